What follows belongs to an exercise in optimizing a design on an open flow for small area and a short achievable clock period; a production flow would make more cautious choices. At most, simulation tests tie the RTL to the original design; equivalence was not proved. Runs are listed by start time; runs that overlapped did not see each other's results, and the first one shown may already differ from the original design. The series may have gaps, and a smaller design here may also do less where the tests do not look. The RTL of runs 2, 5, 10, 11 and 17 was laid out without a check of its function. Power is estimated from default activity; no workload was simulated.

==> design.v <==
`timescale 1ns/1ps
package emac_pkg;
  localparam int ADR_W  = 11;
  localparam int DATA_W = 32;
  localparam int MAC_W  = 48;
  localparam logic [ADR_W-1:0] REG_STAT    = 11'h081;
  localparam logic [ADR_W-1:0] REG_MYMACL  = 11'h082;
  localparam logic [ADR_W-1:0] REG_MYMACH  = 11'h083;
  localparam logic [ADR_W-1:0] REG_BUF     = 11'h084;
  localparam logic [ADR_W-1:0] REG_STARTTX = 11'h086;
  localparam logic [ADR_W-1:0] REG_DSTL    = 11'h08A;
  localparam logic [ADR_W-1:0] REG_DSTH    = 11'h08B;
  localparam logic [ADR_W-1:0] REG_TYPE    = 11'h08C;
  localparam int BUF_DEPTH = 64;
  localparam int BUF_CNT_W = 7;
  localparam logic [7:0] PREAMBLE_BYTE = 8'h55;
  localparam int         PREAMBLE_LEN  = 7;
  localparam logic [7:0] SFD_BYTE      = 8'hD5;
  localparam int HDR_LEN = 14;
  localparam logic [31:0] CRC_POLY = 32'hEDB8_8320;
  localparam logic [31:0] CRC_INIT = 32'hFFFF_FFFF;
  typedef logic [DATA_W-1:0] word_t;
  typedef logic [7:0] byte_t;
  typedef logic [MAC_W-1:0] mac_addr_t;
  typedef logic [15:0] ether_type_t;
endpackage
`timescale 1ns/1ps
module emac_regs (
  input  logic                 tx_clk_i,
  input  logic                 reset_i,
  input  logic                 wr_en_i,
  input  logic                 rd_en_i,
  input  logic [emac_pkg::ADR_W-1:0]     adr_i,
  input  emac_pkg::word_t                wr_data_i,
  output emac_pkg::word_t                rd_data_o,
  input  logic                 busy_i,
  input  logic [emac_pkg::BUF_CNT_W-1:0] buf_count_i,
  output logic                 buf_push_o,
  output emac_pkg::word_t                buf_data_o,
  output logic                 start_o,
  output emac_pkg::mac_addr_t            my_mac_o,
  output emac_pkg::mac_addr_t            dst_mac_o,
  output emac_pkg::ether_type_t          ether_type_o
);
  emac_pkg::word_t stat_word;
  emac_pkg::word_t rd_mux;
  logic  start_req;
  always_comb begin
    stat_word = '0;
    stat_word[0] = busy_i;
    stat_word[8 +: emac_pkg::BUF_CNT_W] = buf_count_i;
  end
  assign buf_push_o = wr_en_i && (adr_i == emac_pkg::REG_BUF) && !busy_i;
  assign buf_data_o = wr_data_i;
  assign start_req = wr_en_i && (adr_i == emac_pkg::REG_STARTTX) && !busy_i &&
                     (buf_count_i != '0);
  always_ff @(posedge tx_clk_i or negedge reset_i) begin
    if (!reset_i) begin
      my_mac_o     <= '0;
      dst_mac_o    <= '0;
      ether_type_o <= '0;
    end else if (wr_en_i) begin
      case (adr_i)
        emac_pkg::REG_MYMACL: my_mac_o[31:0]   <= wr_data_i;
        emac_pkg::REG_MYMACH: my_mac_o[47:32]  <= wr_data_i[15:0];
        emac_pkg::REG_DSTL:   dst_mac_o[31:0]  <= wr_data_i;
        emac_pkg::REG_DSTH:   dst_mac_o[47:32] <= wr_data_i[15:0];
        emac_pkg::REG_TYPE:   ether_type_o     <= wr_data_i[15:0];
        default: ;
      endcase
    end
  end
  always_ff @(posedge tx_clk_i or negedge reset_i) begin
    if (!reset_i) begin
      start_o <= 1'b0;
    end else begin
      start_o <= start_req;
    end
  end
  always_comb begin
    rd_mux = '0;
    case (adr_i)
      emac_pkg::REG_STAT:   rd_mux = stat_word;
      emac_pkg::REG_MYMACL: rd_mux = my_mac_o[31:0];
      emac_pkg::REG_MYMACH: rd_mux[15:0] = my_mac_o[47:32];
      emac_pkg::REG_DSTL:   rd_mux = dst_mac_o[31:0];
      emac_pkg::REG_DSTH:   rd_mux[15:0] = dst_mac_o[47:32];
      emac_pkg::REG_TYPE:   rd_mux[15:0] = ether_type_o;
      default: ;
    endcase
  end
  always_ff @(posedge tx_clk_i or negedge reset_i) begin
    if (!reset_i) begin
      rd_data_o <= '0;
    end else if (rd_en_i) begin
      rd_data_o <= rd_mux;
    end
  end
endmodule
`timescale 1ns/1ps
module emac_tx_buffer #(
  parameter int DEPTH = emac_pkg::BUF_DEPTH
) (
  input  logic                 tx_clk_i,
  input  logic                 reset_i,
  input  logic                 push_i,
  input  emac_pkg::word_t                data_i,
  input  logic                 pop_i,
  output emac_pkg::word_t                head_o,
  output logic [emac_pkg::BUF_CNT_W-1:0] count_o
);
  localparam int PTR_W = $clog2(DEPTH);
  emac_pkg::word_t            mem [DEPTH];
  logic [PTR_W-1:0] wr_ptr;
  logic [PTR_W-1:0] rd_ptr;
  logic             do_push;
  logic             do_pop;
  assign do_push = push_i && (count_o != DEPTH[emac_pkg::BUF_CNT_W-1:0]);
  assign do_pop  = pop_i && (count_o != '0);
  always_ff @(posedge tx_clk_i) begin
    if (do_push) begin
      mem[wr_ptr] <= data_i;
    end
  end
  assign head_o = mem[rd_ptr];
  always_ff @(posedge tx_clk_i or negedge reset_i) begin
    if (!reset_i) begin
      wr_ptr  <= '0;
      rd_ptr  <= '0;
      count_o <= '0;
    end else begin
      if (do_push) wr_ptr <= wr_ptr + 1'b1;
      if (do_pop)  rd_ptr <= rd_ptr + 1'b1;
      case ({do_push, do_pop})
        2'b10:   count_o <= count_o + 1'b1;
        2'b01:   count_o <= count_o - 1'b1;
        default: count_o <= count_o;
      endcase
    end
  end
endmodule
`timescale 1ns/1ps
module emac_crc32 (
  input  logic  tx_clk_i,
  input  logic  reset_i,
  input  logic  clear_i,
  input  logic  en_i,
  input  emac_pkg::byte_t data_i,
  output emac_pkg::word_t crc_o
);
  function automatic emac_pkg::word_t crc_step(emac_pkg::word_t crc, emac_pkg::byte_t d);
    emac_pkg::word_t c;
    c = crc;
    for (int i = 0; i < 8; i++) begin
      if (c[0] ^ d[i]) begin
        c = (c >> 1) ^ emac_pkg::CRC_POLY;
      end else begin
        c = c >> 1;
      end
    end
    crc_step = c;
  endfunction
  always_ff @(posedge tx_clk_i or negedge reset_i) begin
    if (!reset_i) begin
      crc_o <= emac_pkg::CRC_INIT;
    end else if (clear_i) begin
      crc_o <= emac_pkg::CRC_INIT;
    end else if (en_i) begin
      crc_o <= crc_step(crc_o, data_i);
    end
  end
endmodule
`timescale 1ns/1ps
module emac_tx_framer (
  input  logic                 tx_clk_i,
  input  logic                 reset_i,
  input  logic                 start_i,
  input  emac_pkg::mac_addr_t            my_mac_i,
  input  emac_pkg::mac_addr_t            dst_mac_i,
  input  emac_pkg::ether_type_t          ether_type_i,
  input  emac_pkg::word_t                buf_head_i,
  input  logic [emac_pkg::BUF_CNT_W-1:0] buf_count_i,
  output logic                 buf_pop_o,
  input  emac_pkg::word_t                crc_i,
  output logic                 crc_clear_o,
  output logic                 crc_en_o,
  output emac_pkg::byte_t                crc_data_o,
  output logic                 busy_o,
  output logic                 tx_en_o,
  output emac_pkg::byte_t                tx_d_o
);
  typedef enum logic [2:0] {
    ST_IDLE, ST_PRE, ST_SFD, ST_HDR, ST_PAY, ST_FCS
  } state_t;
  state_t       state_q;
  state_t       state_d;
  logic [3:0]   cnt_q;
  logic [3:0]   cnt_d;
  logic         tx_en_d;
  emac_pkg::byte_t        tx_d_d;
  logic [111:0] hdr;
  logic [3:0]   hdr_next;
  logic [3:0]   hdr_sel;
  logic [1:0]   pay_next;
  logic [1:0]   fcs_next;
  emac_pkg::byte_t        hdr_byte;
  emac_pkg::byte_t        pay_byte;
  emac_pkg::byte_t        fcs_byte;
  assign hdr      = {dst_mac_i, my_mac_i, ether_type_i};
  assign hdr_next = (state_q == ST_HDR) ? cnt_q + 4'd1 : 4'd0;
  assign hdr_sel  = 4'd13 - hdr_next;
  assign hdr_byte = hdr[{hdr_sel, 3'b000} +: 8];
  assign pay_next = (state_q == ST_PAY) ? cnt_q[1:0] + 2'd1 : 2'd0;
  assign pay_byte = buf_head_i[{~pay_next, 3'b000} +: 8];
  assign fcs_next = (state_q == ST_FCS) ? cnt_q[1:0] + 2'd1 : 2'd0;
  assign fcs_byte = ~crc_i[{fcs_next, 3'b000} +: 8];
  assign busy_o     = (state_q != ST_IDLE) || start_i;
  assign crc_data_o = tx_d_d;
  always_comb begin
    state_d     = state_q;
    cnt_d       = cnt_q;
    tx_en_d     = tx_en_o;
    tx_d_d      = tx_d_o;
    crc_clear_o = 1'b0;
    crc_en_o    = 1'b0;
    buf_pop_o   = 1'b0;
    case (state_q)
      ST_IDLE: begin
        if (start_i) begin
          state_d     = ST_PRE;
          cnt_d       = '0;
          tx_en_d     = 1'b1;
          tx_d_d      = emac_pkg::PREAMBLE_BYTE;
          crc_clear_o = 1'b1;
        end
      end
      ST_PRE: begin
        if (cnt_q == emac_pkg::PREAMBLE_LEN - 1) begin
          state_d = ST_SFD;
          tx_d_d  = emac_pkg::SFD_BYTE;
        end else begin
          cnt_d  = cnt_q + 4'd1;
          tx_d_d = emac_pkg::PREAMBLE_BYTE;
        end
      end
      ST_SFD: begin
        state_d  = ST_HDR;
        cnt_d    = '0;
        tx_d_d   = hdr_byte;
        crc_en_o = 1'b1;
      end
      ST_HDR: begin
        crc_en_o = 1'b1;
        if (cnt_q == emac_pkg::HDR_LEN - 1) begin
          state_d = ST_PAY;
          cnt_d   = '0;
          tx_d_d  = pay_byte;
        end else begin
          cnt_d  = cnt_q + 4'd1;
          tx_d_d = hdr_byte;
        end
      end
      ST_PAY: begin
        buf_pop_o = (cnt_q[1:0] == 2'd2);
        if (cnt_q[1:0] == 2'd3 && buf_count_i == '0) begin
          state_d = ST_FCS;
          cnt_d   = '0;
          tx_d_d  = fcs_byte;
        end else begin
          cnt_d    = {2'b00, pay_next};
          tx_d_d   = pay_byte;
          crc_en_o = 1'b1;
        end
      end
      ST_FCS: begin
        if (cnt_q[1:0] == 2'd3) begin
          state_d = ST_IDLE;
          tx_en_d = 1'b0;
          tx_d_d  = '0;
        end else begin
          cnt_d  = cnt_q + 4'd1;
          tx_d_d = fcs_byte;
        end
      end
      default: state_d = ST_IDLE;
    endcase
  end
  always_ff @(posedge tx_clk_i or negedge reset_i) begin
    if (!reset_i) begin
      state_q <= ST_IDLE;
      cnt_q   <= '0;
      tx_en_o <= 1'b0;
      tx_d_o  <= '0;
    end else begin
      state_q <= state_d;
      cnt_q   <= cnt_d;
      tx_en_o <= tx_en_d;
      tx_d_o  <= tx_d_d;
    end
  end
endmodule
`timescale 1ns/1ps
module emac_tx_top (
  input  logic             tx_clk_i,
  input  logic             reset_i,
  input  logic             wr_en_i,
  input  logic             rd_en_i,
  input  logic [emac_pkg::ADR_W-1:0] adr_i,
  input  emac_pkg::word_t            wr_data_i,
  output emac_pkg::word_t            rd_data_o,
  output logic             tx_en_o,
  output emac_pkg::byte_t            tx_d_o
);
  logic                 busy;
  logic                 start;
  logic                 buf_push;
  logic                 buf_pop;
  logic [emac_pkg::BUF_CNT_W-1:0] buf_count;
  emac_pkg::word_t                buf_data;
  emac_pkg::word_t                buf_head;
  emac_pkg::mac_addr_t            my_mac;
  emac_pkg::mac_addr_t            dst_mac;
  emac_pkg::ether_type_t          ether_type;
  logic                 crc_clear;
  logic                 crc_en;
  emac_pkg::byte_t                crc_data;
  emac_pkg::word_t                crc;
  emac_regs i_regs (
    .tx_clk_i     (tx_clk_i),
    .reset_i      (reset_i),
    .wr_en_i      (wr_en_i),
    .rd_en_i      (rd_en_i),
    .adr_i        (adr_i),
    .wr_data_i    (wr_data_i),
    .rd_data_o    (rd_data_o),
    .busy_i       (busy),
    .buf_count_i  (buf_count),
    .buf_push_o   (buf_push),
    .buf_data_o   (buf_data),
    .start_o      (start),
    .my_mac_o     (my_mac),
    .dst_mac_o    (dst_mac),
    .ether_type_o (ether_type)
  );
  emac_tx_buffer #(
    .DEPTH (emac_pkg::BUF_DEPTH)
  ) i_buf (
    .tx_clk_i (tx_clk_i),
    .reset_i  (reset_i),
    .push_i   (buf_push),
    .data_i   (buf_data),
    .pop_i    (buf_pop),
    .head_o   (buf_head),
    .count_o  (buf_count)
  );
  emac_crc32 i_crc (
    .tx_clk_i (tx_clk_i),
    .reset_i  (reset_i),
    .clear_i  (crc_clear),
    .en_i     (crc_en),
    .data_i   (crc_data),
    .crc_o    (crc)
  );
  emac_tx_framer i_framer (
    .tx_clk_i     (tx_clk_i),
    .reset_i      (reset_i),
    .start_i      (start),
    .my_mac_i     (my_mac),
    .dst_mac_i    (dst_mac),
    .ether_type_i (ether_type),
    .buf_head_i   (buf_head),
    .buf_count_i  (buf_count),
    .buf_pop_o    (buf_pop),
    .crc_i        (crc),
    .crc_clear_o  (crc_clear),
    .crc_en_o     (crc_en),
    .crc_data_o   (crc_data),
    .busy_o       (busy),
    .tx_en_o      (tx_en_o),
    .tx_d_o       (tx_d_o)
  );
endmodule
==> run.sh <==
#!/bin/bash
# synth_recipe.tcl (not shown) runs the flow's synth.tcl, then flattens the netlist and writes it again
# the make line also repeats each setting of config.mk as NAME=value (left out here)
make -C /OpenROAD-flow-scripts/flow DESIGN_CONFIG=/design/flow/config.mk WORK_HOME=/design/flow/orfs CLKGATE_MAP_FILE= SYNTH_SCRIPT=/design/flow/synth_recipe.tcl finish
==> config.mk <==
export PLATFORM = sky130hd
export DESIGN_NAME = emac_tx_top
export DESIGN_NICKNAME = emac_tx_top
export VERILOG_FILES = /design/flow/design.v
export SDC_FILE = /design/flow/constraint.sdc
export NUM_CORES = 4
export LEC_CHECK = 0
export CAP_MARGIN = 20
export CORE_MARGIN = 2
export CORE_UTILIZATION = 40
export SLEW_MARGIN = 20
==> constraint.sdc <==
create_clock -name core_clock -period 5.4 [get_ports {tx_clk_i}]
set_input_delay 1.0800 -clock core_clock [delete_from_list [all_inputs] [get_ports {tx_clk_i}]]
set_output_delay 1.0800 -clock core_clock [all_outputs]
set_load 0.01 [all_outputs]
==> results of run 1 <==
==> worst min-delay path by stage <==
stage / slack [ns] / from / end / depth (start not counted)
6_report: 0.16 / reset_i / i_buf.count_o[1]$_DFFE_PN0P_ / 1
5_1_grt: 0.19 / reset_i / i_buf.count_o[1]$_DFFE_PN0P_ / 1
4_1_cts: 0.17 / reset_i / i_buf.count_o[1]$_DFFE_PN0P_ / 1
3_5_place_dp: 0.50 / i_buf.wr_ptr[2]$_DFFE_PN0P_ / i_buf.wr_ptr[2]$_DFFE_PN0P_ / 1
3_3_place_gp: 0.49 / i_buf.wr_ptr[2]$_DFFE_PN0P_ / i_buf.wr_ptr[2]$_DFFE_PN0P_ / 1
2_1_floorplan: 0.46 / i_buf.wr_ptr[2]$_DFFE_PN0P_ / i_buf.wr_ptr[2]$_DFFE_PN0P_ / 1
==> worst max-delay path: stages (launching register included) <==
cell,delay (ns)
dfrtp_4,0.84
buf_12,0.28
buf_4,0.21
buf_4,0.21
mux4_2,0.52
mux4_2,0.60
o21ai_0,0.59
o311ai_1,0.28
a31oi_4,0.37
xor3_1,0.42
xnor3_1,0.29
xnor3_1,0.24
mux2i_1,0.15
==> cell usage in the layout (no fill, tap or decap), types with 21 or more instances in the layout <==
cell,n
xnor2_1,45
inv_1,25
mux2_2,157
dfstp_2,32
a21oi_1,101
o22ai_1,70
nand3_1,39
dfrtp_1,173
o221ai_1,21
nor2_1,125
a211oi_1,33
nor3_1,31
a22oi_1,129
buf_12,85
o21ai_0,67
mux2i_1,307
a221oi_1,32
clkinv_1,55
nand2_1,175
buf_2,32
nor2_4,65
mux4_2,373
clkinv_2,32
clkdlybuf4s50_1,53
clkbuf_16,226
bufinv_16,26
buf_4,333
edfxtp_1,2048
and3_1,22
clkbuf_1,49
==> power by group <==
part | internal [µW] | total (µW) | switching (µW)
clock | 8940 | 15700 | 6810
sequential | 19100 | 19100 | 16.8
combinational | 74.0 | 497 | 424
==> cell type report <==
cell class                      instances  area (µm²)
Fill cell                           18900      121000
Tap cell                             3009        3760
Multi-Input combinational cell       2196       23000
Clock inverter                        135        1510
Sequential cell                      2260       66900
Timing Repair Buffer                  504        4910
Antenna cell                            8        20.0
Clock buffer                          275        5840
Inverter                               31         116
==> stage by stage <==
stage          hold WS, ns  setup WS, ns  instance area, µm²  power [µW]
6_report             0.163         0.258              106000       35400
5_1_grt              0.187         0.258              106000       36300
4_1_cts              0.172         0.419              106000       35600
3_5_place_dp         0.504         0.308               98600       20000
3_3_place_gp         0.490         0.120               98600       20000
2_1_floorplan        0.459         0.543               91300       19500
==> metal layers <==
metal | up-vias | wire length [µm]
met5 | - | 0
met4 | 0 | 11100
met3 | 527 | 28200
met2 | 2854 | 132000
met1 | 27100 | 113000
li1 | 20500 | -
==> kinds of logic (layout without fill, tap and decap cells) <==
| group | count (synthesis) | after routing |
|---|---|---|
| other | 0 | 8 |
| AND/OR/NAND/NOR | 609 | 609 |
| AO/OA/AOI/OAI | 639 | 639 |
| adder cells (fa/ha/maj) | 13 | 13 |
| XOR/XNOR | 81 | 81 |
| flip-flops | 2260 | 2260 |
| multiplexers | 854 | 854 |
| buffers and inverters | 310 | 945 |
==> synth_stat cells, types with 10 or more instances <==
| cell | instances | share of area |
|---|---|---|
| o211ai_1 | 17 | 0.0014 |
| buf_6 | 34 | 0.0042 |
| buf_12 | 13 | 0.0029 |
| dfstp_2 | 32 | 0.0092 |
| o31ai_1 | 15 | 0.0012 |
| nand2b_1 | 17 | 0.0012 |
| a22oi_1 | 129 | 0.011 |
| a32oi_1 | 10 | 0.00096 |
| mux4_1 | 17 | 0.0049 |
| o21ai_1 | 10 | 0.00055 |
| buf_1 | 27 | 0.0011 |
| and3_1 | 22 | 0.0015 |
| buf_2 | 66 | 0.0036 |
| a31oi_1 | 15 | 0.0010 |
| a22o_1 | 18 | 0.0017 |
| xnor2_1 | 45 | 0.0043 |
| a222oi_1 | 10 | 0.0011 |
| xor2_1 | 14 | 0.0013 |
| a21oi_1 | 101 | 0.0055 |
| nand4_1 | 11 | 0.00075 |
| nor2_1 | 191 | 0.0079 |
| ha_1 | 12 | 0.0016 |
| o22ai_1 | 70 | 0.0048 |
| dfrtp_1 | 180 | 0.049 |
| nor4_1 | 14 | 0.00096 |
| nor3_1 | 31 | 0.0017 |
| buf_4 | 45 | 0.0037 |
| a211oi_1 | 33 | 0.0027 |
| and2_1 | 17 | 0.0012 |
| o221ai_1 | 21 | 0.0020 |
| nor2b_1 | 21 | 0.0014 |
| clkbuf_1 | 86 | 0.0035 |
| mux2_2 | 157 | 0.019 |
| nand2_1 | 175 | 0.0072 |
| edfxtp_1 | 2048 | 0.67 |
| mux4_2 | 373 | 0.092 |
| o21ai_0 | 68 | 0.0037 |
| nand3b_1 | 10 | 0.00082 |
| a221oi_1 | 32 | 0.0031 |
| mux2i_1 | 307 | 0.034 |
| inv_1 | 26 | 0.0011 |
| nand3_1 | 40 | 0.0022 |
==> flip-flops by register name, summed over array words and instances (netlist names) <==
register and cells:
i_buf.mem 2048, i_framer.tx_d_o 8, i_regs.my_mac_o 48, i_buf.count_o 7, i_framer.state_q 3, i_buf.rd_ptr 6
i_framer.tx_en_o 1, i_buf.wr_ptr 6, i_crc.crc_o 32, i_framer.cnt_q 4, i_regs.start_o 1, i_regs.ether_type_o 16
i_regs.rd_data_o 32, i_regs.dst_mac_o 48
==> summary.txt, run 1 <==
Status
The flow ran to the end and the layout has no timing, DRC or antenna violations.

Clock tree
The number of CTS-inserted buffers is approximately 220. TritonCTS built the clock tree. The clock transition at the registers of the reported paths is 0.06 ns.

The clock insertion delay at the later pin of the skew report is 0.89 ns. Counting every sink on the clock net gives about 2,300. The clock tree synthesis step divided the H-tree into 4 levels. After clock tree synthesis, the setup repair step added 0 buffers. The maximum number of buffers from clock root to sink is 3.

The post-cts repair resize count is 0. The master cell of the clock root buffer is clkbuf_16. The number of hold buffers added after CTS is 0.

Run
The count of maximum capacitance violations is 0.

Timing
For this run, the top clock speed supported by timing is between 0.15 and 0.2 GHz. The clock arrives with roughly 0.063 ns of skew. The number of max-slew violations in the final report is 0. The setup total negative slack is 0 ns. The ratio of final minimum period to clock period is 0.952. The number of endpoints with negative hold slack in the final report is 0. The worst relative slew slack is 0.208. Setup repair after global routing left no endpoint under its margin.

The number of failing setup endpoints in the final timing report is 0. The slew of the pin with the lowest slew margin is ~1.2 ns. The final critical-path required period is 5.14 ns.

Route
The remaining antenna violation count after routing is 0. Across all layers, the routed design uses around 51,000 vias. After detailed routing, the number of remaining DRC violations is 0. The via density per instance is ~6.1.

The total wirelength of the detailed-routed design is approximately 280,000 µm. The number of detailed-routing iterations run before antenna repair is 6. The initial DRC count is between 7,000 and 8,000. The wire length per cell after detailed routing is 33.8 µm.

Setup path
The end point of the critical path is i_crc.crc_o[19]$_DFFE_PN1P_. STA classifies the critical path startpoint as a register. The worst register-to-register path ends at i_crc.crc_o[19]$_DFFE_PN1P_.

The startpoint-to-endpoint class of the critical path is register to register. STA classifies the critical path endpoint as a register. The data arrival time of the worst path is 5.94 ns. The slack of the worst reg-to-reg path is 0.26 ns. The startpoint of the worst-slack reg-to-reg timing path is i_buf.rd_ptr[0]$_DFFE_PN0P_. The required time at the worst-slack endpoint is 6.20 ns.

The most critical setup path has its startpoint at i_buf.rd_ptr[0]$_DFFE_PN0P_. Of all nets on the critical path, the largest fanout is 27. The number of cells on the worst reg-to-reg path is 12.

Placement
The count of buffers added on input and output ports is between 80 and 90. Routability-driven placement finished with a final weighted congestion of ~0.95. Summed over all nets, the half-perimeter wirelength after detailed placement is approximately 180,000 µm. The number of instances in the placed design is 8,000.

Yosys
The cell area that synthesis handed to floorplanning was ~90,000 µm². The distinct cell type count of the synthesized netlist is ~110. The area fraction in and, or, nand and nor cells after synthesis is 0.0325. Synthesis inferred 2,260 register bits. The sequential fraction of the synthesis area is 0.732. The mean cell area of the mapped netlist is about 19 µm². Of the total synthesized cell area, the portion taken by full adders, half adders and majority gates is 0.00186. Of the post-synthesis cell area, the part taken by muxes is 0.150. The parity-gate share of the synthesized area counting xor and xnor cells is 0.0110.

The count of warnings emitted by yosys is 4. The most used flip-flop cell after synthesis is edfxtp_1. Counting flops with a built-in enable in the synthesized netlist gives 2,048. The instance count of the mapped netlist is 4,766. The combinational family with the most area after synthesis is multiplexers. Synthesis produced a netlist with a net count of 4,826. The synthesized-area fraction occupied by ao, oa, aoi and oai cells was 0.0505. The share of async-settable or async-resettable flops after synthesis is 0.0938.

Global route
The met3 track utilization from global routing is 0.0510. For met1 alone, demand over resource in global routing was 0.342. The remaining global-route overflow is 0. The combined global-route utilization of all metal layers is 0.244. For this run, global-route usage on met2 was measured as 0.380.

After global routing, the most crowded layer is met2. The via count of the first global-routing pass was 49,400. The number of antenna violations at the first check in global routing is 17. The pin count of the biggest net entering global routing is between 90 and 100. The first global-routing pass estimated 396,000 µm of wire.

Layout
At the end of the flow the core is filled with cells to 0.467. From synthesis to final layout, the design area changed by 16.2%. The net count of the finished layout is roughly 5,300. The share of final-layout standard cells stronger than drive strength 1 is 0.270. The finished layout holds 8,418 standard cells, fillers aside.

Die
Measured along the x axis, the die boundary spans 482 µm. The core area is ~230,000 µm². The number of top-level pins is 88.

The height of the die is 482 µm. The starting density of the core is 0.402. The floorplan step defined a die boundary enclosing 232,000 µm².

The number of rows created at floorplan is 175.

Worst hold path
The worst hold path class is input pin to asynchronous set/reset pin.

Pwr
The worst vdd rail ir drop is between 0.3 and 0.4 mV. The leakage component of the power is 0.0338 µW. The ratio of total power to cell area is about 330 nW/µm².
==> inputs of run 2 (changes only) <==
==> design.v (replaced) <==
`timescale 1ns/1ps
package emac_pkg;
  localparam int ADR_W  = 11;
  localparam int DATA_W = 32;
  localparam int MAC_W  = 48;
  localparam logic [ADR_W-1:0] REG_STAT    = 11'h081;
  localparam logic [ADR_W-1:0] REG_MYMACL  = 11'h082;
  localparam logic [ADR_W-1:0] REG_MYMACH  = 11'h083;
  localparam logic [ADR_W-1:0] REG_BUF     = 11'h084;
  localparam logic [ADR_W-1:0] REG_STARTTX = 11'h086;
  localparam logic [ADR_W-1:0] REG_DSTL    = 11'h08A;
  localparam logic [ADR_W-1:0] REG_DSTH    = 11'h08B;
  localparam logic [ADR_W-1:0] REG_TYPE    = 11'h08C;
  localparam int BUF_DEPTH = 64;
  localparam int BUF_CNT_W = 7;
  localparam logic [7:0] PREAMBLE_BYTE = 8'h55;
  localparam int         PREAMBLE_LEN  = 7;
  localparam logic [7:0] SFD_BYTE      = 8'hD5;
  localparam int HDR_LEN = 14;
  localparam logic [31:0] CRC_POLY = 32'hEDB8_8320;
  localparam logic [31:0] CRC_INIT = 32'hFFFF_FFFF;
  typedef logic [DATA_W-1:0] word_t;
  typedef logic [7:0] byte_t;
  typedef logic [MAC_W-1:0] mac_addr_t;
  typedef logic [15:0] ether_type_t;
endpackage
`timescale 1ns/1ps
module emac_regs (
  input  logic                 tx_clk_i,
  input  logic                 reset_i,
  input  logic                 wr_en_i,
  input  logic                 rd_en_i,
  input  logic [emac_pkg::ADR_W-1:0]     adr_i,
  input  emac_pkg::word_t                wr_data_i,
  output emac_pkg::word_t                rd_data_o,
  input  logic                 busy_i,
  input  logic                 buf_pop_i,
  output logic [emac_pkg::BUF_CNT_W-1:0] buf_count_o,
  output logic                 buf_push_o,
  output logic                 start_o,
  output emac_pkg::mac_addr_t            my_mac_o,
  output emac_pkg::mac_addr_t            dst_mac_o,
  output emac_pkg::ether_type_t          ether_type_o
);
  emac_pkg::word_t stat_word;
  emac_pkg::word_t rd_mux;
  logic  start_req;
  always_comb begin
    stat_word = '0;
    stat_word[0] = busy_i;
    stat_word[8 +: emac_pkg::BUF_CNT_W] = buf_count_o;
  end
  assign buf_push_o = wr_en_i && (adr_i == emac_pkg::REG_BUF) && !busy_i &&
                      (buf_count_o != emac_pkg::BUF_DEPTH[emac_pkg::BUF_CNT_W-1:0]);
  always_ff @(posedge tx_clk_i or negedge reset_i) begin
    if (!reset_i) begin
      buf_count_o <= '0;
    end else if (buf_push_o) begin
      buf_count_o <= buf_count_o + 1'b1;
    end else if (buf_pop_i) begin
      buf_count_o <= buf_count_o - 1'b1;
    end
  end
  assign start_req = wr_en_i && (adr_i == emac_pkg::REG_STARTTX) && !busy_i &&
                     (buf_count_o != '0);
  always_ff @(posedge tx_clk_i or negedge reset_i) begin
    if (!reset_i) begin
      my_mac_o     <= '0;
      dst_mac_o    <= '0;
      ether_type_o <= '0;
    end else if (wr_en_i) begin
      case (adr_i)
        emac_pkg::REG_MYMACL: my_mac_o[31:0]   <= wr_data_i;
        emac_pkg::REG_MYMACH: my_mac_o[47:32]  <= wr_data_i[15:0];
        emac_pkg::REG_DSTL:   dst_mac_o[31:0]  <= wr_data_i;
        emac_pkg::REG_DSTH:   dst_mac_o[47:32] <= wr_data_i[15:0];
        emac_pkg::REG_TYPE:   ether_type_o     <= wr_data_i[15:0];
        default: ;
      endcase
    end
  end
  always_ff @(posedge tx_clk_i or negedge reset_i) begin
    if (!reset_i) begin
      start_o <= 1'b0;
    end else begin
      start_o <= start_req;
    end
  end
  always_comb begin
    rd_mux = '0;
    case (adr_i)
      emac_pkg::REG_STAT:   rd_mux = stat_word;
      emac_pkg::REG_MYMACL: rd_mux = my_mac_o[31:0];
      emac_pkg::REG_MYMACH: rd_mux[15:0] = my_mac_o[47:32];
      emac_pkg::REG_DSTL:   rd_mux = dst_mac_o[31:0];
      emac_pkg::REG_DSTH:   rd_mux[15:0] = dst_mac_o[47:32];
      emac_pkg::REG_TYPE:   rd_mux[15:0] = ether_type_o;
      default: ;
    endcase
  end
  always_ff @(posedge tx_clk_i or negedge reset_i) begin
    if (!reset_i) begin
      rd_data_o <= '0;
    end else if (rd_en_i) begin
      rd_data_o <= rd_mux;
    end
  end
endmodule
`timescale 1ns/1ps
module emac_tx_buffer (
  input  logic            tx_clk_i,
  input  logic            reset_i,
  input  logic            push_i,
  input  emac_pkg::word_t data_i,
  input  logic            fetch_i,
  input  logic            load_i,
  output emac_pkg::word_t cur_o
);
  localparam int DEPTH = emac_pkg::BUF_DEPTH;
  localparam int W     = emac_pkg::DATA_W;
  logic [DEPTH*W-1:0] ring;
  logic [DEPTH*W-1:0] ring_d;
  emac_pkg::word_t    wd0, wd1, wd2, wd3;
  emac_pkg::word_t    wsel;
  logic [3:0]         v;
  logic [3:0]         v_d;
  logic [6:0]         z;
  logic [6:0]         y;
  logic               wen;
  logic               cap;
  logic               nv;
  emac_pkg::word_t    nxt;
  emac_pkg::word_t    tap;
  assign wen = (|v) && (z[1:0] == 2'd1);
  always_comb begin
    v_d = {v[2:0], push_i};
    if (v[3]) begin
      wsel = wd3;
      v_d[3] = v[2];
    end else if (v[2]) begin
      wsel = wd2;
      v_d[3] = v[2] && !wen;
    end else if (v[1]) begin
      wsel = wd1;
      v_d[2] = v[1] && !wen;
    end else begin
      wsel = wd0;
      v_d[1] = v[0] && !wen;
    end
  end
  always_comb begin
    for (int p = 0; p < DEPTH; p++) begin
      if (p % 4 == 0 && wen && z[5:2] == p / 4) begin
        ring_d[p*W +: W] = wsel;
      end else begin
        ring_d[p*W +: W] = ring[((p + 1) % DEPTH)*W +: W];
      end
    end
  end
  always_ff @(posedge tx_clk_i) begin
    ring <= ring_d;
    wd0  <= data_i;
    wd1  <= wd0;
    wd2  <= wd1;
    wd3  <= wd2;
  end
  assign tap = ring[{y[5:2], 2'b00}*W +: W];
  assign cap = fetch_i && (!nv || load_i) && (y[1:0] == 2'd0) && (y != z);
  always_ff @(posedge tx_clk_i or negedge reset_i) begin
    if (!reset_i) begin
      v  <= '0;
      z  <= '0;
      y  <= '0;
      nv <= 1'b0;
    end else begin
      v  <= v_d;
      z  <= wen ? z : z - 7'd1;
      y  <= cap ? y : y - 7'd1;
      nv <= cap || (nv && !load_i);
    end
  end
  always_ff @(posedge tx_clk_i) begin
    if (cap)    nxt   <= tap;
    if (load_i) cur_o <= nxt;
  end
endmodule
`timescale 1ns/1ps
module emac_crc32 (
  input  logic            tx_clk_i,
  input  logic            reset_i,
  input  logic            clear_i,
  input  logic            en_i,
  input  emac_pkg::byte_t data_i,
  output emac_pkg::word_t crc_o,
  output emac_pkg::word_t crc_next_o
);
  function automatic emac_pkg::word_t crc_step(emac_pkg::word_t crc, emac_pkg::byte_t d);
    emac_pkg::word_t c;
    c = crc;
    for (int i = 0; i < 8; i++) begin
      if (c[0] ^ d[i]) begin
        c = (c >> 1) ^ emac_pkg::CRC_POLY;
      end else begin
        c = c >> 1;
      end
    end
    crc_step = c;
  endfunction
  assign crc_next_o = crc_step(crc_o, data_i);
  always_ff @(posedge tx_clk_i or negedge reset_i) begin
    if (!reset_i) begin
      crc_o <= emac_pkg::CRC_INIT;
    end else if (clear_i) begin
      crc_o <= emac_pkg::CRC_INIT;
    end else if (en_i) begin
      crc_o <= crc_next_o;
    end
  end
endmodule
`timescale 1ns/1ps
module emac_tx_framer (
  input  logic                           tx_clk_i,
  input  logic                           reset_i,
  input  logic                           start_i,
  input  emac_pkg::mac_addr_t            my_mac_i,
  input  emac_pkg::mac_addr_t            dst_mac_i,
  input  emac_pkg::ether_type_t          ether_type_i,
  input  emac_pkg::word_t                cur_i,
  input  logic [emac_pkg::BUF_CNT_W-1:0] buf_count_i,
  output logic                           buf_pop_o,
  output logic                           fetch_o,
  output logic                           load_o,
  input  emac_pkg::word_t                crc_i,
  input  emac_pkg::word_t                crc_next_i,
  output logic                           crc_clear_o,
  output logic                           crc_en_o,
  output logic                           busy_o,
  output logic                           tx_en_o,
  output emac_pkg::byte_t                tx_d_o
);
  typedef enum logic [2:0] {
    ST_IDLE, ST_PRE, ST_SFD, ST_HDR, ST_PAY, ST_FCS
  } state_t;
  state_t          state_q;
  state_t          state_d;
  logic [3:0]      cnt_q;
  logic [3:0]      cnt_d;
  logic            tx_en_d;
  emac_pkg::byte_t tx_d_d;
  logic            crc_en_d;
  logic [111:0]    hdr;
  logic [3:0]      hdr_next;
  logic [3:0]      hdr_sel;
  logic [1:0]      pay_next;
  logic [1:0]      fcs_next;
  emac_pkg::byte_t hdr_byte;
  emac_pkg::byte_t pay_byte;
  emac_pkg::byte_t fcs_byte;
  assign hdr      = {dst_mac_i, my_mac_i, ether_type_i};
  assign hdr_next = (state_q == ST_HDR) ? cnt_q + 4'd1 : 4'd0;
  assign hdr_sel  = 4'd13 - hdr_next;
  assign hdr_byte = hdr[{hdr_sel, 3'b000} +: 8];
  assign pay_next = (state_q == ST_PAY) ? cnt_q[1:0] + 2'd1 : 2'd0;
  assign pay_byte = cur_i[{~pay_next, 3'b000} +: 8];
  assign fcs_next = cnt_q[1:0] + 2'd1;
  assign fcs_byte = ~crc_i[{fcs_next, 3'b000} +: 8];
  assign busy_o      = (state_q != ST_IDLE) || start_i;
  assign crc_clear_o = (state_q == ST_IDLE) && start_i;
  assign fetch_o     = (state_q == ST_SFD) || (state_q == ST_HDR) || (state_q == ST_PAY);
  assign load_o      = ((state_q == ST_HDR) && (cnt_q == 4'd12)) ||
                       ((state_q == ST_PAY) && (cnt_q[1:0] == 2'd2));
  assign buf_pop_o   = (state_q == ST_PAY) && (cnt_q[1:0] == 2'd2);
  always_comb begin
    state_d  = state_q;
    cnt_d    = cnt_q;
    tx_en_d  = tx_en_o;
    tx_d_d   = tx_d_o;
    crc_en_d = 1'b0;
    case (state_q)
      ST_IDLE: begin
        if (start_i) begin
          state_d = ST_PRE;
          cnt_d   = '0;
          tx_en_d = 1'b1;
          tx_d_d  = emac_pkg::PREAMBLE_BYTE;
        end
      end
      ST_PRE: begin
        if (cnt_q == emac_pkg::PREAMBLE_LEN - 1) begin
          state_d = ST_SFD;
          tx_d_d  = emac_pkg::SFD_BYTE;
        end else begin
          cnt_d  = cnt_q + 4'd1;
          tx_d_d = emac_pkg::PREAMBLE_BYTE;
        end
      end
      ST_SFD: begin
        state_d  = ST_HDR;
        cnt_d    = '0;
        tx_d_d   = hdr_byte;
        crc_en_d = 1'b1;
      end
      ST_HDR: begin
        crc_en_d = 1'b1;
        if (cnt_q == emac_pkg::HDR_LEN - 1) begin
          state_d = ST_PAY;
          cnt_d   = '0;
          tx_d_d  = pay_byte;
        end else begin
          cnt_d  = cnt_q + 4'd1;
          tx_d_d = hdr_byte;
        end
      end
      ST_PAY: begin
        if (cnt_q[1:0] == 2'd3 && buf_count_i == '0) begin
          state_d = ST_FCS;
          cnt_d   = '0;
          tx_d_d  = ~crc_next_i[7:0];
        end else begin
          cnt_d    = {2'b00, pay_next};
          tx_d_d   = pay_byte;
          crc_en_d = 1'b1;
        end
      end
      ST_FCS: begin
        if (cnt_q[1:0] == 2'd3) begin
          state_d = ST_IDLE;
          tx_en_d = 1'b0;
          tx_d_d  = '0;
        end else begin
          cnt_d  = cnt_q + 4'd1;
          tx_d_d = fcs_byte;
        end
      end
      default: state_d = ST_IDLE;
    endcase
  end
  always_ff @(posedge tx_clk_i or negedge reset_i) begin
    if (!reset_i) begin
      state_q  <= ST_IDLE;
      cnt_q    <= '0;
      tx_en_o  <= 1'b0;
      tx_d_o   <= '0;
      crc_en_o <= 1'b0;
    end else begin
      state_q  <= state_d;
      cnt_q    <= cnt_d;
      tx_en_o  <= tx_en_d;
      tx_d_o   <= tx_d_d;
      crc_en_o <= crc_en_d;
    end
  end
endmodule
`timescale 1ns/1ps
module emac_tx_top (
  input  logic                       tx_clk_i,
  input  logic                       reset_i,
  input  logic                       wr_en_i,
  input  logic                       rd_en_i,
  input  logic [emac_pkg::ADR_W-1:0] adr_i,
  input  emac_pkg::word_t            wr_data_i,
  output emac_pkg::word_t            rd_data_o,
  output logic                       tx_en_o,
  output emac_pkg::byte_t            tx_d_o
);
  logic                           busy;
  logic                           start;
  logic                           buf_push;
  logic                           buf_pop;
  logic [emac_pkg::BUF_CNT_W-1:0] buf_count;
  logic                           fetch;
  logic                           load;
  emac_pkg::word_t                cur;
  emac_pkg::mac_addr_t            my_mac;
  emac_pkg::mac_addr_t            dst_mac;
  emac_pkg::ether_type_t          ether_type;
  logic                           crc_clear;
  logic                           crc_en;
  emac_pkg::word_t                crc;
  emac_pkg::word_t                crc_next;
  emac_regs i_regs (
    .tx_clk_i     (tx_clk_i),
    .reset_i      (reset_i),
    .wr_en_i      (wr_en_i),
    .rd_en_i      (rd_en_i),
    .adr_i        (adr_i),
    .wr_data_i    (wr_data_i),
    .rd_data_o    (rd_data_o),
    .busy_i       (busy),
    .buf_pop_i    (buf_pop),
    .buf_count_o  (buf_count),
    .buf_push_o   (buf_push),
    .start_o      (start),
    .my_mac_o     (my_mac),
    .dst_mac_o    (dst_mac),
    .ether_type_o (ether_type)
  );
  emac_tx_buffer i_buf (
    .tx_clk_i (tx_clk_i),
    .reset_i  (reset_i),
    .push_i   (buf_push),
    .data_i   (wr_data_i),
    .fetch_i  (fetch),
    .load_i   (load),
    .cur_o    (cur)
  );
  emac_crc32 i_crc (
    .tx_clk_i   (tx_clk_i),
    .reset_i    (reset_i),
    .clear_i    (crc_clear),
    .en_i       (crc_en),
    .data_i     (tx_d_o),
    .crc_o      (crc),
    .crc_next_o (crc_next)
  );
  emac_tx_framer i_framer (
    .tx_clk_i     (tx_clk_i),
    .reset_i      (reset_i),
    .start_i      (start),
    .my_mac_i     (my_mac),
    .dst_mac_i    (dst_mac),
    .ether_type_i (ether_type),
    .cur_i        (cur),
    .buf_count_i  (buf_count),
    .buf_pop_o    (buf_pop),
    .fetch_o      (fetch),
    .load_o       (load),
    .crc_i        (crc),
    .crc_next_i   (crc_next),
    .crc_clear_o  (crc_clear),
    .crc_en_o     (crc_en),
    .busy_o       (busy),
    .tx_en_o      (tx_en_o),
    .tx_d_o       (tx_d_o)
  );
endmodule
==> summary.txt, run 2 <==
Timing
Setup violations remaining at the end of the flow were counted as 0. The number of max-slew violations in the final report was 0. The ratio of final minimum period to clock period is 0.759.

Setup repair after global routing left no endpoint under its margin. The worst relative slew slack is 0.271. The final critical-path required period is 4.10 ns. The slew of the pin with the lowest slew margin is 1.09 ns. The maximum operating frequency is roughly 0.24 GHz. On the final layout, the worst hold slack is 0.293 ns. The setup total negative slack is 0 ns.

The worst clock skew is 0.0359 ns. The number of endpoints with negative hold slack in the final report was 0.

Clock tree
The count of buffers added by post-CTS timing repair for setup is 0. After clock tree synthesis, the clock-pin slew on the worst setup and hold paths is 0.06 ns. Clock tree synthesis inserted a total of approximately 220 buffers.

Clock tree synthesis found a total of 2,460 sinks. Hold repair after CTS inserted 0 buffers. In this run the number of H-tree levels came out at 4. Gates resized during post-CTS repair numbered 0. The maximum number of buffers from clock root to sink is 3. The CTS tree is built. The master cell of the clock root buffer is clkbuf_16. The clock insertion delay at the later pin of the skew report is 0.84 ns.

Yosys
The distinct cell type count of the synthesized netlist is 83. The count of warnings emitted by yosys is 4. The share of the Yosys chip area taken by registers is 0.756.

The top cell type by total area after synthesis is dfxtp_1. By instance count, the leading cell after synthesis is dfxtp_1. Of the post-synthesis cell area, the dominant cell type holds 0.645. The synthesized area is 67,500 µm². After synthesis, the mean cell area works out to 13.7 µm². Counting flops and latches in the post-synthesis netlist gives 2,460. Counting every instance in the synthesized netlist gives 4,928. Counting flops with a built-in enable in the synthesized netlist gives 64.

Yosys attributes the largest share of cell area to dfxtp_1, dfrtp_1, mux4_2. Counting flops with an async set or reset pin after synthesis yields a share of 0.0894. The number of nets in the synthesized netlist is around 5,000.

The commonest cells after synthesis are dfxtp_1, nand2_1, o21ai_0. The dominant register cell in the synthesized netlist is dfxtp_1.

Layout
The register with the most flip-flops in the layout has 2,048 of them. The final instance count without filler cells is 7,443. The final cell utilization of the core is 0.470. After routing the design area is 78,600 µm².

In the layout the commonest cells are dfxtp_1, nand2_1, o21ai_0, nor2_1, a21oi_1. Of the cells placed in the final design, the portion with a size suffix greater than 1 is 0.155. The register with the most flip-flops in the final layout is i_buf.ring. The post-synthesis to final-layout area growth is 16.4%. The filler cells instantiated in the layout total about 15,000. The largest registers in the layout are i_buf.ring: 2048 flops, i_regs.dst_mac_o: 48 flops, i_regs.my_mac_o: 48 flops. The most common library cell in the layout ignoring fill and taps is dfxtp_1.

The net count of the finished layout is 5,117.

Setup path
The most critical setup path has its endpoint at i_regs.buf_count_o[6]$_DFFE_PN0P_. The critical path in this run is classified as input pin to register. The gate family responsible for the most delay along the worst path is compound AO/OA/AOI/OAI gates.

The required time at the worst-slack endpoint is 6.16 ns. The endpoint identified for the worst register-to-register timing path is i_framer.tx_d_o[1]$_DFFE_PN0P_. The cell with the most instances on the worst path is a21oi_1. Together, buffers and inverters on the worst path number 1. The signal on the critical path passes through clkdlybuf4s50_1 > or4b_4 > nor4_1 > nand4_1 > a2111o_1 > fa_1 > a21o_1 > a21oi_1 > o21bai_1 > a21oi_1 > mux2i_1 > xor2_1.

The startpoint of the worst-slack reg-to-reg timing path is i_framer.cnt_q[1]$_DFFE_PN0P_. Of all nets on the critical path, the largest fanout is 8. The category of the worst setup path launch point is an input pin.

The critical path startpoint is adr_i[6]. The largest stage delay on the critical path is 0.62 ns. STA classifies the critical path endpoint as a register. The number of cells on the worst reg-to-reg path is 6. The critical path's slowest cell is a2111o_1.

Setup slack on the worst reg-to-reg path comes out at 1.59 ns. The critical path depth is 12. STA puts the critical path data arrival time at 4.86 ns.

Global route
The global-route wire length before repair is 229,000 µm. The pin count of the biggest net entering global routing is 97. The combined global-route utilization of all metal layers is 0.174. The via count of the first global-routing pass is 36,400. The number of antenna violations at the first check in global routing is 8.

The remaining global-route overflow is 0.

Route
The routed layout has between 30,000 and 40,000 vias. After detailed routing, the number of remaining DRC violations is 0. The total wirelength of the detailed-routed design is 150,000 µm. The first detailed-routing pass ran for 7 iterations. The via density per instance is 4.86. Once detail routing completed, the nets flagged for antenna violations numbered 0. The initial DRC count is about 2,600.

The wire length per cell after detailed routing is 20.2 µm.

Worst hold path
The worst hold path class is input pin to asynchronous set/reset pin.

Placement
Summing all placed instances gives a cell area of 71,100 µm². Including well taps, the total number of placed cells is 7,040. Summed over all nets, the half-perimeter wirelength after detailed placement is 86,800 µm. Buffers placed on the I/O ports in this run total 87. At the end of routability-driven placement, the weighted congestion stood at 0.978.

Die
The floorplan step defined a die boundary enclosing 172,000 µm². The number of rows created at floorplan is 150. The die width is 415 µm. The die is 415 µm tall. The starting density of the core is 0.403.

The number of top-level pins is 88. The core area is 167,000 µm².

Pwr
In this run the power density over the cells is 446 nW/µm². The worst vdd rail ir drop is 0.359 mV. In this run the static leakage power is approximately 0.03 µW.

Run
The tool flagged a number of max-cap violations equal to 0.

Status
The flow ran to the end and the layout has no timing, DRC or antenna violations.
[run 2: routing by layer]
metal  wire (µm)  share of wire  GRT usage
met1       72200           0.48      0.246
met2       67100           0.45      0.271
met3        6610          0.044     0.0286
met4        4330          0.029     0.0584
met5           0              0          0
[run 2: how the worst min path moves through the flow]
stage	start	to	slack [ns]
floorplan	i_buf.ring[1088]$_DFF_P_	i_buf.ring[1056]$_DFF_P_	0.31
global placement	i_buf.ring[1657]$_DFF_P_	i_buf.ring[1625]$_DFF_P_	0.31
detailed placement	i_buf.ring[1398]$_DFF_P_	i_buf.ring[1366]$_DFF_P_	0.31
CTS	reset_i	i_regs.dst_mac_o[0]$_DFFE_PN0P_	0.26
global route	reset_i	i_regs.rd_data_o[14]$_DFFE_PN0P_	0.31
finish	reset_i	i_regs.rd_data_o[24]$_DFFE_PN0P_	0.29
[run 2: final cells by class]
class                   instances  area (µm²)  area share
clock buffers                 332        6630      0.0843
diodes                          1        2.50   0.0000318
inverters                      27         101     0.00129
repair buffers                174        1650      0.0210
flip-flops and latches       2460       51000       0.649
well taps                    2204        2760      0.0351
multi-input cells            2177       15500       0.198
clock inverters                68         880      0.0112
[run 2: logic make-up (layout without fill, tap and decap cells)]
kind of cell               count (synthesis)  after routing  share of synthesized area
DFF                                     2460           2460                      0.756
adders and majority gates                 14             14                    0.00271
xor gates and xnor gates                  96             96                     0.0131
AOI/OAI and AO/OA                        861            861                     0.0713
buffers and inverters                    291            601                     0.0167
and+or+nand+nor                          848            848                     0.0525
muxes                                    358            358                     0.0879
other                                      0              1                          0
[run 2: stage by stage]
stage | total power, µW | setup slack [ns]
final | 35100 | 1.30
after CTS | 35400 | 1.42
after global routing | 36200 | 1.07
after floorplan | 19300 | 1.34
after global placement | 19600 | 0.464
after detailed placement | 19600 | 0.521
[run 2: power by group]
group          internal, µW  total (µW)  switching [µW]
Sequential            18300       18400            69.3
Clock                  9190       15800            6620
Combinational           318         848             530
Total                 27800       35100            7220
==> inputs of run 3 (changes only) <==
--- a/design.v
+++ b/design.v
@@ -112,8 +112,9 @@
   input  logic            reset_i,
   input  logic            push_i,
   input  emac_pkg::word_t data_i,
-  input  logic            fetch_i,
-  input  logic            load_i,
+  input  logic            fetch_d_i,    
+  input  logic            load_i,       
+  input  logic            load_d_i,     
   output emac_pkg::word_t cur_o
 );
   localparam int DEPTH = emac_pkg::BUF_DEPTH;
@@ -124,33 +125,41 @@
   emac_pkg::word_t    wsel;
   logic [3:0]         v;
   logic [3:0]         v_d;
-  logic [6:0]         z;
-  logic [6:0]         y;
+  logic [6:0]         z, z_d;
+  logic [6:0]         y, y_d;
   logic               wen;
-  logic               cap;
-  logic               nv;
+  logic [15:0]        ins_q;        
+  logic [3:0]         src_q;        
+  logic [3:0]         src_d;
+  logic               cap_q;        
+  logic               cap_d;
+  logic [15:0]        tsel_q;       
+  logic               nv, nv_d;
   emac_pkg::word_t    nxt;
   emac_pkg::word_t    tap;
-  assign wen = (|v) && (z[1:0] == 2'd1);
+  assign wen = |ins_q;
   always_comb begin
     v_d = {v[2:0], push_i};
     if (v[3]) begin
-      wsel = wd3;
       v_d[3] = v[2];
     end else if (v[2]) begin
-      wsel = wd2;
       v_d[3] = v[2] && !wen;
     end else if (v[1]) begin
-      wsel = wd1;
       v_d[2] = v[1] && !wen;
     end else begin
-      wsel = wd0;
       v_d[1] = v[0] && !wen;
     end
+    z_d = wen ? z : z - 7'd1;
+    if (v_d[3])      src_d = 4'b1000;
+    else if (v_d[2]) src_d = 4'b0100;
+    else if (v_d[1]) src_d = 4'b0010;
+    else             src_d = 4'b0001;
   end
   always_comb begin
+    wsel = ({W{src_q[0]}} & wd0) | ({W{src_q[1]}} & wd1) |
+           ({W{src_q[2]}} & wd2) | ({W{src_q[3]}} & wd3);
     for (int p = 0; p < DEPTH; p++) begin
-      if (p % 4 == 0 && wen && z[5:2] == p / 4) begin
+      if (p % 4 == 0 && ins_q[p / 4]) begin
         ring_d[p*W +: W] = wsel;
       end else begin
         ring_d[p*W +: W] = ring[((p + 1) % DEPTH)*W +: W];
@@ -164,23 +173,40 @@
     wd2  <= wd1;
     wd3  <= wd2;
   end
-  assign tap = ring[{y[5:2], 2'b00}*W +: W];
-  assign cap = fetch_i && (!nv || load_i) && (y[1:0] == 2'd0) && (y != z);
+  always_comb begin
+    tap = '0;
+    for (int k = 0; k < DEPTH / 4; k++) begin
+      tap = tap | ({W{tsel_q[k]}} & ring[(4*k)*W +: W]);
+    end
+  end
+  assign y_d   = cap_q ? y : y - 7'd1;
+  assign nv_d  = cap_q || (nv && !load_i);
+  assign cap_d = fetch_d_i && (!nv_d || load_d_i) && (y_d[1:0] == 2'd0) && (y_d != z_d);
   always_ff @(posedge tx_clk_i or negedge reset_i) begin
     if (!reset_i) begin
-      v  <= '0;
-      z  <= '0;
-      y  <= '0;
-      nv <= 1'b0;
+      v      <= '0;
+      z      <= '0;
+      y      <= '0;
+      nv     <= 1'b0;
+      ins_q  <= '0;
+      src_q  <= 4'b0001;
+      cap_q  <= 1'b0;
+      tsel_q <= '0;
     end else begin
-      v  <= v_d;
-      z  <= wen ? z : z - 7'd1;
-      y  <= cap ? y : y - 7'd1;
-      nv <= cap || (nv && !load_i);
+      v      <= v_d;
+      z      <= z_d;
+      y      <= y_d;
+      nv     <= nv_d;
+      src_q  <= src_d;
+      cap_q  <= cap_d;
+      for (int k = 0; k < DEPTH / 4; k++) begin
+        ins_q[k]  <= (|v_d) && (z_d[1:0] == 2'd1) && (z_d[5:2] == k);
+        tsel_q[k] <= cap_d && (y_d[5:2] == k);
+      end
     end
   end
   always_ff @(posedge tx_clk_i) begin
-    if (cap)    nxt   <= tap;
+    if (cap_q)  nxt   <= tap;
     if (load_i) cur_o <= nxt;
   end
 endmodule
@@ -228,8 +254,9 @@
   input  emac_pkg::word_t                cur_i,
   input  logic [emac_pkg::BUF_CNT_W-1:0] buf_count_i,
   output logic                           buf_pop_o,
-  output logic                           fetch_o,
+  output logic                           fetch_d_o,
   output logic                           load_o,
+  output logic                           load_d_o,
   input  emac_pkg::word_t                crc_i,
   input  emac_pkg::word_t                crc_next_i,
   output logic                           crc_clear_o,
@@ -249,32 +276,52 @@
   emac_pkg::byte_t tx_d_d;
   logic            crc_en_d;
   logic [111:0]    hdr;
-  logic [3:0]      hdr_next;
-  logic [3:0]      hdr_sel;
   logic [1:0]      pay_next;
-  logic [1:0]      fcs_next;
   emac_pkg::byte_t hdr_byte;
   emac_pkg::byte_t pay_byte;
   emac_pkg::byte_t fcs_byte;
+  logic            r_hdr, r_pay, r_fcs0, r_fcs;
+  logic [3:0]      r_hsel;
+  logic [1:0]      r_pidx, r_fidx;
+  logic            n_hdr, n_pay, n_fcs0, n_fcs;
+  logic [3:0]      n_hsel;
+  logic [1:0]      n_pidx, n_fidx;
+  logic            pre_byte, sfd_byte;
   assign hdr      = {dst_mac_i, my_mac_i, ether_type_i};
-  assign hdr_next = (state_q == ST_HDR) ? cnt_q + 4'd1 : 4'd0;
-  assign hdr_sel  = 4'd13 - hdr_next;
-  assign hdr_byte = hdr[{hdr_sel, 3'b000} +: 8];
   assign pay_next = (state_q == ST_PAY) ? cnt_q[1:0] + 2'd1 : 2'd0;
-  assign pay_byte = cur_i[{~pay_next, 3'b000} +: 8];
-  assign fcs_next = cnt_q[1:0] + 2'd1;
-  assign fcs_byte = ~crc_i[{fcs_next, 3'b000} +: 8];
+  always_comb begin
+    n_hdr  = (state_d == ST_SFD) || (state_d == ST_HDR && cnt_d != emac_pkg::HDR_LEN - 1);
+    n_hsel = (state_d == ST_HDR) ? 4'd12 - cnt_d : 4'd13;
+    n_pay  = (state_d == ST_HDR && cnt_d == emac_pkg::HDR_LEN - 1) ||
+             (state_d == ST_PAY && !(cnt_d[1:0] == 2'd3 && buf_count_i == 7'd1 &&
+                                     state_q == ST_PAY && cnt_q[1:0] == 2'd2));
+    n_pidx = (state_d == ST_PAY) ? ~(cnt_d[1:0] + 2'd1) : 2'd3;
+    n_fcs0 = (state_q == ST_PAY) && (cnt_q[1:0] == 2'd2) && (buf_count_i == 7'd1);
+    n_fcs  = (state_d == ST_FCS) && (cnt_d[1:0] != 2'd3);
+    n_fidx = cnt_d[1:0] + 2'd1;
+  end
+  assign hdr_byte = hdr[{r_hsel, 3'b000} +: 8];
+  assign pay_byte = cur_i[{r_pidx, 3'b000} +: 8];
+  assign fcs_byte = ~crc_i[{r_fidx, 3'b000} +: 8];
+  assign pre_byte = ((state_q == ST_IDLE) && start_i) ||
+                    ((state_q == ST_PRE) && (cnt_q != emac_pkg::PREAMBLE_LEN - 1));
+  assign sfd_byte = (state_q == ST_PRE) && (cnt_q == emac_pkg::PREAMBLE_LEN - 1);
+  assign tx_d_d = ({8{pre_byte}} & emac_pkg::PREAMBLE_BYTE) |
+                  ({8{sfd_byte}} & emac_pkg::SFD_BYTE) |
+                  ({8{r_hdr}}    & hdr_byte) |
+                  ({8{r_pay}}    & pay_byte) |
+                  ({8{r_fcs0}}   & ~crc_next_i[7:0]) |
+                  ({8{r_fcs}}    & fcs_byte);
   assign busy_o      = (state_q != ST_IDLE) || start_i;
   assign crc_clear_o = (state_q == ST_IDLE) && start_i;
-  assign fetch_o     = (state_q == ST_SFD) || (state_q == ST_HDR) || (state_q == ST_PAY);
-  assign load_o      = ((state_q == ST_HDR) && (cnt_q == 4'd12)) ||
-                       ((state_q == ST_PAY) && (cnt_q[1:0] == 2'd2));
+  assign fetch_d_o   = (state_d == ST_SFD) || (state_d == ST_HDR) || (state_d == ST_PAY);
+  assign load_d_o    = ((state_d == ST_HDR) && (cnt_d == 4'd12)) ||
+                       ((state_d == ST_PAY) && (cnt_d[1:0] == 2'd2));
   assign buf_pop_o   = (state_q == ST_PAY) && (cnt_q[1:0] == 2'd2);
   always_comb begin
     state_d  = state_q;
     cnt_d    = cnt_q;
     tx_en_d  = tx_en_o;
-    tx_d_d   = tx_d_o;
     crc_en_d = 1'b0;
     case (state_q)
       ST_IDLE: begin
@@ -282,22 +329,18 @@
           state_d = ST_PRE;
           cnt_d   = '0;
           tx_en_d = 1'b1;
-          tx_d_d  = emac_pkg::PREAMBLE_BYTE;
         end
       end
       ST_PRE: begin
         if (cnt_q == emac_pkg::PREAMBLE_LEN - 1) begin
           state_d = ST_SFD;
-          tx_d_d  = emac_pkg::SFD_BYTE;
         end else begin
           cnt_d  = cnt_q + 4'd1;
-          tx_d_d = emac_pkg::PREAMBLE_BYTE;
         end
       end
       ST_SFD: begin
         state_d  = ST_HDR;
         cnt_d    = '0;
-        tx_d_d   = hdr_byte;
         crc_en_d = 1'b1;
       end
       ST_HDR: begin
@@ -305,20 +348,16 @@
         if (cnt_q == emac_pkg::HDR_LEN - 1) begin
           state_d = ST_PAY;
           cnt_d   = '0;
-          tx_d_d  = pay_byte;
         end else begin
           cnt_d  = cnt_q + 4'd1;
-          tx_d_d = hdr_byte;
         end
       end
       ST_PAY: begin
         if (cnt_q[1:0] == 2'd3 && buf_count_i == '0) begin
           state_d = ST_FCS;
           cnt_d   = '0;
-          tx_d_d  = ~crc_next_i[7:0];
         end else begin
           cnt_d    = {2'b00, pay_next};
-          tx_d_d   = pay_byte;
           crc_en_d = 1'b1;
         end
       end
@@ -326,10 +365,8 @@
         if (cnt_q[1:0] == 2'd3) begin
           state_d = ST_IDLE;
           tx_en_d = 1'b0;
-          tx_d_d  = '0;
         end else begin
           cnt_d  = cnt_q + 4'd1;
-          tx_d_d = fcs_byte;
         end
       end
       default: state_d = ST_IDLE;
@@ -342,7 +379,23 @@
       tx_en_o  <= 1'b0;
       tx_d_o   <= '0;
       crc_en_o <= 1'b0;
+      r_hdr    <= 1'b0;
+      r_pay    <= 1'b0;
+      r_fcs0   <= 1'b0;
+      r_fcs    <= 1'b0;
+      r_hsel   <= '0;
+      r_pidx   <= '0;
+      r_fidx   <= '0;
+      load_o   <= 1'b0;
     end else begin
+      load_o   <= load_d_o;
+      r_hdr    <= n_hdr;
+      r_pay    <= n_pay;
+      r_fcs0   <= n_fcs0;
+      r_fcs    <= n_fcs;
+      r_hsel   <= n_hsel;
+      r_pidx   <= n_pidx;
+      r_fidx   <= n_fidx;
       state_q  <= state_d;
       cnt_q    <= cnt_d;
       tx_en_o  <= tx_en_d;
@@ -368,8 +421,9 @@
   logic                           buf_push;
   logic                           buf_pop;
   logic [emac_pkg::BUF_CNT_W-1:0] buf_count;
-  logic                           fetch;
+  logic                           fetch_d;
   logic                           load;
+  logic                           load_d;
   emac_pkg::word_t                cur;
   emac_pkg::mac_addr_t            my_mac;
   emac_pkg::mac_addr_t            dst_mac;
@@ -400,8 +454,9 @@
     .reset_i  (reset_i),
     .push_i   (buf_push),
     .data_i   (wr_data_i),
-    .fetch_i  (fetch),
-    .load_i   (load),
+    .fetch_d_i (fetch_d),
+    .load_i    (load),
+    .load_d_i  (load_d),
     .cur_o    (cur)
   );
   emac_crc32 i_crc (
@@ -423,8 +478,9 @@
     .cur_i        (cur),
     .buf_count_i  (buf_count),
     .buf_pop_o    (buf_pop),
-    .fetch_o      (fetch),
+    .fetch_d_o    (fetch_d),
     .load_o       (load),
+    .load_d_o     (load_d),
     .crc_i        (crc),
     .crc_next_i   (crc_next),
     .crc_clear_o  (crc_clear),
--- a/config.mk
+++ b/config.mk
@@ -5,6 +5,7 @@
 export SDC_FILE = /design/flow/constraint.sdc
 export NUM_CORES = 4
 export LEC_CHECK = 0
+export ABC_CLOCK_PERIOD_IN_PS = 2400
 export CAP_MARGIN = 20
 export CORE_MARGIN = 2
 export CORE_UTILIZATION = 40
==> summary.txt, run 3 <==
Clock tree
The CTS tree is built. The number of hold buffers added after CTS is 0. The number of setup buffers added after CTS is 0. Gates resized during post-CTS repair numbered 0. The clock sink count is 2,509. After clock tree synthesis, the clock-pin slew on the worst setup and hold paths is ~0.07 ns. The later pin in the worst-skew pair is clocked with a latency of between 0.8 and 0.9 ns. CTS placed an instance of clkbuf_16 at the clock tree root. The maximum number of buffers from clock root to sink is 3.

The clock tree synthesis step divided the H-tree into 4 levels. The number of CTS-inserted buffers is 226.

Setup path
Counting cells, the worst reg-to-reg path comes to 9. The worst register-to-register path ends at i_buf.tsel_q[6]$_DFF_PN0_. The startpoint-to-endpoint class of the critical path is register to register. The slack of the worst reg-to-reg path is 1.36 ns.

Along the worst path, the maximum fanout reaches 9. The data arrival time of the worst path is ~4.7 ns. STA classifies the critical path startpoint as a register.

The startpoint of the worst-slack reg-to-reg timing path is i_regs.buf_count_o[2]$_DFFE_PN0P_. The worst setup path is captured at a register. STA puts the critical path data required time at around 6.1 ns.

Yosys
Of the total synthesized cell area, the portion taken by XOR and XNOR cells is 0.0156. After synthesis, the share of flip-flops with an asynchronous set or reset is 0.107. Measured against the total synthesized area, the mux share comes to 0.0393. After synthesis, the cell types taking the most area are dfxtp_1, dfrtp_1, a21oi_1.

For this run, the number of Yosys warnings is 4. Ranked by instance count, the synthesized netlist is headed by dfxtp_1, nor2_1, a21oi_1. The distinct cell type count of the synthesized netlist is 84.

The dominant register cell in the synthesized netlist is dfxtp_1. In this run, synthesis produced a sequential element count of around 2,500. The combinational family with the most area after synthesis is compound AO/OA/AOI/OAI gates.

The synthesized-area fraction occupied by ao, oa, aoi and oai cells is 0.100. Among all cell types in the netlist, the one instantiated most often is dfxtp_1. The adder-cell share of the synthesized area is 0.00258. The top cell type by total area after synthesis is dfxtp_1. The instance count of the mapped netlist is 5,014. The sequential fraction of the synthesis area is 0.770. The area share of the leading cell type in the synthesized netlist is 0.642. The number of nets in the synthesized netlist is 5,075. The synthesized area is 67,900 µm². The number of synthesized flops with an enable pin is 64. In this run the mean area of a mapped cell was around 14 µm². The area fraction in and, or, nand and nor cells after synthesis is 0.0544.

Die
The die width is 416 µm. The die is roughly 420 µm tall. Row generation in the floorplan step produced 151 rows.

The die covers 173,000 µm². In this run the count of I/O pins placed on the die edge is 88. The starting density of the core is 0.402.

The core area is 169,000 µm².

Route
Across all layers, the routed design uses 38,100 vias. The routed metal-1 wirelength is approximately 78,000 µm. Routed signal wires occupy layers up through met5. The first routing iteration left 2,913 violations. Wires add up to between 150,000 and 200,000 µm. The wire length per cell after detailed routing is ~22 µm. For this run, design rule violations remaining after detail routing come to 0. Summed over all nets, wire length on met3 after detailed routing comes to 7380 µm. The remaining antenna violation count after routing is 0. The via density per instance is 5.04. The pre-antenna-repair detailed-routing pass consisted of 5 iterations.

The total length of routed met2 wires is 79,200 µm.

Worst hold path
The worst hold path depth is 0. The worst hold path begins at i_buf.ring[987]$_DFF_P_. The worst hold path class is register to register. The path with the worst hold slack has its endpoint at i_buf.ring[955]$_DFF_P_.

Timing
Setup repair after global routing left no endpoint under its margin. Setup violations remaining at the end of the flow were counted as 0. The final critical-path required period is 4.04 ns. The number of max-slew violations in the final report is 0. Summed over all failing endpoints, the final setup total negative slack is 0 ns.

The slew of the pin with the lowest slew margin is 1.20 ns. For the final database, setup skew stands at ~0.034 ns. The number of endpoints with negative hold slack in the final report came to 0. The worst relative slew slack is 0.202. In the finished design, the share of the clock period the worst path needs comes to 0.748. The setup slack after layout is 1.36 ns.

Based on the critical path, the design can be clocked at up to 0.248 GHz.

Placement
The detailed placer's ending HPWL is 93,000 µm. The congestion estimate from routability-driven global placement came to 0.845. Before CTS, the worst setup slack after placement is 0.804 ns. The placed instance area is a little over 70,000 µm². The count of port buffers added during placement is 87.

Layout
The design area is 79,200 µm². In the final layout, the registers with the most flip-flops are i_buf.ring: 2048 flops, i_regs.dst_mac_o: 48 flops, i_regs.my_mac_o: 48 flops. The multi-input combinational cells in the finished layout cover a total of 14,600 µm². The final layout contains 5,203 nets. The flip-flop and latch area is 52,300 µm². The number of flip-flops in the largest register is ~2,000. Of the cells placed in the final design, the portion with a size suffix greater than 1 is 0.138. The most common library cell in the layout ignoring fill and taps is dfxtp_1. From synthesis to final layout, the design area changed by 16.7%. The filler cells instantiated in the layout total roughly 15,000. In the layout the commonest cells are dfxtp_1, nor2_1, a21oi_1, clkbuf_16, dfrtp_1. Ranked by flip-flop count, first place goes to i_buf.ring.

Global route
The number of antenna violations at the first check in global routing came to 4. The first global-routing pass estimated around 250,000 µm of wire. The combined global-route utilization of all metal layers is 0.191. The via count of the first global-routing pass is between 30,000 and 40,000. The pin count of the biggest net entering global routing is between 100 and 150.

The total overflow left after global routing is 0.

Run
The count of maximum capacitance violations is 0.

Pwr
The worst vdd rail ir drop is about 0.27 mV. Dividing total power by cell area gives a power density of about 450 nW/µm². The leakage component of the power is 0.0319 µW.

Status
The run finished with no timing, DRC or antenna violations.
==> run 3: cell types whose count changed in the layout (fill, tap and decap cells not counted), moves of 35 or more <==
cell,before,now
o21ai_0,387,48
mux4_2,169,46
a221oi_1,12,138
nand2_1,422,112
mux2i_1,62,27
nor2_1,308,572
nand4_1,1,46
a22o_1,2,160
a21oi_1,307,556
==> run 3: how the worst max path moves through the flow <==
| stage | startpoint | to |
|---|---|---|
| 3_5_place_dp | adr_i[10] | i_regs.dst_mac_o[42]$_DFFE_PN0P_ |
| 2_1_floorplan | adr_i[10] | i_regs.my_mac_o[10]$_DFFE_PN0P_ |
| 5_1_grt | i_regs.buf_count_o[2]$_DFFE_PN0P_ | i_buf.tsel_q[6]$_DFF_PN0_ |
| 6_report | i_regs.buf_count_o[2]$_DFFE_PN0P_ | i_buf.tsel_q[6]$_DFF_PN0_ |
| 4_1_cts | i_regs.buf_count_o[2]$_DFFE_PN0P_ | i_buf.tsel_q[6]$_DFF_PN0_ |
| 3_3_place_gp | adr_i[10] | i_regs.dst_mac_o[47]$_DFFE_PN0P_ |
==> run 3: power breakdown <==
group          internal (µW)  switching, µW  leakage, µW
clock network           9530           6820      0.00381
logic                    309            476      0.00638
registers              18700            125       0.0217
==> run 3: metrics by stage <==
| stage | util | hold slack, ns | power (µW) | cells |
|---|---|---|---|---|
| 3_5_place_dp | 0.423 | 0.312 | 20000 | 7132 |
| 3_3_place_gp | 0.423 | 0.310 | 20000 | 7130 |
| 6_report | 0.469 | 0.304 | 36000 | 7554 |
| 4_1_cts | 0.469 | 0.299 | 36200 | 7553 |
| 5_1_grt | 0.469 | 0.310 | 37100 | 7553 |
| 2_1_floorplan | - | 0.310 | 19700 | 5014 |
==> run 3: critical path, cell delays in order, from the launching register on <==
cell and delay (ns):
dfrtp_1 0.48, or4_1 0.64, o41ai_1 0.58, nand2_1 0.17, a21oi_1 0.47, ha_1 0.28
nand2_1 0.07, a221oi_2 0.42, o21ai_1 0.42, a211oi_1 0.39
==> run 3: kinds of logic after synthesis <==
family / count (synthesis)
and+or+nand+nor: 849
adders and majority gates: 14
AOI/OAI and AO/OA: 1038
muxes: 187
xor gates and xnor gates: 101
buffers and inverters: 316
DFF: 2509
==> run 3: area by class of cell <==
class / count / share of cell area
clock buffers: 341 / 0.0856
inverters: 41 / 0.00194
diodes: 1 / 0.0000316
well taps: 2218 / 0.0350
clock inverters: 80 / 0.0125
flip-flops and latches: 2509 / 0.661
multi-input cells: 2189 / 0.184
repair buffers: 175 / 0.0194
==> run 3: per-layer routing <==
layer,vias up,GRT usage
met1,19200,0.265
met2,976,0.315
met4,4,0.0499
li1,17600,-
met5,-,0
met3,264,0.0274
==> inputs of run 4 (changes only) <==
--- a/config.mk
+++ b/config.mk
@@ -9,4 +9,5 @@
 export CAP_MARGIN = 20
 export CORE_MARGIN = 2
 export CORE_UTILIZATION = 40
+export SETUP_SLACK_MARGIN = 2.9
 export SLEW_MARGIN = 20
==> summary.txt, run 4 <==
Clock tree
The tree is rooted in a clkbuf_16. The number of hold buffers added after CTS is 0. The clock sink count is 2,509.

The clock insertion delay at the later pin of the skew report is between 0.8 and 0.9 ns. The H-tree depth is 4. The longest clock path from root to sink contains 3 buffers. Clock-pin slew was measured on the worst setup and hold paths at 0.06 ns. The number of CTS-inserted buffers is roughly 230. The CTS tree is built.

Die
The starting density of the core is 0.402. The total area inside the core boundary comes to 169,000 µm². From bottom edge to top edge, the die measures between 400 and 500 µm. The die area is approximately 170,000 µm². The floorplan has 151 rows. Pin placement for this block handled a little under 90 I/O pins.

From left edge to right edge, the die measures 416 µm.

Timing
The number of endpoints with negative hold slack in the final report is 0. Static timing analysis puts the maximum clock frequency at 0.352 GHz. Between clock sinks in the finished design, the worst skew comes to 0.0278 ns.

The final critical-path required period is between 2 and 3 ns. Setup violations remaining at the end of the flow were counted as 0. The number of max-slew violations in the final report came to 0.

The worst relative slew slack is 0.221. The slew of the pin with the lowest slew margin is 1.17 ns. The ratio of final minimum period to clock period is 0.526. After routing, the total negative slack on setup checks comes to 0 ns. Setup repair after global routing could not meet its margin everywhere.

The tightest hold path in the finished design has a slack of ~0.24 ns.

Setup path
The startpoint of the worst-slack reg-to-reg timing path is i_buf.ins_q[9]$_DFF_PN0_. The kind of capture point of the worst setup path is a register. The largest driver fanout on the critical path is 8. The critical path starts at i_buf.ins_q[9]$_DFF_PN0_. The category of the worst setup path launch point is a register.

The required time at the worst-slack endpoint is 6.09 ns. The data arrival time of the worst path is 3.53 ns. The critical path is of the register to register type.

Layout
The filler cells instantiated in the layout total around 15,000. Excluding fillers, the count of instances in the completed layout stands at 7,669. The register with the most flip-flops is i_buf.ring. The number of flip-flops in the largest register is 2,048. In the final layout, the registers with the most flip-flops are i_buf.ring: 2048 flops, i_regs.dst_mac_o: 48 flops, i_regs.my_mac_o: 48 flops. In the final design database the tool counted 5,311 nets. In the layout the commonest cells are dfxtp_1, nor2_1, a21oi_1, clkbuf_16, dfrtp_1.

Of the cells placed in the final design, the portion with a size suffix greater than 1 is 0.181. The post-synthesis to final-layout area growth is 18.9%. Once layout is done, the placed cells without fillers occupy 80,700 µm².

The most common library cell in the layout ignoring fill and taps is dfxtp_1.

Global route
The remaining global-route overflow is 0. The number of antenna violations at the first check in global routing is 9. The first global-routing pass estimated 257,000 µm of wire. The pin count of the biggest net entering global routing is 86. The combined global-route utilization of all metal layers is 0.201. The via count of the first global-routing pass is approximately 39,000.

Worst hold path
The worst hold path class is input pin to asynchronous set/reset pin.

Yosys
The share of synthesized area in the top cell type comes to 0.642. The distinct cell type count of the synthesized netlist is 84. The synthesized design spends more area on one cell type than any other, namely dfxtp_1. Sorting the synthesized cells by how often they occur yields dfxtp_1, nor2_1, a21oi_1.

After synthesis the netlist holds a flip-flop and latch count of 2,509. The most common cell in the synthesized netlist is dfxtp_1. In the synthesized netlist the dominant register cell turns out to be dfxtp_1. The count of warnings emitted by yosys is 4. The sequential fraction of the synthesis area is 0.770. By area the synthesized netlist is led by dfxtp_1, dfrtp_1, a21oi_1. Of all flip-flops after synthesis, the portion carrying an async set or reset was 0.107. The number of synthesized flops with an enable pin is 64. The instance count of the mapped netlist is between 5,000 and 6,000.

In this run the mean area of a mapped cell was 13.5 µm². The number of nets in the synthesized netlist is around 5,100. After synthesis the cells add up to ~68,000 µm².

Placement
Summing all placed instances gives a cell area of between 70,000 and 80,000 µm². The number of placed instances, taps included, is 7,133. The detailed placer's ending HPWL is 95,700 µm. The routability congestion estimate is 0.866. The count of buffers added on input and output ports is 87.

Pwr
The share of total power dissipated in sequential elements is 0.523. The internal power is 28,400 µW. Summed over all nets, the switching power comes to 7620 µW. IR analysis of the VDD net gives a maximum drop of 0.280 mV. The analysis attributes to cell leakage a power of 0.0328 µW. The ratio of total power to cell area is 447 nW/µm².

The combinational share of power is 0.026. The net switching share of the total power is 0.211. The clock group share of total power is 0.451.

Route
The via count of the routed design is 39,000. The routed design has 177,000 µm of wire. The initial DRC count is 3,087.

After detailed routing, the average wire length per cell comes to 23.1 µm. The first TritonRoute pass finished after 8 iterations. In this run the remaining antenna-violating nets after routing total 0. In the routed layout, each cell is associated on average with a via count of 5.09.

The number of remaining DRC errors is 0.

Status
The run finished with no timing, DRC or antenna violations.

Run
Max-cap violations in this run came to 0.
-- run 4: cell counts after synthesis --
Identical to the previous run, type by type.
-- run 4: cell families after synthesis --
| family | share of synthesized area |
|---|---|
| flip-flops | 0.770 |
| XOR/XNOR | 0.0156 |
| buffers and inverters | 0.0182 |
| adder cells (fa/ha/maj) | 0.00258 |
| multiplexers | 0.0393 |
| AO/OA/AOI/OAI | 0.100 |
| AND/OR/NAND/NOR | 0.0544 |
-- run 4: stage by stage --
stage / setup slack (ns) / util / power, µW
after floorplan: 2.14 / - / 19700
after global placement: 1.00 / 0.424 / 20100
after detailed placement: 0.977 / 0.424 / 20100
after CTS: 2.62 / 0.475 / 36200
after global routing: 2.46 / 0.478 / 37100
final: 2.56 / 0.478 / 36000
-- run 4: worst paths after layout --
path | slack (ns) | cells past startpoint | endpoint
setup / recovery | 2.56 | 10 | i_buf.tsel_q[9]$_DFF_PN0_
hold reg to reg | 0.30 | 0 | i_buf.ring[982]$_DFF_P_
setup reg to reg | 2.56 | 10 | i_buf.tsel_q[9]$_DFF_PN0_
hold / removal | 0.24 | 1 | i_regs.my_mac_o[23]$_DFFE_PN0P_
max in group asynchronous | 3.95 | 2 | i_regs.rd_data_o[3]$_DFFE_PN0P_
min in group core_clock | 0.30 | 0 | i_buf.ring[982]$_DFF_P_
-- run 4: layout make-up --
class                   count  area (µm²)  area share
flip-flops and latches   2509       52400       0.649
repair buffers            278        2430      0.0301
inverters                  41         158     0.00195
clock buffers             343        6710      0.0831
clock inverters            84         988      0.0122
diodes                      3        7.51   0.0000930
well taps                2218        2780      0.0344
multi-input cells        2193       15300       0.189
-- run 4: routing by layer --
layer,vias to the layer above,track usage,share of wire
met5,-,0,0.00024
met4,8,0.0647,0.028
met3,301,0.0397,0.065
met2,1203,0.314,0.45
met1,19700,0.281,0.46
li1,17800,-,-
-- run 4: critical path, stage by stage, from the launching register on --
cell	delay, ns
dfrtp_4	0.48
or4_4	0.58
nor4_4	0.33
buf_4	0.18
buf_4	0.16
o2111ai_1	0.12
o211a_2	0.16
nor4_4	0.26
buf_4	0.19
clkbuf_16	0.16
a21oi_1	0.07
-- run 4: timing repair --
action | CTS | global route
setup buffers | 69 | 32
cloned | 4 | 1
resized for setup | 253 | 55
endpoints found under the hold margin | 0 | 0
pin swaps | 13 | 19
setup endpoints to repair | 249 | 206
-- run 4: power groups by stage --
stage	clock network [µW]	logic (µW)	registers (µW)
2_1_floorplan	0	541	19200
3_3_place_gp	0	829	19200
3_5_place_dp	0	841	19300
4_1_cts	16500	865	18800
5_1_grt	17200	1020	18900
6_report	16200	949	18900
==> inputs of run 5 (changes only) <==
--- a/design.v
+++ b/design.v
@@ -131,8 +131,9 @@
   logic [15:0]        ins_q;        
   logic [3:0]         src_q;        
   logic [3:0]         src_d;
-  logic               cap_q;        
-  logic               cap_d;
+  logic               cap;          
+  logic               win_q, win_d;
+  logic               avail_q;      
   logic [15:0]        tsel_q;       
   logic               nv, nv_d;
   emac_pkg::word_t    nxt;
@@ -179,9 +180,10 @@
       tap = tap | ({W{tsel_q[k]}} & ring[(4*k)*W +: W]);
     end
   end
-  assign y_d   = cap_q ? y : y - 7'd1;
-  assign nv_d  = cap_q || (nv && !load_i);
-  assign cap_d = fetch_d_i && (!nv_d || load_d_i) && (y_d[1:0] == 2'd0) && (y_d != z_d);
+  assign cap   = win_q && avail_q && (y[1:0] == 2'd0);
+  assign y_d   = cap ? y : y - 7'd1;
+  assign nv_d  = cap || (nv && !load_i);
+  assign win_d = fetch_d_i && (!nv_d || load_d_i);
   always_ff @(posedge tx_clk_i or negedge reset_i) begin
     if (!reset_i) begin
       v      <= '0;
@@ -190,23 +192,25 @@
       nv     <= 1'b0;
       ins_q  <= '0;
       src_q  <= 4'b0001;
-      cap_q  <= 1'b0;
-      tsel_q <= '0;
+      win_q   <= 1'b0;
+      avail_q <= 1'b0;
+      tsel_q  <= '0;
     end else begin
       v      <= v_d;
       z      <= z_d;
       y      <= y_d;
       nv     <= nv_d;
       src_q  <= src_d;
-      cap_q  <= cap_d;
+      win_q   <= win_d;
+      avail_q <= (y_d != z_d);
       for (int k = 0; k < DEPTH / 4; k++) begin
-        ins_q[k]  <= (|v_d) && (z_d[1:0] == 2'd1) && (z_d[5:2] == k);
-        tsel_q[k] <= cap_d && (y_d[5:2] == k);
+        ins_q[k]  <= ((|v_d[3:1]) || push_i) && (z_d[1:0] == 2'd1) && (z_d[5:2] == k);
+        tsel_q[k] <= (y_d[5:2] == k);
       end
     end
   end
   always_ff @(posedge tx_clk_i) begin
-    if (cap_q)  nxt   <= tap;
+    if (cap)    nxt   <= tap;
     if (load_i) cur_o <= nxt;
   end
 endmodule
@@ -276,48 +280,25 @@
   emac_pkg::byte_t tx_d_d;
   logic            crc_en_d;
   logic [111:0]    hdr;
-  logic [1:0]      pay_next;
   emac_pkg::byte_t hdr_byte;
   emac_pkg::byte_t pay_byte;
   emac_pkg::byte_t fcs_byte;
+  logic            pre_byte;
+  logic            sfd_byte;
   logic            r_hdr, r_pay, r_fcs0, r_fcs;
   logic [3:0]      r_hsel;
   logic [1:0]      r_pidx, r_fidx;
   logic            n_hdr, n_pay, n_fcs0, n_fcs;
   logic [3:0]      n_hsel;
   logic [1:0]      n_pidx, n_fidx;
-  logic            pre_byte, sfd_byte;
-  assign hdr      = {dst_mac_i, my_mac_i, ether_type_i};
-  assign pay_next = (state_q == ST_PAY) ? cnt_q[1:0] + 2'd1 : 2'd0;
-  always_comb begin
-    n_hdr  = (state_d == ST_SFD) || (state_d == ST_HDR && cnt_d != emac_pkg::HDR_LEN - 1);
-    n_hsel = (state_d == ST_HDR) ? 4'd12 - cnt_d : 4'd13;
-    n_pay  = (state_d == ST_HDR && cnt_d == emac_pkg::HDR_LEN - 1) ||
-             (state_d == ST_PAY && !(cnt_d[1:0] == 2'd3 && buf_count_i == 7'd1 &&
-                                     state_q == ST_PAY && cnt_q[1:0] == 2'd2));
-    n_pidx = (state_d == ST_PAY) ? ~(cnt_d[1:0] + 2'd1) : 2'd3;
-    n_fcs0 = (state_q == ST_PAY) && (cnt_q[1:0] == 2'd2) && (buf_count_i == 7'd1);
-    n_fcs  = (state_d == ST_FCS) && (cnt_d[1:0] != 2'd3);
-    n_fidx = cnt_d[1:0] + 2'd1;
-  end
-  assign hdr_byte = hdr[{r_hsel, 3'b000} +: 8];
-  assign pay_byte = cur_i[{r_pidx, 3'b000} +: 8];
-  assign fcs_byte = ~crc_i[{r_fidx, 3'b000} +: 8];
-  assign pre_byte = ((state_q == ST_IDLE) && start_i) ||
-                    ((state_q == ST_PRE) && (cnt_q != emac_pkg::PREAMBLE_LEN - 1));
-  assign sfd_byte = (state_q == ST_PRE) && (cnt_q == emac_pkg::PREAMBLE_LEN - 1);
-  assign tx_d_d = ({8{pre_byte}} & emac_pkg::PREAMBLE_BYTE) |
-                  ({8{sfd_byte}} & emac_pkg::SFD_BYTE) |
-                  ({8{r_hdr}}    & hdr_byte) |
-                  ({8{r_pay}}    & pay_byte) |
-                  ({8{r_fcs0}}   & ~crc_next_i[7:0]) |
-                  ({8{r_fcs}}    & fcs_byte);
-  assign busy_o      = (state_q != ST_IDLE) || start_i;
-  assign crc_clear_o = (state_q == ST_IDLE) && start_i;
-  assign fetch_d_o   = (state_d == ST_SFD) || (state_d == ST_HDR) || (state_d == ST_PAY);
-  assign load_d_o    = ((state_d == ST_HDR) && (cnt_d == 4'd12)) ||
-                       ((state_d == ST_PAY) && (cnt_d[1:0] == 2'd2));
-  assign buf_pop_o   = (state_q == ST_PAY) && (cnt_q[1:0] == 2'd2);
+  logic            st_idle, st_pre, st_sfd, st_hdr, st_pay, st_fcs;
+  logic            last_byte;    
+  assign st_idle = (state_q == ST_IDLE);
+  assign st_pre  = (state_q == ST_PRE);
+  assign st_sfd  = (state_q == ST_SFD);
+  assign st_hdr  = (state_q == ST_HDR);
+  assign st_pay  = (state_q == ST_PAY);
+  assign st_fcs  = (state_q == ST_FCS);
   always_comb begin
     state_d  = state_q;
     cnt_d    = cnt_q;
@@ -335,7 +316,7 @@
         if (cnt_q == emac_pkg::PREAMBLE_LEN - 1) begin
           state_d = ST_SFD;
         end else begin
-          cnt_d  = cnt_q + 4'd1;
+          cnt_d = cnt_q + 4'd1;
         end
       end
       ST_SFD: begin
@@ -349,15 +330,15 @@
           state_d = ST_PAY;
           cnt_d   = '0;
         end else begin
-          cnt_d  = cnt_q + 4'd1;
+          cnt_d = cnt_q + 4'd1;
         end
       end
       ST_PAY: begin
-        if (cnt_q[1:0] == 2'd3 && buf_count_i == '0) begin
+        if (cnt_q[1:0] == 2'd3 && r_fcs0) begin
           state_d = ST_FCS;
           cnt_d   = '0;
         end else begin
-          cnt_d    = {2'b00, pay_next};
+          cnt_d    = {2'b00, cnt_q[1:0] + 2'd1};
           crc_en_d = 1'b1;
         end
       end
@@ -366,12 +347,67 @@
           state_d = ST_IDLE;
           tx_en_d = 1'b0;
         end else begin
-          cnt_d  = cnt_q + 4'd1;
+          cnt_d = cnt_q + 4'd1;
         end
       end
       default: state_d = ST_IDLE;
     endcase
   end
+  always_comb begin
+    n_hdr  = 1'b0;
+    n_pay  = 1'b0;
+    n_fcs0 = 1'b0;
+    n_fcs  = 1'b0;
+    n_hsel = 4'd13;
+    n_pidx = 2'd3;
+    n_fidx = 2'd1;
+    case (state_q)
+      ST_PRE: begin
+        n_hdr = (cnt_q == emac_pkg::PREAMBLE_LEN - 1);
+      end
+      ST_SFD: begin
+        n_hdr  = 1'b1;
+        n_hsel = 4'd12;
+      end
+      ST_HDR: begin
+        n_hdr  = (cnt_q < 4'd12);
+        n_hsel = 4'd11 - cnt_q;
+        n_pay  = (cnt_q >= 4'd12);
+        n_pidx = (cnt_q == 4'd12) ? 2'd3 : 2'd2;
+      end
+      ST_PAY: begin
+        n_fcs0 = (cnt_q[1:0] == 2'd2) && (buf_count_i == 7'd1);
+        n_fcs  = (cnt_q[1:0] == 2'd3) && r_fcs0;
+        n_pay  = !n_fcs0 && !n_fcs;
+        n_pidx = 2'd1 - cnt_q[1:0];
+      end
+      ST_FCS: begin
+        n_fcs  = (cnt_q[1:0] < 2'd2);
+        n_fidx = cnt_q[1:0] + 2'd2;
+      end
+      default: ;
+    endcase
+  end
+  assign hdr      = {dst_mac_i, my_mac_i, ether_type_i};
+  assign hdr_byte = hdr[{r_hsel, 3'b000} +: 8];
+  assign pay_byte = cur_i[{r_pidx, 3'b000} +: 8];
+  assign fcs_byte = ~crc_i[{r_fidx, 3'b000} +: 8];
+  assign pre_byte = (st_idle && start_i) ||
+                    (st_pre && (cnt_q != emac_pkg::PREAMBLE_LEN - 1));
+  assign sfd_byte = st_pre && (cnt_q == emac_pkg::PREAMBLE_LEN - 1);
+  assign tx_d_d = ({8{pre_byte}} & emac_pkg::PREAMBLE_BYTE) |
+                  ({8{sfd_byte}} & emac_pkg::SFD_BYTE) |
+                  ({8{r_hdr}}    & hdr_byte) |
+                  ({8{r_pay}}    & pay_byte) |
+                  ({8{r_fcs0}}   & ~crc_next_i[7:0]) |
+                  ({8{r_fcs}}    & fcs_byte);
+  assign busy_o      = !st_idle || start_i;
+  assign crc_clear_o = st_idle && start_i;
+  assign buf_pop_o   = st_pay && load_o;
+  assign fetch_d_o   = (st_pre && (cnt_q == emac_pkg::PREAMBLE_LEN - 1)) ||
+                       st_sfd || st_hdr || st_pay;
+  assign load_d_o    = (st_hdr && (cnt_q == 4'd11)) ||
+                       (st_pay && (cnt_q[1:0] == 2'd1));
   always_ff @(posedge tx_clk_i or negedge reset_i) begin
     if (!reset_i) begin
       state_q  <= ST_IDLE;
@@ -388,7 +424,11 @@
       r_fidx   <= '0;
       load_o   <= 1'b0;
     end else begin
-      load_o   <= load_d_o;
+      state_q  <= state_d;
+      cnt_q    <= cnt_d;
+      tx_en_o  <= tx_en_d;
+      tx_d_o   <= tx_d_d;
+      crc_en_o <= crc_en_d;
       r_hdr    <= n_hdr;
       r_pay    <= n_pay;
       r_fcs0   <= n_fcs0;
@@ -396,11 +436,7 @@
       r_hsel   <= n_hsel;
       r_pidx   <= n_pidx;
       r_fidx   <= n_fidx;
-      state_q  <= state_d;
-      cnt_q    <= cnt_d;
-      tx_en_o  <= tx_en_d;
-      tx_d_o   <= tx_d_d;
-      crc_en_o <= crc_en_d;
+      load_o   <= load_d_o;
     end
   end
 endmodule
==> flow/run.sh (new file) <==
#!/bin/bash
# Standard layout, with the port buffers made from buf_4 cells instead of
# the default pick, so the fixed input and output delays are not lengthened.
set -o pipefail
cp standard.sh standard.sh.log.txt 2>/dev/null
export BUFFER_PORTS_ARGS="-buffer_cell sky130_fd_sc_hd__buf_4"
bash standard.sh > standard.log 2>&1
==> standard.sh (new file) <==
#!/bin/bash
# synth_recipe.tcl (not shown) runs the flow's synth.tcl, then flattens the netlist and writes it again
# the make line also repeats each setting of config.mk as NAME=value (left out here)
make -C /OpenROAD-flow-scripts/flow DESIGN_CONFIG=/design/flow/config.mk WORK_HOME=/design/flow/orfs CLKGATE_MAP_FILE= SYNTH_SCRIPT=/design/flow/synth_recipe.tcl "${@:-finish}"
--- a/config.mk
+++ b/config.mk
@@ -9,5 +9,5 @@
 export CAP_MARGIN = 20
 export CORE_MARGIN = 2
 export CORE_UTILIZATION = 40
-export SETUP_SLACK_MARGIN = 2.9
+export SETUP_SLACK_MARGIN = 3.1
 export SLEW_MARGIN = 20
removed: run.sh
==> summary.txt, run 5 <==
Clock tree
The H-tree depth is 4. In this run, CTS created clock tree buffers numbering 221. The master cell of the clock root buffer is clkbuf_16.

Clock tree synthesis found a total of 2,510 sinks. The clock insertion delay at the later pin of the skew report is 0.83 ns. TritonCTS built the clock tree.

The clock passes through at most 3 buffers. The clock transition at the registers of the reported paths is 0.07 ns.

Global route
For this run, the total global-route usage over all layers was measured as 0.192. Global routing finished with a remaining overflow of 0. The global-route wire length before repair is approximately 250,000 µm. The pin count of the biggest net entering global routing is 126. The number of antenna violations at the first check in global routing came to 0. The via count of the first global-routing pass is 37,900.

Layout
Leaving out fill and tap cells, the most frequent cells in the layout are dfxtp_1, nor2_1, a21oi_1, clkbuf_16, dfrtp_1. The share of final-layout standard cells stronger than drive strength 1 is 0.180. The register with the most flip-flops in the layout has ~2,000 of them.

Leaving out fill and tap cells, the most frequent cell in the layout is dfxtp_1. The finished layout holds between 7,000 and 8,000 standard cells, fillers aside. Counting the fill cells in the layout gives 14,400. 0 antenna diodes ended up in the layout. The register with the most flip-flops is i_buf.ring.

After routing the design area is 79,700 µm². The net count of the finished layout is 5,235. The largest registers in the layout are i_buf.ring: 2048 flops, i_regs.dst_mac_o: 48 flops, i_regs.my_mac_o: 48 flops. The post-synthesis to final-layout area growth is 18.3%.

Pwr
The ratio of total power to cell area is 448 nW/µm². IR analysis of the VDD net gives a maximum drop of 0.297 mV. The leakage component of the power is 0.0323 µW.

Yosys
The register bit total from synthesis is 2,510. The average instance in the mapped netlist occupies between 10 and 15 µm². The share of async-settable or async-resettable flops after synthesis is 0.108. Of the post-synthesis cell area, the dominant cell type holds 0.646. Ranked by total cell area, the synthesized netlist is headed by dfxtp_1, dfrtp_1, a21oi_1. The count of warnings emitted by yosys is 4. The mapped netlist covers 67,400 µm². Counting every net in the synthesized netlist gives 5,051. dfxtp_1 takes more of the synthesized area than any other cell. The instance count of the mapped netlist is 4,991.

For this run, the leading register cell type out of synthesis is dfxtp_1. Yosys instantiated no cell more often than dfxtp_1. Of the synthesized area, sequential elements account for 0.776. The distinct cell type count of the synthesized netlist is 69. The synthesized design contains 64 enable-type register cells. The commonest cells after synthesis are dfxtp_1, nor2_1, a21oi_1.

Setup path
STA puts the critical path data required time at between 6 and 7 ns. The category of the worst setup path launch point is a register. The data arrival time of the worst path is 3.30 ns. The worst setup path is captured at a register. The worst setup path is of the register to register kind. The largest driver fanout on the critical path is 6.

Route
The detailed router finished its first iteration with 3,216 violations. Dividing the detail-routed wire length by the instance count gives 22.1 µm. After detailed routing, the number of remaining DRC violations is 0.

The via density per instance is 5.05. The via count of the routed design is 38,300. Summed over all layers, the routed wires come to between 150,000 and 200,000 µm. The first TritonRoute pass finished after 5 iterations. The detail route stage leaves a number of antenna-violating nets equal to 0.

Timing
The worst relative slew slack is 0.192. Static timing analysis puts the maximum clock frequency at 0.390 GHz. The number of max-slew violations in the final report was 0. The number of failing setup endpoints in the final timing report is 0. The setup total negative slack is 0 ns. For the pin with the worst max-slew slack, the measured transition is 1.21 ns. The ratio of final minimum period to clock period is 0.475. The worst clock skew is roughly 0.050 ns. The number of endpoints with negative hold slack in the final report is 0.

Setup slack closes at 2.83 ns. Setup repair after global routing could not meet its margin everywhere. The final critical-path required period is about 2.6 ns.

Worst hold path
The min-delay analysis places its worst path in the category register to register.

Status
The flow ran to the end and the layout has no timing, DRC or antenna violations.

Die
The die area is 172,000 µm². The number of rows created at floorplan is 150. The die is 414 µm wide.

The number of top-level pins is 88. For this configuration, the core starts out at a cell density of 0.403. The height of the die is 414 µm. The core area is 167,000 µm².

Placement
After detailed placement, the design holds a cell count of 7,078. Detailed placement ended at an HPWL of 93,100 µm. OpenSTA, run right after detailed placement, puts the worst setup slack at 1.75 ns.

The placed instance area is 70,700 µm². The congestion estimate from routability-driven global placement came to roughly 0.85. The count of port buffers added during placement is a little under 90.

Run
The count of maximum capacitance violations is 0.
## run 5: cell count changes in the layout (fill, tap and decap cells not counted), moves of 22 or more
cell             change
a221oi_1            +22
buf_6               +40
mux2_2              +34
nor2_1              +50
clkdlybuf4s50_1     -34
mux2_4              -27
buf_2               -30
o2bb2ai_1           +23
## run 5: routing by layer
layer	routed length (µm)	up-vias	global-route usage	part of all wire
li1	-	17600	-	-
met1	78800	19300	0.277	0.47
met2	75700	1048	0.298	0.45
met3	8940	265	0.0291	0.053
met4	4210	0	0.0594	0.025
met5	0	-	0	0
## run 5: logic make-up after synthesis
logic type                 after synthesis  synth area share
DFF                                   2510             0.776
AOI/OAI and AO/OA                     1018            0.0991
and+or+nand+nor                        859            0.0533
buffers and inverters                  308            0.0173
muxes                                  188            0.0380
xor gates and xnor gates                95            0.0140
adders and majority gates               13           0.00241
## run 5: layout make-up
| type | count | area (µm²) | area share |
|---|---|---|---|
| clock buffer | 308 | 6380 | 0.0801 |
| clock inverter | 113 | 1270 | 0.0159 |
| inverter | 31 | 120 | 0.00151 |
| multi-input combinational | 2173 | 14700 | 0.185 |
| sequential | 2510 | 52400 | 0.657 |
| tap | 2204 | 2760 | 0.0346 |
| timing repair buffer | 237 | 2090 | 0.0262 |
| timing repair inverter | 1 | 7.51 | 0.0000941 |
## run 5: worst paths after layout
| kind | slack, ns | from | cells past startpoint | end |
|---|---|---|---|---|
| min in group asynchronous | 0.37 | reset_i | 1 | i_regs.dst_mac_o[37]$_DFFE_PN0P_ |
| min | 0.30 | i_buf.ring[610]$_DFF_P_ | 0 | i_buf.ring[578]$_DFF_P_ |
| max | 2.83 | i_buf.ins_q[3]$_DFF_PN0_ | 7 | i_buf.ins_q[5]$_DFF_PN0_ |
| max in group asynchronous | 3.82 | reset_i | 2 | i_regs.rd_data_o[17]$_DFFE_PN0P_ |
| max reg2reg | 2.83 | i_buf.ins_q[3]$_DFF_PN0_ | 7 | i_buf.ins_q[5]$_DFF_PN0_ |
| min reg2reg | 0.30 | i_buf.ring[610]$_DFF_P_ | 0 | i_buf.ring[578]$_DFF_P_ |
## run 5: worst max-delay path, cell delays in order (launching register included)
cell and delay [ns]:
dfrtp_4 0.48, or4_4 0.57, or4_4 0.62, buf_6 0.17, buf_4 0.14, o41ai_4 0.24
o21ai_2 0.12, nor2_1 0.15
## run 5: repair_timing
item | CTS | global route
endpoints found under the setup margin | 221 | 205
setup buffers | 44 | 32
hold buffers | 0 | 0
pin swaps | 28 | 28
resized for setup | 101 | 60
cloned | 2 | 0
## run 5: power breakdown
part           total (µW)  internal [µW]  switching, µW
combinational         664            274            390
sequential          18900          18700            160
clock               16200           9240           6920
## run 5: through the flow
step | util | hold WS (ns) | power, µW
6_report | 0.477 | 0.301 | 35700
5_1_grt | 0.477 | 0.315 | 36800
3_3_place_gp | 0.423 | 0.309 | 19800
2_1_floorplan | - | 0.310 | 19600
3_5_place_dp | 0.423 | 0.312 | 19900
4_1_cts | 0.474 | 0.304 | 35900
==> inputs of run 6 (changes only) <==
--- a/design.v
+++ b/design.v
@@ -115,6 +115,7 @@
   input  logic            fetch_d_i,    
   input  logic            load_i,       
   input  logic            load_d_i,     
+  input  logic            sync_i,       
   output emac_pkg::word_t cur_o
 );
   localparam int DEPTH = emac_pkg::BUF_DEPTH;
@@ -125,36 +126,36 @@
   emac_pkg::word_t    wsel;
   logic [3:0]         v;
   logic [3:0]         v_d;
-  logic [6:0]         z, z_d;
-  logic [6:0]         y, y_d;
-  logic               wen;
+  logic               pend_d;
+  logic [5:0]         z, z_d;
+  logic [5:0]         y, y_d;
+  logic               wen_q;        
   logic [15:0]        ins_q;        
   logic [3:0]         src_q;        
   logic [3:0]         src_d;
   logic               cap;          
   logic               win_q, win_d;
-  logic               avail_q;      
   logic [15:0]        tsel_q;       
   logic               nv, nv_d;
   emac_pkg::word_t    nxt;
   emac_pkg::word_t    tap;
-  assign wen = |ins_q;
   always_comb begin
     v_d = {v[2:0], push_i};
     if (v[3]) begin
       v_d[3] = v[2];
     end else if (v[2]) begin
-      v_d[3] = v[2] && !wen;
+      v_d[3] = v[2] && !wen_q;
     end else if (v[1]) begin
-      v_d[2] = v[1] && !wen;
+      v_d[2] = v[1] && !wen_q;
     end else begin
-      v_d[1] = v[0] && !wen;
+      v_d[1] = v[0] && !wen_q;
     end
-    z_d = wen ? z : z - 7'd1;
+    z_d = wen_q ? z : z - 6'd1;
     if (v_d[3])      src_d = 4'b1000;
     else if (v_d[2]) src_d = 4'b0100;
     else if (v_d[1]) src_d = 4'b0010;
     else             src_d = 4'b0001;
+    pend_d = (|v_d[3:1]) || push_i;
   end
   always_comb begin
     wsel = ({W{src_q[0]}} & wd0) | ({W{src_q[1]}} & wd1) |
@@ -180,36 +181,36 @@
       tap = tap | ({W{tsel_q[k]}} & ring[(4*k)*W +: W]);
     end
   end
-  assign cap   = win_q && avail_q && (y[1:0] == 2'd0);
-  assign y_d   = cap ? y : y - 7'd1;
-  assign nv_d  = cap || (nv && !load_i);
+  assign cap   = win_q && (y[1:0] == 2'd0);
+  assign y_d   = sync_i ? z_d : (cap ? y : y - 6'd1);
+  assign nv_d  = !sync_i && (cap || (nv && !load_i));
   assign win_d = fetch_d_i && (!nv_d || load_d_i);
   always_ff @(posedge tx_clk_i or negedge reset_i) begin
     if (!reset_i) begin
-      v      <= '0;
-      z      <= '0;
-      y      <= '0;
-      nv     <= 1'b0;
-      ins_q  <= '0;
-      src_q  <= 4'b0001;
-      win_q   <= 1'b0;
-      avail_q <= 1'b0;
-      tsel_q  <= '0;
+      v     <= '0;
+      z     <= '0;
+      y     <= '0;
+      nv    <= 1'b0;
+      wen_q <= 1'b0;
+      ins_q <= '0;
+      win_q <= 1'b0;
     end else begin
-      v      <= v_d;
-      z      <= z_d;
-      y      <= y_d;
-      nv     <= nv_d;
-      src_q  <= src_d;
-      win_q   <= win_d;
-      avail_q <= (y_d != z_d);
+      v     <= v_d;
+      z     <= z_d;
+      y     <= y_d;
+      nv    <= nv_d;
+      win_q <= win_d;
+      wen_q <= pend_d && (wen_q ? (z[1:0] == 2'd1) : (z[1:0] == 2'd2));
       for (int k = 0; k < DEPTH / 4; k++) begin
-        ins_q[k]  <= ((|v_d[3:1]) || push_i) && (z_d[1:0] == 2'd1) && (z_d[5:2] == k);
-        tsel_q[k] <= (y_d[5:2] == k);
+        ins_q[k] <= pend_d && (wen_q ? (z == {k[3:0], 2'd1}) : (z == {k[3:0], 2'd2}));
       end
     end
   end
   always_ff @(posedge tx_clk_i) begin
+    src_q <= src_d;
+    for (int k = 0; k < DEPTH / 4; k++) begin
+      tsel_q[k] <= (y_d[5:2] == k);
+    end
     if (cap)    nxt   <= tap;
     if (load_i) cur_o <= nxt;
   end
@@ -237,10 +238,8 @@
     crc_step = c;
   endfunction
   assign crc_next_o = crc_step(crc_o, data_i);
-  always_ff @(posedge tx_clk_i or negedge reset_i) begin
-    if (!reset_i) begin
-      crc_o <= emac_pkg::CRC_INIT;
-    end else if (clear_i) begin
+  always_ff @(posedge tx_clk_i) begin
+    if (clear_i) begin
       crc_o <= emac_pkg::CRC_INIT;
     end else if (en_i) begin
       crc_o <= crc_next_o;
@@ -261,6 +260,8 @@
   output logic                           fetch_d_o,
   output logic                           load_o,
   output logic                           load_d_o,
+  output logic                           sync_o,
+  output emac_pkg::byte_t                crc_data_o,
   input  emac_pkg::word_t                crc_i,
   input  emac_pkg::word_t                crc_next_i,
   output logic                           crc_clear_o,
@@ -404,6 +405,7 @@
   assign busy_o      = !st_idle || start_i;
   assign crc_clear_o = st_idle && start_i;
   assign buf_pop_o   = st_pay && load_o;
+  assign sync_o      = st_fcs;
   assign fetch_d_o   = (st_pre && (cnt_q == emac_pkg::PREAMBLE_LEN - 1)) ||
                        st_sfd || st_hdr || st_pay;
   assign load_d_o    = (st_hdr && (cnt_q == 4'd11)) ||
@@ -439,6 +441,9 @@
       load_o   <= load_d_o;
     end
   end
+  always_ff @(posedge tx_clk_i) begin
+    crc_data_o <= tx_d_d;
+  end
 endmodule
 `timescale 1ns/1ps
 module emac_tx_top (
@@ -460,6 +465,8 @@
   logic                           fetch_d;
   logic                           load;
   logic                           load_d;
+  logic                           sync;
+  emac_pkg::byte_t                crc_data;
   emac_pkg::word_t                cur;
   emac_pkg::mac_addr_t            my_mac;
   emac_pkg::mac_addr_t            dst_mac;
@@ -493,6 +500,7 @@
     .fetch_d_i (fetch_d),
     .load_i    (load),
     .load_d_i  (load_d),
+    .sync_i    (sync),
     .cur_o    (cur)
   );
   emac_crc32 i_crc (
@@ -500,7 +508,7 @@
     .reset_i    (reset_i),
     .clear_i    (crc_clear),
     .en_i       (crc_en),
-    .data_i     (tx_d_o),
+    .data_i     (crc_data),
     .crc_o      (crc),
     .crc_next_o (crc_next)
   );
@@ -517,6 +525,8 @@
     .fetch_d_o    (fetch_d),
     .load_o       (load),
     .load_d_o     (load_d),
+    .sync_o       (sync),
+    .crc_data_o   (crc_data),
     .crc_i        (crc),
     .crc_next_i   (crc_next),
     .crc_clear_o  (crc_clear),
--- a/config.mk
+++ b/config.mk
@@ -8,6 +8,8 @@
 export ABC_CLOCK_PERIOD_IN_PS = 2400
 export CAP_MARGIN = 20
 export CORE_MARGIN = 2
-export CORE_UTILIZATION = 40
+export CORE_UTILIZATION = 55
+export CTS_BUF_LIST = sky130_fd_sc_hd__clkbuf_8 sky130_fd_sc_hd__clkbuf_16
+export CTS_CLUSTER_SIZE = 24
 export SETUP_SLACK_MARGIN = 3.1
 export SLEW_MARGIN = 20
==> summary.txt, run 6 <==
Setup path
Walking the worst path, the cells encountered are buf_6. On the critical path, the stage with the largest delay is an instance of dfrtp_1. The gate family responsible for the most delay along the worst path is flip-flops. The largest driver fanout on the critical path is 2. The data arrival time of the worst path is 1.44 ns. The sum of buffers and inverters on the critical path is 1. STA classifies the critical path endpoint as an output pin.

The category of the worst setup path launch point is a register. In this design, the stage delay of the slowest critical-path cell is 0.45 ns. The startpoint-to-endpoint class of the critical path is register to output pin.

STA puts the critical path data required time at 4.32 ns.

Clock tree
The clock transition at the registers of the reported paths is 0.07 ns. The clock tree synthesis step divided the H-tree into 4 levels. TritonCTS built the clock tree.

The clock sink count is 2,517. The number of hold buffers added after CTS was 0. The clock reaches the later pin of the worst-skew pair after 0.83 ns.

Counting the buffers created by CTS gives 223. The master cell of the clock root buffer is clkbuf_16. The maximum number of buffers from clock root to sink is 3.

Die
In this run the vertical extent of the chip is 354 µm. The die width is 354 µm. In this run the count of I/O pins placed on the die edge is 88. The core region is 122,000 µm². The floorplan has 128 rows.

The starting density of the core is 0.553. The floorplan step defined a die boundary enclosing ~120,000 µm².

Route
The pre-antenna-repair detailed-routing pass consisted of 7 iterations. After detailed routing, the average wire length per cell comes to ~24 µm. Using the TritonRoute via totals, the vias-per-cell ratio works out to 5.50.

The detail route stage leaves a number of antenna-violating nets equal to 0. The initial DRC count is 3,273. The total wirelength of the detailed-routed design is 170,000 µm. After detailed routing, the number of remaining DRC violations is 0. The via count of the routed design is 38,100.

Pwr
The clock group share of total power is 0.453. The internal power is ~28,000 µW. Of the total power, the share spent switching nets is 0.204. The ratio of total power to cell area is 449 nW/µm². Of the total power, combinational logic draws 0.012.

The sequential share of power is 0.535. The net switching component of the power is 7190 µW. The post-layout total power is 35,300 µW. The leakage component of the power is ~0.032 µW.

The worst vdd rail ir drop is 0.325 mV.

Layout
The post-synthesis to final-layout area growth is 16.9%. Summing all non-filler instances in the final layout gives an area of approximately 79,000 µm². The number of flip-flops in the largest register is 2,048.

In the final layout, the registers with the most flip-flops are i_buf.ring: 2048 flops, i_regs.dst_mac_o: 48 flops, i_regs.my_mac_o: 48 flops. In the final layout, the share of cells above drive strength 1 is 0.162. The final cell utilization of the core is 0.646.

The most common library cell in the layout ignoring fill and taps is dfxtp_1. i_buf.ring holds more flip-flops than any other register. The final layout contains 5,178 nets. In the layout the commonest cells are dfxtp_1, nor2_1, a21oi_1, clkbuf_16, dfrtp_1.

Yosys
Counting flops with a built-in enable in the synthesized netlist gives 64. For this run, the leading register cell type out of synthesis is dfxtp_1. After synthesis, the cell types taking the most area are dfxtp_1, dfrtp_1, a21oi_1. During synthesis, Yosys emitted a total of 4 warnings. The dominant cell by count in the synthesized netlist is dfxtp_1.

The area share of the leading cell type in the synthesized netlist is 0.666. The number of nets in the synthesized netlist is 5,030. Synthesis produced 4,969 cells. The biggest area contributor in the post-synthesis netlist is dfxtp_1. The distinct cell type count of the synthesized netlist is 72. Sorting the synthesized cells by how often they occur yields dfxtp_1, nor2_1, a21oi_1. The share of async-settable or async-resettable flops after synthesis is 0.0862.

The mean cell area of the mapped netlist is 13.5 µm². Counting flops and latches in the post-synthesis netlist gives 2,517. The sequential fraction of the synthesis area is 0.776. Summing every instance area after synthesis gives 67,200 µm².

Placement
Routability-driven placement finished with a final weighted congestion of 0.918. Once detailed placement completed, the half-perimeter wirelength came to 95,100 µm. In this run the tool buffered the top-level ports with between 80 and 90 buffer cells. After detailed placement, the total cell area comes to between 60,000 and 70,000 µm².

Timing
Setup total negative slack on the finished layout was measured at 0 ns. The worst clock skew is 0.0257 ns. The number of endpoints with negative hold slack in the final report came to 0. Setup violations remaining at the end of the flow were counted as 0. The routed design could run at a clock period as short as 2.52 ns.

Timing would allow up to 0.397 GHz. Setup repair after global routing could not meet its margin everywhere. The worst pin sits at a relative slew slack of 0.229. The ratio of final minimum period to clock period is 0.466. The number of max-slew violations in the final report came to 0. The worst hold margin is 0.304 ns. At the pin with the least slew margin, the transition time is 1.16 ns.

Global route
The via count of the first global-routing pass is 37,100. Global routing finished with a remaining overflow of 0. In the global route stage, overall resource usage came out at 0.271.

The first global-routing pass estimated approximately 250,000 µm of wire. Entering global routing, the biggest net connects 106 pins. The number of antenna violations at the first check in global routing is 8.

Status
The flow ran to the end and the layout has no timing, DRC or antenna violations.

Worst hold path
The path class of the tightest hold or removal check is register to register.

Run
The count of maximum capacitance violations is 0.
[run 6: stage by stage]
step | std cells | setup slack [ns]
6_report | 6939 | 2.88
5_1_grt | 6937 | 2.85
4_1_cts | 6918 | 2.85
3_5_place_dp | 6482 | 1.15
3_3_place_gp | 6478 | 1.13
2_1_floorplan | 4969 | 2.22
[run 6: path summary, 6_finish.rpt]
kind / startpoint / to / slack (ns) / cells past startpoint
hold reg to reg: i_buf.ring[592]$_DFF_P_ / i_buf.ring[560]$_DFF_P_ / 0.30 / 0
setup reg to reg: i_buf.tsel_q[0]$_DFF_P_ / i_buf.nxt[17]$_DFFE_PP_ / 3.15 / 4
min in group asynchronous: reset_i / i_regs.my_mac_o[23]$_DFFE_PN0P_ / 0.32 / 1
max in group asynchronous: reset_i / i_framer.r_hsel[0]$_DFF_PN0_ / 3.90 / 2
hold / removal: i_buf.ring[592]$_DFF_P_ / i_buf.ring[560]$_DFF_P_ / 0.30 / 0
setup / recovery: i_regs.rd_data_o[14]$_DFFE_PN0P_ / rd_data_o[14] / 2.88 / 1
[run 6: layout make-up]
class	count	area, µm²
clock buffers	285	6550
well taps	1625	2030
clock inverters	135	1070
fillers	9101	43000
diodes	2	5.00
inverters	42	161
repair buffers	192	1880
multi-input cells	2141	14600
flip-flops and latches	2517	52200
[run 6: layer usage]
layer	global-route usage	wire [µm]	share of wire	vias up
li1	-	-	-	17500
met1	0.401	79700	0.47	19100
met2	0.397	73600	0.43	1303
met3	0.0573	11900	0.070	286
met4	0.0900	4590	0.027	2
met5	0	13	0.000077	-
[run 6: logic make-up (layout without fill, tap and decap cells)]
family                   after synthesis  after routing  share of synthesized area
XOR/XNOR                              82             82                     0.0128
adder cells (fa/ha/maj)               14             14                    0.00261
multiplexers                         183            183                     0.0382
buffers and inverters                318            654                     0.0185
AND/OR/NAND/NOR                      798            805                     0.0500
flip-flops                          2517           2517                      0.776
AO/OA/AOI/OAI                       1057           1057                      0.102
other                                  0              2                          0
[run 6: power groups by stage]
| stage | clock network [µW] | logic, µW | registers, µW |
|---|---|---|---|
| floorplan | 0 | 228 | 19200 |
| global placement | 0 | 415 | 19300 |
| detailed placement | 0 | 419 | 19300 |
| CTS | 16200 | 435 | 18900 |
| finish | 16000 | 440 | 18900 |
| global route | 17000 | 473 | 18900 |
[run 6: repair_timing]
action / CTS / global route
setup endpoints to repair: 235 / 195
gates resized for setup: 101 / 51
cloned: 8 / 4
pin swaps: 6 / 36
setup buffers: 8 / 13
==> inputs of run 7 (changes only) <==
--- a/config.mk
+++ b/config.mk
@@ -8,8 +8,6 @@
 export ABC_CLOCK_PERIOD_IN_PS = 2400
 export CAP_MARGIN = 20
 export CORE_MARGIN = 2
-export CORE_UTILIZATION = 55
-export CTS_BUF_LIST = sky130_fd_sc_hd__clkbuf_8 sky130_fd_sc_hd__clkbuf_16
-export CTS_CLUSTER_SIZE = 24
+export CORE_UTILIZATION = 40
 export SETUP_SLACK_MARGIN = 3.1
 export SLEW_MARGIN = 20
==> summary.txt, run 7 <==
Status
The flow ran to the end and the layout has no timing, DRC or antenna violations.

Layout
Leaving out fill and tap cells, the most frequent cell in the layout is dfxtp_1. After filler insertion, the fill cell instance count of the layout stands at 14,600. More flip-flops sit in one register than any other, and that register is i_buf.ring. The largest registers in the layout are i_buf.ring: 2048 flops, i_regs.dst_mac_o: 48 flops, i_regs.my_mac_o: 48 flops. The area growth from synthesis to layout is 17.6%. In the layout the commonest cells are dfxtp_1, nor2_1, a21oi_1, clkbuf_16, dfrtp_1. At the end of the flow, the number of nets in the layout was 5,166.

The finished layout holds 7,501 standard cells, fillers aside. The number of flip-flops in the largest register is 2,048. The share of final-layout standard cells stronger than drive strength 1 is 0.158.

Clock tree
The clock transition at the registers of the reported paths is 0.06 ns. The clock insertion delay at the later pin of the skew report is 0.82 ns. The clock sink count is approximately 2,500. The clock passes through at most 3 buffers. The H-tree was split into 4 levels. The number of CTS-inserted buffers is ~220. Clock tree synthesis selected as its root buffer the cell clkbuf_16.

TritonCTS built the clock tree.

Setup path
The worst register-to-register path has a setup slack of 3.14 ns. The category of the worst setup path launch point is a register. The depth of the most critical reg-to-reg path is 5. The data arrival time of the worst path is 1.43 ns. The largest stage delay on the critical path is 0.45 ns. The critical path is of the register to output pin type.

The endpoint of the worst-slack reg-to-reg timing path is i_framer.tx_d_o[6]$_DFF_PN0_. Of all nets on the critical path, the largest fanout is 2. The startpoint of the worst-slack reg-to-reg timing path is i_framer.r_hsel[0]$_DFF_PN0_. The signal on the critical path passes through buf_6. The critical path's slowest cell is dfrtp_1. The sum of buffers and inverters on the critical path is 1. Grouping stages by cell kind, the critical path spends the most delay in flip-flops. For the worst setup path, the data required time is 4.32 ns. The kind of capture point of the worst setup path is an output pin.

Yosys
Counting instances in the post-synthesis netlist gives the leading cell types as dfxtp_1, nor2_1, a21oi_1. Sorting the synthesized cells by area gives the leading types as dfxtp_1, dfrtp_1, a21oi_1. Synthesis handed over a netlist of 4,969 instances. A synthesized cell averages between 10 and 15 µm². The register bit total from synthesis is 2,517. The number of synthesized flops with an enable pin is 64.

For this run, the number of Yosys warnings is 4. The share of synthesized area in the top cell type comes to 0.666. Yosys instantiated no cell more often than dfxtp_1. dfxtp_1 takes more of the synthesized area than any other cell. For this run, the leading register cell type out of synthesis is dfxtp_1. The number of nets in the synthesized netlist is around 5,000.

The synthesized area is 67,200 µm². The share of async-settable or async-resettable flops after synthesis is 0.0862. The sequential fraction of the synthesis area is 0.776. The synthesized netlist contains 72 unique library cells.

Placement
The count of port buffers added during placement is 87. After legalization and detailed placement, the total HPWL measured 93,800 µm. The number of instances in the placed design is 7,058. At the end of routability-driven placement, the weighted congestion stood at 0.896. OpenSTA, run right after detailed placement, puts the worst setup slack at 1.13 ns.

Route
The total wirelength of the detailed-routed design is 169,000 µm. The via density per instance is 5.04. The detail route stage leaves a number of antenna-violating nets equal to 0.

The number of detailed-routing iterations run before antenna repair is 10. The wire length per cell after detailed routing is 22.5 µm. The initial DRC count is slightly below 3,000. The via count of the routed design is approximately 38,000. The number of remaining DRC errors is 0.

Timing
Setup violations remaining at the end of the flow were counted as 0. In the finished design, the share of the clock period the worst path needs comes to 0.465. The number of endpoints with negative hold slack in the final report was 0. The final critical-path required period is 2.51 ns. The setup slack after layout is 2.89 ns.

Derived from the worst setup path, the maximum achievable clock frequency is 0.398 GHz. Setup repair after global routing could not meet its margin everywhere. For the pin with the worst max-slew slack, the measured transition is 1.20 ns. The number of max-slew violations in the final report is 0. The worst clock skew is 0.0413 ns.

Summed over all failing endpoints, the final setup total negative slack is 0 ns. The worst relative slew slack is 0.202.

Global route
The remaining global-route overflow is 0. The first global-routing pass estimated 248,000 µm of wire. The combined global-route utilization of all metal layers is 0.196. The number of antenna violations at the first check in global routing is 4. Entering global routing, the biggest net connects 95 pins. The via count of the first global-routing pass is 37,200.

Pwr
Across the VDD grid, the largest voltage drop is 0.387 mV. Summed over all cells, the static leakage comes to approximately 0.032 µW. For this design the ratio of total power to cell area is ~450 nW/µm².

The post-layout total power is 35,400 µW.

Die
The starting density of the core is 0.402. Measured along the y axis, the die boundary spans 414 µm. The core area is 167,000 µm². The die area is around 170,000 µm².

The die width is 414 µm. The number of rows created at floorplan is 150. The number of top-level pins is a little under 90.

Worst hold path
The path class of the tightest hold or removal check is input pin to asynchronous set/reset pin.

Run
The count of maximum capacitance violations is 0.
## run 7: cell counts after synthesis
Identical to the previous run, type by type.
## run 7: per-stage QoR
stage | cell area, µm² | hold slack, ns | util
6_report | 79000 | 0.280 | 0.473
5_1_grt | 79000 | 0.292 | 0.473
4_1_cts | 78700 | 0.267 | 0.471
3_5_place_dp | 70500 | 0.312 | 0.422
3_3_place_gp | 70500 | 0.310 | 0.422
2_1_floorplan | 67400 | 0.310 | -
## run 7: worst max path at each step
stage	start	endpoint	slack [ns]	cells after the start
floorplan	adr_i[5]	i_regs.dst_mac_o[10]$_DFFE_PN0P_	2.22	7
global placement	adr_i[5]	i_regs.my_mac_o[20]$_DFFE_PN0P_	1.17	7
detailed placement	adr_i[5]	i_regs.my_mac_o[20]$_DFFE_PN0P_	1.13	7
CTS	i_regs.rd_data_o[9]$_DFFE_PN0P_	rd_data_o[9]	2.85	1
global route	i_regs.rd_data_o[11]$_DFFE_PN0P_	rd_data_o[11]	2.85	1
finish	i_regs.rd_data_o[9]$_DFFE_PN0P_	rd_data_o[9]	2.89	1
## run 7: power breakdown
| group | leakage, µW | internal [µW] | switching, µW |
|---|---|---|---|
| sequential | 0.0216 | 18800 | 110 |
| clock | 0.00377 | 9280 | 6790 |
| combinational | 0.00663 | 156 | 289 |
## run 7: timing repair
action                                  CTS  global route
setup buffers                            11             9
endpoints found under the hold margin     0             0
hold buffers                              0             0
cloned                                    9             2
endpoints found under the setup margin  237           214
pin swaps                                 7            15
gates resized for setup                  91            37
## run 7: final cells by class
class | instances | area, µm² | area share
Clock buffer | 323 | 6580 | 0.0832
Timing Repair Buffer | 184 | 1760 | 0.0222
Clock inverter | 88 | 1020 | 0.0129
Inverter | 42 | 170 | 0.00215
Sequential cell | 2517 | 52200 | 0.661
Timing Repair inverter | 1 | 7.51 | 0.0000950
Multi-Input combinational cell | 2141 | 14500 | 0.184
Antenna cell | 1 | 2.50 | 0.0000317
Tap cell | 2204 | 2760 | 0.0349
## run 7: kinds of logic (layout without fill, tap and decap cells)
kind of cell | after synthesis | count (layout) | share of synthesized area
other | 0 | 1 | 0
flip-flops | 2517 | 2517 | 0.776
buffers and inverters | 318 | 638 | 0.0185
AND/OR/NAND/NOR | 798 | 805 | 0.0500
XOR/XNOR | 82 | 82 | 0.0128
adder cells (fa/ha/maj) | 14 | 14 | 0.00261
AO/OA/AOI/OAI | 1057 | 1057 | 0.102
multiplexers | 183 | 183 | 0.0382
## run 7: routing by layer
metal	up-vias	routed length (µm)	track usage
met4	0	3770	0.0522
li1	17500	-	-
met1	19000	80400	0.283
met5	-	0	0
met2	1060	74900	0.300
met3	260	9770	0.0368
==> inputs of run 8 (changes only) <==
--- a/config.mk
+++ b/config.mk
@@ -9,5 +9,6 @@
 export CAP_MARGIN = 20
 export CORE_MARGIN = 2
 export CORE_UTILIZATION = 40
+export CTS_BUF_LIST = sky130_fd_sc_hd__clkbuf_8
 export SETUP_SLACK_MARGIN = 3.1
 export SLEW_MARGIN = 20
==> summary.txt, run 8 <==
Pwr
The leakage component of the power is 0.0325 µW. The worst vdd rail ir drop is 0.285 mV. The ratio of total power to cell area is ~440 nW/µm².

Timing
The number of failing setup endpoints in the final timing report is 0. The final critical-path required period is 2.66 ns. The setup total negative slack is 0 ns.

Setup repair after global routing could not meet its margin everywhere. The number of endpoints with negative hold slack in the final report came to 0. For the pin with the worst max-slew slack, the measured transition is roughly 1.2 ns. The number of max-slew violations in the final report is 0. The worst clock skew is 0.0670 ns. The setup slack after layout is ~2.7 ns. In this run the tightest slew margin relative to its limit is 0.215. The ratio of final minimum period to clock period is 0.493.

Timing would allow up to 0.376 GHz.

Yosys
The top cell type by total area after synthesis is dfxtp_1. After synthesis, the cell types taking the most area are dfxtp_1, dfrtp_1, a21oi_1. The share of synthesized area in the top cell type comes to 0.666.

The distinct cell type count of the synthesized netlist is 72. Yosys printed 4 warnings. Synthesis produced 4,969 cells. Counting instances in the post-synthesis netlist gives the leading cell types as dfxtp_1, nor2_1, a21oi_1.

The dominant register cell in the synthesized netlist is dfxtp_1. Of the synthesized area, sequential elements account for 0.776. The number of nets in the synthesized netlist is 5,030. The mean cell area of the mapped netlist is 13.5 µm². The share of async-settable or async-resettable flops after synthesis is 0.0862. The register bit total from synthesis is 2,517.

The cell area that synthesis handed to floorplanning was approximately 67,000 µm². Yosys mapped a number of flops with a built-in enable equal to 64. By instance count, the leading cell after synthesis is dfxtp_1.

Global route
The first global-routing pass estimated between 200,000 and 300,000 µm of wire. The number of antenna violations at the first check in global routing came to 8. The combined global-route utilization of all metal layers is 0.197. Entering global routing, the biggest net connects 95 pins.

The remaining global-route overflow is 0. For this run, global-route usage on met1 was measured as 0.283. After global routing, the most crowded layer is met2. The global routing usage on met2 is 0.301. In the global route stage, met3 resource usage came out at 0.0365. The via count of the first global-routing pass was just under 40,000.

Layout
Once layout is complete, the cells apart from fillers number 7,747. The register with the most flip-flops in the layout has 2,048 of them. Ranked by flip-flop count, first place goes to i_buf.ring. The top cell types in the final layout, fill and taps aside, are dfxtp_1, nor2_1, a21oi_1, clkbuf_8, dfrtp_1. In the final layout, the registers with the most flip-flops are i_buf.ring: 2048 flops, i_regs.dst_mac_o: 48 flops, i_regs.my_mac_o: 48 flops. In the final layout, the share of cells above drive strength 1 is 0.175. The most common library cell in the layout ignoring fill and taps is dfxtp_1.

After the last flow step, the layout net total stands at roughly 5,300. The post-synthesis to final-layout area growth is 17.1%.

Placement
The routability congestion estimate is 0.896. The count of port buffers added during placement is 87. The setup slack after placement is 1.13 ns. In this run, placement finished with an instance count of 7,058. Detailed placement finished with a half-perimeter wire length of 93,800 µm.

Setup path
The critical path's slowest cell is dfrtp_2. STA classifies the critical path startpoint as a register. Data on the critical path arrives at its endpoint at about 1.6 ns. In this run the worst path has a maximum fanout of 2. The critical path in this run is classified as register to output pin. Grouping stages by cell kind, the critical path spends the most delay in flip-flops. The kind of capture point of the worst setup path is an output pin.

The number of buffers and inverters on the critical path is 1. The largest stage delay on the critical path is 0.46 ns. STA puts the critical path data required time at 4.32 ns. The signal on the critical path passes through buf_6.

Die
The number of top-level pins is 88. The height of the die is 414 µm. The die width is 414 µm. The die covers 171,000 µm². The number of rows created at floorplan is 150. The starting density of the core is 0.402. The total area inside the core boundary comes to 167,000 µm².

Clock tree
The number of hold buffers added after CTS is 0. The clock sink count is ~2,500. The maximum number of buffers from clock root to sink is 4.

The number of CTS-inserted buffers is 375. The CTS tree is built. The H-tree depth is 5. The clock reaches the later pin of the worst-skew pair after 1.00 ns. The clock transition at the registers of the reported paths is 0.06 ns. The master cell of the clock root buffer is clkbuf_8.

Route
Summed over all layers, the routed wires come to 170,000 µm. Dividing the detail-routed via count by the number of cells gives 4.99. Detailed routing inserted a total of 38,700 vias. The number of detailed-routing iterations run before antenna repair is 7. The number of remaining DRC errors is 0.

Dividing the detail-routed wire length by the instance count gives 22.0 µm. The initial DRC count is 3,007. In this run the remaining antenna-violating nets after routing total 0.

Status
The run finished with no timing, DRC or antenna violations.

Worst hold path
The worst hold path class is input pin to asynchronous set/reset pin.

Run
The tool flagged a number of max-cap violations equal to 0.
[run 8: cell counts after synthesis]
Identical to the previous run, type by type.
[run 8: area by class of cell]
cell class              instances  area (µm²)
well taps                    2204        2760
fillers                     14800       88400
repair buffers                185        1700
diodes                          2        5.00
flip-flops and latches       2517       52200
inverters                      42         170
clock buffers                 474        6520
multi-input cells            2140       14400
clock inverters               182         877
repair inverters                1        7.51
[run 8: per-stage QoR]
stage / instance area [µm²] / hold WS (ns) / power [µW] / utilization
global placement: 70500 / 0.310 / 19700 / 0.422
detailed placement: 70500 / 0.312 / 19700 / 0.422
global route: 78700 / 0.137 / 35400 / 0.471
finish: 78700 / 0.149 / 34200 / 0.471
floorplan: 67400 / 0.310 / 19400 / -
CTS: 78400 / 0.0641 / 34500 / 0.470
[run 8: cell families after synthesis]
family / share of synthesized area
multiplexers: 0.0382
AO/OA/AOI/OAI: 0.102
buffers and inverters: 0.0185
flip-flops: 0.776
adder cells (fa/ha/maj): 0.00261
XOR/XNOR: 0.0128
AND/OR/NAND/NOR: 0.0500
[run 8: repair_timing]
item                                    CTS  global route
endpoints found under the hold margin     0             0
pin swaps                                 5             7
gates resized for setup                  68            32
endpoints found under the setup margin  195           151
cloned                                    6             3
setup buffers                            11            11
[run 8: worst paths after layout]
path | from | end | slack [ns] | depth (start not counted)
min reg2reg | i_buf.ring[853]$_DFF_P_ | i_buf.ring[821]$_DFF_P_ | 0.28 | 0
min in group core_clock | wr_data_i[23] | i_buf.wd0[23]$_DFF_P_ | 0.25 | 1
max in group asynchronous | reset_i | i_framer.r_hsel[0]$_DFF_PN0_ | 4.21 | 2
max reg2reg | i_buf.tsel_q[6]$_DFF_P_ | i_buf.nxt[5]$_DFFE_PP_ | 3.13 | 4
max | i_regs.rd_data_o[11]$_DFFE_PN0P_ | rd_data_o[11] | 2.74 | 1
min | reset_i | i_regs.my_mac_o[10]$_DFFE_PN0P_ | 0.15 | 1
[run 8: report_power, final]
| part | switching (µW) | internal [µW] | total, µW |
|---|---|---|---|
| sequential | 110 | 18800 | 18900 |
| clock | 6870 | 8050 | 14900 |
| combinational | 287 | 155 | 442 |
| total | 7260 | 27000 | 34200 |
[run 8: per-layer routing]
metal	vias up	wire length, µm
met3	332	9550
met4	4	4100
li1	17800	-
met2	1177	75600
met5	-	23
met1	19300	80900
==> inputs of run 9 (changes only) <==
--- a/config.mk
+++ b/config.mk
@@ -9,6 +9,5 @@
 export CAP_MARGIN = 20
 export CORE_MARGIN = 2
 export CORE_UTILIZATION = 40
-export CTS_BUF_LIST = sky130_fd_sc_hd__clkbuf_8
-export SETUP_SLACK_MARGIN = 3.1
+export SETUP_SLACK_MARGIN = 2.9
 export SLEW_MARGIN = 20
==> summary.txt, run 9 <==
Status
The flow ran to the end and the layout has no timing, DRC or antenna violations.

Die
The die is between 400 and 500 µm tall. The number of top-level pins is 88. In this run the core area contains 150 standard-cell rows.

The starting density of the core is 0.402. The die covers 171,000 µm². The core region is 167,000 µm². The die width is 414 µm.

Timing
The number of endpoints with negative hold slack in the final report is 0. Setup repair after global routing could not meet its margin everywhere. The number of failing setup endpoints in the final timing report is 0. The worst relative slew slack is 0.242. The setup total negative slack is 0 ns. In the finished design, the share of the clock period the worst path needs comes to 0.467. The number of max-slew violations in the final report came to 0.

At the pin with the least slew margin, the transition time is 1.14 ns. The final critical-path required period is 2.52 ns. The maximum operating frequency is 0.397 GHz. The worst clock skew is 0.0465 ns.

Global route
The global-route wire length before repair is 244,000 µm. The pin count of the biggest net entering global routing is 108. The number of antenna violations at the first check in global routing is 4.

The via count of the first global-routing pass came to ~37,000. In the global route stage, overall resource usage came out at 0.192. Summed over all layers, the global routing overflow is 0.

Yosys
The number of nets in the synthesized netlist is 5,030. The register bit total from synthesis is 2,517. In this run the mean area of a mapped cell was about 14 µm². The share of the Yosys chip area taken by registers is 0.776.

Counting flops with an async set or reset pin after synthesis yields a share of 0.0862. dfxtp_1 takes more of the synthesized area than any other cell. In the synthesized netlist the dominant register cell turns out to be dfxtp_1. The share of synthesized area in the top cell type comes to 0.666. The instance count of the mapped netlist is slightly below 5,000. In the synthesized netlist, the cells that appear most often are dfxtp_1, nor2_1, a21oi_1. The distinct cell type count of the synthesized netlist is 72.

After synthesis, the cell types taking the most area are dfxtp_1, dfrtp_1, a21oi_1. The synthesized area is 67,200 µm². The count of warnings emitted by yosys is 4.

The number of synthesized flops with an enable pin is 64. The dominant cell by count in the synthesized netlist is dfxtp_1.

Layout
The largest registers in the layout are i_buf.ring: 2048 flops, i_regs.dst_mac_o: 48 flops, i_regs.my_mac_o: 48 flops. The number of flip-flops in the largest register is around 2,000. The final instance count without filler cells is 7,480. The final cell utilization of the core is 0.469. The share of final-layout standard cells stronger than drive strength 1 is 0.147. In the layout the commonest cells are dfxtp_1, nor2_1, a21oi_1, clkbuf_16, dfrtp_1.

Leaving out fill and tap cells, the most frequent cell in the layout is dfxtp_1. The number of fill cells is 14,600. From synthesis to final layout, the design area changed by 16.5%.

More flip-flops sit in one register than any other, and that register is i_buf.ring. For this run, the post-layout net count is 5,150.

Setup path
The critical path is of the register to output pin type. The slowest stage of the critical path belongs to the cell dfrtp_2. The slack of the worst reg-to-reg path is 2.99 ns. The startpoint identified for the worst register-to-register timing path is i_framer.r_pidx[0]$_DFF_PN0_. The largest stage delay on the critical path is 0.47 ns. The required time at the worst-slack endpoint is 4.32 ns. The endpoint of the worst-slack reg-to-reg timing path is i_framer.tx_d_o[3]$_DFF_PN0_. The sum of buffers and inverters on the critical path is 1. The gate family responsible for the most delay along the worst path is flip-flops. The depth of the most critical reg-to-reg path is 3.

The kind of capture point of the worst setup path is an output pin. The category of the worst setup path launch point is a register. Data arrives at the worst endpoint at around 1.4 ns. The critical path goes through buf_6. The largest driver fanout on the critical path is 2.

Route
Dividing the detail-routed wire length by the instance count gives 22.2 µm. The via density per instance is 5.02. The number of detailed-routing iterations run before antenna repair is 5. The number of remaining DRC errors is 0. The detailed router finished its first iteration with about 2,700 violations.

For this block, the routed nets add up to 166,000 µm of wire. The remaining antenna violation count after routing is 0. The via count of the routed design is 37,600.

Pwr
The internal power is 27,800 µW. In this run the power density over the cells is 446 nW/µm². The post-layout total power is 35,000 µW. The clock group share of total power is 0.448. The sequential share of power is 0.539. The leakage component of the power is ~0.032 µW. The combinational share of power is 0.012. The net switching share of the total power is 0.204. The net switching component of the power is around 7100 µW. VDD sags by at most 0.329 mV.

Clock tree
The number of hold buffers added after CTS is 0. The maximum number of buffers from clock root to sink is 3. The master cell of the clock root buffer is clkbuf_16. The number of clock buffers added by TritonCTS is 219.

TritonCTS built the clock tree. Clock-pin slew was measured on the worst setup and hold paths at 0.07 ns. The clock insertion delay at the later pin of the skew report is roughly 0.8 ns.

The H-tree depth is 4. Counting every sink on the clock net gives approximately 2,500.

Run
Across the run, the number of max-cap violations was 0.

Placement
Routability-driven placement finished with a final weighted congestion of 0.893. The number of instances in the placed design is 7,057. The count of port buffers added during placement is 87. The HPWL after detailed placement is 94,100 µm.

Worst hold path
The worst hold path passes through 0 cells. The min-delay analysis places its worst path in the category register to register. The worst hold path terminates at i_buf.ring[467]$_DFF_P_.

The worst min-delay path startpoint is i_buf.ring[499]$_DFF_P_.
run 9: how the worst max path moves through the flow:
| stage | from | endpoint | slack (ns) | depth (start not counted) |
|---|---|---|---|---|
| after floorplan | adr_i[5] | i_regs.dst_mac_o[10]$_DFFE_PN0P_ | 2.22 | 7 |
| after global placement | adr_i[5] | i_regs.my_mac_o[20]$_DFFE_PN0P_ | 1.14 | 7 |
| after detailed placement | adr_i[5] | i_regs.my_mac_o[10]$_DFFE_PN0P_ | 1.11 | 7 |
| after CTS | i_regs.rd_data_o[11]$_DFFE_PN0P_ | rd_data_o[11] | 2.80 | 1 |
| after global routing | i_regs.rd_data_o[11]$_DFFE_PN0P_ | rd_data_o[11] | 2.82 | 1 |
| final | i_regs.rd_data_o[11]$_DFFE_PN0P_ | rd_data_o[11] | 2.88 | 1 |
run 9: power groups by stage:
stage	Combinational [µW]	Sequential [µW]	Clock [µW]
6_report	434	18900	15700
5_1_grt	469	18900	16700
4_1_cts	436	18900	15900
3_5_place_dp	424	19300	0
3_3_place_gp	420	19300	0
2_1_floorplan	228	19200	0
run 9: layer usage:
metal	part of all wire	up-vias	GRT usage
li1	-	17400	-
met1	0.48	18900	0.276
met2	0.45	1015	0.298
met3	0.053	268	0.0316
met4	0.023	0	0.0565
met5	0	-	0
run 9: through the flow:
stage / setup slack, ns / area [µm²] / hold slack (ns)
after floorplan: 2.22 / 67400 / 0.310
after global placement: 1.14 / 70500 / 0.310
after detailed placement: 1.11 / 70500 / 0.312
after CTS: 2.80 / 78200 / 0.286
after global routing: 2.82 / 78300 / 0.317
final: 2.88 / 78300 / 0.295
run 9: kinds of logic (layout without fill, tap and decap cells):
group	count (synthesis)	in the layout	share of synthesized area
AOI/OAI and AO/OA	1057	1057	0.102
xor gates and xnor gates	82	82	0.0128
adders and majority gates	14	14	0.00261
buffers and inverters	318	622	0.0185
DFF	2517	2517	0.776
muxes	183	183	0.0382
other	0	1	0
and+or+nand+nor	798	800	0.0500
run 9: area by class of cell:
class,count,area [µm²],share of cell area
clock inverters,72,683,0.00872
well taps,2204,2760,0.0352
multi-input cells,2136,14300,0.182
repair buffers,173,1520,0.0194
clock buffers,335,6710,0.0857
flip-flops and latches,2517,52200,0.667
diodes,1,2.50,0.0000320
inverters,42,163,0.00208
run 9: what timing repair did:
action / 4_1_cts / 5_1_grt
pin swaps: 4 / 3
gates cloned: 4 / 0
gates resized for setup: 50 / 8
endpoints found under the setup margin: 115 / 115
setup buffers: 8 / 2
endpoints found under the hold margin: 0 / 0
==> inputs of run 10 (changes only) <==
--- a/design.v
+++ b/design.v
@@ -122,46 +122,48 @@
   localparam int W     = emac_pkg::DATA_W;
   logic [DEPTH*W-1:0] ring;
   logic [DEPTH*W-1:0] ring_d;
-  emac_pkg::word_t    wd0, wd1, wd2, wd3;
+  emac_pkg::word_t    wd0, wd1, wd2;
   emac_pkg::word_t    wsel;
-  logic [3:0]         v;
-  logic [3:0]         v_d;
-  logic               pend_d;
+  logic [2:0]         v;            
+  logic [2:0]         v_d;
   logic [5:0]         z, z_d;
   logic [5:0]         y, y_d;
-  logic               wen_q;        
-  logic [15:0]        ins_q;        
-  logic [3:0]         src_q;        
-  logic [3:0]         src_d;
+  logic               vany_q;       
+  logic               zc1_q;        
+  logic [15:0]        zc_q;         
+  logic [2:0]         src_q;        
+  logic [2:0]         src_d;
+  logic               go;           
+  logic               wen;
+  logic [15:0]        ins;
   logic               cap;          
   logic               win_q, win_d;
   logic [15:0]        tsel_q;       
   logic               nv, nv_d;
   emac_pkg::word_t    nxt;
   emac_pkg::word_t    tap;
+  assign go  = vany_q || push_i;
+  assign wen = zc1_q && go;
+  assign ins = zc_q & {16{go}};
   always_comb begin
-    v_d = {v[2:0], push_i};
-    if (v[3]) begin
-      v_d[3] = v[2];
-    end else if (v[2]) begin
-      v_d[3] = v[2] && !wen_q;
+    v_d = {v[1:0], push_i && !(wen && !vany_q)};
+    if (v[2]) begin
+      v_d[2] = v[1];
     end else if (v[1]) begin
-      v_d[2] = v[1] && !wen_q;
-    end else begin
-      v_d[1] = v[0] && !wen_q;
+      v_d[2] = v[1] && !wen;
+    end else if (v[0]) begin
+      v_d[1] = v[0] && !wen;
     end
-    z_d = wen_q ? z : z - 6'd1;
-    if (v_d[3])      src_d = 4'b1000;
-    else if (v_d[2]) src_d = 4'b0100;
-    else if (v_d[1]) src_d = 4'b0010;
-    else             src_d = 4'b0001;
-    pend_d = (|v_d[3:1]) || push_i;
+    z_d = wen ? z : z - 6'd1;
+    if (v_d[2])      src_d = 3'b100;
+    else if (v_d[1]) src_d = 3'b010;
+    else             src_d = 3'b001;
   end
   always_comb begin
-    wsel = ({W{src_q[0]}} & wd0) | ({W{src_q[1]}} & wd1) |
-           ({W{src_q[2]}} & wd2) | ({W{src_q[3]}} & wd3);
+    wsel = vany_q ? (({W{src_q[0]}} & wd0) | ({W{src_q[1]}} & wd1) | ({W{src_q[2]}} & wd2))
+                  : data_i;
     for (int p = 0; p < DEPTH; p++) begin
-      if (p % 4 == 0 && ins_q[p / 4]) begin
+      if (p % 4 == 0 && ins[p / 4]) begin
         ring_d[p*W +: W] = wsel;
       end else begin
         ring_d[p*W +: W] = ring[((p + 1) % DEPTH)*W +: W];
@@ -173,7 +175,6 @@
     wd0  <= data_i;
     wd1  <= wd0;
     wd2  <= wd1;
-    wd3  <= wd2;
   end
   always_comb begin
     tap = '0;
@@ -187,22 +188,24 @@
   assign win_d = fetch_d_i && (!nv_d || load_d_i);
   always_ff @(posedge tx_clk_i or negedge reset_i) begin
     if (!reset_i) begin
-      v     <= '0;
-      z     <= '0;
-      y     <= '0;
-      nv    <= 1'b0;
-      wen_q <= 1'b0;
-      ins_q <= '0;
-      win_q <= 1'b0;
+      v      <= '0;
+      z      <= '0;
+      y      <= '0;
+      nv     <= 1'b0;
+      vany_q <= 1'b0;
+      zc1_q  <= 1'b0;
+      zc_q   <= '0;
+      win_q  <= 1'b0;
     end else begin
-      v     <= v_d;
-      z     <= z_d;
-      y     <= y_d;
-      nv    <= nv_d;
-      win_q <= win_d;
-      wen_q <= pend_d && (wen_q ? (z[1:0] == 2'd1) : (z[1:0] == 2'd2));
+      v      <= v_d;
+      z      <= z_d;
+      y      <= y_d;
+      nv     <= nv_d;
+      win_q  <= win_d;
+      vany_q <= |v_d;
+      zc1_q  <= (z_d[1:0] == 2'd1);
       for (int k = 0; k < DEPTH / 4; k++) begin
-        ins_q[k] <= pend_d && (wen_q ? (z == {k[3:0], 2'd1}) : (z == {k[3:0], 2'd2}));
+        zc_q[k] <= (z_d == {k[3:0], 2'd1});
       end
     end
   end
@@ -421,9 +424,6 @@
       r_pay    <= 1'b0;
       r_fcs0   <= 1'b0;
       r_fcs    <= 1'b0;
-      r_hsel   <= '0;
-      r_pidx   <= '0;
-      r_fidx   <= '0;
       load_o   <= 1'b0;
     end else begin
       state_q  <= state_d;
@@ -435,13 +435,15 @@
       r_pay    <= n_pay;
       r_fcs0   <= n_fcs0;
       r_fcs    <= n_fcs;
-      r_hsel   <= n_hsel;
-      r_pidx   <= n_pidx;
-      r_fidx   <= n_fidx;
       load_o   <= load_d_o;
     end
   end
   always_ff @(posedge tx_clk_i) begin
+    r_hsel <= n_hsel;
+    r_pidx <= n_pidx;
+    r_fidx <= n_fidx;
+  end
+  always_ff @(posedge tx_clk_i) begin
     crc_data_o <= tx_d_d;
   end
 endmodule
--- a/config.mk
+++ b/config.mk
@@ -9,5 +9,5 @@
 export CAP_MARGIN = 20
 export CORE_MARGIN = 2
 export CORE_UTILIZATION = 40
-export SETUP_SLACK_MARGIN = 2.9
+export SETUP_SLACK_MARGIN = 3.1
 export SLEW_MARGIN = 20
==> summary.txt, run 10 <==
Timing
In the final timing run, aggregate negative setup slack is 0 ns. Derived from the worst setup path, the maximum achievable clock frequency is 0.343 GHz. Headroom to the max-slew limit came out at 0.233. The clock arrives with roughly 0.059 ns of skew. Setup repair after global routing could not meet its margin everywhere. The number of max-slew violations in the final report is 0. The slew of the pin with the lowest slew margin is 1.15 ns. Final hold analysis gives a worst-case slack of 0.296 ns. Setup slack on the critical path of the routed design comes to ~2.5 ns. After layout, the minimum clock period comes to 2.91 ns. The ratio of final minimum period to clock period is 0.539. The number of endpoints with negative hold slack in the final report was 0. Setup violations remaining at the end of the flow were counted as 0.

Clock tree
The clock sink count is ~2,500. Clock tree synthesis selected as its root buffer the cell clkbuf_16. After clock tree synthesis, the flow added hold-fix buffers numbering 0.

The clock reaches the later pin of the worst-skew pair after ~0.85 ns. Buffers inserted during clock tree synthesis total 221. Counting along the longest clock path gives a buffer depth of 3. The clock tree synthesis step divided the H-tree into 4 levels. The clock transition at the registers of the reported paths is 0.07 ns. TritonCTS built the clock tree.

Pwr
The combinational share of power is 0.017. The net switching share of the total power is 0.213. The worst vdd rail ir drop is 0.307 mV. The share of total power dissipated in sequential elements is 0.527. The internal power of the cells totals 28,100 µW. The net switching component of the power is 7590 µW. Dividing total power by cell area gives a power density of 420 nW/µm². The clock group share of total power is 0.456. In this run the static leakage power is 0.0358 µW.

Route
Dividing the detail-routed wire length by the instance count gives ~26 µm. After detailed routing, the number of vias per cell comes to 5.08. The total wirelength of the detailed-routed design is 184,000 µm. For this run, the detailed router's first-pass iteration total came to 5.

For this block, the via count after detailed routing is ~36,000. For this run, design rule violations remaining after detail routing come to 0. The initial DRC count is between 2,000 and 3,000.

The remaining antenna violation count after routing is 0.

Global route
Entering global routing, the biggest net connects 114 pins. The remaining global-route overflow is 0. The number of antenna violations at the first check in global routing was 6.

The global-route wire length before repair is approximately 260,000 µm. The via count of the first global-routing pass is 36,700. In the global route stage, overall resource usage came out at 0.208.

Yosys
The share of synthesized area in the top cell type comes to 0.655. Sorting the synthesized cells by area gives the leading types as dfxtp_1, mux2_2, dfrtp_1. The synthesized area is 67,500 µm². In the synthesized netlist, the cells that appear most often are dfxtp_1, mux2_2, dfrtp_1. The top cell type by total area after synthesis is dfxtp_1. The mean cell area of the mapped netlist is about 15 µm². The share of the Yosys chip area taken by registers is 0.761. The dominant register cell in the synthesized netlist is dfxtp_1. By instance count, the leading cell after synthesis is dfxtp_1. The share of async-settable or async-resettable flops after synthesis is 0.0841. Yosys mapped a number of flops with a built-in enable equal to 64.

When the netlist entered floorplanning its net count stood at 4,453. The register bit total from synthesis is 2,484. The distinct cell type count of the synthesized netlist is 72.

The instance count of the mapped netlist is roughly 4,400. For this run, the number of Yosys warnings is 4.

Die
In this run the vertical extent of the chip is 415 µm. The starting density of the core is 0.403. The die is 415 µm wide. The floorplan has 150 rows. The number of top-level pins is 88. The die area is 172,000 µm². The core area is 167,000 µm².

Layout
Leaving out fill and tap cells, the most frequent cell in the layout is dfxtp_1. Of the cells placed in the final design, the portion with a size suffix greater than 1 is 0.321. The number of flip-flops in the largest register is a little over 2,000.

In the final layout, the multi-input gates occupy 18,600 µm². The flip-flop and latch area is about 50,000 µm². The filler cells instantiated in the layout total 13,700.

The register with the most flip-flops is i_buf.ring. In the layout the commonest cells are dfxtp_1, mux2_4, clkbuf_16, dfrtp_1, buf_4. For this run, the number of standard cells in the final layout without fillers is 7,176. The final layout contains 4,836 nets. The largest registers in the layout are i_buf.ring: 2048 flops, i_regs.dst_mac_o: 48 flops, i_regs.my_mac_o: 48 flops. The design area is 84,900 µm². Compared with the post-synthesis result, the final layout area differs by 25.7%.

Setup path
The worst setup path is launched from a register. The startpoint identified for the worst register-to-register timing path is i_regs.buf_count_o[5]$_DFFE_PN0P_. At the worst endpoint, the required time is between 6 and 7 ns. The depth of the most critical reg-to-reg path is 9.

Along the worst path, the maximum fanout reaches 8. The worst setup path is of the register to register kind. Data arrives at the worst endpoint at 3.61 ns. The kind of capture point of the worst setup path is a register. The endpoint identified for the worst register-to-register timing path is i_buf.tsel_q[10]$_DFF_P_.

The slack of the worst reg-to-reg path is between 2 and 2.5 ns.

Status
The flow ran to the end and the layout has no timing, DRC or antenna violations.

Placement
At the end of routability-driven placement, the weighted congestion stood at 0.834. The detailed placer's ending HPWL is 90,700 µm. The number of instances in the placed design is ~6,500. At the placement stage, the worst setup path has a slack of about 1.1 ns. The placed instance area is a little over 70,000 µm². The count of port buffers added during placement is 87.

Run
The count of maximum capacitance violations is 0.

Worst hold path
The path class of the tightest hold or removal check is input pin to asynchronous set/reset pin.
## run 10: cell count changes after synthesis, moves of 17 or more
cell / previous run / this run
a21oi_1: 559 / 71
a221oi_1: 165 / 144
a222oi_1: 14 / 35
a22o_1: 169 / 128
buf_2: 10 / 55
clkbuf_1: 239 / 142
dfxtp_1: 2236 / 2211
mux2_1: 39 / 22
mux2_2: 52 / 612
mux2_4: 24 / 0
nand2_1: 67 / 100
nor2_1: 590 / 121
nor3_1: 25 / 7
## run 10: layout make-up
type | instances | area share
Antenna cell | 4 | 0.000118
Clock buffer | 316 | 0.0772
Clock inverter | 98 | 0.0135
Inverter | 34 | 0.00171
Multi-Input combinational cell | 1690 | 0.219
Sequential cell | 2484 | 0.606
Tap cell | 2204 | 0.0325
Timing Repair Buffer | 345 | 0.0500
Timing Repair inverter | 1 | 0.0000737
## run 10: power by group through the flow
stage	Clock, µW	Sequential [µW]	Combinational, µW
2_1_floorplan	0	19000	257
3_3_place_gp	0	19000	468
3_5_place_dp	0	19000	471
4_1_cts	16400	18800	551
5_1_grt	17200	18800	646
6_report	16300	18800	608
## run 10: metrics by stage
step / total power, µW / utilization
6_report: 35700 / 0.507
5_1_grt: 36700 / 0.507
4_1_cts: 35800 / 0.500
3_5_place_dp: 19500 / 0.424
3_3_place_gp: 19500 / 0.424
2_1_floorplan: 19200 / -
## run 10: routing by layer
metal	global-route usage	up-vias	routed length [µm]
li1	-	16300	-
met1	0.295	18800	85000
met2	0.324	1050	82900
met3	0.0383	284	10600
met4	0.0651	2	5150
met5	0	-	13
## run 10: critical path: stages, from the launching register on
cell and delay (ns):
dfrtp_1 0.38, or4_4 0.59, buf_12 0.16, o211ai_4 0.31, buf_6 0.15, o211ai_1 0.13
xnor2_1 0.30, o21ai_2 0.18, buf_6 0.21, nor4_2 0.37
## run 10: how the worst max path moves through the flow
| stage | startpoint | end | depth (start not counted) |
|---|---|---|---|
| 3_3_place_gp | adr_i[6] | i_buf.ring[787]$_DFF_P_ | 8 |
| 3_5_place_dp | adr_i[6] | i_buf.ring[662]$_DFF_P_ | 8 |
| 4_1_cts | i_regs.buf_count_o[2]$_DFFE_PN0P_ | i_buf.ring[1027]$_DFF_P_ | 10 |
| 6_report | i_regs.buf_count_o[5]$_DFFE_PN0P_ | i_buf.tsel_q[10]$_DFF_P_ | 9 |
| 2_1_floorplan | adr_i[6] | i_buf.ring[1025]$_DFF_P_ | 9 |
| 5_1_grt | i_regs.buf_count_o[5]$_DFFE_PN0P_ | i_buf.tsel_q[10]$_DFF_P_ | 9 |
## run 10: logic make-up (layout without fill, tap and decap cells)
logic type	Yosys count	in the layout	share of synthesized area
xor+xnor	81	81	0.0112
other cells	0	4	0
simple gates	350	375	0.0248
buf+inv	245	794	0.0148
compound gates	512	512	0.0601
mux	710	710	0.126
flops	2484	2484	0.761
fa+ha+maj	12	12	0.00222
## run 10: repair_timing
action | 4_1_cts | 5_1_grt
setup endpoints to repair | 724 | 659
resized for setup | 609 | 192
gates cloned | 42 | 1
setup buffers | 137 | 34
pin swaps | 62 | 27
==> inputs of run 11 (changes only) <==
==> flow/run.sh (replaced) <==
#!/bin/bash
# Standard layout, with the port buffers made from buf_4 cells instead of
# the default pick, and the clock tree's leaf buffers from clkbuf_8.
set -o pipefail
export BUFFER_PORTS_ARGS="-buffer_cell sky130_fd_sc_hd__buf_4"
export CTS_ARGS="-sink_clustering_enable -repair_clock_nets -sink_clustering_buffer sky130_fd_sc_hd__clkbuf_8"
bash standard.sh > standard.log 2>&1
==> summary.txt, run 11 <==
Yosys
During synthesis, Yosys emitted a total of 4 warnings. The register bit total from synthesis is 2,484. The area share of the leading cell type in the synthesized netlist is 0.655.

The mean cell area of the mapped netlist is approximately 15 µm². The share of the Yosys chip area taken by registers is 0.761. The share of async-settable or async-resettable flops after synthesis is 0.0841. When the netlist entered floorplanning its net count stood at between 4,000 and 5,000. The cell count after synthesis came out at 4,394.

By area the synthesized netlist is led by dfxtp_1, mux2_2, dfrtp_1. The number of synthesized flops with an enable pin is 64. Counting instances in the post-synthesis netlist gives the leading cell types as dfxtp_1, mux2_2, dfrtp_1. Summing every instance area after synthesis gives just under 70,000 µm². The top cell type by total area after synthesis is dfxtp_1.

The dominant register cell in the synthesized netlist is dfxtp_1. Yosys mapped the design onto 72 distinct sky130hd cell types. The dominant cell by count in the synthesized netlist is dfxtp_1.

Route
The via density per instance is ~5. The detailed router placed 37,500 vias in this run. In this run the remaining antenna-violating nets after routing total 0. Dividing the detail-routed wire length by the instance count gives 25.1 µm. The first TritonRoute pass finished after 8 iterations. The total wirelength of the detailed-routed design is around 190,000 µm. For this run, design rule violations remaining after detail routing come to 0. The initial DRC count is 2,819.

Layout
In the final layout, the registers with the most flip-flops are i_buf.ring: 2048 flops, i_regs.dst_mac_o: 48 flops, i_regs.my_mac_o: 48 flops. The net count of the finished layout is 4,988. After the flow finishes, the layout carries non-filler instances totaling 7,412. The area growth from synthesis to layout is 26.4%. The register with the most flip-flops is i_buf.ring. The share of final-layout standard cells stronger than drive strength 1 is 0.335.

The register with the most flip-flops in the layout has 2,048 of them. The most common library cell in the layout ignoring fill and taps is dfxtp_1. Leaving out fill and tap cells, the most frequent cells in the layout are dfxtp_1, mux2_4, clkbuf_8, dfrtp_1, buf_4.

Setup path
The largest driver fanout on the critical path is 9. STA classifies the critical path startpoint as a register. The data arrival time of the worst path is 3.50 ns. The worst setup path is captured at a register.

The required time at the worst-slack endpoint is approximately 6.1 ns. The critical path is of the register to register type.

Pwr
The internal power of the cells totals around 28,000 µW. The worst vdd rail ir drop is between 0.2 and 0.3 mV. The analysis attributes to net switching a power of 7700 µW.

The combinational share of power is 0.017. Power comes to between 30,000 and 40,000 µW. In this run the static leakage power is 0.0362 µW. The sequential share of power is 0.522.

The net switching share of the total power is 0.214. For this design the ratio of total power to cell area is between 400 and 500 nW/µm². The clock group share of total power is 0.462.

Timing
Summed over all failing endpoints, the final setup total negative slack is 0 ns. For this run, the top clock speed supported by timing is ~0.36 GHz. Setup repair after global routing could not meet its margin everywhere. The number of endpoints with negative hold slack in the final report came to 0. Hold is met by 0.283 ns. The slew of the pin with the lowest slew margin is 1.13 ns. The number of failing setup endpoints in the final timing report is 0. The clock arrives with 0.0667 ns of skew. The final critical-path required period is between 2 and 3 ns. Setup slack closes at 2.65 ns. The number of max-slew violations in the final report was 0. Dividing the final minimum period by the clock period gives 0.510. The worst relative slew slack is 0.245.

Die
The floorplan step defined a die boundary enclosing 172,000 µm². The core region is roughly 170,000 µm². During I/O placement, the number of pins put on the boundary was 88. The die is 415 µm tall. The initial utilization of the core area, before any placement, comes to 0.403. The number of rows created at floorplan is 150. The die is 415 µm wide.

Placement
The detailed placer's ending HPWL is a little over 90,000 µm. At the end of routability-driven placement, the weighted congestion stood at between 0.8 and 0.9. The setup slack after placement is 1.10 ns. Including well taps, the total number of placed cells is 6,544. The count of buffers added on input and output ports is 87.

Clock tree
The number of CTS-inserted buffers is approximately 380. The clock sink count is 2,484. After clock tree synthesis, the clock-pin slew on the worst setup and hold paths is 0.06 ns. The master cell of the clock root buffer is clkbuf_16.

In this run the deepest clock path goes through 4 buffers. The CTS tree is built. The H-tree depth is 5.

The number of hold buffers added after CTS is 0. The clock reaches the later pin of the worst-skew pair after 0.89 ns.

Global route
Entering global routing, the biggest net connects 114 pins. The remaining global-route overflow is 0. The combined global-route utilization of all metal layers is 0.213.

The number of antenna violations at the first check in global routing was 8. The global-route wire length before repair is about 270,000 µm. The via count of the first global-routing pass was 38,100.

Worst hold path
The worst hold path class is input pin to asynchronous set/reset pin.

Run
Max-cap violations in this run came to 0.

Status
The run finished with no timing, DRC or antenna violations.
run 11: cell counts after synthesis:
No cell type changed its count.
run 11: routing by layer:
| layer | vias up | GRT usage | part of all wire | wire (µm) |
|---|---|---|---|---|
| met3 | 355 | 0.0425 | 0.061 | 11300 |
| met1 | 19200 | 0.304 | 0.47 | 87100 |
| met4 | 6 | 0.0742 | 0.029 | 5310 |
| met2 | 1262 | 0.321 | 0.44 | 82600 |
| li1 | 16700 | - | - | - |
| met5 | - | 0 | 0.00023 | 43 |
run 11: power groups by stage:
stage               Sequential [µW]  Combinational [µW]  Clock (µW)
floorplan                     19000                 257           0
global placement              19000                 468           0
detailed placement            19000                 471           0
CTS                           18800                 562       16900
global route                  18800                 643       17700
finish                        18800                 601       16600
run 11: final cells by class:
class / count / area, µm²
fillers: 13700 / 82000
flip-flops and latches: 2484 / 51500
multi-input cells: 1687 / 18600
clock buffers: 600 / 7700
repair buffers: 341 / 4190
well taps: 2204 / 2760
clock inverters: 58 / 549
inverters: 34 / 138
repair inverters: 3 / 21.3
diodes: 1 / 2.50
run 11: path summary, 6_finish.rpt:
check	from	endpoint	slack, ns	cells after the start
worst max-delay path	i_regs.buf_count_o[4]$_DFFE_PN0P_	i_buf.tsel_q[3]$_DFF_P_	2.65	7
worst min-delay path	reset_i	i_regs.rd_data_o[31]$_DFFE_PN0P_	0.28	1
worst max register to register	i_regs.buf_count_o[4]$_DFFE_PN0P_	i_buf.tsel_q[3]$_DFF_P_	2.65	7
worst min register to register	i_buf.ring[1895]$_DFF_P_	i_buf.ring[1863]$_DFF_P_	0.30	0
max in group asynchronous	reset_i	i_regs.my_mac_o[6]$_DFFE_PN0P_	4.03	2
min in group core_clock	i_buf.ring[1895]$_DFF_P_	i_buf.ring[1863]$_DFF_P_	0.30	0
run 11: cell families (layout without fill, tap and decap cells):
group	count (synthesis)	count (layout)	synth area share
xor gates and xnor gates	81	81	0.0112
and+or+nand+nor	350	372	0.0248
other	0	1	0
adders and majority gates	12	12	0.00222
AOI/OAI and AO/OA	512	512	0.0601
DFF	2484	2484	0.761
muxes	710	710	0.126
buffers and inverters	245	1036	0.0148
run 11: per-stage QoR:
stage | instance area (µm²) | util
2_1_floorplan | 68200 | -
5_1_grt | 85400 | 0.510
4_1_cts | 84500 | 0.505
3_3_place_gp | 71000 | 0.424
6_report | 85400 | 0.510
3_5_place_dp | 71000 | 0.424
run 11: what timing repair did:
item,in CTS,in global routing
pin swaps,68,26
gates resized for setup,627,155
setup buffers,150,19
endpoints found under the hold margin,0,0
gates cloned,38,2
endpoints found under the setup margin,724,676
run 11: critical path: stages, from the launching register on:
cell and delay (ns):
dfrtp_2 0.40, or4_4 0.58, o211ai_4 0.37, o21ai_4 0.17
o31a_1 0.31, o31ai_4 0.29, inv_4 0.16, nor4_1 0.34
==> inputs of run 12 (changes only) <==
==> design.v: back to that of run 6 <==
==> flow/run.sh (replaced) <==
#!/bin/bash
# Standard layout, with the port buffers made from buf_4 cells instead of
# the default pick, so the fixed input and output delays are not lengthened.
set -o pipefail
cp standard.sh standard.sh.log.txt 2>/dev/null
export BUFFER_PORTS_ARGS="-buffer_cell sky130_fd_sc_hd__buf_4"
bash standard.sh > standard.log 2>&1
--- a/config.mk
+++ b/config.mk
@@ -5,7 +5,7 @@
 export SDC_FILE = /design/flow/constraint.sdc
 export NUM_CORES = 4
 export LEC_CHECK = 0
-export ABC_CLOCK_PERIOD_IN_PS = 2400
+export ABC_CLOCK_PERIOD_IN_PS = 1500
 export CAP_MARGIN = 20
 export CORE_MARGIN = 2
 export CORE_UTILIZATION = 40
==> summary.txt, run 12 <==
Yosys
Counting distinct cell types in the post-synthesis netlist gives 72. The cell count after synthesis came out at 4,969. The number of nets handed over by synthesis was 5,030. The dominant register cell in the synthesized netlist is dfxtp_1. The area share of the leading cell type in the synthesized netlist is 0.666.

The share of async-settable or async-resettable flops after synthesis is 0.0862. Yosys mapped a number of flops with a built-in enable equal to 64. The sequential fraction of the synthesis area is 0.776. Ranked by total cell area, the synthesized netlist is headed by dfxtp_1, dfrtp_1, a21oi_1. Counting instances in the post-synthesis netlist gives the leading cell types as dfxtp_1, nor2_1, a21oi_1.

The biggest area contributor in the post-synthesis netlist is dfxtp_1. The synthesized area is 67,200 µm². The Yosys step of the flow raised 4 warnings. The dominant cell by count in the synthesized netlist is dfxtp_1. The average instance in the mapped netlist occupies between 10 and 15 µm². The register bit total from synthesis is 2,517.

Global route
The number of antenna violations at the first check in global routing is 4. The via count of the first global-routing pass came to ~37,000. The pin count of the biggest net entering global routing is 95. For this run, the total global-route usage over all layers was measured as 0.196. Summed over all layers, the global routing overflow is 0. The global-route wire length before repair is 248,000 µm.

Timing
Setup repair after global routing could not meet its margin everywhere. Across the routed clock network, the largest skew measured is 0.0413 ns. Setup violations remaining at the end of the flow were counted as 0. The maximum operating frequency is 0.398 GHz.

The final critical-path required period is 2.51 ns. The number of endpoints with negative hold slack in the final report is 0. The number of max-slew violations in the final report was 0. Summed over all failing endpoints, the final setup total negative slack is 0 ns. The slew of the pin with the lowest slew margin is 1.20 ns. In this run the tightest slew margin relative to its limit is 0.202. The ratio of final minimum period to clock period is 0.465.

Die
88 I/O pins were placed. The die area is 171,000 µm². The core area is 167,000 µm².

The number of rows created at floorplan is 150. Measured along the y axis, the die boundary spans 414 µm. For this configuration, the core starts out at a cell density of 0.402. The die is 414 µm wide.

Route
Before antenna repair, the detailed router went through 10 iterations. The detailed router placed ~38,000 vias in this run. After the first detailed-routing iteration, the DRC count stood at 2,917. The wire length per cell after detailed routing is around 23 µm.

Wires add up to 169,000 µm. The detail route stage leaves a number of antenna-violating nets equal to 0. The number of remaining DRC errors is 0.

After detailed routing, the number of vias per cell comes to 5.04.

Setup path
The gate family responsible for the most delay along the worst path is flip-flops. Walking the worst path, the cells encountered are buf_6. The kind of capture point of the worst setup path is an output pin. The number of buffers and inverters on the critical path is 1.

For this design, the slowest cell found on the critical path is dfrtp_1. In this design, the stage delay of the slowest critical-path cell is approximately 0.45 ns. The startpoint-to-endpoint class of the critical path is register to output pin. The required time at the worst-slack endpoint is 4.32 ns.

The largest driver fanout on the critical path is 2. STA classifies the critical path startpoint as a register. The data arrival time of the worst path is 1.43 ns.

Clock tree
The maximum number of buffers from clock root to sink is 3. The clock sink count is 2,517. The number of hold buffers added after CTS is 0. Clock-pin slew was measured on the worst setup and hold paths at 0.06 ns. The CTS tree is built. The clock insertion delay at the later pin of the skew report is 0.82 ns. The clock tree synthesis step divided the H-tree into 4 levels. The master cell of the clock root buffer is clkbuf_16.

The number of CTS-inserted buffers is 218.

Pwr
Overall power consumption after layout is estimated at 35,400 µW. For this design the ratio of total power to cell area is 448 nW/µm². The leakage component of the power is 0.0320 µW. The worst vdd rail ir drop is 0.387 mV.

Placement
The count of port buffers added during placement is slightly below 90. The congestion estimate from routability-driven global placement came to ~0.90. The detailed placer's ending HPWL is about 94,000 µm.

Layout
The largest registers in the layout are i_buf.ring: 2048 flops, i_regs.dst_mac_o: 48 flops, i_regs.my_mac_o: 48 flops. Of the cells placed in the final design, the portion with a size suffix greater than 1 is 0.158. The net count of the finished layout is 5,166. The register with the most flip-flops in the final layout is i_buf.ring. The number of flip-flops in the largest register is approximately 2,000. The post-synthesis to final-layout area growth is 17.6%. The library cells used most frequently in the layout, excluding fill and tap cells, are dfxtp_1, nor2_1, a21oi_1, clkbuf_16, dfrtp_1.

The most common library cell in the layout ignoring fill and taps is dfxtp_1. The filler cells instantiated in the layout total 14,600.

Status
The flow ran to the end and the layout has no timing, DRC or antenna violations.

Worst hold path
The worst hold path class is input pin to asynchronous set/reset pin.

Run
The tool flagged a number of max-cap violations equal to 0.
-- run 12: area by class of cell --
| cell class | instances | area (µm²) | area share |
|---|---|---|---|
| tap | 2204 | 2760 | 0.0349 |
| clock inverter | 88 | 1020 | 0.0129 |
| multi-input combinational | 2141 | 14500 | 0.184 |
| timing repair buffer | 184 | 1760 | 0.0222 |
| clock buffer | 323 | 6580 | 0.0832 |
| sequential | 2517 | 52200 | 0.661 |
| antenna | 1 | 2.50 | 0.0000317 |
| timing repair inverter | 1 | 7.51 | 0.0000950 |
| inverter | 42 | 170 | 0.00215 |
-- run 12: final timing paths --
kind | to | slack [ns] | depth (start not counted) | startpoint
hold reg to reg | i_buf.ring[974]$_DFF_P_ | 0.29 | 0 | i_buf.ring[1006]$_DFF_P_
hold / removal | i_regs.my_mac_o[20]$_DFFE_PN0P_ | 0.28 | 1 | reset_i
min in group core_clock | i_buf.ring[974]$_DFF_P_ | 0.29 | 0 | i_buf.ring[1006]$_DFF_P_
setup reg to reg | i_framer.tx_d_o[6]$_DFF_PN0_ | 3.14 | 5 | i_framer.r_hsel[0]$_DFF_PN0_
setup / recovery | rd_data_o[9] | 2.89 | 1 | i_regs.rd_data_o[9]$_DFFE_PN0P_
max in group asynchronous | i_framer.r_hsel[0]$_DFF_PN0_ | 4.06 | 2 | reset_i
-- run 12: cells by family after synthesis --
| kind of cell | after synthesis | synth area share |
|---|---|---|
| buffers and inverters | 318 | 0.0185 |
| muxes | 183 | 0.0382 |
| AOI/OAI and AO/OA | 1057 | 0.102 |
| DFF | 2517 | 0.776 |
| and+or+nand+nor | 798 | 0.0500 |
| xor gates and xnor gates | 82 | 0.0128 |
| adders and majority gates | 14 | 0.00261 |
-- run 12: layer usage --
metal	routed length (µm)	vias up	global-route usage
met5	0	-	0
met4	3770	0	0.0522
met3	9770	260	0.0368
met2	74900	1060	0.300
met1	80400	19000	0.283
li1	-	17500	-
-- run 12: power breakdown --
part	internal, µW	switching (µW)
Combinational	156	289
Clock	9280	6790
Sequential	18800	110
Total	28200	7190
-- run 12: what timing repair did --
action                                  4_1_cts  5_1_grt
gates cloned                                  9        2
setup buffers                                11        9
endpoints found under the setup margin      237      214
gates resized for setup                      91       37
pin swaps                                     7       15
-- run 12: metrics by stage --
| stage | utilization | instance area, µm² | worst slack (ns) | cells | hold slack [ns] |
|---|---|---|---|---|---|
| 2_1_floorplan | - | 67400 | 2.22 | 4969 | 0.310 |
| 3_3_place_gp | 0.422 | 70500 | 1.17 | 7058 | 0.310 |
| 3_5_place_dp | 0.422 | 70500 | 1.13 | 7058 | 0.312 |
| 4_1_cts | 0.471 | 78700 | 2.85 | 7489 | 0.267 |
| 5_1_grt | 0.473 | 79000 | 2.85 | 7501 | 0.292 |
| 6_report | 0.473 | 79000 | 2.89 | 7501 | 0.280 |
==> inputs of run 13 (changes only) <==
--- a/design.v
+++ b/design.v
@@ -421,9 +421,6 @@
       r_pay    <= 1'b0;
       r_fcs0   <= 1'b0;
       r_fcs    <= 1'b0;
-      r_hsel   <= '0;
-      r_pidx   <= '0;
-      r_fidx   <= '0;
       load_o   <= 1'b0;
     end else begin
       state_q  <= state_d;
@@ -435,13 +432,15 @@
       r_pay    <= n_pay;
       r_fcs0   <= n_fcs0;
       r_fcs    <= n_fcs;
-      r_hsel   <= n_hsel;
-      r_pidx   <= n_pidx;
-      r_fidx   <= n_fidx;
       load_o   <= load_d_o;
     end
   end
   always_ff @(posedge tx_clk_i) begin
+    r_hsel <= n_hsel;
+    r_pidx <= n_pidx;
+    r_fidx <= n_fidx;
+  end
+  always_ff @(posedge tx_clk_i) begin
     crc_data_o <= tx_d_d;
   end
 endmodule
--- a/config.mk
+++ b/config.mk
@@ -5,9 +5,9 @@
 export SDC_FILE = /design/flow/constraint.sdc
 export NUM_CORES = 4
 export LEC_CHECK = 0
-export ABC_CLOCK_PERIOD_IN_PS = 1500
+export ABC_CLOCK_PERIOD_IN_PS = 2400
 export CAP_MARGIN = 20
 export CORE_MARGIN = 2
 export CORE_UTILIZATION = 40
-export SETUP_SLACK_MARGIN = 3.1
+export SETUP_SLACK_MARGIN = 3.3
 export SLEW_MARGIN = 20
==> summary.txt, run 13 <==
Yosys
In the synthesized netlist, the cells that appear most often are dfxtp_1, nor2_1, a21oi_1. The number of synthesized flops with an enable pin is 64. Of the total synthesized cell area, the portion taken by AND, OR, NAND and NOR gates is 0.0495. The mux share of post-synthesis cell area is 0.0392.

The synthesized-area fraction occupied by ao, oa, aoi and oai cells is 0.101. The synthesized design spends more area on one cell type than any other, namely dfxtp_1. The distinct cell type count of the synthesized netlist is 73. Of the total synthesized cell area, the portion taken by full adders, half adders and majority gates is 0.00261.

For this run, asynchronously set or reset flops after synthesis account for 0.0830. By instance count, the leading cell after synthesis is dfxtp_1. Summing every instance area after synthesis gives 67,100 µm². Synthesis produced a netlist whose cell count is between 4,000 and 5,000. The count of warnings emitted by yosys is 4. The register bit total from synthesis is 2,517. The mean cell area of the mapped netlist is 13.5 µm².

Of the post-synthesis cell area, the dominant cell type holds 0.670. Of the synthesized area, sequential elements account for 0.776. Ranked by total cell area, the synthesized netlist is headed by dfxtp_1, dfrtp_1, a21oi_1. The dominant register cell in the synthesized netlist is dfxtp_1. When the netlist entered floorplanning its net count stood at about 5,000. By area, the combinational part of the netlist is dominated by compound AO/OA/AOI/OAI gates. The parity-gate share of the synthesized area counting xor and xnor cells is 0.0133.

Setup path
The number of buffers and inverters on the critical path is 1. The kind of capture point of the worst setup path is an output pin. Grouping stages by cell kind, the critical path spends the most delay in flip-flops. The worst register-to-register path has a depth of 5.

The category of the worst setup path launch point is a register. The critical path depth is 1. Traced cell by cell, the critical path runs through buf_6. In this run the worst path has a maximum fanout of 2. The endpoint of the worst-slack reg-to-reg timing path is i_framer.crc_data_o[0]$_DFF_P_.

The critical path's slowest cell is dfrtp_1. STA puts the critical path data required time at approximately 4.3 ns. The slack of the worst reg-to-reg path is between 3 and 4 ns. The largest stage delay on the critical path is ~0.44 ns. The startpoint of the worst-slack reg-to-reg timing path is i_framer.r_hsel[0]$_DFF_P_. The data arrival time of the worst path is 1.43 ns. The critical path is of the register to output pin type.

Route
The routed metal-1 wirelength is 78,500 µm. Detailed routing placed a total of 8810 µm of wire on met3. Using the TritonRoute via totals, the vias-per-cell ratio works out to 5.03.

Dividing the detail-routed wire length by the instance count gives 22.4 µm. The final layout contains routed wiring with a total length of 169,000 µm. The topmost layer with routed signal wires is met4. After the first detailed-routing iteration, the DRC count stood at 2,924. The remaining antenna violation count after routing is 0.

The number of detailed-routing iterations run before antenna repair is 5. The detailed router placed 38,000 vias in this run. The total length of routed met2 wires is 78,200 µm. The number of remaining DRC errors is 0.

Timing
The worst relative slew slack is 0.209. The worst hold margin is 0.271 ns. The final critical-path required period is 2.51 ns. The number of max-slew violations in the final report is 0. The number of endpoints with negative hold slack in the final report is 0. Setup violations remaining at the end of the flow were counted as 0. The slew of the pin with the lowest slew margin is between 1 and 1.5 ns.

The ratio of final minimum period to clock period is 0.465. Once routing completed, OpenROAD measured the worst setup slack at 2.89 ns. Setup repair after global routing could not meet its margin everywhere. Setup total negative slack on the finished layout was measured at 0 ns. The maximum operating frequency is 0.398 GHz. The worst clock skew is 0.0372 ns.

Run
The tool flagged a number of max-cap violations equal to 0.

Pwr
The ratio of total power to cell area is 450 nW/µm². The analysis attributes to cell leakage a power of 0.0318 µW. The worst vdd rail ir drop is 0.318 mV.

Placement
The detailed placer's ending HPWL is roughly 94,000 µm. OpenSTA, run right after detailed placement, puts the worst setup slack at 1.54 ns. The placed instances occupy a cell area of 70,400 µm². The congestion estimate from routability-driven global placement came to 0.880. The count of port buffers added during placement is just under 90.

Status
The run finished with no timing, DRC or antenna violations.

Global route
The number of antenna violations at the first check in global routing is 6. The global-route wire length before repair is 248,000 µm. The combined global-route utilization of all metal layers is 0.196. After global routing the overflow that remains totals 0. Entering global routing, the biggest net connects 114 pins. The via count of the first global-routing pass is 37,500.

Layout
The finished cells cover 79,100 µm². The register with the most flip-flops in the layout has 2,048 of them. After filler insertion, the fill cell instance count of the layout stands at 14,400. In the layout the commonest cells are dfxtp_1, nor2_1, a21oi_1, clkbuf_16, dfrtp_1. The largest registers in the layout are i_buf.ring: 2048 flops, i_regs.dst_mac_o: 48 flops, i_regs.my_mac_o: 48 flops. The share of final-layout standard cells stronger than drive strength 1 is 0.168. The register with the most flip-flops in the final layout is i_buf.ring. Leaving out fill and tap cells, the most frequent cell in the layout is dfxtp_1.

The area growth from synthesis to layout is 18.0%. After the last flow step, the layout net total stands at ~5,200.

Clock tree
After clock tree synthesis, the clock-pin slew on the worst setup and hold paths is 0.06 ns. The master cell of the clock root buffer is clkbuf_16. The later pin in the worst-skew pair is clocked with a latency of roughly 0.84 ns. The clock tree synthesis step divided the H-tree into 4 levels.

The number of CTS-inserted buffers is between 200 and 250. TritonCTS built the clock tree. The clock passes through at most 3 buffers.

For this design, the CTS-stage hold fixing added 0 buffers. The clock sink count is 2,517.

Worst hold path
The worst hold path class is input pin to asynchronous set/reset pin.

Die
The die width is 413 µm. The die is around 410 µm tall. After floorplanning, the core was divided into 150 placement rows.

The number of top-level pins is 88. After floorplanning, the core was sized to cover ~170,000 µm². The starting density of the core is 0.402. The die area is 171,000 µm².
==> run 13: cell types whose count changed after synthesis, moves of 7 or more <==
| cell | change |
|---|---|
| mux2i_1 | -9 |
| a222oi_1 | -7 |
| a22o_1 | -9 |
| nor2_1 | -12 |
| mux2_1 | -39 |
| nor3_1 | +12 |
| mux2_2 | +82 |
| dfxtp_1 | +8 |
| dfrtp_1 | -8 |
| mux2_4 | -24 |
| a21oi_1 | -7 |
| o21ai_0 | +7 |
| nand2_1 | +13 |
| buf_2 | +7 |
==> run 13: worst max path at each step <==
stage,start,to,slack [ns]
after floorplan,adr_i[10],i_regs.dst_mac_o[10]$_DFFE_PN0P_,2.81
after global placement,adr_i[5],i_regs.dst_mac_o[9]$_DFFE_PN0P_,1.64
after detailed placement,adr_i[0],i_regs.my_mac_o[37]$_DFFE_PN0P_,1.54
after CTS,i_regs.rd_data_o[21]$_DFFE_PN0P_,rd_data_o[21],2.84
after global routing,i_regs.rd_data_o[28]$_DFFE_PN0P_,rd_data_o[28],2.86
final,i_regs.rd_data_o[29]$_DFFE_PN0P_,rd_data_o[29],2.89
==> run 13: per-stage QoR <==
step                power (µW)  cells  utilization
global route             36700   7544        0.474
global placement         19700   7065        0.422
detailed placement       19700   7065        0.422
CTS                      35900   7516        0.472
finish                   35600   7548        0.474
floorplan                19500   4971            -
==> run 13: area by class of cell <==
cell class / count / area (µm²) / share of cell area
Antenna cell: 4 / 10.0 / 0.000126
Clock buffer: 335 / 6680 / 0.0844
Clock inverter: 85 / 1060 / 0.0134
Inverter: 48 / 191 / 0.00242
Multi-Input combinational cell: 2133 / 14300 / 0.181
Sequential cell: 2517 / 52200 / 0.659
Tap cell: 2204 / 2760 / 0.0348
Timing Repair Buffer: 222 / 1930 / 0.0243
==> run 13: metal layers <==
metal	track usage	vias up
li1	-	17500
met1	0.278	19100
met4	0.0526	0
met5	0	-
met3	0.0302	239
met2	0.312	1090
==> run 13: cell families (layout without fill, tap and decap cells) <==
logic type / count (synthesis) / count (layout)
flip-flops: 2517 / 2517
adder cells (fa/ha/maj): 14 / 14
buffers and inverters: 321 / 690
AND/OR/NAND/NOR: 796 / 796
XOR/XNOR: 84 / 84
other: 0 / 4
AO/OA/AOI/OAI: 1045 / 1045
multiplexers: 194 / 194
==> run 13: repair_timing <==
action | 4_1_cts | 5_1_grt
setup buffers | 31 | 27
gates resized for setup | 89 | 30
pin swaps | 7 | 4
setup endpoints to repair | 233 | 158
==> run 13: report_power, final <==
part / switching [µW] / internal, µW
Combinational: 319 / 172
Clock: 6900 / 9400
Sequential: 84.6 / 18700
Total: 7310 / 28300
==> inputs of run 14 (changes only) <==
==> flow/run.sh (replaced) <==
#!/bin/bash
# Standard layout, with the port buffers made from buf_4 cells instead of
# the default pick, and larger clock sink clusters.
set -o pipefail
export BUFFER_PORTS_ARGS="-buffer_cell sky130_fd_sc_hd__buf_4"
export CTS_ARGS="-sink_clustering_enable -repair_clock_nets -sink_clustering_size 20 -sink_clustering_max_diameter 120"
bash standard.sh > standard.log 2>&1
==> summary.txt, run 14 <==
Status
The flow ran to the end and the layout has no timing, DRC or antenna violations.

Clock tree
The tree built by TritonCTS fans out to between 2,000 and 3,000 sinks. The clock passes through at most 3 buffers. TritonCTS built the clock tree. The clock transition at the registers of the reported paths is 0.09 ns. The cell sitting at the root of the clock tree is a clkbuf_16.

Buffers inserted during clock tree synthesis total 143. The number of hold buffers added after CTS is 0. The clock reaches the later pin of the worst-skew pair after 0.80 ns. The H-tree depth is 4.

Setup path
STA puts the critical path data required time at 4.32 ns. The kind of capture point of the worst setup path is an output pin. The critical path's slowest cell is dfrtp_1.

Along the worst path, the maximum fanout reaches 2. The critical path goes through buf_6. Data arrives at the worst endpoint at 1.40 ns. The sum of buffers and inverters on the critical path is 1. The largest stage delay on the critical path is 0.46 ns. STA classifies the critical path startpoint as a register. The gate family responsible for the most delay along the worst path is flip-flops. The startpoint-to-endpoint class of the critical path is register to output pin.

Timing
The number of endpoints with negative hold slack in the final report is 0. Timing would allow up to ~0.40 GHz. Setup violations remaining at the end of the flow were counted as 0. Setup total negative slack on the finished layout was measured at 0 ns. Setup repair after global routing could not meet its margin everywhere. The slew of the pin with the lowest slew margin is 1.16 ns. Between clock sinks in the finished design, the worst skew comes to around 0.030 ns. Hold timing on the final database bottoms out at a slack of 0.311 ns.

The worst pin sits at a relative slew slack of 0.225. The ratio of final minimum period to clock period is 0.459. The final critical-path required period is 2.48 ns.

The number of max-slew violations in the final report came to 0.

Yosys
Among all cell types in the netlist, the one instantiated most often is dfxtp_1. The commonest cells after synthesis are dfxtp_1, nor2_1, a21oi_1. The synthesized area is 67,100 µm². The number of nets in the synthesized netlist is 5,032.

Sorting the synthesized cells by area gives the leading types as dfxtp_1, dfrtp_1, a21oi_1. The top cell type by total area after synthesis is dfxtp_1. After synthesis, the mean cell area works out to 13.5 µm².

The instance count of the mapped netlist is 4,971. Yosys mapped a number of flops with a built-in enable equal to 64. For this run, the leading register cell type out of synthesis is dfxtp_1. The share of async-settable or async-resettable flops after synthesis is 0.0830. The count of warnings emitted by yosys is 4. After synthesis the netlist holds a flip-flop and latch count of between 2,000 and 3,000. Of the post-synthesis cell area, the dominant cell type holds 0.670. The distinct cell type count of the synthesized netlist is 73. The sequential fraction of the synthesis area is 0.776.

Route
The initial DRC count is between 2,000 and 3,000. The remaining antenna violation count after routing is 0. The via count of the routed design is 37,100.

The final layout contains routed wiring with a total length of between 150,000 and 200,000 µm. In the routed design, unresolved DRC markers number 0. The number of detailed-routing iterations run before antenna repair is 6.

The wire length per cell after detailed routing is about 23 µm. The via density per instance is 5.07.

Run
Max-cap violations in this run came to 0.

Layout
The number of diodes is 0. The top cell types in the final layout, fill and taps aside, are dfxtp_1, nor2_1, a21oi_1, dfrtp_1, a22o_1. The most common library cell in the layout ignoring fill and taps is dfxtp_1.

The post-synthesis to final-layout area growth is 12.4%. The register with the most flip-flops is i_buf.ring. The number of flip-flops in the largest register is 2,048. The net count of the finished layout is 5,120. In the final layout, the share of cells above drive strength 1 is 0.135. In the final layout, the registers with the most flip-flops are i_buf.ring: 2048 flops, i_regs.dst_mac_o: 48 flops, i_regs.my_mac_o: 48 flops. The layout has 14,800 filler cells.

Placement
After legalization and detailed placement, the total HPWL measured 94,400 µm. Input and output buffers added on the ports amount to slightly below 90. At the end of routability-driven placement, the weighted congestion stood at 0.880.

Worst hold path
The path class of the tightest hold or removal check is register to register.

Die
In this run the horizontal extent of the chip is 413 µm. The number of top-level pins is 88. The height of the die is 413 µm. The core area is ~170,000 µm². The initial utilization of the core area, before any placement, comes to 0.402. The floorplan step defined a die boundary enclosing 171,000 µm².

The floorplan has 150 rows.

Global route
For this run the aggregate overflow at the end of global routing stands at 0. The number of antenna violations at the first check in global routing was 7. The via count of the first global-routing pass is 36,200.

For this run, the total global-route usage over all layers was measured as 0.192. The pin count of the biggest net entering global routing is 114. The first global-routing pass estimated 243,000 µm of wire.

Pwr
The ratio of total power to cell area is 401 nW/µm². In this run the static leakage power is 0.0299 µW. The worst vdd rail ir drop is 0.336 mV.
==> run 14: changes by cell type in the layout (fill, tap and decap cells not counted), sizes merged <==
cell,delta
clkinvlp,-4
clkbuf,-142
clkinv,-53
inv,-1
bufinv,-17
diode,-4
buf,-6
==> run 14: logic make-up (layout without fill, tap and decap cells) <==
family / after synthesis / in the layout / share of synthesized area
adders and majority gates: 14 / 14 / 0.00261
xor gates and xnor gates: 84 / 84 / 0.0133
buffers and inverters: 321 / 467 / 0.0183
and+or+nand+nor: 796 / 796 / 0.0495
DFF: 2517 / 2517 / 0.776
AOI/OAI and AO/OA: 1045 / 1045 / 0.101
muxes: 194 / 194 / 0.0392
==> run 14: timing repair <==
| action | in CTS | in global routing |
|---|---|---|
| setup endpoints to repair | 242 | 179 |
| pin swaps | 6 | 9 |
| resized for setup | 88 | 34 |
| setup buffers | 27 | 25 |
==> run 14: cell type report <==
class | count | area, µm² | share of cell area
Timing Repair Buffer | 216 | 1910 | 0.0253
Tap cell | 2204 | 2760 | 0.0366
Sequential cell | 2517 | 52200 | 0.692
Clock buffer | 193 | 3880 | 0.0515
Clock inverter | 10 | 148 | 0.00196
Multi-Input combinational cell | 2133 | 14300 | 0.190
Inverter | 48 | 191 | 0.00254
==> run 14: report_power, final <==
group | switching, µW | total (µW) | internal (µW)
clock | 5860 | 10900 | 5060
combinational | 317 | 489 | 172
sequential | 84.0 | 18800 | 18700
total | 6260 | 30200 | 24000
==> run 14: path summary, 6_finish.rpt <==
| path | depth (start not counted) | to | slack (ns) | start |
|---|---|---|---|---|
| min reg2reg | 0 | i_buf.ring[555]$_DFF_P_ | 0.31 | i_buf.ring[587]$_DFF_P_ |
| max in group asynchronous | 2 | i_framer.state_q[1]$_DFFE_PN0P_ | 3.79 | reset_i |
| max reg2reg | 4 | i_buf.nxt[13]$_DFFE_PP_ | 3.34 | i_buf.tsel_q[1]$_DFF_P_ |
| max | 1 | rd_data_o[29] | 2.92 | i_regs.rd_data_o[29]$_DFFE_PN0P_ |
| min in group asynchronous | 1 | i_regs.rd_data_o[14]$_DFFE_PN0P_ | 0.32 | reset_i |
| min | 0 | i_buf.ring[555]$_DFF_P_ | 0.31 | i_buf.ring[587]$_DFF_P_ |
==> run 14: stage by stage <==
| step | power [µW] | instances | utilization | setup WS, ns | cell area, µm² |
|---|---|---|---|---|---|
| after floorplan | 19500 | 4971 | - | 2.81 | 67400 |
| after global placement | 19700 | 7065 | 0.422 | 1.64 | 70400 |
| after detailed placement | 19700 | 7065 | 0.422 | 1.54 | 70400 |
| after CTS | 30400 | 7295 | 0.450 | 2.87 | 75000 |
| after global routing | 31100 | 7321 | 0.452 | 2.90 | 75400 |
| final | 30200 | 7321 | 0.452 | 2.92 | 75400 |
==> run 14: layer usage <==
layer  part of all wire  track usage  vias to the layer above
met5           0.000072            0                        -
met4              0.021       0.0510                        2
met3              0.049       0.0246                      227
met2               0.46        0.304                      976
met1               0.47        0.277                    18700
li1                   -            -                    17200
==> inputs of run 15 (changes only) <==
==> flow/run.sh (replaced) <==
#!/bin/bash
# Standard layout, with the port buffers made from buf_4 cells instead of
# the default pick, and larger clock sink clusters.
set -o pipefail
export BUFFER_PORTS_ARGS="-buffer_cell sky130_fd_sc_hd__buf_4"
export CTS_ARGS="-sink_clustering_enable -repair_clock_nets -sink_clustering_size 28 -sink_clustering_max_diameter 180"
bash standard.sh > standard.log 2>&1
==> summary.txt, run 15 <==
Global route
The number of antenna violations at the first check in global routing came to 6. Entering global routing, the biggest net connects 114 pins. The via count of the first global-routing pass is 35,500. For this run, global-route usage on met2 was measured as 0.302. The global-route met1 utilization is 0.276. The met3 track utilization from global routing is 0.0233. For this run, the total global-route usage over all layers was measured as 0.189. After global routing, the most crowded layer is met2. The remaining global-route overflow is 0. The first global-routing pass estimated 240,000 µm of wire.

Clock tree
In this run the clock root is driven by a clkbuf_16. The clock passes through at most 3 buffers. The number of CTS-inserted buffers is between 90 and 100. The clock transition at the registers of the reported paths is 0.12 ns. TritonCTS built the clock tree. The clock sink count is around 2,500. The number of hold buffers added after CTS is 0. The H-tree depth is 3. For the worst-skew pair, the clock arrives at the later sink with an insertion delay of 0.76 ns.

Die
After floorplanning, the core was divided into 150 placement rows. The die width is slightly above 400 µm. The region available for standard cell placement spans between 150,000 and 200,000 µm². For this configuration, the core starts out at a cell density of 0.402. The height of the die is 413 µm. The floorplan step defined a die boundary enclosing 171,000 µm². The number of top-level pins is 88.

Yosys
By area the synthesized netlist is led by dfxtp_1, dfrtp_1, a21oi_1. After synthesis, the mean cell area works out to 13.5 µm². Counting flops with a built-in enable in the synthesized netlist gives 64. The sequential fraction of the synthesis area is 0.776. The most common cell in the synthesized netlist is dfxtp_1. After synthesis, the share of flip-flops with an asynchronous set or reset is 0.0830.

By count the netlist is led by dfxtp_1, nor2_1, a21oi_1. The biggest area contributor in the post-synthesis netlist is dfxtp_1. The cell area that synthesis handed to floorplanning was 67,100 µm².

Counting every instance in the synthesized netlist gives 4,971. In this run, distinct cell masters in the synthesized netlist total 73. The register bit total from synthesis is 2,517.

The number of nets handed over by synthesis was 5,032. The most used flip-flop cell after synthesis is dfxtp_1. The count of warnings emitted by yosys is 4. The area share of the leading cell type in the synthesized netlist is 0.670.

Setup path
Together, buffers and inverters on the worst path number 1. On the critical path the largest part of the delay comes from flip-flops. The largest stage delay on the critical path is 0.46 ns. The largest driver fanout on the critical path is 2.

The slack of the worst reg-to-reg path is around 3.3 ns. The category of the worst setup path launch point is a register. STA classifies the critical path endpoint as an output pin. The critical path startpoint is i_regs.rd_data_o[21]$_DFFE_PN0P_. The signal on the critical path passes through buf_6. The startpoint identified for the worst register-to-register timing path is i_framer.state_q[1]$_DFFE_PN0P_. For this design, the slowest cell found on the critical path is dfrtp_1. The required time at the worst-slack endpoint is between 4 and 5 ns. The startpoint-to-endpoint class of the critical path is register to output pin.

Data arrives at the worst endpoint at 1.37 ns.

Layout
0 antenna diodes ended up in the layout. The final layout contains 5,086 nets. The top cell types in the final layout, fill and taps aside, are dfxtp_1, nor2_1, a21oi_1, dfrtp_1, buf_4. The largest registers in the layout are i_buf.ring: 2048 flops, i_regs.dst_mac_o: 48 flops, i_regs.my_mac_o: 48 flops. Relative to the synthesized area, the layout overhead comes to 10.7%. The share of final-layout standard cells stronger than drive strength 1 is 0.128. The number of flip-flops in the largest register is 2,048.

Counting the fill cells in the layout gives 14,900. The register with the most flip-flops is i_buf.ring. Once layout is complete, the utilization of the core stands at 0.445. The library cell used most frequently in the layout, excluding fill and tap cells, is dfxtp_1.

The final instance count without filler cells is 7,270.

Pwr
The leakage component of the power is 0.0294 µW. The ratio of total power to cell area is ~380 nW/µm². The worst vdd rail ir drop is ~0.26 mV.

Status
The run finished with no timing, DRC or antenna violations.

Timing
Once routing completed, OpenROAD measured the worst setup slack at 2.95 ns. The final critical-path required period is 2.45 ns. The worst relative slew slack is 0.208. For the final database, setup skew stands at 0.0328 ns. Setup repair after global routing could not meet its margin everywhere. The number of max-slew violations in the final report is 0. The setup total negative slack is 0 ns. The slew of the pin with the lowest slew margin is 1.19 ns.

The ratio of final minimum period to clock period is 0.453. The number of endpoints with negative hold slack in the final report is 0. The maximum operating frequency is 0.409 GHz. Setup violations remaining at the end of the flow were counted as 0.

Route
Dividing the detail-routed via count by the number of cells gives 5.08. The final route contains between 30,000 and 40,000 vias. The initial DRC count is between 3,000 and 4,000. The count of nets left with antenna violations once routing finished came out at 0.

After detailed routing, the total wire length is 164,000 µm. After detailed routing, the average wire length per cell comes to 22.6 µm. In the routed design, unresolved DRC markers number 0. The number of detailed-routing iterations run before antenna repair is 7.

Run
The count of maximum capacitance violations is 0.

Placement
The number of instances in the placed design is 7,065. At the placement stage, the worst setup path has a slack of between 1.5 and 2 ns. The detailed placer's ending HPWL is 94,400 µm. At the end of routability-driven placement, the weighted congestion stood at 0.880.

The count of port buffers added during placement is 87.

Worst hold path
The startpoint identified for the worst hold timing path is i_buf.ring[986]$_DFF_P_. The path class of the tightest hold or removal check is register to register.
## run 15: cell counts after synthesis
Identical to the previous run, type by type.
## run 15: where the power goes
| part | switching (µW) | internal (µW) |
|---|---|---|
| clock | 5440 | 3500 |
| sequential | 84.7 | 18700 |
| combinational | 331 | 174 |
| total | 5860 | 22400 |
## run 15: final timing paths
check,endpoint,cells after the start
max,rd_data_o[21],1
min in group asynchronous,i_regs.ether_type_o[6]$_DFFE_PN0P_,1
max in group asynchronous,i_buf.ins_q[14]$_DFF_PN0_,2
max reg2reg,i_buf.ins_q[8]$_DFF_PN0_,7
min,i_buf.ring[954]$_DFF_P_,0
min reg2reg,i_buf.ring[954]$_DFF_P_,0
## run 15: cell families (layout without fill, tap and decap cells)
family	count (synthesis)	after routing	share of synthesized area
DFF	2517	2517	0.776
muxes	194	194	0.0392
and+or+nand+nor	796	797	0.0495
AOI/OAI and AO/OA	1045	1045	0.101
buffers and inverters	321	415	0.0183
adders and majority gates	14	14	0.00261
xor gates and xnor gates	84	84	0.0133
## run 15: area by class of cell
class / instances / area (µm²) / share of cell area
sequential: 2517 / 52200 / 0.703
multi-input combinational: 2134 / 14400 / 0.193
tap: 2204 / 2760 / 0.0371
clock buffer: 136 / 2660 / 0.0358
timing repair buffer: 225 / 1970 / 0.0265
inverter: 48 / 191 / 0.00258
clock inverter: 6 / 111 / 0.00150
## run 15: per-layer routing
metal	routed length, µm	vias up	share of wire
met3	7950	213	0.048
li1	-	17100	-
met1	77600	18700	0.47
met5	0	-	0
met4	3380	0	0.021
met2	75300	943	0.46
## run 15: stage by stage
step,instance area [µm²],hold WS [ns],total power (µW)
floorplan,67400,0.310,19500
global placement,70400,0.310,19700
detailed placement,70400,0.312,19700
CTS,73800,0.322,28500
global route,74200,0.330,29100
finish,74200,0.322,28300
## run 15: repair_timing
| item | CTS | global route |
|---|---|---|
| resized for setup | 93 | 35 |
| setup buffers | 31 | 29 |
| hold endpoints to repair | 0 | 0 |
| endpoints found under the setup margin | 243 | 178 |
| gates cloned | 0 | 2 |
| pin swaps | 9 | 10 |
==> inputs of run 16 (changes only) <==
==> flow/run.sh (replaced) <==
#!/bin/bash
# Standard layout, with the port buffers made from buf_4 cells instead of
# the default pick, and larger clock sink clusters.
set -o pipefail
export BUFFER_PORTS_ARGS="-buffer_cell sky130_fd_sc_hd__buf_4"
export CTS_ARGS="-sink_clustering_enable -repair_clock_nets -sink_clustering_size 24 -sink_clustering_max_diameter 150"
bash standard.sh > standard.log 2>&1
--- a/config.mk
+++ b/config.mk
@@ -8,6 +8,6 @@
 export ABC_CLOCK_PERIOD_IN_PS = 2400
 export CAP_MARGIN = 20
 export CORE_MARGIN = 2
-export CORE_UTILIZATION = 40
+export CORE_UTILIZATION = 50
 export SETUP_SLACK_MARGIN = 3.3
 export SLEW_MARGIN = 20
==> summary.txt, run 16 <==
Setup path
The critical path's slowest cell is dfrtp_1. In this design, the largest share of critical-path delay is due to flip-flops. The critical path startpoint is i_regs.rd_data_o[19]$_DFFE_PN0P_. On the worst path, the slowest cell contributes a delay of 0.45 ns.

The worst setup path is launched from a register. The depth of the most critical reg-to-reg path is 9. The startpoint-to-endpoint class of the critical path is register to output pin. In this run the number of cells on the critical path is 1. Data on the critical path arrives at its endpoint at around 1.4 ns.

Together, buffers and inverters on the worst path number 1. The kind of capture point of the worst setup path is an output pin. The slack of the worst reg-to-reg path is 3.25 ns. The startpoint of the worst-slack reg-to-reg timing path is i_framer.state_q[0]$_DFFE_PN0P_. In this run the worst path has a maximum fanout of 2.

At the worst endpoint, the required time is about 4.3 ns. The critical path goes through buf_6.

Global route
For this run, the total global-route usage over all layers was measured as 0.234. The pin count of the biggest net entering global routing is between 100 and 150. The first global-routing pass estimated roughly 240,000 µm of wire. The via count of the first global-routing pass is 35,900. The number of antenna violations at the first check in global routing was 4.

The remaining global-route overflow is 0.

Yosys
Of all flip-flops after synthesis, the portion carrying an async set or reset was 0.0830. Ranked by instance count, the synthesized netlist is headed by dfxtp_1, nor2_1, a21oi_1. The combinational family with the most area after synthesis is compound AO/OA/AOI/OAI gates. The mux share of post-synthesis cell area is 0.0392. The cell area that synthesis handed to floorplanning was 67,100 µm². The synthesized-area fraction occupied by ao, oa, aoi and oai cells is 0.101.

In the post-synthesis netlist, the cell with the most instances is dfxtp_1. Of the total synthesized cell area, the portion taken by XOR and XNOR cells is 0.0133. The number of nets in the synthesized netlist is 5,032.

The adder-cell share of the synthesized area is 0.00261. Of the post-synthesis cell area, the dominant cell type holds 0.670. After synthesis the netlist holds a flip-flop and latch count of roughly 2,500.

The count of warnings emitted by yosys is 4. Of the total synthesized cell area, the portion taken by AND, OR, NAND and NOR gates is 0.0495. The synthesized design contains 64 enable-type register cells.

By area the synthesized netlist is led by dfxtp_1, dfrtp_1, a21oi_1. The instance count of the mapped netlist is 4,971. Of all cell types, the one taking the most synthesized area is dfxtp_1. The dominant register cell in the synthesized netlist is dfxtp_1. The number of different library cells used by synthesis comes to 73. The sequential fraction of the synthesis area is 0.776. In this run the mean area of a mapped cell was 13.5 µm².

Layout
In the final layout, the registers with the most flip-flops are i_buf.ring: 2048 flops, i_regs.dst_mac_o: 48 flops, i_regs.my_mac_o: 48 flops. The number of fill cells is 11,000. The post-synthesis to final-layout area growth is 10.7%. The net count of the finished layout is 5,093. The register with the most flip-flops in the layout has 2,048 of them. After routing the design area is roughly 74,000 µm². The register with the most flip-flops is i_buf.ring. Leaving out fill and tap cells, the most frequent cell in the layout is dfxtp_1. The share of final-layout standard cells stronger than drive strength 1 is 0.131. In the layout the commonest cells are dfxtp_1, nor2_1, a21oi_1, dfrtp_1, a22o_1.

Die
The floorplan step set the die height to 370 µm. The core region is 133,000 µm². The initial utilization of the core area, before any placement, comes to 0.503.

The floorplan has 134 rows. The floorplan step defined a die boundary enclosing 137,000 µm². The die width is 370 µm. During I/O placement, the number of pins put on the boundary was 88.

Clock tree
The number of clock buffers added by TritonCTS is between 100 and 150. The CTS tree is built. The clock insertion delay at the later pin of the skew report is 0.78 ns. In this run the number of H-tree levels came out at 3.

In this run the deepest clock path goes through 3 buffers. Clock-pin slew was measured on the worst setup and hold paths at 0.10 ns. The master cell of the clock root buffer is clkbuf_16. Counting every sink on the clock net gives 2,517.

Route
The detailed router finished its first iteration with 2,926 violations. For this run, design rule violations remaining after detail routing come to 0. The wire length per cell after detailed routing is 23.6 µm. The number of detailed-routing iterations run before antenna repair is 6. The remaining antenna violation count after routing is 0.

The detailed router placed 36,600 vias in this run. After detailed routing, the number of vias per cell comes to approximately 5.4. The total wirelength of the detailed-routed design is 162,000 µm.

Timing
Dividing the final minimum period by the clock period gives 0.452. After layout, the minimum clock period comes to 2.44 ns. The worst clock skew is 0.0390 ns. Setup repair after global routing could not meet its margin everywhere. The maximum operating frequency is 0.410 GHz. Headroom to the max-slew limit came out at 0.249. The number of max-slew violations in the final report is 0. The number of endpoints with negative hold slack in the final report is 0.

The worst hold margin is approximately 0.3 ns. The number of failing setup endpoints in the final timing report is 0. At the pin with the least slew margin, the transition time is between 1 and 1.5 ns. Adding up every negative setup slack in the final design gives 0 ns.

Placement
Detailed placement finished with a half-perimeter wire length of 93,000 µm. In this run the tool buffered the top-level ports with 87 buffer cells. Summing all placed instances gives a cell area of around 70,000 µm². Routability-driven placement finished with a final weighted congestion of 0.893.

Run
The tool flagged a number of max-cap violations equal to 0.

Worst hold path
The worst min-delay path startpoint is i_buf.ring[1255]$_DFF_P_. The worst hold path depth is 0. The worst hold path class is register to register.

Pwr
The leakage component of the power is 0.0297 µW. The ratio of total power to cell area is 389 nW/µm². The worst-case IR drop observed on VDD is between 0.2 and 0.3 mV.

Status
The flow ran to the end and the layout has no timing, DRC or antenna violations.
-- run 16: cell counts after synthesis --
Identical to the previous run, type by type.
-- run 16: path summary, 6_finish.rpt --
| kind | to |
|---|---|
| setup / recovery | rd_data_o[19] |
| hold reg to reg | i_buf.ring[1223]$_DFF_P_ |
| max in group asynchronous | i_framer.cnt_q[0]$_DFFE_PN0P_ |
| min in group asynchronous | i_regs.rd_data_o[15]$_DFFE_PN0P_ |
| hold / removal | i_buf.ring[1223]$_DFF_P_ |
| setup reg to reg | i_regs.buf_count_o[2]$_DFFE_PN0P_ |
-- run 16: where the power goes --
part,switching [µW],internal [µW],leakage [µW]
logic,350,179,0.00659
clock network,5570,3960,0.00152
registers,81.7,18700,0.0215
total,6000,22900,0.0297
-- run 16: cell families (layout without fill, tap and decap cells) --
kind of cell,Yosys count,in the layout
flip-flops,2517,2517
buffers and inverters,321,422
adder cells (fa/ha/maj),14,14
other,0,1
AO/OA/AOI/OAI,1045,1045
multiplexers,194,194
XOR/XNOR,84,84
AND/OR/NAND/NOR,796,798
-- run 16: layer usage --
metal	GRT usage	routed length [µm]
met1	0.339	76200
met2	0.369	73200
met3	0.0338	8140
met4	0.0650	4020
met5	0	0
-- run 16: worst reg2reg max path, cell delays in order, from the launching register on --
cell       delay, ns
dfrtp_2         0.44
buf_8           0.14
nor4_4          0.37
and3_1          0.24
nand4_1         0.24
inv_2           0.22
buf_6           0.12
buf_6           0.08
o2bb2ai_4       0.09
xor2_1          0.14
-- run 16: metrics by stage --
step	util	power [µW]	std cells	setup slack [ns]
2_1_floorplan	-	19500	4971	2.81
3_3_place_gp	0.524	19700	6625	1.69
3_5_place_dp	0.524	19700	6627	1.60
4_1_cts	0.553	29000	6813	2.90
5_1_grt	0.557	29800	6842	2.91
6_report	0.557	28900	6843	2.96
-- run 16: repair_timing --
item / 4_1_cts / 5_1_grt
setup buffers: 25 / 28
resized for setup: 100 / 52
hold buffers: 0 / 0
hold endpoints to repair: 0 / 0
setup endpoints to repair: 250 / 187
gates cloned: 3 / 1
pin swaps: 13 / 18
-- run 16: layout make-up --
class / instances / area [µm²] / share of cell area
Tap cell: 1768 / 2210 / 0.0298
Sequential cell: 2517 / 52200 / 0.703
Multi-Input combinational cell: 2135 / 14500 / 0.195
Clock buffer: 152 / 3040 / 0.0409
Antenna cell: 1 / 2.50 / 0.0000337
Clock inverter: 6 / 120 / 0.00162
Inverter: 48 / 189 / 0.00255
Timing Repair Buffer: 216 / 1980 / 0.0266
==> inputs of run 17 (changes only) <==
--- a/design.v
+++ b/design.v
@@ -116,13 +116,14 @@
   input  logic            load_i,       
   input  logic            load_d_i,     
   input  logic            sync_i,       
+  input  logic            dmode_i,      
   output emac_pkg::word_t cur_o
 );
   localparam int DEPTH = emac_pkg::BUF_DEPTH;
   localparam int W     = emac_pkg::DATA_W;
   logic [DEPTH*W-1:0] ring;
   logic [DEPTH*W-1:0] ring_d;
-  emac_pkg::word_t    wd0, wd1, wd2, wd3;
+  emac_pkg::word_t    wd0, wd1;
   emac_pkg::word_t    wsel;
   logic [3:0]         v;
   logic [3:0]         v_d;
@@ -133,7 +134,8 @@
   logic [15:0]        ins_q;        
   logic [3:0]         src_q;        
   logic [3:0]         src_d;
-  logic               cap;          
+  logic               cap_q;        
+  logic               cap_d;
   logic               win_q, win_d;
   logic [15:0]        tsel_q;       
   logic               nv, nv_d;
@@ -159,7 +161,7 @@
   end
   always_comb begin
     wsel = ({W{src_q[0]}} & wd0) | ({W{src_q[1]}} & wd1) |
-           ({W{src_q[2]}} & wd2) | ({W{src_q[3]}} & wd3);
+           ({W{src_q[2]}} & nxt) | ({W{src_q[3]}} & cur_o);
     for (int p = 0; p < DEPTH; p++) begin
       if (p % 4 == 0 && ins_q[p / 4]) begin
         ring_d[p*W +: W] = wsel;
@@ -172,19 +174,17 @@
     ring <= ring_d;
     wd0  <= data_i;
     wd1  <= wd0;
-    wd2  <= wd1;
-    wd3  <= wd2;
   end
   always_comb begin
-    tap = '0;
+    tap = {W{dmode_i}} & wd1;
     for (int k = 0; k < DEPTH / 4; k++) begin
       tap = tap | ({W{tsel_q[k]}} & ring[(4*k)*W +: W]);
     end
   end
-  assign cap   = win_q && (y[1:0] == 2'd0);
-  assign y_d   = sync_i ? z_d : (cap ? y : y - 6'd1);
-  assign nv_d  = !sync_i && (cap || (nv && !load_i));
+  assign y_d   = sync_i ? z_d : (cap_q ? y : y - 6'd1);
+  assign nv_d  = !sync_i && (cap_q || (nv && !load_i));
   assign win_d = fetch_d_i && (!nv_d || load_d_i);
+  assign cap_d = win_d && (y_d[1:0] == 2'd0);
   always_ff @(posedge tx_clk_i or negedge reset_i) begin
     if (!reset_i) begin
       v     <= '0;
@@ -194,12 +194,14 @@
       wen_q <= 1'b0;
       ins_q <= '0;
       win_q <= 1'b0;
+      cap_q <= 1'b0;
     end else begin
       v     <= v_d;
       z     <= z_d;
       y     <= y_d;
       nv    <= nv_d;
       win_q <= win_d;
+      cap_q <= cap_d;
       wen_q <= pend_d && (wen_q ? (z[1:0] == 2'd1) : (z[1:0] == 2'd2));
       for (int k = 0; k < DEPTH / 4; k++) begin
         ins_q[k] <= pend_d && (wen_q ? (z == {k[3:0], 2'd1}) : (z == {k[3:0], 2'd2}));
@@ -209,10 +211,10 @@
   always_ff @(posedge tx_clk_i) begin
     src_q <= src_d;
     for (int k = 0; k < DEPTH / 4; k++) begin
-      tsel_q[k] <= (y_d[5:2] == k);
+      tsel_q[k] <= cap_d && (y_d[5:2] == k);
     end
-    if (cap)    nxt   <= tap;
-    if (load_i) cur_o <= nxt;
+    if (cap_q || dmode_i)  nxt   <= tap;
+    if (load_i || dmode_i) cur_o <= nxt;
   end
 endmodule
 `timescale 1ns/1ps
@@ -261,6 +263,7 @@
   output logic                           load_o,
   output logic                           load_d_o,
   output logic                           sync_o,
+  output logic                           dmode_o,
   output emac_pkg::byte_t                crc_data_o,
   input  emac_pkg::word_t                crc_i,
   input  emac_pkg::word_t                crc_next_i,
@@ -406,6 +409,7 @@
   assign crc_clear_o = st_idle && start_i;
   assign buf_pop_o   = st_pay && load_o;
   assign sync_o      = st_fcs;
+  assign dmode_o     = st_idle || st_pre;
   assign fetch_d_o   = (st_pre && (cnt_q == emac_pkg::PREAMBLE_LEN - 1)) ||
                        st_sfd || st_hdr || st_pay;
   assign load_d_o    = (st_hdr && (cnt_q == 4'd11)) ||
@@ -465,6 +469,7 @@
   logic                           load;
   logic                           load_d;
   logic                           sync;
+  logic                           dmode;
   emac_pkg::byte_t                crc_data;
   emac_pkg::word_t                cur;
   emac_pkg::mac_addr_t            my_mac;
@@ -500,6 +505,7 @@
     .load_i    (load),
     .load_d_i  (load_d),
     .sync_i    (sync),
+    .dmode_i   (dmode),
     .cur_o    (cur)
   );
   emac_crc32 i_crc (
@@ -525,6 +531,7 @@
     .load_o       (load),
     .load_d_o     (load_d),
     .sync_o       (sync),
+    .dmode_o      (dmode),
     .crc_data_o   (crc_data),
     .crc_i        (crc),
     .crc_next_i   (crc_next),
--- a/config.mk
+++ b/config.mk
@@ -8,6 +8,6 @@
 export ABC_CLOCK_PERIOD_IN_PS = 2400
 export CAP_MARGIN = 20
 export CORE_MARGIN = 2
-export CORE_UTILIZATION = 50
+export CORE_UTILIZATION = 40
 export SETUP_SLACK_MARGIN = 3.3
 export SLEW_MARGIN = 20
==> summary.txt, run 17 <==
Timing
The maximum operating frequency is between 0.4 and 0.5 GHz. Measured against its own limit, the worst slew margin works out to 0.230. Clock skew on the completed layout was measured at roughly 0.044 ns. Setup repair after global routing could not meet its margin everywhere. The setup total negative slack is 0 ns. The number of failing setup endpoints in the final timing report is 0. The number of max-slew violations in the final report is 0. Dividing the final minimum period by the clock period gives 0.459.

The smallest clock period supported by the final layout is computed as 2.48 ns. For the pin with the worst max-slew slack, the measured transition is about 1.2 ns. Across all setup checks in the final design, the least slack found is between 2 and 3 ns.

The number of endpoints with negative hold slack in the final report was 0.

Setup path
For this run, the slowest stage of the critical path takes 0.48 ns. The slack of the worst reg-to-reg path is about 3.3 ns. The number of buffers and inverters on the critical path is 1.

Traced cell by cell, the critical path runs through buf_6. STA puts the critical path data arrival time at 1.40 ns. The critical path's slowest cell is dfrtp_2.

The required time at the worst-slack endpoint is approximately 4.3 ns. STA classifies the critical path startpoint as a register. Along the worst path, the maximum fanout reaches 2. The kind of capture point of the worst setup path is an output pin. The startpoint-to-endpoint class of the critical path is register to output pin. The gate family responsible for the most delay along the worst path is flip-flops.

Run
Across the run, the number of max-cap violations was 0.

Yosys
The synthesized design contains 64 enable-type register cells. The sequential fraction of the synthesis area is 0.766. In the synthesized netlist the dominant register cell turns out to be dfxtp_1. After synthesis the cells add up to 66,300 µm². By count the netlist is led by dfxtp_1, nor2_1, a21oi_1. The synthesized design spends more area on one cell type than any other, namely dfxtp_1. For this run, asynchronously set or reset flops after synthesis account for 0.0852.

For this run, the number of Yosys warnings is 4. After synthesis the netlist holds a flip-flop and latch count of approximately 2,500. The mean cell area of the mapped netlist is 13.3 µm². After synthesis, the cell types taking the most area are dfxtp_1, dfrtp_1, a21oi_1. The number of nets handed over by synthesis was approximately 5,100.

Yosys instantiated no cell more often than dfxtp_1. The area share of the leading cell type in the synthesized netlist is 0.658. Synthesis handed over a netlist of 4,991 instances.

Counting distinct cell types in the post-synthesis netlist gives between 70 and 80.

Clock tree
The clock drives 2,453 sinks. The clock transition at the registers of the reported paths is around 0.10 ns. The maximum number of buffers from clock root to sink is 3.

CTS placed an instance of clkbuf_16 at the clock tree root. In this run the number of H-tree levels came out at 3. The CTS tree is built. The later pin in the worst-skew pair is clocked with a latency of 0.77 ns. TritonCTS created 112 clock buffers.

Layout
The register with the most flip-flops is i_buf.ring. The share of final-layout standard cells stronger than drive strength 1 is 0.143. The top cell types in the final layout, fill and taps aside, are dfxtp_1, nor2_1, a21oi_1, dfrtp_1, buf_4. The number of fill cells is 14,900.

The register with the most flip-flops in the layout has around 2,000 of them. The most common library cell in the layout ignoring fill and taps is dfxtp_1. The largest registers in the layout are i_buf.ring: 2048 flops, i_regs.dst_mac_o: 48 flops, i_regs.my_mac_o: 48 flops.

The post-synthesis to final-layout area growth is 12.4%. The final cell utilization of the core is 0.452. The net count of the finished layout is 5,136.

Route
The number of detailed-routing iterations run before antenna repair is 6. The number of remaining DRC errors is 0. The initial DRC count is 3,222. The wire length per cell after detailed routing is 23.6 µm. Summing over every cut layer, the via total after detailed routing is about 38,000. After detailed routing, the number of vias per cell comes to ~5.1. The routed design has 172,000 µm of wire. The remaining antenna violation count after routing is 0.

Die
For this design the top-level I/O count stands at 88. The die covers 169,000 µm². The floorplan has between 100 and 150 rows. The core area is 165,000 µm². The die width is between 400 and 500 µm. The die is slightly above 400 µm tall. The starting density of the core is 0.402.

Global route
For this run, the total global-route usage over all layers was measured as 0.201. The via count of the first global-routing pass is between 30,000 and 40,000. The global-route wire length before repair is 251,000 µm. The pin count of the biggest net entering global routing is 121.

The number of antenna violations at the first check in global routing came to 7. The total overflow left after global routing is 0.

Pwr
For this design the ratio of total power to cell area is 381 nW/µm². The leakage component of the power is 0.0297 µW. The worst vdd rail ir drop is 0.299 mV.

Worst hold path
The worst hold path class is register to register.

Placement
Port buffering added 87 buffers. The setup slack after placement is roughly 1.6 ns. Routability-driven placement finished with a final weighted congestion of 0.891. The wire-length estimate of the detail-placed layout is 101,000 µm.

Status
The run finished with no timing, DRC or antenna violations.
run 17: cell count changes after synthesis, moves of 7 or more:
cell,previous run,this run
dfxtp_1,2244,2180
a211o_1,11,43
a22o_1,160,109
buf_1,20,40
a32oi_1,2,9
o21ai_0,59,51
a221oi_1,169,102
a22oi_1,25,156
nand2_1,80,102
mux2_2,134,121
nand2b_1,6,13
run 17: cell type report:
| cell class | count | area, µm² | area share |
|---|---|---|---|
| multi-input combinational | 2208 | 15100 | 0.202 |
| sequential | 2453 | 51000 | 0.684 |
| antenna | 3 | 7.51 | 0.000101 |
| timing repair buffer | 249 | 2370 | 0.0319 |
| inverter | 49 | 196 | 0.00264 |
| clock buffer | 161 | 3030 | 0.0407 |
| timing repair inverter | 1 | 7.51 | 0.000101 |
| clock inverter | 6 | 97.6 | 0.00131 |
| tap | 2189 | 2740 | 0.0368 |
run 17: kinds of logic (layout without fill, tap and decap cells):
kind of cell	Yosys count	count (layout)	synth area share
xor gates and xnor gates	84	84	0.0149
other	0	3	0
DFF	2453	2453	0.766
buffers and inverters	332	466	0.0190
adders and majority gates	15	15	0.00283
AOI/OAI and AO/OA	1081	1082	0.105
and+or+nand+nor	841	842	0.0539
muxes	185	185	0.0380
run 17: report_power, final:
part           switching [µW]  total, µW  internal [µW]
sequential                120      18400          18300
clock                    5470       9400           3930
combinational             362        556            194
run 17: worst paths after layout:
path | from | endpoint | cells after the start
worst min-delay path | i_buf.ring[1015]$_DFF_P_ | i_buf.ring[983]$_DFF_P_ | 0
max in group asynchronous | reset_i | i_regs.rd_data_o[27]$_DFFE_PN0P_ | 2
worst max register to register | i_buf.tsel_q[10]$_DFF_P_ | i_buf.nxt[0]$_DFFE_PP_ | 4
min in group asynchronous | reset_i | i_framer.tx_d_o[5]$_DFF_PN0_ | 1
worst max-delay path | i_regs.rd_data_o[20]$_DFFE_PN0P_ | rd_data_o[20] | 1
worst min register to register | i_buf.ring[1015]$_DFF_P_ | i_buf.ring[983]$_DFF_P_ | 0
run 17: per-layer routing:
layer,GRT usage,part of all wire
met1,0.289,0.47
met3,0.0288,0.056
met2,0.314,0.45
met5,0,0.00016
met4,0.0570,0.026
run 17: per-stage QoR:
| stage | hold WS [ns] | area, µm² | power [µW] | cells |
|---|---|---|---|---|
| 4_1_cts | 0.316 | 73700 | 28500 | 7276 |
| 3_5_place_dp | 0.312 | 69600 | 19300 | 7064 |
| 3_3_place_gp | 0.310 | 69600 | 19300 | 7058 |
| 2_1_floorplan | 0.310 | 66600 | 19000 | 4991 |
| 6_report | 0.314 | 74500 | 28300 | 7319 |
| 5_1_grt | 0.319 | 74500 | 29200 | 7317 |
run 17: repair_timing:
action	4_1_cts	5_1_grt
endpoints found under the hold margin	0	0
hold buffers	0	0
setup endpoints to repair	302	246
pin swaps	17	28
setup buffers	43	37
gates cloned	2	2
gates resized for setup	130	86
==> inputs of run 18 (changes only) <==
==> design.v: back to that of run 13 <==
==> summary.txt, run 18 <==
Setup path
For this run, the slowest stage of the critical path takes 0.46 ns. The worst setup path is of the register to output pin kind. The largest individual stage delay along the critical path comes from the cell dfrtp_1.

At the worst endpoint, the arrival time is 1.36 ns. The required time at the worst-slack endpoint is between 4 and 5 ns. The signal on the critical path passes through buf_6. In this run the worst path has a maximum fanout of 2. The sum of buffers and inverters on the critical path is 1. The gate family responsible for the most delay along the worst path is flip-flops. STA classifies the critical path endpoint as an output pin. The category of the worst setup path launch point is a register.

Placement
The count of port buffers added during placement is a little under 90. The routability congestion estimate is 0.880. The number of instances in the placed design is 7,065. Summed over all nets, the half-perimeter wirelength after detailed placement is ~94,000 µm.

Clock tree
Counting the buffers created by CTS gives 114. The number of hold buffers added after CTS is 0. The H-tree depth is 3. The clock net in this run drives a total of 2,517 sinks.

The cell sitting at the root of the clock tree is a clkbuf_16. The clock insertion delay at the later pin of the skew report is 0.79 ns. The maximum number of buffers from clock root to sink is 3. The CTS tree is built. The clock transition at the registers of the reported paths is 0.10 ns.

Yosys
In the post-synthesis netlist, the cell with the most instances is dfxtp_1. The area share of the leading cell type in the synthesized netlist is 0.670. The number of nets in the synthesized netlist is 5,032.

The mean cell area of the mapped netlist is 13.5 µm². For this run, asynchronously set or reset flops after synthesis account for 0.0830. In the post-synthesis netlist, the biggest area contributors are dfxtp_1, dfrtp_1, a21oi_1. The number of synthesized flops with an enable pin is 64. The register bit total from synthesis is 2,517. Sorting the synthesized cells by how often they occur yields dfxtp_1, nor2_1, a21oi_1. The synthesized area is 67,100 µm². dfxtp_1 takes more of the synthesized area than any other cell. The sequential fraction of the synthesis area is 0.776. The most used flip-flop cell after synthesis is dfxtp_1. The distinct cell type count of the synthesized netlist is between 70 and 80. The instance count of the mapped netlist is just under 5,000. The Yosys step of the flow raised 4 warnings.

Timing
The number of failing setup endpoints in the final timing report is 0. The worst relative slew slack is 0.211. For this run, the top clock speed supported by timing is around 0.4 GHz.

For the pin with the worst max-slew slack, the measured transition is 1.18 ns. The worst hold margin is roughly 0.28 ns. The number of max-slew violations in the final report is 0.

The ratio of final minimum period to clock period is 0.453. The worst clock skew is 0.0543 ns. After routing, the total negative slack on setup checks comes to 0 ns. The final critical-path required period is 2.44 ns. Setup repair after global routing could not meet its margin everywhere.

The number of endpoints with negative hold slack in the final report is 0.

Pwr
The post-layout total power is 28,900 µW. Dividing total power by cell area gives a power density of ~390 nW/µm². The leakage component of the power is 0.0295 µW. VDD sags by at most 0.321 mV.

Die
The floorplan has 150 rows. The starting density of the core is 0.402. The height of the die is a little over 400 µm.

88 I/O pins were placed. The core region is roughly 170,000 µm². The die width is 413 µm. The die area is 171,000 µm².

Run
The count of maximum capacitance violations is 0.

Route
After detailed routing, the average wire length per cell comes to approximately 23 µm. The via density per instance is 5.07. The first TritonRoute pass finished after 8 iterations. The number of remaining DRC errors is 0. The detailed router finished its first iteration with 2,873 violations. The via count of the routed design is 36,900. For this block, the routed nets add up to 165,000 µm of wire. In this run the remaining antenna-violating nets after routing total 0.

Worst hold path
The tightest min-delay check is of the register to register type.

Layout
The largest registers in the layout are i_buf.ring: 2048 flops, i_regs.dst_mac_o: 48 flops, i_regs.my_mac_o: 48 flops. Ranked by flip-flop count, first place goes to i_buf.ring. The post-synthesis to final-layout area growth is 11.1%.

The library cell used most frequently in the layout, excluding fill and tap cells, is dfxtp_1. For this run, the number of standard cells in the final layout without fillers is 7,279. In the layout the commonest cells are dfxtp_1, nor2_1, a21oi_1, dfrtp_1, a22o_1. After filler insertion, the fill cell instance count of the layout stands at 14,900.

The number of flip-flops in the largest register is slightly above 2,000. 0 antenna diodes ended up in the layout. Of the cells placed in the final design, the portion with a size suffix greater than 1 is 0.128. Once layout is complete, the utilization of the core stands at 0.447. The net count of the finished layout is roughly 5,100.

Global route
The global-route wire length before repair is 241,000 µm. Entering global routing, the biggest net connects 114 pins. For this run the aggregate overflow at the end of global routing stands at 0.

The number of antenna violations at the first check in global routing is 6. The combined global-route utilization of all metal layers is 0.190. The via count of the first global-routing pass is 35,800.

Status
The flow ran to the end and the layout has no timing, DRC or antenna violations.
[run 18: changes by cell type after synthesis, sizes merged, moves of 10 or more]
cell,change
a22oi,-131
a221oi,+66
dfxtp,+64
a22o,+51
a211o,-33
nand2,-22
buf,-14
mux2,+13
o21ai,+10
[run 18: power breakdown]
part | switching, µW | internal (µW) | leakage [µW] | total (µW)
Combinational | 321 | 174 | 0.00644 | 495
Sequential | 84.7 | 18700 | 0.0216 | 18800
Clock | 5590 | 3960 | 0.00153 | 9550
[run 18: metal layers]
metal	GRT usage	share of wire	up-vias	wire, µm
met5	0	0	-	0
met4	0.0445	0.020	0	3280
met3	0.0222	0.049	209	8070
met2	0.304	0.46	927	75500
met1	0.277	0.47	18600	78000
li1	-	-	17100	-
[run 18: final timing paths]
kind	from	end	slack [ns]	cells after the start
setup / recovery	i_regs.rd_data_o[27]$_DFFE_PN0P_	rd_data_o[27]	2.96	1
hold / removal	i_buf.ring[115]$_DFF_P_	i_buf.ring[83]$_DFF_P_	0.28	0
setup reg to reg	i_buf.tsel_q[4]$_DFF_P_	i_buf.nxt[26]$_DFFE_PP_	3.35	4
hold reg to reg	i_buf.ring[115]$_DFF_P_	i_buf.ring[83]$_DFF_P_	0.28	0
max in group asynchronous	reset_i	i_framer.state_q[1]$_DFFE_PN0P_	3.76	2
min in group asynchronous	reset_i	i_regs.rd_data_o[7]$_DFFE_PN0P_	0.34	1
[run 18: metrics by stage]
step,setup slack (ns),area (µm²)
global placement,1.64,70400
CTS,2.92,74200
finish,2.96,74500
detailed placement,1.54,70400
floorplan,2.81,67400
global route,2.94,74500
[run 18: cell type report]
type / count / area (µm²) / area share
clock buffer: 156 / 3040 / 0.0408
clock inverter: 5 / 130 / 0.00175
inverter: 48 / 191 / 0.00257
multi-input combinational: 2134 / 14300 / 0.192
sequential: 2517 / 52200 / 0.700
tap: 2204 / 2760 / 0.0370
timing repair buffer: 215 / 1900 / 0.0255
[run 18: cell families (layout without fill, tap and decap cells)]
family          Yosys count  after routing  share of synthesized area
mux                     194            194                     0.0392
simple gates            796            797                     0.0495
fa+ha+maj                14             14                    0.00261
compound gates         1045           1045                      0.101
xor+xnor                 84             84                     0.0133
buf+inv                 321            424                     0.0183
flops                  2517           2517                      0.776
[run 18: timing repair]
| item | in CTS | in global routing |
|---|---|---|
| cloned | 0 | 1 |
| gates resized for setup | 92 | 31 |
| endpoints found under the hold margin | 0 | 0 |
| setup buffers | 32 | 19 |
| endpoints found under the setup margin | 242 | 236 |
| pin swaps | 9 | 6 |
==> inputs of run 19 (changes only) <==
--- a/design.v
+++ b/design.v
@@ -116,13 +116,18 @@
   input  logic            load_i,       
   input  logic            load_d_i,     
   input  logic            sync_i,       
+  input  logic            dmode_i,      
+  input  emac_pkg::word_t wd1_i,        
+  output emac_pkg::word_t wd0_o,
   output emac_pkg::word_t cur_o
 );
   localparam int DEPTH = emac_pkg::BUF_DEPTH;
   localparam int W     = emac_pkg::DATA_W;
   logic [DEPTH*W-1:0] ring;
   logic [DEPTH*W-1:0] ring_d;
-  emac_pkg::word_t    wd0, wd1, wd2, wd3;
+  emac_pkg::word_t    wd0, wd1;
+  assign wd1   = wd1_i;
+  assign wd0_o = wd0;
   emac_pkg::word_t    wsel;
   logic [3:0]         v;
   logic [3:0]         v_d;
@@ -133,7 +138,8 @@
   logic [15:0]        ins_q;        
   logic [3:0]         src_q;        
   logic [3:0]         src_d;
-  logic               cap;          
+  logic               cap_q;        
+  logic               cap_d;
   logic               win_q, win_d;
   logic [15:0]        tsel_q;       
   logic               nv, nv_d;
@@ -159,7 +165,7 @@
   end
   always_comb begin
     wsel = ({W{src_q[0]}} & wd0) | ({W{src_q[1]}} & wd1) |
-           ({W{src_q[2]}} & wd2) | ({W{src_q[3]}} & wd3);
+           ({W{src_q[2]}} & nxt) | ({W{src_q[3]}} & cur_o);
     for (int p = 0; p < DEPTH; p++) begin
       if (p % 4 == 0 && ins_q[p / 4]) begin
         ring_d[p*W +: W] = wsel;
@@ -171,20 +177,17 @@
   always_ff @(posedge tx_clk_i) begin
     ring <= ring_d;
     wd0  <= data_i;
-    wd1  <= wd0;
-    wd2  <= wd1;
-    wd3  <= wd2;
   end
   always_comb begin
-    tap = '0;
+    tap = {W{dmode_i}} & wd1;
     for (int k = 0; k < DEPTH / 4; k++) begin
       tap = tap | ({W{tsel_q[k]}} & ring[(4*k)*W +: W]);
     end
   end
-  assign cap   = win_q && (y[1:0] == 2'd0);
-  assign y_d   = sync_i ? z_d : (cap ? y : y - 6'd1);
-  assign nv_d  = !sync_i && (cap || (nv && !load_i));
+  assign y_d   = sync_i ? z_d : (cap_q ? y : y - 6'd1);
+  assign nv_d  = !sync_i && (cap_q || (nv && !load_i));
   assign win_d = fetch_d_i && (!nv_d || load_d_i);
+  assign cap_d = win_d && (y_d[1:0] == 2'd0);
   always_ff @(posedge tx_clk_i or negedge reset_i) begin
     if (!reset_i) begin
       v     <= '0;
@@ -194,12 +197,14 @@
       wen_q <= 1'b0;
       ins_q <= '0;
       win_q <= 1'b0;
+      cap_q <= 1'b0;
     end else begin
       v     <= v_d;
       z     <= z_d;
       y     <= y_d;
       nv    <= nv_d;
       win_q <= win_d;
+      cap_q <= cap_d;
       wen_q <= pend_d && (wen_q ? (z[1:0] == 2'd1) : (z[1:0] == 2'd2));
       for (int k = 0; k < DEPTH / 4; k++) begin
         ins_q[k] <= pend_d && (wen_q ? (z == {k[3:0], 2'd1}) : (z == {k[3:0], 2'd2}));
@@ -209,10 +214,10 @@
   always_ff @(posedge tx_clk_i) begin
     src_q <= src_d;
     for (int k = 0; k < DEPTH / 4; k++) begin
-      tsel_q[k] <= (y_d[5:2] == k);
+      tsel_q[k] <= cap_d && (y_d[5:2] == k);
     end
-    if (cap)    nxt   <= tap;
-    if (load_i) cur_o <= nxt;
+    if (cap_q || dmode_i)  nxt   <= tap;
+    if (load_i || dmode_i) cur_o <= nxt;
   end
 endmodule
 `timescale 1ns/1ps
@@ -222,6 +227,8 @@
   input  logic            clear_i,
   input  logic            en_i,
   input  emac_pkg::byte_t data_i,
+  input  logic            dmode_i,      
+  input  emac_pkg::word_t dly_i,
   output emac_pkg::word_t crc_o,
   output emac_pkg::word_t crc_next_o
 );
@@ -243,6 +250,8 @@
       crc_o <= emac_pkg::CRC_INIT;
     end else if (en_i) begin
       crc_o <= crc_next_o;
+    end else if (dmode_i) begin
+      crc_o <= dly_i;
     end
   end
 endmodule
@@ -261,6 +270,7 @@
   output logic                           load_o,
   output logic                           load_d_o,
   output logic                           sync_o,
+  output logic                           dmode_o,
   output emac_pkg::byte_t                crc_data_o,
   input  emac_pkg::word_t                crc_i,
   input  emac_pkg::word_t                crc_next_i,
@@ -403,9 +413,10 @@
                   ({8{r_fcs0}}   & ~crc_next_i[7:0]) |
                   ({8{r_fcs}}    & fcs_byte);
   assign busy_o      = !st_idle || start_i;
-  assign crc_clear_o = st_idle && start_i;
+  assign crc_clear_o = st_pre && (cnt_q == emac_pkg::PREAMBLE_LEN - 1);
   assign buf_pop_o   = st_pay && load_o;
   assign sync_o      = st_fcs;
+  assign dmode_o     = st_idle || st_pre;
   assign fetch_d_o   = (st_pre && (cnt_q == emac_pkg::PREAMBLE_LEN - 1)) ||
                        st_sfd || st_hdr || st_pay;
   assign load_d_o    = (st_hdr && (cnt_q == 4'd11)) ||
@@ -465,7 +476,9 @@
   logic                           load;
   logic                           load_d;
   logic                           sync;
+  logic                           dmode;
   emac_pkg::byte_t                crc_data;
+  emac_pkg::word_t                wd0;
   emac_pkg::word_t                cur;
   emac_pkg::mac_addr_t            my_mac;
   emac_pkg::mac_addr_t            dst_mac;
@@ -500,6 +513,9 @@
     .load_i    (load),
     .load_d_i  (load_d),
     .sync_i    (sync),
+    .dmode_i   (dmode),
+    .wd1_i     (crc),
+    .wd0_o     (wd0),
     .cur_o    (cur)
   );
   emac_crc32 i_crc (
@@ -508,6 +524,8 @@
     .clear_i    (crc_clear),
     .en_i       (crc_en),
     .data_i     (crc_data),
+    .dmode_i    (dmode),
+    .dly_i      (wd0),
     .crc_o      (crc),
     .crc_next_o (crc_next)
   );
@@ -525,6 +543,7 @@
     .load_o       (load),
     .load_d_o     (load_d),
     .sync_o       (sync),
+    .dmode_o      (dmode),
     .crc_data_o   (crc_data),
     .crc_i        (crc),
     .crc_next_i   (crc_next),
--- a/config.mk
+++ b/config.mk
@@ -9,5 +9,5 @@
 export CAP_MARGIN = 20
 export CORE_MARGIN = 2
 export CORE_UTILIZATION = 40
-export SETUP_SLACK_MARGIN = 3.3
+export SETUP_SLACK_MARGIN = 3.6
 export SLEW_MARGIN = 20
==> summary.txt, run 19 <==
Status
The run finished with no timing, DRC or antenna violations.

Timing
The number of endpoints with negative hold slack in the final report was 0. Derived from the worst setup path, the maximum achievable clock frequency is 0.405 GHz. The slew of the pin with the lowest slew margin is between 1 and 1.5 ns. In the finished design, the share of the clock period the worst path needs comes to 0.457.

Hold is met by ~0.31 ns. After layout, the minimum clock period comes to 2.47 ns. The worst clock skew is between 0.03 and 0.04 ns. The worst relative slew slack is 0.264. The setup total negative slack is 0 ns. The number of max-slew violations in the final report is 0.

Setup repair after global routing could not meet its margin everywhere. The number of failing setup endpoints in the final timing report is 0.

Layout
At the end of the flow, the number of nets in the layout was 5,323. The register with the most flip-flops is i_buf.ring. The post-synthesis to final-layout area growth is 18.4%. The number of diodes is 0. The register with the most flip-flops in the layout has 2,048 of them. The count of cells in the finished layout, fillers not included, comes to 7,470. Counting the fill cells in the layout gives between 10,000 and 15,000. Leaving out fill and tap cells, the most frequent cell in the layout is dfxtp_1. Of the cells placed in the final design, the portion with a size suffix greater than 1 is 0.212.

The largest registers in the layout are i_buf.ring: 2048 flops, i_regs.dst_mac_o: 48 flops, i_regs.my_mac_o: 48 flops. The top cell types in the final layout, fill and taps aside, are dfxtp_1, nor2_1, a21oi_1, buf_4, dfrtp_1.

Yosys
Ranked by total cell area, the synthesized netlist is headed by dfxtp_1, dfrtp_1, a21oi_1. The synthesized area is between 60,000 and 70,000 µm². The dominant cell by count in the synthesized netlist is dfxtp_1.

The instance count of the mapped netlist is 4,981. The top cell type by total area after synthesis is dfxtp_1. For this run, the register share of the synthesized area comes to 0.762. Among all flip-flop cells after synthesis, the most frequent one is dfxtp_1. The share of async-settable or async-resettable flops after synthesis is 0.0863.

The number of synthesized flops with an enable pin is 64. The mean cell area of the mapped netlist is 13.2 µm². Counting every net in the synthesized netlist gives slightly above 5,000. Of the post-synthesis cell area, the dominant cell type holds 0.654. The distinct cell type count of the synthesized netlist is 71. The Yosys step of the flow raised 4 warnings. The register bit total from synthesis is 2,421.

Sorting the synthesized cells by how often they occur yields dfxtp_1, nor2_1, a21oi_1.

Route
The routed design has 182,000 µm of wire. The detail route stage leaves a number of antenna-violating nets equal to 0. Dividing the detail-routed via count by the number of cells gives 5.21.

The via count of the routed design is between 30,000 and 40,000. The wire length per cell after detailed routing is 24.4 µm. The initial DRC count is 3,419. The number of detailed-routing iterations run before antenna repair is 8. The number of remaining DRC errors is 0.

Worst hold path
The worst hold path class is register to register.

Setup path
In this run the number of cells on the critical path is 1. On the critical path the largest part of the delay comes from flip-flops. The critical path's slowest cell is dfrtp_2.

The startpoint-to-endpoint class of the critical path is register to output pin. The category of the worst setup path launch point is a register. Traced cell by cell, the critical path runs through buf_6. The end point of the critical path is rd_data_o[16]. Data on the critical path is required at its endpoint by ~4.3 ns. STA classifies the critical path endpoint as an output pin. Together, buffers and inverters on the worst path number 1.

The largest stage delay on the critical path is approximately 0.48 ns. The endpoint of the worst-slack reg-to-reg timing path is i_buf.ins_q[6]$_DFF_PN0_. The data arrival time of the worst path is 1.39 ns. Of all nets on the critical path, the largest fanout is 2. The worst register-to-register path has a setup slack of around 3.3 ns. The startpoint of the worst-slack reg-to-reg timing path is i_framer.state_q[1]$_DFFE_PN0P_. Tracing the worst setup path back leads to its startpoint at i_regs.rd_data_o[16]$_DFFE_PN0P_. The depth of the most critical reg-to-reg path is 8.

Placement
The detailed placer's ending HPWL is 100,000 µm. The routability congestion estimate is between 0.8 and 0.9. Including well taps, the total number of placed cells is 7,050.

The count of buffers added on input and output ports is 87.

Pwr
The share of total power dissipated in combinational logic is 0.028. The leakage component of the power is 0.0312 µW. The net switching share of the total power is 0.213. The clock group share of total power is 0.327. For this design the ratio of total power to cell area is 361 nW/µm². Of the total power, registers draw 0.645. The worst vdd rail ir drop is 0.328 mV. In this run the power spent charging and discharging nets is around 6000 µW. The internal power is 22,200 µW.

Global route
The first global-routing pass estimated roughly 260,000 µm of wire. The number of antenna violations at the first check in global routing is 2. Entering global routing, the biggest net connects 109 pins. The combined global-route utilization of all metal layers is 0.210. The remaining global-route overflow is 0. The via count of the first global-routing pass is between 30,000 and 40,000.

Run
Across the run, the number of max-cap violations was 0.

Clock tree
In this run, post-CTS hold repair placed 0 buffers. In this run the number of H-tree levels came out at 3. In this run the clock root is driven by a clkbuf_16.

CTS saw about 2,400 sinks. After clock tree synthesis, the clock-pin slew on the worst setup and hold paths is 0.10 ns. TritonCTS built the clock tree. The number of clock buffers added by TritonCTS is 110. The clock insertion delay at the later pin of the skew report is 0.77 ns. The maximum number of buffers from clock root to sink is 3.

Die
The die width is 410 µm. The core region is around 160,000 µm². In this run the core area contains 148 standard-cell rows. The number of top-level pins is 88. The die area is roughly 170,000 µm². The die is between 400 and 500 µm tall. The initial utilization of the core area, before any placement, comes to 0.403.
## run 19: cell type report
class | instances | area (µm²) | area share
clock buffer | 141 | 2910 | 0.0374
multi-input combinational | 2253 | 16600 | 0.213
clock inverter | 5 | 91.3 | 0.00117
sequential | 2421 | 50300 | 0.646
tap | 2175 | 2720 | 0.0349
inverter | 35 | 135 | 0.00173
timing repair buffer | 440 | 5110 | 0.0656
## run 19: routing by layer
layer | part of all wire | wire, µm | up-vias | GRT usage
met1 | 0.45 | 82500 | 19700 | 0.300
met3 | 0.062 | 11300 | 284 | 0.0282
li1 | - | - | 17600 | -
met4 | 0.037 | 6830 | 2 | 0.0774
met2 | 0.45 | 81600 | 1322 | 0.324
met5 | 0.000071 | 13 | - | 0
## run 19: cells by family after synthesis
logic type / synth area share
compound gates: 0.103
xor+xnor: 0.0142
fa+ha+maj: 0.00285
buf+inv: 0.0184
flops: 0.762
mux: 0.0445
simple gates: 0.0545
## run 19: worst min path at each step
stage                                  start                       end  slack [ns]  cells after the start
CTS                  i_buf.ring[995]$_DFF_P_   i_buf.ring[963]$_DFF_P_        0.31                      0
floorplan           i_buf.ring[1088]$_DFF_P_  i_buf.ring[1056]$_DFF_P_        0.31                      0
global route        i_buf.ring[1625]$_DFF_P_  i_buf.ring[1593]$_DFF_P_        0.32                      0
detailed placement  i_buf.ring[1106]$_DFF_P_  i_buf.ring[1074]$_DFF_P_        0.31                      0
finish              i_buf.ring[1390]$_DFF_P_  i_buf.ring[1358]$_DFF_P_        0.31                      0
global placement     i_buf.ring[718]$_DFF_P_   i_buf.ring[686]$_DFF_P_        0.31                      0
## run 19: repair_timing
item / CTS / global route
setup endpoints to repair: 514 / 415
cloned: 22 / 7
setup buffers: 161 / 84
pin swaps: 140 / 120
hold endpoints to repair: 0 / 0
resized for setup: 435 / 192
## run 19: power by group through the flow
stage	Sequential, µW	Combinational, µW	Clock, µW
2_1_floorplan	18500	392	0
3_3_place_gp	18600	602	0
3_5_place_dp	18600	603	0
4_1_cts	18200	709	9370
5_1_grt	18200	831	10000
6_report	18200	785	9200
## run 19: metrics by stage
step                setup WS (ns)  instance area (µm²)   util  total power [µW]
finish                       2.93                77900  0.478             28200
global route                 2.89                77900  0.478             29000
CTS                          2.87                76200  0.467             28200
detailed placement           1.97                69200  0.424             19200
global placement             1.99                69200  0.424             19200
floorplan                    2.86                66200      -             18900
==> inputs of run 20 (changes only) <==
--- a/config.mk
+++ b/config.mk
@@ -9,5 +9,5 @@
 export CAP_MARGIN = 20
 export CORE_MARGIN = 2
 export CORE_UTILIZATION = 40
-export SETUP_SLACK_MARGIN = 3.6
+export SETUP_SLACK_MARGIN = 3.3
 export SLEW_MARGIN = 20
==> summary.txt, run 20 <==
Status
The run finished with no timing, DRC or antenna violations.

Run
The count of maximum capacitance violations is 0.

Yosys
The mean cell area of the mapped netlist is 13.2 µm². The number of nets in the synthesized netlist is about 5,000. The Yosys step of the flow raised 4 warnings. The sequential fraction of the synthesis area is 0.762. In the synthesized netlist, the cells that appear most often are dfxtp_1, nor2_1, a21oi_1. The synthesized design contains 64 enable-type register cells. The dominant cell by count in the synthesized netlist is dfxtp_1.

The top cell type by total area after synthesis is dfxtp_1. The area share of the leading cell type in the synthesized netlist is 0.654. For this run, asynchronously set or reset flops after synthesis account for 0.0863. The synthesized area is 65,800 µm². Counting flops and latches in the post-synthesis netlist gives 2,421. Synthesis instantiated slightly above 70 different standard cells from the library. In the post-synthesis netlist, the biggest area contributors are dfxtp_1, dfrtp_1, a21oi_1. The dominant register cell in the synthesized netlist is dfxtp_1. Synthesis produced between 4,000 and 5,000 cells.

Placement
The setup slack after placement is a little under 2 ns. The number of instances in the placed design is 7,048. After detailed placement, the total cell area comes to 69,200 µm². The detailed placer's ending HPWL is ~100,000 µm. At the end of routability-driven placement, the weighted congestion stood at 0.858. The count of buffers added on input and output ports is 87.

Global route
The first global-routing pass estimated between 200,000 and 250,000 µm of wire. The via count of the first global-routing pass is 36,000. The pin count of the biggest net entering global routing is 107. The number of antenna violations at the first check in global routing is 3. The combined global-route utilization of all metal layers is 0.199. The remaining global-route overflow is 0.

Setup path
The slack of the worst reg-to-reg path is 3.21 ns. The category of the worst setup path launch point is a register. In this run the critical register-to-register path is launched from i_buf.tsel_q[8]$_DFF_P_. The sum of buffers and inverters on the critical path is 1. In this run the number of cells on the critical path is 1. At the worst endpoint, the arrival time is 1.40 ns.

The endpoint of the worst-slack reg-to-reg timing path is i_buf.nxt[4]$_DFFE_PP_. The worst setup path is captured at an output pin. The critical path goes through buf_6. Along the worst path, the maximum fanout reaches 2. The startpoint-to-endpoint class of the critical path is register to output pin.

The largest stage delay on the critical path is approximately 0.48 ns. The critical path startpoint is i_regs.rd_data_o[16]$_DFFE_PN0P_. The required time at the worst-slack endpoint is 4.32 ns.

The depth of the most critical reg-to-reg path is 5. The end point of the critical path is rd_data_o[16]. On the critical path the largest part of the delay comes from flip-flops.

The slowest stage of the critical path is the dfrtp_2 cell.

Die
The number of rows created at floorplan is 148. The die area is 168,000 µm². The starting density of the core is 0.403. The core area is ~160,000 µm². The number of top-level pins is 88. The floorplan step set the die width to 410 µm. The height of the die is 410 µm.

Route
The remaining antenna violation count after routing is 0. The topmost layer with routed signal wires is met4. The routed layout has 37,300 vias.

The number of remaining DRC errors is 0. The number of detailed-routing iterations run before antenna repair is 6. The total length of routed met3 wires is 9850 µm.

After detailed routing, the average wire length per cell comes to 23.3 µm. The routed metal-1 wirelength is approximately 80,000 µm. The detailed router finished its first iteration with 3,420 violations.

After detailed routing, the number of vias per cell comes to 5.11. The total wirelength of the detailed-routed design is between 150,000 and 200,000 µm. The total length of routed met2 wires is about 76,000 µm.

Layout
The post-synthesis to final-layout area growth is 12.2%. The most common library cell in the layout ignoring fill and taps is dfxtp_1. The top cell types in the final layout, fill and taps aside, are dfxtp_1, nor2_1, a21oi_1, buf_4, dfrtp_1.

The final instance count without filler cells is 7,293. In the final layout, the share of cells above drive strength 1 is 0.149. For this run, the post-layout net count is about 5,000. After routing the design area is 73,800 µm². In the final layout, the registers with the most flip-flops are i_buf.ring: 2048 flops, i_regs.dst_mac_o: 48 flops, i_regs.my_mac_o: 48 flops. The number of antenna diodes in the final layout is 0. The filler cells instantiated in the layout total between 10,000 and 15,000.

Summing all flip-flop and latch instances after layout gives approximately 50,000 µm². Summing all multi-input logic gate instances after layout gives 15,200 µm². The register with the most flip-flops in the final layout is i_buf.ring.

The number of flip-flops in the largest register is about 2,000.

Timing
For the final routed database, the setup TNS stands at 0 ns. The clock period could shrink to 2.48 ns. The worst clock skew is 0.0423 ns. For the pin with the worst max-slew slack, the measured transition is between 1 and 1.5 ns. The number of failing setup endpoints in the final timing report is 0.

The number of max-slew violations in the final report is 0. The ratio of final minimum period to clock period is 0.459. Setup repair after global routing could not meet its margin everywhere. Once routing completed, OpenROAD measured the worst setup slack at 2.92 ns.

The worst pin sits at a relative slew slack of 0.326. The number of endpoints with negative hold slack in the final report is 0. The maximum operating frequency is about 0.40 GHz.

Pwr
The worst vdd rail ir drop is between 0.2 and 0.3 mV. The leakage component of the power is 0.0294 µW. The ratio of total power to cell area is roughly 380 nW/µm².

Clock tree
The master cell of the clock root buffer is clkbuf_16. The clock sink count is approximately 2,400. Clock tree synthesis inserted a total of 110 buffers. The clock insertion delay at the later pin of the skew report is around 0.76 ns. TritonCTS built the clock tree. The maximum number of buffers from clock root to sink is 3.

The H-tree was split into 3 levels. Clock-pin slew was measured on the worst setup and hold paths at 0.10 ns.

Worst hold path
The worst hold path class is register to register.
run 20: cell count changes in the layout (fill, tap and decap cells not counted), sizes merged:
cell    change
buf       -163
bufbuf      -4
clkbuf      -5
clkinv      -1
nand2       -1
nand3       -3
run 20: metal layers:
layer  global-route usage  vias up
li1                     -    17200
met1                0.287    18800
met2                0.309     1076
met3               0.0295      209
met5                    0        -
met4               0.0574        0
run 20: per-stage QoR:
| step | hold WS (ns) | util | power (µW) |
|---|---|---|---|
| finish | 0.318 | 0.453 | 27900 |
| global route | 0.326 | 0.453 | 28800 |
| CTS | 0.322 | 0.449 | 28100 |
| detailed placement | 0.312 | 0.424 | 19200 |
| global placement | 0.310 | 0.424 | 19200 |
| floorplan | 0.310 | - | 18900 |
run 20: logic make-up after synthesis:
group / synth area share
and+or+nand+nor: 0.0545
muxes: 0.0445
xor gates and xnor gates: 0.0142
DFF: 0.762
buffers and inverters: 0.0184
AOI/OAI and AO/OA: 0.103
adders and majority gates: 0.00285
run 20: power by group:
group | internal, µW | switching (µW) | leakage, µW
combinational | 259 | 389 | 0.00720
sequential | 18000 | 157 | 0.0208
clock | 3790 | 5310 | 0.00144
total | 22100 | 5860 | 0.0294
run 20: timing repair:
action	4_1_cts	5_1_grt
setup endpoints to repair	295	209
hold buffers	0	0
gates cloned	3	3
setup buffers	50	45
resized for setup	155	57
endpoints found under the hold margin	0	0
pin swaps	21	20
run 20: layout make-up:
| class | instances | area share |
|---|---|---|
| Clock buffer | 140 | 0.0394 |
| Clock inverter | 4 | 0.000678 |
| Inverter | 35 | 0.00183 |
| Multi-Input combinational cell | 2249 | 0.206 |
| Sequential cell | 2421 | 0.681 |
| Tap cell | 2175 | 0.0369 |
| Timing Repair Buffer | 269 | 0.0339 |
run 20: how the worst min path moves through the flow:
stage,from,endpoint,cells past startpoint
3_5_place_dp,i_buf.ring[1503]$_DFF_P_,i_buf.ring[1471]$_DFF_P_,0
3_3_place_gp,i_buf.ring[2008]$_DFF_P_,i_buf.ring[1976]$_DFF_P_,0
5_1_grt,i_buf.ring[2046]$_DFF_P_,i_buf.ring[2014]$_DFF_P_,0
6_report,i_buf.ring[884]$_DFF_P_,i_buf.ring[852]$_DFF_P_,0
4_1_cts,i_buf.ring[459]$_DFF_P_,i_buf.ring[427]$_DFF_P_,0
2_1_floorplan,i_buf.ring[1088]$_DFF_P_,i_buf.ring[1056]$_DFF_P_,0
run 20: worst reg2reg max path: stages (launching register included):
cell and delay [ns]:
dfxtp_4 0.43, buf_12 0.21, a22o_1 0.27, a221oi_1 0.27
nand4_1 0.40, a211o_1 0.39
==> inputs of run 21 (changes only) <==
--- a/config.mk
+++ b/config.mk
@@ -5,7 +5,7 @@
 export SDC_FILE = /design/flow/constraint.sdc
 export NUM_CORES = 4
 export LEC_CHECK = 0
-export ABC_CLOCK_PERIOD_IN_PS = 2400
+export ABC_AREA = 1
 export CAP_MARGIN = 20
 export CORE_MARGIN = 2
 export CORE_UTILIZATION = 40
==> summary.txt, run 21 <==
Placement
The count of port buffers added during placement is 87. Counting tap cells, the placed design contains a total of 8,112 instances. The HPWL after detailed placement is 118,000 µm. The routability congestion estimate is 0.986.

Worst hold path
Counting instances, the worst hold path has a depth of 0. The path with the worst hold slack has its endpoint at i_buf.ring[1463]$_DFF_P_. The worst min-delay path startpoint is i_buf.ring[1495]$_DFF_P_.

In this run the worst hold path is classified as register to register.

Pwr
The worst vdd rail ir drop is 0.303 mV. In this run the power density over the cells is 378 nW/µm². For this design the static power due to leakage is 0.0297 µW. The post-layout total power is around 28,000 µW.

Route
The routed metal-1 wirelength is 87,800 µm. For this block, the via count after detailed routing is 42,100. The total wirelength of the detailed-routed design is 190,000 µm. The number of remaining DRC errors is 0. Wire segments on met2 add up to 82,000 µm in the final route. The remaining antenna violation count after routing is 0. In the routed layout, each cell is associated on average with a via count of a little over 5. The number of detailed-routing iterations run before antenna repair is 6. In this run, the number of DRC markers left after iteration 0 of detailed routing was between 4,000 and 5,000.

The wire length per cell after detailed routing is around 23 µm. The topmost layer with routed signal wires is met4. In the detailed route, the total length drawn on met3 is 11,600 µm.

Yosys
The area share of the leading cell type in the synthesized netlist is 0.641. After synthesis, the share of cell area in mux cells is 0. Of the total synthesized cell area, the portion taken by full adders, half adders and majority gates is 0.00280. The synthesized-area fraction occupied by ao, oa, aoi and oai cells came to 0.102.

By count the netlist is led by dfxtp_1, nand2_1, o21ai_0. The count of warnings emitted by yosys is 4. The sequential fraction of the synthesis area is 0.747. The dominant register cell in the synthesized netlist is dfxtp_1. Of the total synthesized cell area, the portion taken by AND, OR, NAND and NOR gates is 0.112. After synthesis the netlist holds a flip-flop and latch count of between 2,000 and 2,500. The cell count after synthesis came out at 6,009. The parity-gate share of the synthesized area counting xor and xnor cells is 0.00483. For this run, asynchronously set or reset flops after synthesis account for 0.0863. The combinational family with the most area after synthesis is simple AND/OR/NAND/NOR gates. Yosys instantiated no cell more often than dfxtp_1.

The synthesized netlist contains 58 unique library cells. The number of synthesized flops with an enable pin is 64. The number of nets in the synthesized netlist is around 6,000. The mean cell area of the mapped netlist is ~11 µm². dfxtp_1 takes more of the synthesized area than any other cell.

Summing every instance area after synthesis gives 67,100 µm². By area the synthesized netlist is led by dfxtp_1, dfrtp_1, nand2_1.

Die
Measured along the y axis, the die boundary spans 414 µm. The die covers 171,000 µm². 88 I/O pins were placed. The number of rows created at floorplan is 150. The die width is between 400 and 500 µm.

The core area is 167,000 µm². The starting density of the core is 0.402.

Global route
The number of antenna violations at the first check in global routing is 3. Summed over all layers, the global routing overflow is 0. The pin count of the biggest net entering global routing is 101. The combined global-route utilization of all metal layers is 0.220. The first global-routing pass estimated 277,000 µm of wire. The via count of the first global-routing pass is 40,600.

Layout
Counting the fill cells in the layout gives 15,500. In the final layout, the registers with the most flip-flops are i_buf.ring: 2048 flops, i_regs.dst_mac_o: 48 flops, i_regs.my_mac_o: 48 flops. In the layout the commonest cells are dfxtp_1, nand2_1, o21ai_0, inv_1, dfrtp_1.

i_buf.ring holds more flip-flops than any other register. The final instance count without filler cells is 8,315. The flip-flop and latch area is around 50,000 µm². Relative to the synthesized area, the layout overhead comes to 10.8%. For this run, the post-layout net count is 6,129. The number of flip-flops in the largest register is 2,048. The area of the multi-input gates is approximately 15,000 µm².

In the final layout, the share of cells above drive strength 1 is 0.0889. The library cell used most frequently in the layout, excluding fill and tap cells, is dfxtp_1.

Setup path
STA puts the critical path data arrival time at 1.42 ns. Broken down by cell family, the worst path's largest delay share belongs to flip-flops. Together, buffers and inverters on the worst path number 1.

The worst setup path is launched from a register. The signal on the critical path passes through buf_6. In this run the critical register-to-register path is launched from i_framer.r_pidx[0]$_DFF_P_. The endpoint of the worst-slack reg-to-reg timing path is i_framer.tx_d_o[7]$_DFF_PN0_.

The critical path's slowest cell is dfrtp_2. The largest driver fanout on the critical path is 1. In this design, the stage delay of the slowest critical-path cell is 0.48 ns. The worst setup path is captured at an output pin.

The required time at the worst-slack endpoint is 4.32 ns. The depth of the most critical reg-to-reg path is 9. The startpoint-to-endpoint class of the critical path is register to output pin. The slack of the worst reg-to-reg path is around 3.3 ns.

Timing
The worst clock skew is 0.0551 ns. Setup violations remaining at the end of the flow were counted as 0. Adding up every negative setup slack in the final design gives 0 ns. The number of max-slew violations in the final report is 0. The maximum operating frequency is 0.400 GHz. Setup repair after global routing could not meet its margin everywhere. The number of endpoints with negative hold slack in the final report was 0.

For the finished layout, the period the worst path requires is 2.50 ns. The ratio of final minimum period to clock period is 0.463. The worst relative slew slack is 0.312.

The slew of the pin with the lowest slew margin is 1.03 ns.

Clock tree
The number of hold buffers added after CTS is 0. TritonCTS created 110 clock buffers. After clock tree synthesis, the clock-pin slew on the worst setup and hold paths is approximately 0.11 ns. No sink is reached through more buffers than the 3 on the longest clock path. TritonCTS built the clock tree. The tree is rooted in a clkbuf_16. Clock latency on the worst-skew pair, taken at its later pin, is ~0.80 ns. The H-tree depth is 3. The clock sink count is 2,421.

Status
The run finished with no timing, DRC or antenna violations.

Run
The tool flagged a number of max-cap violations equal to 0.
## run 21: per-stage QoR
stage,utilization,hold slack (ns),worst slack (ns),area [µm²]
after floorplan,-,0.310,3.20,67300
after global routing,0.446,0.304,2.85,74400
after detailed placement,0.421,0.312,2.03,70200
final,0.446,0.291,2.90,74400
after CTS,0.443,0.285,2.86,73900
after global placement,0.420,0.310,2.04,70100
## run 21: timing repair
action	4_1_cts	5_1_grt
setup buffers	14	22
pin swaps	6	9
gates resized for setup	118	59
endpoints found under the setup margin	485	207
gates cloned	6	2
## run 21: worst max path at each step
stage	start	to	slack (ns)	cells after the start
global route	i_framer.tx_d_o[6]$_DFF_PN0_	tx_d_o[6]	2.85	1
finish	i_framer.tx_d_o[6]$_DFF_PN0_	tx_d_o[6]	2.90	1
detailed placement	adr_i[7]	i_regs.my_mac_o[3]$_DFFE_PN0P_	2.03	9
CTS	i_regs.rd_data_o[13]$_DFFE_PN0P_	rd_data_o[13]	2.86	1
floorplan	adr_i[7]	i_regs.my_mac_o[16]$_DFFE_PN0P_	3.20	10
global placement	adr_i[7]	i_regs.my_mac_o[22]$_DFFE_PN0P_	2.04	9
## run 21: cell type report
type	instances	share of cell area
diodes	1	0.0000336
clock buffers	149	0.0395
clock inverters	6	0.00177
inverters	265	0.0148
multi-input cells	3056	0.205
flip-flops and latches	2421	0.675
well taps	2204	0.0371
repair buffers	210	0.0264
repair inverters	3	0.000269
## run 21: where the power goes
group | internal, µW | leakage [µW] | total, µW | switching [µW]
Clock | 3840 | 0.00148 | 9290 | 5450
Sequential | 18000 | 0.0208 | 18100 | 102
Combinational | 214 | 0.00743 | 687 | 473
Total | 22100 | 0.0297 | 28100 | 6020
## run 21: cells by family (layout without fill, tap and decap cells)
logic type                 count (synthesis)  count (layout)
other                                      0               1
xor gates and xnor gates                  34              34
buffers and inverters                    535             633
and+or+nand+nor                         1839            1842
DFF                                     2421            2421
AOI/OAI and AO/OA                       1165            1165
adders and majority gates                 15              15
## run 21: metal layers
metal	GRT usage	vias to the layer above
li1	-	19700
met1	0.314	20600
met2	0.333	1451
met3	0.0323	349
met4	0.0939	0
met5	0	-
==> inputs of run 22 (changes only) <==
==> flow/run.sh (replaced) <==
#!/bin/bash
# Standard layout, with the port buffers made from buf_4 cells instead of
# the default pick, and larger clock sink clusters.
set -o pipefail
export BUFFER_PORTS_ARGS="-buffer_cell sky130_fd_sc_hd__buf_4"
export CTS_ARGS="-sink_clustering_enable -repair_clock_nets -sink_clustering_size 24 -sink_clustering_max_diameter 150 -balance_levels"
bash standard.sh > standard.log 2>&1
--- a/config.mk
+++ b/config.mk
@@ -5,7 +5,7 @@
 export SDC_FILE = /design/flow/constraint.sdc
 export NUM_CORES = 4
 export LEC_CHECK = 0
-export ABC_AREA = 1
+export ABC_CLOCK_PERIOD_IN_PS = 2400
 export CAP_MARGIN = 20
 export CORE_MARGIN = 2
 export CORE_UTILIZATION = 40
==> summary.txt, run 22 <==
Die
The total area inside the core boundary comes to 163,000 µm². The die covers 168,000 µm². The die width is roughly 410 µm. The initial utilization of the core area, before any placement, comes to 0.403. The floorplan has roughly 150 rows.

In this run the vertical extent of the chip is 410 µm. For this design the top-level I/O count stands at 88.

Worst hold path
The path class of the tightest hold or removal check is register to register. The worst min-delay path startpoint is i_buf.ring[884]$_DFF_P_.

Pwr
The leakage component of the power is 0.0294 µW. IR analysis of the VDD net gives a maximum drop of 0.285 mV. Dividing total power by cell area gives a power density of approximately 380 nW/µm².

Yosys
Among all cell types in the netlist, the one instantiated most often is dfxtp_1. The adder-cell share of the synthesized area is 0.00285. The number of synthesized flops with an enable pin is 64. For this run, the number of Yosys warnings is 4. The share of async-settable or async-resettable flops after synthesis is 0.0863.

The mapped netlist covers approximately 66,000 µm². The commonest cells after synthesis are dfxtp_1, nor2_1, a21oi_1. The parity-gate share of the synthesized area counting xor and xnor cells is 0.0142. In this run the mean area of a mapped cell was 13.2 µm². Of all cell types, the one taking the most synthesized area is dfxtp_1. The register bit total from synthesis is between 2,000 and 2,500. By area, the combinational part of the netlist is dominated by compound AO/OA/AOI/OAI gates. The number of nets in the synthesized netlist is 5,043. The sequential fraction of the synthesis area is 0.762. Among all flip-flop cells after synthesis, the most frequent one is dfxtp_1. The area fraction in and, or, nand and nor cells after synthesis is 0.0545. The distinct cell type count of the synthesized netlist is 71. The mux share of post-synthesis cell area is 0.0445. Yosys attributes the largest share of cell area to dfxtp_1, dfrtp_1, a21oi_1. Synthesis produced around 5,000 cells. Of the post-synthesis cell area, the dominant cell type holds 0.654. The synthesized-area fraction occupied by ao, oa, aoi and oai cells is 0.103.

Route
Using the TritonRoute via totals, the vias-per-cell ratio works out to 5.11. The count of nets left with antenna violations once routing finished came out at 0. For this run, the detailed router's first-pass iteration total came to 6.

The total wirelength of the detailed-routed design is 170,000 µm. The number of remaining DRC errors is 0. Dividing the detail-routed wire length by the instance count gives about 23 µm. The total length of routed met2 wires is 76,300 µm. The via count of the routed design is between 30,000 and 40,000.

After detailed routing, the met3 layer carries 9850 µm of wire. The topmost layer with routed signal wires is met4. After detailed routing, the wire length on met1 is 79,600 µm. In this run, the number of DRC markers left after iteration 0 of detailed routing was 3,420.

Timing
The slew of the pin with the lowest slew margin is 1.01 ns. Setup violations remaining at the end of the flow were counted as 0. Setup repair after global routing could not meet its margin everywhere. In this run the tightest slew margin relative to its limit is 0.326. Summed over all failing endpoints, the final setup total negative slack is 0 ns. Clock skew on the completed layout was measured at 0.0423 ns.

The number of max-slew violations in the final report came to 0. The worst path in the final design needs a cycle of 2.48 ns, including I/O delays and setup. The maximum operating frequency is 0.403 GHz. The number of endpoints with negative hold slack in the final report is 0. The ratio of final minimum period to clock period is 0.459.

Clock tree
Clock-pin slew was measured on the worst setup and hold paths at roughly 0.1 ns. No sink is reached through more buffers than the 3 on the longest clock path. The root buffer cell chosen for the clock tree is clkbuf_16.

The clock sink count is around 2,400. TritonCTS built the clock tree. The H-tree depth is 3. At the later pin of the worst-skew pair, clock insertion delay measures 0.76 ns.

Clock tree synthesis inserted a total of 110 buffers.

Layout
Leaving out fill and tap cells, the most frequent cells in the layout are dfxtp_1, nor2_1, a21oi_1, buf_4, dfrtp_1. The net count of the finished layout is 5,148. The number of antenna diodes in the final layout is 0.

The multi-input combinational cells in the finished layout cover a total of 15,200 µm². Excluding fillers, the count of instances in the completed layout stands at 7,293. The most common library cell in the layout ignoring fill and taps is dfxtp_1. In the final layout, flip-flops and latches occupy 50,300 µm².

The post-synthesis to final-layout area growth is 12.2%. The largest registers in the layout are i_buf.ring: 2048 flops, i_regs.dst_mac_o: 48 flops, i_regs.my_mac_o: 48 flops. Ranked by flip-flop count, first place goes to i_buf.ring. The number of flip-flops in the largest register is 2,048. The filler cells instantiated in the layout total 14,600. Of the cells placed in the final design, the portion with a size suffix greater than 1 is 0.149.

Global route
The number of antenna violations at the first check in global routing is 3. Summed over all layers, the global routing overflow is 0. Entering global routing, the biggest net connects 107 pins. The via count of the first global-routing pass is 36,000. For this run, the total global-route usage over all layers was measured as 0.199. The first global-routing pass estimated 247,000 µm of wire.

Placement
Counting tap cells, the placed design contains a total of about 7,000 instances. The detailed placer's ending HPWL is 100,000 µm. Input and output buffers added on the ports amount to 87. The congestion estimate from routability-driven global placement came to 0.858.

Setup path
The category of the worst setup path launch point is a register. STA puts the critical path data required time at 4.32 ns. The worst setup path is captured at an output pin. In this run the worst path has a maximum fanout of 2. Data arrives at the worst endpoint at 1.40 ns.

The startpoint-to-endpoint class of the critical path is register to output pin. The largest single stage delay on the critical path is ~0.48 ns. The critical path goes through buf_6.

The critical path starts at i_regs.rd_data_o[16]$_DFFE_PN0P_. In this run the critical register-to-register path is launched from i_buf.tsel_q[8]$_DFF_P_. The sum of buffers and inverters on the critical path is 1. The kind of cell with the highest combined delay along the critical path is flip-flops. The critical path's slowest cell is dfrtp_2.

Run
The count of maximum capacitance violations is 0.

Status
The flow ran to the end and the layout has no timing, DRC or antenna violations.
==> run 22: cell count changes after synthesis, moves of 147 or more <==
| cell | change |
|---|---|
| mux2_2 | +150 |
| inv_1 | -189 |
| nor2_1 | +453 |
| nand3_1 | -159 |
| a21oi_1 | +452 |
| a22oi_1 | +147 |
| o21ai_0 | -729 |
| nand2_1 | -1273 |
==> run 22: cell type report <==
| class | count | share of cell area |
|---|---|---|
| clock buffers | 140 | 0.0394 |
| flip-flops and latches | 2421 | 0.681 |
| multi-input cells | 2249 | 0.206 |
| well taps | 2175 | 0.0369 |
| inverters | 35 | 0.00183 |
| clock inverters | 4 | 0.000678 |
| repair buffers | 269 | 0.0339 |
==> run 22: final timing paths <==
check                                              endpoint  slack, ns  depth (start not counted)
setup / recovery                              rd_data_o[16]       2.92                          1
hold / removal                      i_buf.ring[852]$_DFF_P_       0.32                          0
setup reg to reg                     i_buf.nxt[4]$_DFFE_PP_       3.21                          5
hold reg to reg                     i_buf.ring[852]$_DFF_P_       0.32                          0
max in group asynchronous   i_framer.state_q[1]$_DFFE_PN0P_       3.77                          2
min in group asynchronous  i_regs.rd_data_o[29]$_DFFE_PN0P_       0.37                          1
==> run 22: stage by stage <==
stage	setup slack (ns)	hold slack, ns	util	cell area (µm²)	power [µW]
global route	2.89	0.326	0.453	73800	28800
detailed placement	1.98	0.312	0.424	69200	19200
finish	2.92	0.318	0.453	73800	27900
global placement	2.01	0.310	0.424	69200	19200
floorplan	2.86	0.310	-	66100	18900
CTS	2.85	0.322	0.449	73200	28100
==> run 22: cells by family after synthesis <==
logic type | after synthesis
flip-flops | 2421
adder cells (fa/ha/maj) | 15
AND/OR/NAND/NOR | 865
buffers and inverters | 313
multiplexers | 223
XOR/XNOR | 86
AO/OA/AOI/OAI | 1058
==> run 22: what timing repair did <==
| item | 4_1_cts | 5_1_grt |
|---|---|---|
| gates resized for setup | 155 | 57 |
| setup buffers | 50 | 45 |
| pin swaps | 21 | 20 |
| cloned | 3 | 3 |
| endpoints found under the hold margin | 0 | 0 |
| endpoints found under the setup margin | 295 | 209 |
| hold buffers | 0 | 0 |
==> run 22: power breakdown <==
group | switching, µW | total [µW] | internal, µW
Clock | 5310 | 9100 | 3790
Sequential | 157 | 18200 | 18000
Combinational | 389 | 649 | 259
Total | 5860 | 27900 | 22100
==> run 22: metal layers <==
layer / vias up / global-route usage
li1: 17200 / -
met1: 18800 / 0.287
met2: 1076 / 0.309
met3: 209 / 0.0295
met4: 0 / 0.0574
met5: - / 0
==> inputs of run 23 (changes only) <==
==> flow/run.sh (replaced) <==
#!/bin/bash
# Standard layout, with the port buffers made from buf_4 cells instead of
# the default pick, and larger clock sink clusters.
set -o pipefail
export BUFFER_PORTS_ARGS="-buffer_cell sky130_fd_sc_hd__buf_4"
export CTS_ARGS="-sink_clustering_enable -repair_clock_nets -sink_clustering_size 24 -sink_clustering_max_diameter 150"
bash standard.sh > standard.log 2>&1
--- a/config.mk
+++ b/config.mk
@@ -9,5 +9,5 @@
 export CAP_MARGIN = 20
 export CORE_MARGIN = 2
 export CORE_UTILIZATION = 40
-export SETUP_SLACK_MARGIN = 3.3
+export SETUP_SLACK_MARGIN = 3.2
 export SLEW_MARGIN = 20
==> summary.txt, run 23 <==
Clock tree
Clock-pin slew was measured on the worst setup and hold paths at 0.10 ns. TritonCTS built the clock tree. The clock sink count is 2,421. Clock tree synthesis selected as its root buffer the cell clkbuf_16. Buffers inserted during clock tree synthesis total 110. The H-tree depth is 3. The maximum number of buffers from clock root to sink is 3.

At the later pin of the worst-skew pair, clock insertion delay measures around 0.8 ns.

Placement
The placed instance area is 69,200 µm². The count of port buffers added during placement is just under 90. The routability congestion estimate is 0.868. The detailed placer's ending HPWL is 101,000 µm.

Setup path
The data arrival time of the worst path is roughly 1.4 ns. The slowest stage of the critical path is the dfrtp_2 cell. The startpoint of the worst-slack reg-to-reg timing path is i_buf.tsel_q[2]$_DFF_P_. Counting cells, the worst reg-to-reg path comes to 5. The slack of the worst reg-to-reg path is 3.21 ns. The endpoint of the worst-slack reg-to-reg timing path is i_buf.nxt[5]$_DFFE_PP_.

STA puts the critical path data required time at 4.32 ns. The sum of buffers and inverters on the critical path is 1. The startpoint-to-endpoint class of the critical path is register to output pin.

The kind of capture point of the worst setup path is an output pin. The category of the worst setup path launch point is a register. In this design, the stage delay of the slowest critical-path cell is 0.48 ns.

The gate family responsible for the most delay along the worst path is flip-flops. In this run the worst path has a maximum fanout of 1. The signal on the critical path passes through buf_6.

Layout
The final cell utilization of the core is 0.449. The finished cells cover 73,200 µm². The post-synthesis to final-layout area growth is 11.3%. The register with the most flip-flops is i_buf.ring. The share of final-layout standard cells stronger than drive strength 1 is 0.137. The net count of the finished layout is roughly 5,000. The top cell types in the final layout, fill and taps aside, are dfxtp_1, nor2_1, a21oi_1, dfrtp_1, buf_4. The register with the most flip-flops in the layout has 2,048 of them.

The largest registers in the layout are i_buf.ring: 2048 flops, i_regs.dst_mac_o: 48 flops, i_regs.my_mac_o: 48 flops. Leaving out fill and tap cells, the most frequent cell in the layout is dfxtp_1.

Yosys
The area share of the leading cell type in the synthesized netlist is 0.654. In this run, distinct cell masters in the synthesized netlist total slightly above 70. Counting every net in the synthesized netlist gives 5,043. The share of the Yosys chip area taken by registers is 0.762.

In this run the cell area of the synthesized design comes to about 66,000 µm². In the synthesized netlist, the number of instances is 4,981. The top cell type by total area after synthesis is dfxtp_1. Counting flops with a built-in enable in the synthesized netlist gives 64. After synthesis, the mean cell area works out to 13.2 µm². Among all flip-flop cells after synthesis, the most frequent one is dfxtp_1. The commonest cells after synthesis are dfxtp_1, nor2_1, a21oi_1. Ranked by total cell area, the synthesized netlist is headed by dfxtp_1, dfrtp_1, a21oi_1. The register bit total from synthesis is 2,421. The count of warnings emitted by yosys is 4. In the synthesized netlist the async set-or-reset flop fraction comes to 0.0863. The most common cell in the synthesized netlist is dfxtp_1.

Die
For this configuration, the core starts out at a cell density of 0.403. The height of the die is 410 µm. Pin placement for this block handled 88 I/O pins. The die area is 168,000 µm².

The floorplan has 148 rows. The core region is 163,000 µm². The floorplan step set the die width to 410 µm.

Route
After detailed routing, the number of remaining DRC violations is 0. The remaining antenna violation count after routing is 0. The via density per instance is 5.11. The wire length per cell after detailed routing is 23.1 µm. For this block, the initial DRC count from the detailed router was 3,460.

Detailed routing inserted a total of around 37,000 vias. Wires add up to ~170,000 µm. The number of detailed-routing iterations run before antenna repair is 6.

Pwr
In this run the power density over the cells is 381 nW/µm². The leakage component of the power is 0.0291 µW. Power comes to 27,900 µW. Across the VDD grid, the largest voltage drop is 0.252 mV.

Timing
The number of max-slew violations in the final report is 0. Setup repair after global routing could not meet its margin everywhere. The number of failing setup endpoints in the final timing report is 0. The slew of the pin with the lowest slew margin is 1.01 ns. The ratio of final minimum period to clock period is 0.460.

In this run the tightest slew margin relative to its limit is 0.324. The number of endpoints with negative hold slack in the final report came to 0. The final critical-path required period is about 2.5 ns. Across the routed clock network, the largest skew measured is 0.0394 ns. The maximum operating frequency is slightly above 0.4 GHz. The setup total negative slack is 0 ns.

Run
Across the run, the number of max-cap violations was 0.

Status
The flow ran to the end and the layout has no timing, DRC or antenna violations.

Global route
The pin count of the biggest net entering global routing is 89. The number of antenna violations at the first check in global routing is 3. The via count of the first global-routing pass is 35,800. The remaining global-route overflow is 0.

The global-route wire length before repair is 243,000 µm. The combined global-route utilization of all metal layers is 0.195.

Worst hold path
The worst hold path class is input pin to asynchronous set/reset pin.
[run 23: where the power goes]
group	leakage, µW	switching (µW)	internal, µW
clock network	0.00145	5330	3790
registers	0.0208	143	18000
logic	0.00687	386	251
[run 23: how the worst max path moves through the flow]
stage               slack [ns]  cells after the start                             start                              end
CTS                       2.84                      1  i_regs.rd_data_o[18]$_DFFE_PN0P_                    rd_data_o[18]
floorplan                 2.86                      7                          adr_i[8]  i_regs.my_mac_o[10]$_DFFE_PN0P_
global placement          1.75                      7                          adr_i[8]  i_regs.my_mac_o[15]$_DFFE_PN0P_
global route              2.88                      1  i_regs.rd_data_o[18]$_DFFE_PN0P_                    rd_data_o[18]
finish                    2.91                      1      i_framer.tx_d_o[7]$_DFF_PN0_                        tx_d_o[7]
detailed placement        1.71                      7                          adr_i[5]   i_regs.my_mac_o[5]$_DFFE_PN0P_
[run 23: what timing repair did]
item | in CTS | in global routing
setup buffers | 25 | 24
hold buffers | 0 | 0
pin swaps | 12 | 16
gates cloned | 1 | 2
gates resized for setup | 117 | 41
endpoints found under the setup margin | 269 | 202
[run 23: kinds of logic after synthesis]
kind of cell	Yosys count	share of synthesized area
adders and majority gates	15	0.00285
xor gates and xnor gates	86	0.0142
DFF	2421	0.762
AOI/OAI and AO/OA	1058	0.103
muxes	223	0.0445
and+or+nand+nor	865	0.0545
buffers and inverters	313	0.0184
[run 23: cell type report]
class | instances | area, µm²
diodes | 1 | 2.50
flip-flops and latches | 2421 | 50300
well taps | 2175 | 2720
inverters | 35 | 135
repair buffers | 220 | 1990
clock buffers | 137 | 2900
fillers | 14600 | 89900
clock inverters | 6 | 96.3
multi-input cells | 2249 | 15100
[run 23: routing by layer]
layer,wire length [µm],GRT usage,share of wire
met1,77700,0.282,0.46
met2,73700,0.296,0.44
met3,9930,0.0303,0.059
met4,5830,0.0719,0.035
met5,10,0,0.000060
[run 23: stage by stage]
stage / std cells / hold WS [ns] / setup WS, ns
2_1_floorplan: 4981 / 0.310 / 2.86
3_3_place_gp: 7046 / 0.310 / 1.75
3_5_place_dp: 7048 / 0.312 / 1.71
4_1_cts: 7217 / 0.250 / 2.84
5_1_grt: 7243 / 0.292 / 2.88
6_report: 7244 / 0.281 / 2.91
==> inputs of run 24 (changes only) <==
--- a/config.mk
+++ b/config.mk
@@ -9,5 +9,5 @@
 export CAP_MARGIN = 20
 export CORE_MARGIN = 2
 export CORE_UTILIZATION = 40
-export SETUP_SLACK_MARGIN = 3.2
+export SETUP_SLACK_MARGIN = 3.1
 export SLEW_MARGIN = 20
==> summary.txt, run 24 <==
Status
The flow ran to the end and the layout has no timing, DRC or antenna violations.

Yosys
The most used flip-flop cell after synthesis is dfxtp_1. Ranked by total cell area, the synthesized netlist is headed by dfxtp_1, dfrtp_1, a21oi_1. The area fraction in and, or, nand and nor cells after synthesis is 0.0545. The dominant cell by count in the synthesized netlist is dfxtp_1. For this run, asynchronously set or reset flops after synthesis account for 0.0863. The register bit total from synthesis is ~2,400. The synthesized area is 65,800 µm². The mean cell area of the mapped netlist is about 13 µm².

Synthesis produced a netlist with a net count of 5,043. The synthesized-area fraction occupied by ao, oa, aoi and oai cells is 0.103. The sequential fraction of the synthesis area is 0.762. Synthesis produced a netlist whose cell count is 4,981. Measured against the total synthesized area, the mux share comes to 0.0445. Yosys mapped a number of flops with a built-in enable equal to 64. For this run, the number of Yosys warnings is 4. Of the total synthesized cell area, the portion taken by XOR and XNOR cells is 0.0142. The largest total area in the synthesized netlist belongs to dfxtp_1. The combinational family with the most area after synthesis is compound AO/OA/AOI/OAI gates. By count the netlist is led by dfxtp_1, nor2_1, a21oi_1.

After synthesis, the netlist uses between 70 and 80 different library cells. The area share of the leading cell type in the synthesized netlist is 0.654. The adder-cell share of the synthesized area is 0.00285.

Clock tree
After clock tree synthesis, the clock-pin slew on the worst setup and hold paths is around 0.10 ns. The H-tree depth is 3. The tree is rooted in a clkbuf_16. At the later pin of the worst-skew pair, clock insertion delay measures 0.78 ns. After clock tree synthesis, the flow added hold-fix buffers numbering 0. The number of CTS-inserted buffers is 110. No sink is reached through more buffers than the 3 on the longest clock path.

Counting every sink on the clock net gives between 2,000 and 2,500. TritonCTS built the clock tree.

Placement
The count of port buffers added during placement is between 80 and 90. Routability-driven placement finished with a final weighted congestion of 0.896. The number of instances in the placed design is 7,051. Once detailed placement completed, the half-perimeter wirelength came to approximately 100,000 µm.

Setup path
For this run, the slowest stage of the critical path takes roughly 0.49 ns. The data arrival time of the worst path is 1.40 ns. The signal on the critical path passes through buf_6.

The startpoint of the worst-slack reg-to-reg timing path is i_buf.tsel_q[1]$_DFF_P_. The category of the worst setup path launch point is a register. The sum of buffers and inverters on the critical path is 1. In this run the worst path has a maximum fanout of 1. The slowest stage of the critical path belongs to the cell dfrtp_2.

The required time at the worst-slack endpoint is roughly 4.3 ns. The gate family responsible for the most delay along the worst path is flip-flops. The endpoint identified for the worst register-to-register timing path is i_buf.nxt[7]$_DFFE_PP_. The startpoint-to-endpoint class of the critical path is register to output pin. STA classifies the critical path endpoint as an output pin.

Counting cells, the worst reg-to-reg path comes to 5. The slack of the worst reg-to-reg path is 3.08 ns.

Layout
The net count of the finished layout is between 5,000 and 6,000. The post-synthesis to final-layout area growth is 10.7%. The share of final-layout standard cells stronger than drive strength 1 is 0.130. Counting flops per register, the top entry is i_buf.ring.

The final cell utilization of the core is 0.446. The number of flip-flops in the largest register is 2,048. In the final layout, the registers with the most flip-flops are i_buf.ring: 2048 flops, i_regs.dst_mac_o: 48 flops, i_regs.my_mac_o: 48 flops. The final instance count without filler cells is approximately 7,200.

In the layout the commonest cells are dfxtp_1, nor2_1, a21oi_1, dfrtp_1, mux2_2. The most common library cell in the layout ignoring fill and taps is dfxtp_1.

Timing
In this run the tightest slew margin relative to its limit is 0.286. Setup repair after global routing could not meet its margin everywhere. The number of failing setup endpoints in the final timing report is 0. The worst clock skew is 0.0501 ns.

For this run, the top clock speed supported by timing is 0.403 GHz. The number of endpoints with negative hold slack in the final report is 0. The number of max-slew violations in the final report came to 0. At the pin with the least slew margin, the transition time is 1.07 ns. The final critical-path required period is approximately 2.5 ns. The setup total negative slack is 0 ns. The ratio of final minimum period to clock period is 0.459.

Die
The total area inside the core boundary comes to about 160,000 µm². The die width is 410 µm. The floorplan has 148 rows.

The starting density of the core is 0.403. In this run the vertical extent of the chip is 410 µm. The floorplan step defined a die boundary enclosing 168,000 µm². The number of top-level pins is 88.

Worst hold path
The path with the worst hold slack has its endpoint at i_buf.ring[429]$_DFF_P_. The worst hold path depth is 0. The worst hold path class is register to register. The worst min-delay path startpoint is i_buf.ring[461]$_DFF_P_.

Route
Dividing the detail-routed via count by the number of cells gives 5.11. In the routed design, unresolved DRC markers number 0. For this block, the initial DRC count from the detailed router was 3,198. The remaining antenna violation count after routing is 0. The routed layout has between 30,000 and 40,000 vias.

The number of detailed-routing iterations run before antenna repair is 9. The wire length per cell after detailed routing is 23.3 µm. After detailed routing, the total wire length is 169,000 µm.

Run
Max-cap violations in this run came to 0.

Global route
Across every metal layer, demand over resource in global routing totals 0.197. The remaining global-route overflow is 0. The first global-routing pass estimated 245,000 µm of wire. The number of antenna violations at the first check in global routing is 1. The via count of the first global-routing pass was about 36,000. Entering global routing, the biggest net connects 104 pins.

Pwr
The ratio of total power to cell area is 384 nW/µm². The design draws 27,900 µW. In this run the static leakage power is 0.0289 µW.

The worst vdd rail ir drop is 0.288 mV.
## run 24: cells by family (layout without fill, tap and decap cells)
group	count (synthesis)	in the layout
flip-flops	2421	2421
AO/OA/AOI/OAI	1058	1058
XOR/XNOR	86	86
AND/OR/NAND/NOR	865	867
other	0	2
adder cells (fa/ha/maj)	15	15
multiplexers	223	223
buffers and inverters	313	383
## run 24: timing repair
| item | 4_1_cts | 5_1_grt |
|---|---|---|
| pin swaps | 4 | 11 |
| resized for setup | 86 | 35 |
| setup buffers | 12 | 16 |
| setup endpoints to repair | 208 | 142 |
| cloned | 1 | 2 |
## run 24: stage by stage
step	area [µm²]	setup slack (ns)	hold slack [ns]
detailed placement	69100	1.99	0.312
CTS	72500	2.83	0.308
finish	72800	2.92	0.306
global placement	69100	2.02	0.310
floorplan	66000	2.86	0.310
global route	72800	2.87	0.323
## run 24: final cells by class
class | instances | area (µm²)
antenna | 2 | 5.00
clock buffer | 139 | 2880
tap | 2175 | 2720
multi-input combinational | 2249 | 14900
sequential | 2421 | 50300
fill | 14700 | 90300
clock inverter | 7 | 97.6
timing repair buffer | 202 | 1780
inverter | 35 | 135
## run 24: worst max path at each step
stage / startpoint / endpoint / cells after the start
6_report: i_framer.tx_d_o[0]$_DFF_PN0_ / tx_d_o[0] / 1
4_1_cts: i_regs.rd_data_o[18]$_DFFE_PN0P_ / rd_data_o[18] / 1
3_5_place_dp: adr_i[8] / i_regs.rd_data_o[30]$_DFFE_PN0P_ / 6
5_1_grt: i_regs.rd_data_o[18]$_DFFE_PN0P_ / rd_data_o[18] / 1
3_3_place_gp: adr_i[8] / i_regs.rd_data_o[19]$_DFFE_PN0P_ / 6
2_1_floorplan: adr_i[8] / i_regs.my_mac_o[10]$_DFFE_PN0P_ / 7
## run 24: power by group
group          internal [µW]  total (µW)  switching [µW]  leakage [µW]
registers              18000       18200             141        0.0208
clock network           3780        9140            5360       0.00145
logic                    250         628             379       0.00671
## run 24: metal layers
metal / vias up / part of all wire / global-route usage
met2: 1088 / 0.45 / 0.306
met5: - / 0 / 0
li1: 17100 / - / -
met4: 0 / 0.036 / 0.0728
met1: 18600 / 0.46 / 0.278
met3: 196 / 0.058 / 0.0308
==> inputs of run 25 (changes only) <==
--- a/config.mk
+++ b/config.mk
@@ -9,5 +9,5 @@
 export CAP_MARGIN = 20
 export CORE_MARGIN = 2
 export CORE_UTILIZATION = 40
-export SETUP_SLACK_MARGIN = 3.1
+export SETUP_SLACK_MARGIN = 2.8
 export SLEW_MARGIN = 20
==> summary.txt, run 25 <==
Status
The flow ran to the end and the layout has no timing, DRC or antenna violations.

Die
The floorplan step defined a die boundary enclosing 168,000 µm². The number of rows created at floorplan is 148. Measured along the x axis, the die boundary spans 410 µm. The initial utilization of the core area, before any placement, comes to 0.403. The die is 410 µm tall. The core area is 163,000 µm². 88 I/O pins were placed.

Yosys
The number of nets in the synthesized netlist is 5,043. The instance count of the mapped netlist is ~5,000. The register bit total from synthesis is roughly 2,400.

The top cell type by total area after synthesis is dfxtp_1. Of the post-synthesis cell area, the dominant cell type holds 0.654. The count of warnings emitted by yosys is 4. By count the netlist is led by dfxtp_1, nor2_1, a21oi_1. The dominant register cell in the synthesized netlist is dfxtp_1. The number of different library cells used by synthesis comes to 71. The synthesized area is 65,800 µm². Sorting the synthesized cells by area gives the leading types as dfxtp_1, dfrtp_1, a21oi_1. A synthesized cell averages 13.2 µm². For this run, the register share of the synthesized area comes to 0.762.

Yosys mapped a number of flops with a built-in enable equal to 64. Counting flops with an async set or reset pin after synthesis yields a share of 0.0863. The dominant cell by count in the synthesized netlist is dfxtp_1.

Route
The via count of the routed design is 36,700. Dividing the detail-routed via count by the number of cells gives 5.11. The first detailed-routing pass took 6 iterations. Dividing the detail-routed wire length by the instance count gives 23.2 µm.

The detailed router finished its first iteration with between 3,000 and 4,000 violations. The remaining antenna violation count after routing is 0. The total wirelength of the detailed-routed design is 167,000 µm. The number of remaining DRC errors is 0.

Layout
The number of diodes is 0. The library cell used most frequently in the layout, excluding fill and tap cells, is dfxtp_1. The finished cells cover roughly 70,000 µm². The final layout contains 5,049 nets. The post-synthesis to final-layout area growth is 9.54%. The register with the most flip-flops in the layout has 2,048 of them. More flip-flops sit in one register than any other, and that register is i_buf.ring.

In the layout the commonest cells are dfxtp_1, nor2_1, a21oi_1, dfrtp_1, buf_4. The largest registers in the layout are i_buf.ring: 2048 flops, i_regs.dst_mac_o: 48 flops, i_regs.my_mac_o: 48 flops. Of the cells placed in the final design, the portion with a size suffix greater than 1 is 0.116.

Clock tree
In this run the deepest clock path goes through 3 buffers. The number of CTS-inserted buffers is 110. The H-tree depth is 3. The CTS tree is built. The tree is rooted in a clkbuf_16. The later pin in the worst-skew pair is clocked with a latency of 0.79 ns. After clock tree synthesis, the clock-pin slew on the worst setup and hold paths is 0.10 ns. The clock sink count is 2,421.

Timing
The worst relative slew slack is 0.296. The number of endpoints with negative hold slack in the final report is 0. The maximum operating frequency is 0.389 GHz.

The number of max-slew violations in the final report came to 0. The setup total negative slack is 0 ns. Setup violations remaining at the end of the flow were counted as 0. The slew of the pin with the lowest slew margin is 1.06 ns. The clock arrives with 0.0638 ns of skew.

Setup repair after global routing left no endpoint under its margin. The smallest clock period supported by the final layout is computed as 2.57 ns. Dividing the final minimum period by the clock period gives 0.476.

Setup path
The critical path is of the input pin to register type. The kind of capture point of the worst setup path is a register. Across all register-to-register paths, the minimum setup slack is 2.91 ns.

Of all nets on the critical path, the largest fanout is 23. STA classifies the critical path startpoint as an input pin. The required time at the worst-slack endpoint is 6.06 ns. At the worst endpoint, the arrival time is 3.23 ns.

Global route
The pin count of the biggest net entering global routing is 100. For met2 alone, demand over resource in global routing was 0.307. The most used routing layer is met2. The global-route wire length before repair is 245,000 µm. In the global route stage, overall resource usage came out at 0.195. The global-route met1 utilization is 0.282. The met3 track utilization from global routing is 0.0256. The number of antenna violations at the first check in global routing came to 2. Summed over all layers, the global routing overflow is 0. The via count of the first global-routing pass is 35,700.

Pwr
IR analysis of the VDD net gives a maximum drop of 0.291 mV. The leakage component of the power is 0.0287 µW. The ratio of total power to cell area is 387 nW/µm².

Placement
The detailed placer's ending HPWL is 102,000 µm. After detailed placement, the total cell area comes to slightly below 70,000 µm². During placement, the flow inserted port buffers numbering between 80 and 90. The routability congestion estimate is 0.881.

Run
The tool flagged a number of max-cap violations equal to 0.

Worst hold path
The worst hold path class is register to register.
run 25: cell counts after synthesis:
Identical to the previous run, type by type.
run 25: final cells by class:
cell class              instances  area [µm²]
flip-flops and latches       2421       50200
fillers                     14600       91100
inverters                      35         131
clock inverters                 7         101
multi-input cells            2248       14700
repair buffers                171        1330
well taps                    2175        2720
clock buffers                 133        2840
run 25: kinds of logic (layout without fill, tap and decap cells):
family	count (synthesis)	count (layout)	share of synthesized area
xor gates and xnor gates	86	86	0.0142
adders and majority gates	15	15	0.00285
AOI/OAI and AO/OA	1058	1058	0.103
muxes	223	223	0.0445
DFF	2421	2421	0.762
and+or+nand+nor	865	866	0.0545
buffers and inverters	313	346	0.0184
run 25: per-stage QoR:
stage | hold WS (ns) | util | worst slack, ns | std cells | total power (µW)
after global placement | 0.309 | 0.423 | 2.03 | 7049 | 19200
after detailed placement | 0.312 | 0.423 | 1.95 | 7049 | 19200
after global routing | 0.305 | 0.442 | 2.81 | 7190 | 28700
after CTS | 0.295 | 0.441 | 2.79 | 7189 | 28100
after floorplan | 0.310 | - | 2.00 | 4981 | 18900
final | 0.294 | 0.442 | 2.83 | 7190 | 27900
run 25: worst max-delay path, stage by stage:
cell,delay (ns)
buf_4,0.22
nor3b_1,0.40
and2_1,0.58
nand3_2,0.49
mux2_2,0.43
run 25: where the power goes:
group          internal [µW]  switching [µW]  leakage (µW)
Sequential             18000             135        0.0208
Combinational            232             364       0.00645
Clock                   3740            5360       0.00143
run 25: path summary, 6_finish.rpt:
| check | start | to | cells after the start |
|---|---|---|---|
| min | i_buf.ring[1535]$_DFF_P_ | i_buf.ring[1503]$_DFF_P_ | 0 |
| max | adr_i[0] | i_regs.ether_type_o[3]$_DFFE_PN0P_ | 5 |
| min in group asynchronous | reset_i | i_regs.rd_data_o[21]$_DFFE_PN0P_ | 1 |
| max in group asynchronous | reset_i | i_regs.rd_data_o[18]$_DFFE_PN0P_ | 2 |
| max reg2reg | i_buf.tsel_q[2]$_DFF_P_ | i_buf.nxt[5]$_DFFE_PP_ | 5 |
| min reg2reg | i_buf.ring[1535]$_DFF_P_ | i_buf.ring[1503]$_DFF_P_ | 0 |
run 25: metal layers:
layer  vias up  wire length [µm]
met5         -                 7
met4         2              4120
met3       204              8110
met2       926             75100
met1     18500             79400
li1      17000                 -
run 25: repair_timing:
action	in CTS	in global routing
setup buffers	0	0
endpoints found under the setup margin	41	36
gates cloned	0	1
resized for setup	11	8
pin swaps	0	2
hold buffers	0	0
==> inputs of run 26 (changes only) <==
--- a/config.mk
+++ b/config.mk
@@ -9,5 +9,5 @@
 export CAP_MARGIN = 20
 export CORE_MARGIN = 2
 export CORE_UTILIZATION = 40
-export SETUP_SLACK_MARGIN = 2.8
+export SETUP_SLACK_MARGIN = 3.0
 export SLEW_MARGIN = 20
==> summary.txt, run 26 <==
Timing
Of the available clock period, the critical path in the final layout requires 0.459. At the pin with the least slew margin, the transition time is around 1.1 ns. The worst clock skew is 0.0397 ns.

The worst relative slew slack is 0.237. Counting I/O delays and the setup requirement, the final critical path takes 2.48 ns. The setup total negative slack is 0 ns. The number of max-slew violations in the final report is 0. The number of endpoints with negative hold slack in the final report is 0. Setup repair after global routing could not meet its margin everywhere. Setup violations remaining at the end of the flow were counted as 0. The maximum operating frequency is ~0.40 GHz.

Route
The total wirelength of the detailed-routed design is ~170,000 µm. The via density per instance is 5.11. The detailed router finished its first iteration with between 3,000 and 4,000 violations. In the routed design, unresolved DRC markers number 0. The first TritonRoute pass finished after 7 iterations. The wire length per cell after detailed routing is about 23 µm. For this block, the via count after detailed routing is 36,800. The remaining antenna violation count after routing is 0.

Setup path
STA puts the critical path data required time at 4.32 ns. The data arrival time of the worst path is 1.40 ns. The endpoint of the worst-slack reg-to-reg timing path is i_buf.nxt[15]$_DFFE_PP_. The critical path in this run is classified as register to output pin. The cell family contributing the most delay on the critical path is flip-flops. The depth of the most critical reg-to-reg path is 5. STA classifies the critical path startpoint as a register. The largest stage delay on the critical path is approximately 0.48 ns. The slack of the worst reg-to-reg path is a little over 3 ns. The kind of capture point of the worst setup path is an output pin.

Of all nets on the critical path, the largest fanout is 2. The startpoint identified for the worst register-to-register timing path is i_buf.tsel_q[6]$_DFF_P_. Walking the worst path, the cells encountered are buf_6. The slowest stage of the critical path is the dfrtp_2 cell. The sum of buffers and inverters on the critical path is 1.

Yosys
Summed over all instances, the cell type with the most area after synthesis is dfxtp_1. The synthesized area is roughly 66,000 µm². The dominant register cell in the synthesized netlist is dfxtp_1.

By count the netlist is led by dfxtp_1, nor2_1, a21oi_1. By area the synthesized netlist is led by dfxtp_1, dfrtp_1, a21oi_1. Synthesis inferred 2,421 register bits. The dominant cell by count in the synthesized netlist is dfxtp_1. The area share of the leading cell type in the synthesized netlist is 0.654. The number of nets in the synthesized netlist is 5,043. The instance count of the mapped netlist is roughly 5,000.

Dividing the synthesized area by the synthesized cell count gives 13.2 µm². The Yosys step of the flow raised 4 warnings. After synthesis, the share of flip-flops with an asynchronous set or reset is 0.0863. Of the synthesized area, sequential elements account for 0.762. Counting flops with a built-in enable in the synthesized netlist gives 64. The distinct cell type count of the synthesized netlist is 71.

Pwr
The sequential share of power is 0.651. The net switching share of the total power is 0.211. The internal power is roughly 22,000 µW.

Of the total power, the clock network draws 0.327. In this run the power density over the cells is 384 nW/µm². The worst vdd rail ir drop is about 0.29 mV.

The combinational share of power is 0.022. The leakage component of the power is 0.0288 µW. The net switching component of the power is a little under 6000 µW.

Global route
The global-route wire length before repair is 243,000 µm. The pin count of the biggest net entering global routing is 96. The via count of the first global-routing pass is 35,600.

For this run, the total global-route usage over all layers was measured as 0.196. The remaining global-route overflow is 0. The number of antenna violations at the first check in global routing is 6.

Die
The die width is about 410 µm. The number of top-level pins is 88. The number of rows created at floorplan is 148. The initial utilization of the core area, before any placement, comes to 0.403. The die area is 168,000 µm². The floorplan step defined a core boundary enclosing approximately 160,000 µm².

The die is 410 µm tall.

Layout
The number of flip-flops in the largest register is 2,048. The largest registers in the layout are i_buf.ring: 2048 flops, i_regs.dst_mac_o: 48 flops, i_regs.my_mac_o: 48 flops. Measured on the finished design, the core utilization comes to 0.445. Compared with the post-synthesis result, the final layout area differs by 10.3%. The number of fill cells is 14,600. In the final layout, the share of cells above drive strength 1 is 0.125. The register with the most flip-flops is i_buf.ring.

In the layout the commonest cells are dfxtp_1, nor2_1, a21oi_1, dfrtp_1, mux2_2. The most common library cell in the layout ignoring fill and taps is dfxtp_1. For this run, the post-layout net count is 5,064.

Placement
Port buffering added 87 buffers. Detailed placement finished with a half-perimeter wire length of roughly 100,000 µm. The routability congestion estimate is 0.892.

Status
The flow ran to the end and the layout has no timing, DRC or antenna violations.

Clock tree
Clock tree synthesis found a total of between 2,000 and 2,500 sinks. After clock tree synthesis, the clock-pin slew on the worst setup and hold paths is 0.10 ns. The longest clock path from root to sink contains 3 buffers. The CTS tree is built.

The H-tree was split into 3 levels. The tree is rooted in a clkbuf_16. The clock insertion delay at the later pin of the skew report is around 0.78 ns. The number of hold buffers added after CTS is 0. The number of CTS-inserted buffers is 110.

Worst hold path
The worst hold path class is input pin to asynchronous set/reset pin.

Run
The count of maximum capacitance violations is 0.
run 26: routing by layer:
metal | GRT usage | vias up | wire length [µm]
met5 | 0 | - | 26
met4 | 0.0674 | 4 | 5270
met3 | 0.0315 | 221 | 9660
met2 | 0.302 | 1060 | 74400
met1 | 0.280 | 18500 | 78200
li1 | - | 17100 | -
run 26: what timing repair did:
item	4_1_cts	5_1_grt
resized for setup	76	25
hold endpoints to repair	0	0
setup buffers	5	15
gates cloned	1	0
setup endpoints to repair	171	149
pin swaps	2	5
run 26: area by class of cell:
type | instances | area (µm²) | share of cell area
tap | 2175 | 2720 | 0.0375
multi-input combinational | 2248 | 14900 | 0.205
inverter | 35 | 135 | 0.00186
clock buffer | 135 | 2850 | 0.0392
clock inverter | 7 | 101 | 0.00140
timing repair buffer | 186 | 1660 | 0.0228
sequential | 2421 | 50300 | 0.693
antenna | 2 | 5.00 | 0.0000689
run 26: how the worst max path moves through the flow:
stage,startpoint,endpoint,cells after the start
floorplan,adr_i[8],i_regs.my_mac_o[10]$_DFFE_PN0P_,7
global placement,adr_i[8],i_regs.my_mac_o[7]$_DFFE_PN0P_,7
detailed placement,adr_i[8],i_regs.my_mac_o[15]$_DFFE_PN0P_,7
CTS,i_regs.rd_data_o[18]$_DFFE_PN0P_,rd_data_o[18],1
global route,i_regs.rd_data_o[18]$_DFFE_PN0P_,rd_data_o[18],1
finish,i_regs.rd_data_o[18]$_DFFE_PN0P_,rd_data_o[18],1
run 26: worst reg2reg max path: stages (launching register included):
cell and delay [ns]:
dfxtp_2 0.54, buf_6 0.36, a22o_1 0.29, a221oi_1 0.26, nand4_1 0.34, a211o_1 0.36
run 26: power by group through the flow:
stage / sequential (µW) / clock, µW / combinational (µW)
5_1_grt: 18200 / 9920 / 674
2_1_floorplan: 18500 / 0 / 387
4_1_cts: 18200 / 9290 / 619
3_3_place_gp: 18600 / 0 / 597
3_5_place_dp: 18600 / 0 / 600
6_report: 18200 / 9110 / 622
run 26: kinds of logic after synthesis:
family / count (synthesis) / share of synthesized area
DFF: 2421 / 0.762
AOI/OAI and AO/OA: 1058 / 0.103
xor gates and xnor gates: 86 / 0.0142
muxes: 223 / 0.0445
buffers and inverters: 313 / 0.0184
and+or+nand+nor: 865 / 0.0545
adders and majority gates: 15 / 0.00285
run 26: stage by stage:
| stage | std cells | instance area [µm²] | hold WS (ns) | setup WS [ns] | power (µW) |
|---|---|---|---|---|---|
| finish | 7209 | 72600 | 0.279 | 2.92 | 27900 |
| global route | 7207 | 72600 | 0.289 | 2.87 | 28800 |
| CTS | 7192 | 72400 | 0.253 | 2.83 | 28100 |
| detailed placement | 7044 | 69100 | 0.312 | 1.81 | 19200 |
| global placement | 7044 | 69100 | 0.310 | 1.84 | 19200 |
| floorplan | 4981 | 66000 | 0.310 | 2.86 | 18900 |
==> inputs of run 27 (changes only) <==
--- a/config.mk
+++ b/config.mk
@@ -8,6 +8,6 @@
 export ABC_CLOCK_PERIOD_IN_PS = 2400
 export CAP_MARGIN = 20
 export CORE_MARGIN = 2
-export CORE_UTILIZATION = 40
+export CORE_UTILIZATION = 35
 export SETUP_SLACK_MARGIN = 3.0
 export SLEW_MARGIN = 20
==> summary.txt, run 27 <==
Run
Max-cap violations in this run came to 0.

Placement
The placed instance area is 69,600 µm². At the end of routability-driven placement, the weighted congestion stood at 0.870. The detailed placer's ending HPWL is 102,000 µm. In this run the tool buffered the top-level ports with 87 buffer cells.

Yosys
The dominant register cell in the synthesized netlist is dfxtp_1. After synthesis, the netlist uses 71 different library cells. By instance count, the leading cell after synthesis is dfxtp_1. The instance count of the mapped netlist is 4,981. Counting instances in the post-synthesis netlist gives the leading cell types as dfxtp_1, nor2_1, a21oi_1. The mean cell area of the mapped netlist is 13.2 µm².

The count of warnings emitted by yosys is 4. By area the synthesized netlist is led by dfxtp_1, dfrtp_1, a21oi_1. The mapped netlist covers 65,800 µm².

Synthesis produced a netlist with a net count of 5,043. The synthesized design spends more area on one cell type than any other, namely dfxtp_1. Of the synthesized area, sequential elements account for 0.762. For this run, asynchronously set or reset flops after synthesis account for 0.0863. The area share of the leading cell type in the synthesized netlist is 0.654. The number of synthesized flops with an enable pin is 64. The register bit total from synthesis is 2,421.

Layout
The design area is 72,900 µm². In the final layout, the registers with the most flip-flops are i_buf.ring: 2048 flops, i_regs.dst_mac_o: 48 flops, i_regs.my_mac_o: 48 flops. The register with the most flip-flops in the final layout is i_buf.ring. The number of flip-flops in the largest register is between 2,000 and 2,500. The post-synthesis to final-layout area growth is 10.8%. The number of fill cells is about 18,000. The most common library cell in the layout ignoring fill and taps is dfxtp_1. The repair_antennas step left the layout with diodes totalling 0. The final cell utilization of the core is 0.389. The share of final-layout standard cells stronger than drive strength 1 is 0.123. In the layout the commonest cells are dfxtp_1, nor2_1, a21oi_1, dfrtp_1, mux2_2. The net count of the finished layout is 5,064.

Clock tree
Clock tree synthesis selected as its root buffer the cell clkbuf_16. The clock sink count is 2,421. The number of CTS-inserted buffers is 110. The H-tree depth is 3. The clock reaches the later pin of the worst-skew pair after 0.78 ns. After clock tree synthesis, the flow added hold-fix buffers numbering 0. TritonCTS built the clock tree. The maximum number of buffers from clock root to sink is 3. The clock transition at the registers of the reported paths is roughly 0.1 ns.

Timing
For the final routed database, the setup TNS stands at 0 ns. In the finished design, the share of the clock period the worst path needs comes to 0.459. The worst hold margin is 0.314 ns. In this run the tightest slew margin relative to its limit is 0.284. The number of max-slew violations in the final report was 0. The number of endpoints with negative hold slack in the final report is 0.

Setup violations remaining at the end of the flow were counted as 0. The final critical-path required period is about 2.5 ns. The maximum operating frequency is 0.403 GHz. The worst clock skew is 0.0436 ns. The slew of the pin with the lowest slew margin is 1.07 ns.

Setup repair after global routing could not meet its margin everywhere.

Die
The die is 438 µm wide. The height of the die is approximately 440 µm. The initial utilization of the core area, before any placement, comes to 0.351.

The number of rows created at floorplan is 159. The number of top-level pins is 88. The floorplan step defined a die boundary enclosing 191,000 µm².

In this run the standard cell core region covers ~190,000 µm².

Setup path
Together, buffers and inverters on the worst path number 1. The largest single stage delay on the critical path is 0.46 ns. The kind of capture point of the worst setup path is an output pin.

STA classifies the critical path startpoint as a register. STA puts the critical path data arrival time at 1.40 ns. The critical path is of the register to output pin type. Broken down by cell family, the worst path's largest delay share belongs to flip-flops. The signal on the critical path passes through buf_6. The critical path's slowest cell is dfrtp_1. For the worst setup path, the data required time is 4.32 ns. In this run the worst path has a maximum fanout of 1.

Pwr
VDD sags by at most 0.262 mV. Summed over all cells, the static leakage comes to 0.0288 µW. The combinational share of power is 0.022. Power spread over the standard cell area amounts to about 380 nW/µm². The share of total power dissipated in the clock network is 0.327. The sequential share of power is 0.652. The net switching share of the total power is 0.210. The internal power is roughly 22,000 µW. The analysis attributes to net switching a power of between 5000 and 6000 µW.

Route
The total wirelength of the detailed-routed design is 168,000 µm. After detailed routing, the average wire length per cell comes to about 22 µm. Summing over every cut layer, the via total after detailed routing is about 37,000.

The number of remaining DRC errors is 0. For this run, the detailed router's first-pass iteration total came to 5. The via density per instance is 4.91. The detailed router finished its first iteration with 3,029 violations.

In this run the remaining antenna-violating nets after routing total 0.

Global route
For this run, the total global-route usage over all layers was measured as 0.172. The remaining global-route overflow is 0. The pin count of the biggest net entering global routing is ~110. The via count of the first global-routing pass is 36,400. The number of antenna violations at the first check in global routing was 3. The global-route wire length before repair is 247,000 µm.

Worst hold path
The worst hold path class is register to register.

Status
The flow ran to the end and the layout has no timing, DRC or antenna violations.
-- run 27: final cells by class --
type                            count  area, µm²  area share
Inverter                           35        131     0.00180
Tap cell                         2495       3120      0.0428
Multi-Input combinational cell   2247      14800       0.203
Timing Repair Buffer              187       1640      0.0225
Sequential cell                  2421      50300       0.689
Clock inverter                      7        101     0.00139
Clock buffer                      133       2860      0.0392
-- run 27: cell families after synthesis --
logic type / after synthesis / share of synthesized area
XOR/XNOR: 86 / 0.0142
multiplexers: 223 / 0.0445
buffers and inverters: 313 / 0.0184
adder cells (fa/ha/maj): 15 / 0.00285
AO/OA/AOI/OAI: 1058 / 0.103
AND/OR/NAND/NOR: 865 / 0.0545
flip-flops: 2421 / 0.762
-- run 27: worst paths after layout --
kind | startpoint | endpoint | slack [ns] | cells past startpoint
worst max-delay path | i_framer.tx_d_o[3]$_DFF_PN0_ | tx_d_o[3] | 2.92 | 1
worst min-delay path | i_buf.ring[1355]$_DFF_P_ | i_buf.ring[1323]$_DFF_P_ | 0.31 | 0
worst max register to register | i_buf.tsel_q[13]$_DFF_P_ | i_buf.nxt[13]$_DFFE_PP_ | 2.98 | 5
worst min register to register | i_buf.ring[1355]$_DFF_P_ | i_buf.ring[1323]$_DFF_P_ | 0.31 | 0
max in group asynchronous | reset_i | i_buf.ins_q[4]$_DFF_PN0_ | 3.83 | 2
min in group asynchronous | reset_i | i_regs.rd_data_o[29]$_DFFE_PN0P_ | 0.36 | 1
-- run 27: per-stage QoR --
step,std cells,total power [µW],setup WS [ns]
after floorplan,4981,18900,2.86
after global placement,7367,19200,1.96
after detailed placement,7370,19200,2.09
after CTS,7515,28100,2.85
after global routing,7525,28800,2.88
final,7525,27900,2.92
-- run 27: power groups by stage --
stage          Combinational, µW  Sequential (µW)  Clock [µW]
2_1_floorplan                387            18500           0
3_3_place_gp                 593            18600           0
3_5_place_dp                 595            18600           0
4_1_cts                      608            18200        9320
5_1_grt                      659            18200        9960
6_report                     609            18200        9110
-- run 27: repair_timing --
action	CTS	global route
endpoints found under the hold margin	0	0
gates resized for setup	60	15
pin swaps	2	2
setup buffers	5	10
cloned	0	0
endpoints found under the setup margin	121	135
-- run 27: metal layers --
layer | vias up | share of wire | global-route usage
li1 | 17100 | - | -
met5 | - | 0 | 0
met2 | 964 | 0.46 | 0.275
met1 | 18700 | 0.47 | 0.246
met3 | 195 | 0.050 | 0.0215
met4 | 0 | 0.024 | 0.0464
==> inputs of run 28 (changes only) <==
==> flow/run.sh (replaced) <==
#!/bin/bash
# Standard layout, with the port buffers made from buf_4 cells instead of
# the default pick, and larger clock sink clusters.
set -o pipefail
export BUFFER_PORTS_ARGS="-buffer_cell sky130_fd_sc_hd__buf_4"
export CTS_ARGS="-sink_clustering_enable -repair_clock_nets -sink_clustering_size 26 -sink_clustering_max_diameter 160"
bash standard.sh > standard.log 2>&1
--- a/config.mk
+++ b/config.mk
@@ -8,6 +8,6 @@
 export ABC_CLOCK_PERIOD_IN_PS = 2400
 export CAP_MARGIN = 20
 export CORE_MARGIN = 2
-export CORE_UTILIZATION = 35
+export CORE_UTILIZATION = 40
 export SETUP_SLACK_MARGIN = 3.0
 export SLEW_MARGIN = 20
==> summary.txt, run 28 <==
Die
The floorplan step defined a die boundary enclosing 168,000 µm². The floorplan step defined a core boundary enclosing 163,000 µm². The initialized floorplan defines 148 standard-cell rows. For this design the top-level I/O count stands at slightly below 90.

The height of the die is between 400 and 500 µm. The starting density of the core is 0.403. The die width is 410 µm.

Timing
The final critical-path required period is between 2 and 3 ns. The number of max-slew violations in the final report was 0. The worst relative slew slack is 0.232. Setup violations remaining at the end of the flow were counted as 0.

Setup total negative slack on the finished layout was measured at 0 ns. Dividing the final minimum period by the clock period gives 0.463. The maximum operating frequency is ~0.4 GHz. Setup repair after global routing could not meet its margin everywhere. The number of endpoints with negative hold slack in the final report is 0. The worst clock skew is 0.0479 ns. At the pin with the least slew margin, the transition time is 1.15 ns.

Setup path
The category of the worst setup path launch point is a register. The startpoint-to-endpoint class of the critical path is register to output pin. Grouping stages by cell kind, the critical path spends the most delay in flip-flops. STA classifies the critical path endpoint as an output pin. The required time at the worst-slack endpoint is about 4.3 ns.

In this run the critical register-to-register path is launched from i_buf.tsel_q[5]$_DFF_P_. STA puts the critical path data arrival time at 1.42 ns. For flop-to-flop paths, the worst setup slack is 3.01 ns. The depth of the most critical reg-to-reg path is 5. The number of buffers and inverters on the critical path is 1. The endpoint of the worst-slack reg-to-reg timing path is i_buf.nxt[6]$_DFFE_PP_.

On the worst path, the slowest cell contributes a delay of ~0.5 ns. Walking the worst path, the cells encountered are buf_6. On the critical path, the stage with the largest delay is an instance of dfrtp_2. In this run the worst setup path begins at i_regs.rd_data_o[18]$_DFFE_PN0P_. The largest driver fanout on the critical path is 2.

Global route
Summed over all layers, the global routing overflow is 0. The number of antenna violations at the first check in global routing is 5. The via count of the first global-routing pass was between 30,000 and 40,000. The first global-routing pass estimated 243,000 µm of wire. The combined global-route utilization of all metal layers is 0.196.

The pin count of the biggest net entering global routing is 96.

Layout
The final layout contains 5,058 nets. The share of final-layout standard cells stronger than drive strength 1 is 0.124. In the layout the commonest cells are dfxtp_1, nor2_1, a21oi_1, dfrtp_1, mux2_2. Leaving out fill and tap cells, the most frequent cell in the layout is dfxtp_1. The largest registers in the layout are i_buf.ring: 2048 flops, i_regs.dst_mac_o: 48 flops, i_regs.my_mac_o: 48 flops. The post-synthesis to final-layout area growth is 10.2%. The number of fill cells is 14,600. The register with the most flip-flops is i_buf.ring.

The register with the most flip-flops in the layout has roughly 2,000 of them. For this run, the number of standard cells in the final layout without fillers is 7,202.

Yosys
After technology mapping, the gate count stands at 4,981. The count of warnings emitted by yosys is 4. The sequential fraction of the synthesis area is 0.762. After synthesis, the most frequently instantiated cells are dfxtp_1, nor2_1, a21oi_1. Of the total synthesized cell area, the portion taken by full adders, half adders and majority gates is 0.00285. The number of synthesized flops with an enable pin is 64. The netlist uses 71 different library cells. The mux share of post-synthesis cell area is 0.0445. The top cell type by total area after synthesis is dfxtp_1. The synthesized area is 65,800 µm².

The area share of the leading cell type in the synthesized netlist is 0.654. The mean cell area of the mapped netlist is ~13 µm². The share of async-settable or async-resettable flops after synthesis is 0.0863. The number of nets handed over by synthesis was 5,043. The synthesized-area fraction occupied by ao, oa, aoi and oai cells is 0.103. In the synthesized netlist the dominant register cell turns out to be dfxtp_1. The area fraction in and, or, nand and nor cells after synthesis is 0.0545.

Ranked by total cell area, the synthesized netlist is headed by dfxtp_1, dfrtp_1, a21oi_1. dfxtp_1 is the most common cell in the netlist. The register bit total from synthesis is roughly 2,400. Of the total synthesized cell area, the portion taken by XOR and XNOR cells is 0.0142.

The combinational family with the most area after synthesis is compound AO/OA/AOI/OAI gates.

Worst hold path
The path class of the tightest hold or removal check is input pin to asynchronous set/reset pin.

Clock tree
The H-tree depth is 3. The clock transition at the registers of the reported paths is 0.12 ns. The CTS tree is built. The master cell of the clock root buffer is clkbuf_16. At the later pin of the worst-skew pair, clock insertion delay measures 0.77 ns. The maximum number of buffers from clock root to sink is 3. The clock sink count is 2,421.

The number of CTS-inserted buffers is 103.

Route
For this run, design rule violations remaining after detail routing come to 0. The initial DRC count is around 3,400. Once detail routing completed, the nets flagged for antenna violations numbered 0. After detailed routing, the average wire length per cell comes to 23.2 µm. Across all layers, the routed design uses ~37,000 vias. The number of detailed-routing iterations run before antenna repair is 6. The via density per instance is approximately 5.1. The routed design has about 170,000 µm of wire.

Pwr
The worst vdd rail ir drop is 0.294 mV. The analysis attributes to cell leakage a power of 0.0288 µW. Summing internal, switching and leakage power gives approximately 28,000 µW. The ratio of total power to cell area is 383 nW/µm².

Placement
The number of instances in the placed design is about 7,000. At the end of routability-driven placement, the weighted congestion stood at just under 0.9. Summed over all nets, the half-perimeter wirelength after detailed placement is 101,000 µm. The count of port buffers added during placement is 87.

Status
The run finished with no timing, DRC or antenna violations.

Run
The count of maximum capacitance violations is 0.
run 28: cell counts after synthesis:
Identical to the previous run, type by type.
run 28: how the worst max path moves through the flow:
stage | slack [ns] | endpoint | depth (start not counted)
5_1_grt | 2.88 | rd_data_o[18] | 1
6_report | 2.90 | rd_data_o[18] | 1
2_1_floorplan | 2.86 | i_regs.my_mac_o[10]$_DFFE_PN0P_ | 7
3_5_place_dp | 1.81 | i_regs.my_mac_o[15]$_DFFE_PN0P_ | 7
4_1_cts | 2.83 | rd_data_o[18] | 1
3_3_place_gp | 1.84 | i_regs.my_mac_o[7]$_DFFE_PN0P_ | 7
run 28: final cells by class:
cell class | count | area (µm²) | area share
flip-flops and latches | 2421 | 50300 | 0.694
multi-input cells | 2248 | 14800 | 0.205
clock buffers | 130 | 2740 | 0.0378
well taps | 2175 | 2720 | 0.0375
repair buffers | 187 | 1660 | 0.0229
inverters | 35 | 135 | 0.00186
clock inverters | 5 | 113 | 0.00155
diodes | 1 | 2.50 | 0.0000345
run 28: routing by layer:
metal | wire length (µm) | vias to the layer above | global-route usage
met5 | 27 | - | 0
met4 | 5470 | 4 | 0.0688
met3 | 9640 | 214 | 0.0314
met2 | 74300 | 1051 | 0.300
met1 | 77900 | 18400 | 0.280
li1 | - | 17100 | -
run 28: cells by family (layout without fill, tap and decap cells):
kind of cell             count (synthesis)  in the layout
multiplexers                           223            223
AND/OR/NAND/NOR                        865            866
adder cells (fa/ha/maj)                 15             15
XOR/XNOR                                86             86
buffers and inverters                  313            357
flip-flops                            2421           2421
other                                    0              1
AO/OA/AOI/OAI                         1058           1058
run 28: stage by stage:
| step | area (µm²) | util | setup WS (ns) | hold WS [ns] |
|---|---|---|---|---|
| final | 72500 | 0.444 | 2.90 | 0.259 |
| after CTS | 72300 | 0.443 | 2.83 | 0.265 |
| after global placement | 69100 | 0.424 | 1.84 | 0.310 |
| after global routing | 72500 | 0.444 | 2.88 | 0.287 |
| after floorplan | 66000 | - | 2.86 | 0.310 |
| after detailed placement | 69100 | 0.424 | 1.81 | 0.312 |
run 28: what timing repair did:
| item | in CTS | in global routing |
|---|---|---|
| gates resized for setup | 76 | 24 |
| pin swaps | 2 | 5 |
| setup buffers | 5 | 16 |
| gates cloned | 1 | 0 |
| hold buffers | 0 | 0 |
| endpoints found under the setup margin | 172 | 149 |
run 28: power by group:
part           internal, µW  switching [µW]  total, µW
Sequential            18000             134      18200
Combinational           246             374        620
Clock                  3620            5330       8950
run 28: worst register-to-register path: cells and delay by family (launching register included):
family	cells	cell delay (ns)
AOI/OAI and AO/OA	3	0.87
and+or+nand+nor	1	0.38
buffers and inverters	1	0.35
DFF	1	0.56

==> separate check: timing with driven ports <==
Ports are ideal in the flow. The routed layouts listed here were re-timed in OpenROAD. Step 1 assumes that a clkbuf_16 drives the clock port and a buf_2 every other input. Step 2 moves the port delays by t, midway between the first and last clock arrival at a register: inputs arrive t later, outputs are due t later. That takes back most of the time a late clock gives input paths. Three values: ideal, step 1, step 2; two values: the first two.
| run | shift t [ns] | setup slack, ns | worst hold slack (ns) | slew at the worst register clock pin (ns) | pins driven straight from the clock port |
|---|---|---|---|---|---|
| run 1 | 0.956 | 0.258 / 0.258 / 0.258 | 0.163 / 0.122 / 0.511 | 0.07 / 0.07 | 1 |
| run 2 | 0.907 | 1.302 / 1.364 / 0.456 | 0.293 / 0.259 / 0.307 | 0.07 / 0.07 | 1 |
| run 3 | 0.880 | 1.362 / 1.362 / 0.757 | 0.304 / 0.288 / 0.304 | 0.07 / 0.07 | 1 |
| run 4 | 0.897 | 2.562 / 2.562 / 2.034 | 0.236 / 0.210 / 0.305 | 0.07 / 0.07 | 1 |
| run 5 | 0.875 | 2.834 / 2.830 / 2.381 | 0.301 / 0.301 / 0.301 | 0.07 / 0.07 | 1 |
| run 6 | 0.885 | 2.883 / 2.810 / 2.140 | 0.304 / 0.295 / 0.304 | 0.07 / 0.07 | 1 |
| run 7 | 0.885 | 2.889 / 2.807 / 2.123 | 0.280 / 0.248 / 0.294 | 0.07 / 0.07 | 1 |
| run 8 | 1.032 | 2.739 / 2.671 / 2.012 | 0.149 / 0.132 / 0.278 | 0.07 / 0.07 | 1 |
| run 9 | 0.871 | 2.879 / 2.806 / 2.076 | 0.295 / 0.295 / 0.295 | 0.07 / 0.07 | 1 |
| run 10 | 0.899 | 2.489 / 2.489 / 1.883 | 0.296 / 0.270 / 0.304 | 0.07 / 0.07 | 1 |
| run 11 | 0.939 | 2.649 / 2.649 / 1.906 | 0.283 / 0.254 / 0.302 | 0.08 / 0.08 | 1 |
| run 12 | 0.885 | 2.889 / 2.807 / 2.123 | 0.280 / 0.248 / 0.294 | 0.07 / 0.07 | 1 |
| run 13 | 0.903 | 2.890 / 2.812 / 2.501 | 0.271 / 0.241 / 0.302 | 0.07 / 0.07 | 1 |
| run 14 | 0.863 | 2.921 / 2.841 / 2.510 | 0.311 / 0.285 / 0.311 | 0.09 / 0.09 | 1 |
| run 15 | 0.825 | 2.952 / 2.870 / 2.625 | 0.322 / 0.313 / 0.322 | 0.12 / 0.12 | 1 |
| run 16 | 0.829 | 2.959 / 2.888 / 2.533 | 0.300 / 0.300 / 0.300 | 0.11 / 0.11 | 1 |
| run 17 | 0.829 | 2.923 / 2.844 / 2.460 | 0.314 / 0.314 / 0.314 | 0.11 / 0.11 | 1 |
| run 18 | 0.837 | 2.956 / 2.879 / 2.578 | 0.282 / 0.282 / 0.282 | 0.11 / 0.11 | 1 |
| run 19 | 0.842 | 2.930 / 2.846 / 2.528 | 0.315 / 0.315 / 0.315 | 0.10 / 0.10 | 1 |
| run 20 | 0.821 | 2.921 / 2.844 / 2.536 | 0.318 / 0.318 / 0.318 | 0.11 / 0.11 | 1 |
| run 21 | 0.859 | 2.901 / 2.813 / 2.623 | 0.291 / 0.291 / 0.291 | 0.12 / 0.12 | 1 |
| run 22 | 0.821 | 2.921 / 2.844 / 2.536 | 0.318 / 0.318 / 0.318 | 0.11 / 0.11 | 1 |
| run 23 | 0.841 | 2.914 / 2.837 / 2.443 | 0.281 / 0.254 / 0.318 | 0.11 / 0.11 | 1 |
| run 24 | 0.833 | 2.920 / 2.844 / 2.345 | 0.306 / 0.306 / 0.306 | 0.10 / 0.10 | 1 |
| run 25 | 0.839 | 2.830 / 2.796 / 2.043 | 0.294 / 0.294 / 0.294 | 0.11 / 0.11 | 1 |
| run 26 | 0.837 | 2.919 / 2.840 / 2.345 | 0.279 / 0.255 / 0.316 | 0.11 / 0.11 | 1 |
| run 27 | 0.841 | 2.920 / 2.839 / 2.317 | 0.314 / 0.314 / 0.314 | 0.11 / 0.11 | 1 |
| run 28 | 0.825 | 2.898 / 2.824 / 2.333 | 0.259 / 0.242 / 0.312 | 0.12 / 0.12 | 1 |
After both steps every run listed still meets setup and hold. The setup slack of run 2, which loses most, moves by +0.062 ns with the drivers and by -0.846 ns with both steps.
